This design comes from an exercise in tuning for small area, a short achievable clock period and few clock cycles per item on the open sky130 flow, not from production work.
RTL that was checked went through simulation tests only; none was proved equivalent to the original.
Runs are listed by start time; runs that overlapped did not see each other's results, and the first one shown may already differ from the original design.
Not every run is shown, and edits may drop behaviour that the tests do not exercise.
No functional check of the RTL was part of runs 5 to 10, 13, 14, 22 and 23.
Power figures rest on the tool's default switching activity, not on a simulated workload.

**flow/run.sh**
```bash
#!/bin/bash
# synth_recipe.tcl (not shown) runs the flow's synth.tcl, then flattens the netlist and writes it again
# the make line also repeats each setting of config.mk as NAME=value (left out here)
make -C /OpenROAD-flow-scripts/flow DESIGN_CONFIG=/design/flow/config.mk WORK_HOME=/design/flow/orfs CLKGATE_MAP_FILE= SYNTH_SCRIPT=/design/flow/synth_recipe.tcl finish
```
**flow/config.mk**
```make
export PLATFORM = sky130hd
export DESIGN_NAME = aluTop
export DESIGN_NICKNAME = aluTop
export VERILOG_FILES = /design/flow/design.v
export SDC_FILE = /design/flow/constraint.sdc
export NUM_CORES = 4
export LEC_CHECK = 0
export CAP_MARGIN = 20
export CORE_MARGIN = 2
export CORE_UTILIZATION = 40
export SLEW_MARGIN = 20
```
**flow/constraint.sdc**
```tcl
create_clock -name core_clock -period 40.0 [get_ports {clk}]
set_input_delay 8.0000 -clock core_clock [delete_from_list [all_inputs] [get_ports {clk}]]
set_output_delay 8.0000 -clock core_clock [all_outputs]
set_load 0.01 [all_outputs]
```
**flow/design.v**
```verilog
package aluPkg;
	localparam int operandWidth = 16;
	localparam int resultWidth = 32;
	localparam int errorWidth = 2;
	localparam int opcodeWidth = 4;
	localparam int divZeroBit = 1;
	localparam int overflowBit = 0;
	localparam logic [opcodeWidth-1:0] opAdd = 4'b1010;
	localparam logic [opcodeWidth-1:0] opSub = 4'b1011;
	localparam logic [opcodeWidth-1:0] opMul = 4'b0010;
	localparam logic [opcodeWidth-1:0] opDiv = 4'b0011;
	localparam logic [opcodeWidth-1:0] opMod = 4'b0100;
	typedef struct packed {
		logic [opcodeWidth-2:0] group;
		logic                   mode;
	} opFieldsT;
	typedef union packed {
		logic [opcodeWidth-1:0] code;
		opFieldsT               fields;
	} opcodeT;
endpackage
module operandRegister (
	input  logic                             clk,
	input  logic                             rstN,
	input  logic                             start,
	input  logic [aluPkg::operandWidth-1:0]  a,
	input  logic [aluPkg::operandWidth-1:0]  b,
	input  aluPkg::opcodeT                   op,
	output logic [aluPkg::operandWidth-1:0]  aQ,
	output logic [aluPkg::operandWidth-1:0]  bQ,
	output aluPkg::opcodeT                   opQ,
	output logic                             validQ
);
	always_ff @(posedge clk)
	begin
		if (!rstN)
			validQ <= 1'b0;
		else
			validQ <= start;
	end
	always_ff @(posedge clk)
	begin
		if (start)
		begin
			aQ  <= a;
			bQ  <= b;
			opQ <= op;
		end
	end
endmodule
import aluPkg::*;
module addSubUnit (
	input  logic [aluPkg::operandWidth-1:0] aQ,
	input  logic [aluPkg::operandWidth-1:0] bQ,
	input  aluPkg::opcodeT                  opQ,
	output logic [aluPkg::resultWidth-1:0]  addSubResult,
	output logic                            overflow
);
	logic                    mode;
	logic [operandWidth-1:0] bInv;
	logic [operandWidth-1:0] lowSum;
	logic [1:0]              topSum;
	logic                    carryIn;
	logic                    carryOut;
	assign mode = opQ.fields.mode;
	assign bInv = bQ ^ {operandWidth{mode}};
	assign lowSum  = {1'b0, aQ[operandWidth-2:0]} + {1'b0, bInv[operandWidth-2:0]} +
		{{(operandWidth-1){1'b0}}, mode};
	assign carryIn = lowSum[operandWidth-1];
	assign topSum   = {1'b0, aQ[operandWidth-1]} + {1'b0, bInv[operandWidth-1]} +
		{1'b0, carryIn};
	assign carryOut = topSum[1];
	assign overflow = mode ? (carryIn ^ carryOut) : carryOut;
	assign addSubResult = {{(resultWidth-operandWidth-1){1'b0}}, overflow,
		topSum[0], lowSum[operandWidth-2:0]};
endmodule
import aluPkg::*;
module multiplierArray (
	input  logic [aluPkg::operandWidth-1:0] aQ,
	input  logic [aluPkg::operandWidth-1:0] bQ,
	output logic [aluPkg::resultWidth-1:0]  product
);
	genvar row;
	generate
		for (row = 0; row < operandWidth; row++)
		begin : genRow
			logic [operandWidth-1:0] partial;
			logic [operandWidth:0]   rowSum;
			logic [operandWidth-1:0] acc;
			assign partial = bQ & {operandWidth{aQ[row]}};
			if (row == 0)
			begin : genFirst
				assign rowSum = {1'b0, partial};
			end
			else
			begin : genNext
				assign rowSum = {1'b0, genRow[row-1].acc} + {1'b0, partial};
			end
			assign product[row] = rowSum[0];
			assign acc          = rowSum[operandWidth:1];
		end
	endgenerate
	assign product[resultWidth-1:operandWidth] = genRow[operandWidth-1].acc;
endmodule
import aluPkg::*;
module divModUnit (
	input  logic [aluPkg::operandWidth-1:0] aQ,
	input  logic [aluPkg::operandWidth-1:0] bQ,
	output logic [aluPkg::resultWidth-1:0]  quotient,
	output logic [aluPkg::resultWidth-1:0]  remainder,
	output logic                            divZero
);
	localparam int padWidth = resultWidth - operandWidth;
	assign divZero = (bQ == '0);
	assign quotient  = divZero ? '0 : {{padWidth{1'b0}}, aQ / bQ};
	assign remainder = divZero ? '0 : {{padWidth{1'b0}}, aQ % bQ};
endmodule
import aluPkg::*;
module resultSelect (
	input  logic                           clk,
	input  logic                           rstN,
	input  logic                           validQ,
	input  aluPkg::opcodeT                 opQ,
	input  logic [aluPkg::resultWidth-1:0] addSubResult,
	input  logic                           overflow,
	input  logic [aluPkg::resultWidth-1:0] product,
	input  logic [aluPkg::resultWidth-1:0] quotient,
	input  logic [aluPkg::resultWidth-1:0] remainder,
	input  logic                           divZero,
	output logic [aluPkg::resultWidth-1:0] result,
	output logic [aluPkg::errorWidth-1:0]  error,
	output logic                           done
);
	logic [resultWidth-1:0] nextResult;
	logic [errorWidth-1:0]  nextError;
	always_comb
	begin
		nextResult = '0;
		nextError  = '0;
		case (opQ.code)
			opAdd,
			opSub:
			begin
				nextResult             = addSubResult;
				nextError[overflowBit] = overflow;
			end
			opMul:
			begin
				nextResult = product;
			end
			opDiv:
			begin
				nextResult            = quotient;
				nextError[divZeroBit] = divZero;
			end
			opMod:
			begin
				nextResult            = remainder;
				nextError[divZeroBit] = divZero;
			end
			default:
			begin
				nextResult = '0;
				nextError  = '0;
			end
		endcase
	end
	always_ff @(posedge clk)
	begin
		if (!rstN)
		begin
			result <= '0;
			error  <= '0;
			done   <= 1'b0;
		end
		else
		begin
			done <= validQ;
			if (validQ)
			begin
				result <= nextResult;
				error  <= nextError;
			end
		end
	end
endmodule
import aluPkg::*;
module aluTop (
	input  logic                            clk,
	input  logic                            rstN,
	input  logic                            start,
	input  logic [aluPkg::operandWidth-1:0] a,
	input  logic [aluPkg::operandWidth-1:0] b,
	input  aluPkg::opcodeT                  op,
	output logic                            done,
	output logic [aluPkg::resultWidth-1:0]  result,
	output logic [aluPkg::errorWidth-1:0]   error
);
	logic [operandWidth-1:0] aQ;
	logic [operandWidth-1:0] bQ;
	aluPkg::opcodeT          opQ;
	logic                    validQ;
	logic [resultWidth-1:0]  addSubResult;
	logic                    overflow;
	logic [resultWidth-1:0]  product;
	logic [resultWidth-1:0]  quotient;
	logic [resultWidth-1:0]  remainder;
	logic                    divZero;
	operandRegister operandRegister_i (
		.clk    (clk),
		.rstN   (rstN),
		.start  (start),
		.a      (a),
		.b      (b),
		.op     (op),
		.aQ     (aQ),
		.bQ     (bQ),
		.opQ    (opQ),
		.validQ (validQ)
	);
	addSubUnit addSubUnit_i (
		.aQ           (aQ),
		.bQ           (bQ),
		.opQ          (opQ),
		.addSubResult (addSubResult),
		.overflow     (overflow)
	);
	multiplierArray multiplierArray_i (
		.aQ      (aQ),
		.bQ      (bQ),
		.product (product)
	);
	divModUnit divModUnit_i (
		.aQ        (aQ),
		.bQ        (bQ),
		.quotient  (quotient),
		.remainder (remainder),
		.divZero   (divZero)
	);
	resultSelect resultSelect_i (
		.clk          (clk),
		.rstN         (rstN),
		.validQ       (validQ),
		.opQ          (opQ),
		.addSubResult (addSubResult),
		.overflow     (overflow),
		.product      (product),
		.quotient     (quotient),
		.remainder    (remainder),
		.divZero      (divZero),
		.result       (result),
		.error        (error),
		.done         (done)
	);
endmodule
```
==> results of run 1 <==
==> cells in the final DEF, fill, tap and decap left out, types with 54 or more instances in the layout <==
cell type	count
o21ai_0	169
nor3_1	79
nand2_1	221
a21o_1	54
nor2_1	346
inv_1	195
xnor2_1	219
clkdlybuf4s50_1	72
and2_1	150
xor2_1	64
a21oi_1	215
ha_1	394
nor2b_1	64
nand3_1	75
==> sequential cells by signal (all words and copies together), names as in the netlist <==
signal / flops
operandRegister_i.aQ: 16
operandRegister_i.bQ: 16
operandRegister_i.opQ: 4
operandRegister_i.validQ: 1
resultSelect_i.done: 1
resultSelect_i.error: 2
resultSelect_i.result: 32
==> cells by family (layout without fill, tap and decap cells) <==
group | count (synthesis) | count (layout)
AND/OR/NAND/NOR | 1058 | 1058
AO/OA/AOI/OAI | 834 | 834
adder cells (fa/ha/maj) | 412 | 412
buffers and inverters | 293 | 339
XOR/XNOR | 283 | 283
flip-flops | 72 | 72
multiplexers | 36 | 36
other | 0 | 2
==> through the flow <==
| step | cells | utilization | cell area (um^2) | setup slack (ps) |
|---|---|---|---|---|
| finish | 3732 | 0.4407 | 23760 | 7659 |
| global route | 3730 | 0.4406 | 23760 | 5359 |
| CTS | 3730 | 0.4404 | 23750 | 7948 |
| detailed placement | 3714 | 0.4344 | 23420 | 8094 |
| global placement | 3714 | 0.4344 | 23420 | 8682 |
| floorplan | 2988 | - | 21850 | 13190 |
==> worst register-to-register path, delay by kind of cell (launching register included) <==
family | cells | cell delay, ps
DFF | 1 | 600
and+or+nand+nor | 34 | 7660
muxes | 4 | 1520
AOI/OAI and AO/OA | 54 | 16190
buffers and inverters | 6 | 1140
adders and majority gates | 15 | 5190
==> worst min path at each step <==
stage,endpoint,slack [ps],cells past startpoint
after floorplan,resultSelect_i.result[28],480,2
after global placement,resultSelect_i.result[28],450,2
after detailed placement,resultSelect_i.result[29],450,2
after CTS,resultSelect_i.result[29],470,2
after global routing,resultSelect_i.result[28],480,2
final,resultSelect_i.result[28],460,2
==> cell type report <==
| type | instances | area (um^2) | area share |
|---|---|---|---|
| multi-input cells | 2623 | 18940 | 0.7971 |
| flip-flops and latches | 72 | 1802 | 0.07583 |
| repair buffers | 114 | 1036 | 0.04360 |
| well taps | 696 | 870.8 | 0.03665 |
| inverters | 209 | 784.5 | 0.03302 |
| clock buffers | 10 | 250.2 | 0.01053 |
| clock inverters | 6 | 73.82 | 0.003107 |
| diodes | 2 | 5.005 | 0.0002106 |
==> per-layer routing <==
layer | vias to the layer above | part of all wire
met5 | - | 0
met4 | 0 | 0.041
met3 | 154 | 0.069
met2 | 814 | 0.44
met1 | 10540 | 0.45
li1 | 10880 | -
==> metrics.cfg, run 1 <==
[cts]
clockRootBuffer=clkbuf_16
htree_levels=3
cts.repair.resized=0
tritoncts=done
cts_hold_buf=0
cts_sinks=72
cts_buffer_depth=2
cts_setup_buffers=0
clkSlewWorstSetupHoldPaths_ps=70
clkLatencyLatePin_ps=380
numCtsBuffers=9

[yosys]
synthCells=2988
synthAdderAreaFrac=0.2421
synth.net_count=3439
synthTopCellsByCount=394 x ha_1, 346 x nor2_1, 221 x nand2_1
avgSynthCellArea_um2=7.312
netlist-cell-type-count=108
yosysWarnings=2
synth_edf_count=36
synth.most_common_cell=ha_1
synthTopCellsByArea=ha_1 23%, xnor2_1 8.8%, nor2_1 5.9%
syn_area_um2=21850
synth_compound_area_frac=0.2580
synth_flop_cell=edfxtp_1
synthXorXnorAreaFrac=0.1135
ys_ff_latch=72
synthArstFlopShare=0
yosys.area.top_type=ha_1
synth_comb_area_leader=compound AO/OA/AOI/OAI gates
yosys.area_share.simple=0.2346
synth_top_cell_area_share=0.2256
muxShareOfSynthArea=0.01781
synth-seq-area-share=0.08247

[place]
portBuffers=73
place.gp.congestion=0.9837
dp.final_hpwl_mm=61.81

[timing]
fmax_mhz=30.92
fin_crit_sh=0.8085
slew_headroom=0.2959
setup_viol=0
clock-skew-final_ps=15.12
rsz0062_at_grt=false
finalMaxSlewViolations=0
fin_tns_setup_ps=0
hold_viol=0
tightest_slew_ps=1053
fin_hold_ws_ps=462.9
fin_crit_ps=32340

[floorplan]
die_w_um=237.7
rows=85
io_pins=74
start_util=0.4052
core_um2=53920
die_h_um=237.7
die_area_um2=56500

[global_routing]
use_met3=0.03600
top_usage_layer=met2
antenna_found_initial=0
grt_pass1_wl_mm=120.4
grt_max_degree=38
met1_usage=0.3686
track_usage=0.2740
grt_overflow=0
grt_pass1_vias=21150
use_met2=0.4468

[worst_setup_path]
path_common_cell=ha_1
timing.rr.start=operandRegister_i.bQ[14]
crit_path_end=resultSelect_i.result[1]
crit_slowest_cell=a2111oi_4
reg2reg_depth=113
r2r-end=resultSelect_i.result[1]
rrSetupSlack_ps=7660
arrival_ps=32600
max_stage_delay_ps=910
worst-path-max-fanout=27
crit_start=operandRegister_i.bQ[14]
worst-setup-path-type=flip-flop to flip-flop
crit_path_start_kind=flip-flop
cp-end-kind=flip-flop
crit_family=compound AO/OA/AOI/OAI gates
cp_num_cells=113
cp_num_buf_inv=6
required_ps=40260

[detailed_routing]
drc=0
wl_per_cell_um=21.29
ant_nets=0
drtIter0Drc=1621
num_vias=22380
drtPass1Iterations=6
viasPerCell=5.997
drt-total-wl_mm=79.44

[layout]
drive_above_1_share=0.04186
n_fill_cell=5474
area_growth_pct=8.757
nets=3480

[min_path]
min-delay-path-class=flip-flop to flip-flop
hold_path.startpoint=resultSelect_i.result[28]

[run_status]
status=timing/DRC/antenna clean

[run]
drv_cap=0

Testbench counts, summed over its fixed seeds: cycles 16,000, items 8,000.
Power of run 1 is left out: the tool's default activity adds up to more than one toggle a clock period on the data nets, which glitch-free logic cannot reach.
==> run 2: changes to the inputs <==
--- a/flow/design.v
+++ b/flow/design.v
@@ -21,3 +21,5 @@
 endpackage
-module operandRegister (
+module operandRegister #(
+	parameter int frontBits = 8
+) (
 	input  logic                             clk,
@@ -28,2 +30,4 @@
 	input  aluPkg::opcodeT                   op,
+	input  logic [15:16-frontBits]           qHi,
+	input  logic [frontBits-1:0]             remHi,
 	output logic [aluPkg::operandWidth-1:0]  aQ,
@@ -31,2 +35,4 @@
 	output aluPkg::opcodeT                   opQ,
+	output logic [15:16-frontBits]           qHiQ,
+	output logic [frontBits-1:0]             remHiQ,
 	output logic                             validQ
@@ -42,8 +48,7 @@
 	begin
-		if (start)
-		begin
-			aQ  <= a;
-			bQ  <= b;
-			opQ <= op;
-		end
+		aQ     <= a;
+		bQ     <= b;
+		opQ    <= op;
+		qHiQ   <= qHi;
+		remHiQ <= remHi;
 	end
@@ -82,36 +87,225 @@
 );
-	genvar row;
-	generate
-		for (row = 0; row < operandWidth; row++)
-		begin : genRow
-			logic [operandWidth-1:0] partial;
-			logic [operandWidth:0]   rowSum;
-			logic [operandWidth-1:0] acc;
-			assign partial = bQ & {operandWidth{aQ[row]}};
-			if (row == 0)
-			begin : genFirst
-				assign rowSum = {1'b0, partial};
-			end
-			else
-			begin : genNext
-				assign rowSum = {1'b0, genRow[row-1].acc} + {1'b0, partial};
-			end
-			assign product[row] = rowSum[0];
-			assign acc          = rowSum[operandWidth:1];
-		end
-	endgenerate
-	assign product[resultWidth-1:operandWidth] = genRow[operandWidth-1].acc;
+	assign product = aQ * bQ;
 endmodule
-import aluPkg::*;
-module divModUnit (
-	input  logic [aluPkg::operandWidth-1:0] aQ,
-	input  logic [aluPkg::operandWidth-1:0] bQ,
-	output logic [aluPkg::resultWidth-1:0]  quotient,
-	output logic [aluPkg::resultWidth-1:0]  remainder,
-	output logic                            divZero
-);
-	localparam int padWidth = resultWidth - operandWidth;
-	assign divZero = (bQ == '0);
-	assign quotient  = divZero ? '0 : {{padWidth{1'b0}}, aQ / bQ};
-	assign remainder = divZero ? '0 : {{padWidth{1'b0}}, aQ % bQ};
+module divFront (
+	input  logic [15:0] aIn,
+	input  logic [15:0] bIn,
+	output logic [15:6] qHi,
+	output logic [9:0] remHi
+);
+	logic [17:0] b3;
+	logic [15:0] q;
+	assign b3 = {2'b0, bIn} + {1'b0, bIn, 1'b0};
+	logic [1:0] x0;
+	assign x0 = aIn[15:14];
+	logic [17:0] m0_1;
+	logic [2:0] d0_1;
+	logic ge0_1;
+	assign m0_1 = {2'b0, bIn};
+	assign d0_1 = {1'b0, x0} - {1'b0, m0_1[1:0]};
+	assign ge0_1 = (bIn <= 16'd3) & ~d0_1[2];
+	logic [17:0] m0_2;
+	logic [2:0] d0_2;
+	logic ge0_2;
+	assign m0_2 = {1'b0, bIn, 1'b0};
+	assign d0_2 = {1'b0, x0} - {1'b0, m0_2[1:0]};
+	assign ge0_2 = (bIn <= 16'd1) & ~d0_2[2];
+	logic [17:0] m0_3;
+	logic [2:0] d0_3;
+	logic ge0_3;
+	assign m0_3 = b3;
+	assign d0_3 = {1'b0, x0} - {1'b0, m0_3[1:0]};
+	assign ge0_3 = (bIn <= 16'd1) & ~d0_3[2];
+	logic [1:0] r0;
+	assign q[15:14] = ge0_3 ? 2'd3 : ge0_2 ? 2'd2 : ge0_1 ? 2'd1 : 2'd0;
+	assign r0 = ge0_3 ? d0_3[1:0] : ge0_2 ? d0_2[1:0] :
+		ge0_1 ? d0_1[1:0] : x0[1:0];
+	logic [3:0] x1;
+	assign x1 = {r0, aIn[13:12]};
+	logic [17:0] m1_1;
+	logic [4:0] d1_1;
+	logic ge1_1;
+	assign m1_1 = {2'b0, bIn};
+	assign d1_1 = {1'b0, x1} - {1'b0, m1_1[3:0]};
+	assign ge1_1 = (bIn <= 16'd15) & ~d1_1[4];
+	logic [17:0] m1_2;
+	logic [4:0] d1_2;
+	logic ge1_2;
+	assign m1_2 = {1'b0, bIn, 1'b0};
+	assign d1_2 = {1'b0, x1} - {1'b0, m1_2[3:0]};
+	assign ge1_2 = (bIn <= 16'd7) & ~d1_2[4];
+	logic [17:0] m1_3;
+	logic [4:0] d1_3;
+	logic ge1_3;
+	assign m1_3 = b3;
+	assign d1_3 = {1'b0, x1} - {1'b0, m1_3[3:0]};
+	assign ge1_3 = (bIn <= 16'd5) & ~d1_3[4];
+	logic [3:0] r1;
+	assign q[13:12] = ge1_3 ? 2'd3 : ge1_2 ? 2'd2 : ge1_1 ? 2'd1 : 2'd0;
+	assign r1 = ge1_3 ? d1_3[3:0] : ge1_2 ? d1_2[3:0] :
+		ge1_1 ? d1_1[3:0] : x1[3:0];
+	logic [5:0] x2;
+	assign x2 = {r1, aIn[11:10]};
+	logic [17:0] m2_1;
+	logic [6:0] d2_1;
+	logic ge2_1;
+	assign m2_1 = {2'b0, bIn};
+	assign d2_1 = {1'b0, x2} - {1'b0, m2_1[5:0]};
+	assign ge2_1 = (bIn <= 16'd63) & ~d2_1[6];
+	logic [17:0] m2_2;
+	logic [6:0] d2_2;
+	logic ge2_2;
+	assign m2_2 = {1'b0, bIn, 1'b0};
+	assign d2_2 = {1'b0, x2} - {1'b0, m2_2[5:0]};
+	assign ge2_2 = (bIn <= 16'd31) & ~d2_2[6];
+	logic [17:0] m2_3;
+	logic [6:0] d2_3;
+	logic ge2_3;
+	assign m2_3 = b3;
+	assign d2_3 = {1'b0, x2} - {1'b0, m2_3[5:0]};
+	assign ge2_3 = (bIn <= 16'd21) & ~d2_3[6];
+	logic [5:0] r2;
+	assign q[11:10] = ge2_3 ? 2'd3 : ge2_2 ? 2'd2 : ge2_1 ? 2'd1 : 2'd0;
+	assign r2 = ge2_3 ? d2_3[5:0] : ge2_2 ? d2_2[5:0] :
+		ge2_1 ? d2_1[5:0] : x2[5:0];
+	logic [7:0] x3;
+	assign x3 = {r2, aIn[9:8]};
+	logic [17:0] m3_1;
+	logic [8:0] d3_1;
+	logic ge3_1;
+	assign m3_1 = {2'b0, bIn};
+	assign d3_1 = {1'b0, x3} - {1'b0, m3_1[7:0]};
+	assign ge3_1 = (bIn <= 16'd255) & ~d3_1[8];
+	logic [17:0] m3_2;
+	logic [8:0] d3_2;
+	logic ge3_2;
+	assign m3_2 = {1'b0, bIn, 1'b0};
+	assign d3_2 = {1'b0, x3} - {1'b0, m3_2[7:0]};
+	assign ge3_2 = (bIn <= 16'd127) & ~d3_2[8];
+	logic [17:0] m3_3;
+	logic [8:0] d3_3;
+	logic ge3_3;
+	assign m3_3 = b3;
+	assign d3_3 = {1'b0, x3} - {1'b0, m3_3[7:0]};
+	assign ge3_3 = (bIn <= 16'd85) & ~d3_3[8];
+	logic [7:0] r3;
+	assign q[9:8] = ge3_3 ? 2'd3 : ge3_2 ? 2'd2 : ge3_1 ? 2'd1 : 2'd0;
+	assign r3 = ge3_3 ? d3_3[7:0] : ge3_2 ? d3_2[7:0] :
+		ge3_1 ? d3_1[7:0] : x3[7:0];
+	logic [9:0] x4;
+	assign x4 = {r3, aIn[7:6]};
+	logic [17:0] m4_1;
+	logic [10:0] d4_1;
+	logic ge4_1;
+	assign m4_1 = {2'b0, bIn};
+	assign d4_1 = {1'b0, x4} - {1'b0, m4_1[9:0]};
+	assign ge4_1 = (bIn <= 16'd1023) & ~d4_1[10];
+	logic [17:0] m4_2;
+	logic [10:0] d4_2;
+	logic ge4_2;
+	assign m4_2 = {1'b0, bIn, 1'b0};
+	assign d4_2 = {1'b0, x4} - {1'b0, m4_2[9:0]};
+	assign ge4_2 = (bIn <= 16'd511) & ~d4_2[10];
+	logic [17:0] m4_3;
+	logic [10:0] d4_3;
+	logic ge4_3;
+	assign m4_3 = b3;
+	assign d4_3 = {1'b0, x4} - {1'b0, m4_3[9:0]};
+	assign ge4_3 = (bIn <= 16'd341) & ~d4_3[10];
+	logic [9:0] r4;
+	assign q[7:6] = ge4_3 ? 2'd3 : ge4_2 ? 2'd2 : ge4_1 ? 2'd1 : 2'd0;
+	assign r4 = ge4_3 ? d4_3[9:0] : ge4_2 ? d4_2[9:0] :
+		ge4_1 ? d4_1[9:0] : x4[9:0];
+	assign qHi   = q[15:6];
+	assign remHi = r4;
+	assign q[5:0] = '0;
+endmodule
+module divBack (
+	input  logic [15:0] aIn,
+	input  logic [15:0] bIn,
+	input  logic [15:6] qHi,
+	input  logic [9:0] remHi,
+	output logic [15:0] quotient,
+	output logic [15:0] remainder,
+	output logic        divZero
+);
+	logic [17:0] b3;
+	logic [15:0] q;
+	assign b3 = {2'b0, bIn} + {1'b0, bIn, 1'b0};
+	assign q[15:6] = qHi;
+	logic [11:0] x5;
+	assign x5 = {remHi, aIn[5:4]};
+	logic [17:0] m5_1;
+	logic [12:0] d5_1;
+	logic ge5_1;
+	assign m5_1 = {2'b0, bIn};
+	assign d5_1 = {1'b0, x5} - {1'b0, m5_1[11:0]};
+	assign ge5_1 = (bIn <= 16'd4095) & ~d5_1[12];
+	logic [17:0] m5_2;
+	logic [12:0] d5_2;
+	logic ge5_2;
+	assign m5_2 = {1'b0, bIn, 1'b0};
+	assign d5_2 = {1'b0, x5} - {1'b0, m5_2[11:0]};
+	assign ge5_2 = (bIn <= 16'd2047) & ~d5_2[12];
+	logic [17:0] m5_3;
+	logic [12:0] d5_3;
+	logic ge5_3;
+	assign m5_3 = b3;
+	assign d5_3 = {1'b0, x5} - {1'b0, m5_3[11:0]};
+	assign ge5_3 = (bIn <= 16'd1365) & ~d5_3[12];
+	logic [11:0] r5;
+	assign q[5:4] = ge5_3 ? 2'd3 : ge5_2 ? 2'd2 : ge5_1 ? 2'd1 : 2'd0;
+	assign r5 = ge5_3 ? d5_3[11:0] : ge5_2 ? d5_2[11:0] :
+		ge5_1 ? d5_1[11:0] : x5[11:0];
+	logic [13:0] x6;
+	assign x6 = {r5, aIn[3:2]};
+	logic [17:0] m6_1;
+	logic [14:0] d6_1;
+	logic ge6_1;
+	assign m6_1 = {2'b0, bIn};
+	assign d6_1 = {1'b0, x6} - {1'b0, m6_1[13:0]};
+	assign ge6_1 = (bIn <= 16'd16383) & ~d6_1[14];
+	logic [17:0] m6_2;
+	logic [14:0] d6_2;
+	logic ge6_2;
+	assign m6_2 = {1'b0, bIn, 1'b0};
+	assign d6_2 = {1'b0, x6} - {1'b0, m6_2[13:0]};
+	assign ge6_2 = (bIn <= 16'd8191) & ~d6_2[14];
+	logic [17:0] m6_3;
+	logic [14:0] d6_3;
+	logic ge6_3;
+	assign m6_3 = b3;
+	assign d6_3 = {1'b0, x6} - {1'b0, m6_3[13:0]};
+	assign ge6_3 = (bIn <= 16'd5461) & ~d6_3[14];
+	logic [13:0] r6;
+	assign q[3:2] = ge6_3 ? 2'd3 : ge6_2 ? 2'd2 : ge6_1 ? 2'd1 : 2'd0;
+	assign r6 = ge6_3 ? d6_3[13:0] : ge6_2 ? d6_2[13:0] :
+		ge6_1 ? d6_1[13:0] : x6[13:0];
+	logic [15:0] x7;
+	assign x7 = {r6, aIn[1:0]};
+	logic [17:0] m7_1;
+	logic [16:0] d7_1;
+	logic ge7_1;
+	assign m7_1 = {2'b0, bIn};
+	assign d7_1 = {1'b0, x7} - {1'b0, m7_1[15:0]};
+	assign ge7_1 = 1'b1 & ~d7_1[16];
+	logic [17:0] m7_2;
+	logic [16:0] d7_2;
+	logic ge7_2;
+	assign m7_2 = {1'b0, bIn, 1'b0};
+	assign d7_2 = {1'b0, x7} - {1'b0, m7_2[15:0]};
+	assign ge7_2 = (bIn <= 16'd32767) & ~d7_2[16];
+	logic [17:0] m7_3;
+	logic [16:0] d7_3;
+	logic ge7_3;
+	assign m7_3 = b3;
+	assign d7_3 = {1'b0, x7} - {1'b0, m7_3[15:0]};
+	assign ge7_3 = (bIn <= 16'd21845) & ~d7_3[16];
+	logic [15:0] r7;
+	assign q[1:0] = ge7_3 ? 2'd3 : ge7_2 ? 2'd2 : ge7_1 ? 2'd1 : 2'd0;
+	assign r7 = ge7_3 ? d7_3[15:0] : ge7_2 ? d7_2[15:0] :
+		ge7_1 ? d7_1[15:0] : x7[15:0];
+	assign divZero   = (bIn == '0);
+	assign quotient  = divZero ? '0 : q;
+	assign remainder = divZero ? '0 : r7;
 endmodule
@@ -119,4 +313,2 @@
 module resultSelect (
-	input  logic                           clk,
-	input  logic                           rstN,
 	input  logic                           validQ,
@@ -133,8 +325,6 @@
 );
-	logic [resultWidth-1:0] nextResult;
-	logic [errorWidth-1:0]  nextError;
 	always_comb
 	begin
-		nextResult = '0;
-		nextError  = '0;
+		result = '0;
+		error  = '0;
 		case (opQ.code)
@@ -143,4 +333,4 @@
 			begin
-				nextResult             = addSubResult;
-				nextError[overflowBit] = overflow;
+				result             = addSubResult;
+				error[overflowBit] = overflow;
 			end
@@ -148,3 +338,3 @@
 			begin
-				nextResult = product;
+				result = product;
 			end
@@ -152,4 +342,4 @@
 			begin
-				nextResult            = quotient;
-				nextError[divZeroBit] = divZero;
+				result            = quotient;
+				error[divZeroBit] = divZero;
 			end
@@ -157,4 +347,4 @@
 			begin
-				nextResult            = remainder;
-				nextError[divZeroBit] = divZero;
+				result            = remainder;
+				error[divZeroBit] = divZero;
 			end
@@ -162,4 +352,4 @@
 			begin
-				nextResult = '0;
-				nextError  = '0;
+				result = '0;
+				error  = '0;
 			end
@@ -167,20 +357,3 @@
 	end
-	always_ff @(posedge clk)
-	begin
-		if (!rstN)
-		begin
-			result <= '0;
-			error  <= '0;
-			done   <= 1'b0;
-		end
-		else
-		begin
-			done <= validQ;
-			if (validQ)
-			begin
-				result <= nextResult;
-				error  <= nextError;
-			end
-		end
-	end
+	assign done = validQ;
 endmodule
@@ -198,2 +371,5 @@
 );
+	localparam int frontBits = 10;
+	logic [15:16-frontBits]  qHi;
+	logic [frontBits-1:0]    remHi;
 	logic [operandWidth-1:0] aQ;
@@ -201,2 +377,4 @@
 	aluPkg::opcodeT          opQ;
+	logic [15:16-frontBits]  qHiQ;
+	logic [frontBits-1:0]    remHiQ;
 	logic                    validQ;
@@ -205,6 +383,14 @@
 	logic [resultWidth-1:0]  product;
-	logic [resultWidth-1:0]  quotient;
-	logic [resultWidth-1:0]  remainder;
+	logic [operandWidth-1:0] quotient;
+	logic [operandWidth-1:0] remainder;
 	logic                    divZero;
-	operandRegister operandRegister_i (
+	divFront divFront_i (
+		.aIn   (a),
+		.bIn   (b),
+		.qHi   (qHi),
+		.remHi (remHi)
+	);
+	operandRegister #(
+		.frontBits (frontBits)
+	) operandRegister_i (
 		.clk    (clk),
@@ -215,2 +401,4 @@
 		.op     (op),
+		.qHi    (qHi),
+		.remHi  (remHi),
 		.aQ     (aQ),
@@ -218,2 +406,4 @@
 		.opQ    (opQ),
+		.qHiQ   (qHiQ),
+		.remHiQ (remHiQ),
 		.validQ (validQ)
@@ -232,5 +422,7 @@
 	);
-	divModUnit divModUnit_i (
-		.aQ        (aQ),
-		.bQ        (bQ),
+	divBack divBack_i (
+		.aIn       (aQ),
+		.bIn       (bQ),
+		.qHi       (qHiQ),
+		.remHi     (remHiQ),
 		.quotient  (quotient),
@@ -240,4 +432,2 @@
 	resultSelect resultSelect_i (
-		.clk          (clk),
-		.rstN         (rstN),
 		.validQ       (validQ),
@@ -247,4 +437,4 @@
 		.product      (product),
-		.quotient     (quotient),
-		.remainder    (remainder),
+		.quotient     ({{(resultWidth-operandWidth){1'b0}}, quotient}),
+		.remainder    ({{(resultWidth-operandWidth){1'b0}}, remainder}),
 		.divZero      (divZero),
==> run 2 against run 1 <==
  * Sequential share of layout area fell by 3.0 points
  * Core utilization is essentially flat
  * Final cell count down 1.0%
  * Maximum frequency grew 61%
  * Global-route usage decreased by 0.35 points
  * Critical path depth down 76
  * Design area is 4.6% higher
  * Synthesized cell count fell by 3.6%
  * Largest cell class unchanged
==> metrics.cfg, run 2 <==
[timing]
fmax_mhz=49.82  ; +61%
tightest_slew_ps=1123  ; +70.44 ps
rsz0062_at_grt=false
slew_headroom=0.2476  ; -0.04826
fin_crit_ps=20070  ; -12270 ps
fin_crit_sh=0.5019  ; -0.3067
setup_viol=0  ; unchanged
hold_viol=0  ; unchanged
fin_tns_setup_ps=0  ; unchanged
finalMaxSlewViolations=0  ; unchanged

[worst_setup_path]
path_common_cell=o21ai_0
required_ps=32000  ; -8260 ps
crit_family=compound AO/OA/AOI/OAI gates
worst-setup-path-type=flip-flop to output pin
crit_path_start_kind=flip-flop
crit_slowest_cell=a211oi_1
cp_num_buf_inv=5  ; -1
cp-end-kind=output pin
worst-path-max-fanout=16  ; -41%
max_stage_delay_ps=850  ; -60 ps
arrival_ps=12070  ; -20530 ps

[yosys]
avgSynthCellArea_um2=7.930  ; +8.5%
synth.net_count=3516  ; +2.2%
yosys.area.top_type=ha_1
synthCells=2881  ; -3.6%
synth_top_cell_area_share=0.2054  ; -0.02028
synth_flop_cell=dfxtp_1
synthTopCellsByArea=ha_1 21%, fa_1 19%, inv_1 5.7%
synth-seq-area-share=0.04995  ; -0.03252
yosysWarnings=2  ; unchanged
netlist-cell-type-count=98  ; -9.3%
synthTopCellsByCount=375 x ha_1, 347 x inv_1, 266 x nand2_1
synth_edf_count=0  ; -100%
synthArstFlopShare=0  ; unchanged
ys_ff_latch=57  ; -21%
syn_area_um2=22850  ; +4.6%
synth.most_common_cell=ha_1

[floorplan]
die_h_um=243.0  ; +2.2%
io_pins=74  ; unchanged
core_um2=56390  ; +4.6%
die_w_um=243.0  ; +2.2%
die_area_um2=59040  ; +4.5%
start_util=0.4052  ; about the same
rows=87  ; +2.4%

[global_routing]
track_usage=0.2705  ; -0.003505
antenna_found_initial=0  ; unchanged
grt_pass1_vias=21760  ; +2.9%
grt_pass1_wl_mm=124.6  ; +3.5%
grt_max_degree=27  ; -29%
grt_overflow=0  ; unchanged

[run]
drv_cap=0  ; unchanged

[detailed_routing]
drc=0  ; unchanged
ant_nets=0  ; unchanged
drtIter0Drc=1896  ; +17%
viasPerCell=5.909  ; -1.5%
num_vias=21830  ; -2.5%
drt-total-wl_mm=80.09  ; +0.81%
drtPass1Iterations=8  ; +2
wl_per_cell_um=21.68  ; +1.8%

[pwr]
power.density_nw_per_um2=56.57
irDropWorstVdd_v=0.0001036
p_leak_nw=11.67

[place]
placedInstanceArea_um2=24540  ; +4.8%
dp.final_hpwl_mm=63.54  ; +2.8%
place.gp.congestion=1.009  ; +2.5%
portBuffers=73  ; unchanged

[min_path]
min-delay-path-class=input port to flip-flop

[layout]
nets=3567  ; +2.5%
layout_commonest_cell=ha_1
stdcell_area_um2=24850  ; +4.6%
drive_above_1_share=0.03984  ; -0.002022
area_growth_pct=8.779  ; about the same
layout_common_cells=375 x ha_1, 347 x inv_1, 266 x nand2_1
reg_top3=operandRegister_i.aQ: 16 flops, operandRegister_i.bQ: 16 flops

[cts]
cts_setup_buffers=0  ; unchanged
cts.repair.resized=0  ; unchanged
cts_buffer_depth=2  ; unchanged
tritoncts=done
cts_hold_buf=0  ; unchanged
numCtsBuffers=9  ; unchanged
htree_levels=3  ; unchanged
cts_sinks=57  ; -21%
clkSlewWorstSetupHoldPaths_ps=70  ; about the same
clockRootBuffer=clkbuf_16

[run_status]
status=timing/DRC/antenna clean

run 2: cell types whose count changed in the layout (fill, tap and decap cells not counted), sizes merged, moves of 28 or more:
cell	change
edfxtp	-36
nand2b	+28
nand2	+45
a21oi	-51
inv	+152
xnor2	-108
and2	-87
a211oi	+29
nor2	-136
fa	+203
run 2: layer usage:
layer	routed length, um	vias to the layer above	GRT usage
li1	-	10130	-
met1	34170	10630	0.3549
met2	36660	895	0.4471
met3	5793	171	0.03472
met4	3460	0	0.1148
met5	0	-	0
run 2: cell families after synthesis:
group / after synthesis / share of synthesized area
AO/OA/AOI/OAI: 735 / 0.2168
AND/OR/NAND/NOR: 849 / 0.1772
XOR/XNOR: 193 / 0.07399
flip-flops: 57 / 0.04995
adder cells (fa/ha/maj): 596 / 0.3990
multiplexers: 28 / 0.01276
buffers and inverters: 423 / 0.07032
run 2: final cells by class:
class	count	area (um^2)
flip-flops and latches	57	1141
clock buffers	9	225.2
clock inverters	7	85.08
fillers	5720	31530
repair buffers	114	1039
diodes	1	2.502
well taps	756	945.9
inverters	349	1310
multi-input cells	2401	20100
run 2: power by group:
group | switching [W] | internal (W)
clock | 0.0000397 | 0.0000496
sequential | 0.00000423 | 0.0000595
combinational | 0.000733 | 0.000520
total | 0.000777 | 0.000629
run 2: per-stage QoR:
step	hold WS [ps]	instances	worst slack, ps	total power (W)	util
after floorplan	8028	2881	22140	0.0009892	-
after global placement	8449	3677	20060	0.001292	0.4352
after detailed placement	8452	3677	19850	0.001306	0.4352
after CTS	8031	3693	20240	0.001408	0.4407
after global routing	8070	3693	19080	0.001571	0.4407
final	8055	3694	19930	0.001406	0.4408
run 2: worst paths after layout:
| kind | start | slack [ps] | cells past startpoint | end |
|---|---|---|---|---|
| max | operandRegister_i.bQ[3] | 19930 | 37 | result[15] |
| min | a[3] | 8060 | 1 | operandRegister_i.aQ[3] |
Testbench counts for the RTL of run 2, summed over its fixed seeds: cycles 8,000, items 8,000.
==> run 3: changes to the inputs <==
--- a/flow/config.mk
+++ b/flow/config.mk
@@ -7,2 +7,3 @@
 export LEC_CHECK = 0
+export ABC_AREA = 1
 export CAP_MARGIN = 20
==> run 3 against run 2 <==
  * Still clean
  * Final cell count rose by 19%
  * Routed wire length decreased by 0.56%
  * Worst hold slack gained 26 ps
  * First-iteration DRC count is 12% lower
  * Critical path depth rose by 3
  * Via count grew 6.0%
==> metrics.cfg, run 3 <==
[cts]
clockRootBuffer=clkbuf_16
cts_buffer_depth=2  ; unchanged
cts.repair.resized=0  ; unchanged
clkSlewWorstSetupHoldPaths_ps=70  ; about the same
htree_levels=3  ; unchanged
tritoncts=done
cts_setup_buffers=0  ; unchanged
numCtsBuffers=9  ; unchanged
cts_hold_buf=0  ; unchanged
cts_sinks=57  ; unchanged

[min_path]
hold_path.startpoint=a[0]
min-delay-path-class=input port to flip-flop

[detailed_routing]
ant_nets=0  ; unchanged
num_vias=23130  ; +6.0%
drc=0  ; unchanged
drt-total-wl_mm=79.64  ; -0.56%
drtIter0Drc=1661  ; -12%
wl_per_cell_um=18.16  ; -16%
drtPass1Iterations=6  ; -2
viasPerCell=5.274  ; -11%

[timing]
rsz0062_at_grt=false
finalMaxSlewViolations=0  ; unchanged
fin_crit_ps=18220  ; -1850 ps
hold_viol=0  ; unchanged
fin_tns_setup_ps=0  ; unchanged
tightest_slew_ps=1022  ; -101.6 ps
slew_headroom=0.3165  ; +0.06894
fin_crit_sh=0.4556  ; -0.04626
setup_viol=0  ; unchanged
fmax_mhz=54.87  ; +10%

[place]
portBuffers=73  ; unchanged
dp.final_hpwl_mm=64.32  ; +1.2%
place.gp.congestion=0.9793  ; -2.9%

[global_routing]
antenna_found_initial=1  ; +1
grt_pass1_vias=22740  ; +4.5%
grt_overflow=0  ; unchanged
grt_pass1_wl_mm=125.6  ; +0.83%
grt_max_degree=28  ; +3.7%
track_usage=0.2567  ; -0.01378

[worst_setup_path]
cp-end-kind=output pin
crit_slowest_cell=xnor2_1
crit_family=compound AO/OA/AOI/OAI gates
worst-setup-path-type=flip-flop to output pin
max_stage_delay_ps=690  ; -160 ps
crit_path_start_kind=flip-flop
worst-path-max-fanout=22  ; +6
crit_start=operandRegister_i.bQ[2]
cp_num_buf_inv=5  ; unchanged
arrival_ps=10220  ; -1850 ps
path_common_cell=nand2_1
required_ps=32000  ; about the same

[yosys]
synth.net_count=4198  ; +19%
avgSynthCellArea_um2=6.772  ; -15%
synth_edf_count=0  ; unchanged
syn_area_um2=24130  ; +5.6%
yosysWarnings=2  ; unchanged
synthTopCellsByCount=908 x nand2_1, 640 x inv_1, 375 x ha_1
synth-seq-area-share=0.04729  ; -0.002652
synth.most_common_cell=nand2_1
netlist-cell-type-count=63  ; -36%
synth_flop_cell=dfxtp_1
synthTopCellsByArea=ha_1 19%, fa_1 18%, nand2_1 14%
synthCells=3563  ; +24%
ys_ff_latch=57  ; unchanged
yosys.area.top_type=ha_1
synthArstFlopShare=0  ; unchanged
synth_top_cell_area_share=0.1945  ; -0.01091

[layout]
layout_commonest_cell=nand2_1
nets=4234  ; +19%
n_antenna_cell=0  ; -1
drive_above_1_share=0.05327  ; +0.01344
layout_common_cells=908 x nand2_1, 640 x inv_1, 375 x ha_1
reg_top3=operandRegister_i.aQ: 16 flops, operandRegister_i.bQ: 16 flops
area_growth_pct=7.872

[floorplan]
die_w_um=249.6  ; +2.7%
die_h_um=249.6  ; +2.7%
start_util=0.4020  ; -0.003182
die_area_um2=62300  ; +5.5%
rows=90  ; +3.4%
io_pins=74  ; unchanged
core_um2=60020  ; +6.4%

[pwr]
irDropWorstVdd_v=0.00008997  ; -13%
power_w=0.001399  ; -0.47%
p_leak_nw=14.26  ; +22%
power.density_nw_per_um2=53.77  ; -5.0%

[run]
drv_cap=0  ; unchanged

[run_status]
status=timing/DRC/antenna clean

[run 3: per-layer routing]
layer	routed length, um	vias to the layer above	global-route usage	part of all wire
met5	0	-	0	0
met4	2672	0	0.08313	0.034
met3	5136	129	0.02993	0.064
met2	35130	753	0.4144	0.44
met1	36700	10780	0.3566	0.46
li1	-	11470	-	-
[run 3: cell type report]
cell class / instances / area, um^2
Clock buffer: 10 / 239.0
Clock inverter: 6 / 90.09
Fill cell: 6319 / 33990
Inverter: 660 / 2487
Multi-Input combinational cell: 2764 / 20110
Sequential cell: 57 / 1141
Tap cell: 782 / 978.4
Timing Repair Buffer: 107 / 985.9
[run 3: through the flow]
stage          worst slack [ps]  std cells  cell area [um^2]  hold slack [ps]    util
5_1_grt                   21150       4386             26030             8086  0.4336
2_1_floorplan             24380       3563             24130             8028       -
3_5_place_dp              22050       4370             25700             8453  0.4282
4_1_cts                   21940       4386             26030             8072  0.4336
6_report                  21780       4386             26030             8081  0.4336
3_3_place_gp              21980       4370             25700             8453  0.4282
[run 3: final timing paths]
kind	endpoint	slack [ps]	cells after the start
hold / removal	operandRegister_i.aQ[0]	8080	1
setup / recovery	result[0]	21780	40
[run 3: logic make-up (layout without fill, tap and decap cells)]
family	Yosys count	in the layout	synth area share
adders and majority gates	596	596	0.3778
xor gates and xnor gates	163	163	0.05917
and+or+nand+nor	1419	1419	0.2524
AOI/OAI and AO/OA	586	586	0.1438
buffers and inverters	742	783	0.1194
DFF	57	57	0.04729
[run 3: where the power goes]
group          total [W]  switching, W  internal [W]
registers      0.0000636    0.00000403     0.0000595
logic            0.00125      0.000790      0.000456
clock network  0.0000901     0.0000336     0.0000565
total            0.00140      0.000828      0.000572
==> run 4: changes to the inputs <==
==> flow/flow/run.sh (new file) <==
#!/bin/bash
# Own layout flow: the standard flow (standard.sh, unchanged synthesis), with
# - port buffers of a stronger cell than the smallest one buffer_ports picks by default,
# - timing repair aiming past the required slack (the clock and constraints are unchanged),
#   with resizing free to change a cell's footprint.
set -euo pipefail
MARGIN=$(cat flow/margin.txt)
bash standard.sh \
	"BUFFER_PORTS_ARGS=-buffer_cell sky130_fd_sc_hd__buf_4" \
	"SETUP_SLACK_MARGIN=$MARGIN" \
	"MATCH_CELL_FOOTPRINT=0" \
	finish > standard_flow.log 2>&1
==> flow/flow/margin.txt (new file) <==
21
==> flow/standard.sh (new file) <==
#!/bin/bash
# synth_recipe.tcl (not shown) runs the flow's synth.tcl, then flattens the netlist and writes it again
# the make line also repeats each setting of config.mk as NAME=value (left out here)
make -C /OpenROAD-flow-scripts/flow DESIGN_CONFIG=/design/flow/config.mk WORK_HOME=/design/flow/orfs CLKGATE_MAP_FILE= SYNTH_SCRIPT=/design/flow/synth_recipe.tcl "${@:-finish}"
--- a/flow/config.mk
+++ b/flow/config.mk
@@ -7,3 +7,2 @@
 export LEC_CHECK = 0
-export ABC_AREA = 1
 export CAP_MARGIN = 20
removed: flow/run.sh
==> run 4 against run 3 <==
  * Still clean on timing, DRC and antenna
  * Worst setup slack lost 400 ps
  * Combinational power hardly changed
  * Synthesized cell count fell by 19%
  * Routed wire length up 0.31%
  * Sequential share of layout area up 0.21 points
  * Design area decreased by 4.5%
  * Sequential power increased by 2%
  * Global-route usage up 1.2 points
  * Final cell count is 16% lower
==> metrics.cfg, run 4 <==
[detailed_routing]
num_vias=21700  ; -6.2%
drtIter0Drc=1673  ; +0.72%
viasPerCell=5.864  ; +11%
wl_per_cell_um=21.59  ; +19%
ant_nets=0  ; unchanged
drt-total-wl_mm=79.89  ; +0.31%
drtPass1Iterations=6  ; unchanged
drc=0  ; unchanged

[worst_setup_path]
crit_slowest_cell=xnor2_1
arrival_ps=10620  ; +400 ps
crit_path_start_kind=flip-flop
cp-end-kind=output pin
path_common_cell=ha_1
crit_family=compound AO/OA/AOI/OAI gates
max_stage_delay_ps=620  ; -70 ps
worst-setup-path-type=flip-flop to output pin
cp_num_buf_inv=5  ; unchanged
required_ps=32000  ; about the same
worst-path-max-fanout=20  ; -9.1%

[yosys]
ys_ff_latch=57  ; unchanged
avgSynthCellArea_um2=7.930  ; +17%
synthCells=2881  ; -19%
synth_top_cell_area_share=0.2054  ; +0.01091
synth-seq-area-share=0.04995  ; +0.002652
synth.net_count=3516  ; -16%
synthTopCellsByCount=375 x ha_1, 347 x inv_1, 266 x nand2_1
synth_flop_cell=dfxtp_1
yosysWarnings=2  ; unchanged
synth_edf_count=0  ; unchanged
synthArstFlopShare=0  ; unchanged
synthTopCellsByArea=ha_1 21%, fa_1 19%, inv_1 5.7%
syn_area_um2=22850  ; -5.3%
synth.most_common_cell=ha_1
yosys.area.top_type=ha_1
netlist-cell-type-count=98  ; +56%

[place]
placedInstanceArea_um2=24340  ; -5.3%
dp.final_hpwl_mm=63.61  ; -1.1%
dp_slack_ps=20380  ; -1675 ps
portBuffers=73  ; unchanged
place.gp.congestion=1.018  ; +3.9%

[layout]
n_antenna_cell=0  ; unchanged
drive_above_1_share=0.07541  ; +0.02213
area_growth_pct=8.773
stdcell_area_um2=24850  ; -4.5%
reg_top3=operandRegister_i.aQ: 16 flops, operandRegister_i.bQ: 16 flops
layout_common_cells=374 x ha_1, 343 x inv_1, 266 x nand2_1
multi_input_area_um2=20220  ; +0.58%
regArea_um2=1142  ; +0.11%
layout_commonest_cell=ha_1
nets=3574  ; -16%
n_fill_cell=5733  ; -9.3%

[pwr]
pwr-share-comb=0.890  ; about the same
irDropWorstVdd_v=0.0001012  ; +12%
clkPwrFrac=0.064  ; about the same
seq_power_share=0.046  ; about the same
switching_share=0.5541  ; -0.03730
internal_power_w=0.0006265  ; +9.6%
p_sw_w=0.0007785  ; -5.9%
p_leak_nw=11.81  ; -17%
power.density_nw_per_um2=56.53  ; +5.1%

[floorplan]
die_area_um2=59040  ; -5.2%
die_h_um=243.0  ; -2.6%
die_w_um=243.0  ; -2.6%
io_pins=74  ; unchanged
start_util=0.4052  ; +0.003182
rows=87  ; -3.3%
core_um2=56390  ; -6.1%

[cts]
clkSlewWorstSetupHoldPaths_ps=80  ; about the same
tritoncts=done
htree_levels=3  ; unchanged
cts_sinks=57  ; unchanged
clockRootBuffer=clkbuf_16
cts_hold_buf=0  ; unchanged
numCtsBuffers=9  ; unchanged
cts_buffer_depth=2  ; unchanged

[timing]
fin_crit_ps=18620  ; +398.1 ps
hold_viol=0  ; unchanged
rsz0062_at_grt=true
fin_crit_sh=0.4655  ; +0.009952
tightest_slew_ps=1041  ; +18.98 ps
finalMaxSlewViolations=0  ; unchanged
slew_headroom=0.3062  ; -0.01034
fin_tns_setup_ps=0  ; unchanged
worst_slack_ps=21380  ; -398.1 ps
setup_viol=0  ; unchanged
fmax_mhz=53.70  ; -2.1%

[run]
drv_cap=0  ; unchanged

[global_routing]
grt_pass1_wl_mm=123.8  ; -1.5%
grt_pass1_vias=21830  ; -4.0%
grt_max_degree=27  ; -3.6%
grt_overflow=0  ; unchanged
track_usage=0.2687  ; +0.01202
antenna_found_initial=2  ; +1

[run_status]
status=timing/DRC/antenna clean

[min_path]
min-delay-path-class=input port to flip-flop

## run 4: cell families after synthesis
group	share of synthesized area
AND/OR/NAND/NOR	0.1772
XOR/XNOR	0.07399
flip-flops	0.04995
AO/OA/AOI/OAI	0.2168
buffers and inverters	0.07032
multiplexers	0.01276
adder cells (fa/ha/maj)	0.3990
## run 4: final cells by class
type | instances | area share
multi-input cells | 2401 | 0.8137
inverters | 349 | 0.05332
flip-flops and latches | 57 | 0.04597
well taps | 756 | 0.03806
repair buffers | 121 | 0.03655
clock buffers | 12 | 0.01032
clock inverters | 4 | 0.002064
## run 4: power groups by stage
stage                     registers, W  clock network, W  logic, W
after CTS                    0.0000644         0.0000916   0.00124
after global routing         0.0000649         0.0000935   0.00140
after detailed placement     0.0000657                 0   0.00123
final                        0.0000646         0.0000898   0.00125
after global placement       0.0000657                 0   0.00122
after floorplan              0.0000640                 0  0.000925
## run 4: through the flow
stage	power [W]	hold WS, ps	utilization	cells
global route	0.001556	7713	0.4407	3700
detailed placement	0.001294	8106	0.4316	3674
finish	0.001405	7721	0.4407	3700
floorplan	0.0009892	8028	-	2881
global placement	0.001281	8104	0.4316	3674
CTS	0.001399	7712	0.4373	3690
## run 4: worst paths after layout
kind	from	to	slack, ps	cells past startpoint
worst min-delay path	op[3]	operandRegister_i.opQ[3]	7720	1
worst max-delay path	operandRegister_i.bQ[5]	result[15]	21380	33
## run 4: repair_timing
item,4_1_cts,5_1_grt
pin swaps,0,2
gates resized for setup,5,27
setup endpoints to repair,11,28
setup buffers,0,10
## run 4: metal layers
metal,wire (um),vias up,GRT usage
met5,0,-,0
met4,3596,0,0.1139
met3,5239,190,0.03660
met2,35900,795,0.4380
met1,35150,10600,0.3563
li1,-,10110,-
==> run 5: changes to the inputs <==
--- a/flow/design.v
+++ b/flow/design.v
@@ -65,17 +65,14 @@
 	logic [operandWidth-1:0] bInv;
-	logic [operandWidth-1:0] lowSum;
-	logic [1:0]              topSum;
-	logic                    carryIn;
-	logic                    carryOut;
-	assign mode = opQ.fields.mode;
-	assign bInv = bQ ^ {operandWidth{mode}};
-	assign lowSum  = {1'b0, aQ[operandWidth-2:0]} + {1'b0, bInv[operandWidth-2:0]} +
-		{{(operandWidth-1){1'b0}}, mode};
-	assign carryIn = lowSum[operandWidth-1];
-	assign topSum   = {1'b0, aQ[operandWidth-1]} + {1'b0, bInv[operandWidth-1]} +
-		{1'b0, carryIn};
-	assign carryOut = topSum[1];
-	assign overflow = mode ? (carryIn ^ carryOut) : carryOut;
-	assign addSubResult = {{(resultWidth-operandWidth-1){1'b0}}, overflow,
-		topSum[0], lowSum[operandWidth-2:0]};
+	logic [operandWidth:0]   carry;
+	logic [operandWidth-1:0] sum;
+	assign mode     = opQ.fields.mode;
+	assign bInv     = bQ ^ {operandWidth{mode}};
+	assign carry[0] = mode;
+	for (genvar i = 0; i < operandWidth; i++)
+	begin : genBit
+		assign sum[i]     = aQ[i] ^ bInv[i] ^ carry[i];
+		assign carry[i+1] = (aQ[i] & bInv[i]) | (aQ[i] & carry[i]) | (bInv[i] & carry[i]);
+	end
+	assign overflow = mode ? (carry[operandWidth-1] ^ carry[operandWidth]) : carry[operandWidth];
+	assign addSubResult = {{(resultWidth-operandWidth-1){1'b0}}, overflow, sum};
 endmodule
@@ -87,3 +84,610 @@
 );
-	assign product = aQ * bQ;
+	logic ts0, tc0;
+	logic ts1, tc1;
+	logic ts2, tc2;
+	logic ts3, tc3;
+	logic ts4, tc4;
+	logic ts5, tc5;
+	logic ts6, tc6;
+	logic ts7, tc7;
+	logic ts8, tc8;
+	logic ts9, tc9;
+	logic ts10, tc10;
+	logic ts11, tc11;
+	logic ts12, tc12;
+	logic ts13, tc13;
+	logic ts14, tc14;
+	logic ts15, tc15;
+	logic ts16, tc16;
+	logic ts17, tc17;
+	logic ts18, tc18;
+	logic ts19, tc19;
+	logic ts20, tc20;
+	logic ts21, tc21;
+	logic ts22, tc22;
+	logic ts23, tc23;
+	logic ts24, tc24;
+	logic ts25, tc25;
+	logic ts26, tc26;
+	logic ts27, tc27;
+	logic ts28, tc28;
+	logic ts29, tc29;
+	logic ts30, tc30;
+	logic ts31, tc31;
+	logic ts32, tc32;
+	logic ts33, tc33;
+	logic ts34, tc34;
+	logic ts35, tc35;
+	logic ts36, tc36;
+	logic ts37, tc37;
+	logic ts38, tc38;
+	logic ts39, tc39;
+	logic ts40, tc40;
+	logic ts41, tc41;
+	logic ts42, tc42;
+	logic ts43, tc43;
+	logic ts44, tc44;
+	logic ts45, tc45;
+	logic ts46, tc46;
+	logic ts47, tc47;
+	logic ts48, tc48;
+	logic ts49, tc49;
+	logic ts50, tc50;
+	logic ts51, tc51;
+	logic ts52, tc52;
+	logic ts53, tc53;
+	logic ts54, tc54;
+	logic ts55, tc55;
+	logic ts56, tc56;
+	logic ts57, tc57;
+	logic ts58, tc58;
+	logic ts59, tc59;
+	logic ts60, tc60;
+	logic ts61, tc61;
+	logic ts62, tc62;
+	logic ts63, tc63;
+	logic ts64, tc64;
+	logic ts65, tc65;
+	logic ts66, tc66;
+	logic ts67, tc67;
+	logic ts68, tc68;
+	logic ts69, tc69;
+	logic ts70, tc70;
+	logic ts71, tc71;
+	logic ts72, tc72;
+	logic ts73, tc73;
+	logic ts74, tc74;
+	logic ts75, tc75;
+	logic ts76, tc76;
+	logic ts77, tc77;
+	logic ts78, tc78;
+	logic ts79, tc79;
+	logic ts80, tc80;
+	logic ts81, tc81;
+	logic ts82, tc82;
+	logic ts83, tc83;
+	logic ts84, tc84;
+	logic ts85, tc85;
+	logic ts86, tc86;
+	logic ts87, tc87;
+	logic ts88, tc88;
+	logic ts89, tc89;
+	logic ts90, tc90;
+	logic ts91, tc91;
+	logic ts92, tc92;
+	logic ts93, tc93;
+	logic ts94, tc94;
+	logic ts95, tc95;
+	logic ts96, tc96;
+	logic ts97, tc97;
+	logic ts98, tc98;
+	logic ts99, tc99;
+	logic ts100, tc100;
+	logic ts101, tc101;
+	logic ts102, tc102;
+	logic ts103, tc103;
+	logic ts104, tc104;
+	logic ts105, tc105;
+	logic ts106, tc106;
+	logic ts107, tc107;
+	logic ts108, tc108;
+	logic ts109, tc109;
+	logic ts110, tc110;
+	logic ts111, tc111;
+	logic ts112, tc112;
+	logic ts113, tc113;
+	logic ts114, tc114;
+	logic ts115, tc115;
+	logic ts116, tc116;
+	logic ts117, tc117;
+	logic ts118, tc118;
+	logic ts119, tc119;
+	logic ts120, tc120;
+	logic ts121, tc121;
+	logic ts122, tc122;
+	logic ts123, tc123;
+	logic ts124, tc124;
+	logic ts125, tc125;
+	logic ts126, tc126;
+	logic ts127, tc127;
+	logic ts128, tc128;
+	logic ts129, tc129;
+	logic ts130, tc130;
+	logic ts131, tc131;
+	logic ts132, tc132;
+	logic ts133, tc133;
+	logic [17:0] aX;
+	assign aX = {2'b00, aQ};
+	logic [16:0] bX;
+	assign bX = {bQ, 1'b0};
+	logic one0, two0, neg0;
+	logic [16:0] e0;
+	assign one0 = aX[0] ^ 1'b0;
+	assign two0 = (aX[1] & ~aX[0] & ~1'b0) | (~aX[1] & aX[0] & 1'b0);
+	assign neg0 = aX[1];
+	assign e0[0] = ((one0 & bQ[0]) | (two0 & 1'b0)) ^ neg0;
+	assign e0[1] = ((one0 & bQ[1]) | (two0 & bQ[0])) ^ neg0;
+	assign e0[2] = ((one0 & bQ[2]) | (two0 & bQ[1])) ^ neg0;
+	assign e0[3] = ((one0 & bQ[3]) | (two0 & bQ[2])) ^ neg0;
+	assign e0[4] = ((one0 & bQ[4]) | (two0 & bQ[3])) ^ neg0;
+	assign e0[5] = ((one0 & bQ[5]) | (two0 & bQ[4])) ^ neg0;
+	assign e0[6] = ((one0 & bQ[6]) | (two0 & bQ[5])) ^ neg0;
+	assign e0[7] = ((one0 & bQ[7]) | (two0 & bQ[6])) ^ neg0;
+	assign e0[8] = ((one0 & bQ[8]) | (two0 & bQ[7])) ^ neg0;
+	assign e0[9] = ((one0 & bQ[9]) | (two0 & bQ[8])) ^ neg0;
+	assign e0[10] = ((one0 & bQ[10]) | (two0 & bQ[9])) ^ neg0;
+	assign e0[11] = ((one0 & bQ[11]) | (two0 & bQ[10])) ^ neg0;
+	assign e0[12] = ((one0 & bQ[12]) | (two0 & bQ[11])) ^ neg0;
+	assign e0[13] = ((one0 & bQ[13]) | (two0 & bQ[12])) ^ neg0;
+	assign e0[14] = ((one0 & bQ[14]) | (two0 & bQ[13])) ^ neg0;
+	assign e0[15] = ((one0 & bQ[15]) | (two0 & bQ[14])) ^ neg0;
+	assign e0[16] = ((one0 & 1'b0) | (two0 & bQ[15])) ^ neg0;
+	logic one1, two1, neg1;
+	logic [16:0] e1;
+	assign one1 = aX[2] ^ aX[1];
+	assign two1 = (aX[3] & ~aX[2] & ~aX[1]) | (~aX[3] & aX[2] & aX[1]);
+	assign neg1 = aX[3];
+	assign e1[0] = ((one1 & bQ[0]) | (two1 & 1'b0)) ^ neg1;
+	assign e1[1] = ((one1 & bQ[1]) | (two1 & bQ[0])) ^ neg1;
+	assign e1[2] = ((one1 & bQ[2]) | (two1 & bQ[1])) ^ neg1;
+	assign e1[3] = ((one1 & bQ[3]) | (two1 & bQ[2])) ^ neg1;
+	assign e1[4] = ((one1 & bQ[4]) | (two1 & bQ[3])) ^ neg1;
+	assign e1[5] = ((one1 & bQ[5]) | (two1 & bQ[4])) ^ neg1;
+	assign e1[6] = ((one1 & bQ[6]) | (two1 & bQ[5])) ^ neg1;
+	assign e1[7] = ((one1 & bQ[7]) | (two1 & bQ[6])) ^ neg1;
+	assign e1[8] = ((one1 & bQ[8]) | (two1 & bQ[7])) ^ neg1;
+	assign e1[9] = ((one1 & bQ[9]) | (two1 & bQ[8])) ^ neg1;
+	assign e1[10] = ((one1 & bQ[10]) | (two1 & bQ[9])) ^ neg1;
+	assign e1[11] = ((one1 & bQ[11]) | (two1 & bQ[10])) ^ neg1;
+	assign e1[12] = ((one1 & bQ[12]) | (two1 & bQ[11])) ^ neg1;
+	assign e1[13] = ((one1 & bQ[13]) | (two1 & bQ[12])) ^ neg1;
+	assign e1[14] = ((one1 & bQ[14]) | (two1 & bQ[13])) ^ neg1;
+	assign e1[15] = ((one1 & bQ[15]) | (two1 & bQ[14])) ^ neg1;
+	assign e1[16] = ((one1 & 1'b0) | (two1 & bQ[15])) ^ neg1;
+	logic one2, two2, neg2;
+	logic [16:0] e2;
+	assign one2 = aX[4] ^ aX[3];
+	assign two2 = (aX[5] & ~aX[4] & ~aX[3]) | (~aX[5] & aX[4] & aX[3]);
+	assign neg2 = aX[5];
+	assign e2[0] = ((one2 & bQ[0]) | (two2 & 1'b0)) ^ neg2;
+	assign e2[1] = ((one2 & bQ[1]) | (two2 & bQ[0])) ^ neg2;
+	assign e2[2] = ((one2 & bQ[2]) | (two2 & bQ[1])) ^ neg2;
+	assign e2[3] = ((one2 & bQ[3]) | (two2 & bQ[2])) ^ neg2;
+	assign e2[4] = ((one2 & bQ[4]) | (two2 & bQ[3])) ^ neg2;
+	assign e2[5] = ((one2 & bQ[5]) | (two2 & bQ[4])) ^ neg2;
+	assign e2[6] = ((one2 & bQ[6]) | (two2 & bQ[5])) ^ neg2;
+	assign e2[7] = ((one2 & bQ[7]) | (two2 & bQ[6])) ^ neg2;
+	assign e2[8] = ((one2 & bQ[8]) | (two2 & bQ[7])) ^ neg2;
+	assign e2[9] = ((one2 & bQ[9]) | (two2 & bQ[8])) ^ neg2;
+	assign e2[10] = ((one2 & bQ[10]) | (two2 & bQ[9])) ^ neg2;
+	assign e2[11] = ((one2 & bQ[11]) | (two2 & bQ[10])) ^ neg2;
+	assign e2[12] = ((one2 & bQ[12]) | (two2 & bQ[11])) ^ neg2;
+	assign e2[13] = ((one2 & bQ[13]) | (two2 & bQ[12])) ^ neg2;
+	assign e2[14] = ((one2 & bQ[14]) | (two2 & bQ[13])) ^ neg2;
+	assign e2[15] = ((one2 & bQ[15]) | (two2 & bQ[14])) ^ neg2;
+	assign e2[16] = ((one2 & 1'b0) | (two2 & bQ[15])) ^ neg2;
+	logic one3, two3, neg3;
+	logic [16:0] e3;
+	assign one3 = aX[6] ^ aX[5];
+	assign two3 = (aX[7] & ~aX[6] & ~aX[5]) | (~aX[7] & aX[6] & aX[5]);
+	assign neg3 = aX[7];
+	assign e3[0] = ((one3 & bQ[0]) | (two3 & 1'b0)) ^ neg3;
+	assign e3[1] = ((one3 & bQ[1]) | (two3 & bQ[0])) ^ neg3;
+	assign e3[2] = ((one3 & bQ[2]) | (two3 & bQ[1])) ^ neg3;
+	assign e3[3] = ((one3 & bQ[3]) | (two3 & bQ[2])) ^ neg3;
+	assign e3[4] = ((one3 & bQ[4]) | (two3 & bQ[3])) ^ neg3;
+	assign e3[5] = ((one3 & bQ[5]) | (two3 & bQ[4])) ^ neg3;
+	assign e3[6] = ((one3 & bQ[6]) | (two3 & bQ[5])) ^ neg3;
+	assign e3[7] = ((one3 & bQ[7]) | (two3 & bQ[6])) ^ neg3;
+	assign e3[8] = ((one3 & bQ[8]) | (two3 & bQ[7])) ^ neg3;
+	assign e3[9] = ((one3 & bQ[9]) | (two3 & bQ[8])) ^ neg3;
+	assign e3[10] = ((one3 & bQ[10]) | (two3 & bQ[9])) ^ neg3;
+	assign e3[11] = ((one3 & bQ[11]) | (two3 & bQ[10])) ^ neg3;
+	assign e3[12] = ((one3 & bQ[12]) | (two3 & bQ[11])) ^ neg3;
+	assign e3[13] = ((one3 & bQ[13]) | (two3 & bQ[12])) ^ neg3;
+	assign e3[14] = ((one3 & bQ[14]) | (two3 & bQ[13])) ^ neg3;
+	assign e3[15] = ((one3 & bQ[15]) | (two3 & bQ[14])) ^ neg3;
+	assign e3[16] = ((one3 & 1'b0) | (two3 & bQ[15])) ^ neg3;
+	logic one4, two4, neg4;
+	logic [16:0] e4;
+	assign one4 = aX[8] ^ aX[7];
+	assign two4 = (aX[9] & ~aX[8] & ~aX[7]) | (~aX[9] & aX[8] & aX[7]);
+	assign neg4 = aX[9];
+	assign e4[0] = ((one4 & bQ[0]) | (two4 & 1'b0)) ^ neg4;
+	assign e4[1] = ((one4 & bQ[1]) | (two4 & bQ[0])) ^ neg4;
+	assign e4[2] = ((one4 & bQ[2]) | (two4 & bQ[1])) ^ neg4;
+	assign e4[3] = ((one4 & bQ[3]) | (two4 & bQ[2])) ^ neg4;
+	assign e4[4] = ((one4 & bQ[4]) | (two4 & bQ[3])) ^ neg4;
+	assign e4[5] = ((one4 & bQ[5]) | (two4 & bQ[4])) ^ neg4;
+	assign e4[6] = ((one4 & bQ[6]) | (two4 & bQ[5])) ^ neg4;
+	assign e4[7] = ((one4 & bQ[7]) | (two4 & bQ[6])) ^ neg4;
+	assign e4[8] = ((one4 & bQ[8]) | (two4 & bQ[7])) ^ neg4;
+	assign e4[9] = ((one4 & bQ[9]) | (two4 & bQ[8])) ^ neg4;
+	assign e4[10] = ((one4 & bQ[10]) | (two4 & bQ[9])) ^ neg4;
+	assign e4[11] = ((one4 & bQ[11]) | (two4 & bQ[10])) ^ neg4;
+	assign e4[12] = ((one4 & bQ[12]) | (two4 & bQ[11])) ^ neg4;
+	assign e4[13] = ((one4 & bQ[13]) | (two4 & bQ[12])) ^ neg4;
+	assign e4[14] = ((one4 & bQ[14]) | (two4 & bQ[13])) ^ neg4;
+	assign e4[15] = ((one4 & bQ[15]) | (two4 & bQ[14])) ^ neg4;
+	assign e4[16] = ((one4 & 1'b0) | (two4 & bQ[15])) ^ neg4;
+	logic one5, two5, neg5;
+	logic [16:0] e5;
+	assign one5 = aX[10] ^ aX[9];
+	assign two5 = (aX[11] & ~aX[10] & ~aX[9]) | (~aX[11] & aX[10] & aX[9]);
+	assign neg5 = aX[11];
+	assign e5[0] = ((one5 & bQ[0]) | (two5 & 1'b0)) ^ neg5;
+	assign e5[1] = ((one5 & bQ[1]) | (two5 & bQ[0])) ^ neg5;
+	assign e5[2] = ((one5 & bQ[2]) | (two5 & bQ[1])) ^ neg5;
+	assign e5[3] = ((one5 & bQ[3]) | (two5 & bQ[2])) ^ neg5;
+	assign e5[4] = ((one5 & bQ[4]) | (two5 & bQ[3])) ^ neg5;
+	assign e5[5] = ((one5 & bQ[5]) | (two5 & bQ[4])) ^ neg5;
+	assign e5[6] = ((one5 & bQ[6]) | (two5 & bQ[5])) ^ neg5;
+	assign e5[7] = ((one5 & bQ[7]) | (two5 & bQ[6])) ^ neg5;
+	assign e5[8] = ((one5 & bQ[8]) | (two5 & bQ[7])) ^ neg5;
+	assign e5[9] = ((one5 & bQ[9]) | (two5 & bQ[8])) ^ neg5;
+	assign e5[10] = ((one5 & bQ[10]) | (two5 & bQ[9])) ^ neg5;
+	assign e5[11] = ((one5 & bQ[11]) | (two5 & bQ[10])) ^ neg5;
+	assign e5[12] = ((one5 & bQ[12]) | (two5 & bQ[11])) ^ neg5;
+	assign e5[13] = ((one5 & bQ[13]) | (two5 & bQ[12])) ^ neg5;
+	assign e5[14] = ((one5 & bQ[14]) | (two5 & bQ[13])) ^ neg5;
+	assign e5[15] = ((one5 & bQ[15]) | (two5 & bQ[14])) ^ neg5;
+	assign e5[16] = ((one5 & 1'b0) | (two5 & bQ[15])) ^ neg5;
+	logic one6, two6, neg6;
+	logic [16:0] e6;
+	assign one6 = aX[12] ^ aX[11];
+	assign two6 = (aX[13] & ~aX[12] & ~aX[11]) | (~aX[13] & aX[12] & aX[11]);
+	assign neg6 = aX[13];
+	assign e6[0] = ((one6 & bQ[0]) | (two6 & 1'b0)) ^ neg6;
+	assign e6[1] = ((one6 & bQ[1]) | (two6 & bQ[0])) ^ neg6;
+	assign e6[2] = ((one6 & bQ[2]) | (two6 & bQ[1])) ^ neg6;
+	assign e6[3] = ((one6 & bQ[3]) | (two6 & bQ[2])) ^ neg6;
+	assign e6[4] = ((one6 & bQ[4]) | (two6 & bQ[3])) ^ neg6;
+	assign e6[5] = ((one6 & bQ[5]) | (two6 & bQ[4])) ^ neg6;
+	assign e6[6] = ((one6 & bQ[6]) | (two6 & bQ[5])) ^ neg6;
+	assign e6[7] = ((one6 & bQ[7]) | (two6 & bQ[6])) ^ neg6;
+	assign e6[8] = ((one6 & bQ[8]) | (two6 & bQ[7])) ^ neg6;
+	assign e6[9] = ((one6 & bQ[9]) | (two6 & bQ[8])) ^ neg6;
+	assign e6[10] = ((one6 & bQ[10]) | (two6 & bQ[9])) ^ neg6;
+	assign e6[11] = ((one6 & bQ[11]) | (two6 & bQ[10])) ^ neg6;
+	assign e6[12] = ((one6 & bQ[12]) | (two6 & bQ[11])) ^ neg6;
+	assign e6[13] = ((one6 & bQ[13]) | (two6 & bQ[12])) ^ neg6;
+	assign e6[14] = ((one6 & bQ[14]) | (two6 & bQ[13])) ^ neg6;
+	assign e6[15] = ((one6 & bQ[15]) | (two6 & bQ[14])) ^ neg6;
+	assign e6[16] = ((one6 & 1'b0) | (two6 & bQ[15])) ^ neg6;
+	logic one7, two7, neg7;
+	logic [16:0] e7;
+	assign one7 = aX[14] ^ aX[13];
+	assign two7 = (aX[15] & ~aX[14] & ~aX[13]) | (~aX[15] & aX[14] & aX[13]);
+	assign neg7 = aX[15];
+	assign e7[0] = ((one7 & bQ[0]) | (two7 & 1'b0)) ^ neg7;
+	assign e7[1] = ((one7 & bQ[1]) | (two7 & bQ[0])) ^ neg7;
+	assign e7[2] = ((one7 & bQ[2]) | (two7 & bQ[1])) ^ neg7;
+	assign e7[3] = ((one7 & bQ[3]) | (two7 & bQ[2])) ^ neg7;
+	assign e7[4] = ((one7 & bQ[4]) | (two7 & bQ[3])) ^ neg7;
+	assign e7[5] = ((one7 & bQ[5]) | (two7 & bQ[4])) ^ neg7;
+	assign e7[6] = ((one7 & bQ[6]) | (two7 & bQ[5])) ^ neg7;
+	assign e7[7] = ((one7 & bQ[7]) | (two7 & bQ[6])) ^ neg7;
+	assign e7[8] = ((one7 & bQ[8]) | (two7 & bQ[7])) ^ neg7;
+	assign e7[9] = ((one7 & bQ[9]) | (two7 & bQ[8])) ^ neg7;
+	assign e7[10] = ((one7 & bQ[10]) | (two7 & bQ[9])) ^ neg7;
+	assign e7[11] = ((one7 & bQ[11]) | (two7 & bQ[10])) ^ neg7;
+	assign e7[12] = ((one7 & bQ[12]) | (two7 & bQ[11])) ^ neg7;
+	assign e7[13] = ((one7 & bQ[13]) | (two7 & bQ[12])) ^ neg7;
+	assign e7[14] = ((one7 & bQ[14]) | (two7 & bQ[13])) ^ neg7;
+	assign e7[15] = ((one7 & bQ[15]) | (two7 & bQ[14])) ^ neg7;
+	assign e7[16] = ((one7 & 1'b0) | (two7 & bQ[15])) ^ neg7;
+	logic one8, two8, neg8;
+	logic [16:0] e8;
+	assign one8 = aX[16] ^ aX[15];
+	assign two8 = (aX[17] & ~aX[16] & ~aX[15]) | (~aX[17] & aX[16] & aX[15]);
+	assign neg8 = aX[17];
+	assign e8[0] = ((one8 & bQ[0]) | (two8 & 1'b0)) ^ neg8;
+	assign e8[1] = ((one8 & bQ[1]) | (two8 & bQ[0])) ^ neg8;
+	assign e8[2] = ((one8 & bQ[2]) | (two8 & bQ[1])) ^ neg8;
+	assign e8[3] = ((one8 & bQ[3]) | (two8 & bQ[2])) ^ neg8;
+	assign e8[4] = ((one8 & bQ[4]) | (two8 & bQ[3])) ^ neg8;
+	assign e8[5] = ((one8 & bQ[5]) | (two8 & bQ[4])) ^ neg8;
+	assign e8[6] = ((one8 & bQ[6]) | (two8 & bQ[5])) ^ neg8;
+	assign e8[7] = ((one8 & bQ[7]) | (two8 & bQ[6])) ^ neg8;
+	assign e8[8] = ((one8 & bQ[8]) | (two8 & bQ[7])) ^ neg8;
+	assign e8[9] = ((one8 & bQ[9]) | (two8 & bQ[8])) ^ neg8;
+	assign e8[10] = ((one8 & bQ[10]) | (two8 & bQ[9])) ^ neg8;
+	assign e8[11] = ((one8 & bQ[11]) | (two8 & bQ[10])) ^ neg8;
+	assign e8[12] = ((one8 & bQ[12]) | (two8 & bQ[11])) ^ neg8;
+	assign e8[13] = ((one8 & bQ[13]) | (two8 & bQ[12])) ^ neg8;
+	assign e8[14] = ((one8 & bQ[14]) | (two8 & bQ[13])) ^ neg8;
+	assign e8[15] = ((one8 & bQ[15]) | (two8 & bQ[14])) ^ neg8;
+	assign e8[16] = ((one8 & 1'b0) | (two8 & bQ[15])) ^ neg8;
+	assign ts0 = ~neg0 ^ e1[15];
+	assign tc0 = ~neg0 & e1[15];
+	assign ts1 = e1[16] ^ e2[14];
+	assign tc1 = e1[16] & e2[14];
+	assign ts2 = e0[10] ^ e1[8];
+	assign tc2 = e0[10] & e1[8];
+	assign ts3 = e0[11] ^ e1[9];
+	assign tc3 = e0[11] & e1[9];
+	assign ts4 = e0[12] ^ e1[10] ^ e2[8];
+	assign tc4 = (e0[12] & e1[10]) | (e0[12] & e2[8]) | (e1[10] & e2[8]);
+	assign ts5 = e3[6] ^ e4[4];
+	assign tc5 = e3[6] & e4[4];
+	assign ts6 = e0[13] ^ e1[11] ^ e2[9];
+	assign tc6 = (e0[13] & e1[11]) | (e0[13] & e2[9]) | (e1[11] & e2[9]);
+	assign ts7 = e3[7] ^ e4[5];
+	assign tc7 = e3[7] & e4[5];
+	assign ts8 = e0[14] ^ e1[12] ^ e2[10];
+	assign tc8 = (e0[14] & e1[12]) | (e0[14] & e2[10]) | (e1[12] & e2[10]);
+	assign ts9 = e3[8] ^ e4[6] ^ e5[4];
+	assign tc9 = (e3[8] & e4[6]) | (e3[8] & e5[4]) | (e4[6] & e5[4]);
+	assign ts10 = e6[2] ^ e7[0];
+	assign tc10 = e6[2] & e7[0];
+	assign ts11 = e0[15] ^ e1[13] ^ e2[11];
+	assign tc11 = (e0[15] & e1[13]) | (e0[15] & e2[11]) | (e1[13] & e2[11]);
+	assign ts12 = e3[9] ^ e4[7] ^ e5[5];
+	assign tc12 = (e3[9] & e4[7]) | (e3[9] & e5[5]) | (e4[7] & e5[5]);
+	assign ts13 = e6[3] ^ e7[1];
+	assign tc13 = e6[3] & e7[1];
+	assign ts14 = e0[16] ^ e1[14] ^ e2[12];
+	assign tc14 = (e0[16] & e1[14]) | (e0[16] & e2[12]) | (e1[14] & e2[12]);
+	assign ts15 = e3[10] ^ e4[8] ^ e5[6];
+	assign tc15 = (e3[10] & e4[8]) | (e3[10] & e5[6]) | (e4[8] & e5[6]);
+	assign ts16 = e6[4] ^ e7[2] ^ e8[0];
+	assign tc16 = (e6[4] & e7[2]) | (e6[4] & e8[0]) | (e7[2] & e8[0]);
+	assign ts17 = ts0 ^ e2[13] ^ e3[11];
+	assign tc17 = (ts0 & e2[13]) | (ts0 & e3[11]) | (e2[13] & e3[11]);
+	assign ts18 = e4[9] ^ e5[7] ^ e6[5];
+	assign tc18 = (e4[9] & e5[7]) | (e4[9] & e6[5]) | (e5[7] & e6[5]);
+	assign ts19 = e7[3] ^ e8[1] ^ 1'b1;
+	assign tc19 = (e7[3] & e8[1]) | (e7[3] & 1'b1) | (e8[1] & 1'b1);
+	assign ts20 = ts1 ^ e3[12] ^ e4[10];
+	assign tc20 = (ts1 & e3[12]) | (ts1 & e4[10]) | (e3[12] & e4[10]);
+	assign ts21 = e5[8] ^ e6[6] ^ e7[4];
+	assign tc21 = (e5[8] & e6[6]) | (e5[8] & e7[4]) | (e6[6] & e7[4]);
+	assign ts22 = e8[2] ^ 1'b1 ^ tc0;
+	assign tc22 = (e8[2] & 1'b1) | (e8[2] & tc0) | (1'b1 & tc0);
+	assign ts23 = ~neg1 ^ e2[15] ^ e3[13];
+	assign tc23 = (~neg1 & e2[15]) | (~neg1 & e3[13]) | (e2[15] & e3[13]);
+	assign ts24 = e4[11] ^ e5[9] ^ e6[7];
+	assign tc24 = (e4[11] & e5[9]) | (e4[11] & e6[7]) | (e5[9] & e6[7]);
+	assign ts25 = e7[5] ^ e8[3] ^ tc1;
+	assign tc25 = (e7[5] & e8[3]) | (e7[5] & tc1) | (e8[3] & tc1);
+	assign ts26 = e2[16] ^ e3[14] ^ e4[12];
+	assign tc26 = (e2[16] & e3[14]) | (e2[16] & e4[12]) | (e3[14] & e4[12]);
+	assign ts27 = e5[10] ^ e6[8] ^ e7[6];
+	assign tc27 = (e5[10] & e6[8]) | (e5[10] & e7[6]) | (e6[8] & e7[6]);
+	assign ts28 = e8[4] ^ 1'b1;
+	assign tc28 = e8[4] & 1'b1;
+	assign ts29 = ~neg2 ^ e3[15] ^ e4[13];
+	assign tc29 = (~neg2 & e3[15]) | (~neg2 & e4[13]) | (e3[15] & e4[13]);
+	assign ts30 = e5[11] ^ e6[9] ^ e7[7];
+	assign tc30 = (e5[11] & e6[9]) | (e5[11] & e7[7]) | (e6[9] & e7[7]);
+	assign ts31 = e3[16] ^ e4[14] ^ e5[12];
+	assign tc31 = (e3[16] & e4[14]) | (e3[16] & e5[12]) | (e4[14] & e5[12]);
+	assign ts32 = e6[10] ^ e7[8];
+	assign tc32 = e6[10] & e7[8];
+	assign ts33 = ~neg3 ^ e4[15] ^ e5[13];
+	assign tc33 = (~neg3 & e4[15]) | (~neg3 & e5[13]) | (e4[15] & e5[13]);
+	assign ts34 = e4[16] ^ e5[14];
+	assign tc34 = e4[16] & e5[14];
+	assign ts35 = e0[6] ^ e1[4];
+	assign tc35 = e0[6] & e1[4];
+	assign ts36 = e0[7] ^ e1[5];
+	assign tc36 = e0[7] & e1[5];
+	assign ts37 = e0[8] ^ e1[6] ^ e2[4];
+	assign tc37 = (e0[8] & e1[6]) | (e0[8] & e2[4]) | (e1[6] & e2[4]);
+	assign ts38 = e3[2] ^ e4[0];
+	assign tc38 = e3[2] & e4[0];
+	assign ts39 = e0[9] ^ e1[7] ^ e2[5];
+	assign tc39 = (e0[9] & e1[7]) | (e0[9] & e2[5]) | (e1[7] & e2[5]);
+	assign ts40 = e3[3] ^ e4[1];
+	assign tc40 = e3[3] & e4[1];
+	assign ts41 = ts2 ^ e2[6] ^ e3[4];
+	assign tc41 = (ts2 & e2[6]) | (ts2 & e3[4]) | (e2[6] & e3[4]);
+	assign ts42 = e4[2] ^ e5[0] ^ neg5;
+	assign tc42 = (e4[2] & e5[0]) | (e4[2] & neg5) | (e5[0] & neg5);
+	assign ts43 = ts3 ^ e2[7] ^ e3[5];
+	assign tc43 = (ts3 & e2[7]) | (ts3 & e3[5]) | (e2[7] & e3[5]);
+	assign ts44 = e4[3] ^ e5[1] ^ tc2;
+	assign tc44 = (e4[3] & e5[1]) | (e4[3] & tc2) | (e5[1] & tc2);
+	assign ts45 = ts4 ^ ts5 ^ e5[2];
+	assign tc45 = (ts4 & ts5) | (ts4 & e5[2]) | (ts5 & e5[2]);
+	assign ts46 = e6[0] ^ neg6 ^ tc3;
+	assign tc46 = (e6[0] & neg6) | (e6[0] & tc3) | (neg6 & tc3);
+	assign ts47 = ts6 ^ ts7 ^ e5[3];
+	assign tc47 = (ts6 & ts7) | (ts6 & e5[3]) | (ts7 & e5[3]);
+	assign ts48 = e6[1] ^ tc4 ^ tc5;
+	assign tc48 = (e6[1] & tc4) | (e6[1] & tc5) | (tc4 & tc5);
+	assign ts49 = ts8 ^ ts9 ^ ts10;
+	assign tc49 = (ts8 & ts9) | (ts8 & ts10) | (ts9 & ts10);
+	assign ts50 = neg7 ^ tc6 ^ tc7;
+	assign tc50 = (neg7 & tc6) | (neg7 & tc7) | (tc6 & tc7);
+	assign ts51 = ts11 ^ ts12 ^ ts13;
+	assign tc51 = (ts11 & ts12) | (ts11 & ts13) | (ts12 & ts13);
+	assign ts52 = tc8 ^ tc9 ^ tc10;
+	assign tc52 = (tc8 & tc9) | (tc8 & tc10) | (tc9 & tc10);
+	assign ts53 = ts14 ^ ts15 ^ ts16;
+	assign tc53 = (ts14 & ts15) | (ts14 & ts16) | (ts15 & ts16);
+	assign ts54 = tc11 ^ tc12 ^ tc13;
+	assign tc54 = (tc11 & tc12) | (tc11 & tc13) | (tc12 & tc13);
+	assign ts55 = ts17 ^ ts18 ^ ts19;
+	assign tc55 = (ts17 & ts18) | (ts17 & ts19) | (ts18 & ts19);
+	assign ts56 = tc14 ^ tc15 ^ tc16;
+	assign tc56 = (tc14 & tc15) | (tc14 & tc16) | (tc15 & tc16);
+	assign ts57 = ts20 ^ ts21 ^ ts22;
+	assign tc57 = (ts20 & ts21) | (ts20 & ts22) | (ts21 & ts22);
+	assign ts58 = tc17 ^ tc18 ^ tc19;
+	assign tc58 = (tc17 & tc18) | (tc17 & tc19) | (tc18 & tc19);
+	assign ts59 = ts23 ^ ts24 ^ ts25;
+	assign tc59 = (ts23 & ts24) | (ts23 & ts25) | (ts24 & ts25);
+	assign ts60 = tc20 ^ tc21 ^ tc22;
+	assign tc60 = (tc20 & tc21) | (tc20 & tc22) | (tc21 & tc22);
+	assign ts61 = ts26 ^ ts27 ^ ts28;
+	assign tc61 = (ts26 & ts27) | (ts26 & ts28) | (ts27 & ts28);
+	assign ts62 = tc23 ^ tc24 ^ tc25;
+	assign tc62 = (tc23 & tc24) | (tc23 & tc25) | (tc24 & tc25);
+	assign ts63 = ts29 ^ ts30 ^ e8[5];
+	assign tc63 = (ts29 & ts30) | (ts29 & e8[5]) | (ts30 & e8[5]);
+	assign ts64 = tc26 ^ tc27 ^ tc28;
+	assign tc64 = (tc26 & tc27) | (tc26 & tc28) | (tc27 & tc28);
+	assign ts65 = ts31 ^ ts32 ^ e8[6];
+	assign tc65 = (ts31 & ts32) | (ts31 & e8[6]) | (ts32 & e8[6]);
+	assign ts66 = 1'b1 ^ tc29 ^ tc30;
+	assign tc66 = (1'b1 & tc29) | (1'b1 & tc30) | (tc29 & tc30);
+	assign ts67 = ts33 ^ e6[11] ^ e7[9];
+	assign tc67 = (ts33 & e6[11]) | (ts33 & e7[9]) | (e6[11] & e7[9]);
+	assign ts68 = e8[7] ^ tc31 ^ tc32;
+	assign tc68 = (e8[7] & tc31) | (e8[7] & tc32) | (tc31 & tc32);
+	assign ts69 = ts34 ^ e6[12] ^ e7[10];
+	assign tc69 = (ts34 & e6[12]) | (ts34 & e7[10]) | (e6[12] & e7[10]);
+	assign ts70 = e8[8] ^ 1'b1 ^ tc33;
+	assign tc70 = (e8[8] & 1'b1) | (e8[8] & tc33) | (1'b1 & tc33);
+	assign ts71 = ~neg4 ^ e5[15] ^ e6[13];
+	assign tc71 = (~neg4 & e5[15]) | (~neg4 & e6[13]) | (e5[15] & e6[13]);
+	assign ts72 = e7[11] ^ e8[9] ^ tc34;
+	assign tc72 = (e7[11] & e8[9]) | (e7[11] & tc34) | (e8[9] & tc34);
+	assign ts73 = e5[16] ^ e6[14] ^ e7[12];
+	assign tc73 = (e5[16] & e6[14]) | (e5[16] & e7[12]) | (e6[14] & e7[12]);
+	assign ts74 = e8[10] ^ 1'b1;
+	assign tc74 = e8[10] & 1'b1;
+	assign ts75 = ~neg5 ^ e6[15] ^ e7[13];
+	assign tc75 = (~neg5 & e6[15]) | (~neg5 & e7[13]) | (e6[15] & e7[13]);
+	assign ts76 = e6[16] ^ e7[14];
+	assign tc76 = e6[16] & e7[14];
+	assign ts77 = e0[4] ^ e1[2];
+	assign tc77 = e0[4] & e1[2];
+	assign ts78 = e0[5] ^ e1[3];
+	assign tc78 = e0[5] & e1[3];
+	assign ts79 = ts35 ^ e2[2] ^ e3[0];
+	assign tc79 = (ts35 & e2[2]) | (ts35 & e3[0]) | (e2[2] & e3[0]);
+	assign ts80 = ts36 ^ e2[3] ^ e3[1];
+	assign tc80 = (ts36 & e2[3]) | (ts36 & e3[1]) | (e2[3] & e3[1]);
+	assign ts81 = ts37 ^ ts38 ^ neg4;
+	assign tc81 = (ts37 & ts38) | (ts37 & neg4) | (ts38 & neg4);
+	assign ts82 = ts39 ^ ts40 ^ tc37;
+	assign tc82 = (ts39 & ts40) | (ts39 & tc37) | (ts40 & tc37);
+	assign ts83 = ts41 ^ ts42 ^ tc39;
+	assign tc83 = (ts41 & ts42) | (ts41 & tc39) | (ts42 & tc39);
+	assign ts84 = ts43 ^ ts44 ^ tc41;
+	assign tc84 = (ts43 & ts44) | (ts43 & tc41) | (ts44 & tc41);
+	assign ts85 = ts45 ^ ts46 ^ tc43;
+	assign tc85 = (ts45 & ts46) | (ts45 & tc43) | (ts46 & tc43);
+	assign ts86 = ts47 ^ ts48 ^ tc45;
+	assign tc86 = (ts47 & ts48) | (ts47 & tc45) | (ts48 & tc45);
+	assign ts87 = ts49 ^ ts50 ^ tc47;
+	assign tc87 = (ts49 & ts50) | (ts49 & tc47) | (ts50 & tc47);
+	assign ts88 = ts51 ^ ts52 ^ tc49;
+	assign tc88 = (ts51 & ts52) | (ts51 & tc49) | (ts52 & tc49);
+	assign ts89 = ts53 ^ ts54 ^ tc51;
+	assign tc89 = (ts53 & ts54) | (ts53 & tc51) | (ts54 & tc51);
+	assign ts90 = ts55 ^ ts56 ^ tc53;
+	assign tc90 = (ts55 & ts56) | (ts55 & tc53) | (ts56 & tc53);
+	assign ts91 = ts57 ^ ts58 ^ tc55;
+	assign tc91 = (ts57 & ts58) | (ts57 & tc55) | (ts58 & tc55);
+	assign ts92 = ts59 ^ ts60 ^ tc57;
+	assign tc92 = (ts59 & ts60) | (ts59 & tc57) | (ts60 & tc57);
+	assign ts93 = ts61 ^ ts62 ^ tc59;
+	assign tc93 = (ts61 & ts62) | (ts61 & tc59) | (ts62 & tc59);
+	assign ts94 = ts63 ^ ts64 ^ tc61;
+	assign tc94 = (ts63 & ts64) | (ts63 & tc61) | (ts64 & tc61);
+	assign ts95 = ts65 ^ ts66 ^ tc63;
+	assign tc95 = (ts65 & ts66) | (ts65 & tc63) | (ts66 & tc63);
+	assign ts96 = ts67 ^ ts68 ^ tc65;
+	assign tc96 = (ts67 & ts68) | (ts67 & tc65) | (ts68 & tc65);
+	assign ts97 = ts69 ^ ts70 ^ tc67;
+	assign tc97 = (ts69 & ts70) | (ts69 & tc67) | (ts70 & tc67);
+	assign ts98 = ts71 ^ ts72 ^ tc69;
+	assign tc98 = (ts71 & ts72) | (ts71 & tc69) | (ts72 & tc69);
+	assign ts99 = ts73 ^ ts74 ^ tc71;
+	assign tc99 = (ts73 & ts74) | (ts73 & tc71) | (ts74 & tc71);
+	assign ts100 = ts75 ^ e8[11] ^ tc73;
+	assign tc100 = (ts75 & e8[11]) | (ts75 & tc73) | (e8[11] & tc73);
+	assign ts101 = ts76 ^ e8[12] ^ 1'b1;
+	assign tc101 = (ts76 & e8[12]) | (ts76 & 1'b1) | (e8[12] & 1'b1);
+	assign ts102 = ~neg6 ^ e7[15] ^ e8[13];
+	assign tc102 = (~neg6 & e7[15]) | (~neg6 & e8[13]) | (e7[15] & e8[13]);
+	assign ts103 = e7[16] ^ e8[14];
+	assign tc103 = e7[16] & e8[14];
+	assign ts104 = e0[2] ^ e1[0];
+	assign tc104 = e0[2] & e1[0];
+	assign ts105 = e0[3] ^ e1[1];
+	assign tc105 = e0[3] & e1[1];
+	assign ts106 = ts77 ^ e2[0] ^ neg2;
+	assign tc106 = (ts77 & e2[0]) | (ts77 & neg2) | (e2[0] & neg2);
+	assign ts107 = ts78 ^ e2[1] ^ tc77;
+	assign tc107 = (ts78 & e2[1]) | (ts78 & tc77) | (e2[1] & tc77);
+	assign ts108 = ts79 ^ neg3 ^ tc78;
+	assign tc108 = (ts79 & neg3) | (ts79 & tc78) | (neg3 & tc78);
+	assign ts109 = ts80 ^ tc35 ^ tc79;
+	assign tc109 = (ts80 & tc35) | (ts80 & tc79) | (tc35 & tc79);
+	assign ts110 = ts81 ^ tc36 ^ tc80;
+	assign tc110 = (ts81 & tc36) | (ts81 & tc80) | (tc36 & tc80);
+	assign ts111 = ts82 ^ tc38 ^ tc81;
+	assign tc111 = (ts82 & tc38) | (ts82 & tc81) | (tc38 & tc81);
+	assign ts112 = ts83 ^ tc40 ^ tc82;
+	assign tc112 = (ts83 & tc40) | (ts83 & tc82) | (tc40 & tc82);
+	assign ts113 = ts84 ^ tc42 ^ tc83;
+	assign tc113 = (ts84 & tc42) | (ts84 & tc83) | (tc42 & tc83);
+	assign ts114 = ts85 ^ tc44 ^ tc84;
+	assign tc114 = (ts85 & tc44) | (ts85 & tc84) | (tc44 & tc84);
+	assign ts115 = ts86 ^ tc46 ^ tc85;
+	assign tc115 = (ts86 & tc46) | (ts86 & tc85) | (tc46 & tc85);
+	assign ts116 = ts87 ^ tc48 ^ tc86;
+	assign tc116 = (ts87 & tc48) | (ts87 & tc86) | (tc48 & tc86);
+	assign ts117 = ts88 ^ tc50 ^ tc87;
+	assign tc117 = (ts88 & tc50) | (ts88 & tc87) | (tc50 & tc87);
+	assign ts118 = ts89 ^ tc52 ^ tc88;
+	assign tc118 = (ts89 & tc52) | (ts89 & tc88) | (tc52 & tc88);
+	assign ts119 = ts90 ^ tc54 ^ tc89;
+	assign tc119 = (ts90 & tc54) | (ts90 & tc89) | (tc54 & tc89);
+	assign ts120 = ts91 ^ tc56 ^ tc90;
+	assign tc120 = (ts91 & tc56) | (ts91 & tc90) | (tc56 & tc90);
+	assign ts121 = ts92 ^ tc58 ^ tc91;
+	assign tc121 = (ts92 & tc58) | (ts92 & tc91) | (tc58 & tc91);
+	assign ts122 = ts93 ^ tc60 ^ tc92;
+	assign tc122 = (ts93 & tc60) | (ts93 & tc92) | (tc60 & tc92);
+	assign ts123 = ts94 ^ tc62 ^ tc93;
+	assign tc123 = (ts94 & tc62) | (ts94 & tc93) | (tc62 & tc93);
+	assign ts124 = ts95 ^ tc64 ^ tc94;
+	assign tc124 = (ts95 & tc64) | (ts95 & tc94) | (tc64 & tc94);
+	assign ts125 = ts96 ^ tc66 ^ tc95;
+	assign tc125 = (ts96 & tc66) | (ts96 & tc95) | (tc66 & tc95);
+	assign ts126 = ts97 ^ tc68 ^ tc96;
+	assign tc126 = (ts97 & tc68) | (ts97 & tc96) | (tc68 & tc96);
+	assign ts127 = ts98 ^ tc70 ^ tc97;
+	assign tc127 = (ts98 & tc70) | (ts98 & tc97) | (tc70 & tc97);
+	assign ts128 = ts99 ^ tc72 ^ tc98;
+	assign tc128 = (ts99 & tc72) | (ts99 & tc98) | (tc72 & tc98);
+	assign ts129 = ts100 ^ tc74 ^ tc99;
+	assign tc129 = (ts100 & tc74) | (ts100 & tc99) | (tc74 & tc99);
+	assign ts130 = ts101 ^ tc75 ^ tc100;
+	assign tc130 = (ts101 & tc75) | (ts101 & tc100) | (tc75 & tc100);
+	assign ts131 = ts102 ^ tc76 ^ tc101;
+	assign tc131 = (ts102 & tc76) | (ts102 & tc101) | (tc76 & tc101);
+	assign ts132 = ts103 ^ 1'b1 ^ tc102;
+	assign tc132 = (ts103 & 1'b1) | (ts103 & tc102) | (1'b1 & tc102);
+	assign ts133 = ~neg7 ^ e8[15] ^ tc103;
+	assign tc133 = (~neg7 & e8[15]) | (~neg7 & tc103) | (e8[15] & tc103);
+	logic [31:0] rowA, rowB;
+	assign rowA = {ts133, ts132, ts131, ts130, ts129, ts128, ts127, ts126, ts125, ts124, ts123, ts122, ts121, ts120, ts119, ts118, ts117, ts116, ts115, ts114, ts113, ts112, ts111, ts110, ts109, ts108, ts107, ts106, ts105, ts104, e0[1], e0[0]};
+	assign rowB = {tc132, tc131, tc130, tc129, tc128, tc127, tc126, tc125, tc124, tc123, tc122, tc121, tc120, tc119, tc118, tc117, tc116, tc115, tc114, tc113, tc112, tc111, tc110, tc109, tc108, tc107, tc106, tc105, tc104, neg1, 1'b0, neg0};
+	assign product = rowA + rowB;
 endmodule
==> flow/flow/margin.txt (replaced) <==
23
--- a/flow/config.mk
+++ b/flow/config.mk
@@ -7,2 +7,3 @@
 export LEC_CHECK = 0
+export ABC_AREA = 1
 export CAP_MARGIN = 20
==> run 5 against run 4 <==
  * Synthesized area decreased by 4.1%
  * Worst setup slack improved by 2100 ps
  * Final cell count increased by 10%
  * Highest routed layer unchanged
  * Critical endpoint is now result[12]
  * Combinational power increased by 6%
  * Global-route usage increased by 0.60 points
==> metrics.cfg, run 5 <==
[run_status]
status=timing/DRC/antenna clean

[timing]
fin_crit_ps=16560  ; -2065 ps
fin_crit_sh=0.4139  ; -0.05163
setup_viol=0  ; unchanged
fin_tns_setup_ps=0  ; unchanged
finalMaxSlewViolations=0  ; unchanged
rsz0062_at_grt=true
slew_headroom=0.3994  ; +0.09323
hold_viol=0  ; unchanged
tightest_slew_ps=899.6  ; -141.1 ps
fmax_mhz=60.40  ; +12%

[cts]
cts_sinks=57  ; unchanged
numCtsBuffers=9  ; unchanged
cts_hold_buf=0  ; unchanged
htree_levels=3  ; unchanged
clockRootBuffer=clkbuf_16
cts_buffer_depth=2  ; unchanged
clkSlewWorstSetupHoldPaths_ps=80  ; about the same
tritoncts=done

[detailed_routing]
drtIter0Drc=1881  ; +12%
drt-total-wl_mm=79.46  ; -0.53%
drtPass1Iterations=5  ; -1
wl_per_cell_um=19.47  ; -9.8%
ant_nets=0  ; unchanged
num_vias=22620  ; +4.2%
drc=0  ; unchanged
viasPerCell=5.542  ; -5.5%

[yosys]
synthTopCellsByArea=ha_1 17%, fa_1 13%, nand2_1 12%
synthTopCellsByCount=675 x nand2_1, 496 x inv_1, 306 x ha_1
synthCells=3299  ; +15%
synth_flop_cell=dfxtp_1
synth.net_count=3786  ; +7.7%
avgSynthCellArea_um2=6.642  ; -16%
synth-seq-area-share=0.05207  ; +0.002127
yosysWarnings=2  ; unchanged
synthArstFlopShare=0  ; unchanged
yosys.area.top_type=ha_1
ys_ff_latch=57  ; unchanged
synth.most_common_cell=nand2_1
synth_edf_count=0  ; unchanged
synth_top_cell_area_share=0.1747  ; -0.03065
netlist-cell-type-count=62  ; -37%
syn_area_um2=21910  ; -4.1%

[layout]
nets=3865  ; +8.1%
reg_top3=operandRegister_i.aQ: 16 flops, operandRegister_i.bQ: 16 flops
area_growth_pct=10.12
n_fill_cell=5770  ; +0.65%
layout_common_cells=668 x nand2_1, 484 x inv_1, 302 x ha_1
layout_commonest_cell=nand2_1
drive_above_1_share=0.09252  ; +0.01711

[worst_setup_path]
path_common_cell=nand2_1
max_stage_delay_ps=460  ; -160 ps
arrival_ps=8560  ; -2060 ps
worst-path-max-fanout=17  ; -15%
cp-end-kind=output pin
worst-setup-path-type=flip-flop to output pin
crit_slowest_cell=xnor2_1
required_ps=32000  ; about the same
crit_path_start_kind=flip-flop

[pwr]
switching_share=0.5998  ; +0.04571
seq_power_share=0.044  ; -0.002
power.density_nw_per_um2=61.07  ; +8.0%
pwr-share-comb=0.904  ; +0.014
p_leak_nw=12.55  ; +6.3%
internal_power_w=0.0005898  ; -5.9%
clkPwrFrac=0.052  ; -0.012
power_w=0.001474  ; +4.9%
irDropWorstVdd_v=0.00009843  ; -2.7%
p_sw_w=0.0008840  ; +14%

[global_routing]
track_usage=0.2747  ; +0.005996
grt_max_degree=29  ; +7.4%
grt_pass1_vias=21190  ; -2.9%
grt_pass1_wl_mm=121.0  ; -2.2%
grt_overflow=0  ; unchanged
antenna_found_initial=2  ; unchanged

[run]
drv_cap=0  ; unchanged

[min_path]
min-delay-path-class=input port to flip-flop

[floorplan]
die_w_um=238.1  ; -2.0%
start_util=0.4056  ; +0.0004209
core_um2=54030  ; -4.2%
io_pins=74  ; unchanged
rows=85  ; -2.3%
die_h_um=238.1  ; -2.0%
die_area_um2=56670  ; -4.0%

[place]
place.gp.congestion=0.9816  ; -3.6%
portBuffers=73  ; unchanged
dp.final_hpwl_mm=63.44  ; -0.26%

==> run 5: cell count changes in the layout (fill, tap and decap cells not counted), moves of 114 or more <==
cell and change:
inv_1 +141, a21oi_1 +120, nand3_1 +175, nand2_1 +402, xor2_1 +148, o22ai_1 +114
==> run 5: cell families after synthesis <==
kind of cell / count (synthesis) / share of synthesized area
compound gates: 687 / 0.1815
xor+xnor: 283 / 0.1131
fa+ha+maj: 448 / 0.3044
buf+inv: 603 / 0.1066
flops: 57 / 0.05207
mux: 2 / 0.0009136
simple gates: 1219 / 0.2414
==> run 5: through the flow <==
step,instance area [um^2],hold WS (ps),util,instances,worst slack (ps)
2_1_floorplan,21910,8028,-,3299,24310
3_3_place_gp,23220,8104,0.4299,4024,22710
3_5_place_dp,23220,8106,0.4299,4024,22610
4_1_cts,23560,7702,0.4361,4042,23040
5_1_grt,24130,7708,0.4466,4079,22800
6_report,24130,7714,0.4467,4081,23440
==> run 5: worst paths after layout <==
path / from / endpoint / slack [ps] / cells past startpoint
max: operandRegister_i.bQ[0] / result[12] / 23440 / 42
min: a[2] / operandRegister_i.aQ[2] / 7710 / 1
==> run 5: worst max-delay path, delay by kind of cell, from the launching register on <==
| family | cells | cell delay [ps] |
|---|---|---|
| simple gates | 18 | 2360 |
| compound gates | 13 | 2320 |
| fa+ha+maj | 5 | 1840 |
| buf+inv | 4 | 690 |
| xor+xnor | 2 | 660 |
| flops | 1 | 290 |
==> run 5: power groups by stage <==
stage                     registers [W]  logic [W]  clock network, W
after detailed placement      0.0000665    0.00130                 0
after global placement        0.0000665    0.00131                 0
after floorplan               0.0000641   0.000968                 0
after global routing          0.0000657    0.00150         0.0000799
after CTS                     0.0000653    0.00131         0.0000775
final                         0.0000656    0.00133         0.0000765
==> run 5: layout make-up <==
| cell class | instances | area (um^2) | share of cell area |
|---|---|---|---|
| multi-input cells | 2641 | 18700 | 0.7750 |
| clock inverters | 4 | 28.78 | 0.001193 |
| diodes | 2 | 5.005 | 0.0002074 |
| repair inverters | 1 | 5.005 | 0.0002074 |
| inverters | 525 | 2027 | 0.08399 |
| flip-flops and latches | 57 | 1144 | 0.04739 |
| clock buffers | 12 | 246.5 | 0.01021 |
| repair buffers | 143 | 1102 | 0.04568 |
| well taps | 696 | 870.8 | 0.03609 |
==> run 5: metal layers <==
layer	vias up	track usage	share of wire
met1	10620	0.3721	0.44
met4	0	0.08674	0.033
met2	792	0.4524	0.46
met5	-	0	0
met3	136	0.03690	0.069
li1	11060	-	-
==> run 5: repair_timing <==
item                                    in CTS  in global routing
pin swaps                                    0                  5
resized for setup                           18                 72
setup buffers                                2                 34
gates cloned                                 0                  3
endpoints found under the setup margin      16                 28
==> run 6: changes to the inputs <==
==> flow/flow/margin.txt (replaced) <==
25
==> run 6 against run 5 <==
  * Still clean on timing, DRC and antenna
  * Sequential share of layout area down 0.80 points
  * Maximum frequency up 6.7%
  * Synthesized cell count unchanged
  * Sequential cell count unchanged
  * Total power up 14%
  * Critical path type unchanged
  * Critical endpoint unchanged
  * Largest power group unchanged
==> metrics.cfg, run 6 <==
[floorplan]
core_um2=54030  ; unchanged
rows=85  ; unchanged
start_util=0.4056  ; unchanged
die_h_um=238.1  ; unchanged
die_w_um=238.1  ; unchanged
die_area_um2=56670  ; unchanged
io_pins=74  ; unchanged

[cts]
htree_levels=3  ; unchanged
clkSlewWorstSetupHoldPaths_ps=80  ; about the same
tritoncts=done
clockRootBuffer=clkbuf_16
numCtsBuffers=9  ; unchanged
cts_sinks=57  ; unchanged
cts_buffer_depth=2  ; unchanged

[detailed_routing]
drt-total-wl_mm=89.12  ; +12%
ant_nets=0  ; unchanged
drtIter0Drc=2368  ; +26%
drc=0  ; unchanged
wl_per_cell_um=20.52  ; +5.4%
viasPerCell=5.691  ; +2.7%
num_vias=24710  ; +9.3%
drtPass1Iterations=5  ; unchanged

[timing]
fin_tns_setup_ps=0  ; unchanged
tightest_slew_ps=902.5  ; +2.927 ps
setup_viol=0  ; unchanged
finalMaxSlewViolations=0  ; unchanged
fin_crit_ps=15520  ; -1039 ps
rsz0062_at_grt=true
fmax_mhz=64.44  ; +6.7%
fin_crit_sh=0.3879  ; -0.02597
hold_viol=0  ; unchanged
slew_headroom=0.3975  ; -0.001954

[place]
portBuffers=73  ; unchanged
place.gp.congestion=0.9843  ; +0.28%
dp.final_hpwl_mm=62.56  ; -1.4%

[yosys]
synth.net_count=3786  ; unchanged
synthTopCellsByCount=675 x nand2_1, 496 x inv_1, 306 x ha_1
synth_flop_cell=dfxtp_1
syn_area_um2=21910  ; unchanged
yosys.area.top_type=ha_1
synth_edf_count=0  ; unchanged
netlist-cell-type-count=62  ; unchanged
synth.most_common_cell=nand2_1
ys_ff_latch=57  ; unchanged
avgSynthCellArea_um2=6.642  ; unchanged
synthTopCellsByArea=ha_1 17%, fa_1 13%, nand2_1 12%
synthArstFlopShare=0  ; unchanged
synth-seq-area-share=0.05207  ; unchanged
synth_top_cell_area_share=0.1747  ; unchanged
yosysWarnings=2  ; unchanged
synthCells=3299  ; unchanged

[layout]
nets=4129  ; +6.8%
drive_above_1_share=0.2937  ; +0.2011
area_growth_pct=36.25
reg_top3=operandRegister_i.aQ: 16 flops, operandRegister_i.bQ: 16 flops
n_fill_cell=4961  ; -14%
n_antenna_cell=0  ; -2
layout_commonest_cell=nand2_1
layout_common_cells=552 x nand2_1, 446 x inv_1, 329 x buf_4

[pwr]
p_leak_nw=14.39  ; +15%
p_sw_w=0.0009694  ; +9.7%
internal_power_w=0.0007076  ; +20%
power.density_nw_per_um2=56.17  ; -8.0%
irDropWorstVdd_v=0.00008775  ; -11%
power_w=0.001677  ; +14%
pwr-share-comb=0.905  ; about the same
seq_power_share=0.039  ; -0.005
switching_share=0.5781  ; -0.02175
clkPwrFrac=0.056  ; +0.004

[min_path]
min-delay-path-class=input port to flip-flop
hold_path.startpoint=op[3]
min_to=operandRegister_i.opQ[3]
min_path_cells=1  ; unchanged

[worst_setup_path]
arrival_ps=7520  ; -1040 ps
crit_slowest_cell=xnor2_2
crit_path_start_kind=flip-flop
cp-end-kind=output pin
worst-setup-path-type=flip-flop to output pin
max_stage_delay_ps=570  ; +110 ps
required_ps=32000  ; about the same
worst-path-max-fanout=8  ; -9

[run]
drv_cap=0  ; unchanged

[global_routing]
grt_max_degree=28  ; -3.4%
grt_pass1_vias=23420  ; +11%
track_usage=0.2980  ; +0.02325
grt_pass1_wl_mm=131.7  ; +8.8%
antenna_found_initial=2  ; unchanged
grt_overflow=0  ; unchanged

[run_status]
status=timing/DRC/antenna clean

==> run 6: final cells by class <==
class / instances / area (um^2) / area share
Multi-Input combinational cell: 2644 / 21890 / 0.7333
Timing Repair Buffer: 398 / 3377 / 0.1131
Inverter: 525 / 2147 / 0.07191
Sequential cell: 57 / 1175 / 0.03935
Tap cell: 696 / 870.8 / 0.02917
Clock buffer: 10 / 239.0 / 0.008004
Clock inverter: 6 / 95.09 / 0.003185
Timing Repair inverter: 7 / 57.56 / 0.001928
==> run 6: per-layer routing <==
| metal | global-route usage | share of wire | up-vias |
|---|---|---|---|
| li1 | - | - | 11630 |
| met3 | 0.03205 | 0.079 | 296 |
| met5 | 0 | 0 | - |
| met2 | 0.4911 | 0.46 | 1208 |
| met4 | 0.1386 | 0.056 | 0 |
| met1 | 0.3913 | 0.41 | 11590 |
==> run 6: power groups by stage <==
stage | registers [W] | clock network [W] | logic (W)
after global placement | 0.0000674 | 0 | 0.00129
after global routing | 0.0000661 | 0.0000968 | 0.00168
final | 0.0000660 | 0.0000941 | 0.00152
after floorplan | 0.0000641 | 0 | 0.000971
after CTS | 0.0000656 | 0.0000944 | 0.00144
after detailed placement | 0.0000674 | 0 | 0.00129
==> run 6: worst max-delay path: cells and delay by family, from the launching register on <==
kind | cells | cell delay (ps)
and+or+nand+nor | 17 | 2140
AOI/OAI and AO/OA | 9 | 1610
adders and majority gates | 5 | 1470
buffers and inverters | 7 | 930
xor gates and xnor gates | 1 | 570
DFF | 1 | 370
==> run 6: metrics by stage <==
stage	setup slack [ps]	instance area, um^2	hold WS (ps)	instances	utilization
after floorplan	24910	22120	8028	3299	-
after global placement	22810	23400	8106	4021	0.4331
after detailed placement	22800	23400	8106	4021	0.4331
after CTS	24730	28220	7706	4264	0.5224
after global routing	24210	29860	7712	4343	0.5526
final	24480	29860	7711	4343	0.5526
==> run 6: worst max-delay path by stage <==
| stage | start | endpoint | slack (ps) | cells past startpoint |
|---|---|---|---|---|
| 6_report | operandRegister_i.bQ[0] | result[12] | 24480 | 39 |
| 4_1_cts | operandRegister_i.bQ[0] | result[12] | 24730 | 44 |
| 2_1_floorplan | b[1] | operandRegister_i.remHiQ[3] | 24910 | 61 |
| 5_1_grt | operandRegister_i.bQ[7] | result[14] | 24210 | 45 |
| 3_5_place_dp | operandRegister_i.bQ[1] | result[12] | 22800 | 39 |
| 3_3_place_gp | operandRegister_i.bQ[1] | result[0] | 22810 | 38 |
==> run 6: logic make-up after synthesis <==
kind of cell / after synthesis / synth area share
and+or+nand+nor: 1219 / 0.2414
AOI/OAI and AO/OA: 687 / 0.1815
buffers and inverters: 603 / 0.1066
adders and majority gates: 448 / 0.3044
xor gates and xnor gates: 283 / 0.1131
DFF: 57 / 0.05207
muxes: 2 / 0.0009136
==> run 6: timing repair <==
action	4_1_cts	5_1_grt
cloned	13	1
endpoints found under the setup margin	30	41
hold buffers	0	0
setup buffers	214	78
pin swaps	201	215
resized for setup	591	228
==> run 7: changes to the inputs <==
==> flow/flow/margin.txt (replaced) <==
24
==> run 7 against run 6 <==
  * Still clean
  * Sequential power down 0.6%
  * Sequential share of layout area up 0.53 points
  * First-iteration DRC count down 13%
  * Design area down 13%
  * Critical path depth down 17
  * Worst setup slack worse by 220 ps
  * Synthesized cell count unchanged
  * Synthesized area unchanged
  * Clock power down 19%
  * Sequential cell count unchanged
  * Non-clock buffer count down 197
  * Combinational power down 9%
  * Critical endpoint is now result[16]
  * Largest power group unchanged
==> metrics.cfg, run 7 <==
[yosys]
synthCells=3299  ; unchanged
synth.most_common_cell=nand2_1
yosysWarnings=2  ; unchanged
synth_top_cell_area_share=0.1747  ; unchanged
synth_edf_count=0  ; unchanged
muxShareOfSynthArea=0.0009136  ; unchanged
synth_flop_cell=dfxtp_1
synth_compound_area_frac=0.1815  ; unchanged
avgSynthCellArea_um2=6.642  ; unchanged
ys_ff_latch=57  ; unchanged
synth_comb_area_leader=adder cells
synthArstFlopShare=0  ; unchanged
synthTopCellsByCount=675 x nand2_1, 496 x inv_1, 306 x ha_1
synth.net_count=3786  ; unchanged
netlist-cell-type-count=62  ; unchanged
synth-seq-area-share=0.05207  ; unchanged
yosys.area.top_type=ha_1
syn_area_um2=21910  ; unchanged
synthTopCellsByArea=ha_1 17%, fa_1 13%, nand2_1 12%
synthXorXnorAreaFrac=0.1131  ; unchanged
synthAdderAreaFrac=0.3044  ; unchanged
yosys.area_share.simple=0.2414  ; unchanged

[worst_setup_path]
crit_slowest_cell=fa_1
worst-path-max-fanout=22  ; +14
crit_path_start_kind=flip-flop
arrival_ps=7740  ; +220 ps
cp-end-kind=output pin
crit_chain=buf_4 > inv_4 > fa_1 > inv_1 > fa_1 > fa_1 > fa_1 > fa_1 > fa_1 > fa_1 > fa_1 > fa_1 > fa_1 > fa_1 > fa_1 > fa_1 > fa_1 > fa_1 > a21oi_1 > nor2_4 > a31o_2 > buf_4
max_stage_delay_ps=450  ; -120 ps
path_common_cell=fa_1
worst-setup-path-type=flip-flop to output pin
required_ps=32000  ; about the same

[cts]
clockRootBuffer=clkbuf_16
cts_sinks=57  ; unchanged
clkSlewWorstSetupHoldPaths_ps=80  ; about the same
numCtsBuffers=9  ; unchanged
htree_levels=3  ; unchanged
cts_hold_buf=0  ; unchanged
tritoncts=done
cts_buffer_depth=2  ; unchanged

[layout]
area_growth_pct=18.47
nets=3926  ; -4.9%
layout_common_cells=645 x nand2_1, 469 x inv_1, 255 x a21oi_1
stdcell_area_um2=25960  ; -13%
layout_commonest_cell=nand2_1
reg_top3=operandRegister_i.aQ: 16 flops, operandRegister_i.bQ: 16 flops
n_fill_cell=5530  ; +11%
fin_cells=4140  ; -4.7%
n_antenna_cell=0  ; unchanged
drive_above_1_share=0.1626  ; -0.1311

[place]
placedInstanceArea_um2=23220  ; -0.75%
portBuffers=73  ; unchanged
dp.cells=4024  ; +0.075%
dp.final_hpwl_mm=63.44  ; +1.4%
place.gp.congestion=0.9816  ; -0.27%

[timing]
fin_crit_sh=0.3935  ; +0.005595
finalMaxSlewViolations=0  ; unchanged
rsz0062_at_grt=false
fmax_mhz=63.53  ; -1.4%
tightest_slew_ps=1137  ; +234.0 ps
slew_headroom=0.2343  ; -0.1632
setup_viol=0  ; unchanged
hold_viol=0  ; unchanged
fin_crit_ps=15740  ; +223.8 ps
fin_tns_setup_ps=0  ; unchanged

[floorplan]
core_um2=54030  ; unchanged
io_pins=74  ; unchanged
die_h_um=238.1  ; unchanged
die_w_um=238.1  ; unchanged
rows=85  ; unchanged
start_util=0.4056  ; unchanged
die_area_um2=56670  ; unchanged

[detailed_routing]
viasPerCell=5.602  ; -1.6%
drt-total-wl_mm=82.07  ; -7.9%
drtPass1Iterations=6  ; +1
drtIter0Drc=2067  ; -13%
num_vias=23190  ; -6.2%
ant_nets=0  ; unchanged
drc=0  ; unchanged
wl_per_cell_um=19.82  ; -3.4%

[pwr]
power.density_nw_per_um2=59.03  ; +5.1%
p_leak_nw=13.03  ; -9.5%
power_w=0.001532  ; -8.6%
irDropWorstVdd_v=0.00009865  ; +12%

[min_path]
min-delay-path-class=input port to flip-flop

[global_routing]
grt_overflow=0  ; unchanged
antenna_found_initial=1  ; -1
grt_pass1_vias=21540  ; -8.0%
track_usage=0.2794  ; -0.01853
grt_pass1_wl_mm=123.2  ; -6.4%
grt_max_degree=29  ; +3.6%

[run]
drv_cap=0  ; unchanged

[run_status]
status=timing/DRC/antenna clean

-- run 7: through the flow --
stage / hold slack (ps) / setup WS [ps] / util
finish: 7714 / 24260 / 0.4805
global route: 7708 / 23890 / 0.4805
CTS: 7702 / 24020 / 0.4516
detailed placement: 8106 / 22610 / 0.4299
global placement: 8104 / 22710 / 0.4299
floorplan: 8028 / 24310 / -
-- run 7: worst max-delay path, delay by kind of cell, from the launching register on --
family,cells,cell delay [ps]
adder cells (fa/ha/maj),15,5800
buffers and inverters,4,690
AO/OA/AOI/OAI,2,460
flip-flops,1,300
AND/OR/NAND/NOR,1,100
-- run 7: power by group --
part	total [W]	switching, W	internal (W)
Combinational	0.00139	0.000870	0.000520
Sequential	0.0000656	0.00000611	0.0000595
Clock	0.0000765	0.0000329	0.0000436
Total	0.00153	0.000909	0.000623
-- run 7: layout make-up --
cell class / count / area (um^2) / share of cell area
Clock buffer: 12 / 246.5 / 0.009495
Clock inverter: 4 / 28.78 / 0.001109
Inverter: 525 / 2059 / 0.07933
Multi-Input combinational cell: 2642 / 19940 / 0.7682
Sequential cell: 57 / 1160 / 0.04468
Tap cell: 696 / 870.8 / 0.03355
Timing Repair Buffer: 201 / 1632 / 0.06285
Timing Repair inverter: 3 / 21.27 / 0.0008194
-- run 7: final timing paths --
| path | end | slack [ps] | cells after the start | start |
|---|---|---|---|---|
| worst max-delay path | result[16] | 24260 | 22 | operandRegister_i.aQ[1] |
| worst min-delay path | operandRegister_i.aQ[1] | 7710 | 1 | a[1] |
-- run 7: cell families (layout without fill, tap and decap cells) --
| kind of cell | after synthesis | after routing |
|---|---|---|
| mux | 2 | 2 |
| simple gates | 1219 | 1222 |
| buf+inv | 603 | 745 |
| xor+xnor | 283 | 283 |
| fa+ha+maj | 448 | 448 |
| flops | 57 | 57 |
| compound gates | 687 | 687 |
-- run 7: timing repair --
| item | 4_1_cts | 5_1_grt |
|---|---|---|
| endpoints found under the setup margin | 29 | 30 |
| setup buffers | 40 | 53 |
| pin swaps | 15 | 55 |
| gates cloned | 6 | 1 |
| resized for setup | 132 | 231 |
| hold endpoints to repair | 0 | 0 |
-- run 7: layer usage --
metal,track usage,part of all wire,vias to the layer above
met1,0.3777,0.43,10910
met4,0.09186,0.037,0
met5,0,0,-
li1,-,-,11200
met2,0.4601,0.46,934
met3,0.03679,0.073,154
==> run 8: changes to the inputs <==
==> flow/flow/margin.txt (replaced) <==
23
--- a/flow/config.mk
+++ b/flow/config.mk
@@ -10,3 +10,4 @@
 export CORE_MARGIN = 2
-export CORE_UTILIZATION = 40
+export CORE_UTILIZATION = 65
+export PLACE_DENSITY = 0.8
 export SLEW_MARGIN = 20
==> run 8 against run 7 <==
  * Combinational power about the same
  * Global-route usage increased by 17 points
  * First-iteration DRC count is 57% higher
  * Worst hold slack better by 17 ps
  * Synthesized area unchanged
  * Sequential cell count is the same
  * Core utilization grew 23 points
  * Sequential power grew 3.2%
  * Highest routed layer is now met5
==> metrics.cfg, run 8 <==
[pwr]
power_w=0.001532  ; about the same
power.density_nw_per_um2=64.27  ; +8.9%
p_leak_nw=12.51  ; -3.9%
irDropWorstVdd_v=0.0002111  ; +110%

[timing]
hold_viol=0  ; unchanged
fmax_mhz=60.07  ; -5.4%
fin_crit_sh=0.4162  ; +0.02263
rsz0062_at_grt=false
fin_tns_setup_ps=0  ; unchanged
fin_crit_ps=16650  ; +905.2 ps
tightest_slew_ps=1193  ; +56.04 ps
fin_hold_ws_ps=7731  ; +16.92 ps
finalMaxSlewViolations=0  ; unchanged
slew_headroom=0.1965  ; -0.03775
setup_viol=0  ; unchanged

[min_path]
hold_path.startpoint=op[2]
min_to=operandRegister_i.opQ[2]
min-delay-path-class=input port to flip-flop
min_path_cells=1  ; unchanged

[yosys]
synthTopCellsByArea=ha_1 17%, fa_1 13%, nand2_1 12%
yosysWarnings=2  ; unchanged
yosys.area.top_type=ha_1
synthArstFlopShare=0  ; unchanged
ys_ff_latch=57  ; unchanged
synth_top_cell_area_share=0.1747  ; unchanged
synth-seq-area-share=0.05207  ; unchanged
syn_area_um2=21910  ; unchanged
synthCells=3299  ; unchanged
netlist-cell-type-count=62  ; unchanged
synth.net_count=3786  ; unchanged
synth.most_common_cell=nand2_1
synth_edf_count=0  ; unchanged
synthTopCellsByCount=675 x nand2_1, 496 x inv_1, 306 x ha_1
synth_flop_cell=dfxtp_1
avgSynthCellArea_um2=6.642  ; unchanged

[detailed_routing]
drtPass1Iterations=9  ; +3
drtIter0Drc=3239  ; +57%
wl_per_cell_um=21.09  ; +6.4%
drt-total-wl_mm=80.72  ; -1.6%
drc=0  ; unchanged
num_vias=24260  ; +4.6%
ant_nets=0  ; unchanged
viasPerCell=6.339  ; +13%

[global_routing]
antenna_found_initial=2  ; +1
track_usage=0.4445  ; +0.1651
grt_overflow=0  ; unchanged
grt_pass1_wl_mm=124.0  ; +0.64%
grt_pass1_vias=23330  ; +8.3%
grt_max_degree=28  ; -3.4%

[worst_setup_path]
worst-path-max-fanout=18  ; -18%
max_stage_delay_ps=1090  ; +640 ps
arrival_ps=8650  ; +910 ps
required_ps=32000  ; about the same
path_common_cell=nand2_1
cp-end-kind=output pin
worst-setup-path-type=flip-flop to output pin
crit_start=operandRegister_i.aQ[5]
crit_path_start_kind=flip-flop
crit_slowest_cell=dfxtp_1

[layout]
fin_cells=3827  ; -7.6%
nets=3860  ; -1.7%
reg_top3=operandRegister_i.aQ: 16 flops, operandRegister_i.bQ: 16 flops
area_growth_pct=8.776
layout_commonest_cell=nand2_1
drive_above_1_share=0.09266  ; -0.06994
layout_common_cells=669 x nand2_1, 484 x inv_1, 299 x ha_1
n_fill_cell=2771  ; -50%
stdcell_area_um2=23840  ; -8.2%

[place]
place.gp.congestion=1.074  ; +9.4%
dp.final_hpwl_mm=61.89  ; -2.4%
portBuffers=73  ; unchanged
placedInstanceArea_um2=22830  ; -1.7%
dp.cells=3765  ; -6.4%

[floorplan]
core_um2=33360  ; -38%
rows=67  ; -21%
io_pins=74  ; unchanged
start_util=0.6568  ; +0.2512
die_w_um=187.6  ; -21%
die_h_um=187.6  ; -21%
die_area_um2=35200  ; -38%

[cts]
clkSlewWorstSetupHoldPaths_ps=90  ; about the same
cts_hold_buf=0  ; unchanged
clockRootBuffer=clkbuf_16
cts_sinks=57  ; unchanged
htree_levels=3  ; unchanged
cts_buffer_depth=2  ; unchanged
tritoncts=done
numCtsBuffers=9  ; unchanged

[run_status]
status=timing/DRC/antenna clean

[run]
drv_cap=0  ; unchanged

run 8: cell counts after synthesis:
No cell type changed its count.
run 8: repair_timing:
action	CTS	global route
setup buffers	4	35
resized for setup	19	71
pin swaps	1	4
endpoints found under the setup margin	23	28
cloned	3	2
run 8: stage by stage:
| step | setup WS (ps) | utilization |
|---|---|---|
| after global placement | 22080 | 0.6842 |
| after floorplan | 24310 | - |
| final | 23350 | 0.7144 |
| after detailed placement | 21860 | 0.6842 |
| after global routing | 22920 | 0.7144 |
| after CTS | 23020 | 0.6976 |
run 8: cell type report:
cell class	count	area (um^2)	area share
antenna	1	2.502	0.0001050
clock inverter	7	127.6	0.005354
tap	448	560.5	0.02352
clock buffer	9	225.2	0.009448
multi-input combinational	2640	18660	0.7830
timing repair buffer	136	1059	0.04441
sequential	57	1149	0.04819
inverter	525	2029	0.08514
timing repair inverter	4	20.02	0.0008399
run 8: worst max path at each step:
stage / endpoint / slack, ps / cells past startpoint
2_1_floorplan: operandRegister_i.remHiQ[9] / 24310 / 58
3_3_place_gp: result[0] / 22080 / 40
3_5_place_dp: result[1] / 21860 / 39
4_1_cts: operandRegister_i.remHiQ[5] / 23020 / 60
5_1_grt: operandRegister_i.remHiQ[8] / 22920 / 64
6_report: result[15] / 23350 / 38
run 8: kinds of logic (layout without fill, tap and decap cells):
group,count (synthesis),count (layout),synth area share
AO/OA/AOI/OAI,687,687,0.1815
XOR/XNOR,283,283,0.1131
adder cells (fa/ha/maj),448,448,0.3044
buffers and inverters,603,681,0.1066
flip-flops,57,57,0.05207
multiplexers,2,2,0.0009136
other,0,1,0
AND/OR/NAND/NOR,1219,1220,0.2414
run 8: power breakdown:
part | total [W] | internal (W) | switching (W)
Combinational | 0.00137 | 0.000489 | 0.000877
Clock | 0.0000983 | 0.0000617 | 0.0000366
Sequential | 0.0000677 | 0.0000596 | 0.00000807
run 8: per-layer routing:
metal  GRT usage  up-vias  part of all wire
li1            -    11050                 -
met1      0.5708    11090              0.39
met2      0.6717     1664              0.42
met3      0.1170      444              0.13
met4      0.2623        2             0.066
met5           0        -           0.00016
run 8: worst max-delay path: cells and delay by family (launching register included):
family                     cells  cell delay (ps)
adders and majority gates      3             1210
and+or+nand+nor               20             3060
buffers and inverters          8             1720
AOI/OAI and AO/OA              7             1200
DFF                            1             1090
==> run 9: changes to the inputs <==
--- a/flow/design.v
+++ b/flow/design.v
@@ -699,20 +699,20 @@
 );
-	logic [17:0] b3;
 	logic [15:0] q;
-	assign b3 = {2'b0, bIn} + {1'b0, bIn, 1'b0};
+	logic [18:0] b3;
+	assign b3 = {3'b0, bIn} + ({3'b0, bIn} << 1);
 	logic [1:0] x0;
 	assign x0 = aIn[15:14];
-	logic [17:0] m0_1;
+	logic [18:0] m0_1;
 	logic [2:0] d0_1;
 	logic ge0_1;
-	assign m0_1 = {2'b0, bIn};
+	assign m0_1 = {3'b0, bIn};
 	assign d0_1 = {1'b0, x0} - {1'b0, m0_1[1:0]};
 	assign ge0_1 = (bIn <= 16'd3) & ~d0_1[2];
-	logic [17:0] m0_2;
+	logic [18:0] m0_2;
 	logic [2:0] d0_2;
 	logic ge0_2;
-	assign m0_2 = {1'b0, bIn, 1'b0};
+	assign m0_2 = ({3'b0, bIn} << 1);
 	assign d0_2 = {1'b0, x0} - {1'b0, m0_2[1:0]};
 	assign ge0_2 = (bIn <= 16'd1) & ~d0_2[2];
-	logic [17:0] m0_3;
+	logic [18:0] m0_3;
 	logic [2:0] d0_3;
@@ -723,20 +723,20 @@
 	logic [1:0] r0;
-	assign q[15:14] = ge0_3 ? 2'd3 : ge0_2 ? 2'd2 : ge0_1 ? 2'd1 : 2'd0;
-	assign r0 = ge0_3 ? d0_3[1:0] : ge0_2 ? d0_2[1:0] :
-		ge0_1 ? d0_1[1:0] : x0[1:0];
+	assign q[15:14] = {ge0_2, ge0_2 ? ge0_3 : ge0_1};
+	assign r0 = ge0_2 ? (ge0_3 ? d0_3[1:0] : d0_2[1:0]) :
+		(ge0_1 ? d0_1[1:0] : x0[1:0]);
 	logic [3:0] x1;
 	assign x1 = {r0, aIn[13:12]};
-	logic [17:0] m1_1;
+	logic [18:0] m1_1;
 	logic [4:0] d1_1;
 	logic ge1_1;
-	assign m1_1 = {2'b0, bIn};
+	assign m1_1 = {3'b0, bIn};
 	assign d1_1 = {1'b0, x1} - {1'b0, m1_1[3:0]};
 	assign ge1_1 = (bIn <= 16'd15) & ~d1_1[4];
-	logic [17:0] m1_2;
+	logic [18:0] m1_2;
 	logic [4:0] d1_2;
 	logic ge1_2;
-	assign m1_2 = {1'b0, bIn, 1'b0};
+	assign m1_2 = ({3'b0, bIn} << 1);
 	assign d1_2 = {1'b0, x1} - {1'b0, m1_2[3:0]};
 	assign ge1_2 = (bIn <= 16'd7) & ~d1_2[4];
-	logic [17:0] m1_3;
+	logic [18:0] m1_3;
 	logic [4:0] d1_3;
@@ -747,20 +747,20 @@
 	logic [3:0] r1;
-	assign q[13:12] = ge1_3 ? 2'd3 : ge1_2 ? 2'd2 : ge1_1 ? 2'd1 : 2'd0;
-	assign r1 = ge1_3 ? d1_3[3:0] : ge1_2 ? d1_2[3:0] :
-		ge1_1 ? d1_1[3:0] : x1[3:0];
+	assign q[13:12] = {ge1_2, ge1_2 ? ge1_3 : ge1_1};
+	assign r1 = ge1_2 ? (ge1_3 ? d1_3[3:0] : d1_2[3:0]) :
+		(ge1_1 ? d1_1[3:0] : x1[3:0]);
 	logic [5:0] x2;
 	assign x2 = {r1, aIn[11:10]};
-	logic [17:0] m2_1;
+	logic [18:0] m2_1;
 	logic [6:0] d2_1;
 	logic ge2_1;
-	assign m2_1 = {2'b0, bIn};
+	assign m2_1 = {3'b0, bIn};
 	assign d2_1 = {1'b0, x2} - {1'b0, m2_1[5:0]};
 	assign ge2_1 = (bIn <= 16'd63) & ~d2_1[6];
-	logic [17:0] m2_2;
+	logic [18:0] m2_2;
 	logic [6:0] d2_2;
 	logic ge2_2;
-	assign m2_2 = {1'b0, bIn, 1'b0};
+	assign m2_2 = ({3'b0, bIn} << 1);
 	assign d2_2 = {1'b0, x2} - {1'b0, m2_2[5:0]};
 	assign ge2_2 = (bIn <= 16'd31) & ~d2_2[6];
-	logic [17:0] m2_3;
+	logic [18:0] m2_3;
 	logic [6:0] d2_3;
@@ -771,20 +771,20 @@
 	logic [5:0] r2;
-	assign q[11:10] = ge2_3 ? 2'd3 : ge2_2 ? 2'd2 : ge2_1 ? 2'd1 : 2'd0;
-	assign r2 = ge2_3 ? d2_3[5:0] : ge2_2 ? d2_2[5:0] :
-		ge2_1 ? d2_1[5:0] : x2[5:0];
+	assign q[11:10] = {ge2_2, ge2_2 ? ge2_3 : ge2_1};
+	assign r2 = ge2_2 ? (ge2_3 ? d2_3[5:0] : d2_2[5:0]) :
+		(ge2_1 ? d2_1[5:0] : x2[5:0]);
 	logic [7:0] x3;
 	assign x3 = {r2, aIn[9:8]};
-	logic [17:0] m3_1;
+	logic [18:0] m3_1;
 	logic [8:0] d3_1;
 	logic ge3_1;
-	assign m3_1 = {2'b0, bIn};
+	assign m3_1 = {3'b0, bIn};
 	assign d3_1 = {1'b0, x3} - {1'b0, m3_1[7:0]};
 	assign ge3_1 = (bIn <= 16'd255) & ~d3_1[8];
-	logic [17:0] m3_2;
+	logic [18:0] m3_2;
 	logic [8:0] d3_2;
 	logic ge3_2;
-	assign m3_2 = {1'b0, bIn, 1'b0};
+	assign m3_2 = ({3'b0, bIn} << 1);
 	assign d3_2 = {1'b0, x3} - {1'b0, m3_2[7:0]};
 	assign ge3_2 = (bIn <= 16'd127) & ~d3_2[8];
-	logic [17:0] m3_3;
+	logic [18:0] m3_3;
 	logic [8:0] d3_3;
@@ -795,20 +795,20 @@
 	logic [7:0] r3;
-	assign q[9:8] = ge3_3 ? 2'd3 : ge3_2 ? 2'd2 : ge3_1 ? 2'd1 : 2'd0;
-	assign r3 = ge3_3 ? d3_3[7:0] : ge3_2 ? d3_2[7:0] :
-		ge3_1 ? d3_1[7:0] : x3[7:0];
+	assign q[9:8] = {ge3_2, ge3_2 ? ge3_3 : ge3_1};
+	assign r3 = ge3_2 ? (ge3_3 ? d3_3[7:0] : d3_2[7:0]) :
+		(ge3_1 ? d3_1[7:0] : x3[7:0]);
 	logic [9:0] x4;
 	assign x4 = {r3, aIn[7:6]};
-	logic [17:0] m4_1;
+	logic [18:0] m4_1;
 	logic [10:0] d4_1;
 	logic ge4_1;
-	assign m4_1 = {2'b0, bIn};
+	assign m4_1 = {3'b0, bIn};
 	assign d4_1 = {1'b0, x4} - {1'b0, m4_1[9:0]};
 	assign ge4_1 = (bIn <= 16'd1023) & ~d4_1[10];
-	logic [17:0] m4_2;
+	logic [18:0] m4_2;
 	logic [10:0] d4_2;
 	logic ge4_2;
-	assign m4_2 = {1'b0, bIn, 1'b0};
+	assign m4_2 = ({3'b0, bIn} << 1);
 	assign d4_2 = {1'b0, x4} - {1'b0, m4_2[9:0]};
 	assign ge4_2 = (bIn <= 16'd511) & ~d4_2[10];
-	logic [17:0] m4_3;
+	logic [18:0] m4_3;
 	logic [10:0] d4_3;
@@ -819,5 +819,5 @@
 	logic [9:0] r4;
-	assign q[7:6] = ge4_3 ? 2'd3 : ge4_2 ? 2'd2 : ge4_1 ? 2'd1 : 2'd0;
-	assign r4 = ge4_3 ? d4_3[9:0] : ge4_2 ? d4_2[9:0] :
-		ge4_1 ? d4_1[9:0] : x4[9:0];
+	assign q[7:6] = {ge4_2, ge4_2 ? ge4_3 : ge4_1};
+	assign r4 = ge4_2 ? (ge4_3 ? d4_3[9:0] : d4_2[9:0]) :
+		(ge4_1 ? d4_1[9:0] : x4[9:0]);
 	assign qHi   = q[15:6];
@@ -835,5 +835,5 @@
 );
-	logic [17:0] b3;
 	logic [15:0] q;
-	assign b3 = {2'b0, bIn} + {1'b0, bIn, 1'b0};
+	logic [18:0] b3;
+	assign b3 = {3'b0, bIn} + ({3'b0, bIn} << 1);
 	assign q[15:6] = qHi;
@@ -841,15 +841,15 @@
 	assign x5 = {remHi, aIn[5:4]};
-	logic [17:0] m5_1;
+	logic [18:0] m5_1;
 	logic [12:0] d5_1;
 	logic ge5_1;
-	assign m5_1 = {2'b0, bIn};
+	assign m5_1 = {3'b0, bIn};
 	assign d5_1 = {1'b0, x5} - {1'b0, m5_1[11:0]};
 	assign ge5_1 = (bIn <= 16'd4095) & ~d5_1[12];
-	logic [17:0] m5_2;
+	logic [18:0] m5_2;
 	logic [12:0] d5_2;
 	logic ge5_2;
-	assign m5_2 = {1'b0, bIn, 1'b0};
+	assign m5_2 = ({3'b0, bIn} << 1);
 	assign d5_2 = {1'b0, x5} - {1'b0, m5_2[11:0]};
 	assign ge5_2 = (bIn <= 16'd2047) & ~d5_2[12];
-	logic [17:0] m5_3;
+	logic [18:0] m5_3;
 	logic [12:0] d5_3;
@@ -860,20 +860,20 @@
 	logic [11:0] r5;
-	assign q[5:4] = ge5_3 ? 2'd3 : ge5_2 ? 2'd2 : ge5_1 ? 2'd1 : 2'd0;
-	assign r5 = ge5_3 ? d5_3[11:0] : ge5_2 ? d5_2[11:0] :
-		ge5_1 ? d5_1[11:0] : x5[11:0];
+	assign q[5:4] = {ge5_2, ge5_2 ? ge5_3 : ge5_1};
+	assign r5 = ge5_2 ? (ge5_3 ? d5_3[11:0] : d5_2[11:0]) :
+		(ge5_1 ? d5_1[11:0] : x5[11:0]);
 	logic [13:0] x6;
 	assign x6 = {r5, aIn[3:2]};
-	logic [17:0] m6_1;
+	logic [18:0] m6_1;
 	logic [14:0] d6_1;
 	logic ge6_1;
-	assign m6_1 = {2'b0, bIn};
+	assign m6_1 = {3'b0, bIn};
 	assign d6_1 = {1'b0, x6} - {1'b0, m6_1[13:0]};
 	assign ge6_1 = (bIn <= 16'd16383) & ~d6_1[14];
-	logic [17:0] m6_2;
+	logic [18:0] m6_2;
 	logic [14:0] d6_2;
 	logic ge6_2;
-	assign m6_2 = {1'b0, bIn, 1'b0};
+	assign m6_2 = ({3'b0, bIn} << 1);
 	assign d6_2 = {1'b0, x6} - {1'b0, m6_2[13:0]};
 	assign ge6_2 = (bIn <= 16'd8191) & ~d6_2[14];
-	logic [17:0] m6_3;
+	logic [18:0] m6_3;
 	logic [14:0] d6_3;
@@ -884,20 +884,20 @@
 	logic [13:0] r6;
-	assign q[3:2] = ge6_3 ? 2'd3 : ge6_2 ? 2'd2 : ge6_1 ? 2'd1 : 2'd0;
-	assign r6 = ge6_3 ? d6_3[13:0] : ge6_2 ? d6_2[13:0] :
-		ge6_1 ? d6_1[13:0] : x6[13:0];
+	assign q[3:2] = {ge6_2, ge6_2 ? ge6_3 : ge6_1};
+	assign r6 = ge6_2 ? (ge6_3 ? d6_3[13:0] : d6_2[13:0]) :
+		(ge6_1 ? d6_1[13:0] : x6[13:0]);
 	logic [15:0] x7;
 	assign x7 = {r6, aIn[1:0]};
-	logic [17:0] m7_1;
+	logic [18:0] m7_1;
 	logic [16:0] d7_1;
 	logic ge7_1;
-	assign m7_1 = {2'b0, bIn};
+	assign m7_1 = {3'b0, bIn};
 	assign d7_1 = {1'b0, x7} - {1'b0, m7_1[15:0]};
 	assign ge7_1 = 1'b1 & ~d7_1[16];
-	logic [17:0] m7_2;
+	logic [18:0] m7_2;
 	logic [16:0] d7_2;
 	logic ge7_2;
-	assign m7_2 = {1'b0, bIn, 1'b0};
+	assign m7_2 = ({3'b0, bIn} << 1);
 	assign d7_2 = {1'b0, x7} - {1'b0, m7_2[15:0]};
 	assign ge7_2 = (bIn <= 16'd32767) & ~d7_2[16];
-	logic [17:0] m7_3;
+	logic [18:0] m7_3;
 	logic [16:0] d7_3;
@@ -908,5 +908,5 @@
 	logic [15:0] r7;
-	assign q[1:0] = ge7_3 ? 2'd3 : ge7_2 ? 2'd2 : ge7_1 ? 2'd1 : 2'd0;
-	assign r7 = ge7_3 ? d7_3[15:0] : ge7_2 ? d7_2[15:0] :
-		ge7_1 ? d7_1[15:0] : x7[15:0];
+	assign q[1:0] = {ge7_2, ge7_2 ? ge7_3 : ge7_1};
+	assign r7 = ge7_2 ? (ge7_3 ? d7_3[15:0] : d7_2[15:0]) :
+		(ge7_1 ? d7_1[15:0] : x7[15:0]);
 	assign divZero   = (bIn == '0);
--- a/flow/config.mk
+++ b/flow/config.mk
@@ -10,4 +10,3 @@
 export CORE_MARGIN = 2
-export CORE_UTILIZATION = 65
-export PLACE_DENSITY = 0.8
+export CORE_UTILIZATION = 40
 export SLEW_MARGIN = 20
==> run 9 against run 8 <==
  * Die area increased by 63%
  * Worst hold slack improved by 1.4 ps
  * Largest cell class unchanged
  * Total power decreased by 3.5%
  * First-iteration DRC count decreased by 39%
  * Critical path depth increased by 9
  * Synthesized area increased by 1.0%
  * Final cell count increased by 7.6%
  * Routed wire length increased by 1.1%
  * Core utilization decreased by 28 points
  * Maximum frequency increased by 0.90%
==> metrics.cfg, run 9 <==
[run_status]
status=timing/DRC/antenna clean

[timing]
slew_headroom=0.3485  ; +0.1519
fin_crit_ps=16500  ; -147.7 ps
setup_viol=0  ; unchanged
tightest_slew_ps=967.1  ; -225.5 ps
fin_tns_setup_ps=0  ; unchanged
fin_crit_sh=0.4125  ; -0.003692
hold_viol=0  ; unchanged
rsz0062_at_grt=false
fmax_mhz=60.61  ; +0.90%
finalMaxSlewViolations=0  ; unchanged

[worst_setup_path]
max_stage_delay_ps=410  ; -680 ps
arrival_ps=8500  ; -150 ps
worst-path-max-fanout=21  ; +3
crit_slowest_cell=fa_1
cp_num_cells=47  ; +24%
crit_path_start_kind=flip-flop
cp_num_buf_inv=8  ; unchanged
required_ps=32000  ; about the same
cp-end-kind=output pin
worst-setup-path-type=flip-flop to output pin
crit_family=simple AND/OR/NAND/NOR gates
path_common_cell=nand2_1

[layout]
reg_top3=operandRegister_i.aQ: 16 flops, operandRegister_i.bQ: 16 flops
n_antenna_cell=0  ; -1
area_growth_pct=8.191
stdcell_area_um2=23950  ; +0.47%
layout_common_cells=719 x nand2_1, 464 x inv_1, 306 x ha_1
drive_above_1_share=0.06852  ; -0.02414
layout_commonest_cell=nand2_1
nets=3897  ; +0.96%
n_fill_cell=5864  ; +110%

[pwr]
clkPwrFrac=0.061  ; -0.003
p_leak_nw=12.32  ; -1.5%
irDropWorstVdd_v=0.00009687  ; -54%
power.density_nw_per_um2=61.77  ; -3.9%
pwr-share-comb=0.895  ; +0.003
seq_power_share=0.045  ; about the same
internal_power_w=0.0005877  ; -3.7%
p_sw_w=0.0008914  ; -3.3%
switching_share=0.6027  ; +0.001030

[cts]
cts_sinks=57  ; unchanged
clkSlewWorstSetupHoldPaths_ps=70  ; -20 ps
cts_buffer_depth=2  ; unchanged
htree_levels=3  ; unchanged
cts_hold_buf=0  ; unchanged
clockRootBuffer=clkbuf_16
tritoncts=done
numCtsBuffers=9  ; unchanged

[yosys]
synthArstFlopShare=0  ; unchanged
synth.most_common_cell=nand2_1
synth_top_cell_area_share=0.1730  ; -0.001748
netlist-cell-type-count=66  ; +6.5%
synthCells=3356  ; +1.7%
synthTopCellsByArea=ha_1 17%, fa_1 13%, nand2_1 12%
synth.net_count=3843  ; +1.5%
avgSynthCellArea_um2=6.596  ; -0.70%
synth_edf_count=0  ; unchanged
synth_flop_cell=dfxtp_1
yosysWarnings=2  ; unchanged
syn_area_um2=22130  ; +1.0%
yosys.area.top_type=ha_1
synth-seq-area-share=0.05155  ; -0.0005210
synthTopCellsByCount=721 x nand2_1, 465 x inv_1, 306 x ha_1
ys_ff_latch=57  ; unchanged

[floorplan]
rows=86  ; +28%
core_um2=54880  ; +64%
io_pins=74  ; unchanged
die_area_um2=57240  ; +63%
start_util=0.4034  ; -0.2534
die_h_um=239.2  ; +28%
die_w_um=239.2  ; +28%

[min_path]
min_path_cells=1  ; unchanged
min-delay-path-class=input port to flip-flop

[detailed_routing]
drc=0  ; unchanged
wl_per_cell_um=19.81  ; -6.1%
viasPerCell=5.611  ; -11%
drt-total-wl_mm=81.61  ; +1.1%
drtIter0Drc=1987  ; -39%
drtPass1Iterations=6  ; -3
num_vias=23110  ; -4.7%
ant_nets=0  ; unchanged

[global_routing]
antenna_found_initial=0  ; -2
grt_max_degree=29  ; +3.6%
grt_pass1_vias=21960  ; -5.9%
grt_overflow=0  ; unchanged
grt_pass1_wl_mm=125.6  ; +1.3%
track_usage=0.2839  ; -0.1607

[place]
placedInstanceArea_um2=23430  ; +2.6%
place.gp.congestion=0.9965  ; -7.2%
portBuffers=73  ; unchanged
dp.final_hpwl_mm=65.45  ; +5.7%

[run]
drv_cap=0  ; unchanged

-- run 9: timing repair --
| action | 4_1_cts | 5_1_grt |
|---|---|---|
| gates cloned | 0 | 0 |
| endpoints found under the setup margin | 16 | 27 |
| pin swaps | 0 | 4 |
| gates resized for setup | 7 | 18 |
| setup buffers | 0 | 12 |
-- run 9: logic make-up after synthesis --
logic type	count (synthesis)	share of synthesized area
buf+inv	575	0.1016
xor+xnor	287	0.1136
fa+ha+maj	448	0.3014
simple gates	1267	0.2424
flops	57	0.05155
compound gates	720	0.1885
mux	2	0.0009045
-- run 9: power by group through the flow --
| stage | Sequential [W] | Combinational (W) | Clock, W |
|---|---|---|---|
| 6_report | 0.0000660 | 0.00132 | 0.0000897 |
| 5_1_grt | 0.0000662 | 0.00149 | 0.0000928 |
| 4_1_cts | 0.0000657 | 0.00131 | 0.0000910 |
| 3_5_place_dp | 0.0000670 | 0.00130 | 0 |
| 3_3_place_gp | 0.0000670 | 0.00130 | 0 |
| 2_1_floorplan | 0.0000640 | 0.000957 | 0 |
-- run 9: worst paths after layout --
| check | startpoint | end | slack, ps |
|---|---|---|---|
| min | a[3] | operandRegister_i.aQ[3] | 7730 |
| max | operandRegister_i.bQ[0] | result[9] | 23500 |
-- run 9: metal layers --
layer | track usage | vias to the layer above | part of all wire | wire, um
met3 | 0.04149 | 182 | 0.076 | 6166
met1 | 0.3826 | 10730 | 0.44 | 36020
li1 | - | 11260 | - | -
met2 | 0.4595 | 932 | 0.44 | 36230
met4 | 0.1040 | 0 | 0.039 | 3195
met5 | 0 | - | 0 | 0
-- run 9: area by class of cell --
cell class / instances / area (um^2) / share of cell area
inverters: 503 / 1903 / 0.07947
multi-input cells: 2724 / 18830 / 0.7862
clock inverters: 7 / 101.3 / 0.004232
flip-flops and latches: 57 / 1147 / 0.04791
well taps: 704 / 880.8 / 0.03678
repair buffers: 115 / 863.3 / 0.03605
clock buffers: 9 / 225.2 / 0.009404
-- run 9: stage by stage --
| step | worst slack (ps) | hold slack (ps) | power, W | utilization | instances |
|---|---|---|---|---|---|
| floorplan | 24590 | 8028 | 0.001021 | - | 3356 |
| global placement | 22440 | 8104 | 0.001371 | 0.4269 | 4091 |
| detailed placement | 22510 | 8106 | 0.001368 | 0.4269 | 4091 |
| CTS | 23010 | 7717 | 0.001467 | 0.4334 | 4107 |
| global route | 22980 | 7722 | 0.001653 | 0.4364 | 4119 |
| finish | 23500 | 7732 | 0.001479 | 0.4364 | 4119 |
## Run 10: large edit since run 9, in outline
flow/design.v: 1049 -> 2639 lines; modules unchanged: 4
  multiplierArray: edited, 614 -> 796 lines
  divFront: edited, 133 -> 699 lines, not shown
  divBack: edited, 89 -> 931 lines, shown in part
==> module multiplierArray, changes in run 10 <==
@@ -612,3 +612,185 @@
 	assign rowB = {tc132, tc131, tc130, tc129, tc128, tc127, tc126, tc125, tc124, tc123, tc122, tc121, tc120, tc119, tc118, tc117, tc116, tc115, tc114, tc113, tc112, tc111, tc110, tc109, tc108, tc107, tc106, tc105, tc104, neg1, 1'b0, neg0};
-	assign product = rowA + rowB;
+	logic [31:0] fin_p, fin_g;
+	assign fin_p[0] = rowA[0] ^ rowB[0];
+	assign fin_g[0] = rowA[0] & rowB[0];
+	assign fin_p[1] = rowA[1] ^ rowB[1];
+	assign fin_g[1] = rowA[1] & rowB[1];
+	assign fin_p[2] = rowA[2] ^ rowB[2];
+	assign fin_g[2] = rowA[2] & rowB[2];
+	assign fin_p[3] = rowA[3] ^ rowB[3];
+	assign fin_g[3] = rowA[3] & rowB[3];
+	assign fin_p[4] = rowA[4] ^ rowB[4];
+	assign fin_g[4] = rowA[4] & rowB[4];
+	assign fin_p[5] = rowA[5] ^ rowB[5];
+	assign fin_g[5] = rowA[5] & rowB[5];
+	assign fin_p[6] = rowA[6] ^ rowB[6];
+	assign fin_g[6] = rowA[6] & rowB[6];
+	assign fin_p[7] = rowA[7] ^ rowB[7];
+	assign fin_g[7] = rowA[7] & rowB[7];
+	assign fin_p[8] = rowA[8] ^ rowB[8];
+	assign fin_g[8] = rowA[8] & rowB[8];
+	assign fin_p[9] = rowA[9] ^ rowB[9];
+	assign fin_g[9] = rowA[9] & rowB[9];
+	assign fin_p[10] = rowA[10] ^ rowB[10];
+	assign fin_g[10] = rowA[10] & rowB[10];
+	assign fin_p[11] = rowA[11] ^ rowB[11];
+	assign fin_g[11] = rowA[11] & rowB[11];
+	assign fin_p[12] = rowA[12] ^ rowB[12];
+	assign fin_g[12] = rowA[12] & rowB[12];
+	assign fin_p[13] = rowA[13] ^ rowB[13];
+	assign fin_g[13] = rowA[13] & rowB[13];
+	assign fin_p[14] = rowA[14] ^ rowB[14];
+	assign fin_g[14] = rowA[14] & rowB[14];
+	assign fin_p[15] = rowA[15] ^ rowB[15];
+	assign fin_g[15] = rowA[15] & rowB[15];
+	assign fin_p[16] = rowA[16] ^ rowB[16];
+	assign fin_g[16] = rowA[16] & rowB[16];
+	assign fin_p[17] = rowA[17] ^ rowB[17];
+	assign fin_g[17] = rowA[17] & rowB[17];
+	assign fin_p[18] = rowA[18] ^ rowB[18];
+	assign fin_g[18] = rowA[18] & rowB[18];
+	assign fin_p[19] = rowA[19] ^ rowB[19];
+	assign fin_g[19] = rowA[19] & rowB[19];
+	assign fin_p[20] = rowA[20] ^ rowB[20];
+	assign fin_g[20] = rowA[20] & rowB[20];
+	assign fin_p[21] = rowA[21] ^ rowB[21];
+	assign fin_g[21] = rowA[21] & rowB[21];
+	assign fin_p[22] = rowA[22] ^ rowB[22];
+	assign fin_g[22] = rowA[22] & rowB[22];
+	assign fin_p[23] = rowA[23] ^ rowB[23];
+	assign fin_g[23] = rowA[23] & rowB[23];
+	assign fin_p[24] = rowA[24] ^ rowB[24];
+	assign fin_g[24] = rowA[24] & rowB[24];
+	assign fin_p[25] = rowA[25] ^ rowB[25];
+	assign fin_g[25] = rowA[25] & rowB[25];
+	assign fin_p[26] = rowA[26] ^ rowB[26];
+	assign fin_g[26] = rowA[26] & rowB[26];
+	assign fin_p[27] = rowA[27] ^ rowB[27];
+	assign fin_g[27] = rowA[27] & rowB[27];
+	assign fin_p[28] = rowA[28] ^ rowB[28];
+	assign fin_g[28] = rowA[28] & rowB[28];
+	assign fin_p[29] = rowA[29] ^ rowB[29];
+	assign fin_g[29] = rowA[29] & rowB[29];
+	assign fin_p[30] = rowA[30] ^ rowB[30];
+	assign fin_g[30] = rowA[30] & rowB[30];
+	assign fin_p[31] = rowA[31] ^ rowB[31];
+	assign fin_g[31] = rowA[31] & rowB[31];
+	logic fin_G0; assign fin_G0 = fin_g[1] | (fin_p[1] & fin_g[0]);
+	logic fin_G1; assign fin_G1 = fin_g[3] | (fin_p[3] & fin_g[2]);
+	logic fin_P1; assign fin_P1 = fin_p[3] & fin_p[2];
+	logic fin_G2; assign fin_G2 = fin_g[5] | (fin_p[5] & fin_g[4]);
+	logic fin_P2; assign fin_P2 = fin_p[5] & fin_p[4];
+	logic fin_G3; assign fin_G3 = fin_g[7] | (fin_p[7] & fin_g[6]);
+	logic fin_P3; assign fin_P3 = fin_p[7] & fin_p[6];
+	logic fin_G4; assign fin_G4 = fin_g[9] | (fin_p[9] & fin_g[8]);
+	logic fin_P4; assign fin_P4 = fin_p[9] & fin_p[8];
+	logic fin_G5; assign fin_G5 = fin_g[11] | (fin_p[11] & fin_g[10]);
+	logic fin_P5; assign fin_P5 = fin_p[11] & fin_p[10];
+	logic fin_G6; assign fin_G6 = fin_g[13] | (fin_p[13] & fin_g[12]);
+	logic fin_P6; assign fin_P6 = fin_p[13] & fin_p[12];
+	logic fin_G7; assign fin_G7 = fin_g[15] | (fin_p[15] & fin_g[14]);
+	logic fin_P7; assign fin_P7 = fin_p[15] & fin_p[14];
+	logic fin_G8; assign fin_G8 = fin_g[17] | (fin_p[17] & fin_g[16]);
+	logic fin_P8; assign fin_P8 = fin_p[17] & fin_p[16];
+	logic fin_G9; assign fin_G9 = fin_g[19] | (fin_p[19] & fin_g[18]);
+	logic fin_P9; assign fin_P9 = fin_p[19] & fin_p[18];
+	logic fin_G10; assign fin_G10 = fin_g[21] | (fin_p[21] & fin_g[20]);
+	logic fin_P10; assign fin_P10 = fin_p[21] & fin_p[20];
+	logic fin_G11; assign fin_G11 = fin_g[23] | (fin_p[23] & fin_g[22]);
+	logic fin_P11; assign fin_P11 = fin_p[23] & fin_p[22];
+	logic fin_G12; assign fin_G12 = fin_g[25] | (fin_p[25] & fin_g[24]);
+	logic fin_P12; assign fin_P12 = fin_p[25] & fin_p[24];
+	logic fin_G13; assign fin_G13 = fin_g[27] | (fin_p[27] & fin_g[26]);
+	logic fin_P13; assign fin_P13 = fin_p[27] & fin_p[26];
+	logic fin_G14; assign fin_G14 = fin_g[29] | (fin_p[29] & fin_g[28]);
+	logic fin_P14; assign fin_P14 = fin_p[29] & fin_p[28];
+	logic fin_G15; assign fin_G15 = fin_g[31] | (fin_p[31] & fin_g[30]);
+	logic fin_P15; assign fin_P15 = fin_p[31] & fin_p[30];
+	logic fin_G16; assign fin_G16 = fin_G1 | (fin_P1 & fin_G0);
+	logic fin_G17; assign fin_G17 = fin_G3 | (fin_P3 & fin_G2);
+	logic fin_P17; assign fin_P17 = fin_P3 & fin_P2;
+	logic fin_G18; assign fin_G18 = fin_G5 | (fin_P5 & fin_G4);
+	logic fin_P18; assign fin_P18 = fin_P5 & fin_P4;
+	logic fin_G19; assign fin_G19 = fin_G7 | (fin_P7 & fin_G6);
+	logic fin_P19; assign fin_P19 = fin_P7 & fin_P6;
+	logic fin_G20; assign fin_G20 = fin_G9 | (fin_P9 & fin_G8);
+	logic fin_P20; assign fin_P20 = fin_P9 & fin_P8;
+	logic fin_G21; assign fin_G21 = fin_G11 | (fin_P11 & fin_G10);
+	logic fin_P21; assign fin_P21 = fin_P11 & fin_P10;
+	logic fin_G22; assign fin_G22 = fin_G13 | (fin_P13 & fin_G12);
+	logic fin_P22; assign fin_P22 = fin_P13 & fin_P12;
+	logic fin_G23; assign fin_G23 = fin_G15 | (fin_P15 & fin_G14);
+	logic fin_P23; assign fin_P23 = fin_P15 & fin_P14;
+	logic fin_G24; assign fin_G24 = fin_G17 | (fin_P17 & fin_G16);
+	logic fin_G25; assign fin_G25 = fin_G19 | (fin_P19 & fin_G18);
+	logic fin_P25; assign fin_P25 = fin_P19 & fin_P18;
+	logic fin_G26; assign fin_G26 = fin_G21 | (fin_P21 & fin_G20);
+	logic fin_P26; assign fin_P26 = fin_P21 & fin_P20;
+	logic fin_G27; assign fin_G27 = fin_G23 | (fin_P23 & fin_G22);
+	logic fin_P27; assign fin_P27 = fin_P23 & fin_P22;
+	logic fin_G28; assign fin_G28 = fin_G25 | (fin_P25 & fin_G24);
+	logic fin_G29; assign fin_G29 = fin_G27 | (fin_P27 & fin_G26);
+	logic fin_P29; assign fin_P29 = fin_P27 & fin_P26;
+	logic fin_G30; assign fin_G30 = fin_G29 | (fin_P29 & fin_G28);
+	logic fin_G31; assign fin_G31 = fin_G26 | (fin_P26 & fin_G28);
+	logic fin_G32; assign fin_G32 = fin_G18 | (fin_P18 & fin_G24);
+	logic fin_G33; assign fin_G33 = fin_G20 | (fin_P20 & fin_G28);
+	logic fin_G34; assign fin_G34 = fin_G22 | (fin_P22 & fin_G31);
+	logic fin_G35; assign fin_G35 = fin_G2 | (fin_P2 & fin_G16);
+	logic fin_G36; assign fin_G36 = fin_G4 | (fin_P4 & fin_G24);
+	logic fin_G37; assign fin_G37 = fin_G6 | (fin_P6 & fin_G32);
+	logic fin_G38; assign fin_G38 = fin_G8 | (fin_P8 & fin_G28);
+	logic fin_G39; assign fin_G39 = fin_G10 | (fin_P10 & fin_G33);
+	logic fin_G40; assign fin_G40 = fin_G12 | (fin_P12 & fin_G31);
+	logic fin_G41; assign fin_G41 = fin_G14 | (fin_P14 & fin_G34);
+	logic fin_G42; assign fin_G42 = fin_g[2] | (fin_p[2] & fin_G0);
+	logic fin_G43; assign fin_G43 = fin_g[4] | (fin_p[4] & fin_G16);
+	logic fin_G44; assign fin_G44 = fin_g[6] | (fin_p[6] & fin_G35);
+	logic fin_G45; assign fin_G45 = fin_g[8] | (fin_p[8] & fin_G24);
+	logic fin_G46; assign fin_G46 = fin_g[10] | (fin_p[10] & fin_G36);
+	logic fin_G47; assign fin_G47 = fin_g[12] | (fin_p[12] & fin_G32);
+	logic fin_G48; assign fin_G48 = fin_g[14] | (fin_p[14] & fin_G37);
+	logic fin_G49; assign fin_G49 = fin_g[16] | (fin_p[16] & fin_G28);
+	logic fin_G50; assign fin_G50 = fin_g[18] | (fin_p[18] & fin_G38);
+	logic fin_G51; assign fin_G51 = fin_g[20] | (fin_p[20] & fin_G33);
+	logic fin_G52; assign fin_G52 = fin_g[22] | (fin_p[22] & fin_G39);
+	logic fin_G53; assign fin_G53 = fin_g[24] | (fin_p[24] & fin_G31);
+	logic fin_G54; assign fin_G54 = fin_g[26] | (fin_p[26] & fin_G40);
+	logic fin_G55; assign fin_G55 = fin_g[28] | (fin_p[28] & fin_G34);
+	logic fin_G56; assign fin_G56 = fin_g[30] | (fin_p[30] & fin_G41);
+	logic [31:0] fin_d;
+	assign fin_d[0] = fin_p[0];
+	assign fin_d[1] = fin_p[1] ^ fin_g[0];
+	assign fin_d[2] = fin_p[2] ^ fin_G0;
+	assign fin_d[3] = fin_p[3] ^ fin_G42;
+	assign fin_d[4] = fin_p[4] ^ fin_G16;
+	assign fin_d[5] = fin_p[5] ^ fin_G43;
+	assign fin_d[6] = fin_p[6] ^ fin_G35;
+	assign fin_d[7] = fin_p[7] ^ fin_G44;
+	assign fin_d[8] = fin_p[8] ^ fin_G24;
+	assign fin_d[9] = fin_p[9] ^ fin_G45;
+	assign fin_d[10] = fin_p[10] ^ fin_G36;
+	assign fin_d[11] = fin_p[11] ^ fin_G46;
+	assign fin_d[12] = fin_p[12] ^ fin_G32;
+	assign fin_d[13] = fin_p[13] ^ fin_G47;
+	assign fin_d[14] = fin_p[14] ^ fin_G37;
+	assign fin_d[15] = fin_p[15] ^ fin_G48;
+	assign fin_d[16] = fin_p[16] ^ fin_G28;
+	assign fin_d[17] = fin_p[17] ^ fin_G49;
+	assign fin_d[18] = fin_p[18] ^ fin_G38;
+	assign fin_d[19] = fin_p[19] ^ fin_G50;
+	assign fin_d[20] = fin_p[20] ^ fin_G33;
+	assign fin_d[21] = fin_p[21] ^ fin_G51;
+	assign fin_d[22] = fin_p[22] ^ fin_G39;
+	assign fin_d[23] = fin_p[23] ^ fin_G52;
+	assign fin_d[24] = fin_p[24] ^ fin_G31;
+	assign fin_d[25] = fin_p[25] ^ fin_G53;
+	assign fin_d[26] = fin_p[26] ^ fin_G40;
+	assign fin_d[27] = fin_p[27] ^ fin_G54;
+	assign fin_d[28] = fin_p[28] ^ fin_G34;
+	assign fin_d[29] = fin_p[29] ^ fin_G55;
+	assign fin_d[30] = fin_p[30] ^ fin_G41;
+	assign fin_d[31] = fin_p[31] ^ fin_G56;
+	logic fin_ge; assign fin_ge = fin_G30;
+	assign product = fin_d;
 endmodule
==> module divBack, changes in run 10, first 44 of 910 lines <==
@@ -11,3 +11,95 @@
 	logic [18:0] b3;
-	assign b3 = {3'b0, bIn} + ({3'b0, bIn} << 1);
+	logic [16:0] b3s_p, b3s_g;
+	assign b3s_p[0] = bIn[0] ^ 1'b0;
+	assign b3s_g[0] = bIn[0] & 1'b0;
+	assign b3s_p[1] = bIn[1] ^ bIn[0];
+	assign b3s_g[1] = bIn[1] & bIn[0];
+	assign b3s_p[2] = bIn[2] ^ bIn[1];
+	assign b3s_g[2] = bIn[2] & bIn[1];
+	assign b3s_p[3] = bIn[3] ^ bIn[2];
+	assign b3s_g[3] = bIn[3] & bIn[2];
+	assign b3s_p[4] = bIn[4] ^ bIn[3];
+	assign b3s_g[4] = bIn[4] & bIn[3];
+	assign b3s_p[5] = bIn[5] ^ bIn[4];
+	assign b3s_g[5] = bIn[5] & bIn[4];
+	assign b3s_p[6] = bIn[6] ^ bIn[5];
+	assign b3s_g[6] = bIn[6] & bIn[5];
+	assign b3s_p[7] = bIn[7] ^ bIn[6];
+	assign b3s_g[7] = bIn[7] & bIn[6];
+	assign b3s_p[8] = bIn[8] ^ bIn[7];
+	assign b3s_g[8] = bIn[8] & bIn[7];
+	assign b3s_p[9] = bIn[9] ^ bIn[8];
+	assign b3s_g[9] = bIn[9] & bIn[8];
+	assign b3s_p[10] = bIn[10] ^ bIn[9];
+	assign b3s_g[10] = bIn[10] & bIn[9];
+	assign b3s_p[11] = bIn[11] ^ bIn[10];
+	assign b3s_g[11] = bIn[11] & bIn[10];
+	assign b3s_p[12] = bIn[12] ^ bIn[11];
+	assign b3s_g[12] = bIn[12] & bIn[11];
+	assign b3s_p[13] = bIn[13] ^ bIn[12];
+	assign b3s_g[13] = bIn[13] & bIn[12];
+	assign b3s_p[14] = bIn[14] ^ bIn[13];
+	assign b3s_g[14] = bIn[14] & bIn[13];
+	assign b3s_p[15] = bIn[15] ^ bIn[14];
+	assign b3s_g[15] = bIn[15] & bIn[14];
+	assign b3s_p[16] = 1'b0 ^ bIn[15];
+	assign b3s_g[16] = 1'b0 & bIn[15];
+	logic b3s_G0; assign b3s_G0 = b3s_g[1] | (b3s_p[1] & b3s_g[0]);
+	logic b3s_G1; assign b3s_G1 = b3s_g[3] | (b3s_p[3] & b3s_g[2]);
+	logic b3s_P1; assign b3s_P1 = b3s_p[3] & b3s_p[2];
+	logic b3s_G2; assign b3s_G2 = b3s_g[5] | (b3s_p[5] & b3s_g[4]);
+	logic b3s_P2; assign b3s_P2 = b3s_p[5] & b3s_p[4];
+	logic b3s_G3; assign b3s_G3 = b3s_g[7] | (b3s_p[7] & b3s_g[6]);
==> run 10 against run 9 <==
  * Sequential cell count is the same
  * Design area decreased by 5.6%
  * Global-route usage shrank 1.5 points
  * Final cell count decreased by 12%
  * Routed wire length shrank 12%
  * Combinational power down 18%
  * Critical path type unchanged
  * Critical endpoint is now result[6]
  * Highest routed layer unchanged
==> metrics.cfg, run 10 <==
[yosys]
synth-seq-area-share=0.05555  ; +0.003997
ys_ff_latch=57  ; unchanged
synthTopCellsByArea=fa_1 20%, ha_1 18%, nand2_1 12%
synth_flop_cell=dfxtp_1
synth.most_common_cell=nand2_1
synth.net_count=3393  ; -12%
synthTopCellsByCount=632 x nand2_1, 454 x inv_1, 289 x ha_1
syn_area_um2=20540  ; -7.2%
yosysWarnings=2  ; unchanged
netlist-cell-type-count=57  ; -14%
avgSynthCellArea_um2=7.195  ; +9.1%
synth_top_cell_area_share=0.2047  ; +0.03168
synth_edf_count=0  ; unchanged
synthArstFlopShare=0  ; unchanged
synthCells=2855  ; -15%
yosys.area.top_type=fa_1

[timing]
setup_viol=0  ; unchanged
fin_tns_setup_ps=0  ; unchanged
hold_viol=0  ; unchanged
tightest_slew_ps=938.7  ; -28.40 ps
fin_crit_sh=0.4186  ; +0.006143
fin_hold_ws_ps=7745  ; +13.47 ps
finalMaxSlewViolations=0  ; unchanged
rsz0062_at_grt=false
slew_headroom=0.3734  ; +0.02489
fin_crit_ps=16740  ; +245.7 ps
fmax_mhz=59.72  ; -1.5%

[pwr]
p_sw_w=0.0006787  ; -24%
clkPwrFrac=0.066  ; +0.005
p_leak_nw=11.72  ; -4.9%
internal_power_w=0.0005491  ; -6.6%
pwr-share-comb=0.880  ; -0.015
power.density_nw_per_um2=54.31  ; -12%
irDropWorstVdd_v=0.00006454  ; -33%
seq_power_share=0.054  ; +0.009
switching_share=0.5528  ; -0.04989

[layout]
reg_top3=operandRegister_i.aQ: 16 flops, operandRegister_i.bQ: 16 flops
n_fill_cell=5204  ; -11%
drive_above_1_share=0.09290  ; +0.02437
multi_input_area_um2=17440  ; -7.3%
regArea_um2=1149  ; +0.11%
nets=3461  ; -11%
n_antenna_cell=0  ; unchanged
layout_commonest_cell=nand2_1
layout_common_cells=622 x nand2_1, 446 x inv_1, 284 x ha_1
area_growth_pct=10.05

[place]
dp.final_hpwl_mm=57.81  ; -12%
portBuffers=73  ; unchanged
place.gp.congestion=0.9970  ; about the same

[worst_setup_path]
crit_slowest_cell=fa_2
cp_num_cells=44  ; -6.4%
crit_family=simple AND/OR/NAND/NOR gates
worst-path-max-fanout=25  ; +19%
path_common_cell=nand2_1
worst-setup-path-type=flip-flop to output pin
required_ps=32000  ; about the same
cp_num_buf_inv=8  ; unchanged
max_stage_delay_ps=670  ; +260 ps
crit_path_start_kind=flip-flop
arrival_ps=8740  ; +240 ps
cp-end-kind=output pin

[detailed_routing]
wl_per_cell_um=20.01  ; +0.97%
drtPass1Iterations=6  ; unchanged
drt-total-wl_mm=72.18  ; -12%
viasPerCell=5.439  ; -3.1%
drc=0  ; unchanged
ant_nets=0  ; unchanged
drtIter0Drc=1586  ; -20%
num_vias=19620  ; -15%

[cts]
tritoncts=done
htree_levels=3  ; unchanged
cts_sinks=57  ; unchanged
cts_buffer_depth=2  ; unchanged
clockRootBuffer=clkbuf_16
numCtsBuffers=9  ; unchanged
clkSlewWorstSetupHoldPaths_ps=80  ; about the same

[global_routing]
track_usage=0.2686  ; -0.01523
grt_pass1_vias=19210  ; -13%
grt_pass1_wl_mm=110.5  ; -12%
antenna_found_initial=0  ; unchanged
grt_overflow=0  ; unchanged
grt_max_degree=28  ; -3.4%

[min_path]
min-delay-path-class=input port to flip-flop
hold_path.startpoint=a[1]
min_to=operandRegister_i.aQ[1]
min_path_cells=1  ; unchanged

[floorplan]
core_um2=50990  ; -7.1%
rows=83  ; -3.5%
io_pins=74  ; unchanged
die_w_um=230.6  ; -3.6%
start_util=0.4029  ; -0.0004855
die_h_um=230.6  ; -3.6%
die_area_um2=53180  ; -7.1%

[run]
drv_cap=0  ; unchanged

[run_status]
status=timing/DRC/antenna clean

-- run 10: routing by layer --
metal  vias up  GRT usage  routed length, um
li1       9344          -                  -
met5         -          0                  0
met1      9362     0.3692              31950
met3       136    0.02396               4555
met4         0    0.08972               2528
met2       781     0.4432              33140
-- run 10: kinds of logic (layout without fill, tap and decap cells) --
| logic type | count (synthesis) | after routing | share of synthesized area |
|---|---|---|---|
| xor+xnor | 257 | 257 | 0.1096 |
| mux | 1 | 1 | 0.0004873 |
| simple gates | 1033 | 1034 | 0.2129 |
| fa+ha+maj | 499 | 499 | 0.3807 |
| flops | 57 | 57 | 0.05555 |
| buf+inv | 557 | 629 | 0.1058 |
| compound gates | 451 | 451 | 0.1350 |
-- run 10: worst max path at each step --
| stage | startpoint | end | slack, ps |
|---|---|---|---|
| after global routing | operandRegister_i.bQ[5] | result[7] | 22970 |
| after global placement | operandRegister_i.bQ[3] | result[4] | 22470 |
| final | operandRegister_i.bQ[5] | result[6] | 23260 |
| after detailed placement | operandRegister_i.bQ[3] | result[4] | 22340 |
| after floorplan | operandRegister_i.bQ[2] | result[15] | 24700 |
| after CTS | operandRegister_i.bQ[3] | result[12] | 23020 |
-- run 10: what timing repair did --
item | 4_1_cts | 5_1_grt
gates cloned | 2 | 1
setup buffers | 1 | 20
setup endpoints to repair | 16 | 27
hold buffers | 0 | 0
pin swaps | 0 | 5
gates resized for setup | 21 | 49
-- run 10: area by class of cell --
class / instances / share of cell area
timing repair buffer: 124 / 0.04262
timing repair inverter: 2 / 0.0005535
clock inverter: 6 / 0.002933
multi-input combinational: 2242 / 0.7716
sequential: 57 / 0.05081
inverter: 487 / 0.08324
clock buffer: 10 / 0.01057
tap: 680 / 0.03764
-- run 10: power groups by stage --
stage                     clock [W]  combinational [W]  sequential [W]
after detailed placement          0            0.00107       0.0000669
after global routing      0.0000844            0.00124       0.0000662
after global placement            0            0.00105       0.0000668
after CTS                 0.0000819            0.00108       0.0000658
final                     0.0000815            0.00108       0.0000659
after floorplan                   0           0.000783       0.0000643
-- run 10: metrics by stage --
| step | utilization | setup slack (ps) | cell area, um^2 | total power (W) | cells |
|---|---|---|---|---|---|
| 3_5_place_dp | 0.4280 | 22340 | 21820 | 0.001134 | 3568 |
| 5_1_grt | 0.4434 | 22970 | 22610 | 0.001386 | 3608 |
| 2_1_floorplan | - | 24700 | 20540 | 0.0008474 | 2855 |
| 3_3_place_gp | 0.4280 | 22470 | 21820 | 0.001113 | 3568 |
| 6_report | 0.4434 | 23260 | 22610 | 0.001228 | 3608 |
| 4_1_cts | 0.4358 | 23020 | 22220 | 0.001230 | 3587 |
==> run 11: changes to the inputs <==
--- a/flow/design.v
+++ b/flow/design.v
@@ -691,185 +691,3 @@
 	assign rowB = {tc132, tc131, tc130, tc129, tc128, tc127, tc126, tc125, tc124, tc123, tc122, tc121, tc120, tc119, tc118, tc117, tc116, tc115, tc114, tc113, tc112, tc111, tc110, tc109, tc108, tc107, tc106, tc105, tc104, neg1, 1'b0, neg0};
-	logic [31:0] fin_p, fin_g;
-	assign fin_p[0] = rowA[0] ^ rowB[0];
-	assign fin_g[0] = rowA[0] & rowB[0];
-	assign fin_p[1] = rowA[1] ^ rowB[1];
-	assign fin_g[1] = rowA[1] & rowB[1];
-	assign fin_p[2] = rowA[2] ^ rowB[2];
-	assign fin_g[2] = rowA[2] & rowB[2];
-	assign fin_p[3] = rowA[3] ^ rowB[3];
-	assign fin_g[3] = rowA[3] & rowB[3];
-	assign fin_p[4] = rowA[4] ^ rowB[4];
-	assign fin_g[4] = rowA[4] & rowB[4];
-	assign fin_p[5] = rowA[5] ^ rowB[5];
-	assign fin_g[5] = rowA[5] & rowB[5];
-	assign fin_p[6] = rowA[6] ^ rowB[6];
-	assign fin_g[6] = rowA[6] & rowB[6];
-	assign fin_p[7] = rowA[7] ^ rowB[7];
-	assign fin_g[7] = rowA[7] & rowB[7];
-	assign fin_p[8] = rowA[8] ^ rowB[8];
-	assign fin_g[8] = rowA[8] & rowB[8];
-	assign fin_p[9] = rowA[9] ^ rowB[9];
-	assign fin_g[9] = rowA[9] & rowB[9];
-	assign fin_p[10] = rowA[10] ^ rowB[10];
-	assign fin_g[10] = rowA[10] & rowB[10];
-	assign fin_p[11] = rowA[11] ^ rowB[11];
-	assign fin_g[11] = rowA[11] & rowB[11];
-	assign fin_p[12] = rowA[12] ^ rowB[12];
-	assign fin_g[12] = rowA[12] & rowB[12];
-	assign fin_p[13] = rowA[13] ^ rowB[13];
-	assign fin_g[13] = rowA[13] & rowB[13];
-	assign fin_p[14] = rowA[14] ^ rowB[14];
-	assign fin_g[14] = rowA[14] & rowB[14];
-	assign fin_p[15] = rowA[15] ^ rowB[15];
-	assign fin_g[15] = rowA[15] & rowB[15];
-	assign fin_p[16] = rowA[16] ^ rowB[16];
-	assign fin_g[16] = rowA[16] & rowB[16];
-	assign fin_p[17] = rowA[17] ^ rowB[17];
-	assign fin_g[17] = rowA[17] & rowB[17];
-	assign fin_p[18] = rowA[18] ^ rowB[18];
-	assign fin_g[18] = rowA[18] & rowB[18];
-	assign fin_p[19] = rowA[19] ^ rowB[19];
-	assign fin_g[19] = rowA[19] & rowB[19];
-	assign fin_p[20] = rowA[20] ^ rowB[20];
-	assign fin_g[20] = rowA[20] & rowB[20];
-	assign fin_p[21] = rowA[21] ^ rowB[21];
-	assign fin_g[21] = rowA[21] & rowB[21];
-	assign fin_p[22] = rowA[22] ^ rowB[22];
-	assign fin_g[22] = rowA[22] & rowB[22];
-	assign fin_p[23] = rowA[23] ^ rowB[23];
-	assign fin_g[23] = rowA[23] & rowB[23];
-	assign fin_p[24] = rowA[24] ^ rowB[24];
-	assign fin_g[24] = rowA[24] & rowB[24];
-	assign fin_p[25] = rowA[25] ^ rowB[25];
-	assign fin_g[25] = rowA[25] & rowB[25];
-	assign fin_p[26] = rowA[26] ^ rowB[26];
-	assign fin_g[26] = rowA[26] & rowB[26];
-	assign fin_p[27] = rowA[27] ^ rowB[27];
-	assign fin_g[27] = rowA[27] & rowB[27];
-	assign fin_p[28] = rowA[28] ^ rowB[28];
-	assign fin_g[28] = rowA[28] & rowB[28];
-	assign fin_p[29] = rowA[29] ^ rowB[29];
-	assign fin_g[29] = rowA[29] & rowB[29];
-	assign fin_p[30] = rowA[30] ^ rowB[30];
-	assign fin_g[30] = rowA[30] & rowB[30];
-	assign fin_p[31] = rowA[31] ^ rowB[31];
-	assign fin_g[31] = rowA[31] & rowB[31];
-	logic fin_G0; assign fin_G0 = fin_g[1] | (fin_p[1] & fin_g[0]);
-	logic fin_G1; assign fin_G1 = fin_g[3] | (fin_p[3] & fin_g[2]);
-	logic fin_P1; assign fin_P1 = fin_p[3] & fin_p[2];
-	logic fin_G2; assign fin_G2 = fin_g[5] | (fin_p[5] & fin_g[4]);
-	logic fin_P2; assign fin_P2 = fin_p[5] & fin_p[4];
-	logic fin_G3; assign fin_G3 = fin_g[7] | (fin_p[7] & fin_g[6]);
-	logic fin_P3; assign fin_P3 = fin_p[7] & fin_p[6];
-	logic fin_G4; assign fin_G4 = fin_g[9] | (fin_p[9] & fin_g[8]);
-	logic fin_P4; assign fin_P4 = fin_p[9] & fin_p[8];
-	logic fin_G5; assign fin_G5 = fin_g[11] | (fin_p[11] & fin_g[10]);
-	logic fin_P5; assign fin_P5 = fin_p[11] & fin_p[10];
-	logic fin_G6; assign fin_G6 = fin_g[13] | (fin_p[13] & fin_g[12]);
-	logic fin_P6; assign fin_P6 = fin_p[13] & fin_p[12];
-	logic fin_G7; assign fin_G7 = fin_g[15] | (fin_p[15] & fin_g[14]);
-	logic fin_P7; assign fin_P7 = fin_p[15] & fin_p[14];
-	logic fin_G8; assign fin_G8 = fin_g[17] | (fin_p[17] & fin_g[16]);
-	logic fin_P8; assign fin_P8 = fin_p[17] & fin_p[16];
-	logic fin_G9; assign fin_G9 = fin_g[19] | (fin_p[19] & fin_g[18]);
-	logic fin_P9; assign fin_P9 = fin_p[19] & fin_p[18];
-	logic fin_G10; assign fin_G10 = fin_g[21] | (fin_p[21] & fin_g[20]);
-	logic fin_P10; assign fin_P10 = fin_p[21] & fin_p[20];
-	logic fin_G11; assign fin_G11 = fin_g[23] | (fin_p[23] & fin_g[22]);
-	logic fin_P11; assign fin_P11 = fin_p[23] & fin_p[22];
-	logic fin_G12; assign fin_G12 = fin_g[25] | (fin_p[25] & fin_g[24]);
-	logic fin_P12; assign fin_P12 = fin_p[25] & fin_p[24];
-	logic fin_G13; assign fin_G13 = fin_g[27] | (fin_p[27] & fin_g[26]);
-	logic fin_P13; assign fin_P13 = fin_p[27] & fin_p[26];
-	logic fin_G14; assign fin_G14 = fin_g[29] | (fin_p[29] & fin_g[28]);
-	logic fin_P14; assign fin_P14 = fin_p[29] & fin_p[28];
-	logic fin_G15; assign fin_G15 = fin_g[31] | (fin_p[31] & fin_g[30]);
-	logic fin_P15; assign fin_P15 = fin_p[31] & fin_p[30];
-	logic fin_G16; assign fin_G16 = fin_G1 | (fin_P1 & fin_G0);
-	logic fin_G17; assign fin_G17 = fin_G3 | (fin_P3 & fin_G2);
-	logic fin_P17; assign fin_P17 = fin_P3 & fin_P2;
-	logic fin_G18; assign fin_G18 = fin_G5 | (fin_P5 & fin_G4);
-	logic fin_P18; assign fin_P18 = fin_P5 & fin_P4;
-	logic fin_G19; assign fin_G19 = fin_G7 | (fin_P7 & fin_G6);
-	logic fin_P19; assign fin_P19 = fin_P7 & fin_P6;
-	logic fin_G20; assign fin_G20 = fin_G9 | (fin_P9 & fin_G8);
-	logic fin_P20; assign fin_P20 = fin_P9 & fin_P8;
-	logic fin_G21; assign fin_G21 = fin_G11 | (fin_P11 & fin_G10);
-	logic fin_P21; assign fin_P21 = fin_P11 & fin_P10;
-	logic fin_G22; assign fin_G22 = fin_G13 | (fin_P13 & fin_G12);
-	logic fin_P22; assign fin_P22 = fin_P13 & fin_P12;
-	logic fin_G23; assign fin_G23 = fin_G15 | (fin_P15 & fin_G14);
-	logic fin_P23; assign fin_P23 = fin_P15 & fin_P14;
-	logic fin_G24; assign fin_G24 = fin_G17 | (fin_P17 & fin_G16);
-	logic fin_G25; assign fin_G25 = fin_G19 | (fin_P19 & fin_G18);
-	logic fin_P25; assign fin_P25 = fin_P19 & fin_P18;
-	logic fin_G26; assign fin_G26 = fin_G21 | (fin_P21 & fin_G20);
-	logic fin_P26; assign fin_P26 = fin_P21 & fin_P20;
-	logic fin_G27; assign fin_G27 = fin_G23 | (fin_P23 & fin_G22);
-	logic fin_P27; assign fin_P27 = fin_P23 & fin_P22;
-	logic fin_G28; assign fin_G28 = fin_G25 | (fin_P25 & fin_G24);
-	logic fin_G29; assign fin_G29 = fin_G27 | (fin_P27 & fin_G26);
-	logic fin_P29; assign fin_P29 = fin_P27 & fin_P26;
-	logic fin_G30; assign fin_G30 = fin_G29 | (fin_P29 & fin_G28);
-	logic fin_G31; assign fin_G31 = fin_G26 | (fin_P26 & fin_G28);
-	logic fin_G32; assign fin_G32 = fin_G18 | (fin_P18 & fin_G24);
-	logic fin_G33; assign fin_G33 = fin_G20 | (fin_P20 & fin_G28);
-	logic fin_G34; assign fin_G34 = fin_G22 | (fin_P22 & fin_G31);
-	logic fin_G35; assign fin_G35 = fin_G2 | (fin_P2 & fin_G16);
-	logic fin_G36; assign fin_G36 = fin_G4 | (fin_P4 & fin_G24);
-	logic fin_G37; assign fin_G37 = fin_G6 | (fin_P6 & fin_G32);
-	logic fin_G38; assign fin_G38 = fin_G8 | (fin_P8 & fin_G28);
-	logic fin_G39; assign fin_G39 = fin_G10 | (fin_P10 & fin_G33);
-	logic fin_G40; assign fin_G40 = fin_G12 | (fin_P12 & fin_G31);
-	logic fin_G41; assign fin_G41 = fin_G14 | (fin_P14 & fin_G34);
-	logic fin_G42; assign fin_G42 = fin_g[2] | (fin_p[2] & fin_G0);
-	logic fin_G43; assign fin_G43 = fin_g[4] | (fin_p[4] & fin_G16);
-	logic fin_G44; assign fin_G44 = fin_g[6] | (fin_p[6] & fin_G35);
-	logic fin_G45; assign fin_G45 = fin_g[8] | (fin_p[8] & fin_G24);
-	logic fin_G46; assign fin_G46 = fin_g[10] | (fin_p[10] & fin_G36);
-	logic fin_G47; assign fin_G47 = fin_g[12] | (fin_p[12] & fin_G32);
-	logic fin_G48; assign fin_G48 = fin_g[14] | (fin_p[14] & fin_G37);
-	logic fin_G49; assign fin_G49 = fin_g[16] | (fin_p[16] & fin_G28);
-	logic fin_G50; assign fin_G50 = fin_g[18] | (fin_p[18] & fin_G38);
-	logic fin_G51; assign fin_G51 = fin_g[20] | (fin_p[20] & fin_G33);
-	logic fin_G52; assign fin_G52 = fin_g[22] | (fin_p[22] & fin_G39);
-	logic fin_G53; assign fin_G53 = fin_g[24] | (fin_p[24] & fin_G31);
-	logic fin_G54; assign fin_G54 = fin_g[26] | (fin_p[26] & fin_G40);
-	logic fin_G55; assign fin_G55 = fin_g[28] | (fin_p[28] & fin_G34);
-	logic fin_G56; assign fin_G56 = fin_g[30] | (fin_p[30] & fin_G41);
-	logic [31:0] fin_d;
-	assign fin_d[0] = fin_p[0];
-	assign fin_d[1] = fin_p[1] ^ fin_g[0];
-	assign fin_d[2] = fin_p[2] ^ fin_G0;
-	assign fin_d[3] = fin_p[3] ^ fin_G42;
-	assign fin_d[4] = fin_p[4] ^ fin_G16;
-	assign fin_d[5] = fin_p[5] ^ fin_G43;
-	assign fin_d[6] = fin_p[6] ^ fin_G35;
-	assign fin_d[7] = fin_p[7] ^ fin_G44;
-	assign fin_d[8] = fin_p[8] ^ fin_G24;
-	assign fin_d[9] = fin_p[9] ^ fin_G45;
-	assign fin_d[10] = fin_p[10] ^ fin_G36;
-	assign fin_d[11] = fin_p[11] ^ fin_G46;
-	assign fin_d[12] = fin_p[12] ^ fin_G32;
-	assign fin_d[13] = fin_p[13] ^ fin_G47;
-	assign fin_d[14] = fin_p[14] ^ fin_G37;
-	assign fin_d[15] = fin_p[15] ^ fin_G48;
-	assign fin_d[16] = fin_p[16] ^ fin_G28;
-	assign fin_d[17] = fin_p[17] ^ fin_G49;
-	assign fin_d[18] = fin_p[18] ^ fin_G38;
-	assign fin_d[19] = fin_p[19] ^ fin_G50;
-	assign fin_d[20] = fin_p[20] ^ fin_G33;
-	assign fin_d[21] = fin_p[21] ^ fin_G51;
-	assign fin_d[22] = fin_p[22] ^ fin_G39;
-	assign fin_d[23] = fin_p[23] ^ fin_G52;
-	assign fin_d[24] = fin_p[24] ^ fin_G31;
-	assign fin_d[25] = fin_p[25] ^ fin_G53;
-	assign fin_d[26] = fin_p[26] ^ fin_G40;
-	assign fin_d[27] = fin_p[27] ^ fin_G54;
-	assign fin_d[28] = fin_p[28] ^ fin_G34;
-	assign fin_d[29] = fin_p[29] ^ fin_G55;
-	assign fin_d[30] = fin_p[30] ^ fin_G41;
-	assign fin_d[31] = fin_p[31] ^ fin_G56;
-	logic fin_ge; assign fin_ge = fin_G30;
-	assign product = fin_d;
+	assign product = rowA + rowB;
 endmodule
@@ -883,95 +701,3 @@
 	logic [18:0] b3;
-	logic [16:0] b3s_p, b3s_g;
-	assign b3s_p[0] = bIn[0] ^ 1'b0;
-	assign b3s_g[0] = bIn[0] & 1'b0;
-	assign b3s_p[1] = bIn[1] ^ bIn[0];
-	assign b3s_g[1] = bIn[1] & bIn[0];
-	assign b3s_p[2] = bIn[2] ^ bIn[1];
-	assign b3s_g[2] = bIn[2] & bIn[1];
-	assign b3s_p[3] = bIn[3] ^ bIn[2];
-	assign b3s_g[3] = bIn[3] & bIn[2];
-	assign b3s_p[4] = bIn[4] ^ bIn[3];
-	assign b3s_g[4] = bIn[4] & bIn[3];
-	assign b3s_p[5] = bIn[5] ^ bIn[4];
-	assign b3s_g[5] = bIn[5] & bIn[4];
-	assign b3s_p[6] = bIn[6] ^ bIn[5];
-	assign b3s_g[6] = bIn[6] & bIn[5];
-	assign b3s_p[7] = bIn[7] ^ bIn[6];
-	assign b3s_g[7] = bIn[7] & bIn[6];
-	assign b3s_p[8] = bIn[8] ^ bIn[7];
-	assign b3s_g[8] = bIn[8] & bIn[7];
-	assign b3s_p[9] = bIn[9] ^ bIn[8];
-	assign b3s_g[9] = bIn[9] & bIn[8];
-	assign b3s_p[10] = bIn[10] ^ bIn[9];
-	assign b3s_g[10] = bIn[10] & bIn[9];
-	assign b3s_p[11] = bIn[11] ^ bIn[10];
-	assign b3s_g[11] = bIn[11] & bIn[10];
-	assign b3s_p[12] = bIn[12] ^ bIn[11];
-	assign b3s_g[12] = bIn[12] & bIn[11];
-	assign b3s_p[13] = bIn[13] ^ bIn[12];
-	assign b3s_g[13] = bIn[13] & bIn[12];
-	assign b3s_p[14] = bIn[14] ^ bIn[13];
-	assign b3s_g[14] = bIn[14] & bIn[13];
-	assign b3s_p[15] = bIn[15] ^ bIn[14];
-	assign b3s_g[15] = bIn[15] & bIn[14];
-	assign b3s_p[16] = 1'b0 ^ bIn[15];
-	assign b3s_g[16] = 1'b0 & bIn[15];
-	logic b3s_G0; assign b3s_G0 = b3s_g[1] | (b3s_p[1] & b3s_g[0]);
-	logic b3s_G1; assign b3s_G1 = b3s_g[3] | (b3s_p[3] & b3s_g[2]);
-	logic b3s_P1; assign b3s_P1 = b3s_p[3] & b3s_p[2];
-	logic b3s_G2; assign b3s_G2 = b3s_g[5] | (b3s_p[5] & b3s_g[4]);
-	logic b3s_P2; assign b3s_P2 = b3s_p[5] & b3s_p[4];
-	logic b3s_G3; assign b3s_G3 = b3s_g[7] | (b3s_p[7] & b3s_g[6]);
-	logic b3s_P3; assign b3s_P3 = b3s_p[7] & b3s_p[6];
-	logic b3s_G4; assign b3s_G4 = b3s_g[9] | (b3s_p[9] & b3s_g[8]);
-	logic b3s_P4; assign b3s_P4 = b3s_p[9] & b3s_p[8];
-	logic b3s_G5; assign b3s_G5 = b3s_g[11] | (b3s_p[11] & b3s_g[10]);
-	logic b3s_P5; assign b3s_P5 = b3s_p[11] & b3s_p[10];
-	logic b3s_G6; assign b3s_G6 = b3s_g[13] | (b3s_p[13] & b3s_g[12]);
-	logic b3s_P6; assign b3s_P6 = b3s_p[13] & b3s_p[12];
-	logic b3s_G7; assign b3s_G7 = b3s_g[15] | (b3s_p[15] & b3s_g[14]);
-	logic b3s_P7; assign b3s_P7 = b3s_p[15] & b3s_p[14];
-	logic b3s_G8; assign b3s_G8 = b3s_G1 | (b3s_P1 & b3s_G0);
-	logic b3s_G9; assign b3s_G9 = b3s_G3 | (b3s_P3 & b3s_G2);
-	logic b3s_P9; assign b3s_P9 = b3s_P3 & b3s_P2;
-	logic b3s_G10; assign b3s_G10 = b3s_G5 | (b3s_P5 & b3s_G4);
-	logic b3s_P10; assign b3s_P10 = b3s_P5 & b3s_P4;
-	logic b3s_G11; assign b3s_G11 = b3s_G7 | (b3s_P7 & b3s_G6);
-	logic b3s_P11; assign b3s_P11 = b3s_P7 & b3s_P6;
-	logic b3s_G12; assign b3s_G12 = b3s_G9 | (b3s_P9 & b3s_G8);
-	logic b3s_G13; assign b3s_G13 = b3s_G11 | (b3s_P11 & b3s_G10);
-	logic b3s_P13; assign b3s_P13 = b3s_P11 & b3s_P10;
-	logic b3s_G14; assign b3s_G14 = b3s_G13 | (b3s_P13 & b3s_G12);
-	logic b3s_G15; assign b3s_G15 = b3s_G10 | (b3s_P10 & b3s_G12);
-	logic b3s_G16; assign b3s_G16 = b3s_G2 | (b3s_P2 & b3s_G8);
-	logic b3s_G17; assign b3s_G17 = b3s_G4 | (b3s_P4 & b3s_G12);
-	logic b3s_G18; assign b3s_G18 = b3s_G6 | (b3s_P6 & b3s_G15);
-	logic b3s_G19; assign b3s_G19 = b3s_g[2] | (b3s_p[2] & b3s_G0);
-	logic b3s_G20; assign b3s_G20 = b3s_g[4] | (b3s_p[4] & b3s_G8);
-	logic b3s_G21; assign b3s_G21 = b3s_g[6] | (b3s_p[6] & b3s_G16);
-	logic b3s_G22; assign b3s_G22 = b3s_g[8] | (b3s_p[8] & b3s_G12);
-	logic b3s_G23; assign b3s_G23 = b3s_g[10] | (b3s_p[10] & b3s_G17);
-	logic b3s_G24; assign b3s_G24 = b3s_g[12] | (b3s_p[12] & b3s_G15);
-	logic b3s_G25; assign b3s_G25 = b3s_g[14] | (b3s_p[14] & b3s_G18);
-	logic b3s_G26; assign b3s_G26 = b3s_g[16] | (b3s_p[16] & b3s_G14);
-	logic [16:0] b3s_d;
-	assign b3s_d[0] = b3s_p[0];
-	assign b3s_d[1] = b3s_p[1] ^ b3s_g[0];
-	assign b3s_d[2] = b3s_p[2] ^ b3s_G0;
-	assign b3s_d[3] = b3s_p[3] ^ b3s_G19;
-	assign b3s_d[4] = b3s_p[4] ^ b3s_G8;
-	assign b3s_d[5] = b3s_p[5] ^ b3s_G20;
-	assign b3s_d[6] = b3s_p[6] ^ b3s_G16;
-	assign b3s_d[7] = b3s_p[7] ^ b3s_G21;
-	assign b3s_d[8] = b3s_p[8] ^ b3s_G12;
-	assign b3s_d[9] = b3s_p[9] ^ b3s_G22;
-	assign b3s_d[10] = b3s_p[10] ^ b3s_G17;
-	assign b3s_d[11] = b3s_p[11] ^ b3s_G23;
-	assign b3s_d[12] = b3s_p[12] ^ b3s_G15;
-	assign b3s_d[13] = b3s_p[13] ^ b3s_G24;
-	assign b3s_d[14] = b3s_p[14] ^ b3s_G18;
-	assign b3s_d[15] = b3s_p[15] ^ b3s_G25;
-	assign b3s_d[16] = b3s_p[16] ^ b3s_G14;
-	logic b3s_ge; assign b3s_ge = b3s_G26;
-	assign b3 = {1'b0, b3s_ge, b3s_d};
+	assign b3 = {3'b0, bIn} + ({3'b0, bIn} << 1);
 	logic [1:0] x0;
@@ -1585,95 +1311,3 @@
 	logic [18:0] b3;
-	logic [16:0] b3s_p, b3s_g;
-	assign b3s_p[0] = bIn[0] ^ 1'b0;
-	assign b3s_g[0] = bIn[0] & 1'b0;
-	assign b3s_p[1] = bIn[1] ^ bIn[0];
-	assign b3s_g[1] = bIn[1] & bIn[0];
-	assign b3s_p[2] = bIn[2] ^ bIn[1];
-	assign b3s_g[2] = bIn[2] & bIn[1];
-	assign b3s_p[3] = bIn[3] ^ bIn[2];
-	assign b3s_g[3] = bIn[3] & bIn[2];
-	assign b3s_p[4] = bIn[4] ^ bIn[3];
-	assign b3s_g[4] = bIn[4] & bIn[3];
-	assign b3s_p[5] = bIn[5] ^ bIn[4];
-	assign b3s_g[5] = bIn[5] & bIn[4];
-	assign b3s_p[6] = bIn[6] ^ bIn[5];
-	assign b3s_g[6] = bIn[6] & bIn[5];
-	assign b3s_p[7] = bIn[7] ^ bIn[6];
-	assign b3s_g[7] = bIn[7] & bIn[6];
-	assign b3s_p[8] = bIn[8] ^ bIn[7];
-	assign b3s_g[8] = bIn[8] & bIn[7];
-	assign b3s_p[9] = bIn[9] ^ bIn[8];
-	assign b3s_g[9] = bIn[9] & bIn[8];
-	assign b3s_p[10] = bIn[10] ^ bIn[9];
-	assign b3s_g[10] = bIn[10] & bIn[9];
-	assign b3s_p[11] = bIn[11] ^ bIn[10];
-	assign b3s_g[11] = bIn[11] & bIn[10];
-	assign b3s_p[12] = bIn[12] ^ bIn[11];
-	assign b3s_g[12] = bIn[12] & bIn[11];
-	assign b3s_p[13] = bIn[13] ^ bIn[12];
-	assign b3s_g[13] = bIn[13] & bIn[12];
-	assign b3s_p[14] = bIn[14] ^ bIn[13];
-	assign b3s_g[14] = bIn[14] & bIn[13];
-	assign b3s_p[15] = bIn[15] ^ bIn[14];
-	assign b3s_g[15] = bIn[15] & bIn[14];
-	assign b3s_p[16] = 1'b0 ^ bIn[15];
-	assign b3s_g[16] = 1'b0 & bIn[15];
-	logic b3s_G0; assign b3s_G0 = b3s_g[1] | (b3s_p[1] & b3s_g[0]);
-	logic b3s_G1; assign b3s_G1 = b3s_g[3] | (b3s_p[3] & b3s_g[2]);
-	logic b3s_P1; assign b3s_P1 = b3s_p[3] & b3s_p[2];
-	logic b3s_G2; assign b3s_G2 = b3s_g[5] | (b3s_p[5] & b3s_g[4]);
-	logic b3s_P2; assign b3s_P2 = b3s_p[5] & b3s_p[4];
-	logic b3s_G3; assign b3s_G3 = b3s_g[7] | (b3s_p[7] & b3s_g[6]);
-	logic b3s_P3; assign b3s_P3 = b3s_p[7] & b3s_p[6];
-	logic b3s_G4; assign b3s_G4 = b3s_g[9] | (b3s_p[9] & b3s_g[8]);
-	logic b3s_P4; assign b3s_P4 = b3s_p[9] & b3s_p[8];
-	logic b3s_G5; assign b3s_G5 = b3s_g[11] | (b3s_p[11] & b3s_g[10]);
-	logic b3s_P5; assign b3s_P5 = b3s_p[11] & b3s_p[10];
-	logic b3s_G6; assign b3s_G6 = b3s_g[13] | (b3s_p[13] & b3s_g[12]);
-	logic b3s_P6; assign b3s_P6 = b3s_p[13] & b3s_p[12];
-	logic b3s_G7; assign b3s_G7 = b3s_g[15] | (b3s_p[15] & b3s_g[14]);
-	logic b3s_P7; assign b3s_P7 = b3s_p[15] & b3s_p[14];
-	logic b3s_G8; assign b3s_G8 = b3s_G1 | (b3s_P1 & b3s_G0);
-	logic b3s_G9; assign b3s_G9 = b3s_G3 | (b3s_P3 & b3s_G2);
-	logic b3s_P9; assign b3s_P9 = b3s_P3 & b3s_P2;
-	logic b3s_G10; assign b3s_G10 = b3s_G5 | (b3s_P5 & b3s_G4);
-	logic b3s_P10; assign b3s_P10 = b3s_P5 & b3s_P4;
-	logic b3s_G11; assign b3s_G11 = b3s_G7 | (b3s_P7 & b3s_G6);
-	logic b3s_P11; assign b3s_P11 = b3s_P7 & b3s_P6;
-	logic b3s_G12; assign b3s_G12 = b3s_G9 | (b3s_P9 & b3s_G8);
-	logic b3s_G13; assign b3s_G13 = b3s_G11 | (b3s_P11 & b3s_G10);
-	logic b3s_P13; assign b3s_P13 = b3s_P11 & b3s_P10;
-	logic b3s_G14; assign b3s_G14 = b3s_G13 | (b3s_P13 & b3s_G12);
-	logic b3s_G15; assign b3s_G15 = b3s_G10 | (b3s_P10 & b3s_G12);
-	logic b3s_G16; assign b3s_G16 = b3s_G2 | (b3s_P2 & b3s_G8);
-	logic b3s_G17; assign b3s_G17 = b3s_G4 | (b3s_P4 & b3s_G12);
-	logic b3s_G18; assign b3s_G18 = b3s_G6 | (b3s_P6 & b3s_G15);
-	logic b3s_G19; assign b3s_G19 = b3s_g[2] | (b3s_p[2] & b3s_G0);
-	logic b3s_G20; assign b3s_G20 = b3s_g[4] | (b3s_p[4] & b3s_G8);
-	logic b3s_G21; assign b3s_G21 = b3s_g[6] | (b3s_p[6] & b3s_G16);
-	logic b3s_G22; assign b3s_G22 = b3s_g[8] | (b3s_p[8] & b3s_G12);
-	logic b3s_G23; assign b3s_G23 = b3s_g[10] | (b3s_p[10] & b3s_G17);
-	logic b3s_G24; assign b3s_G24 = b3s_g[12] | (b3s_p[12] & b3s_G15);
-	logic b3s_G25; assign b3s_G25 = b3s_g[14] | (b3s_p[14] & b3s_G18);
-	logic b3s_G26; assign b3s_G26 = b3s_g[16] | (b3s_p[16] & b3s_G14);
-	logic [16:0] b3s_d;
-	assign b3s_d[0] = b3s_p[0];
-	assign b3s_d[1] = b3s_p[1] ^ b3s_g[0];
-	assign b3s_d[2] = b3s_p[2] ^ b3s_G0;
-	assign b3s_d[3] = b3s_p[3] ^ b3s_G19;
-	assign b3s_d[4] = b3s_p[4] ^ b3s_G8;
-	assign b3s_d[5] = b3s_p[5] ^ b3s_G20;
-	assign b3s_d[6] = b3s_p[6] ^ b3s_G16;
-	assign b3s_d[7] = b3s_p[7] ^ b3s_G21;
-	assign b3s_d[8] = b3s_p[8] ^ b3s_G12;
-	assign b3s_d[9] = b3s_p[9] ^ b3s_G22;
-	assign b3s_d[10] = b3s_p[10] ^ b3s_G17;
-	assign b3s_d[11] = b3s_p[11] ^ b3s_G23;
-	assign b3s_d[12] = b3s_p[12] ^ b3s_G15;
-	assign b3s_d[13] = b3s_p[13] ^ b3s_G24;
-	assign b3s_d[14] = b3s_p[14] ^ b3s_G18;
-	assign b3s_d[15] = b3s_p[15] ^ b3s_G25;
-	assign b3s_d[16] = b3s_p[16] ^ b3s_G14;
-	logic b3s_ge; assign b3s_ge = b3s_G26;
-	assign b3 = {1'b0, b3s_ge, b3s_d};
+	assign b3 = {3'b0, bIn} + ({3'b0, bIn} << 1);
 	assign q[15:6] = qHi;
==> flow/flow/margin.txt (replaced) <==
24
==> run 11 against run 10 <==
  * Synthesized cell count up 1.5%
  * Via count up 7.3%
  * Global-route usage up 1.2 points
  * Final cell count up 3.8%
  * Largest cell class unchanged
  * Critical path depth down 20
  * Synthesized area up 1.2%
  * Maximum frequency up 5.9%
  * Design area up 9.6%
  * Largest power group unchanged
  * Sequential share of layout area down 0.37 points
  * Critical endpoint is now result[16]
  * Die area up 1.2%
==> metrics.cfg, run 11 <==
[yosys]
synth_compound_area_frac=0.1582  ; +0.02322
ys_ff_latch=57  ; unchanged
synthArstFlopShare=0  ; unchanged
netlist-cell-type-count=74  ; +30%
synth_comb_area_leader=adder cells
syn_area_um2=20790  ; +1.2%
yosys.area_share.simple=0.2192  ; +0.006289
synthAdderAreaFrac=0.3549  ; -0.02578
synthTopCellsByCount=593 x nand2_1, 429 x inv_1, 292 x ha_1
synthCells=2898  ; +1.5%
muxShareOfSynthArea=0.001445  ; +0.0009574
synth.most_common_cell=nand2_1
yosysWarnings=2  ; unchanged
synth_top_cell_area_share=0.1791  ; -0.02552
synthXorXnorAreaFrac=0.1108  ; +0.001242
synth_edf_count=0  ; unchanged
avgSynthCellArea_um2=7.173  ; -0.31%
synth_flop_cell=dfxtp_1
synth.net_count=3415  ; +0.65%
synth-seq-area-share=0.05490  ; -0.0006520
yosys.area.top_type=fa_1
synthTopCellsByArea=fa_1 18%, ha_1 18%, nand2_1 11%

[run]
drv_cap=0  ; unchanged

[cts]
clockRootBuffer=clkbuf_16
cts_buffer_depth=2  ; unchanged
clkSlewWorstSetupHoldPaths_ps=60  ; -20 ps
cts_sinks=57  ; unchanged
tritoncts=done
htree_levels=3  ; unchanged
numCtsBuffers=9  ; unchanged

[timing]
setup_viol=0  ; unchanged
fin_crit_sh=0.3952  ; -0.02341
fin_tns_setup_ps=0  ; unchanged
fmax_mhz=63.26  ; +5.9%
fin_crit_ps=15810  ; -936.4 ps
slew_headroom=0.3697  ; -0.003621
tightest_slew_ps=944.1  ; +5.424 ps
rsz0062_at_grt=true
finalMaxSlewViolations=0  ; unchanged
hold_viol=0  ; unchanged

[detailed_routing]
drt-total-wl_mm=76.87  ; +6.5%
drtIter0Drc=1775  ; +12%
ant_nets=0  ; unchanged
drc=0  ; unchanged
num_vias=21060  ; +7.3%
viasPerCell=5.623  ; +3.4%
drtPass1Iterations=5  ; -1
wl_per_cell_um=20.52  ; +2.6%

[global_routing]
grt_overflow=0  ; unchanged
track_usage=0.2809  ; +0.01222
grt_pass1_vias=20590  ; +7.2%
grt_max_degree=29  ; +3.6%
grt_pass1_wl_mm=117.2  ; +6.0%
top_usage_layer=met2
use_met3=0.04457  ; +0.02061
met1_usage=0.3749  ; +0.005766
use_met2=0.4525  ; +0.009277
antenna_found_initial=3  ; +3

[worst_setup_path]
crit_path_start_kind=flip-flop
cp-end-kind=output pin
arrival_ps=7810  ; -930 ps
required_ps=32000  ; about the same
worst-path-max-fanout=5  ; -80%
crit_start=operandRegister_i.bQ[0]
worst-setup-path-type=flip-flop to output pin

[floorplan]
start_util=0.4052  ; +0.002309
core_um2=51300  ; +0.61%
rows=83  ; unchanged
die_w_um=232.0  ; +0.58%
io_pins=74  ; unchanged
die_h_um=232.0  ; +0.58%
die_area_um2=53810  ; +1.2%

[pwr]
power_w=0.001497  ; +22%
irDropWorstVdd_v=0.00009383  ; +45%
p_leak_nw=12.31  ; +5.1%
pwr-share-comb=0.902  ; +0.022
clkPwrFrac=0.053  ; -0.013
switching_share=0.5909  ; +0.03812
internal_power_w=0.0006123  ; +12%
power.density_nw_per_um2=60.39  ; +11%
seq_power_share=0.045  ; -0.009
p_sw_w=0.0008844  ; +30%

[layout]
regArea_um2=1169  ; +1.7%
multi_input_area_um2=18820  ; +7.9%
nets=3579  ; +3.4%
n_fill_cell=5170  ; -0.65%
drive_above_1_share=0.1862  ; +0.09334
layout_common_cells=556 x nand2_1, 400 x inv_1, 247 x ha_1
reg_top3=operandRegister_i.aQ: 16 flops, operandRegister_i.bQ: 16 flops
area_growth_pct=19.24
stdcell_area_um2=24790  ; +9.6%
n_antenna_cell=0  ; unchanged
layout_commonest_cell=nand2_1
postLayoutCoreUtil=0.4831  ; +0.03977

[place]
portBuffers=73  ; unchanged
place.gp.congestion=0.9715  ; -2.6%
dp.final_hpwl_mm=60.38  ; +4.4%
placedInstanceArea_um2=22040  ; +0.97%

[min_path]
min_path_cells=1  ; unchanged
min-delay-path-class=input port to flip-flop
hold_path.startpoint=op[2]

[run_status]
status=timing/DRC/antenna clean

run 11: path summary, 6_finish.rpt:
| check | endpoint | slack, ps |
|---|---|---|
| max | result[16] | 24190 |
| min | operandRegister_i.opQ[2] | 7740 |
run 11: cells by family after synthesis:
logic type | count (synthesis)
compound gates | 533
xor+xnor | 263
fa+ha+maj | 478
buf+inv | 530
flops | 57
mux | 3
simple gates | 1034
run 11: timing repair:
item | in CTS | in global routing
setup endpoints to repair | 30 | 30
cloned | 2 | 2
setup buffers | 52 | 65
pin swaps | 33 | 80
gates resized for setup | 124 | 196
hold buffers | 0 | 0
run 11: power groups by stage:
stage / Sequential (W) / Clock (W) / Combinational, W
3_5_place_dp: 0.0000677 / 0 / 0.00126
5_1_grt: 0.0000669 / 0.0000834 / 0.00151
3_3_place_gp: 0.0000676 / 0 / 0.00125
4_1_cts: 0.0000668 / 0.0000811 / 0.00129
6_report: 0.0000667 / 0.0000800 / 0.00135
2_1_floorplan: 0.0000641 / 0 / 0.000922
run 11: area by class of cell:
cell class                 instances  share of cell area
multi-input combinational       2313              0.7595
inverter                         463             0.07441
timing repair buffer             217             0.07254
sequential                        57             0.04715
tap                              680             0.03433
clock buffer                      10            0.009642
clock inverter                     5            0.002272
timing repair inverter             1           0.0002019
run 11: stage by stage:
stage	std cells	setup slack (ps)	hold WS [ps]
2_1_floorplan	2898	24560	8028
3_3_place_gp	3610	22400	8106
3_5_place_dp	3610	22050	8108
4_1_cts	3679	24010	7734
5_1_grt	3746	23920	7735
6_report	3746	24190	7741
run 11: layer usage:
metal	wire, um	vias to the layer above
met3	5513	192
met1	32980	10190
met2	35040	843
met4	3283	6
li1	-	9837
met5	44	-
run 11: worst max-delay path, cell delays in order (launching register included):
cell and delay [ps]:
dfxtp_4 390, clkbuf_16 170, buf_12 100, nand2_2 70, o21ai_2 80, fa_2 220, inv_1 50, fa_1 370
fa_1 390, fa_1 390, fa_1 410, fa_1 400, fa_1 390, fa_1 390, fa_1 390, fa_1 390
fa_1 400, fa_1 390, fa_2 370, fa_2 450, fa_1 420, and3_1 210, nor3_2 290, o21bai_1 170
buf_4 140
Testbench counts for the RTL of run 11, summed over its fixed seeds: cycles 8,000, items 8,000.
==> run 12: changes to the inputs <==
==> flow/flow/margin.txt (replaced) <==
23
==> run 12 against run 11 <==
  * Sequential cell count is the same
  * Worst hold slack gained 1.1 ps
  * First-iteration DRC count grew 0.51%
  * Combinational power shrank 4%
  * Worst setup slack lost 790 ps
  * Sequential share of layout area grew 0.35 points
  * Clock power is essentially flat
  * Largest cell class unchanged
==> metrics.cfg, run 12 <==
[layout]
area_growth_pct=9.480
nets=3486  ; -2.6%
drive_above_1_share=0.1029  ; -0.08331
layout_commonest_cell=nand2_1
layout_common_cells=587 x nand2_1, 424 x inv_1, 290 x ha_1
reg_top3=operandRegister_i.aQ: 16 flops, operandRegister_i.bQ: 16 flops
n_antenna_cell=0  ; unchanged
fin_cells=3653  ; -2.5%
postLayoutCoreUtil=0.4436  ; -0.03954

[yosys]
synth-seq-area-share=0.05490  ; unchanged
synth_flop_cell=dfxtp_1
synthTopCellsByArea=fa_1 18%, ha_1 18%, nand2_1 11%
synth.most_common_cell=nand2_1
synth_edf_count=0  ; unchanged
synth.net_count=3415  ; unchanged
synthArstFlopShare=0  ; unchanged
ys_ff_latch=57  ; unchanged
yosysWarnings=2  ; unchanged
synthCells=2898  ; unchanged
yosys.area.top_type=fa_1
avgSynthCellArea_um2=7.173  ; unchanged
netlist-cell-type-count=74  ; unchanged
syn_area_um2=20790  ; unchanged
synth_top_cell_area_share=0.1791  ; unchanged
synthTopCellsByCount=593 x nand2_1, 429 x inv_1, 292 x ha_1

[cts]
numCtsBuffers=9  ; unchanged
clkSlewWorstSetupHoldPaths_ps=60  ; about the same
tritoncts=done
clockRootBuffer=clkbuf_16
cts_buffer_depth=2  ; unchanged
cts_sinks=57  ; unchanged
cts_hold_buf=0  ; unchanged
htree_levels=3  ; unchanged

[worst_setup_path]
crit_path_end=result[13]
crit_start=operandRegister_i.bQ[0]
crit_path_start_kind=flip-flop
arrival_ps=8600  ; +790 ps
worst-path-max-fanout=17  ; +12
cp-end-kind=output pin
max_stage_delay_ps=400  ; -50 ps
required_ps=32000  ; about the same
worst-setup-path-type=flip-flop to output pin
path_common_cell=nand2_1
crit_slowest_cell=fa_1

[detailed_routing]
drc=0  ; unchanged
drtPass1Iterations=5  ; unchanged
ant_nets=0  ; unchanged
num_vias=20470  ; -2.8%
wl_per_cell_um=20.36  ; -0.79%
viasPerCell=5.605  ; -0.32%
drt-total-wl_mm=74.37  ; -3.3%
drtIter0Drc=1784  ; +0.51%

[timing]
fmax_mhz=60.24  ; -4.8%
fin_crit_sh=0.4150  ; +0.01976
setup_viol=0  ; unchanged
worst_slack_ps=23400  ; -790.5 ps
tightest_slew_ps=988.9  ; +44.74 ps
fin_tns_setup_ps=0  ; unchanged
hold_viol=0  ; unchanged
finalMaxSlewViolations=0  ; unchanged
rsz0062_at_grt=false
slew_headroom=0.3367  ; -0.03304
fin_hold_ws_ps=7742  ; +1.090 ps
fin_crit_ps=16600  ; +790.5 ps

[floorplan]
rows=83  ; unchanged
die_h_um=232.0  ; unchanged
core_um2=51300  ; unchanged
die_w_um=232.0  ; unchanged
die_area_um2=53810  ; unchanged
io_pins=74  ; unchanged
start_util=0.4052  ; unchanged

[global_routing]
track_usage=0.2757  ; -0.005164
grt_pass1_vias=20040  ; -2.7%
grt_pass1_wl_mm=114.8  ; -2.1%
grt_max_degree=29  ; unchanged
grt_overflow=0  ; unchanged
antenna_found_initial=3  ; unchanged

[place]
dp.final_hpwl_mm=60.38  ; unchanged
place.gp.congestion=0.9715  ; unchanged
portBuffers=73  ; unchanged
dp.cells=3610  ; unchanged
dp_slack_ps=22050  ; unchanged

[pwr]
irDropWorstVdd_v=0.00009392  ; about the same
p_leak_nw=11.74  ; -4.6%
power.density_nw_per_um2=63.18  ; +4.6%

[run]
drv_cap=0  ; unchanged

[min_path]
min-delay-path-class=input port to flip-flop

[run_status]
status=timing/DRC/antenna clean

[run 12: area by class of cell]
cell class | count | area, um^2
timing repair buffer | 124 | 955.9
clock inverter | 5 | 56.30
multi-input combinational | 2313 | 17720
timing repair inverter | 1 | 5.005
tap | 680 | 850.8
sequential | 57 | 1152
clock buffer | 10 | 239.0
inverter | 463 | 1779
fill | 5333 | 28540
[run 12: where the power goes]
part	switching (W)	leakage, nW	internal, W	total, W
clock network	0.0000305	0.144	0.0000493	0.0000799
logic	0.000821	11.1	0.000470	0.00129
registers	0.00000740	0.478	0.0000595	0.0000669
total	0.000859	11.7	0.000578	0.00144
[run 12: timing repair]
| item | in CTS | in global routing |
|---|---|---|
| cloned | 1 | 2 |
| pin swaps | 0 | 10 |
| endpoints found under the setup margin | 16 | 27 |
| hold endpoints to repair | 0 | 0 |
| resized for setup | 9 | 51 |
| setup buffers | 1 | 24 |
[run 12: worst max-delay path, delay by kind of cell (launching register included)]
| kind | cells | cell delay (ps) |
|---|---|---|
| buf+inv | 8 | 1080 |
| simple gates | 23 | 2460 |
| compound gates | 14 | 2500 |
| flops | 1 | 300 |
| fa+ha+maj | 5 | 1620 |
| xor+xnor | 1 | 270 |
[run 12: logic make-up after synthesis]
| logic type | share of synthesized area |
|---|---|
| adders and majority gates | 0.3549 |
| muxes | 0.001445 |
| AOI/OAI and AO/OA | 0.1582 |
| xor gates and xnor gates | 0.1108 |
| and+or+nand+nor | 0.2192 |
| buffers and inverters | 0.1005 |
| DFF | 0.05490 |
[run 12: metrics by stage]
stage / area, um^2 / power [W]
after detailed placement: 22040 / 0.001325
after floorplan: 20790 / 0.0009857
final: 22760 / 0.001438
after global routing: 22760 / 0.001599
after global placement: 22040 / 0.001314
after CTS: 22370 / 0.001414
[run 12: worst min path at each step]
stage / from / endpoint / slack, ps / cells past startpoint
3_5_place_dp: a[3] / operandRegister_i.aQ[3] / 8110 / 1
6_report: op[2] / operandRegister_i.opQ[2] / 7740 / 1
5_1_grt: op[1] / operandRegister_i.opQ[1] / 7740 / 1
4_1_cts: op[2] / operandRegister_i.opQ[2] / 7730 / 1
2_1_floorplan: a[0] / operandRegister_i.aQ[0] / 8030 / 0
3_3_place_gp: op[0] / operandRegister_i.opQ[0] / 8110 / 1
[run 12: layer usage]
layer | GRT usage | part of all wire
met5 | 0 | 0.00059
met3 | 0.03905 | 0.071
met2 | 0.4467 | 0.46
met4 | 0.09435 | 0.036
met1 | 0.3743 | 0.44
==> run 13: changes to the inputs <==
--- a/flow/design.v
+++ b/flow/design.v
@@ -65,14 +65,102 @@
 	logic [operandWidth-1:0] bInv;
-	logic [operandWidth:0]   carry;
-	logic [operandWidth-1:0] sum;
-	assign mode     = opQ.fields.mode;
-	assign bInv     = bQ ^ {operandWidth{mode}};
-	assign carry[0] = mode;
-	for (genvar i = 0; i < operandWidth; i++)
-	begin : genBit
-		assign sum[i]     = aQ[i] ^ bInv[i] ^ carry[i];
-		assign carry[i+1] = (aQ[i] & bInv[i]) | (aQ[i] & carry[i]) | (bInv[i] & carry[i]);
-	end
-	assign overflow = mode ? (carry[operandWidth-1] ^ carry[operandWidth]) : carry[operandWidth];
-	assign addSubResult = {{(resultWidth-operandWidth-1){1'b0}}, overflow, sum};
+	logic [operandWidth-1:0] total;
+	logic                    carryOut;
+	assign mode = opQ.fields.mode;
+	assign bInv = bQ ^ {operandWidth{mode}};
+	logic [16:0] sum_p, sum_g;
+	assign sum_p[0] = mode ^ mode;
+	assign sum_g[0] = mode & mode;
+	assign sum_p[1] = aQ[0] ^ bInv[0];
+	assign sum_g[1] = aQ[0] & bInv[0];
+	assign sum_p[2] = aQ[1] ^ bInv[1];
+	assign sum_g[2] = aQ[1] & bInv[1];
+	assign sum_p[3] = aQ[2] ^ bInv[2];
+	assign sum_g[3] = aQ[2] & bInv[2];
+	assign sum_p[4] = aQ[3] ^ bInv[3];
+	assign sum_g[4] = aQ[3] & bInv[3];
+	assign sum_p[5] = aQ[4] ^ bInv[4];
+	assign sum_g[5] = aQ[4] & bInv[4];
+	assign sum_p[6] = aQ[5] ^ bInv[5];
+	assign sum_g[6] = aQ[5] & bInv[5];
+	assign sum_p[7] = aQ[6] ^ bInv[6];
+	assign sum_g[7] = aQ[6] & bInv[6];
+	assign sum_p[8] = aQ[7] ^ bInv[7];
+	assign sum_g[8] = aQ[7] & bInv[7];
+	assign sum_p[9] = aQ[8] ^ bInv[8];
+	assign sum_g[9] = aQ[8] & bInv[8];
+	assign sum_p[10] = aQ[9] ^ bInv[9];
+	assign sum_g[10] = aQ[9] & bInv[9];
+	assign sum_p[11] = aQ[10] ^ bInv[10];
+	assign sum_g[11] = aQ[10] & bInv[10];
+	assign sum_p[12] = aQ[11] ^ bInv[11];
+	assign sum_g[12] = aQ[11] & bInv[11];
+	assign sum_p[13] = aQ[12] ^ bInv[12];
+	assign sum_g[13] = aQ[12] & bInv[12];
+	assign sum_p[14] = aQ[13] ^ bInv[13];
+	assign sum_g[14] = aQ[13] & bInv[13];
+	assign sum_p[15] = aQ[14] ^ bInv[14];
+	assign sum_g[15] = aQ[14] & bInv[14];
+	assign sum_p[16] = aQ[15] ^ bInv[15];
+	assign sum_g[16] = aQ[15] & bInv[15];
+	logic sum_G0; assign sum_G0 = sum_g[1] | (sum_p[1] & sum_g[0]);
+	logic sum_G1; assign sum_G1 = sum_g[3] | (sum_p[3] & sum_g[2]);
+	logic sum_P1; assign sum_P1 = sum_p[3] & sum_p[2];
+	logic sum_G2; assign sum_G2 = sum_g[5] | (sum_p[5] & sum_g[4]);
+	logic sum_P2; assign sum_P2 = sum_p[5] & sum_p[4];
+	logic sum_G3; assign sum_G3 = sum_g[7] | (sum_p[7] & sum_g[6]);
+	logic sum_P3; assign sum_P3 = sum_p[7] & sum_p[6];
+	logic sum_G4; assign sum_G4 = sum_g[9] | (sum_p[9] & sum_g[8]);
+	logic sum_P4; assign sum_P4 = sum_p[9] & sum_p[8];
+	logic sum_G5; assign sum_G5 = sum_g[11] | (sum_p[11] & sum_g[10]);
+	logic sum_P5; assign sum_P5 = sum_p[11] & sum_p[10];
+	logic sum_G6; assign sum_G6 = sum_g[13] | (sum_p[13] & sum_g[12]);
+	logic sum_P6; assign sum_P6 = sum_p[13] & sum_p[12];
+	logic sum_G7; assign sum_G7 = sum_g[15] | (sum_p[15] & sum_g[14]);
+	logic sum_P7; assign sum_P7 = sum_p[15] & sum_p[14];
+	logic sum_G8; assign sum_G8 = sum_G1 | (sum_P1 & sum_G0);
+	logic sum_G9; assign sum_G9 = sum_G3 | (sum_P3 & sum_G2);
+	logic sum_P9; assign sum_P9 = sum_P3 & sum_P2;
+	logic sum_G10; assign sum_G10 = sum_G5 | (sum_P5 & sum_G4);
+	logic sum_P10; assign sum_P10 = sum_P5 & sum_P4;
+	logic sum_G11; assign sum_G11 = sum_G7 | (sum_P7 & sum_G6);
+	logic sum_P11; assign sum_P11 = sum_P7 & sum_P6;
+	logic sum_G12; assign sum_G12 = sum_G9 | (sum_P9 & sum_G8);
+	logic sum_G13; assign sum_G13 = sum_G11 | (sum_P11 & sum_G10);
+	logic sum_P13; assign sum_P13 = sum_P11 & sum_P10;
+	logic sum_G14; assign sum_G14 = sum_G13 | (sum_P13 & sum_G12);
+	logic sum_G15; assign sum_G15 = sum_G10 | (sum_P10 & sum_G12);
+	logic sum_G16; assign sum_G16 = sum_G2 | (sum_P2 & sum_G8);
+	logic sum_G17; assign sum_G17 = sum_G4 | (sum_P4 & sum_G12);
+	logic sum_G18; assign sum_G18 = sum_G6 | (sum_P6 & sum_G15);
+	logic sum_G19; assign sum_G19 = sum_g[2] | (sum_p[2] & sum_G0);
+	logic sum_G20; assign sum_G20 = sum_g[4] | (sum_p[4] & sum_G8);
+	logic sum_G21; assign sum_G21 = sum_g[6] | (sum_p[6] & sum_G16);
+	logic sum_G22; assign sum_G22 = sum_g[8] | (sum_p[8] & sum_G12);
+	logic sum_G23; assign sum_G23 = sum_g[10] | (sum_p[10] & sum_G17);
+	logic sum_G24; assign sum_G24 = sum_g[12] | (sum_p[12] & sum_G15);
+	logic sum_G25; assign sum_G25 = sum_g[14] | (sum_p[14] & sum_G18);
+	logic sum_G26; assign sum_G26 = sum_g[16] | (sum_p[16] & sum_G14);
+	logic [16:0] sum_d;
+	assign sum_d[0] = sum_p[0];
+	assign sum_d[1] = sum_p[1] ^ sum_g[0];
+	assign sum_d[2] = sum_p[2] ^ sum_G0;
+	assign sum_d[3] = sum_p[3] ^ sum_G19;
+	assign sum_d[4] = sum_p[4] ^ sum_G8;
+	assign sum_d[5] = sum_p[5] ^ sum_G20;
+	assign sum_d[6] = sum_p[6] ^ sum_G16;
+	assign sum_d[7] = sum_p[7] ^ sum_G21;
+	assign sum_d[8] = sum_p[8] ^ sum_G12;
+	assign sum_d[9] = sum_p[9] ^ sum_G22;
+	assign sum_d[10] = sum_p[10] ^ sum_G17;
+	assign sum_d[11] = sum_p[11] ^ sum_G23;
+	assign sum_d[12] = sum_p[12] ^ sum_G15;
+	assign sum_d[13] = sum_p[13] ^ sum_G24;
+	assign sum_d[14] = sum_p[14] ^ sum_G18;
+	assign sum_d[15] = sum_p[15] ^ sum_G25;
+	assign sum_d[16] = sum_p[16] ^ sum_G14;
+	logic sum_ge; assign sum_ge = sum_G26;
+	assign total    = sum_d[16:1];
+	assign carryOut = sum_ge;
+	assign overflow = mode ? ((aQ[15] ~^ bInv[15]) & (total[15] ^ aQ[15])) : carryOut;
+	assign addSubResult = {{(resultWidth-operandWidth-1){1'b0}}, overflow, total};
 endmodule
==> run 13 against run 12 <==
  * Critical endpoint is now result[6]
  * Sequential share of layout area shrank 0.13 points
  * Sequential power is essentially flat
  * First-iteration DRC count grew 4.8%
  * Non-clock buffer count shrank 3
  * Still clean on timing, DRC and antenna
  * Die area grew 2.7%
  * Routed wire length shrank 0.50%
==> metrics.cfg, run 13 <==
[run_status]
status=timing/DRC/antenna clean

[timing]
slew_headroom=0.3839  ; +0.04721
fin_tns_setup_ps=0  ; unchanged
hold_viol=0  ; unchanged
fin_crit_sh=0.4143  ; -0.0007050
finalMaxSlewViolations=0  ; unchanged
setup_viol=0  ; unchanged
tightest_slew_ps=920.8  ; -68.10 ps
fmax_mhz=60.35  ; +0.17%
rsz0062_at_grt=true
fin_crit_ps=16570  ; -28.20 ps

[detailed_routing]
viasPerCell=5.427  ; -3.2%
num_vias=20930  ; +2.2%
drtPass1Iterations=6  ; +1
drtIter0Drc=1870  ; +4.8%
wl_per_cell_um=19.18  ; -5.8%
ant_nets=0  ; unchanged
drt-total-wl_mm=74.00  ; -0.50%
drc=0  ; unchanged

[layout]
postLayoutCoreUtil=0.4423  ; -0.001258
layout_commonest_cell=nand2_1
n_antenna_cell=0  ; unchanged
reg_top3=operandRegister_i.aQ: 16 flops, operandRegister_i.bQ: 16 flops
drive_above_1_share=0.08394  ; -0.01899
regArea_um2=1150  ; -0.22%
n_fill_cell=5509  ; +3.3%
layout_common_cells=686 x nand2_1, 457 x inv_1, 307 x ha_1
area_growth_pct=9.038
nets=3690  ; +5.9%
multi_input_area_um2=18130  ; +2.3%

[yosys]
synthArstFlopShare=0  ; unchanged
avgSynthCellArea_um2=6.895  ; -3.9%
synthTopCellsByArea=ha_1 18%, fa_1 17%, nand2_1 12%
synthCells=3098  ; +6.9%
synthTopCellsByCount=689 x nand2_1, 463 x inv_1, 308 x ha_1
yosysWarnings=2  ; unchanged
synth_top_cell_area_share=0.1804  ; +0.001276
ys_ff_latch=57  ; unchanged
synth_flop_cell=dfxtp_1
synth-seq-area-share=0.05342  ; -0.001476
synth.net_count=3624  ; +6.1%
yosys.area.top_type=ha_1
syn_area_um2=21360  ; +2.8%
synth_edf_count=0  ; unchanged
netlist-cell-type-count=64  ; -14%
synth.most_common_cell=nand2_1

[cts]
htree_levels=3  ; unchanged
tritoncts=done
clockRootBuffer=clkbuf_16
cts_buffer_depth=2  ; unchanged
cts_sinks=57  ; unchanged
clkSlewWorstSetupHoldPaths_ps=60  ; about the same
numCtsBuffers=9  ; unchanged

[pwr]
seq_power_share=0.046  ; about the same
clkPwrFrac=0.055  ; about the same
p_sw_w=0.0008828  ; +2.8%
switching_share=0.6064  ; +0.008787
irDropWorstVdd_v=0.00009532  ; +1.5%
pwr-share-comb=0.899  ; about the same
internal_power_w=0.0005730  ; -0.95%
p_leak_nw=12.18  ; +3.7%
power.density_nw_per_um2=62.51  ; -1.1%

[floorplan]
die_area_um2=55270  ; +2.7%
core_um2=52660  ; +2.6%
die_h_um=235.1  ; +1.3%
io_pins=74  ; unchanged
start_util=0.4057  ; +0.0004895
rows=84  ; +1.2%
die_w_um=235.1  ; +1.3%

[global_routing]
grt_overflow=0  ; unchanged
track_usage=0.2620  ; -0.01374
antenna_found_initial=1  ; -2
grt_pass1_vias=19870  ; -0.85%
grt_pass1_wl_mm=114.3  ; -0.44%
grt_max_degree=27  ; -6.9%

[place]
place.gp.congestion=0.9738  ; +0.24%
dp.final_hpwl_mm=59.27  ; -1.8%
portBuffers=73  ; unchanged

[worst_setup_path]
crit_slowest_cell=fa_1
worst-path-max-fanout=16  ; -1
required_ps=32000  ; about the same
max_stage_delay_ps=420  ; +20 ps
path_common_cell=nand2_1
crit_path_start_kind=flip-flop
cp-end-kind=output pin
worst-setup-path-type=flip-flop to output pin
arrival_ps=8570  ; -30 ps

[run]
drv_cap=0  ; unchanged

[min_path]
min-delay-path-class=input port to flip-flop

run 13: through the flow:
step | cells | hold slack, ps | setup WS [ps] | total power, W | cell area [um^2]
2_1_floorplan | 3098 | 8028 | 24740 | 0.0009936 | 21360
3_3_place_gp | 3822 | 8106 | 22550 | 0.001349 | 22670
3_5_place_dp | 3822 | 8106 | 22620 | 0.001349 | 22670
4_1_cts | 3841 | 7750 | 23040 | 0.001439 | 23040
5_1_grt | 3857 | 7753 | 22940 | 0.001614 | 23290
6_report | 3857 | 7756 | 23430 | 0.001456 | 23290
run 13: logic make-up after synthesis:
family,share of synthesized area
AND/OR/NAND/NOR,0.2355
buffers and inverters,0.1038
AO/OA/AOI/OAI,0.1487
adder cells (fa/ha/maj),0.3482
XOR/XNOR,0.1095
flip-flops,0.05342
multiplexers,0.0009372
run 13: path summary, 6_finish.rpt:
kind	from	end	slack [ps]	cells past startpoint
min	a[4]	operandRegister_i.aQ[4]	7760	1
max	operandRegister_i.bQ[1]	result[6]	23430	49
run 13: per-layer routing:
layer	wire length, um	track usage	share of wire
met5	0	0	0
met4	3354	0.1064	0.045
met3	4734	0.02408	0.064
met2	33110	0.4214	0.45
met1	32800	0.3602	0.44
run 13: power by group through the flow:
| stage | clock [W] | combinational, W | sequential, W |
|---|---|---|---|
| 6_report | 0.0000807 | 0.00131 | 0.0000667 |
| 4_1_cts | 0.0000819 | 0.00129 | 0.0000665 |
| 3_5_place_dp | 0 | 0.00128 | 0.0000677 |
| 3_3_place_gp | 0 | 0.00128 | 0.0000678 |
| 2_1_floorplan | 0 | 0.000929 | 0.0000641 |
| 5_1_grt | 0.0000844 | 0.00146 | 0.0000669 |
run 13: layout make-up:
type | count | area share
timing repair buffer | 121 | 0.03954
tap | 688 | 0.03696
multi-input combinational | 2472 | 0.7785
clock inverter | 6 | 0.002847
inverter | 503 | 0.08251
clock buffer | 10 | 0.01026
sequential | 57 | 0.04937
run 13: timing repair:
action / 4_1_cts / 5_1_grt
endpoints found under the setup margin: 16 / 27
resized for setup: 8 / 36
setup buffers: 3 / 16
hold buffers: 0 / 0
hold endpoints to repair: 0 / 0
pin swaps: 3 / 1
run 13: worst max-delay path: cells and delay by family (launching register included):
| family | cells | cell delay (ps) |
|---|---|---|
| AO/OA/AOI/OAI | 6 | 1000 |
| XOR/XNOR | 1 | 210 |
| adder cells (fa/ha/maj) | 5 | 1760 |
| buffers and inverters | 7 | 1180 |
| flip-flops | 1 | 300 |
| AND/OR/NAND/NOR | 30 | 3730 |
## Run 14: large edit since run 13, in outline
flow/design.v: 2361 -> 2491 lines; modules unchanged: 5
  divFront: edited, 607 -> 737 lines, not shown
  divBack: edited, 839 -> 839 lines, shown in part
==> module divBack, changes in run 14, first 43 of 1189 lines <==
@@ -13,9 +13,237 @@
 	assign q[15:6] = qHi;
-	logic [11:0] x5;
-	assign x5 = {remHi, aIn[5:4]};
+	logic [11:0] x4;
+	assign x4 = {remHi, aIn[5:4]};
+	logic [18:0] m4_1;
+	logic [12:0] d4_1;
+	logic ge4_1;
+	assign m4_1 = {3'b0, bIn};
+	logic [11:0] s4_1_p, s4_1_g;
+	assign s4_1_p[0] = ~(x4[0] ^ m4_1[0]);
+	assign s4_1_g[0] = x4[0] | ~m4_1[0];
+	assign s4_1_p[1] = ~(x4[1] ^ m4_1[1]);
+	assign s4_1_g[1] = x4[1] & ~m4_1[1];
+	assign s4_1_p[2] = ~(x4[2] ^ m4_1[2]);
+	assign s4_1_g[2] = x4[2] & ~m4_1[2];
+	assign s4_1_p[3] = ~(x4[3] ^ m4_1[3]);
+	assign s4_1_g[3] = x4[3] & ~m4_1[3];
+	assign s4_1_p[4] = ~(x4[4] ^ m4_1[4]);
+	assign s4_1_g[4] = x4[4] & ~m4_1[4];
+	assign s4_1_p[5] = ~(x4[5] ^ m4_1[5]);
+	assign s4_1_g[5] = x4[5] & ~m4_1[5];
+	assign s4_1_p[6] = ~(x4[6] ^ m4_1[6]);
+	assign s4_1_g[6] = x4[6] & ~m4_1[6];
+	assign s4_1_p[7] = ~(x4[7] ^ m4_1[7]);
+	assign s4_1_g[7] = x4[7] & ~m4_1[7];
+	assign s4_1_p[8] = ~(x4[8] ^ m4_1[8]);
+	assign s4_1_g[8] = x4[8] & ~m4_1[8];
+	assign s4_1_p[9] = ~(x4[9] ^ m4_1[9]);
+	assign s4_1_g[9] = x4[9] & ~m4_1[9];
+	assign s4_1_p[10] = ~(x4[10] ^ m4_1[10]);
+	assign s4_1_g[10] = x4[10] & ~m4_1[10];
+	assign s4_1_p[11] = ~(x4[11] ^ m4_1[11]);
+	assign s4_1_g[11] = x4[11] & ~m4_1[11];
+	logic s4_1_G0; assign s4_1_G0 = s4_1_g[1] | (s4_1_p[1] & s4_1_g[0]);
+	logic s4_1_G1; assign s4_1_G1 = s4_1_g[3] | (s4_1_p[3] & s4_1_g[2]);
+	logic s4_1_P1; assign s4_1_P1 = s4_1_p[3] & s4_1_p[2];
+	logic s4_1_G2; assign s4_1_G2 = s4_1_g[5] | (s4_1_p[5] & s4_1_g[4]);
+	logic s4_1_P2; assign s4_1_P2 = s4_1_p[5] & s4_1_p[4];
+	logic s4_1_G3; assign s4_1_G3 = s4_1_g[7] | (s4_1_p[7] & s4_1_g[6]);
+	logic s4_1_P3; assign s4_1_P3 = s4_1_p[7] & s4_1_p[6];
+	logic s4_1_G4; assign s4_1_G4 = s4_1_g[9] | (s4_1_p[9] & s4_1_g[8]);
==> run 14 against run 13 <==
  * Still clean on timing, DRC and antenna
  * Sequential power down 0.7%
  * Total power down 11%
  * Design area down 0.99%
  * Critical path depth up 4
  * Worst setup slack better by 70 ps
  * Worst hold slack worse by 18 ps
  * Critical path type unchanged
  * Critical endpoint is now result[8]
  * Largest cell class unchanged
  * Highest routed layer is now met5
==> metrics.cfg, run 14 <==
[layout]
n_antenna_cell=0  ; unchanged
area_growth_pct=10.21
nets=3529  ; -4.4%
layout_commonest_cell=nand2_1
drive_above_1_share=0.1009  ; +0.01699
reg_top3=operandRegister_i.aQ: 16 flops, operandRegister_i.bQ: 16 flops
layout_common_cells=585 x nand2_1, 374 x inv_1, 305 x ha_1
n_fill_cell=5383  ; -2.3%

[timing]
slew_headroom=0.3001  ; -0.08376
tightest_slew_ps=1039  ; +118.1 ps
fin_crit_sh=0.4125  ; -0.001740
setup_viol=0  ; unchanged
fin_hold_ws_ps=7737  ; -18.29 ps
fin_crit_ps=16500  ; -69.60 ps
rsz0062_at_grt=false
fmax_mhz=60.60  ; +0.42%
hold_viol=0  ; unchanged
fin_tns_setup_ps=0  ; unchanged
finalMaxSlewViolations=0  ; unchanged

[cts]
numCtsBuffers=9  ; unchanged
tritoncts=done
cts_buffer_depth=2  ; unchanged
clkSlewWorstSetupHoldPaths_ps=60  ; about the same
cts_sinks=57  ; unchanged
clockRootBuffer=clkbuf_16
cts_hold_buf=0  ; unchanged
htree_levels=3  ; unchanged

[yosys]
netlist-cell-type-count=62  ; -3.1%
synth_flop_cell=dfxtp_1
synth.net_count=3474  ; -4.1%
avgSynthCellArea_um2=7.088  ; +2.8%
synth.most_common_cell=nand2_1
synthCells=2952  ; -4.7%
synthArstFlopShare=0  ; unchanged
ys_ff_latch=57  ; unchanged
synthTopCellsByArea=ha_1 19%, fa_1 16%, nand2_1 11%
synth_edf_count=0  ; unchanged
synthTopCellsByCount=597 x nand2_1, 378 x inv_1, 311 x ha_1
yosys.area.top_type=ha_1
syn_area_um2=20920  ; -2.1%
synth-seq-area-share=0.05454  ; +0.001118
yosysWarnings=3  ; +1
synth_top_cell_area_share=0.1860  ; +0.005570

[worst_setup_path]
path_common_cell=nand2_1
required_ps=32000  ; about the same
arrival_ps=8500  ; -70 ps
max_stage_delay_ps=460  ; +40 ps
worst-path-max-fanout=18  ; +2
crit_path_start_kind=flip-flop
cp-end-kind=output pin
worst-setup-path-type=flip-flop to output pin
crit_slowest_cell=fa_1

[floorplan]
die_w_um=232.7  ; -1.0%
io_pins=74  ; unchanged
die_h_um=232.7  ; -1.0%
core_um2=51510  ; -2.2%
start_util=0.4062  ; +0.0005244
die_area_um2=54150  ; -2.0%
rows=83  ; -1.2%

[detailed_routing]
num_vias=20930  ; -0.038%
drtIter0Drc=2203  ; +18%
ant_nets=0  ; unchanged
wl_per_cell_um=20.18  ; +5.2%
drtPass1Iterations=6  ; unchanged
drc=0  ; unchanged
drt-total-wl_mm=74.50  ; +0.68%
viasPerCell=5.668  ; +4.4%

[run_status]
status=timing/DRC/antenna clean

[global_routing]
grt_max_degree=36  ; +33%
grt_pass1_vias=20310  ; +2.2%
grt_overflow=0  ; unchanged
grt_pass1_wl_mm=116.0  ; +1.5%
antenna_found_initial=1  ; unchanged
track_usage=0.2755  ; +0.01359

[pwr]
p_leak_nw=11.38  ; -6.6%
irDropWorstVdd_v=0.00008744  ; -8.3%
power.density_nw_per_um2=56.13  ; -10%

[min_path]
min_path_cells=1  ; unchanged
hold_path.startpoint=a[1]
min-delay-path-class=input port to flip-flop
min_to=operandRegister_i.aQ[1]

[place]
place.gp.congestion=0.9542  ; -2.0%
dp.final_hpwl_mm=58.66  ; -1.0%
portBuffers=73  ; unchanged

[run]
drv_cap=0  ; unchanged

==> run 14: cell count changes in the layout (fill, tap and decap cells not counted), sizes merged, moves of 9 or more <==
cell    change
a21oi       +9
xnor2      +11
nand3      -35
xor2       -12
a211oi     +12
nand4      -11
a31oi      +10
a21o        -9
o211ai     +20
nor2       -38
o21ai      +35
nand2      -89
inv        -89
==> run 14: final cells by class <==
class	instances	area, um^2	share of cell area
multi-input combinational	2394	18110	0.7855
inverter	413	1592	0.06902
sequential	57	1157	0.05019
timing repair buffer	128	1002	0.04346
tap	680	850.8	0.03690
clock buffer	9	225.2	0.009767
clock inverter	7	100.1	0.004341
timing repair inverter	4	20.02	0.0008682
==> run 14: how the worst max path moves through the flow <==
stage / from / to / slack (ps) / cells past startpoint
2_1_floorplan: operandRegister_i.bQ[2] / result[2] / 24210 / 55
3_3_place_gp: operandRegister_i.bQ[2] / result[2] / 21720 / 54
3_5_place_dp: operandRegister_i.bQ[2] / result[2] / 21410 / 53
4_1_cts: operandRegister_i.bQ[2] / result[8] / 23010 / 57
5_1_grt: operandRegister_i.bQ[0] / result[14] / 22990 / 60
6_report: operandRegister_i.bQ[0] / result[8] / 23500 / 53
==> run 14: logic make-up (layout without fill, tap and decap cells) <==
kind of cell	Yosys count	in the layout	synth area share
muxes	2	2	0.0009569
DFF	57	57	0.05454
AOI/OAI and AO/OA	635	635	0.1844
xor gates and xnor gates	266	266	0.1114
adders and majority gates	483	483	0.3506
buffers and inverters	502	561	0.09383
and+or+nand+nor	1007	1008	0.2043
==> run 14: critical path, delay by kind of cell (launching register included) <==
| family | cells | cell delay [ps] |
|---|---|---|
| buffers and inverters | 4 | 600 |
| AO/OA/AOI/OAI | 12 | 2140 |
| AND/OR/NAND/NOR | 30 | 2820 |
| flip-flops | 1 | 310 |
| XOR/XNOR | 1 | 170 |
| adder cells (fa/ha/maj) | 6 | 2080 |
==> run 14: power by group <==
part | leakage, nW | total, W | switching, W | internal [W]
sequential | 0.478 | 0.0000662 | 0.00000687 | 0.0000594
combinational | 10.7 | 0.00114 | 0.000721 | 0.000417
clock | 0.161 | 0.0000898 | 0.0000347 | 0.0000551
==> run 14: layer usage <==
metal,up-vias,GRT usage,part of all wire,wire [um]
met4,2,0.08758,0.030,2252
li1,9922,-,-,-
met2,901,0.4483,0.46,34240
met1,9955,0.3738,0.43,32250
met5,-,0,0.00017,13
met3,145,0.04118,0.077,5753
==> run 14: metrics by stage <==
stage	worst slack, ps	power [W]	instance area [um^2]	util	std cells
after floorplan	24210	0.0008916	20920	-	2952
after detailed placement	21410	0.001173	22120	0.4295	3644
after global routing	22990	0.001453	23060	0.4477	3692
after CTS	23010	0.001273	22700	0.4406	3673
final	23500	0.001294	23060	0.4477	3692
after global placement	21720	0.001159	22120	0.4295	3644
==> run 14: repair_timing <==
item                       in CTS  in global routing
pin swaps                       5                 14
resized for setup              33                 54
setup endpoints to repair      19                 27
gates cloned                    3                  2
setup buffers                  10                 17
==> run 15: changes to the inputs <==
--- a/flow/design.v
+++ b/flow/design.v
@@ -32,2 +32,3 @@
 	input  logic [frontBits-1:0]             remHi,
+	input  logic [17:1]                      b3,
 	output logic [aluPkg::operandWidth-1:0]  aQ,
@@ -37,2 +38,3 @@
 	output logic [frontBits-1:0]             remHiQ,
+	output logic [17:1]                      b3Q,
 	output logic                             validQ
@@ -53,2 +55,3 @@
 		remHiQ <= remHi;
+		b3Q    <= b3;
 	end
@@ -785,3 +788,4 @@
 	output logic [15:6] qHi,
-	output logic [9:0] remHi
+	output logic [9:0] remHi,
+	output logic [17:1] b3Out
 );
@@ -790,2 +794,3 @@
 	assign b3 = {3'b0, bIn} + ({3'b0, bIn} << 1);
+	assign b3Out = b3[17:1];
 	logic [3:0] tq0, tr0;
@@ -1523,2 +1528,3 @@
 	input  logic [9:0] remHi,
+	input  logic [17:1] b3In,
 	output logic [15:0] quotient,
@@ -1529,3 +1535,3 @@
 	logic [18:0] b3;
-	assign b3 = {3'b0, bIn} + ({3'b0, bIn} << 1);
+	assign b3 = {1'b0, b3In, bIn[0]};
 	assign q[15:6] = qHi;
@@ -2420,2 +2426,3 @@
 	logic [frontBits-1:0]    remHi;
+	logic [17:1]             b3;
 	logic [operandWidth-1:0] aQ;
@@ -2425,2 +2432,3 @@
 	logic [frontBits-1:0]    remHiQ;
+	logic [17:1]             b3Q;
 	logic                    validQ;
@@ -2436,3 +2444,4 @@
 		.qHi   (qHi),
-		.remHi (remHi)
+		.remHi (remHi),
+		.b3Out (b3)
 	);
@@ -2449,2 +2458,3 @@
 		.remHi  (remHi),
+		.b3     (b3),
 		.aQ     (aQ),
@@ -2454,2 +2464,3 @@
 		.remHiQ (remHiQ),
+		.b3Q    (b3Q),
 		.validQ (validQ)
@@ -2473,2 +2484,3 @@
 		.remHi     (remHiQ),
+		.b3In      (b3Q),
 		.quotient  (quotient),
==> run 15 against run 14 <==
  * Worst hold slack better by 3.7 ps
  * First-iteration DRC count grew 1.4%
  * Die area rose by 2.4%
  * Count of clock-buffer cells in the layout stayed put
  * Total power is 8.8% higher
  * Sequential power is 29% higher
  * Core utilization down 1.2 points
  * Critical path type unchanged
  * Highest routed layer unchanged
==> metrics.cfg, run 15 <==
[cts]
cts_sinks=72  ; +26%
clockRootBuffer=clkbuf_16
tritoncts=done
clkSlewWorstSetupHoldPaths_ps=70  ; about the same
htree_levels=3  ; unchanged
numCtsBuffers=9  ; unchanged
cts_hold_buf=0  ; unchanged
cts_buffer_depth=2  ; unchanged

[run_status]
status=timing/DRC/antenna clean

[yosys]
synth_flop_cell=dfxtp_1
synth.most_common_cell=nand2_1
synth_top_cell_area_share=0.1669  ; -0.01909
synth.net_count=3667  ; +5.6%
synthCells=3171  ; +7.4%
yosys.area.top_type=ha_1
yosysWarnings=3  ; unchanged
synthArstFlopShare=0  ; unchanged
synthTopCellsByArea=ha_1 17%, fa_1 16%, nand2_1 13%
synth_edf_count=0  ; unchanged
syn_area_um2=21440  ; +2.5%
avgSynthCellArea_um2=6.762  ; -4.6%
synth-seq-area-share=0.06722  ; +0.01268
synthTopCellsByCount=749 x nand2_1, 473 x inv_1, 286 x ha_1
netlist-cell-type-count=61  ; -1.6%
ys_ff_latch=72  ; +26%

[detailed_routing]
ant_nets=0  ; unchanged
drt-total-wl_mm=75.23  ; +0.97%
num_vias=21520  ; +2.8%
wl_per_cell_um=19.34  ; -4.2%
drtPass1Iterations=6  ; unchanged
viasPerCell=5.532  ; -2.4%
drc=0  ; unchanged
drtIter0Drc=2234  ; +1.4%

[timing]
slew_headroom=0.3540  ; +0.05387
fin_crit_sh=0.4112  ; -0.001368
hold_viol=0  ; unchanged
fin_crit_ps=16450  ; -54.70 ps
tightest_slew_ps=967.7  ; -71.15 ps
fmax_mhz=60.80  ; +0.33%
fin_tns_setup_ps=0  ; unchanged
setup_viol=0  ; unchanged
fin_hold_ws_ps=7741  ; +3.720 ps
rsz0062_at_grt=false
finalMaxSlewViolations=0  ; unchanged

[run]
drv_cap=0  ; unchanged

[layout]
drive_above_1_share=0.05559  ; -0.04534
layout_commonest_cell=nand2_1
n_antenna_cell=0  ; unchanged
n_fill_cell=5630  ; +4.6%
nets=3693  ; +4.6%
reg_top3=operandRegister_i.aQ: 16 flops, operandRegister_i.bQ: 16 flops, operandRegister_i.b3Q: 15 flops
multi_input_area_um2=17790  ; -1.8%
area_growth_pct=7.288
stdcell_area_um2=23000  ; -0.24%
layout_common_cells=748 x nand2_1, 472 x inv_1, 286 x ha_1
regArea_um2=1441  ; +25%

[min_path]
min-delay-path-class=input port to flip-flop

[pwr]
seq_power_share=0.061  ; +0.010
switching_share=0.6019  ; +0.01256
power.density_nw_per_um2=61.23  ; +9.1%
p_leak_nw=11.99  ; +5.4%
internal_power_w=0.0005606  ; +5.5%
p_sw_w=0.0008478  ; +11%
irDropWorstVdd_v=0.00009469  ; +8.3%
power_w=0.001408  ; +8.8%
pwr-share-comb=0.883  ; +0.004
clkPwrFrac=0.057  ; -0.012

[floorplan]
io_pins=74  ; unchanged
die_area_um2=55470  ; +2.4%
die_w_um=235.5  ; +1.2%
core_um2=52760  ; +2.4%
die_h_um=235.5  ; +1.2%
rows=84  ; +1.2%
start_util=0.4064  ; about the same

[worst_setup_path]
path_common_cell=nand2_1
worst-setup-path-type=flip-flop to output pin
arrival_ps=8450  ; -50 ps
required_ps=32000  ; about the same
crit_slowest_cell=dfxtp_1
worst-path-max-fanout=24  ; +6
crit_path_start_kind=flip-flop
max_stage_delay_ps=710  ; +250 ps
cp-end-kind=output pin

[place]
placedInstanceArea_um2=22670  ; +2.5%
place.gp.congestion=0.9475  ; -0.70%
portBuffers=73  ; unchanged
dp.final_hpwl_mm=59.44  ; +1.3%

[global_routing]
grt_max_degree=37  ; +2.8%
grt_overflow=0  ; unchanged
grt_pass1_wl_mm=117.0  ; +0.89%
antenna_found_initial=3  ; +2
track_usage=0.2677  ; -0.007819
grt_pass1_vias=20210  ; -0.51%

[run 15: cell types whose count changed after synthesis, moves of 15 or more]
cell / delta
nand2_1: +152
inv_1: +95
nand3_1: +42
nor2_1: +31
ha_1: -25
nand4_1: +18
o21ai_0: -17
dfxtp_1: +15
[run 15: logic make-up (layout without fill, tap and decap cells)]
kind of cell | Yosys count | in the layout | share of synthesized area
compound gates | 574 | 574 | 0.1579
buf+inv | 582 | 613 | 0.1039
xor+xnor | 257 | 257 | 0.1050
simple gates | 1228 | 1228 | 0.2390
flops | 72 | 72 | 0.06722
fa+ha+maj | 457 | 457 | 0.3265
mux | 1 | 1 | 0.0004668
[run 15: what timing repair did]
item / CTS / global route
resized for setup: 0 / 7
setup buffers: 0 / 1
endpoints found under the setup margin: 0 / 16
[run 15: final timing paths]
path                     from                       to  depth (start not counted)
min                      a[3]  operandRegister_i.aQ[3]                          1
max   operandRegister_i.bQ[1]                result[7]                         43
[run 15: area by class of cell]
cell class | instances | share of cell area
multi-input combinational | 2517 | 0.7732
inverter | 497 | 0.08169
sequential | 72 | 0.06266
tap | 688 | 0.03742
timing repair buffer | 98 | 0.03187
clock buffer | 9 | 0.009790
clock inverter | 7 | 0.002774
timing repair inverter | 2 | 0.0005439
[run 15: per-layer routing]
metal	GRT usage	part of all wire
met5	0	0.00055
met4	0.08300	0.031
met1	0.3796	0.44
met3	0.03447	0.087
met2	0.4211	0.44
[run 15: worst max-delay path: cells and delay by family, from the launching register on]
family	cells	cell delay, ps
compound gates	4	780
fa+ha+maj	3	1260
buf+inv	8	1820
flops	1	710
simple gates	28	3500
[run 15: per-stage QoR]
step                      std cells  setup WS [ps]    util
after floorplan                3171          25650       -
after global placement         3870          23570  0.4296
after detailed placement       3871          23540  0.4297
after CTS                      3887          23130  0.4352
after global routing           3890          23000  0.4360
final                          3890          23550  0.4360
[run 15: power by group through the flow]
stage	combinational [W]	clock, W	sequential, W
2_1_floorplan	0.000901	0	0.0000834
3_3_place_gp	0.00122	0	0.0000867
3_5_place_dp	0.00121	0	0.0000869
4_1_cts	0.00122	0.0000812	0.0000852
5_1_grt	0.00141	0.0000844	0.0000861
6_report	0.00124	0.0000798	0.0000856
Testbench counts for the RTL of run 15, summed over its fixed seeds: cycles 8,000, items 8,000.
==> run 16: changes to the inputs <==
==> flow/flow/margin.txt (replaced) <==
26
==> run 16 against run 15 <==
  * Synthesized cell count unchanged
  * Synthesized area unchanged
  * Global-route usage up 2.3 points
  * Die area unchanged
  * Sequential share of layout area down 1.1 points
  * Sequential cell count unchanged
  * Non-clock buffer count up 294
  * Maximum frequency up 16%
  * Combinational power up 27%
  * Design area up 27%
  * Core utilization up 12 points
  * Critical endpoint is now result[8]
  * Largest power group unchanged
==> metrics.cfg, run 16 <==
[run_status]
status=timing/DRC/antenna clean

[cts]
htree_levels=3  ; unchanged
clockRootBuffer=clkbuf_16
numCtsBuffers=9  ; unchanged
tritoncts=done
cts_buffer_depth=2  ; unchanged
cts_sinks=72  ; unchanged
clkSlewWorstSetupHoldPaths_ps=70  ; about the same

[worst_setup_path]
required_ps=32000  ; about the same
worst-path-max-fanout=8  ; -67%
arrival_ps=6230  ; -2220 ps
crit_path_start_kind=flip-flop
crit_slowest_cell=dfxtp_4
cp-end-kind=output pin
max_stage_delay_ps=370  ; -340 ps
worst-setup-path-type=flip-flop to output pin

[yosys]
netlist-cell-type-count=61  ; unchanged
yosys.area_share.simple=0.2390  ; unchanged
synth_flop_cell=dfxtp_1
synthAdderAreaFrac=0.3265  ; unchanged
synth.net_count=3667  ; unchanged
avgSynthCellArea_um2=6.762  ; unchanged
synthXorXnorAreaFrac=0.1050  ; unchanged
synth_edf_count=0  ; unchanged
synth_compound_area_frac=0.1579  ; unchanged
muxShareOfSynthArea=0.0004668  ; unchanged
yosysWarnings=3  ; unchanged
synthCells=3171  ; unchanged
yosys.area.top_type=ha_1
synthTopCellsByArea=ha_1 17%, fa_1 16%, nand2_1 13%
syn_area_um2=21440  ; unchanged
ys_ff_latch=72  ; unchanged
synth.most_common_cell=nand2_1
synth-seq-area-share=0.06722  ; unchanged
synthTopCellsByCount=749 x nand2_1, 473 x inv_1, 286 x ha_1
synth_top_cell_area_share=0.1669  ; unchanged
synthArstFlopShare=0  ; unchanged
synth_comb_area_leader=adder cells

[min_path]
min-delay-path-class=input port to flip-flop

[pwr]
irDropWorstVdd_v=0.0001343  ; +42%
p_leak_nw=14.03  ; +17%
power.density_nw_per_um2=59.59  ; -2.7%

[floorplan]
io_pins=74  ; unchanged
core_um2=52760  ; unchanged
rows=84  ; unchanged
die_area_um2=55470  ; unchanged
die_h_um=235.5  ; unchanged
die_w_um=235.5  ; unchanged
start_util=0.4064  ; unchanged

[detailed_routing]
wl_per_cell_um=20.53  ; +6.1%
ant_nets=0  ; unchanged
drtIter0Drc=2517  ; +13%
drt-total-wl_mm=86.08  ; +14%
drc=0  ; unchanged
drtPass1Iterations=6  ; unchanged
viasPerCell=5.730  ; +3.6%
num_vias=24030  ; +12%

[run]
drv_cap=0  ; unchanged

[layout]
layout_commonest_cell=nand2_1
layout_common_cells=602 x nand2_1, 411 x inv_1, 329 x buf_4
n_antenna_cell=0  ; unchanged
n_fill_cell=4906  ; -13%
nets=3997  ; +8.2%
area_growth_pct=35.99
reg_top3=operandRegister_i.aQ: 16 flops, operandRegister_i.bQ: 16 flops, operandRegister_i.b3Q: 15 flops
postLayoutCoreUtil=0.5527  ; +0.1167
drive_above_1_share=0.2929  ; +0.2373
stdcell_area_um2=29160  ; +27%

[global_routing]
track_usage=0.2910  ; +0.02324
antenna_found_initial=2  ; -1
grt_overflow=0  ; unchanged
grt_max_degree=37  ; unchanged
grt_pass1_vias=22140  ; +9.5%
grt_pass1_wl_mm=127.0  ; +8.5%

[timing]
tightest_slew_ps=945.8  ; -21.87 ps
fin_crit_ps=14230  ; -2214 ps
fin_crit_sh=0.3558  ; -0.05534
fmax_mhz=70.26  ; +16%
fin_tns_setup_ps=0  ; unchanged
hold_viol=0  ; unchanged
setup_viol=0  ; unchanged
rsz0062_at_grt=true
slew_headroom=0.3688  ; +0.01477
finalMaxSlewViolations=0  ; unchanged

[place]
placedInstanceArea_um2=22690  ; about the same
place.gp.congestion=0.9211  ; -2.8%
dp.final_hpwl_mm=60.22  ; +1.3%
portBuffers=73  ; unchanged

[run 16: cell counts after synthesis]
No cell type changed its count.
[run 16: through the flow]
| stage | cells | hold WS [ps] | worst slack (ps) | power [W] |
|---|---|---|---|---|
| floorplan | 3171 | 8028 | 25970 | 0.0009853 |
| global placement | 3868 | 8106 | 23590 | 0.001303 |
| detailed placement | 3868 | 8106 | 23630 | 0.001302 |
| CTS | 4080 | 7729 | 26000 | 0.001492 |
| global route | 4194 | 7739 | 25540 | 0.001908 |
| finish | 4194 | 7743 | 25770 | 0.001738 |
[run 16: worst paths after layout]
| check | startpoint | endpoint | slack (ps) | cells past startpoint |
|---|---|---|---|---|
| max | operandRegister_i.bQ[6] | result[8] | 25770 | 42 |
| min | a[3] | operandRegister_i.aQ[3] | 7740 | 1 |
[run 16: critical path, delay by kind of cell (launching register included)]
kind                       cells  cell delay [ps]
AOI/OAI and AO/OA              5              750
adders and majority gates      3              850
buffers and inverters         11             1390
DFF                            1              370
and+or+nand+nor               23             2500
[run 16: report_power, final]
part / total (W) / internal, W / switching [W]
registers: 0.0000850 / 0.0000774 / 0.00000764
clock network: 0.0000864 / 0.0000497 / 0.0000366
logic: 0.00157 / 0.000624 / 0.000942
total: 0.00174 / 0.000751 / 0.000986
[run 16: area by class of cell]
class	instances	area, um^2	share of cell area
Multi-Input combinational cell	2521	20940	0.7181
Clock buffer	9	225.2	0.007724
Tap cell	688	860.8	0.02952
Inverter	497	2079	0.07132
Sequential cell	72	1518	0.05205
Timing Repair Buffer	392	3388	0.1162
Timing Repair inverter	8	61.31	0.002103
Clock inverter	7	86.33	0.002961
[run 16: timing repair]
item / CTS / global route
setup endpoints to repair: 44 / 38
hold buffers: 0 / 0
gates cloned: 11 / 2
setup buffers: 185 / 112
resized for setup: 459 / 418
pin swaps: 140 / 225
[run 16: logic make-up (layout without fill, tap and decap cells)]
group / count (synthesis) / in the layout
flip-flops: 72 / 72
AND/OR/NAND/NOR: 1228 / 1232
buffers and inverters: 582 / 913
XOR/XNOR: 257 / 257
adder cells (fa/ha/maj): 457 / 457
multiplexers: 1 / 1
AO/OA/AOI/OAI: 574 / 574
[run 16: routing by layer]
layer / GRT usage / part of all wire / vias up
met5: 0 / 0.00026 / -
met4: 0.1139 / 0.050 / 4
met3: 0.04890 / 0.092 / 281
met2: 0.4709 / 0.45 / 1327
met1: 0.3860 / 0.41 / 11360
li1: - / - / 11060
==> run 17: changes to the inputs <==
==> flow/flow/margin.txt (replaced) <==
25
==> run 17 against run 16 <==
  * Still clean on timing, DRC and antenna
  * Global-route usage fell by 2.0 points
  * Synthesized cell count did not move
  * Final cell count fell by 5.6%
  * Total power fell by 17%
  * Sequential share of layout area rose by 0.84 points
  * Critical path type unchanged
  * Critical endpoint unchanged
==> metrics.cfg, run 17 <==
[yosys]
yosysWarnings=3  ; unchanged
synth.most_common_cell=nand2_1
syn_area_um2=21440  ; unchanged
synthTopCellsByCount=749 x nand2_1, 473 x inv_1, 286 x ha_1
netlist-cell-type-count=61  ; unchanged
synth.net_count=3667  ; unchanged
synthTopCellsByArea=ha_1 17%, fa_1 16%, nand2_1 13%
synth_flop_cell=dfxtp_1
synth-seq-area-share=0.06722  ; unchanged
synth_top_cell_area_share=0.1669  ; unchanged
avgSynthCellArea_um2=6.762  ; unchanged
synth_edf_count=0  ; unchanged
synthArstFlopShare=0  ; unchanged
ys_ff_latch=72  ; unchanged
synthCells=3171  ; unchanged
yosys.area.top_type=ha_1

[cts]
cts_buffer_depth=2  ; unchanged
htree_levels=3  ; unchanged
numCtsBuffers=9  ; unchanged
cts_hold_buf=0  ; unchanged
tritoncts=done
clockRootBuffer=clkbuf_16
clkSlewWorstSetupHoldPaths_ps=70  ; about the same
cts_sinks=72  ; unchanged

[detailed_routing]
drtIter0Drc=2527  ; +0.40%
drc=0  ; unchanged
drt-total-wl_mm=77.20  ; -10%
viasPerCell=5.535  ; -3.4%
drtPass1Iterations=6  ; unchanged
wl_per_cell_um=19.49  ; -5.0%
num_vias=21920  ; -8.8%
ant_nets=0  ; unchanged

[pwr]
internal_power_w=0.0005768  ; -23%
pwr-share-comb=0.885  ; -0.016
power.density_nw_per_um2=59.23  ; -0.60%
p_leak_nw=12.43  ; -11%
switching_share=0.5999  ; +0.03232
clkPwrFrac=0.056  ; +0.006
p_sw_w=0.0008648  ; -12%
seq_power_share=0.059  ; +0.010
irDropWorstVdd_v=0.00009472  ; -29%

[place]
place.gp.congestion=0.9475  ; +2.9%
dp.final_hpwl_mm=59.44  ; -1.3%
portBuffers=73  ; unchanged

[global_routing]
grt_overflow=0  ; unchanged
track_usage=0.2706  ; -0.02035
antenna_found_initial=3  ; +1
grt_pass1_vias=20360  ; -8.0%
grt_pass1_wl_mm=118.2  ; -7.0%
grt_max_degree=37  ; unchanged

[layout]
n_fill_cell=5504  ; +12%
area_growth_pct=13.50
postLayoutCoreUtil=0.4613  ; -0.09140
reg_top3=operandRegister_i.aQ: 16 flops, operandRegister_i.bQ: 16 flops, operandRegister_i.b3Q: 15 flops
layout_commonest_cell=nand2_1
multi_input_area_um2=18420  ; -12%
nets=3763  ; -5.9%
regArea_um2=1470  ; -3.1%
n_antenna_cell=0  ; unchanged
layout_common_cells=719 x nand2_1, 452 x inv_1, 267 x ha_1
drive_above_1_share=0.1146  ; -0.1783

[timing]
finalMaxSlewViolations=0  ; unchanged
rsz0062_at_grt=false
setup_viol=0  ; unchanged
fmax_mhz=67.94  ; -3.3%
hold_viol=0  ; unchanged
fin_tns_setup_ps=0  ; unchanged
fin_crit_sh=0.3680  ; +0.01215
slew_headroom=0.3324  ; -0.03636
tightest_slew_ps=1000  ; +54.21 ps
fin_crit_ps=14720  ; +486.0 ps

[worst_setup_path]
path_common_cell=nand2_1
cp-end-kind=output pin
crit_path_start_kind=flip-flop
required_ps=32000  ; about the same
max_stage_delay_ps=450  ; +80 ps
worst-setup-path-type=flip-flop to output pin
crit_slowest_cell=nor3_1
arrival_ps=6720  ; +490 ps
crit_start=operandRegister_i.bQ[7]
worst-path-max-fanout=26  ; +18

[floorplan]
die_h_um=235.5  ; unchanged
rows=84  ; unchanged
io_pins=74  ; unchanged
die_area_um2=55470  ; unchanged
start_util=0.4064  ; unchanged
core_um2=52760  ; unchanged
die_w_um=235.5  ; unchanged

[min_path]
min_path_cells=1  ; unchanged
hold_path.startpoint=a[3]
min-delay-path-class=input port to flip-flop
min_to=operandRegister_i.aQ[3]

[run_status]
status=timing/DRC/antenna clean

[run]
drv_cap=0  ; unchanged

[run 17: cell counts after synthesis]
Identical to the previous run, type by type.
[run 17: layer usage]
layer	vias to the layer above	wire (um)	GRT usage	part of all wire
li1	10560	-	-	-
met1	10220	33900	0.3800	0.44
met2	980	34230	0.4264	0.44
met3	147	6422	0.03729	0.083
met4	4	2607	0.08821	0.034
met5	-	36	0	0.00047
[run 17: final cells by class]
type	count	area share
timing repair buffer	165	0.05429
multi-input combinational	2518	0.7567
sequential	72	0.06041
clock buffer	9	0.009254
timing repair inverter	4	0.001131
inverter	497	0.08025
tap	688	0.03537
clock inverter	7	0.002622
[run 17: how the worst max path moves through the flow]
stage,slack (ps),cells past startpoint,to
final,25280,33,result[8]
after global routing,24950,42,result[5]
after CTS,25010,51,operandRegister_i.remHiQ[1]
after detailed placement,23540,38,result[7]
after global placement,23570,36,result[7]
after floorplan,25650,50,operandRegister_i.remHiQ[8]
[run 17: power groups by stage]
stage / clock network, W / logic (W) / registers (W)
after CTS: 0.0000812 / 0.00123 / 0.0000855
after detailed placement: 0 / 0.00121 / 0.0000869
after floorplan: 0 / 0.000901 / 0.0000834
after global routing: 0.0000846 / 0.00144 / 0.0000862
after global placement: 0 / 0.00122 / 0.0000867
final: 0.0000803 / 0.00128 / 0.0000857
[run 17: critical path: cells and delay by family (launching register included)]
family                     cells  cell delay [ps]
and+or+nand+nor               19             2890
buffers and inverters          7             1290
AOI/OAI and AO/OA              5             1100
adders and majority gates      2              670
DFF                            1              390
[run 17: timing repair]
action	CTS	global route
setup endpoints to repair	28	30
gates resized for setup	86	133
pin swaps	11	24
setup buffers	15	52
cloned	4	2
[run 17: per-stage QoR]
step	std cells	total power (W)	worst slack, ps	hold WS [ps]	area [um^2]
6_report	3960	0.001442	25280	7742	24340
3_5_place_dp	3871	0.001301	23540	8106	22670
4_1_cts	3906	0.001396	25010	7736	23350
2_1_floorplan	3171	0.0009847	25650	8028	21440
5_1_grt	3960	0.001614	24950	7731	24340
3_3_place_gp	3870	0.001303	23570	8107	22670
[run 17: logic make-up (layout without fill, tap and decap cells)]
logic type	Yosys count	after routing	synth area share
xor gates and xnor gates	257	257	0.1050
muxes	1	1	0.0004668
and+or+nand+nor	1228	1229	0.2390
adders and majority gates	457	457	0.3265
AOI/OAI and AO/OA	574	574	0.1579
buffers and inverters	582	682	0.1039
DFF	72	72	0.06722
==> run 18: changes to the inputs <==
--- a/flow/design.v
+++ b/flow/design.v
@@ -782,3 +782,185 @@
 	assign rowB = {tc132, tc131, tc130, tc129, tc128, tc127, tc126, tc125, tc124, tc123, tc122, tc121, tc120, tc119, tc118, tc117, tc116, tc115, tc114, tc113, tc112, tc111, tc110, tc109, tc108, tc107, tc106, tc105, tc104, neg1, 1'b0, neg0};
-	assign product = rowA + rowB;
+	logic [31:0] fin_p, fin_g;
+	assign fin_p[0] = rowA[0] ^ rowB[0];
+	assign fin_g[0] = rowA[0] & rowB[0];
+	assign fin_p[1] = rowA[1] ^ rowB[1];
+	assign fin_g[1] = rowA[1] & rowB[1];
+	assign fin_p[2] = rowA[2] ^ rowB[2];
+	assign fin_g[2] = rowA[2] & rowB[2];
+	assign fin_p[3] = rowA[3] ^ rowB[3];
+	assign fin_g[3] = rowA[3] & rowB[3];
+	assign fin_p[4] = rowA[4] ^ rowB[4];
+	assign fin_g[4] = rowA[4] & rowB[4];
+	assign fin_p[5] = rowA[5] ^ rowB[5];
+	assign fin_g[5] = rowA[5] & rowB[5];
+	assign fin_p[6] = rowA[6] ^ rowB[6];
+	assign fin_g[6] = rowA[6] & rowB[6];
+	assign fin_p[7] = rowA[7] ^ rowB[7];
+	assign fin_g[7] = rowA[7] & rowB[7];
+	assign fin_p[8] = rowA[8] ^ rowB[8];
+	assign fin_g[8] = rowA[8] & rowB[8];
+	assign fin_p[9] = rowA[9] ^ rowB[9];
+	assign fin_g[9] = rowA[9] & rowB[9];
+	assign fin_p[10] = rowA[10] ^ rowB[10];
+	assign fin_g[10] = rowA[10] & rowB[10];
+	assign fin_p[11] = rowA[11] ^ rowB[11];
+	assign fin_g[11] = rowA[11] & rowB[11];
+	assign fin_p[12] = rowA[12] ^ rowB[12];
+	assign fin_g[12] = rowA[12] & rowB[12];
+	assign fin_p[13] = rowA[13] ^ rowB[13];
+	assign fin_g[13] = rowA[13] & rowB[13];
+	assign fin_p[14] = rowA[14] ^ rowB[14];
+	assign fin_g[14] = rowA[14] & rowB[14];
+	assign fin_p[15] = rowA[15] ^ rowB[15];
+	assign fin_g[15] = rowA[15] & rowB[15];
+	assign fin_p[16] = rowA[16] ^ rowB[16];
+	assign fin_g[16] = rowA[16] & rowB[16];
+	assign fin_p[17] = rowA[17] ^ rowB[17];
+	assign fin_g[17] = rowA[17] & rowB[17];
+	assign fin_p[18] = rowA[18] ^ rowB[18];
+	assign fin_g[18] = rowA[18] & rowB[18];
+	assign fin_p[19] = rowA[19] ^ rowB[19];
+	assign fin_g[19] = rowA[19] & rowB[19];
+	assign fin_p[20] = rowA[20] ^ rowB[20];
+	assign fin_g[20] = rowA[20] & rowB[20];
+	assign fin_p[21] = rowA[21] ^ rowB[21];
+	assign fin_g[21] = rowA[21] & rowB[21];
+	assign fin_p[22] = rowA[22] ^ rowB[22];
+	assign fin_g[22] = rowA[22] & rowB[22];
+	assign fin_p[23] = rowA[23] ^ rowB[23];
+	assign fin_g[23] = rowA[23] & rowB[23];
+	assign fin_p[24] = rowA[24] ^ rowB[24];
+	assign fin_g[24] = rowA[24] & rowB[24];
+	assign fin_p[25] = rowA[25] ^ rowB[25];
+	assign fin_g[25] = rowA[25] & rowB[25];
+	assign fin_p[26] = rowA[26] ^ rowB[26];
+	assign fin_g[26] = rowA[26] & rowB[26];
+	assign fin_p[27] = rowA[27] ^ rowB[27];
+	assign fin_g[27] = rowA[27] & rowB[27];
+	assign fin_p[28] = rowA[28] ^ rowB[28];
+	assign fin_g[28] = rowA[28] & rowB[28];
+	assign fin_p[29] = rowA[29] ^ rowB[29];
+	assign fin_g[29] = rowA[29] & rowB[29];
+	assign fin_p[30] = rowA[30] ^ rowB[30];
+	assign fin_g[30] = rowA[30] & rowB[30];
+	assign fin_p[31] = rowA[31] ^ rowB[31];
+	assign fin_g[31] = rowA[31] & rowB[31];
+	logic fin_G0; assign fin_G0 = fin_g[1] | (fin_p[1] & fin_g[0]);
+	logic fin_G1; assign fin_G1 = fin_g[3] | (fin_p[3] & fin_g[2]);
+	logic fin_P1; assign fin_P1 = fin_p[3] & fin_p[2];
+	logic fin_G2; assign fin_G2 = fin_g[5] | (fin_p[5] & fin_g[4]);
+	logic fin_P2; assign fin_P2 = fin_p[5] & fin_p[4];
+	logic fin_G3; assign fin_G3 = fin_g[7] | (fin_p[7] & fin_g[6]);
+	logic fin_P3; assign fin_P3 = fin_p[7] & fin_p[6];
+	logic fin_G4; assign fin_G4 = fin_g[9] | (fin_p[9] & fin_g[8]);
+	logic fin_P4; assign fin_P4 = fin_p[9] & fin_p[8];
+	logic fin_G5; assign fin_G5 = fin_g[11] | (fin_p[11] & fin_g[10]);
+	logic fin_P5; assign fin_P5 = fin_p[11] & fin_p[10];
+	logic fin_G6; assign fin_G6 = fin_g[13] | (fin_p[13] & fin_g[12]);
+	logic fin_P6; assign fin_P6 = fin_p[13] & fin_p[12];
+	logic fin_G7; assign fin_G7 = fin_g[15] | (fin_p[15] & fin_g[14]);
+	logic fin_P7; assign fin_P7 = fin_p[15] & fin_p[14];
+	logic fin_G8; assign fin_G8 = fin_g[17] | (fin_p[17] & fin_g[16]);
+	logic fin_P8; assign fin_P8 = fin_p[17] & fin_p[16];
+	logic fin_G9; assign fin_G9 = fin_g[19] | (fin_p[19] & fin_g[18]);
+	logic fin_P9; assign fin_P9 = fin_p[19] & fin_p[18];
+	logic fin_G10; assign fin_G10 = fin_g[21] | (fin_p[21] & fin_g[20]);
+	logic fin_P10; assign fin_P10 = fin_p[21] & fin_p[20];
+	logic fin_G11; assign fin_G11 = fin_g[23] | (fin_p[23] & fin_g[22]);
+	logic fin_P11; assign fin_P11 = fin_p[23] & fin_p[22];
+	logic fin_G12; assign fin_G12 = fin_g[25] | (fin_p[25] & fin_g[24]);
+	logic fin_P12; assign fin_P12 = fin_p[25] & fin_p[24];
+	logic fin_G13; assign fin_G13 = fin_g[27] | (fin_p[27] & fin_g[26]);
+	logic fin_P13; assign fin_P13 = fin_p[27] & fin_p[26];
+	logic fin_G14; assign fin_G14 = fin_g[29] | (fin_p[29] & fin_g[28]);
+	logic fin_P14; assign fin_P14 = fin_p[29] & fin_p[28];
+	logic fin_G15; assign fin_G15 = fin_g[31] | (fin_p[31] & fin_g[30]);
+	logic fin_P15; assign fin_P15 = fin_p[31] & fin_p[30];
+	logic fin_G16; assign fin_G16 = fin_G1 | (fin_P1 & fin_G0);
+	logic fin_G17; assign fin_G17 = fin_G3 | (fin_P3 & fin_G2);
+	logic fin_P17; assign fin_P17 = fin_P3 & fin_P2;
+	logic fin_G18; assign fin_G18 = fin_G5 | (fin_P5 & fin_G4);
+	logic fin_P18; assign fin_P18 = fin_P5 & fin_P4;
+	logic fin_G19; assign fin_G19 = fin_G7 | (fin_P7 & fin_G6);
+	logic fin_P19; assign fin_P19 = fin_P7 & fin_P6;
+	logic fin_G20; assign fin_G20 = fin_G9 | (fin_P9 & fin_G8);
+	logic fin_P20; assign fin_P20 = fin_P9 & fin_P8;
+	logic fin_G21; assign fin_G21 = fin_G11 | (fin_P11 & fin_G10);
+	logic fin_P21; assign fin_P21 = fin_P11 & fin_P10;
+	logic fin_G22; assign fin_G22 = fin_G13 | (fin_P13 & fin_G12);
+	logic fin_P22; assign fin_P22 = fin_P13 & fin_P12;
+	logic fin_G23; assign fin_G23 = fin_G15 | (fin_P15 & fin_G14);
+	logic fin_P23; assign fin_P23 = fin_P15 & fin_P14;
+	logic fin_G24; assign fin_G24 = fin_G17 | (fin_P17 & fin_G16);
+	logic fin_G25; assign fin_G25 = fin_G19 | (fin_P19 & fin_G18);
+	logic fin_P25; assign fin_P25 = fin_P19 & fin_P18;
+	logic fin_G26; assign fin_G26 = fin_G21 | (fin_P21 & fin_G20);
+	logic fin_P26; assign fin_P26 = fin_P21 & fin_P20;
+	logic fin_G27; assign fin_G27 = fin_G23 | (fin_P23 & fin_G22);
+	logic fin_P27; assign fin_P27 = fin_P23 & fin_P22;
+	logic fin_G28; assign fin_G28 = fin_G25 | (fin_P25 & fin_G24);
+	logic fin_G29; assign fin_G29 = fin_G27 | (fin_P27 & fin_G26);
+	logic fin_P29; assign fin_P29 = fin_P27 & fin_P26;
+	logic fin_G30; assign fin_G30 = fin_G29 | (fin_P29 & fin_G28);
+	logic fin_G31; assign fin_G31 = fin_G26 | (fin_P26 & fin_G28);
+	logic fin_G32; assign fin_G32 = fin_G18 | (fin_P18 & fin_G24);
+	logic fin_G33; assign fin_G33 = fin_G20 | (fin_P20 & fin_G28);
+	logic fin_G34; assign fin_G34 = fin_G22 | (fin_P22 & fin_G31);
+	logic fin_G35; assign fin_G35 = fin_G2 | (fin_P2 & fin_G16);
+	logic fin_G36; assign fin_G36 = fin_G4 | (fin_P4 & fin_G24);
+	logic fin_G37; assign fin_G37 = fin_G6 | (fin_P6 & fin_G32);
+	logic fin_G38; assign fin_G38 = fin_G8 | (fin_P8 & fin_G28);
+	logic fin_G39; assign fin_G39 = fin_G10 | (fin_P10 & fin_G33);
+	logic fin_G40; assign fin_G40 = fin_G12 | (fin_P12 & fin_G31);
+	logic fin_G41; assign fin_G41 = fin_G14 | (fin_P14 & fin_G34);
+	logic fin_G42; assign fin_G42 = fin_g[2] | (fin_p[2] & fin_G0);
+	logic fin_G43; assign fin_G43 = fin_g[4] | (fin_p[4] & fin_G16);
+	logic fin_G44; assign fin_G44 = fin_g[6] | (fin_p[6] & fin_G35);
+	logic fin_G45; assign fin_G45 = fin_g[8] | (fin_p[8] & fin_G24);
+	logic fin_G46; assign fin_G46 = fin_g[10] | (fin_p[10] & fin_G36);
+	logic fin_G47; assign fin_G47 = fin_g[12] | (fin_p[12] & fin_G32);
+	logic fin_G48; assign fin_G48 = fin_g[14] | (fin_p[14] & fin_G37);
+	logic fin_G49; assign fin_G49 = fin_g[16] | (fin_p[16] & fin_G28);
+	logic fin_G50; assign fin_G50 = fin_g[18] | (fin_p[18] & fin_G38);
+	logic fin_G51; assign fin_G51 = fin_g[20] | (fin_p[20] & fin_G33);
+	logic fin_G52; assign fin_G52 = fin_g[22] | (fin_p[22] & fin_G39);
+	logic fin_G53; assign fin_G53 = fin_g[24] | (fin_p[24] & fin_G31);
+	logic fin_G54; assign fin_G54 = fin_g[26] | (fin_p[26] & fin_G40);
+	logic fin_G55; assign fin_G55 = fin_g[28] | (fin_p[28] & fin_G34);
+	logic fin_G56; assign fin_G56 = fin_g[30] | (fin_p[30] & fin_G41);
+	logic [31:0] fin_d;
+	assign fin_d[0] = fin_p[0];
+	assign fin_d[1] = fin_p[1] ^ fin_g[0];
+	assign fin_d[2] = fin_p[2] ^ fin_G0;
+	assign fin_d[3] = fin_p[3] ^ fin_G42;
+	assign fin_d[4] = fin_p[4] ^ fin_G16;
+	assign fin_d[5] = fin_p[5] ^ fin_G43;
+	assign fin_d[6] = fin_p[6] ^ fin_G35;
+	assign fin_d[7] = fin_p[7] ^ fin_G44;
+	assign fin_d[8] = fin_p[8] ^ fin_G24;
+	assign fin_d[9] = fin_p[9] ^ fin_G45;
+	assign fin_d[10] = fin_p[10] ^ fin_G36;
+	assign fin_d[11] = fin_p[11] ^ fin_G46;
+	assign fin_d[12] = fin_p[12] ^ fin_G32;
+	assign fin_d[13] = fin_p[13] ^ fin_G47;
+	assign fin_d[14] = fin_p[14] ^ fin_G37;
+	assign fin_d[15] = fin_p[15] ^ fin_G48;
+	assign fin_d[16] = fin_p[16] ^ fin_G28;
+	assign fin_d[17] = fin_p[17] ^ fin_G49;
+	assign fin_d[18] = fin_p[18] ^ fin_G38;
+	assign fin_d[19] = fin_p[19] ^ fin_G50;
+	assign fin_d[20] = fin_p[20] ^ fin_G33;
+	assign fin_d[21] = fin_p[21] ^ fin_G51;
+	assign fin_d[22] = fin_p[22] ^ fin_G39;
+	assign fin_d[23] = fin_p[23] ^ fin_G52;
+	assign fin_d[24] = fin_p[24] ^ fin_G31;
+	assign fin_d[25] = fin_p[25] ^ fin_G53;
+	assign fin_d[26] = fin_p[26] ^ fin_G40;
+	assign fin_d[27] = fin_p[27] ^ fin_G54;
+	assign fin_d[28] = fin_p[28] ^ fin_G34;
+	assign fin_d[29] = fin_p[29] ^ fin_G55;
+	assign fin_d[30] = fin_p[30] ^ fin_G41;
+	assign fin_d[31] = fin_p[31] ^ fin_G56;
+	logic fin_ge; assign fin_ge = fin_G30;
+	assign product = fin_d;
 endmodule
==> run 18 against run 17 <==
  * Routed wire length shrank 3.0%
  * Final cell count down 5.0%
  * Worst hold slack lost 20 ps
  * Synthesized area shrank 2.2%
  * Via count is 4.2% lower
  * Die area shrank 2.2%
  * Sequential share of layout area rose by 0.18 points
  * Critical endpoint is now result[9]
==> metrics.cfg, run 18 <==
[run_status]
status=timing/DRC/antenna clean

[layout]
fin_cells=3763  ; -5.0%
n_antenna_cell=0  ; unchanged
layout_common_cells=599 x nand2_1, 438 x inv_1, 270 x ha_1
postLayoutCoreUtil=0.4617  ; about the same
layout_commonest_cell=nand2_1
nets=3588  ; -4.7%
regArea_um2=1481  ; +0.77%
n_fill_cell=5228  ; -5.0%
multi_input_area_um2=17850  ; -3.1%
area_growth_pct=13.68
reg_top3=operandRegister_i.aQ: 16 flops, operandRegister_i.bQ: 16 flops, operandRegister_i.b3Q: 15 flops
drive_above_1_share=0.1281  ; +0.01351

[floorplan]
io_pins=74  ; unchanged
core_um2=51610  ; -2.2%
die_area_um2=54260  ; -2.2%
die_h_um=232.9  ; -1.1%
start_util=0.4062  ; about the same
rows=83  ; -1.2%
die_w_um=232.9  ; -1.1%

[cts]
cts_buffer_depth=2  ; unchanged
cts_sinks=72  ; unchanged
numCtsBuffers=9  ; unchanged
htree_levels=3  ; unchanged
tritoncts=done
clkSlewWorstSetupHoldPaths_ps=90  ; +20 ps
clockRootBuffer=clkbuf_16

[yosys]
netlist-cell-type-count=58  ; -4.9%
synth.most_common_cell=nand2_1
syn_area_um2=20960  ; -2.2%
synth_flop_cell=dfxtp_1
synthArstFlopShare=0  ; unchanged
synth_edf_count=0  ; unchanged
synthCells=2980  ; -6.0%
ys_ff_latch=72  ; unchanged
yosys.area.top_type=fa_1
avgSynthCellArea_um2=7.035  ; +4.0%
synth-seq-area-share=0.06876  ; +0.001533
yosysWarnings=3  ; unchanged
synthTopCellsByCount=628 x nand2_1, 460 x inv_1, 286 x ha_1
synth.net_count=3490  ; -4.8%
synth_top_cell_area_share=0.1767  ; +0.009773
synthTopCellsByArea=fa_1 18%, ha_1 17%, nand2_1 11%

[detailed_routing]
ant_nets=0  ; unchanged
wl_per_cell_um=19.90  ; +2.1%
drtIter0Drc=2072  ; -18%
drc=0  ; unchanged
num_vias=21010  ; -4.2%
drt-total-wl_mm=74.89  ; -3.0%
drtPass1Iterations=6  ; unchanged
viasPerCell=5.583  ; +0.86%

[timing]
fin_tns_setup_ps=0  ; unchanged
rsz0062_at_grt=true
fin_crit_ps=14670  ; -50.60 ps
worst_slack_ps=25330  ; +50.60 ps
hold_viol=0  ; unchanged
fmax_mhz=68.17  ; +0.34%
slew_headroom=0.3467  ; +0.01430
finalMaxSlewViolations=0  ; unchanged
fin_crit_sh=0.3667  ; -0.001265
setup_viol=0  ; unchanged
tightest_slew_ps=978.8  ; -21.16 ps

[worst_setup_path]
cp-end-kind=output pin
crit_path_start_kind=flip-flop
crit_slowest_cell=fa_1
arrival_ps=6670  ; -50 ps
path_common_cell=nand2_1
max_stage_delay_ps=430  ; -20 ps
worst-setup-path-type=flip-flop to output pin
required_ps=32000  ; about the same
worst-path-max-fanout=16  ; -38%

[global_routing]
grt_max_degree=39  ; +5.4%
grt_pass1_vias=20220  ; -0.70%
grt_pass1_wl_mm=113.8  ; -3.7%
grt_overflow=0  ; unchanged
antenna_found_initial=3  ; unchanged
track_usage=0.2714  ; +0.0008324

[min_path]
min_to=operandRegister_i.aQ[0]
hold_path.startpoint=a[0]
min_path_cells=1  ; unchanged
min-delay-path-class=input port to flip-flop

[place]
portBuffers=73  ; unchanged
dp.final_hpwl_mm=58.19  ; -2.1%
dp_slack_ps=23390  ; -149.0 ps
dp.cells=3671  ; -5.2%
place.gp.congestion=0.9865  ; +4.1%

[run]
drv_cap=0  ; unchanged

[pwr]
irDropWorstVdd_v=0.00007747  ; -18%
power_w=0.001275  ; -12%
power.density_nw_per_um2=53.49  ; -9.7%
p_leak_nw=12.16  ; -2.2%

run 18: changes by cell type after synthesis, moves of 9 or more:
cell	delta
nor2_1	-38
o221ai_1	+9
and2_1	+10
inv_2	+12
a21oi_1	-46
o21ai_0	-41
clkbuf_1	-10
inv_1	-13
fa_1	+14
nand4_1	-11
o21ai_1	+9
nand2_1	-121
nand3_1	+21
run 18: through the flow:
step                      instance area [um^2]  hold WS, ps
final                                    23830         7722
after detailed placement                 22160         8106
after CTS                                22770         7717
after global routing                     23830         7716
after global placement                   22160         8106
after floorplan                          20960         8028
run 18: repair_timing:
action                     4_1_cts  5_1_grt
cloned                           1        1
hold buffers                     0        0
setup endpoints to repair       30       31
setup buffers                   18       56
resized for setup               66      154
pin swaps                        8       18
run 18: kinds of logic (layout without fill, tap and decap cells):
| group | Yosys count | in the layout | synth area share |
|---|---|---|---|
| flip-flops | 72 | 72 | 0.06876 |
| adder cells (fa/ha/maj) | 471 | 471 | 0.3474 |
| buffers and inverters | 583 | 685 | 0.1078 |
| AND/OR/NAND/NOR | 1092 | 1093 | 0.2230 |
| multiplexers | 1 | 1 | 0.0004775 |
| AO/OA/AOI/OAI | 501 | 501 | 0.1439 |
| XOR/XNOR | 260 | 260 | 0.1086 |
run 18: worst max-delay path by stage:
stage / startpoint / endpoint / slack [ps] / cells past startpoint
2_1_floorplan: b[3] / operandRegister_i.remHiQ[9] / 25680 / 40
3_3_place_gp: operandRegister_i.aQ[5] / result[12] / 23520 / 42
3_5_place_dp: operandRegister_i.aQ[5] / result[12] / 23390 / 42
4_1_cts: operandRegister_i.aQ[1] / result[31] / 25000 / 30
5_1_grt: operandRegister_i.bQ[0] / result[9] / 24920 / 38
6_report: operandRegister_i.bQ[0] / result[9] / 25330 / 40
run 18: critical path: cells and delay by family (launching register included):
| kind | cells | cell delay (ps) |
|---|---|---|
| AO/OA/AOI/OAI | 5 | 870 |
| adder cells (fa/ha/maj) | 5 | 1680 |
| flip-flops | 1 | 310 |
| XOR/XNOR | 1 | 150 |
| buffers and inverters | 7 | 890 |
| AND/OR/NAND/NOR | 22 | 2390 |
run 18: layer usage:
| metal | GRT usage | wire length (um) | share of wire |
|---|---|---|---|
| met2 | 0.4262 | 33360 | 0.45 |
| met1 | 0.3724 | 31900 | 0.43 |
| met4 | 0.1109 | 3024 | 0.040 |
| met3 | 0.03922 | 6572 | 0.088 |
| met5 | 0 | 29 | 0.00039 |
run 18: area by class of cell:
type | instances | share of cell area
Multi-Input combinational cell | 2326 | 0.7489
Sequential cell | 72 | 0.06216
Timing Repair Buffer | 173 | 0.05864
Clock inverter | 6 | 0.001890
Tap cell | 680 | 0.03570
Inverter | 495 | 0.08290
Timing Repair inverter | 1 | 0.0002100
Clock buffer | 10 | 0.009608
run 18: where the power goes:
group / switching, W / total [W] / internal [W]
logic: 0.000647 / 0.00111 / 0.000461
registers: 0.00000944 / 0.0000869 / 0.0000775
clock network: 0.0000371 / 0.0000795 / 0.0000424
Testbench counts for the RTL of run 18, summed over its fixed seeds: cycles 8,000, items 8,000.
==> run 19: changes to the inputs <==
==> flow/flow/margin.txt (replaced) <==
25.5
==> run 19 against run 18 <==
  * Still clean on timing, DRC and antenna
  * Core utilization increased by 3.4 points
  * First-iteration DRC count increased by 1.9%
  * Worst setup slack improved by 330 ps
  * Synthesized area unchanged
  * Synthesized cell count did not move
  * Clock power hardly changed
  * Highest routed layer unchanged
==> metrics.cfg, run 19 <==
[run_status]
status=timing/DRC/antenna clean

[cts]
tritoncts=done
clkSlewWorstSetupHoldPaths_ps=80  ; about the same
numCtsBuffers=9  ; unchanged
cts_sinks=72  ; unchanged
htree_levels=3  ; unchanged
cts_buffer_depth=2  ; unchanged
clockRootBuffer=clkbuf_16
cts_hold_buf=0  ; unchanged

[detailed_routing]
drtIter0Drc=2111  ; +1.9%
ant_nets=0  ; unchanged
num_vias=21710  ; +3.3%
wl_per_cell_um=20.54  ; +3.2%
drc=0  ; unchanged
viasPerCell=5.648  ; +1.2%
drt-total-wl_mm=78.93  ; +5.4%
drtPass1Iterations=8  ; +2

[worst_setup_path]
worst-path-max-fanout=25  ; +9
path_common_cell=nand2_1
crit_slowest_cell=fa_1
arrival_ps=6340  ; -330 ps
worst-setup-path-type=flip-flop to output pin
crit_path_start_kind=flip-flop
cp-end-kind=output pin
max_stage_delay_ps=450  ; +20 ps
required_ps=32000  ; about the same

[timing]
rsz0062_at_grt=false
finalMaxSlewViolations=0  ; unchanged
fin_crit_sh=0.3585  ; -0.008215
fmax_mhz=69.74  ; +2.3%
hold_viol=0  ; unchanged
fin_tns_setup_ps=0  ; unchanged
tightest_slew_ps=980.7  ; +1.809 ps
fin_crit_ps=14340  ; -328.6 ps
fin_hold_ws_ps=7722  ; -0.4500 ps
slew_headroom=0.3455  ; -0.001207
setup_viol=0  ; unchanged

[layout]
n_antenna_cell=0  ; unchanged
area_growth_pct=21.95
layout_commonest_cell=nand2_1
postLayoutCoreUtil=0.4953  ; +0.03358
reg_top3=operandRegister_i.aQ: 16 flops, operandRegister_i.bQ: 16 flops, operandRegister_i.b3Q: 15 flops
regArea_um2=1499  ; +1.2%
stdcell_area_um2=25560  ; +7.3%
nets=3668  ; +2.2%
drive_above_1_share=0.1982  ; +0.07011
n_fill_cell=5048  ; -3.4%
layout_common_cells=572 x nand2_1, 419 x inv_1, 231 x ha_1
multi_input_area_um2=18740  ; +5.0%

[place]
portBuffers=73  ; unchanged
place.gp.congestion=0.9865  ; unchanged
placedInstanceArea_um2=22160  ; unchanged
dp.final_hpwl_mm=58.19  ; unchanged

[global_routing]
antenna_found_initial=1  ; -2
grt_overflow=0  ; unchanged
grt_max_degree=39  ; unchanged
grt_pass1_vias=20600  ; +1.9%
grt_pass1_wl_mm=116.9  ; +2.7%
track_usage=0.2795  ; +0.008032

[min_path]
min-delay-path-class=input port to flip-flop
hold_path.startpoint=a[0]
min_to=operandRegister_i.aQ[0]
min_path_cells=1  ; unchanged

[yosys]
yosysWarnings=3  ; unchanged
synth.net_count=3490  ; unchanged
synthTopCellsByCount=628 x nand2_1, 460 x inv_1, 286 x ha_1
synth_edf_count=0  ; unchanged
synth.most_common_cell=nand2_1
syn_area_um2=20960  ; unchanged
synth_flop_cell=dfxtp_1
synthCells=2980  ; unchanged
ys_ff_latch=72  ; unchanged
synth_top_cell_area_share=0.1767  ; unchanged
avgSynthCellArea_um2=7.035  ; unchanged
synth-seq-area-share=0.06876  ; unchanged
synthAdderAreaFrac=0.3474  ; unchanged
synth_comb_area_leader=adder cells
yosys.area.top_type=fa_1
netlist-cell-type-count=58  ; unchanged
synthXorXnorAreaFrac=0.1086  ; unchanged
synthTopCellsByArea=fa_1 18%, ha_1 17%, nand2_1 11%
synthArstFlopShare=0  ; unchanged
synth_compound_area_frac=0.1439  ; unchanged
yosys.area_share.simple=0.2230  ; unchanged
muxShareOfSynthArea=0.0004775  ; unchanged

[pwr]
power.density_nw_per_um2=53.35  ; -0.26%
p_sw_w=0.0007306  ; +5.4%
irDropWorstVdd_v=0.00009745  ; +26%
switching_share=0.5357  ; -0.008273
pwr-share-comb=0.878  ; +0.009
power_w=0.001364  ; +7.0%
seq_power_share=0.063  ; -0.005
p_leak_nw=12.69  ; +4.4%
clkPwrFrac=0.058  ; -0.004
internal_power_w=0.0006332  ; +8.9%

[run]
drv_cap=0  ; unchanged

[floorplan]
io_pins=74  ; unchanged
die_w_um=232.9  ; unchanged
die_area_um2=54260  ; unchanged
die_h_um=232.9  ; unchanged
rows=83  ; unchanged
start_util=0.4062  ; unchanged
core_um2=51610  ; unchanged

==> run 19: cell counts after synthesis <==
No cell type changed its count.
==> run 19: power groups by stage <==
stage | clock network [W] | logic (W) | registers [W]
global placement | 0 | 0.00103 | 0.0000884
global route | 0.0000833 | 0.00135 | 0.0000869
detailed placement | 0 | 0.00105 | 0.0000884
CTS | 0.0000804 | 0.00111 | 0.0000861
finish | 0.0000795 | 0.00120 | 0.0000865
floorplan | 0 | 0.000801 | 0.0000835
==> run 19: routing by layer <==
| metal | vias to the layer above | wire length (um) | track usage |
|---|---|---|---|
| li1 | 10060 | - | - |
| met1 | 10270 | 32720 | 0.3754 |
| met2 | 1159 | 34880 | 0.4398 |
| met3 | 217 | 7444 | 0.04828 |
| met4 | 2 | 3878 | 0.1202 |
| met5 | - | 13 | 0 |
==> run 19: worst max path at each step <==
stage / end / slack, ps / depth (start not counted) / start
after floorplan: operandRegister_i.remHiQ[9] / 25680 / 40 / b[3]
after global placement: result[12] / 23520 / 42 / operandRegister_i.aQ[5]
after detailed placement: result[12] / 23390 / 42 / operandRegister_i.aQ[5]
after CTS: result[9] / 25500 / 39 / operandRegister_i.bQ[0]
after global routing: result[9] / 25410 / 39 / operandRegister_i.aQ[5]
final: result[9] / 25660 / 33 / operandRegister_i.bQ[2]
==> run 19: worst max-delay path, delay by kind of cell, from the launching register on <==
kind | cells | cell delay (ps)
XOR/XNOR | 2 | 290
buffers and inverters | 5 | 630
AND/OR/NAND/NOR | 13 | 1510
flip-flops | 1 | 380
adder cells (fa/ha/maj) | 5 | 1800
AO/OA/AOI/OAI | 8 | 1370
==> run 19: final cells by class <==
class                           count  share of cell area
Clock buffer                       10            0.008957
Sequential cell                    72             0.05863
Clock inverter                      6            0.001762
Timing Repair Buffer              242             0.08178
Inverter                          495             0.08056
Tap cell                          680             0.03328
Timing Repair inverter              7            0.002153
Multi-Input combinational cell   2331              0.7329
==> run 19: timing repair <==
item / in CTS / in global routing
setup endpoints to repair: 44 / 34
setup buffers: 77 / 62
resized for setup: 215 / 235
pin swaps: 37 / 58
gates cloned: 5 / 12
==> run 19: logic make-up (layout without fill, tap and decap cells) <==
| kind of cell | Yosys count | count (layout) |
|---|---|---|
| xor gates and xnor gates | 260 | 260 |
| DFF | 72 | 72 |
| and+or+nand+nor | 1092 | 1098 |
| muxes | 1 | 1 |
| adders and majority gates | 471 | 471 |
| AOI/OAI and AO/OA | 501 | 501 |
| buffers and inverters | 583 | 760 |
==> run 19: metrics by stage <==
step                worst slack [ps]  std cells
floorplan                      25680       2980
global placement               23520       3671
detailed placement             23390       3671
CTS                            25500       3769
global route                   25410       3843
finish                         25660       3843
==> run 20: changes to the inputs <==
--- a/flow/flow/run.sh
+++ b/flow/flow/run.sh
@@ -8,3 +8,3 @@
 bash standard.sh \
-	"BUFFER_PORTS_ARGS=-buffer_cell sky130_fd_sc_hd__buf_4" \
+	"BUFFER_PORTS_ARGS=-buffer_cell sky130_fd_sc_hd__buf_2" \
 	"SETUP_SLACK_MARGIN=$MARGIN" \
==> flow/flow/margin.txt (replaced) <==
25
==> run 20 against run 19 <==
  * Clock power rose by 16%
  * Non-clock buffer count shrank 73
  * Design area fell by 6.9%
  * Via count down 2.6%
  * Worst setup slack got worse by 400 ps
  * Final cell count shrank 2.0%
  * Worst hold slack worse by 12 ps
  * Routed wire length is 5.0% lower
  * Total power fell by 6.4%
  * Count of clock-buffer cells in the layout decreased by 1
  * Sequential cell count unchanged
  * Critical path type unchanged
  * Largest power group unchanged
  * Highest routed layer unchanged
==> metrics.cfg, run 20 <==
[worst_setup_path]
worst-setup-path-type=flip-flop to output pin
arrival_ps=6740  ; +400 ps
cp-end-kind=output pin
required_ps=32000  ; about the same
cp_num_buf_inv=6  ; +1
crit_slowest_cell=inv_2
path_common_cell=nand2_1
worst-path-max-fanout=23  ; -8.0%
max_stage_delay_ps=610  ; +160 ps
crit_path_start_kind=flip-flop
crit_family=simple AND/OR/NAND/NOR gates

[layout]
multi_input_area_um2=17950  ; -4.2%
nets=3588  ; -2.2%
layout_common_cells=596 x nand2_1, 439 x inv_1, 273 x ha_1
regArea_um2=1480  ; -1.3%
n_fill_cell=5185  ; +2.7%
drive_above_1_share=0.1317  ; -0.06654
area_growth_pct=13.53
postLayoutCoreUtil=0.4611  ; -0.03418
layout_commonest_cell=nand2_1
stdcell_area_um2=23800  ; -6.9%
reg_top3=operandRegister_i.aQ: 16 flops, operandRegister_i.bQ: 16 flops, operandRegister_i.b3Q: 15 flops
fin_cells=3765  ; -2.0%

[yosys]
synth_top_cell_area_share=0.1767  ; unchanged
synth.net_count=3490  ; unchanged
netlist-cell-type-count=58  ; unchanged
ys_ff_latch=72  ; unchanged
synth_flop_cell=dfxtp_1
synthCells=2980  ; unchanged
yosys.area.top_type=fa_1
yosysWarnings=3  ; unchanged
synth-seq-area-share=0.06876  ; unchanged
syn_area_um2=20960  ; unchanged
avgSynthCellArea_um2=7.035  ; unchanged
synth.most_common_cell=nand2_1
synth_edf_count=0  ; unchanged
synthTopCellsByArea=fa_1 18%, ha_1 17%, nand2_1 11%
synthArstFlopShare=0  ; unchanged
synthTopCellsByCount=628 x nand2_1, 460 x inv_1, 286 x ha_1

[global_routing]
antenna_found_initial=4  ; +3
grt_pass1_vias=20610  ; +0.039%
grt_overflow=0  ; unchanged
grt_pass1_wl_mm=115.4  ; -1.3%
grt_max_degree=39  ; unchanged
track_usage=0.2737  ; -0.005754

[detailed_routing]
num_vias=21150  ; -2.6%
drt-total-wl_mm=74.97  ; -5.0%
viasPerCell=5.618  ; -0.55%
wl_per_cell_um=19.91  ; -3.1%
drtPass1Iterations=5  ; -3
ant_nets=0  ; unchanged
drc=0  ; unchanged
drtIter0Drc=2055  ; -2.7%

[floorplan]
core_um2=51610  ; unchanged
die_h_um=232.9  ; unchanged
io_pins=74  ; unchanged
die_w_um=232.9  ; unchanged
start_util=0.4062  ; unchanged
rows=83  ; unchanged
die_area_um2=54260  ; unchanged

[cts]
cts_hold_buf=0  ; unchanged
numCtsBuffers=9  ; unchanged
cts_buffer_depth=2  ; unchanged
cts_sinks=72  ; unchanged
htree_levels=3  ; unchanged
tritoncts=done
clkSlewWorstSetupHoldPaths_ps=90  ; about the same
clockRootBuffer=clkbuf_16

[timing]
tightest_slew_ps=1082  ; +101.4 ps
setup_viol=0  ; unchanged
fin_tns_setup_ps=0  ; unchanged
slew_headroom=0.2759  ; -0.06957
fin_crit_ps=14740  ; +396.2 ps
hold_viol=0  ; unchanged
finalMaxSlewViolations=0  ; unchanged
fin_crit_sh=0.3684  ; +0.009905
rsz0062_at_grt=false
fmax_mhz=67.86  ; -2.7%

[run_status]
status=timing/DRC/antenna clean

[pwr]
power_w=0.001277  ; -6.4%
irDropWorstVdd_v=0.00008230  ; -16%
power.density_nw_per_um2=53.64  ; +0.54%
p_leak_nw=12.16  ; -4.2%

[place]
dp.final_hpwl_mm=57.23  ; -1.6%
dp.cells=3670  ; -0.027%
place.gp.congestion=0.9914  ; +0.50%
portBuffers=73  ; unchanged
placedInstanceArea_um2=21970  ; -0.86%

[min_path]
min-delay-path-class=input port to flip-flop

[run]
drv_cap=0  ; unchanged

==> run 20: layout make-up <==
cell class	instances	area share
Clock buffer	9	0.009463
Clock inverter	7	0.003627
Inverter	495	0.08385
Antenna cell	2	0.0002103
Tap cell	680	0.03575
Multi-Input combinational cell	2329	0.7541
Timing Repair Buffer	169	0.05042
Timing Repair inverter	2	0.0004206
Sequential cell	72	0.06219
==> run 20: stage by stage <==
step,hold slack (ps),setup WS [ps]
CTS,7699,25010
detailed placement,8104,22740
finish,7710,25260
floorplan,8028,25680
global placement,8105,22870
global route,7704,24960
==> run 20: repair_timing <==
item / CTS / global route
setup buffers: 30 / 41
cloned: 3 / 3
setup endpoints to repair: 35 / 34
resized for setup: 88 / 163
pin swaps: 11 / 29
==> run 20: cells by family (layout without fill, tap and decap cells) <==
| kind of cell | Yosys count | after routing | share of synthesized area |
|---|---|---|---|
| other | 0 | 2 | 0 |
| AO/OA/AOI/OAI | 501 | 501 | 0.1439 |
| buffers and inverters | 583 | 682 | 0.1078 |
| AND/OR/NAND/NOR | 1092 | 1096 | 0.2230 |
| flip-flops | 72 | 72 | 0.06876 |
| multiplexers | 1 | 1 | 0.0004775 |
| adder cells (fa/ha/maj) | 471 | 471 | 0.3474 |
| XOR/XNOR | 260 | 260 | 0.1086 |
==> run 20: worst paths after layout <==
kind                                      from                       to  slack (ps)  cells past startpoint
worst max-delay path  operandRegister_i.bQ[11]               result[11]       25260                     37
worst min-delay path                      a[0]  operandRegister_i.aQ[0]        7710                      1
==> run 20: report_power, final <==
part,switching [W],internal [W],leakage [nW]
logic,0.000644,0.000454,11.4
clock network,0.0000426,0.0000498,0.150
registers,0.00000915,0.0000775,0.607
==> run 20: per-layer routing <==
layer  track usage  part of all wire  up-vias
li1              -                 -     9913
met1        0.3708              0.43    10140
met2        0.4301              0.44      924
met3       0.04792             0.084      168
met4        0.1103             0.044        6
met5             0           0.00043        -
==> run 21: changes to the inputs <==
--- a/flow/flow/run.sh
+++ b/flow/flow/run.sh
@@ -8,3 +8,3 @@
 bash standard.sh \
-	"BUFFER_PORTS_ARGS=-buffer_cell sky130_fd_sc_hd__buf_2" \
+	"BUFFER_PORTS_ARGS=-buffer_cell sky130_fd_sc_hd__buf_4" \
 	"SETUP_SLACK_MARGIN=$MARGIN" \
==> flow/flow/margin.txt (replaced) <==
24.5
==> run 21 against run 20 <==
  * Global-route usage decreased by 0.42 points
  * Combinational power about the same
  * Critical endpoint is now result[9]
  * Highest routed layer unchanged
  * First-iteration DRC count grew 0.54%
  * Sequential cell count is the same
  * Critical path type unchanged
  * Clock power shrank 14%
  * Die area is the same
  * Critical path depth is 3 higher
  * Largest cell class unchanged
==> metrics.cfg, run 21 <==
[floorplan]
io_pins=74  ; unchanged
die_w_um=232.9  ; unchanged
die_h_um=232.9  ; unchanged
die_area_um2=54260  ; unchanged
rows=83  ; unchanged
core_um2=51610  ; unchanged
start_util=0.4062  ; unchanged

[pwr]
power.density_nw_per_um2=54.00  ; +0.68%
p_leak_nw=11.90  ; -2.1%
clkPwrFrac=0.064  ; -0.008
switching_share=0.5475  ; +0.002818
p_sw_w=0.0006770  ; -2.6%
internal_power_w=0.0005595  ; -3.7%
seq_power_share=0.070  ; +0.002
irDropWorstVdd_v=0.00007671  ; -6.8%
pwr-share-comb=0.865  ; +0.005

[cts]
clkSlewWorstSetupHoldPaths_ps=80  ; about the same
clockRootBuffer=clkbuf_16
numCtsBuffers=9  ; unchanged
cts_buffer_depth=2  ; unchanged
htree_levels=3  ; unchanged
cts_sinks=72  ; unchanged
tritoncts=done

[min_path]
hold_path.startpoint=a[0]
min_path_cells=1  ; unchanged
min_to=operandRegister_i.aQ[0]
min-delay-path-class=input port to flip-flop

[yosys]
synth-seq-area-share=0.06876  ; unchanged
avgSynthCellArea_um2=7.035  ; unchanged
synth_comb_area_leader=adder cells
synthTopCellsByCount=628 x nand2_1, 460 x inv_1, 286 x ha_1
syn_area_um2=20960  ; unchanged
ys_ff_latch=72  ; unchanged
synth_edf_count=0  ; unchanged
synth_flop_cell=dfxtp_1
synth_compound_area_frac=0.1439  ; unchanged
synth_top_cell_area_share=0.1767  ; unchanged
muxShareOfSynthArea=0.0004775  ; unchanged
synthAdderAreaFrac=0.3474  ; unchanged
yosys.area_share.simple=0.2230  ; unchanged
yosys.area.top_type=fa_1
synth.net_count=3490  ; unchanged
synthXorXnorAreaFrac=0.1086  ; unchanged
netlist-cell-type-count=58  ; unchanged
synthTopCellsByArea=fa_1 18%, ha_1 17%, nand2_1 11%
synthCells=2980  ; unchanged
synth.most_common_cell=nand2_1
synthArstFlopShare=0  ; unchanged
yosysWarnings=3  ; unchanged

[detailed_routing]
drtPass1Iterations=6  ; +1
drtIter0Drc=2066  ; +0.54%
num_vias=20780  ; -1.7%
drt-total-wl_mm=73.64  ; -1.8%
viasPerCell=5.597  ; -0.37%
ant_nets=0  ; unchanged
wl_per_cell_um=19.83  ; -0.40%
drc=0  ; unchanged

[timing]
slew_headroom=0.3408  ; +0.06488
rsz0062_at_grt=true
fin_tns_setup_ps=0  ; unchanged
fmax_mhz=66.24  ; -2.4%
hold_viol=0  ; unchanged
tightest_slew_ps=987.7  ; -94.41 ps
finalMaxSlewViolations=0  ; unchanged
fin_crit_sh=0.3774  ; +0.008992
setup_viol=0  ; unchanged
fin_crit_ps=15100  ; +359.7 ps
worst_slack_ps=24900  ; -359.7 ps

[run_status]
status=timing/DRC/antenna clean

[worst_setup_path]
worst-setup-path-type=flip-flop to output pin
cp-end-kind=output pin
arrival_ps=7100  ; +360 ps
crit_path_start_kind=flip-flop
crit_slowest_cell=fa_1
path_common_cell=nand2_1
worst-path-max-fanout=17  ; -26%
required_ps=32000  ; about the same
max_stage_delay_ps=430  ; -180 ps

[global_routing]
antenna_found_initial=2  ; -2
grt_pass1_wl_mm=112.9  ; -2.1%
grt_pass1_vias=20020  ; -2.9%
grt_max_degree=39  ; unchanged
grt_overflow=0  ; unchanged
track_usage=0.2695  ; -0.004247

[layout]
multi_input_area_um2=17430  ; -2.9%
drive_above_1_share=0.08704  ; -0.04465
n_fill_cell=5264  ; +1.5%
reg_top3=operandRegister_i.aQ: 16 flops, operandRegister_i.bQ: 16 flops, operandRegister_i.b3Q: 15 flops
layout_commonest_cell=nand2_1
nets=3538  ; -1.4%
n_antenna_cell=0  ; -2
area_growth_pct=9.221
layout_common_cells=615 x nand2_1, 457 x inv_1, 285 x ha_1
regArea_um2=1461  ; -1.3%

[place]
portBuffers=73  ; unchanged
dp.final_hpwl_mm=58.19  ; +1.7%
place.gp.congestion=0.9865  ; -0.49%
dp_slack_ps=23390  ; +643.6 ps

[run]
drv_cap=0  ; unchanged

## run 21: cell families (layout without fill, tap and decap cells)
group / Yosys count / after routing
buf+inv: 583 / 635
mux: 1 / 1
compound gates: 501 / 501
fa+ha+maj: 471 / 471
xor+xnor: 260 / 260
flops: 72 / 72
simple gates: 1092 / 1093
## run 21: worst max-delay path by stage
stage | from | to | cells after the start
finish | operandRegister_i.bQ[0] | result[9] | 40
global route | operandRegister_i.bQ[0] | result[11] | 43
CTS | operandRegister_i.aQ[5] | result[9] | 39
detailed placement | operandRegister_i.aQ[5] | result[12] | 42
global placement | operandRegister_i.aQ[5] | result[12] | 42
floorplan | b[3] | operandRegister_i.remHiQ[9] | 40
## run 21: layout make-up
class / instances / share of cell area
well taps: 680 / 0.03716
repair buffers: 124 / 0.04208
inverters: 495 / 0.08372
clock inverters: 6 / 0.001967
multi-input cells: 2326 / 0.7613
clock buffers: 10 / 0.01000
flip-flops and latches: 72 / 0.06382
## run 21: per-stage QoR
step,cells,instance area [um^2],utilization,hold slack (ps),total power (W)
after floorplan,2980,20960,-,8028,0.0008843
after global placement,3671,22160,0.4294,8106,0.001117
after detailed placement,3671,22160,0.4294,8106,0.001138
after CTS,3690,22540,0.4366,7717,0.001229
after global routing,3713,22900,0.4436,7716,0.001396
final,3713,22900,0.4436,7723,0.001236
## run 21: per-layer routing
layer / global-route usage / up-vias / routed length [um]
li1: - / 9811 / -
met2: 0.4253 / 946 / 32740
met3: 0.03836 / 152 / 5909
met1: 0.3707 / 9867 / 32100
met4: 0.1033 / 4 / 2863
met5: 0 / - / 29
## run 21: worst max-delay path: cells and delay by family, from the launching register on
kind | cells | cell delay (ps)
flops | 1 | 300
simple gates | 24 | 2770
compound gates | 3 | 710
fa+ha+maj | 5 | 1790
buf+inv | 7 | 1000
xor+xnor | 1 | 160
## run 21: power by group through the flow
stage                     registers, W  logic (W)  clock network, W
after floorplan              0.0000835   0.000801                 0
after CTS                    0.0000869    0.00106         0.0000804
after detailed placement     0.0000884    0.00105                 0
after global placement       0.0000884    0.00103                 0
final                        0.0000872    0.00107         0.0000794
after global routing         0.0000876    0.00123         0.0000832
## run 21: repair_timing
item	4_1_cts	5_1_grt
pin swaps	0	7
cloned	0	1
resized for setup	35	46
hold buffers	0	0
setup endpoints to repair	21	30
setup buffers	3	22
==> run 22: changes to the inputs <==
--- a/flow/design.v
+++ b/flow/design.v
@@ -2542,4 +2542,4 @@
 	assign divZero   = (bIn == '0);
-	assign quotient  = divZero ? '0 : q;
-	assign remainder = divZero ? '0 : r6;
+	assign quotient  = q;
+	assign remainder = r6;
 endmodule
@@ -2559,34 +2559,20 @@
 );
-	always_comb
-	begin
-		result = '0;
-		error  = '0;
-		case (opQ.code)
-			opAdd,
-			opSub:
-			begin
-				result             = addSubResult;
-				error[overflowBit] = overflow;
-			end
-			opMul:
-			begin
-				result = product;
-			end
-			opDiv:
-			begin
-				result            = quotient;
-				error[divZeroBit] = divZero;
-			end
-			opMod:
-			begin
-				result            = remainder;
-				error[divZeroBit] = divZero;
-			end
-			default:
-			begin
-				result = '0;
-				error  = '0;
-			end
-		endcase
-	end
+	logic isAddSub;
+	logic isMul;
+	logic isDiv;
+	logic isMod;
+	logic takeQuotient;
+	logic takeRemainder;
+	assign isAddSub      = (opQ.code == opAdd) || (opQ.code == opSub);
+	assign isMul         = (opQ.code == opMul);
+	assign isDiv         = (opQ.code == opDiv);
+	assign isMod         = (opQ.code == opMod);
+	assign takeQuotient  = isDiv && !divZero;
+	assign takeRemainder = isMod && !divZero;
+	assign result = ({resultWidth{isAddSub}}      & addSubResult) |
+	                ({resultWidth{isMul}}         & product)      |
+	                ({resultWidth{takeQuotient}}  & quotient)     |
+	                ({resultWidth{takeRemainder}} & remainder);
+	assign error[overflowBit] = isAddSub && overflow;
+	assign error[divZeroBit]  = (isDiv || isMod) && divZero;
 	assign done = validQ;
==> run 22 against run 21 <==
  * Routed wire length grew 0.35%
  * Core utilization is 0.38 points higher
  * Die area is 2.1% higher
  * Combinational power about the same
  * Synthesized area increased by 2.1%
  * Worst hold slack worse by 24 ps
  * Sequential cell count unchanged
  * Via count grew 0.94%
  * Maximum frequency shrank 0.16%
  * Sequential power decreased by 0.8%
  * Total power grew 1.8%
  * Clock power grew 13%
  * Highest routed layer is now met4
==> metrics.cfg, run 22 <==
[floorplan]
die_h_um=235.3  ; +1.0%
die_w_um=235.3  ; +1.0%
die_area_um2=55380  ; +2.1%
io_pins=74  ; unchanged
start_util=0.4057  ; -0.0004615
rows=84  ; +1.2%
core_um2=52760  ; +2.2%

[cts]
numCtsBuffers=9  ; unchanged
tritoncts=done
cts_buffer_depth=2  ; unchanged
clkSlewWorstSetupHoldPaths_ps=90  ; about the same
cts_sinks=72  ; unchanged
clockRootBuffer=clkbuf_16
htree_levels=3  ; unchanged

[timing]
fin_crit_ps=15120  ; +24.70 ps
slew_headroom=0.3698  ; +0.02899
worst_slack_ps=24880  ; -24.70 ps
fin_tns_setup_ps=0  ; unchanged
hold_viol=0  ; unchanged
tightest_slew_ps=944.2  ; -43.44 ps
setup_viol=0  ; unchanged
rsz0062_at_grt=false
fmax_mhz=66.14  ; -0.16%
fin_crit_sh=0.3780  ; +0.0006175
finalMaxSlewViolations=0  ; unchanged

[worst_setup_path]
worst-path-max-fanout=18  ; +1
path_common_cell=nand2_1
max_stage_delay_ps=430  ; about the same
crit_path_end=result[7]
cp_num_cells=43  ; +7.5%
cp-end-kind=output pin
crit_start=operandRegister_i.bQ[0]
required_ps=32000  ; about the same
worst-setup-path-type=flip-flop to output pin
arrival_ps=7120  ; +20 ps
crit_path_start_kind=flip-flop
cp_num_buf_inv=8  ; +1
crit_family=simple AND/OR/NAND/NOR gates
crit_slowest_cell=fa_1

[yosys]
yosys.area.top_type=fa_1
synth_edf_count=0  ; unchanged
synthTopCellsByArea=fa_1 17%, ha_1 17%, nand2_1 12%
synth-seq-area-share=0.06734  ; -0.001419
synth.most_common_cell=nand2_1
netlist-cell-type-count=64  ; +10%
avgSynthCellArea_um2=6.901  ; -1.9%
synth_comb_area_leader=adder cells
yosysWarnings=2  ; -1
synthAdderAreaFrac=0.3394  ; -0.007986
synthArstFlopShare=0  ; unchanged
synthXorXnorAreaFrac=0.1002  ; -0.008379
synth.net_count=3610  ; +3.4%
muxShareOfSynthArea=0.0004676  ; -0.000009852
ys_ff_latch=72  ; unchanged
synthTopCellsByCount=681 x nand2_1, 487 x inv_1, 283 x ha_1
synthCells=3102  ; +4.1%
synth_top_cell_area_share=0.1740  ; -0.002710
yosys.area_share.simple=0.2440  ; +0.02094
syn_area_um2=21410  ; +2.1%
synth_compound_area_frac=0.1369  ; -0.007002
synth_flop_cell=dfxtp_1

[detailed_routing]
drtIter0Drc=1873  ; -9.3%
drtPass1Iterations=6  ; unchanged
drc=0  ; unchanged
ant_nets=0  ; unchanged
num_vias=20980  ; +0.94%
drt-total-wl_mm=73.90  ; +0.35%
viasPerCell=5.441  ; -2.8%
wl_per_cell_um=19.17  ; -3.3%

[global_routing]
grt_pass1_vias=19640  ; -1.9%
grt_max_degree=32  ; -18%
antenna_found_initial=1  ; -1
track_usage=0.2629  ; -0.006577
grt_pass1_wl_mm=113.5  ; +0.48%
grt_overflow=0  ; unchanged

[layout]
drive_above_1_share=0.09220  ; +0.005158
nets=3670  ; +3.7%
reg_top3=operandRegister_i.aQ: 16 flops, operandRegister_i.bQ: 16 flops, operandRegister_i.b3Q: 15 flops
area_growth_pct=10.27
n_antenna_cell=0  ; unchanged
layout_common_cells=670 x nand2_1, 478 x inv_1, 281 x ha_1
layout_commonest_cell=nand2_1

[place]
dp.final_hpwl_mm=57.84  ; -0.59%
portBuffers=73  ; unchanged
place.gp.congestion=0.9327  ; -5.5%
dp_slack_ps=23220  ; -167.0 ps

[pwr]
power.density_nw_per_um2=53.33  ; -1.2%
irDropWorstVdd_v=0.00005525  ; -28%
p_leak_nw=12.25  ; +2.9%

[run]
drv_cap=0  ; unchanged

[run_status]
status=timing/DRC/antenna clean

[min_path]
min-delay-path-class=input port to flip-flop

[run 22: cell types whose count changed after synthesis, moves of 10 or more]
cell,delta
o21ai_1,-10
inv_2,-10
nand3b_1,+10
nand3_1,+26
nand2_1,+53
nor2_1,+13
o21ai_0,+18
xor2_1,-16
nand4_1,+17
inv_1,+27
[run 22: timing repair]
item                                    4_1_cts  5_1_grt
gates cloned                                  1        4
endpoints found under the setup margin       16       31
setup buffers                                11       30
pin swaps                                     1        7
hold endpoints to repair                      0        0
hold buffers                                  0        0
gates resized for setup                      34       82
[run 22: area by class of cell]
| cell class | count | area [um^2] |
|---|---|---|
| clock buffers | 9 | 225.2 |
| clock inverters | 7 | 85.08 |
| fillers | 5555 | 29160 |
| inverters | 520 | 2057 |
| multi-input cells | 2418 | 17840 |
| flip-flops and latches | 72 | 1460 |
| well taps | 688 | 860.8 |
| repair buffers | 138 | 1060 |
| repair inverters | 3 | 20.02 |
[run 22: report_power, final]
group	switching [W]	internal, W
Sequential	0.00000868	0.0000779
Clock	0.0000403	0.0000496
Combinational	0.000640	0.000443
Total	0.000688	0.000570
[run 22: routing by layer]
metal / wire, um / part of all wire / global-route usage
met1: 32890 / 0.45 / 0.3669
met2: 32160 / 0.44 / 0.4130
met3: 5891 / 0.080 / 0.03365
met4: 2957 / 0.040 / 0.1011
met5: 0 / 0 / 0
[run 22: cell families (layout without fill, tap and decap cells)]
| group | count (synthesis) | in the layout |
|---|---|---|
| buf+inv | 614 | 677 |
| simple gates | 1210 | 1212 |
| fa+ha+maj | 469 | 469 |
| flops | 72 | 72 |
| compound gates | 491 | 491 |
| mux | 1 | 1 |
| xor+xnor | 245 | 245 |
[run 22: worst min-delay path by stage]
| stage | depth (start not counted) | end | start | slack [ps] |
|---|---|---|---|---|
| CTS | 1 | operandRegister_i.aQ[1] | a[1] | 7690 |
| floorplan | 0 | operandRegister_i.aQ[0] | a[0] | 8030 |
| finish | 1 | operandRegister_i.aQ[1] | a[1] | 7700 |
| detailed placement | 1 | operandRegister_i.aQ[1] | a[1] | 8110 |
| global placement | 1 | operandRegister_i.aQ[2] | a[2] | 8110 |
| global route | 1 | operandRegister_i.aQ[1] | a[1] | 7700 |
[run 22: through the flow]
| step | util | power, W | cell area (um^2) | cells | hold WS, ps |
|---|---|---|---|---|---|
| final | 0.4474 | 0.001259 | 23600 | 3855 | 7699 |
| after global routing | 0.4474 | 0.001432 | 23600 | 3855 | 7698 |
| after CTS | 0.4373 | 0.001260 | 23070 | 3821 | 7688 |
| after floorplan | - | 0.0008877 | 21410 | 3102 | 8028 |
| after global placement | 0.4279 | 0.001156 | 22570 | 3793 | 8105 |
| after detailed placement | 0.4279 | 0.001156 | 22570 | 3793 | 8106 |
==> run 23: changes to the inputs <==
--- a/flow/design.v
+++ b/flow/design.v
@@ -1356,5 +1356,7 @@
 	logic [5:0] r1;
-	assign q[11:10] = {ge1_2, ge1_2 ? ge1_3 : ge1_1};
-	assign r1 = ge1_2 ? (ge1_3 ? d1_3[5:0] : d1_2[5:0]) :
-		(ge1_1 ? d1_1[5:0] : x1[5:0]);
+	assign q[11:10] = ge1_3 ? 2'd3 : ge1_2 ? 2'd2 : ge1_1 ? 2'd1 : 2'd0;
+	assign r1 = ge1_3 ? d1_3[5:0] :
+		ge1_2 ? d1_2[5:0] :
+		ge1_1 ? d1_1[5:0] :
+		x1[5:0];
 	logic [7:0] x2;
@@ -1512,5 +1514,7 @@
 	logic [7:0] r2;
-	assign q[9:8] = {ge2_2, ge2_2 ? ge2_3 : ge2_1};
-	assign r2 = ge2_2 ? (ge2_3 ? d2_3[7:0] : d2_2[7:0]) :
-		(ge2_1 ? d2_1[7:0] : x2[7:0]);
+	assign q[9:8] = ge2_3 ? 2'd3 : ge2_2 ? 2'd2 : ge2_1 ? 2'd1 : 2'd0;
+	assign r2 = ge2_3 ? d2_3[7:0] :
+		ge2_2 ? d2_2[7:0] :
+		ge2_1 ? d2_1[7:0] :
+		x2[7:0];
 	logic [9:0] x3;
@@ -1698,5 +1702,7 @@
 	logic [9:0] r3;
-	assign q[7:6] = {ge3_2, ge3_2 ? ge3_3 : ge3_1};
-	assign r3 = ge3_2 ? (ge3_3 ? d3_3[9:0] : d3_2[9:0]) :
-		(ge3_1 ? d3_1[9:0] : x3[9:0]);
+	assign q[7:6] = ge3_3 ? 2'd3 : ge3_2 ? 2'd2 : ge3_1 ? 2'd1 : 2'd0;
+	assign r3 = ge3_3 ? d3_3[9:0] :
+		ge3_2 ? d3_2[9:0] :
+		ge3_1 ? d3_1[9:0] :
+		x3[9:0];
 	assign qHi   = q[15:6];
@@ -1944,5 +1950,7 @@
 	logic [11:0] r4;
-	assign q[5:4] = {ge4_2, ge4_2 ? ge4_3 : ge4_1};
-	assign r4 = ge4_2 ? (ge4_3 ? d4_3[11:0] : d4_2[11:0]) :
-		(ge4_1 ? d4_1[11:0] : x4[11:0]);
+	assign q[5:4] = ge4_3 ? 2'd3 : ge4_2 ? 2'd2 : ge4_1 ? 2'd1 : 2'd0;
+	assign r4 = ge4_3 ? d4_3[11:0] :
+		ge4_2 ? d4_2[11:0] :
+		ge4_1 ? d4_1[11:0] :
+		x4[11:0];
 	logic [13:0] x5;
@@ -2214,5 +2222,7 @@
 	logic [13:0] r5;
-	assign q[3:2] = {ge5_2, ge5_2 ? ge5_3 : ge5_1};
-	assign r5 = ge5_2 ? (ge5_3 ? d5_3[13:0] : d5_2[13:0]) :
-		(ge5_1 ? d5_1[13:0] : x5[13:0]);
+	assign q[3:2] = ge5_3 ? 2'd3 : ge5_2 ? 2'd2 : ge5_1 ? 2'd1 : 2'd0;
+	assign r5 = ge5_3 ? d5_3[13:0] :
+		ge5_2 ? d5_2[13:0] :
+		ge5_1 ? d5_1[13:0] :
+		x5[13:0];
 	logic [15:0] x6;
@@ -2538,8 +2548,10 @@
 	logic [15:0] r6;
-	assign q[1:0] = {ge6_2, ge6_2 ? ge6_3 : ge6_1};
-	assign r6 = ge6_2 ? (ge6_3 ? d6_3[15:0] : d6_2[15:0]) :
-		(ge6_1 ? d6_1[15:0] : x6[15:0]);
+	assign q[1:0] = ge6_3 ? 2'd3 : ge6_2 ? 2'd2 : ge6_1 ? 2'd1 : 2'd0;
+	assign r6 = ge6_3 ? d6_3[15:0] :
+		ge6_2 ? d6_2[15:0] :
+		ge6_1 ? d6_1[15:0] :
+		x6[15:0];
 	assign divZero   = (bIn == '0);
-	assign quotient  = q;
-	assign remainder = r6;
+	assign quotient  = divZero ? '0 : q;
+	assign remainder = divZero ? '0 : r6;
 endmodule
@@ -2559,20 +2571,34 @@
 );
-	logic isAddSub;
-	logic isMul;
-	logic isDiv;
-	logic isMod;
-	logic takeQuotient;
-	logic takeRemainder;
-	assign isAddSub      = (opQ.code == opAdd) || (opQ.code == opSub);
-	assign isMul         = (opQ.code == opMul);
-	assign isDiv         = (opQ.code == opDiv);
-	assign isMod         = (opQ.code == opMod);
-	assign takeQuotient  = isDiv && !divZero;
-	assign takeRemainder = isMod && !divZero;
-	assign result = ({resultWidth{isAddSub}}      & addSubResult) |
-	                ({resultWidth{isMul}}         & product)      |
-	                ({resultWidth{takeQuotient}}  & quotient)     |
-	                ({resultWidth{takeRemainder}} & remainder);
-	assign error[overflowBit] = isAddSub && overflow;
-	assign error[divZeroBit]  = (isDiv || isMod) && divZero;
+	always_comb
+	begin
+		result = '0;
+		error  = '0;
+		case (opQ.code)
+			opAdd,
+			opSub:
+			begin
+				result             = addSubResult;
+				error[overflowBit] = overflow;
+			end
+			opMul:
+			begin
+				result = product;
+			end
+			opDiv:
+			begin
+				result            = quotient;
+				error[divZeroBit] = divZero;
+			end
+			opMod:
+			begin
+				result            = remainder;
+				error[divZeroBit] = divZero;
+			end
+			default:
+			begin
+				result = '0;
+				error  = '0;
+			end
+		endcase
+	end
 	assign done = validQ;
==> run 23 against run 22 <==
  * Worst setup slack improved by 53 ps
  * Maximum frequency increased by 0.35%
  * Via count decreased by 2.4%
  * Routed wire length decreased by 1.2%
  * First-iteration DRC count increased by 2.7%
  * Sequential power decreased by 0.5%
  * Total power increased by 4.4%
  * Sequential cell count unchanged
  * Synthesized area decreased by 4.4%
  * Core utilization increased by 1.4 points
  * Final cell count decreased by 4.9%
  * Critical path type unchanged
  * Critical endpoint is now result[31]
  * Largest power group unchanged
==> metrics.cfg, run 23 <==
[run_status]
status=timing/DRC/antenna clean

[worst_setup_path]
worst-path-max-fanout=17  ; -1
path_common_cell=fa_1
max_stage_delay_ps=670  ; +240 ps
cp_num_cells=31  ; -28%
arrival_ps=7070  ; -50 ps
cp_num_buf_inv=8  ; unchanged
required_ps=32000  ; about the same
crit_family=adder cells
cp-end-kind=output pin
crit_slowest_cell=fa_1
worst-setup-path-type=flip-flop to output pin
crit_path_start_kind=flip-flop

[pwr]
p_sw_w=0.0007209  ; +4.7%
seq_power_share=0.066  ; -0.003
internal_power_w=0.0005932  ; +4.0%
p_leak_nw=11.81  ; -3.6%
power.density_nw_per_um2=56.56  ; +6.1%
switching_share=0.5486  ; +0.001658
clkPwrFrac=0.065  ; -0.006
irDropWorstVdd_v=0.00007356  ; +33%
pwr-share-comb=0.870  ; +0.010

[timing]
tightest_slew_ps=1049  ; +105.0 ps
setup_viol=0  ; unchanged
fmax_mhz=66.37  ; +0.35%
worst_slack_ps=24930  ; +52.60 ps
fin_hold_ws_ps=7714  ; +15.02 ps
fin_tns_setup_ps=0  ; unchanged
fin_crit_ps=15070  ; -52.60 ps
slew_headroom=0.2988  ; -0.07100
rsz0062_at_grt=true
fin_crit_sh=0.3767  ; -0.001315
hold_viol=0  ; unchanged
finalMaxSlewViolations=0  ; unchanged

[cts]
cts_sinks=72  ; unchanged
htree_levels=3  ; unchanged
tritoncts=done
cts_buffer_depth=2  ; unchanged
clockRootBuffer=clkbuf_16
numCtsBuffers=9  ; unchanged
cts_hold_buf=0  ; unchanged
clkSlewWorstSetupHoldPaths_ps=90  ; about the same

[yosys]
synthTopCellsByArea=fa_1 18%, ha_1 17%, nand2_1 11%
yosys.area_share.simple=0.2023  ; -0.04169
yosysWarnings=3  ; +1
synth_top_cell_area_share=0.1809  ; +0.006942
ys_ff_latch=72  ; unchanged
synthCells=2883  ; -7.1%
muxShareOfSynthArea=0.0004889  ; +0.00002129
synth.most_common_cell=nand2_1
synth_flop_cell=dfxtp_1
synthTopCellsByCount=612 x nand2_1, 445 x inv_1, 286 x ha_1
synthXorXnorAreaFrac=0.1099  ; +0.009698
synthArstFlopShare=0  ; unchanged
avgSynthCellArea_um2=7.101  ; +2.9%
synth_edf_count=0  ; unchanged
synth-seq-area-share=0.07040  ; +0.003066
netlist-cell-type-count=53  ; -17%
synth.net_count=3393  ; -6.0%
yosys.area.top_type=fa_1
synthAdderAreaFrac=0.3557  ; +0.01631
synth_comb_area_leader=adder cells
synth_compound_area_frac=0.1540  ; +0.01711
syn_area_um2=20470  ; -4.4%

[detailed_routing]
ant_nets=0  ; unchanged
num_vias=20470  ; -2.4%
wl_per_cell_um=19.91  ; +3.9%
drc=0  ; unchanged
drtIter0Drc=1924  ; +2.7%
drtPass1Iterations=5  ; -1
viasPerCell=5.579  ; +2.5%
drt-total-wl_mm=73.03  ; -1.2%

[global_routing]
top_usage_layer=met2
grt_max_degree=40  ; +25%
use_met2=0.4274  ; +0.01443
track_usage=0.2716  ; +0.008666
grt_overflow=0  ; unchanged
use_met3=0.03125  ; -0.002404
grt_pass1_vias=20140  ; +2.5%
antenna_found_initial=1  ; unchanged
grt_pass1_wl_mm=112.7  ; -0.64%
met1_usage=0.3751  ; +0.008257

[place]
portBuffers=73  ; unchanged
dp_slack_ps=22830  ; -385.7 ps
place.gp.congestion=0.9397  ; +0.75%
dp.final_hpwl_mm=56.42  ; -2.5%

[floorplan]
die_w_um=230.2  ; -2.2%
io_pins=74  ; unchanged
die_h_um=230.2  ; -2.2%
die_area_um2=53010  ; -4.3%
rows=82  ; -2.4%
core_um2=50380  ; -4.5%
start_util=0.4064  ; +0.0007025

[layout]
drive_above_1_share=0.1242  ; +0.03196
regArea_um2=1469  ; +0.60%
layout_commonest_cell=nand2_1
n_antenna_cell=0  ; unchanged
area_growth_pct=13.48
postLayoutCoreUtil=0.4612  ; +0.01383
layout_common_cells=586 x nand2_1, 428 x inv_1, 278 x ha_1
n_fill_cell=5043  ; -9.2%
reg_top3=operandRegister_i.aQ: 16 flops, operandRegister_i.bQ: 16 flops, operandRegister_i.b3Q: 15 flops
nets=3501  ; -4.6%
multi_input_area_um2=17260  ; -3.2%

[min_path]
min_path_cells=1  ; unchanged
min-delay-path-class=input port to flip-flop

[run]
drv_cap=0  ; unchanged

-- run 23: cell types whose count changed after synthesis, moves of 11 or more --
cell / before / now
nand2_1: 681 / 612
a21oi_1: 170 / 147
nor2_1: 163 / 144
o21ai_0: 84 / 95
o21ai_1: 6 / 19
inv_1: 487 / 445
a31oi_1: 7 / 18
nand4_1: 34 / 10
nand3_1: 241 / 170
-- run 23: metrics by stage --
stage / cell area, um^2 / instances / power [W]
2_1_floorplan: 20470 / 2883 / 0.0008782
3_3_place_gp: 21670 / 3564 / 0.001138
3_5_place_dp: 21670 / 3564 / 0.001162
4_1_cts: 22360 / 3607 / 0.001272
5_1_grt: 23230 / 3668 / 0.001475
6_report: 23230 / 3668 / 0.001314
-- run 23: path summary, 6_finish.rpt --
kind | startpoint | endpoint | slack, ps
max | operandRegister_i.aQ[3] | result[31] | 24930
min | a[2] | operandRegister_i.aQ[2] | 7710
-- run 23: area by class of cell --
type | count | area share
repair inverters | 5 | 0.001292
inverters | 474 | 0.08175
flip-flops and latches | 72 | 0.06322
well taps | 672 | 0.03619
repair buffers | 184 | 0.06204
clock buffers | 9 | 0.009694
clock inverters | 7 | 0.002962
multi-input cells | 2245 | 0.7429
-- run 23: routing by layer --
layer  vias to the layer above  routed length [um]
met1                      9791               31970
met2                       901               32350
met3                       154                5463
met5                         -                   0
met4                         0                3253
li1                       9619                   -
-- run 23: power by group through the flow --
| stage | clock [W] | sequential, W | combinational (W) |
|---|---|---|---|
| floorplan | 0 | 0.0000832 | 0.000795 |
| global placement | 0 | 0.0000870 | 0.00105 |
| detailed placement | 0 | 0.0000871 | 0.00108 |
| CTS | 0.0000867 | 0.0000858 | 0.00110 |
| global route | 0.0000886 | 0.0000866 | 0.00130 |
| finish | 0.0000851 | 0.0000861 | 0.00114 |
-- run 23: timing repair --
item,4_1_cts,5_1_grt
endpoints found under the setup margin,28,34
gates cloned,2,4
endpoints found under the hold margin,0,0
resized for setup,65,114
setup buffers,25,57
pin swaps,5,7
-- run 23: logic make-up after synthesis --
group | Yosys count
XOR/XNOR | 257
AND/OR/NAND/NOR | 996
AO/OA/AOI/OAI | 519
multiplexers | 1
adder cells (fa/ha/maj) | 471
buffers and inverters | 567
flip-flops | 72
==> run 24: changes to the inputs <==
--- a/flow/design.v
+++ b/flow/design.v
@@ -1356,7 +1356,5 @@
 	logic [5:0] r1;
-	assign q[11:10] = ge1_3 ? 2'd3 : ge1_2 ? 2'd2 : ge1_1 ? 2'd1 : 2'd0;
-	assign r1 = ge1_3 ? d1_3[5:0] :
-		ge1_2 ? d1_2[5:0] :
-		ge1_1 ? d1_1[5:0] :
-		x1[5:0];
+	assign q[11:10] = {ge1_2, ge1_2 ? ge1_3 : ge1_1};
+	assign r1 = ge1_2 ? (ge1_3 ? d1_3[5:0] : d1_2[5:0]) :
+		(ge1_1 ? d1_1[5:0] : x1[5:0]);
 	logic [7:0] x2;
@@ -1514,7 +1512,5 @@
 	logic [7:0] r2;
-	assign q[9:8] = ge2_3 ? 2'd3 : ge2_2 ? 2'd2 : ge2_1 ? 2'd1 : 2'd0;
-	assign r2 = ge2_3 ? d2_3[7:0] :
-		ge2_2 ? d2_2[7:0] :
-		ge2_1 ? d2_1[7:0] :
-		x2[7:0];
+	assign q[9:8] = {ge2_2, ge2_2 ? ge2_3 : ge2_1};
+	assign r2 = ge2_2 ? (ge2_3 ? d2_3[7:0] : d2_2[7:0]) :
+		(ge2_1 ? d2_1[7:0] : x2[7:0]);
 	logic [9:0] x3;
@@ -1702,7 +1698,5 @@
 	logic [9:0] r3;
-	assign q[7:6] = ge3_3 ? 2'd3 : ge3_2 ? 2'd2 : ge3_1 ? 2'd1 : 2'd0;
-	assign r3 = ge3_3 ? d3_3[9:0] :
-		ge3_2 ? d3_2[9:0] :
-		ge3_1 ? d3_1[9:0] :
-		x3[9:0];
+	assign q[7:6] = {ge3_2, ge3_2 ? ge3_3 : ge3_1};
+	assign r3 = ge3_2 ? (ge3_3 ? d3_3[9:0] : d3_2[9:0]) :
+		(ge3_1 ? d3_1[9:0] : x3[9:0]);
 	assign qHi   = q[15:6];
@@ -1950,7 +1944,5 @@
 	logic [11:0] r4;
-	assign q[5:4] = ge4_3 ? 2'd3 : ge4_2 ? 2'd2 : ge4_1 ? 2'd1 : 2'd0;
-	assign r4 = ge4_3 ? d4_3[11:0] :
-		ge4_2 ? d4_2[11:0] :
-		ge4_1 ? d4_1[11:0] :
-		x4[11:0];
+	assign q[5:4] = {ge4_2, ge4_2 ? ge4_3 : ge4_1};
+	assign r4 = ge4_2 ? (ge4_3 ? d4_3[11:0] : d4_2[11:0]) :
+		(ge4_1 ? d4_1[11:0] : x4[11:0]);
 	logic [13:0] x5;
@@ -2222,7 +2214,5 @@
 	logic [13:0] r5;
-	assign q[3:2] = ge5_3 ? 2'd3 : ge5_2 ? 2'd2 : ge5_1 ? 2'd1 : 2'd0;
-	assign r5 = ge5_3 ? d5_3[13:0] :
-		ge5_2 ? d5_2[13:0] :
-		ge5_1 ? d5_1[13:0] :
-		x5[13:0];
+	assign q[3:2] = {ge5_2, ge5_2 ? ge5_3 : ge5_1};
+	assign r5 = ge5_2 ? (ge5_3 ? d5_3[13:0] : d5_2[13:0]) :
+		(ge5_1 ? d5_1[13:0] : x5[13:0]);
 	logic [15:0] x6;
@@ -2548,7 +2538,5 @@
 	logic [15:0] r6;
-	assign q[1:0] = ge6_3 ? 2'd3 : ge6_2 ? 2'd2 : ge6_1 ? 2'd1 : 2'd0;
-	assign r6 = ge6_3 ? d6_3[15:0] :
-		ge6_2 ? d6_2[15:0] :
-		ge6_1 ? d6_1[15:0] :
-		x6[15:0];
+	assign q[1:0] = {ge6_2, ge6_2 ? ge6_3 : ge6_1};
+	assign r6 = ge6_2 ? (ge6_3 ? d6_3[15:0] : d6_2[15:0]) :
+		(ge6_1 ? d6_1[15:0] : x6[15:0]);
 	assign divZero   = (bIn == '0);
--- a/flow/flow/run.sh
+++ b/flow/flow/run.sh
@@ -4,3 +4,6 @@
 # - timing repair aiming past the required slack (the clock and constraints are unchanged),
-#   with resizing free to change a cell's footprint.
+#   with resizing free to change a cell's footprint,
+# - Yosys's synth run without its internal quick ABC pass (-noabc), so the adder
+#   extraction sees the design's own full-adder structure; the final ABC mapping,
+#   the registers and their names are those of the standard synthesis.
 set -euo pipefail
@@ -11,2 +14,3 @@
 	"MATCH_CELL_FOOTPRINT=0" \
+	"SYNTH_ARGS=-noabc" \
 	finish > standard_flow.log 2>&1
==> run 24 against run 23 <==
  * Synthesized cell count grew 1.3%
  * Sequential power grew 8.8%
  * Worst setup slack lost 74 ps
  * First-iteration DRC count grew 1.8%
  * Routed wire length grew 6.5%
  * Sequential cell count is the same
  * Count of clock-buffer cells in the layout is the same
  * Critical endpoint is now result[9]
==> metrics.cfg, run 24 <==
[run_status]
status=timing/DRC/antenna clean

[yosys]
synth_top_cell_area_share=0.1821  ; +0.001249
synthTopCellsByCount=680 x nand2_1, 369 x inv_1, 281 x ha_1
synthArstFlopShare=0  ; unchanged
yosys.area.top_type=fa_1
synth.most_common_cell=nand2_1
synthTopCellsByArea=fa_1 18%, ha_1 17%, nand2_1 12%
synth_flop_cell=dfxtp_1
syn_area_um2=20880  ; +2.0%
synth_edf_count=0  ; unchanged
yosysWarnings=3  ; unchanged
synthCells=2921  ; +1.3%
avgSynthCellArea_um2=7.149  ; +0.67%
netlist-cell-type-count=61  ; +15%
synth-seq-area-share=0.06902  ; -0.001379
ys_ff_latch=72  ; unchanged
synth.net_count=3431  ; +1.1%

[floorplan]
die_w_um=232.5  ; +0.98%
die_h_um=232.5  ; +0.98%
rows=83  ; +1.2%
die_area_um2=54050  ; +2.0%
io_pins=74  ; unchanged
start_util=0.4054  ; -0.001001
core_um2=51510  ; +2.3%

[worst_setup_path]
worst-setup-path-type=flip-flop to output pin
crit_path_end=result[9]
crit_path_start_kind=flip-flop
required_ps=32000  ; about the same
worst-path-max-fanout=21  ; +4
max_stage_delay_ps=420  ; -250 ps
crit_slowest_cell=fa_2
path_common_cell=nand2_1
arrival_ps=7140  ; +70 ps
cp-end-kind=output pin
crit_start=operandRegister_i.bQ[0]

[cts]
htree_levels=3  ; unchanged
cts_sinks=72  ; unchanged
tritoncts=done
numCtsBuffers=9  ; unchanged
clockRootBuffer=clkbuf_16
cts_buffer_depth=2  ; unchanged
cts_hold_buf=0  ; unchanged
clkSlewWorstSetupHoldPaths_ps=60  ; -30 ps

[global_routing]
grt_max_degree=37  ; -7.5%
antenna_found_initial=1  ; unchanged
grt_pass1_wl_mm=118.5  ; +5.1%
grt_overflow=0  ; unchanged
track_usage=0.2858  ; +0.01424
grt_pass1_vias=20340  ; +1.0%

[pwr]
switching_share=0.5656  ; +0.01699
p_leak_nw=11.78  ; -0.30%
seq_power_share=0.058  ; -0.008
pwr-share-comb=0.894  ; +0.024
power_w=0.001622  ; +23%
internal_power_w=0.0007046  ; +19%
power.density_nw_per_um2=70.58  ; +25%
p_sw_w=0.0009173  ; +27%
clkPwrFrac=0.048  ; -0.017
irDropWorstVdd_v=0.00005426  ; -26%

[timing]
finalMaxSlewViolations=0  ; unchanged
fin_crit_ps=15140  ; +73.60 ps
fin_tns_setup_ps=0  ; unchanged
fin_crit_sh=0.3785  ; +0.001840
setup_viol=0  ; unchanged
hold_viol=0  ; unchanged
tightest_slew_ps=786.3  ; -263.0 ps
fmax_mhz=66.04  ; -0.49%
slew_headroom=0.4757  ; +0.1769
rsz0062_at_grt=false

[detailed_routing]
ant_nets=0  ; unchanged
drtIter0Drc=1959  ; +1.8%
num_vias=20700  ; +1.2%
drc=0  ; unchanged
drtPass1Iterations=8  ; +3
viasPerCell=5.668  ; +1.6%
wl_per_cell_um=21.30  ; +7.0%
drt-total-wl_mm=77.80  ; +6.5%

[min_path]
min-delay-path-class=input port to flip-flop
hold_path.startpoint=a[3]

[layout]
reg_top3=operandRegister_i.aQ: 16 flops, operandRegister_i.bQ: 16 flops, operandRegister_i.b3Q: 15 flops
nets=3477  ; -0.69%
drive_above_1_share=0.09791  ; -0.02625
stdcell_area_um2=22980  ; -1.1%
layout_common_cells=656 x nand2_1, 361 x inv_1, 276 x ha_1
layout_commonest_cell=nand2_1
area_growth_pct=10.04
fin_cells=3653  ; -0.41%

[place]
portBuffers=73  ; unchanged
place.gp.congestion=0.9954  ; +5.9%
dp.final_hpwl_mm=60.76  ; +7.7%
placedInstanceArea_um2=22000  ; +1.5%
dp.cells=3604  ; +1.1%

[run]
drv_cap=0  ; unchanged

-- run 24: cell types whose count changed after synthesis, sizes merged, moves of 19 or more --
cell | previous run | this run
inv | 461 | 389
nand2 | 615 | 702
nand3 | 170 | 226
o21ai | 116 | 88
xnor2 | 68 | 49
xor2 | 189 | 217
-- run 24: power by group through the flow --
stage / clock, W / combinational, W / sequential, W
6_report: 0.0000775 / 0.00145 / 0.0000937
5_1_grt: 0.0000825 / 0.00164 / 0.0000944
4_1_cts: 0.0000798 / 0.00142 / 0.0000935
3_5_place_dp: 0 / 0.00139 / 0.0000949
3_3_place_gp: 0 / 0.00138 / 0.0000949
2_1_floorplan: 0 / 0.00102 / 0.0000894
-- run 24: worst min-delay path by stage --
stage,end,slack (ps),cells after the start
after floorplan,operandRegister_i.aQ[0],8030,0
after global placement,operandRegister_i.aQ[5],8110,1
after detailed placement,operandRegister_i.aQ[5],8110,1
after CTS,operandRegister_i.aQ[5],7740,1
after global routing,operandRegister_i.aQ[0],7740,1
final,operandRegister_i.aQ[3],7750,1
-- run 24: area by class of cell --
class	instances	area (um^2)
Clock inverter	7	62.56
Timing Repair inverter	1	5.005
Sequential cell	72	1453
Inverter	396	1570
Timing Repair Buffer	127	1015
Multi-Input combinational cell	2360	17790
Antenna cell	1	2.502
Fill cell	5353	28530
Clock buffer	9	225.2
Tap cell	680	850.8
-- run 24: layer usage --
layer / vias up / wire (um) / share of wire / global-route usage
li1: 9713 / - / - / -
met1: 9914 / 33600 / 0.43 / 0.3831
met2: 889 / 34780 / 0.45 / 0.4590
met3: 188 / 6123 / 0.079 / 0.04228
met4: 0 / 3288 / 0.042 / 0.1174
met5: - / 0 / 0 / 0
-- run 24: worst max-delay path, delay by kind of cell (launching register included) --
family	cells	cell delay (ps)
AOI/OAI and AO/OA	2	300
xor gates and xnor gates	2	300
adders and majority gates	6	2110
buffers and inverters	7	850
DFF	1	310
and+or+nand+nor	25	2910
-- run 24: what timing repair did --
action | 4_1_cts | 5_1_grt
setup endpoints to repair | 27 | 30
pin swaps | 2 | 4
resized for setup | 45 | 79
cloned | 2 | 1
setup buffers | 18 | 11
-- run 24: cell families (layout without fill, tap and decap cells) --
group                      count (synthesis)  after routing  share of synthesized area
other                                      0              1                          0
DFF                                       72             72                    0.06902
adders and majority gates                471            471                     0.3505
buffers and inverters                    490            540                    0.09377
AOI/OAI and AO/OA                        493            493                     0.1425
and+or+nand+nor                         1129           1130                     0.2327
xor gates and xnor gates                 266            266                     0.1116
-- run 24: through the flow --
| step | setup slack (ps) | hold slack, ps | util |
|---|---|---|---|
| 6_report | 24860 | 7753 | 0.4461 |
| 2_1_floorplan | 25960 | 8028 | - |
| 3_5_place_dp | 23050 | 8106 | 0.4271 |
| 4_1_cts | 24510 | 7738 | 0.4387 |
| 5_1_grt | 24470 | 7744 | 0.4461 |
| 3_3_place_gp | 23260 | 8105 | 0.4271 |
Testbench counts for the RTL of run 24, summed over its fixed seeds: cycles 8,000, items 8,000.
==> run 25: changes to the inputs <==
==> flow/flow/run.sh (replaced) <==
#!/bin/bash
# Own layout flow: the standard flow (standard.sh, unchanged synthesis), with
# - port buffers of a stronger cell than the smallest one buffer_ports picks by default,
# - timing repair aiming past the required slack (the clock and constraints are unchanged),
#   with resizing free to change a cell's footprint.
set -euo pipefail
MARGIN=$(cat flow/margin.txt)
bash standard.sh \
	"BUFFER_PORTS_ARGS=-buffer_cell sky130_fd_sc_hd__buf_4" \
	"SETUP_SLACK_MARGIN=$MARGIN" \
	"MATCH_CELL_FOOTPRINT=0" \
	finish > standard_flow.log 2>&1
--- a/flow/config.mk
+++ b/flow/config.mk
@@ -8,5 +8,5 @@
 export ABC_AREA = 1
-export CAP_MARGIN = 20
+export CAP_MARGIN = 5
 export CORE_MARGIN = 2
 export CORE_UTILIZATION = 40
-export SLEW_MARGIN = 20
+export SLEW_MARGIN = 5
==> run 25 against run 24 <==
  * Routed wire length down 5.3%
  * Core utilization is 0.25 points lower
  * Largest power group unchanged
  * Die area is 0.38% higher
  * Synthesized cell count grew 2.0%
  * Design area shrank 0.35%
  * Via count is 0.37% higher
  * Combinational power decreased by 26%
  * Sequential cell count stayed put
==> metrics.cfg, run 25 <==
[timing]
finalMaxSlewViolations=0  ; unchanged
slew_headroom=0.3408  ; -0.1349
fin_hold_ws_ps=7723  ; -30.31 ps
fin_tns_setup_ps=0  ; unchanged
worst_slack_ps=24900  ; +45.70 ps
fin_crit_ps=15100  ; -45.70 ps
setup_viol=0  ; unchanged
tightest_slew_ps=987.7  ; +201.4 ps
hold_viol=0  ; unchanged
fin_crit_sh=0.3774  ; -0.001143
fmax_mhz=66.24  ; +0.30%
rsz0062_at_grt=true

[floorplan]
die_w_um=232.9  ; +0.19%
core_um2=51610  ; +0.20%
start_util=0.4062  ; +0.0007600
die_h_um=232.9  ; +0.19%
rows=83  ; unchanged
io_pins=74  ; unchanged
die_area_um2=54260  ; +0.38%

[yosys]
synth_edf_count=0  ; unchanged
synth.net_count=3490  ; +1.7%
synth.most_common_cell=nand2_1
netlist-cell-type-count=58  ; -4.9%
yosysWarnings=3  ; unchanged
syn_area_um2=20960  ; +0.39%
synthCells=2980  ; +2.0%
yosys.area.top_type=fa_1
synth_flop_cell=dfxtp_1
synth_top_cell_area_share=0.1767  ; -0.005481
ys_ff_latch=72  ; unchanged
synthArstFlopShare=0  ; unchanged
avgSynthCellArea_um2=7.035  ; -1.6%
synth-seq-area-share=0.06876  ; -0.0002678
synthTopCellsByArea=fa_1 18%, ha_1 17%, nand2_1 11%
synthTopCellsByCount=628 x nand2_1, 460 x inv_1, 286 x ha_1

[place]
place.gp.congestion=0.9865  ; -0.89%
portBuffers=73  ; unchanged
dp.final_hpwl_mm=58.19  ; -4.2%
dp_slack_ps=23390  ; +336.7 ps

[layout]
reg_top3=operandRegister_i.aQ: 16 flops, operandRegister_i.bQ: 16 flops, operandRegister_i.b3Q: 15 flops
layout_common_cells=615 x nand2_1, 457 x inv_1, 285 x ha_1
nets=3538  ; +1.8%
n_antenna_cell=0  ; -1
area_growth_pct=9.221
n_fill_cell=5264  ; -1.7%
drive_above_1_share=0.08704  ; -0.01087
layout_commonest_cell=nand2_1

[worst_setup_path]
path_common_cell=nand2_1
max_stage_delay_ps=430  ; about the same
crit_start=operandRegister_i.bQ[0]
worst-setup-path-type=flip-flop to output pin
required_ps=32000  ; about the same
crit_slowest_cell=fa_1
worst-path-max-fanout=17  ; -19%
arrival_ps=7100  ; -40 ps
crit_path_start_kind=flip-flop
cp-end-kind=output pin
crit_path_end=result[9]

[run]
drv_cap=0  ; unchanged

[cts]
tritoncts=done
clockRootBuffer=clkbuf_16
cts_sinks=72  ; unchanged
numCtsBuffers=9  ; unchanged
htree_levels=3  ; unchanged
clkSlewWorstSetupHoldPaths_ps=80  ; +20 ps
cts_buffer_depth=2  ; unchanged

[min_path]
min-delay-path-class=input port to flip-flop

[detailed_routing]
num_vias=20780  ; +0.37%
wl_per_cell_um=19.83  ; -6.9%
viasPerCell=5.597  ; -1.3%
drc=0  ; unchanged
drt-total-wl_mm=73.64  ; -5.3%
ant_nets=0  ; unchanged
drtIter0Drc=2066  ; +5.5%
drtPass1Iterations=6  ; -2

[pwr]
p_leak_nw=11.90  ; +1.1%
power.density_nw_per_um2=54.00  ; -23%
irDropWorstVdd_v=0.00007671  ; +41%

[run_status]
status=timing/DRC/antenna clean

[global_routing]
grt_overflow=0  ; unchanged
grt_pass1_vias=20020  ; -1.6%
track_usage=0.2695  ; -0.01633
grt_pass1_wl_mm=112.9  ; -4.7%
grt_max_degree=39  ; +5.4%
antenna_found_initial=2  ; +1

==> run 25: cell types whose count changed after synthesis, moves of 11 or more <==
cell / change
nand2_1: -52
or2_2: +16
a21o_1: -11
xor2_1: -16
nor2_1: +22
inv_1: +91
a21oi_1: +11
==> run 25: critical path, delay by kind of cell, from the launching register on <==
kind / cells / cell delay [ps]
XOR/XNOR: 1 / 160
flip-flops: 1 / 300
AND/OR/NAND/NOR: 24 / 2770
adder cells (fa/ha/maj): 5 / 1790
AO/OA/AOI/OAI: 3 / 710
buffers and inverters: 7 / 1000
==> run 25: how the worst min path moves through the flow <==
stage          slack [ps]  cells after the start                       to  startpoint
6_report             7720                      1  operandRegister_i.aQ[0]        a[0]
2_1_floorplan        8030                      0  operandRegister_i.aQ[0]        a[0]
4_1_cts              7720                      1  operandRegister_i.aQ[0]        a[0]
3_3_place_gp         8110                      1  operandRegister_i.aQ[3]        a[3]
5_1_grt              7720                      1  operandRegister_i.aQ[0]        a[0]
3_5_place_dp         8110                      1  operandRegister_i.aQ[3]        a[3]
==> run 25: layer usage <==
metal  wire (um)  vias to the layer above  track usage
met1       32100                     9867       0.3707
met2       32740                      946       0.4253
li1            -                     9811            -
met4        2863                        4       0.1033
met3        5909                      152      0.03836
met5          29                        -            0
==> run 25: cell families (layout without fill, tap and decap cells) <==
| kind of cell | count (synthesis) | in the layout | share of synthesized area |
|---|---|---|---|
| AND/OR/NAND/NOR | 1092 | 1093 | 0.2230 |
| buffers and inverters | 583 | 635 | 0.1078 |
| AO/OA/AOI/OAI | 501 | 501 | 0.1439 |
| adder cells (fa/ha/maj) | 471 | 471 | 0.3474 |
| XOR/XNOR | 260 | 260 | 0.1086 |
| flip-flops | 72 | 72 | 0.06876 |
| multiplexers | 1 | 1 | 0.0004775 |
==> run 25: power breakdown <==
part	total (W)	internal, W	switching (W)
clock network	0.0000794	0.0000424	0.0000370
logic	0.00107	0.000439	0.000630
registers	0.0000872	0.0000776	0.00000951
total	0.00124	0.000559	0.000677
==> run 25: final cells by class <==
class,count,area (um^2),share of cell area
clock buffer,10,229.0,0.01000
clock inverter,6,45.04,0.001967
inverter,495,1917,0.08372
multi-input combinational,2326,17430,0.7613
sequential,72,1461,0.06382
tap,680,850.8,0.03716
timing repair buffer,124,963.4,0.04208
==> run 25: per-stage QoR <==
stage | instance area [um^2] | instances | total power, W | utilization
finish | 22900 | 3713 | 0.001236 | 0.4436
global route | 22900 | 3713 | 0.001396 | 0.4436
CTS | 22540 | 3690 | 0.001229 | 0.4366
detailed placement | 22160 | 3671 | 0.001138 | 0.4294
global placement | 22160 | 3671 | 0.001117 | 0.4294
floorplan | 20960 | 2980 | 0.0008843 | -
==> run 25: what timing repair did <==
| action | 4_1_cts | 5_1_grt |
|---|---|---|
| gates resized for setup | 35 | 46 |
| cloned | 0 | 1 |
| setup endpoints to repair | 21 | 30 |
| pin swaps | 0 | 7 |
| hold buffers | 0 | 0 |
| endpoints found under the hold margin | 0 | 0 |
| setup buffers | 3 | 22 |
==> run 26: changes to the inputs <==
--- a/flow/config.mk
+++ b/flow/config.mk
@@ -8,5 +8,6 @@
 export ABC_AREA = 1
-export CAP_MARGIN = 5
+export CAP_MARGIN = 20
 export CORE_MARGIN = 2
 export CORE_UTILIZATION = 40
-export SLEW_MARGIN = 5
+export GPL_ROUTABILITY_DRIVEN = 0
+export SLEW_MARGIN = 20
==> run 26 against run 25 <==
  * Non-clock buffer count shrank 4
  * Via count decreased by 0.60%
  * Global-route usage is 0.56 points lower
  * Final cell count about the same
  * Design area hardly changed
  * Core utilization about the same
  * Maximum frequency grew 0.66%
  * Worst setup slack gained 99 ps
  * Largest power group unchanged
  * Combinational power barely moved
  * Synthesized area stayed put
  * Total power about the same
  * Critical endpoint is now result[10]
==> metrics.cfg, run 26 <==
[pwr]
irDropWorstVdd_v=0.00008156  ; +6.3%
p_leak_nw=11.88  ; -0.16%
power.density_nw_per_um2=54.04  ; about the same

[floorplan]
die_area_um2=54260  ; unchanged
die_h_um=232.9  ; unchanged
rows=83  ; unchanged
io_pins=74  ; unchanged
start_util=0.4062  ; unchanged
die_w_um=232.9  ; unchanged
core_um2=51610  ; unchanged

[timing]
slew_headroom=0.3542  ; +0.01339
worst_slack_ps=25000  ; +98.50 ps
fin_crit_sh=0.3749  ; -0.002463
tightest_slew_ps=967.6  ; -20.07 ps
fin_tns_setup_ps=0  ; unchanged
fin_hold_ws_ps=7746  ; +23.30 ps
fin_crit_ps=15000  ; -98.50 ps
rsz0062_at_grt=false
setup_viol=0  ; unchanged
hold_viol=0  ; unchanged
fmax_mhz=66.68  ; +0.66%
finalMaxSlewViolations=0  ; unchanged

[place]
dp.final_hpwl_mm=56.39  ; -3.1%
placedInstanceArea_um2=22140  ; -0.12%
dp_slack_ps=23500  ; +111.4 ps
portBuffers=73  ; unchanged

[worst_setup_path]
required_ps=32000  ; about the same
cp-end-kind=output pin
worst-path-max-fanout=16  ; -1
worst-setup-path-type=flip-flop to output pin
crit_path_start_kind=flip-flop
arrival_ps=7000  ; -100 ps
crit_start=operandRegister_i.bQ[0]
path_common_cell=nand2_1
crit_slowest_cell=fa_1
max_stage_delay_ps=390  ; -40 ps

[yosys]
yosysWarnings=3  ; unchanged
synth_edf_count=0  ; unchanged
yosys.area.top_type=fa_1
synthTopCellsByCount=628 x nand2_1, 460 x inv_1, 286 x ha_1
synth_top_cell_area_share=0.1767  ; unchanged
ys_ff_latch=72  ; unchanged
synth.net_count=3490  ; unchanged
synth.most_common_cell=nand2_1
synth-seq-area-share=0.06876  ; unchanged
avgSynthCellArea_um2=7.035  ; unchanged
syn_area_um2=20960  ; unchanged
synthCells=2980  ; unchanged
netlist-cell-type-count=58  ; unchanged
synth_flop_cell=dfxtp_1
synthTopCellsByArea=fa_1 18%, ha_1 17%, nand2_1 11%
synthArstFlopShare=0  ; unchanged

[cts]
cts_hold_buf=0  ; unchanged
cts_sinks=72  ; unchanged
htree_levels=3  ; unchanged
clockRootBuffer=clkbuf_16
numCtsBuffers=9  ; unchanged
tritoncts=done
cts_buffer_depth=2  ; unchanged
clkSlewWorstSetupHoldPaths_ps=60  ; -20 ps

[detailed_routing]
drc=0  ; unchanged
drt-total-wl_mm=71.49  ; -2.9%
ant_nets=0  ; unchanged
num_vias=20660  ; -0.60%
drtPass1Iterations=6  ; unchanged
drtIter0Drc=2187  ; +5.9%
viasPerCell=5.568  ; -0.52%
wl_per_cell_um=19.27  ; -2.8%

[global_routing]
grt_pass1_vias=20170  ; +0.74%
grt_max_degree=39  ; unchanged
grt_pass1_wl_mm=111.5  ; -1.3%
track_usage=0.2639  ; -0.005559
antenna_found_initial=4  ; +2
grt_overflow=0  ; unchanged

[min_path]
min-delay-path-class=input port to flip-flop
hold_path.startpoint=a[1]

[run_status]
status=timing/DRC/antenna clean

[layout]
postLayoutCoreUtil=0.4435  ; about the same
nets=3534  ; -0.11%
reg_top3=operandRegister_i.aQ: 16 flops, operandRegister_i.bQ: 16 flops, operandRegister_i.b3Q: 15 flops
drive_above_1_share=0.08683  ; -0.0002152
stdcell_area_um2=22890  ; about the same
n_fill_cell=5226  ; -0.72%
area_growth_pct=9.186  ; about the same
layout_common_cells=615 x nand2_1, 457 x inv_1, 283 x ha_1
layout_commonest_cell=nand2_1

[run]
drv_cap=0  ; unchanged

## run 26: cell types whose count changed in the layout (fill, tap and decap cells not counted), moves of 2 or more
cell       change
buf_12         -2
bufinv_16      +2
inv_2          +2
o21ai_2        +3
ha_2           +2
ha_1           -2
a21oi_2        -2
o21ai_1        -2
a21oi_1        +2
dfxtp_4        +2
## run 26: final timing paths
path,endpoint,slack (ps),cells after the start
max,result[10],25000,41
min,operandRegister_i.aQ[1],7750,1
## run 26: cell families (layout without fill, tap and decap cells)
kind of cell	after synthesis	after routing	share of synthesized area
and+or+nand+nor	1092	1093	0.2230
buffers and inverters	583	631	0.1078
AOI/OAI and AO/OA	501	501	0.1439
adders and majority gates	471	471	0.3474
xor gates and xnor gates	260	260	0.1086
DFF	72	72	0.06876
muxes	1	1	0.0004775
other	0	1	0
## run 26: stage by stage
stage               total power, W  std cells
floorplan                0.0008843       2980
global placement          0.001112       3668
detailed placement        0.001135       3668
CTS                       0.001237       3689
global route              0.001405       3709
finish                    0.001237       3710
## run 26: worst max-delay path: cells and delay by family, from the launching register on
| kind | cells | cell delay (ps) |
|---|---|---|
| DFF | 1 | 290 |
| AOI/OAI and AO/OA | 7 | 1280 |
| and+or+nand+nor | 23 | 2890 |
| adders and majority gates | 4 | 1300 |
| buffers and inverters | 7 | 830 |
## run 26: report_power, final
group          switching, W  internal (W)  total [W]
sequential       0.00000986     0.0000776  0.0000875
clock             0.0000351     0.0000550  0.0000900
combinational      0.000622      0.000437    0.00106
total              0.000667      0.000570    0.00124
## run 26: routing by layer
layer	wire, um	track usage	vias up
li1	-	-	9796
met1	31320	0.3591	9798
met2	31790	0.4209	900
met3	5797	0.04228	158
met4	2560	0.09534	4
met5	27	0	-
## run 26: area by class of cell
type / instances / area [um^2] / area share
multi-input cells: 2326 / 17430 / 0.7616
inverters: 495 / 1913 / 0.08358
flip-flops and latches: 72 / 1468 / 0.06412
repair buffers: 120 / 904.6 / 0.03952
well taps: 680 / 850.8 / 0.03717
clock buffers: 10 / 229.0 / 0.01000
clock inverters: 6 / 90.09 / 0.003936
diodes: 1 / 2.502 / 0.0001093
## run 26: repair_timing
item,4_1_cts,5_1_grt
endpoints found under the setup margin,16,30
setup buffers,5,19
gates resized for setup,27,54
hold endpoints to repair,0,0
pin swaps,1,6
gates cloned,0,1
==> run 27: changes to the inputs <==
--- a/flow/config.mk
+++ b/flow/config.mk
@@ -10,4 +10,3 @@
 export CORE_MARGIN = 2
-export CORE_UTILIZATION = 40
-export GPL_ROUTABILITY_DRIVEN = 0
+export CORE_UTILIZATION = 55
 export SLEW_MARGIN = 20
==> run 27 against run 26 <==
  * Still clean on timing, DRC and antenna
  * Worst setup slack got worse by 140 ps
  * Total power rose by 5.1%
  * Worst hold slack lost 20 ps
  * Core utilization grew 16 points
  * Non-clock buffer count is 7 higher
  * Final cell count is 4.4% lower
  * Sequential power decreased by 0.9%
  * Via count rose by 0.63%
  * Critical path depth up 1
  * Largest cell class unchanged
==> metrics.cfg, run 27 <==
[run_status]
status=timing/DRC/antenna clean

[layout]
n_antenna_cell=0  ; -1
drive_above_1_share=0.09417  ; +0.007345
reg_top3=operandRegister_i.aQ: 16 flops, operandRegister_i.bQ: 16 flops, operandRegister_i.b3Q: 15 flops
layout_common_cells=612 x nand2_1, 452 x inv_1, 284 x ha_1
postLayoutCoreUtil=0.6067  ; +0.1632
area_growth_pct=8.750
layout_commonest_cell=nand2_1
nets=3542  ; +0.23%
fin_cells=3548  ; -4.4%

[detailed_routing]
drc=0  ; unchanged
viasPerCell=5.859  ; +5.2%
drtPass1Iterations=6  ; unchanged
num_vias=20790  ; +0.63%
wl_per_cell_um=20.18  ; +4.7%
drtIter0Drc=1817  ; -17%
drt-total-wl_mm=71.58  ; +0.13%
ant_nets=0  ; unchanged

[yosys]
synthTopCellsByCount=628 x nand2_1, 460 x inv_1, 286 x ha_1
yosys.area_share.simple=0.2230  ; unchanged
synth.most_common_cell=nand2_1
synth_edf_count=0  ; unchanged
synth_comb_area_leader=adder cells
synthAdderAreaFrac=0.3474  ; unchanged
yosys.area.top_type=fa_1
yosysWarnings=3  ; unchanged
syn_area_um2=20960  ; unchanged
synth_compound_area_frac=0.1439  ; unchanged
synthCells=2980  ; unchanged
synth_top_cell_area_share=0.1767  ; unchanged
muxShareOfSynthArea=0.0004775  ; unchanged
avgSynthCellArea_um2=7.035  ; unchanged
ys_ff_latch=72  ; unchanged
synth_flop_cell=dfxtp_1
synthXorXnorAreaFrac=0.1086  ; unchanged
netlist-cell-type-count=58  ; unchanged
synth.net_count=3490  ; unchanged
synth-seq-area-share=0.06876  ; unchanged
synthTopCellsByArea=fa_1 18%, ha_1 17%, nand2_1 11%
synthArstFlopShare=0  ; unchanged

[cts]
tritoncts=done
htree_levels=3  ; unchanged
numCtsBuffers=9  ; unchanged
cts_hold_buf=0  ; unchanged
clockRootBuffer=clkbuf_16
clkSlewWorstSetupHoldPaths_ps=90  ; +30 ps
cts_buffer_depth=2  ; unchanged
cts_sinks=72  ; unchanged

[timing]
worst_slack_ps=24860  ; -140.4 ps
fin_tns_setup_ps=0  ; unchanged
hold_viol=0  ; unchanged
tightest_slew_ps=1094  ; +126.0 ps
finalMaxSlewViolations=0  ; unchanged
slew_headroom=0.2642  ; -0.09000
rsz0062_at_grt=false
setup_viol=0  ; unchanged
fin_crit_sh=0.3784  ; +0.003510
fin_crit_ps=15140  ; +140.4 ps
fmax_mhz=66.06  ; -0.93%

[global_routing]
grt_pass1_wl_mm=110.1  ; -1.2%
antenna_found_initial=0  ; -4
grt_overflow=0  ; unchanged
track_usage=0.3621  ; +0.09818
grt_pass1_vias=19910  ; -1.3%
grt_max_degree=39  ; unchanged

[worst_setup_path]
cp_num_buf_inv=8  ; +1
worst-path-max-fanout=25  ; +9
max_stage_delay_ps=530  ; +140 ps
worst-setup-path-type=flip-flop to output pin
crit_family=simple AND/OR/NAND/NOR gates
crit_slowest_cell=dfxtp_2
required_ps=32000  ; about the same
path_common_cell=nand2_1
cp-end-kind=output pin
crit_path_start_kind=flip-flop
arrival_ps=7140  ; +140 ps

[pwr]
clkPwrFrac=0.063  ; -0.010
switching_share=0.5583  ; +0.01881
p_leak_nw=11.91  ; +0.19%
power.density_nw_per_um2=57.05  ; +5.6%
irDropWorstVdd_v=0.00007671  ; -5.9%
p_sw_w=0.0007261  ; +8.8%
seq_power_share=0.067  ; -0.004
internal_power_w=0.0005746  ; +0.85%
pwr-share-comb=0.870  ; +0.013

[floorplan]
rows=71  ; -14%
start_util=0.5579  ; +0.1517
die_area_um2=39690  ; -27%
die_h_um=199.2  ; -14%
core_um2=37580  ; -27%
die_w_um=199.2  ; -14%
io_pins=74  ; unchanged

[min_path]
min-delay-path-class=input port to flip-flop

[place]
portBuffers=73  ; unchanged
dp_slack_ps=23180  ; -316.5 ps
dp.cells=3494  ; -4.7%
dp.final_hpwl_mm=56.34  ; about the same
place.gp.congestion=0.9934

[run]
drv_cap=0  ; unchanged

## run 27: path summary, 6_finish.rpt
check	start	end	slack (ps)	cells past startpoint
worst max-delay path	operandRegister_i.bQ[2]	result[10]	24860	42
worst min-delay path	a[1]	operandRegister_i.aQ[1]	7730	1
## run 27: layer usage
metal / up-vias / global-route usage / share of wire
met5: - / 0 / 0
met4: 0 / 0.1520 / 0.044
met3: 192 / 0.06211 / 0.091
met2: 1037 / 0.5787 / 0.45
met1: 9735 / 0.4828 / 0.42
li1: 9822 / - / -
## run 27: cell type report
| cell class | count | area, um^2 |
|---|---|---|
| timing repair buffer | 127 | 985.9 |
| clock inverter | 7 | 61.31 |
| fill | 3582 | 14780 |
| tap | 511 | 639.4 |
| sequential | 72 | 1460 |
| inverter | 495 | 1932 |
| clock buffer | 9 | 225.2 |
| multi-input combinational | 2327 | 17490 |
## run 27: cell families after synthesis
kind of cell / Yosys count
muxes: 1
adders and majority gates: 471
and+or+nand+nor: 1092
AOI/OAI and AO/OA: 501
DFF: 72
xor gates and xnor gates: 260
buffers and inverters: 583
## run 27: power by group through the flow
stage	sequential, W	clock (W)	combinational [W]
after floorplan	0.0000835	0	0.000801
after global placement	0.0000879	0	0.00107
after detailed placement	0.0000880	0	0.00111
after CTS	0.0000865	0.0000815	0.00112
after global routing	0.0000872	0.0000849	0.00129
final	0.0000867	0.0000822	0.00113
## run 27: stage by stage
step | power [W] | hold WS (ps) | instance area (um^2)
2_1_floorplan | 0.0008843 | 8028 | 20960
3_3_place_gp | 0.001161 | 8105 | 21890
3_5_place_dp | 0.001194 | 8106 | 21890
4_1_cts | 0.001283 | 7725 | 22290
5_1_grt | 0.001457 | 7724 | 22800
6_report | 0.001301 | 7726 | 22800
## run 27: repair_timing
item,CTS,global route
resized for setup,34,68
setup buffers,3,33
setup endpoints to repair,16,34
gates cloned,1,1
pin swaps,1,10

==> static timing again, ports no longer ideal <==
No port has a modelled driver above. Below, the same layouts with a new extraction and two added sets of constraints.
Step 1, drivers: a clkbuf_16 drives clk and a buf_2 each remaining input, both assumed.
Step 2 times the ports against the registers' clock, not the clock port: input delays grow and output delays shrink by t, the midpoint of the rising clock arrivals with the driver on.
Slacks: ideal / step 1 / step 2; pairs: ideal / step 1.
run	shift t [ns]	slack for setup (ns)	hold WS [ns]	worst register clock-pin slew, ns	worst slew at a driven data input, ns
run 1	0.420	7.659 / 7.659 / 7.659	0.463 / 0.463 / 0.463	0.08 / 0.08	0.10
run 2	0.418	19.926 / 19.881 / 19.700	8.055 / 8.032 / 8.450	0.07 / 0.07	0.04
run 3	0.409	21.776 / 21.725 / 21.976	8.081 / 8.057 / 8.467	0.07 / 0.07	0.04
run 4	0.419	21.378 / 21.327 / 21.278	7.721 / 7.696 / 8.115	0.08 / 0.08	0.04
run 5	0.418	23.443 / 23.393 / 23.283	7.714 / 7.696 / 8.114	0.08 / 0.08	0.04
run 6	0.422	24.482 / 24.435 / 24.202	7.711 / 7.695 / 8.117	0.08 / 0.08	0.07
run 7	0.418	24.258 / 24.208 / 24.018	7.714 / 7.695 / 8.114	0.08 / 0.08	0.04
run 8	0.398	23.353 / 23.306 / 23.245	7.731 / 7.716 / 8.114	0.09 / 0.09	0.05
run 9	0.400	23.501 / 23.459 / 23.384	7.732 / 7.713 / 8.113	0.07 / 0.07	0.04
run 10	0.387	23.255 / 23.210 / 23.294	7.745 / 7.743 / 8.129	0.08 / 0.08	0.07
run 11	0.408	24.192 / 24.139 / 24.040	7.741 / 7.716 / 8.124	0.06 / 0.06	0.09
run 12	0.405	23.401 / 23.349 / 23.382	7.742 / 7.717 / 8.123	0.06 / 0.06	0.09
run 13	0.380	23.429 / 23.384 / 23.503	7.756 / 7.737 / 8.117	0.06 / 0.06	0.04
run 14	0.408	23.499 / 23.454 / 23.531	7.737 / 7.719 / 8.128	0.06 / 0.06	0.09
run 15	0.401	23.553 / 23.503 / 23.522	7.741 / 7.723 / 8.124	0.07 / 0.07	0.04
run 16	0.402	25.767 / 25.713 / 25.528	7.743 / 7.719 / 8.121	0.07 / 0.07	0.16
run 17	0.402	25.281 / 25.232 / 25.072	7.742 / 7.725 / 8.127	0.07 / 0.07	0.06
run 18	0.416	25.332 / 25.277 / 25.080	7.722 / 7.708 / 8.124	0.09 / 0.09	0.10
run 19	0.413	25.660 / 25.609 / 25.475	7.722 / 7.712 / 8.125	0.08 / 0.08	0.11
run 20	0.422	25.264 / 25.211 / 25.132	7.710 / 7.690 / 8.112	0.09 / 0.09	0.10
run 21	0.412	24.904 / 24.854 / 24.784	7.723 / 7.712 / 8.124	0.08 / 0.08	0.11
run 22	0.431	24.880 / 24.828 / 24.714	7.699 / 7.690 / 8.122	0.09 / 0.09	0.06
run 23	0.407	24.932 / 24.890 / 24.573	7.714 / 7.712 / 8.119	0.09 / 0.09	0.05
run 24	0.387	24.859 / 24.815 / 24.745	7.753 / 7.733 / 8.120	0.06 / 0.06	0.04
run 25	0.412	24.904 / 24.854 / 24.784	7.723 / 7.712 / 8.124	0.08 / 0.08	0.11
run 26	0.408	25.003 / 24.951 / 24.664	7.746 / 7.722 / 8.130	0.07 / 0.07	0.09
run 27	0.402	24.862 / 24.818 / 24.702	7.726 / 7.711 / 8.113	0.09 / 0.09	0.06
After both steps every run listed still meets setup and hold. The setup slack of run 23, which loses most, moves by -0.042 ns with the drivers and by -0.359 ns with both steps.
